What follows belongs to an exercise in optimizing a design on an open flow for small area, a short achievable clock period and few clock cycles per item; a production flow would make more cautious choices.
RTL that was checked went through simulation tests only; none was proved equivalent to the original.
Runs are listed by start time; runs that overlapped did not see each other's results, and the first one shown may already differ from the original design.
Some runs may be left out. An edit can pass the tests and still lose a function that they never use.
The RTL of runs 4 to 10, 14 to 17, 19, 20 and 24 was laid out without a check of its function.
No activity file was given, so power comes from the tool's default toggle rates.

[run.sh]
#!/bin/bash
# synth_recipe.tcl (not shown) runs the flow's synth.tcl, then flattens the netlist and writes it again
# the make line also repeats each setting of config.mk as NAME=value (left out here)
make -C /OpenROAD-flow-scripts/flow DESIGN_CONFIG=/design/flow/config.mk WORK_HOME=/design/flow/orfs CLKGATE_MAP_FILE= SYNTH_SCRIPT=/design/flow/synth_recipe.tcl finish
[config.mk]
export PLATFORM = sky130hd
export DESIGN_NAME = indexed_insert_remove_list
export DESIGN_NICKNAME = indexed_insert_remove_list
export VERILOG_FILES = /design/flow/design.v
export SDC_FILE = /design/flow/constraint.sdc
export NUM_CORES = 4
export LEC_CHECK = 0
export CAP_MARGIN = 20
export CELL_PAD_IN_SITES_DETAIL_PLACEMENT = 2
export CELL_PAD_IN_SITES_GLOBAL_PLACEMENT = 2
export CORE_MARGIN = 2
export CORE_UTILIZATION = 35
export SLEW_MARGIN = 20
[constraint.sdc]
create_clock -name core_clock -period 5.0 [get_ports {clk}]
set_input_delay 1.0000 -clock core_clock [delete_from_list [all_inputs] [get_ports {clk}]]
set_output_delay 1.0000 -clock core_clock [all_outputs]
set_load 0.01 [all_outputs]
[design.v]
package iirl_pkg;
	localparam int CAPACITY_DEF    = 16;
	localparam int VALUE_WIDTH_DEF = 32;
	typedef enum logic [1:0] {
		FUNC_READ   = 2'd0,
		FUNC_INSERT = 2'd1,
		FUNC_REMOVE = 2'd2,
		FUNC_FILL   = 2'd3
	} func_t;
	typedef enum logic [1:0] {
		STAT_OK    = 2'd0,
		STAT_RANGE = 2'd1,
		STAT_FULL  = 2'd2
	} status_t;
	typedef struct packed {
		logic load;
		logic exec;
	} iirl_cmd_t;
endpackage
module iirl_ctrl (
	input  logic clk,
	input  logic arst_n,
	input  logic req_valid,
	output logic req_ready,
	output logic rsp_valid,
	input  logic rsp_ready,
	output logic load_q,    
	output logic exec,      
	output logic o_from_x,  
	output logic o_from_k,  
	output logic k_load     
);
	logic q_valid, o_valid, k_valid;
	logic take;
	assign take      = o_valid & rsp_ready;
	assign exec      = q_valid & ~k_valid;
	assign req_ready = ~q_valid | ~k_valid;
	assign rsp_valid = o_valid;
	assign load_q    = req_valid & req_ready;
	assign o_from_k  = k_valid & take;
	assign o_from_x  = exec & (~o_valid | take);
	assign k_load    = exec & o_valid & ~take;
	always_ff @(posedge clk or negedge arst_n) begin
		if (!arst_n) begin
			q_valid <= 1'b0;
			o_valid <= 1'b0;
			k_valid <= 1'b0;
		end else begin
			q_valid <= load_q | (q_valid & ~exec);
			o_valid <= o_from_k | o_from_x | (o_valid & ~take);
			k_valid <= k_load | (k_valid & ~take);
		end
	end
endmodule
module iirl_dpath #(
	parameter int CAPACITY    = iirl_pkg::CAPACITY_DEF,
	parameter int VALUE_WIDTH = iirl_pkg::VALUE_WIDTH_DEF,
	localparam int CNT_W      = $clog2(CAPACITY + 1)
) (
	input  logic                   clk,
	input  logic                   arst_n,
	input  logic                   load_q,
	input  logic                   exec,
	input  logic                   o_from_x,
	input  logic                   o_from_k,
	input  logic                   k_load,
	input  logic [1:0]             in_func,
	input  logic [CNT_W-1:0]       in_position,
	input  logic [VALUE_WIDTH-1:0] in_value,
	output logic [VALUE_WIDTH-1:0] element,
	output logic [CNT_W-1:0]       count,
	output logic [1:0]             status
);
	localparam int IW = $clog2(CAPACITY);
	localparam logic [CNT_W-1:0] CAP_C = CNT_W'(CAPACITY);
	iirl_pkg::func_t        func_q;
	logic [CNT_W-1:0]       pos_q;
	logic [VALUE_WIDTH-1:0] val_q;
	always_ff @(posedge clk) begin
		if (load_q) begin
			func_q <= iirl_pkg::func_t'(in_func);
			pos_q  <= in_position;
			val_q  <= in_value;
		end
	end
	logic [CNT_W-1:0]       used_q, used_d;
	logic [IW-1:0]          ptr_q [CAPACITY];
	logic [VALUE_WIDTH-1:0] word_q [CAPACITY];
	iirl_pkg::status_t status_d;
	logic rd_ok, ins_ok, rem_ok, fill_ok, elem_d;
	always_comb begin
		status_d = iirl_pkg::STAT_OK;
		used_d   = used_q;
		rd_ok    = 1'b0;
		ins_ok   = 1'b0;
		rem_ok   = 1'b0;
		fill_ok  = 1'b0;
		case (func_q)
			iirl_pkg::FUNC_READ: begin
				if (pos_q < used_q) rd_ok = 1'b1;
				else status_d = iirl_pkg::STAT_RANGE;
			end
			iirl_pkg::FUNC_INSERT: begin
				if (pos_q > used_q) begin
					status_d = iirl_pkg::STAT_RANGE;
				end else if (used_q == CAP_C) begin
					status_d = iirl_pkg::STAT_FULL;
				end else begin
					ins_ok = 1'b1;
					used_d = used_q + CNT_W'(1);
				end
			end
			iirl_pkg::FUNC_REMOVE: begin
				if (pos_q < used_q) begin
					rem_ok = 1'b1;
					used_d = used_q - CNT_W'(1);
				end else begin
					status_d = iirl_pkg::STAT_RANGE;
				end
			end
			default: begin
				if (pos_q > CAP_C) begin
					status_d = iirl_pkg::STAT_RANGE;
				end else begin
					fill_ok = 1'b1;
					used_d  = pos_q;
				end
			end
		endcase
	end
	assign elem_d = rd_ok | rem_ok;
	logic [IW-1:0] pos_slot, last_slot;
	assign pos_slot  = ptr_q[pos_q[IW-1:0]];
	assign last_slot = ptr_q[CAPACITY-1];
	always_ff @(posedge clk or negedge arst_n) begin
		if (!arst_n) used_q <= '0;
		else if (exec) used_q <= used_d;
	end
	for (genvar g = 0; g < CAPACITY; g++) begin : g_ptr
		localparam int PREV = (g == 0) ? 0 : g - 1;
		localparam int NEXT = (g == CAPACITY - 1) ? g : g + 1;
		localparam logic [CNT_W-1:0] IDX = CNT_W'(g);
		always_ff @(posedge clk or negedge arst_n) begin
			if (!arst_n) begin
				ptr_q[g] <= IW'(g);
			end else if (exec) begin
				if (ins_ok) begin
					if (IDX == pos_q) ptr_q[g] <= last_slot;
					else if (IDX > pos_q) ptr_q[g] <= ptr_q[PREV];
				end else if (rem_ok) begin
					if (g == CAPACITY - 1) ptr_q[g] <= pos_slot;
					else if (IDX >= pos_q) ptr_q[g] <= ptr_q[NEXT];
				end
			end
		end
	end
	for (genvar g = 0; g < CAPACITY; g++) begin : g_word
		always_ff @(posedge clk) begin
			if (exec && (fill_ok || (ins_ok && last_slot == IW'(g))))
				word_q[g] <= val_q;
		end
	end
	logic [IW-1:0]     k_slot;
	logic              k_elem;
	iirl_pkg::status_t k_status;
	always_ff @(posedge clk) begin
		if (k_load) begin
			k_slot   <= pos_slot;
			k_elem   <= elem_d;
			k_status <= status_d;
		end
	end
	logic [IW-1:0]          rd_slot;
	logic                   rd_elem;
	logic [VALUE_WIDTH-1:0] element_q;
	logic [CNT_W-1:0]       count_q;
	iirl_pkg::status_t      status_q;
	assign rd_slot = o_from_k ? k_slot : pos_slot;
	assign rd_elem = o_from_k ? k_elem : elem_d;
	always_ff @(posedge clk) begin
		if (o_from_k || o_from_x) begin
			element_q <= rd_elem ? word_q[rd_slot] : '0;
			count_q   <= o_from_k ? used_q : used_d;
			status_q  <= o_from_k ? k_status : status_d;
		end
	end
	assign element = element_q;
	assign count   = count_q;
	assign status  = status_q;
endmodule
module indexed_insert_remove_list #(
	parameter int CAPACITY    = iirl_pkg::CAPACITY_DEF,
	parameter int VALUE_WIDTH = iirl_pkg::VALUE_WIDTH_DEF,
	localparam int CNT_W      = $clog2(CAPACITY + 1)
) (
	input  logic                   clk,
	input  logic                   arst_n,
	input  logic                   req_valid,
	output logic                   req_ready,
	input  logic [1:0]             req_func,
	input  logic [CNT_W-1:0]       req_position,
	input  logic [VALUE_WIDTH-1:0] req_value,
	output logic                   rsp_valid,
	input  logic                   rsp_ready,
	output logic [VALUE_WIDTH-1:0] rsp_element,
	output logic [CNT_W-1:0]       rsp_count,
	output logic [1:0]             rsp_status
);
	logic load_q, exec, o_from_x, o_from_k, k_load;
	iirl_ctrl u_ctrl (
		.clk       (clk),
		.arst_n    (arst_n),
		.req_valid (req_valid),
		.req_ready (req_ready),
		.rsp_valid (rsp_valid),
		.rsp_ready (rsp_ready),
		.load_q    (load_q),
		.exec      (exec),
		.o_from_x  (o_from_x),
		.o_from_k  (o_from_k),
		.k_load    (k_load)
	);
	iirl_dpath #(
		.CAPACITY    (CAPACITY),
		.VALUE_WIDTH (VALUE_WIDTH)
	) u_dpath (
		.clk         (clk),
		.arst_n      (arst_n),
		.load_q      (load_q),
		.exec        (exec),
		.o_from_x    (o_from_x),
		.o_from_k    (o_from_k),
		.k_load      (k_load),
		.in_func     (req_func),
		.in_position (req_position),
		.in_value    (req_value),
		.element     (rsp_element),
		.count       (rsp_count),
		.status      (rsp_status)
	);
endmodule
==> impl_summary.log, run 1 <==
INFO  metric synthCells = 1836
INFO  metric dp_hpwl = 54500 um
INFO  metric floorplan.initialDensity = 0.355
INFO  metric fp.dieW = 282 um
INFO  metric hold_path.class = primary input to async pin
INFO  metric p_switching = 5.88 mW
INFO  metric maximum_frequency_from_static_timing_analysis = 213 MHz
INFO  metric firstDrtPassIters = 6
INFO  metric vias_in_the_first_global_route = 19128
INFO  metric library_cell_used_as_clock_root_buffer = clkbuf_16
INFO  metric cts_hold_repair.buffers = 0
INFO  metric detailed_place.area = 29500 um^2
INFO  metric max-cap-violations = 0
INFO  metric finalSetupTns = 0 ps
INFO  metric outcome = no timing/DRC/antenna violations
INFO  metric clock_transition_at_the_registers_of_the_reported_paths = 60 ps
INFO  metric share_of_yosys_cell_area_claimed_by_the_top_area_cell_type = 0.663
INFO  metric final_min_period_over_clock_period = 0.939
INFO  metric ys_seq_elements = 669
INFO  metric wire_per_inst = 30.0 um
INFO  metric internal_power = 11.7 mW
INFO  metric drive_above_1_share = 0.138
INFO  metric synth_warnings = 4
INFO  metric max_slew_margin = 0.321
INFO  metric area_occupied_by_multi_input_gates = 6870 um^2
INFO  metric die_height = 282 um
INFO  metric critPathCaptureType = flip-flop
INFO  metric share_clk_of_total_power = 0.309
INFO  metric n_fill_cell = 7466
INFO  metric ys_dominant_reg_cell = edfxtp_1
INFO  metric timing_worst_setup_path_type = flip-flop to flip-flop
INFO  metric globalplace.congestion = 0.786
INFO  metric power.sequential.fraction = 0.447
INFO  metric port_buffers = 83
INFO  metric initialDrtViolationCount = 1352
INFO  metric placementRows = 101
INFO  metric synthesis.area_per_instance = 14.7 um^2
INFO  metric tightest_slew = 1010 ps
INFO  metric area_delta_synth_final = 18.0%
INFO  metric timing.final.max_slew_violations = 0
INFO  metric power_density = 551 nW/um^2
INFO  metric netlist_area = 27000 um^2
INFO  metric nets = 2010
INFO  metric synth.yosys.seq_area_share = 0.732
INFO  metric grt_start_max_net_pins = 73
INFO  metric final_design_area_no_fill = 31900 um^2
INFO  metric totalWireLength = 91300 um
INFO  metric cp.required = 5340 ps
INFO  metric synthTopCellsByArea = edfxtp_1 (66%), a22oi_1 (5.2%), dfrtp_1 (3.7%)
INFO  metric tritoncts = built
INFO  metric postCtsSetupBuffers = 0
INFO  metric ant_nets = 0
INFO  metric synthDistinctLibCells = 67
INFO  metric resized_gates_after_cts = 0
INFO  metric gr-usage-all-layers = 0.232
INFO  metric number_of_antenna_violations_at_the_first_check_in_global_routing = 1
INFO  metric clock_sink_count = 669
INFO  metric rsz0062_at_grt = no
INFO  metric clockBufferDepth = 3
INFO  metric switching_share = 0.335
INFO  metric start_kind = flip-flop
INFO  metric total_clock_buffers_created_by_cts = 76
INFO  metric drc = 0
INFO  metric globalRoute.totalOverflow = 0
INFO  metric crit_arrival = 5030 ps
INFO  metric finalCriticalPeriod = 4700 ps
INFO  metric clock_skew = 23.7 ps
INFO  metric detailroute.via_count = 17457
INFO  metric total_leakage_power = 10.0 nW
INFO  metric postSynthNetCount = 1886
INFO  metric core_area = 76200 um^2
INFO  metric report.final.setup_viol = 0
INFO  metric io-pin-count = 84
INFO  metric layout_setup_ws = 304 ps
INFO  metric final_number_of_hold_violating_endpoints = 0
INFO  metric ir_worst_vdd = 236 uV
INFO  metric route.detailed.vias_per_inst = 5.73
INFO  metric synth_async_sr_flop_share = 0.108
INFO  metric synth_edf_count = 597
INFO  metric comb_power_share = 0.244
INFO  metric pre_cts_ws = 466 ps
INFO  metric synth_top_area_cell = edfxtp_1
INFO  metric clock_insertion_delay_worst_skew = 620 ps
INFO  metric regArea = 19800 um^2
INFO  metric grt_first_pass_wirelength = 134000 um
INFO  metric diodes = 0
INFO  metric dieArea = 79400 um^2
INFO  metric critical_path.max_fanout = 32
INFO  metric h_tree_levels = 3
==> routing by layer <==
layer  track usage  wire (um)
met1         0.320      41200
met2         0.390      44500
met3        0.0280       3650
met4        0.0586       1910
met5             0          0
==> placed cells by master, fill, tap and decap left out, types with 6 or more instances in the layout <==
| master | instances |
|---|---|
| and3_1 | 13 |
| clkbuf_16 | 76 |
| nor2_1 | 38 |
| dfstp_2 | 32 |
| clkinv_1 | 22 |
| nor2_4 | 16 |
| nor3_1 | 10 |
| a2bb2oi_1 | 7 |
| clkdlybuf4s50_1 | 82 |
| bufinv_16 | 6 |
| a222oi_1 | 7 |
| a211oi_1 | 8 |
| a21oi_1 | 150 |
| clkbuf_1 | 19 |
| ha_1 | 7 |
| nand3_1 | 74 |
| o21ai_0 | 88 |
| buf_12 | 9 |
| a21o_1 | 8 |
| buf_4 | 71 |
| clkinv_2 | 7 |
| mux2_2 | 15 |
| and4_1 | 12 |
| nor2b_1 | 9 |
| a32oi_1 | 7 |
| o221a_1 | 22 |
| edfxtp_1 | 597 |
| nand2_1 | 159 |
| nor4_4 | 16 |
| inv_1 | 11 |
| nand4_1 | 47 |
| a31oi_1 | 19 |
| dfrtp_1 | 40 |
| a22oi_1 | 186 |
| mux2i_1 | 34 |
==> path summary, 6_finish.rpt <==
path,start,to,slack [ps],depth (start not counted)
worst max register to register,u_dpath.pos_q[2]$_DFFE_PP_,u_dpath.element_q[30]$_SDFFCE_PN0P_,300,11
worst max-delay path,u_dpath.pos_q[2]$_DFFE_PP_,u_dpath.element_q[30]$_SDFFCE_PN0P_,300,11
worst min register to register,u_dpath.ptr_q[6][1]$_DFFE_PN1P_,u_dpath.ptr_q[6][1]$_DFFE_PN1P_,520,2
max in group asynchronous,arst_n,u_dpath.ptr_q[1][3]$_DFFE_PN0P_,4040,1
min in group core_clock,u_dpath.ptr_q[6][1]$_DFFE_PN1P_,u_dpath.ptr_q[6][1]$_DFFE_PN1P_,520,2
worst min-delay path,arst_n,u_dpath.ptr_q[10][2]$_DFFE_PN0P_,450,1
==> logic make-up after synthesis <==
kind of cell               share of synthesized area
AOI/OAI and AO/OA                              0.135
and+or+nand+nor                               0.0845
buffers and inverters                         0.0223
muxes                                         0.0222
adders and majority gates                    0.00324
DFF                                            0.732
xor gates and xnor gates                    0.000973
==> stage by stage <==
| stage | hold slack (ps) | power [mW] | util | std cells |
|---|---|---|---|---|
| after floorplan | 470 | 9.99 | - | 1836 |
| after detailed placement | 509 | 12.3 | 0.387 | 2912 |
| after global routing | 490 | 18.3 | 0.418 | 3048 |
| after CTS | 518 | 17.8 | 0.418 | 3048 |
| final | 445 | 17.6 | 0.418 | 3048 |
| after global placement | 498 | 12.0 | 0.387 | 2912 |
==> area by class of cell <==
class | instances | area share
flip-flops and latches | 669 | 0.620
clock inverters | 40 | 0.0119
repair buffers | 163 | 0.0485
clock buffers | 96 | 0.0623
multi-input cells | 1038 | 0.216
well taps | 1030 | 0.0404
inverters | 12 | 0.00141
==> worst max-delay path: stages, from the launching register on <==
cell,delay (ps)
edfxtp_1,810
buf_4,370
mux2i_1,230
nor4_1,70
nor4_1,720
nand4b_1,280
nand2_2,450
buf_12,250
nor4_4,50
buf_4,350
a2111oi_0,660
a21oi_1,130
==> cells in the mapped netlist, types with 4 or more instances <==
master,instances
a22o_1,5
buf_1,4
o21ai_1,4
and4_1,12
inv_1,11
and3_1,13
a22oi_1,186
a211oi_1,8
a21o_1,8
nor2_1,54
dfrtp_1,40
a32oi_1,7
nand4_1,47
nand2_1,160
mux2_2,15
buf_4,12
and2_1,6
mux2i_1,35
nand2b_1,4
nand3b_1,4
and3b_1,5
dfstp_2,32
ha_1,7
edfxtp_1,597
nor2b_1,9
nor3_1,11
clkbuf_1,52
nor4_2,6
o221a_1,22
o21ai_0,88
nor4_4,11
a222oi_1,7
a31oi_1,19
a21oi_1,150
nor4_1,4
o211ai_1,4
a2bb2oi_1,7
nand3_1,75
buf_2,47
==> state kept, by name (all words and copies together) (netlist names) <==
register	flops
u_dpath.word_q	512
u_dpath.ptr_q	64
u_dpath.pos_q	5
u_ctrl.k_valid	1
u_dpath.k_status	2
u_dpath.val_q	32
u_dpath.k_slot	4
u_dpath.used_q	5
u_dpath.element_q	32
u_dpath.status_q	2
u_ctrl.q_valid	1
u_dpath.count_q	5
u_dpath.func_q	2
u_dpath.k_elem	1
u_ctrl.o_valid	1
==> power groups by stage <==
stage	clock network [mW]	registers (mW)	logic, mW
floorplan	0	7.63	2.36
global placement	0	7.90	4.15
detailed placement	0	7.95	4.31
CTS	5.56	7.86	4.34
global route	5.74	7.93	4.61
finish	5.43	7.85	4.29
Testbench counts, summed over its fixed seeds: cycles 32,016, items 32,000.
==> inputs of run 2 (changes only) <==
--- a/config.mk
+++ b/config.mk
@@ -11,3 +11,4 @@
 export CORE_MARGIN = 2
-export CORE_UTILIZATION = 35
+export CORE_UTILIZATION = 50
+export SETUP_SLACK_MARGIN = 3.0
 export SLEW_MARGIN = 20
==> run 2 against run 1 <==
  * The run now fails in clock tree synthesis (4_1_cts)
  * Area after synthesis is the same
  * Synthesized cell count is the same
==> impl_summary.log, run 2 <==
INFO  metric outcome = stopped before the end
INFO  metric lastStage = clock tree synthesis (4_1_cts)
INFO  metric error_msg = [ERROR DPL-0033] detailed placement checks failed during check placement.
INFO  metric synth_async_sr_flop_share = 0.108 (unchanged)
INFO  metric synthesis.area_per_instance = 14.7 um^2 (unchanged)
INFO  metric library_cell_used_as_clock_root_buffer = clkbuf_16
INFO  metric synth_edf_count = 597 (unchanged)
INFO  metric netlist_area = 27000 um^2 (unchanged)
INFO  metric synth.yosys.seq_area_share = 0.732 (unchanged)
INFO  metric synth_top_area_cell = edfxtp_1
INFO  metric dp_hpwl = 73800 um (+36%)
INFO  metric fp.dieW = 236 um (-16%)
INFO  metric floorplan.initialDensity = 0.504 (+0.150)
INFO  metric placementRows = 85 (-16%)
INFO  metric cts_hold_repair.buffers = 0 (unchanged)
INFO  metric detailed_place.area = 29400 um^2 (-0.31%)
INFO  metric postCtsSetupBuffers = 111 (+111)
INFO  metric io-pin-count = 84 (unchanged)
INFO  metric h_tree_levels = 3 (unchanged)
INFO  metric synthTopCellsByArea = edfxtp_1 (66%), a22oi_1 (5.2%), dfrtp_1 (3.7%)
INFO  metric share_of_yosys_cell_area_claimed_by_the_top_area_cell_type = 0.663 (unchanged)
INFO  metric clockBufferDepth = 3 (unchanged)
INFO  metric synth_warnings = 4 (unchanged)
INFO  metric clock_sink_count = 669 (unchanged)
INFO  metric synthMostInstantiatedCell = edfxtp_1
INFO  metric die_height = 236 um (-16%)
INFO  metric port_buffers = 83 (unchanged)
INFO  metric synth_top_cells_by_count = edfxtp_1 (597), a22oi_1 (186), nand2_1 (160)
INFO  metric postSynthNetCount = 1886 (unchanged)
INFO  metric ys_dominant_reg_cell = edfxtp_1
INFO  metric synthDistinctLibCells = 67 (unchanged)
INFO  metric resized_gates_after_cts = 184 (+184)
INFO  metric synthCells = 1836 (unchanged)
INFO  metric globalplace.congestion = 0.825 (+4.9%)
INFO  metric post-place-cells = 2572 (-12%)
INFO  metric ys_seq_elements = 669 (unchanged)
INFO  metric total_clock_buffers_created_by_cts = 72 (-5.3%)
run 2: cell counts after synthesis:
Identical to the previous run, type by type.
run 2: how the worst max path moves through the flow:
stage / start / endpoint
global placement: rsp_ready / u_dpath.element_q[20]$_SDFFCE_PN0P_
detailed placement: u_dpath.pos_q[1]$_DFFE_PP_ / u_dpath.element_q[13]$_SDFFCE_PN0P_
floorplan: u_dpath.pos_q[2]$_DFFE_PP_ / u_dpath.word_q[12][0]$_DFFE_PP_
run 2: kinds of logic after synthesis:
group                    share of synthesized area
AO/OA/AOI/OAI                                0.135
XOR/XNOR                                  0.000973
adder cells (fa/ha/maj)                    0.00324
buffers and inverters                       0.0223
flip-flops                                   0.732
multiplexers                                0.0222
AND/OR/NAND/NOR                             0.0845
run 2: per-stage QoR:
stage / setup WS [ps] / TNS, ps / hold WS [ps]
3_5_place_dp: -180 / -180 / 508
3_3_place_gp: 637 / 0 / 494
2_1_floorplan: 2040 / 0 / 459
run 2: power by group through the flow:
| stage | combinational (mW) | clock (mW) | sequential (mW) |
|---|---|---|---|
| detailed placement | 4.73 | 0 | 8.08 |
| global placement | 4.21 | 0 | 7.83 |
| floorplan | 2.67 | 0 | 7.61 |
==> inputs of run 3 (changes only) <==
--- a/config.mk
+++ b/config.mk
@@ -7,2 +7,3 @@
 export LEC_CHECK = 0
+export ABC_CLOCK_PERIOD_IN_PS = 2500
 export CAP_MARGIN = 20
@@ -12,3 +13,3 @@
 export CORE_UTILIZATION = 50
-export SETUP_SLACK_MARGIN = 3.0
+export SETUP_SLACK_MARGIN = 2.5
 export SLEW_MARGIN = 20
==> run 3 against run 2 <==
  * The run fails in detailed placement (3_5_place_dp)
  * Area after synthesis unchanged
  * Synthesized cell count is the same
==> impl_summary.log, run 3 <==
INFO  metric synth_warnings = 4 (unchanged)
INFO  metric die_height = 236 um (unchanged)
INFO  metric postSynthNetCount = 1886 (unchanged)
INFO  metric synthesis.area_per_instance = 14.7 um^2 (unchanged)
INFO  metric lastStage = detailed placement (3_5_place_dp)
INFO  metric synth_edf_count = 597 (unchanged)
INFO  metric error_msg = [ERROR DPL-0033] detailed placement checks failed during check placement.
INFO  metric io-pin-count = 84 (unchanged)
INFO  metric synthTopCellsByArea = edfxtp_1 (66%), a22oi_1 (5.2%), dfrtp_1 (3.7%)
INFO  metric ys_seq_elements = 669 (unchanged)
INFO  metric synth_top_area_cell = edfxtp_1
INFO  metric globalplace.congestion = 0.873 (+5.8%)
INFO  metric synthCells = 1836 (unchanged)
INFO  metric ys_dominant_reg_cell = edfxtp_1
INFO  metric dp_hpwl = 76900 um (+4.2%)
INFO  metric port_buffers = 83 (unchanged)
INFO  metric synth_async_sr_flop_share = 0.108 (unchanged)
INFO  metric placementRows = 85 (unchanged)
INFO  metric floorplan.initialDensity = 0.504 (unchanged)
INFO  metric outcome = stopped before the end
INFO  metric synthDistinctLibCells = 67 (unchanged)
INFO  metric synth_top_cells_by_count = edfxtp_1 (597), a22oi_1 (186), nand2_1 (160)
INFO  metric netlist_area = 27000 um^2 (unchanged)
INFO  metric share_of_yosys_cell_area_claimed_by_the_top_area_cell_type = 0.663 (unchanged)
INFO  metric synthMostInstantiatedCell = edfxtp_1
INFO  metric fp.dieW = 236 um (unchanged)
INFO  metric synth.yosys.seq_area_share = 0.732 (unchanged)
==> run 3: cell counts after synthesis <==
No cell type changed its count.
==> run 3: power groups by stage <==
stage          combinational [mW]  sequential (mW)  clock, mW
2_1_floorplan                2.63             7.61          0
3_3_place_gp                 4.12             7.86          0
==> run 3: kinds of logic after synthesis <==
kind of cell    synth area share
flops                      0.732
fa+ha+maj                0.00324
mux                       0.0222
xor+xnor                0.000973
simple gates              0.0845
compound gates             0.135
buf+inv                   0.0223
==> run 3: worst max-delay path by stage <==
stage | startpoint | to
after floorplan | u_dpath.pos_q[2]$_DFFE_PP_ | u_dpath.word_q[12][0]$_DFFE_PP_
after global placement | u_dpath.pos_q[1]$_DFFE_PP_ | u_dpath.element_q[23]$_SDFFCE_PN0P_
==> run 3: metrics by stage <==
stage	cells	instance area (um^2)
floorplan	1836	27600
global placement	2578	29300
==> inputs of run 4 (changes only) <==
--- a/design.v
+++ b/design.v
@@ -30,3 +30,4 @@
 	output logic o_from_k,  
-	output logic k_load     
+	output logic k_load,    
+	output logic k_busy     
 );
@@ -42,2 +43,3 @@
 	assign k_load    = exec & o_valid & ~take;
+	assign k_busy    = k_valid;
 	always_ff @(posedge clk or negedge arst_n) begin
@@ -66,2 +68,3 @@
 	input  logic                   k_load,
+	input  logic                   k_busy,
 	input  logic [1:0]             in_func,
@@ -75,2 +78,3 @@
 	localparam logic [CNT_W-1:0] CAP_C = CNT_W'(CAPACITY);
+	localparam logic [IW-1:0]    LAST  = IW'(CAPACITY - 1);
 	iirl_pkg::func_t        func_q;
@@ -86,3 +90,3 @@
 	logic [CNT_W-1:0]       used_q, used_d;
-	logic [IW-1:0]          ptr_q [CAPACITY];
+	logic [IW-1:0]          pos_of_q [CAPACITY];
 	logic [VALUE_WIDTH-1:0] word_q [CAPACITY];
@@ -131,5 +135,2 @@
 	assign elem_d = rd_ok | rem_ok;
-	logic [IW-1:0] pos_slot, last_slot;
-	assign pos_slot  = ptr_q[pos_q[IW-1:0]];
-	assign last_slot = ptr_q[CAPACITY-1];
 	always_ff @(posedge clk or negedge arst_n) begin
@@ -138,27 +139,37 @@
 	end
-	for (genvar g = 0; g < CAPACITY; g++) begin : g_ptr
-		localparam int PREV = (g == 0) ? 0 : g - 1;
-		localparam int NEXT = (g == CAPACITY - 1) ? g : g + 1;
-		localparam logic [CNT_W-1:0] IDX = CNT_W'(g);
+	logic [IW-1:0] x;
+	assign x = pos_q[IW-1:0];
+	for (genvar s = 0; s < CAPACITY; s++) begin : g_slot
+		logic at_last;
+		assign at_last = (pos_of_q[s] == LAST);
 		always_ff @(posedge clk or negedge arst_n) begin
 			if (!arst_n) begin
-				ptr_q[g] <= IW'(g);
+				pos_of_q[s] <= IW'(s);
 			end else if (exec) begin
 				if (ins_ok) begin
-					if (IDX == pos_q) ptr_q[g] <= last_slot;
-					else if (IDX > pos_q) ptr_q[g] <= ptr_q[PREV];
+					if (at_last) pos_of_q[s] <= x;
+					else if (pos_of_q[s] >= x) pos_of_q[s] <= pos_of_q[s] + IW'(1);
 				end else if (rem_ok) begin
-					if (g == CAPACITY - 1) ptr_q[g] <= pos_slot;
-					else if (IDX >= pos_q) ptr_q[g] <= ptr_q[NEXT];
-				end
-			end
-		end
-	end
-	for (genvar g = 0; g < CAPACITY; g++) begin : g_word
+					if (pos_of_q[s] == x) pos_of_q[s] <= LAST;
+					else if (pos_of_q[s] > x) pos_of_q[s] <= pos_of_q[s] - IW'(1);
+				end
+			end
+		end
 		always_ff @(posedge clk) begin
-			if (exec && (fill_ok || (ins_ok && last_slot == IW'(g))))
-				word_q[g] <= val_q;
-		end
-	end
-	logic [IW-1:0]     k_slot;
+			if (exec && (fill_ok || (ins_ok && at_last)))
+				word_q[s] <= val_q;
+		end
+	end
+	logic [IW-1:0] rd_pos;
+	always_ff @(posedge clk) begin
+		if (k_load) rd_pos <= rem_ok ? LAST : x;
+		else if (load_q && (!k_busy || o_from_k)) rd_pos <= in_position[IW-1:0];
+		else if (o_from_k) rd_pos <= x;
+	end
+	logic [VALUE_WIDTH-1:0] rd_word;
+	always_comb begin
+		rd_word = '0;
+		for (int s = 0; s < CAPACITY; s++)
+			if (pos_of_q[s] == rd_pos) rd_word = rd_word | word_q[s];
+	end
 	logic              k_elem;
@@ -167,3 +178,2 @@
 		if (k_load) begin
-			k_slot   <= pos_slot;
 			k_elem   <= elem_d;
@@ -172,3 +182,2 @@
 	end
-	logic [IW-1:0]          rd_slot;
 	logic                   rd_elem;
@@ -177,3 +186,2 @@
 	iirl_pkg::status_t      status_q;
-	assign rd_slot = o_from_k ? k_slot : pos_slot;
 	assign rd_elem = o_from_k ? k_elem : elem_d;
@@ -181,3 +189,3 @@
 		if (o_from_k || o_from_x) begin
-			element_q <= rd_elem ? word_q[rd_slot] : '0;
+			element_q <= rd_elem ? rd_word : '0;
 			count_q   <= o_from_k ? used_q : used_d;
@@ -208,3 +216,3 @@
 );
-	logic load_q, exec, o_from_x, o_from_k, k_load;
+	logic load_q, exec, o_from_x, o_from_k, k_load, k_busy;
 	iirl_ctrl u_ctrl (
@@ -220,3 +228,4 @@
 		.o_from_k  (o_from_k),
-		.k_load    (k_load)
+		.k_load    (k_load),
+		.k_busy    (k_busy)
 	);
@@ -233,2 +242,3 @@
 		.k_load      (k_load),
+		.k_busy      (k_busy),
 		.in_func     (req_func),
--- a/config.mk
+++ b/config.mk
@@ -7,8 +7,7 @@
 export LEC_CHECK = 0
-export ABC_CLOCK_PERIOD_IN_PS = 2500
 export CAP_MARGIN = 20
-export CELL_PAD_IN_SITES_DETAIL_PLACEMENT = 2
-export CELL_PAD_IN_SITES_GLOBAL_PLACEMENT = 2
+export CELL_PAD_IN_SITES_DETAIL_PLACEMENT = 1
+export CELL_PAD_IN_SITES_GLOBAL_PLACEMENT = 1
 export CORE_MARGIN = 2
-export CORE_UTILIZATION = 50
+export CORE_UTILIZATION = 40
 export SETUP_SLACK_MARGIN = 2.5
==> run 4 against run 3 <==
  * The run now finishes clean
  * Area after synthesis is 12% higher
  * Synthesized cell count is 19% higher
==> impl_summary.log, run 4 <==
INFO  metric globalplace.congestion = 0.805 (-7.8%)
INFO  metric area_delta_synth_final = 38.8%
INFO  metric library_cell_used_as_clock_root_buffer = clkbuf_16
INFO  metric floorplan.initialDensity = 0.402 (-0.102)
INFO  metric port_buffers = 83 (unchanged)
INFO  metric grt_first_pass_wirelength = 164000 um
INFO  metric ys_seq_elements = 669 (unchanged)
INFO  metric clockBufferDepth = 3
INFO  metric reg2reg_slack = 2040 ps
INFO  metric cts_hold_repair.buffers = 0
INFO  metric dp_hpwl = 57700 um (-25%)
INFO  metric synth_top_cells_by_count = edfxtp_1 (597), a21oi_1 (112), ha_1 (103)
INFO  metric totalWireLength = 125000 um
INFO  metric finalSetupTns = 0 ps
INFO  metric vias_in_the_first_global_route = 23177
INFO  metric synthDistinctLibCells = 67 (unchanged)
INFO  metric timing.final.max_slew_violations = 0
INFO  metric max_slew_margin = 0.271
INFO  metric rsz0062_at_grt = yes
INFO  metric synthCells = 2182 (+19%)
INFO  metric n_fill_cell = 7044
INFO  metric synth_top_area_cell = edfxtp_1
INFO  metric critPathCaptureType = flip-flop
INFO  metric route.detailed.vias_per_inst = 6.49
INFO  metric fp.dieW = 280 um (+18%)
INFO  metric ff2ff_path_depth = 11
INFO  metric critical_path.max_fanout = 4
INFO  metric synth_warnings = 4 (unchanged)
INFO  metric finalPower = 27.1 mW
INFO  metric critical_path.reg2reg.endpoint = u_dpath.pos_of_q[3][0]$_DFFE_PN1P_
INFO  metric report.final.setup_viol = 0
INFO  metric largest_register = u_dpath.word_q
INFO  metric yosys.area_share.adder = 0.0424 (+0.0392)
INFO  metric outcome = no timing/DRC/antenna violations
INFO  metric post-place-cells = 3174
INFO  metric nets = 2711
INFO  metric diodes = 0
INFO  metric drive_above_1_share = 0.331
INFO  metric firstDrtPassIters = 5
INFO  metric h_tree_levels = 3
INFO  metric largest_family_of_logic_cells_by_synthesized_area = compound AO/OA/AOI/OAI gates
INFO  metric hold_ws = 502 ps
INFO  metric total_leakage_power = 14.7 nW
INFO  metric placementRows = 101 (+19%)
INFO  metric synthMostInstantiatedCell = edfxtp_1
INFO  metric drc = 0
INFO  metric final_number_of_hold_violating_endpoints = 0
INFO  metric core_area = 75600 um^2
INFO  metric gr-usage-all-layers = 0.290
INFO  metric worst_r2r_startpoint = u_dpath.pos_q[2]$_DFFE_PP_
INFO  metric clock_skew = 34.9 ps
INFO  metric ir_worst_vdd = 374 uV
INFO  metric number_of_antenna_violations_at_the_first_check_in_global_routing = 0
INFO  metric ant_nets = 0
INFO  metric dieArea = 78100 um^2
INFO  metric crit_arrival = 3480 ps
INFO  metric globalRoute.totalOverflow = 0
INFO  metric regArea = 19800 um^2
INFO  metric tritoncts = built
INFO  metric power_density = 643 nW/um^2
INFO  metric synth.yosys.seq_area_share = 0.651 (-0.0806)
INFO  metric clock_transition_at_the_registers_of_the_reported_paths = 60 ps
INFO  metric synthesis.area_per_instance = 13.9 um^2 (-5.4%)
INFO  metric post_synthesis_share_of_cell_area_spent_on_xor_and_xnor_gates = 0.0185 (+0.0175)
INFO  metric layout.cells.most_common_list = edfxtp_1 (597), buf_4 (144), a22o_1 (99), clkbuf_16 (99), buf_12 (83)
INFO  metric detailroute.via_count = 23334
INFO  metric wire_per_inst = 34.8 um
INFO  metric final_min_period_over_clock_period = 0.592
INFO  metric synth_async_sr_flop_share = 0.108 (unchanged)
INFO  metric io-pin-count = 84 (unchanged)
INFO  metric timing_worst_setup_path_type = flip-flop to flip-flop
INFO  metric synthTopCellsByArea = edfxtp_1 (59%), ha_1 (4.2%), dfrtp_1 (3.3%)
INFO  metric largest_reg_flops = 512
INFO  metric maximum_frequency_from_static_timing_analysis = 338 MHz
INFO  metric postSynthNetCount = 2328 (+23%)
INFO  metric area_occupied_by_multi_input_gates = 12100 um^2
INFO  metric initialDrtViolationCount = 2353
INFO  metric total_clock_buffers_created_by_cts = 76
INFO  metric finalNonFillerCells = 3596
INFO  metric finalCriticalPeriod = 2960 ps
INFO  metric post_synth_mux_area_share = 0.00169 (-0.0205)
INFO  metric leading_cell_type_in_the_layout_fill_and_taps_excluded = edfxtp_1
INFO  metric die_height = 280 um (+18%)
INFO  metric netlist_area = 30400 um^2 (+12%)
INFO  metric hold_path.class = primary input to async pin
INFO  metric cp.required = 5520 ps
INFO  metric yosys.area_share.simple = 0.0759 (-0.00861)
INFO  metric grt_start_max_net_pins = 59
INFO  metric synth_edf_count = 597 (unchanged)
INFO  metric share_of_yosys_cell_area_claimed_by_the_top_area_cell_type = 0.590 (-0.0731)
INFO  metric reg_top3 = u_dpath.word_q (512), u_dpath.pos_of_q (64)
INFO  metric clock_sink_count = 669
INFO  metric max-cap-violations = 0
INFO  metric synthesized_area_fraction_occupied_by_ao_oa_aoi_and_oai_cells = 0.175 (+0.0397)
INFO  metric clock_insertion_delay_worst_skew = 640 ps
INFO  metric tightest_slew = 1090 ps
INFO  metric start_kind = flip-flop
INFO  metric ys_dominant_reg_cell = edfxtp_1
## run 4: changes by cell type after synthesis, moves of 64 or more
cell,delta
a22oi_1,-118
nand2_1,-90
xor2_1,+64
ha_1,+96
a22o_1,+94
a221oi_1,+97
inv_1,+73
## run 4: worst max-delay path: stages (launching register included)
cell and delay [ps]:
edfxtp_1 500, ha_4 230, nor2_4 220, a21oi_4 140
buf_6 150, nor4_4 440, buf_12 200, buf_12 130
buf_6 110, a32oi_4 70, a2111oi_1 560, a211oi_2 100
## run 4: cell families (layout without fill, tap and decap cells)
kind of cell             after synthesis  count (layout)
AO/OA/AOI/OAI                        698             703
XOR/XNOR                              64              64
adder cells (fa/ha/maj)              103             103
buffers and inverters                240             671
flip-flops                           669             669
multiplexers                           5               5
AND/OR/NAND/NOR                      403             403
## run 4: final cells by class
type	count	share of cell area
repair buffers	456	0.150
flip-flops and latches	669	0.469
well taps	978	0.0290
multi-input cells	1278	0.287
inverters	84	0.00793
clock inverters	33	0.00802
clock buffers	98	0.0481
## run 4: metal layers
metal	up-vias	GRT usage	share of wire
met4	0	0.119	0.052
met3	349	0.0484	0.075
met2	1188	0.489	0.49
li1	9612	-	-
met1	12185	0.371	0.39
met5	-	0	0
## run 4: worst max path at each step
stage	start	end	slack (ps)	depth (start not counted)
after global routing	u_dpath.pos_q[2]$_DFFE_PP_	u_dpath.pos_of_q[3][0]$_DFFE_PN1P_	2050	11
final	u_dpath.pos_q[2]$_DFFE_PP_	u_dpath.pos_of_q[3][0]$_DFFE_PN1P_	2040	11
after detailed placement	rsp_ready	u_dpath.element_q[14]$_SDFFCE_PN0P_	1330	5
after global placement	u_dpath.pos_q[2]$_DFFE_PP_	u_dpath.word_q[0][26]$_DFFE_PP_	1390	7
after CTS	u_dpath.pos_q[3]$_DFFE_PP_	u_dpath.word_q[7][31]$_DFFE_PP_	2290	11
after floorplan	u_dpath.pos_q[0]$_DFFE_PP_	u_dpath.word_q[13][0]$_DFFE_PP_	1970	9
## run 4: repair_timing
item / 4_1_cts / 5_1_grt
setup buffers: 142 / 85
gates cloned: 40 / 24
pin swaps: 82 / 128
setup endpoints to repair: 697 / 609
resized for setup: 340 / 323
## run 4: stage by stage
stage / setup WS [ps] / area (um^2) / util
4_1_cts: 2290 / 39000 / 0.516
5_1_grt: 2050 / 42100 / 0.558
6_report: 2040 / 42100 / 0.558
2_1_floorplan: 1970 / 30700 / -
3_3_place_gp: 1390 / 32900 / 0.435
3_5_place_dp: 1330 / 32900 / 0.435
## run 4: report_power, final
| part | leakage [nW] | internal, mW | switching, mW |
|---|---|---|---|
| logic | 7.26 | 5.50 | 7.54 |
| registers | 6.27 | 7.37 | 1.21 |
| clock network | 1.15 | 3.08 | 2.37 |
| total | 14.7 | 16.0 | 11.1 |
==> inputs of run 5 (changes only) <==
--- a/design.v
+++ b/design.v
@@ -26,3 +26,3 @@
 	input  logic rsp_ready,
-	output logic load_q,    
+	output logic q_free,    
 	output logic exec,      
@@ -37,5 +37,5 @@
 	assign exec      = q_valid & ~k_valid;
-	assign req_ready = ~q_valid | ~k_valid;
+	assign q_free    = ~q_valid | ~k_valid;
+	assign req_ready = q_free;
 	assign rsp_valid = o_valid;
-	assign load_q    = req_valid & req_ready;
 	assign o_from_k  = k_valid & take;
@@ -50,3 +50,3 @@
 		end else begin
-			q_valid <= load_q | (q_valid & ~exec);
+			q_valid <= (q_free & req_valid) | (q_valid & ~exec);
 			o_valid <= o_from_k | o_from_x | (o_valid & ~take);
@@ -63,3 +63,3 @@
 	input  logic                   arst_n,
-	input  logic                   load_q,
+	input  logic                   q_free,
 	input  logic                   exec,
@@ -79,12 +79,14 @@
 	localparam logic [IW-1:0]    LAST  = IW'(CAPACITY - 1);
-	iirl_pkg::func_t        func_q;
-	logic [CNT_W-1:0]       pos_q;
-	logic [VALUE_WIDTH-1:0] val_q;
-	always_ff @(posedge clk) begin
-		if (load_q) begin
-			func_q <= iirl_pkg::func_t'(in_func);
-			pos_q  <= in_position;
-			val_q  <= in_value;
-		end
-	end
+	function automatic logic gt4(input logic [IW-1:0] a, input logic [IW-1:0] b);
+		logic r;
+		r = 1'b0;
+		for (int i = 0; i < IW; i++) r = (a[i] & ~b[i]) | (~(a[i] ^ b[i]) & r);
+		gt4 = r;
+	endfunction
+	function automatic logic gt5(input logic [CNT_W-1:0] a, input logic [CNT_W-1:0] b);
+		logic r;
+		r = 1'b0;
+		for (int i = 0; i < CNT_W; i++) r = (a[i] & ~b[i]) | (~(a[i] ^ b[i]) & r);
+		gt5 = r;
+	endfunction
 	logic [CNT_W-1:0]       used_q, used_d;
@@ -92,41 +94,33 @@
 	logic [VALUE_WIDTH-1:0] word_q [CAPACITY];
-	iirl_pkg::status_t status_d;
-	logic rd_ok, ins_ok, rem_ok, fill_ok, elem_d;
+	logic [CNT_W-1:0]       pos_q;
+	logic [VALUE_WIDTH-1:0] val_q;
+	logic                   rd_ok, ins_ok, rem_ok, fill_ok;
+	iirl_pkg::status_t      status_d;
+	logic [CNT_W-1:0]  len_in;
+	logic              in_rd, in_ins, in_rem, in_fill;
+	iirl_pkg::status_t in_status;
+	assign len_in = exec ? used_d : used_q;
 	always_comb begin
-		status_d = iirl_pkg::STAT_OK;
-		used_d   = used_q;
-		rd_ok    = 1'b0;
-		ins_ok   = 1'b0;
-		rem_ok   = 1'b0;
-		fill_ok  = 1'b0;
-		case (func_q)
+		in_status = iirl_pkg::STAT_OK;
+		in_rd     = 1'b0;
+		in_ins    = 1'b0;
+		in_rem    = 1'b0;
+		in_fill   = 1'b0;
+		case (in_func)
 			iirl_pkg::FUNC_READ: begin
-				if (pos_q < used_q) rd_ok = 1'b1;
-				else status_d = iirl_pkg::STAT_RANGE;
+				if (gt5(len_in, in_position)) in_rd = 1'b1;
+				else in_status = iirl_pkg::STAT_RANGE;
 			end
 			iirl_pkg::FUNC_INSERT: begin
-				if (pos_q > used_q) begin
-					status_d = iirl_pkg::STAT_RANGE;
-				end else if (used_q == CAP_C) begin
-					status_d = iirl_pkg::STAT_FULL;
-				end else begin
-					ins_ok = 1'b1;
-					used_d = used_q + CNT_W'(1);
-				end
+				if (gt5(in_position, len_in)) in_status = iirl_pkg::STAT_RANGE;
+				else if (len_in == CAP_C) in_status = iirl_pkg::STAT_FULL;
+				else in_ins = 1'b1;
 			end
 			iirl_pkg::FUNC_REMOVE: begin
-				if (pos_q < used_q) begin
-					rem_ok = 1'b1;
-					used_d = used_q - CNT_W'(1);
-				end else begin
-					status_d = iirl_pkg::STAT_RANGE;
-				end
+				if (gt5(len_in, in_position)) in_rem = 1'b1;
+				else in_status = iirl_pkg::STAT_RANGE;
 			end
 			default: begin
-				if (pos_q > CAP_C) begin
-					status_d = iirl_pkg::STAT_RANGE;
-				end else begin
-					fill_ok = 1'b1;
-					used_d  = pos_q;
-				end
+				if (gt5(in_position, CAP_C)) in_status = iirl_pkg::STAT_RANGE;
+				else in_fill = 1'b1;
 			end
@@ -134,3 +128,21 @@
 	end
+	always_ff @(posedge clk) begin
+		if (q_free) begin
+			pos_q    <= in_position;
+			val_q    <= in_value;
+			rd_ok    <= in_rd;
+			ins_ok   <= in_ins;
+			rem_ok   <= in_rem;
+			fill_ok  <= in_fill;
+			status_d <= in_status;
+		end
+	end
+	logic elem_d;
 	assign elem_d = rd_ok | rem_ok;
+	always_comb begin
+		used_d = used_q;
+		if (ins_ok) used_d = used_q + CNT_W'(1);
+		if (rem_ok) used_d = used_q - CNT_W'(1);
+		if (fill_ok) used_d = pos_q;
+	end
 	always_ff @(posedge clk or negedge arst_n) begin
@@ -142,16 +154,20 @@
 	for (genvar s = 0; s < CAPACITY; s++) begin : g_slot
-		logic at_last;
-		assign at_last = (pos_of_q[s] == LAST);
+		logic [IW-1:0] v, nv, step;
+		logic at_last, at_x, above_x;
+		assign v       = pos_of_q[s];
+		assign at_last = &v;
+		assign at_x    = (v == x);
+		assign above_x = gt4(v, x);
+		logic carry;
+		always_comb begin
+			carry = 1'b1;
+			for (int b = 0; b < IW; b++) begin
+				step[b] = v[b] ^ carry;
+				carry   = carry & (v[b] ^ ~ins_ok);
+			end
+		end
+		assign nv = ins_ok ? (at_last ? x : step) : (at_x ? LAST : step);
 		always_ff @(posedge clk or negedge arst_n) begin
-			if (!arst_n) begin
-				pos_of_q[s] <= IW'(s);
-			end else if (exec) begin
-				if (ins_ok) begin
-					if (at_last) pos_of_q[s] <= x;
-					else if (pos_of_q[s] >= x) pos_of_q[s] <= pos_of_q[s] + IW'(1);
-				end else if (rem_ok) begin
-					if (pos_of_q[s] == x) pos_of_q[s] <= LAST;
-					else if (pos_of_q[s] > x) pos_of_q[s] <= pos_of_q[s] - IW'(1);
-				end
-			end
+			if (!arst_n) pos_of_q[s] <= IW'(s);
+			else if (exec && (ins_ok || rem_ok) && (at_x || above_x)) pos_of_q[s] <= nv;
 		end
@@ -165,3 +181,3 @@
 		if (k_load) rd_pos <= rem_ok ? LAST : x;
-		else if (load_q && (!k_busy || o_from_k)) rd_pos <= in_position[IW-1:0];
+		else if (q_free && (!k_busy || o_from_k)) rd_pos <= in_position[IW-1:0];
 		else if (o_from_k) rd_pos <= x;
@@ -216,3 +232,3 @@
 );
-	logic load_q, exec, o_from_x, o_from_k, k_load, k_busy;
+	logic q_free, exec, o_from_x, o_from_k, k_load, k_busy;
 	iirl_ctrl u_ctrl (
@@ -224,3 +240,3 @@
 		.rsp_ready (rsp_ready),
-		.load_q    (load_q),
+		.q_free    (q_free),
 		.exec      (exec),
@@ -237,3 +253,3 @@
 		.arst_n      (arst_n),
-		.load_q      (load_q),
+		.q_free      (q_free),
 		.exec        (exec),
--- a/config.mk
+++ b/config.mk
@@ -12,3 +12,3 @@
 export CORE_UTILIZATION = 40
-export SETUP_SLACK_MARGIN = 2.5
+export SETUP_SLACK_MARGIN = 2.8
 export SLEW_MARGIN = 20
==> run 5 against run 4 <==
  * Sequential power grew 13%
  * Critical endpoint is now u_dpath.status_d[0]$_DFFE_PN_
  * Synthesized cell count down 3.5%
  * Critical path depth is 1 lower
  * Via count fell by 6.2%
  * Design area is 5.4% lower
==> impl_summary.log, run 5 <==
INFO  metric synth_top_cells_by_count = edfxtp_1 (601), nor2_1 (108), a22o_1 (99)
INFO  metric cell_by_cell_listing_of_the_critical_path = nor2b_2 -> a41oi_2 -> mux2i_1 -> a221o_1 -> inv_2 -> ha_4 -> a21oi_4 -> o21ai_2 -> a41o_1 -> and3b_1
INFO  metric largest_family_of_logic_cells_by_synthesized_area = compound AO/OA/AOI/OAI gates
INFO  metric vias_in_the_first_global_route = 21791 (-6.0%)
INFO  metric tightest_slew = 867 ps (-224 ps)
INFO  metric ir_worst_vdd = 330 uV (-12%)
INFO  metric dp_hpwl = 46100 um (-20%)
INFO  metric critPathLaunch = u_dpath.rem_ok$_SDFFCE_PN0N_
INFO  metric netlist_area = 29600 um^2 (-2.5%)
INFO  metric share_clk_of_total_power = 0.184 (-0.017)
INFO  metric synthTopCellsByArea = edfxtp_1 (61%), dfrtp_1 (3.4%), ha_1 (3.1%)
INFO  metric leading_cell_type_in_the_layout_fill_and_taps_excluded = edfxtp_1
INFO  metric die_height = 276 um (-1.2%)
INFO  metric post_synthesis_share_of_cell_area_spent_on_xor_and_xnor_gates = 0.0194 (+0.000978)
INFO  metric grt_first_pass_wirelength = 160000 um (-2.7%)
INFO  metric synth_top_area_cell = edfxtp_1
INFO  metric dieArea = 76200 um^2 (-2.5%)
INFO  metric final_number_of_hold_violating_endpoints = 0 (unchanged)
INFO  metric synth_async_sr_flop_share = 0.107 (-0.000640)
INFO  metric initialDrtViolationCount = 2649 (+13%)
INFO  metric clock_sink_count = 673 (+0.60%)
INFO  metric outcome = no timing/DRC/antenna violations
INFO  metric power.sequential.fraction = 0.336 (+0.019)
INFO  metric detailroute.via_count = 21896 (-6.2%)
INFO  metric clockBufferDepth = 3 (unchanged)
INFO  metric detailed_place.area = 31300 um^2 (-4.9%)
INFO  metric final_design_area_no_fill = 39900 um^2 (-5.4%)
INFO  metric critPathCaptureType = flip-flop
INFO  metric fp.dieW = 276 um (-1.2%)
INFO  metric start_kind = flip-flop
INFO  metric ys_dominant_reg_cell = edfxtp_1
INFO  metric route.detailed.vias_per_inst = 6.32 (-2.6%)
INFO  metric tritoncts = built
INFO  metric post_synth_mux_area_share = 0.0109 (+0.00917)
INFO  metric layout.cells.most_common_list = edfxtp_1 (601), buf_4 (140), buf_12 (110), nor2_1 (103), a22o_1 (98)
INFO  metric report.final.setup_viol = 0 (unchanged)
INFO  metric hold_path.class = primary input to async pin
INFO  metric synth_warnings = 4 (unchanged)
INFO  metric core_area = 73100 um^2 (-3.3%)
INFO  metric slowest_stage = edfxtp_1
INFO  metric timing.final.max_slew_violations = 0 (unchanged)
INFO  metric synthMostInstantiatedCell = edfxtp_1
INFO  metric firstDrtPassIters = 18 (+13)
INFO  metric crit_arrival = 3040 ps (-440 ps)
INFO  metric p_switching = 11.7 mW (+4.9%)
INFO  metric drive_above_1_share = 0.319 (-0.0121)
INFO  metric postSynthNetCount = 2222 (-4.6%)
INFO  metric port_buffers = 83 (unchanged)
INFO  metric power_density = 724 nW/um^2 (+13%)
INFO  metric clock_transition_at_the_registers_of_the_reported_paths = 60 ps (about the same)
INFO  metric max-cap-violations = 0 (unchanged)
INFO  metric largest_reg_flops = 512 (unchanged)
INFO  metric library_cell_used_as_clock_root_buffer = clkbuf_16
INFO  metric timing_worst_setup_path_type = flip-flop to flip-flop
INFO  metric total_clock_buffers_created_by_cts = 73 (-3.9%)
INFO  metric wire_per_inst = 33.5 um (-3.8%)
INFO  metric ant_nets = 0 (unchanged)
INFO  metric internal_power = 17.2 mW (+7.8%)
INFO  metric rsz0062_at_grt = yes
INFO  metric globalRoute.totalOverflow = 0 (unchanged)
INFO  metric globalplace.congestion = 0.767 (-4.7%)
INFO  metric synthesis.area_per_instance = 14.1 um^2 (+1.1%)
INFO  metric synth.yosys.seq_area_share = 0.672 (+0.0207)
INFO  metric io-pin-count = 84 (unchanged)
INFO  metric synthesized_area_fraction_occupied_by_ao_oa_aoi_and_oai_cells = 0.156 (-0.0189)
INFO  metric drc = 0 (unchanged)
INFO  metric number_of_antenna_violations_at_the_first_check_in_global_routing = 3 (+3)
INFO  metric floorplan.initialDensity = 0.405 (+0.00334)
INFO  metric nets = 2569 (-5.2%)
INFO  metric h_tree_levels = 3 (unchanged)
INFO  metric clock_insertion_delay_worst_skew = 650 ps (about the same)
INFO  metric finalCriticalPeriod = 2640 ps (-322 ps)
INFO  metric max_slew_margin = 0.422 (+0.151)
INFO  metric reg_top3 = u_dpath.word_q (512), u_dpath.pos_of_q (64)
INFO  metric diodes = 0 (unchanged)
INFO  metric placementRows = 99 (-2.0%)
INFO  metric switching_share = 0.404 (-0.00650)
INFO  metric yosys.area_share.adder = 0.0313 (-0.0112)
INFO  metric grt_start_max_net_pins = 87 (+47%)
INFO  metric synth_edf_count = 601 (+0.67%)
INFO  metric clock_skew = 33.2 ps (-1.63 ps)
INFO  metric area_delta_synth_final = 34.6%
INFO  metric critical_path.max_fanout = 7 (+3)
INFO  metric hold_ws = 367 ps (-135 ps)
INFO  metric yosys.area_share.simple = 0.0794 (+0.00350)
INFO  metric cp.required = 5410 ps (-110 ps)
INFO  metric worst_path_largest_cell_delay = 530 ps (-30 ps)
INFO  metric largest_register = u_dpath.word_q
INFO  metric cts_hold_repair.buffers = 0 (unchanged)
INFO  metric finalSetupTns = 0 ps (unchanged)
INFO  metric worst_r2r_startpoint = u_dpath.rem_ok$_SDFFCE_PN0N_
INFO  metric final_min_period_over_clock_period = 0.528 (-0.0645)
INFO  metric comb_power_share = 0.480 (-0.002)
INFO  metric totalWireLength = 116000 um (-7.3%)
INFO  metric synthCells = 2105 (-3.5%)
INFO  metric gr-usage-all-layers = 0.290 (+0.000632)
INFO  metric share_of_yosys_cell_area_claimed_by_the_top_area_cell_type = 0.609 (+0.0191)
INFO  metric n_fill_cell = 6917 (-1.8%)
INFO  metric maximum_frequency_from_static_timing_analysis = 379 MHz (+12%)
INFO  metric ys_seq_elements = 673 (+0.60%)
INFO  metric finalPower = 28.9 mW (+6.6%)
INFO  metric total_leakage_power = 13.6 nW (-7.2%)
INFO  metric synthDistinctLibCells = 66 (-1.5%)
==> run 5: cell type report <==
type                            instances  area, um^2  share of cell area
Clock buffer                           96        1930              0.0485
Multi-Input combinational cell       1260       10900               0.273
Timing Repair Buffer                  423        5530               0.139
Tap cell                              959        1200              0.0301
Inverter                               21         100             0.00251
Sequential cell                       673       19900               0.499
Clock inverter                         34         329             0.00825
==> run 5: final timing paths <==
path | endpoint | slack [ps] | cells after the start
worst min register to register | u_dpath.k_status[1]$_DFFE_PP_ | 510 | 0
max in group asynchronous | u_dpath.pos_of_q[4][0]$_DFFE_PN0P_ | 3570 | 2
min in group core_clock | u_dpath.k_status[1]$_DFFE_PP_ | 510 | 0
worst max register to register | u_dpath.status_d[0]$_DFFE_PN_ | 2360 | 10
worst max-delay path | u_dpath.status_d[0]$_DFFE_PN_ | 2360 | 10
worst min-delay path | u_dpath.used_q[0]$_DFF_PN0_ | 370 | 1
==> run 5: logic make-up (layout without fill, tap and decap cells) <==
| logic type | after synthesis | in the layout |
|---|---|---|
| mux | 32 | 32 |
| flops | 673 | 673 |
| simple gates | 432 | 447 |
| compound gates | 643 | 643 |
| buf+inv | 187 | 574 |
| xor+xnor | 64 | 64 |
| fa+ha+maj | 74 | 74 |
==> run 5: repair_timing <==
item / 4_1_cts / 5_1_grt
pin swaps: 87 / 138
gates cloned: 42 / 4
setup endpoints to repair: 697 / 453
setup buffers: 205 / 65
resized for setup: 482 / 181
==> run 5: metrics by stage <==
stage | instances | util | setup WS [ps]
3_5_place_dp | 3020 | 0.428 | 1620
6_report | 3466 | 0.546 | 2360
3_3_place_gp | 3020 | 0.428 | 1650
2_1_floorplan | 2105 | - | 2520
4_1_cts | 3397 | 0.523 | 2420
5_1_grt | 3466 | 0.546 | 2250
==> run 5: critical path, delay by kind of cell, from the launching register on <==
family	cells	cell delay [ps]
buffers and inverters	1	100
muxes	1	150
DFF	1	530
and+or+nand+nor	2	410
adders and majority gates	1	220
AOI/OAI and AO/OA	5	970
==> run 5: power groups by stage <==
stage	clock network [mW]	logic, mW	registers, mW
2_1_floorplan	0	6.23	8.70
3_3_place_gp	0	8.15	9.59
3_5_place_dp	0	8.41	9.69
4_1_cts	5.28	12.3	9.53
5_1_grt	5.54	14.5	9.87
6_report	5.31	13.8	9.71
==> run 5: metal layers <==
metal,global-route usage,share of wire,vias up
li1,-,-,9101
met1,0.383,0.39,11382
met2,0.477,0.48,1164
met3,0.0521,0.085,243
met4,0.115,0.040,6
met5,0,0.00049,-
==> inputs of run 6 (changes only) <==
--- a/config.mk
+++ b/config.mk
@@ -12,3 +12,2 @@
 export CORE_UTILIZATION = 40
-export SETUP_SLACK_MARGIN = 2.8
 export SLEW_MARGIN = 20
==> run 6 against run 5 <==
  * Clock power fell by 0.9%
  * Fmax fell by 29%
  * Core utilization fell by 8.6 points
  * First-iteration DRC count fell by 32%
  * Design area fell by 16%
  * Hold slack improved by 93 ps
  * Register-to-register slack got worse by 1100 ps
  * Still clean
  * Total power fell by 19%
  * Sequential power fell by 2%
==> impl_summary.log, run 6 <==
INFO  metric outcome = no timing/DRC/antenna violations
INFO  metric synth_top_area_cell = edfxtp_1
INFO  metric detailroute.via_count = 19456 (-11%)
INFO  metric number_of_antenna_violations_at_the_first_check_in_global_routing = 0 (-3)
INFO  metric worst_r2r_startpoint = u_dpath.fill_ok$_SDFFCE_PP0N_
INFO  metric placementRows = 99 (unchanged)
INFO  metric ys_dominant_reg_cell = edfxtp_1
INFO  metric comb_power_share = 0.363 (-0.117)
INFO  metric firstDrtPassIters = 16 (-2)
INFO  metric resized_gates_after_cts = 0 (-100%)
INFO  metric reg_top3 = u_dpath.word_q (512), u_dpath.pos_of_q (64)
INFO  metric wire_per_inst = 28.7 um (-14%)
INFO  metric postCtsSetupBuffers = 0 (-100%)
INFO  metric synthTopCellsByArea = edfxtp_1 (61%), dfrtp_1 (3.4%), ha_1 (3.1%)
INFO  metric synthDistinctLibCells = 66 (unchanged)
INFO  metric tritoncts = built
INFO  metric postSynthNetCount = 2222 (unchanged)
INFO  metric synth_top_cells_by_count = edfxtp_1 (601), nor2_1 (108), a22o_1 (99)
INFO  metric layout.cells.most_common_list = edfxtp_1 (601), nor2_1 (107), a22o_1 (99), a221oi_1 (96), nand2_1 (91)
INFO  metric clockBufferDepth = 3 (unchanged)
INFO  metric total_clock_buffers_created_by_cts = 72 (-1.4%)
INFO  metric ys_seq_elements = 673 (unchanged)
INFO  metric max_slew_margin = 0.253 (-0.169)
INFO  metric drc = 0 (unchanged)
INFO  metric p_switching = 9.08 mW (-22%)
INFO  metric clock_skew = 28.4 ps (-4.87 ps)
INFO  metric n_fill_cell = 7306 (+5.6%)
INFO  metric vias_in_the_first_global_route = 20129 (-7.6%)
INFO  metric floorplan.initialDensity = 0.405 (unchanged)
INFO  metric share_clk_of_total_power = 0.226 (+0.042)
INFO  metric finalCriticalPeriod = 3720 ps (+1080 ps)
INFO  metric h_tree_levels = 3 (unchanged)
INFO  metric port_buffers = 83 (unchanged)
INFO  metric cp.required = 5370 ps (-40 ps)
INFO  metric globalplace.congestion = 0.782 (+1.9%)
INFO  metric synth_async_sr_flop_share = 0.107 (unchanged)
INFO  metric report.final.setup_viol = 0 (unchanged)
INFO  metric crit_arrival = 4090 ps (+1050 ps)
INFO  metric synthCells = 2105 (unchanged)
INFO  metric start_kind = flip-flop
INFO  metric switching_share = 0.390 (-0.0139)
INFO  metric netlist_area = 29600 um^2 (unchanged)
INFO  metric power.sequential.fraction = 0.411 (+0.075)
INFO  metric final_min_period_over_clock_period = 0.745 (+0.217)
INFO  metric synth_edf_count = 601 (unchanged)
INFO  metric drive_above_1_share = 0.105 (-0.214)
INFO  metric ff2ff_path_depth = 7 (-3)
INFO  metric cts_hold_repair.buffers = 0 (unchanged)
INFO  metric clock_transition_at_the_registers_of_the_reported_paths = 60 ps (about the same)
INFO  metric reg2reg_slack = 1280 ps (-1080 ps)
INFO  metric hold_path.class = primary input to async pin
INFO  metric finalSetupTns = 0 ps (unchanged)
INFO  metric grt_start_max_net_pins = 126 (+45%)
INFO  metric rsz0062_at_grt = no
INFO  metric total_leakage_power = 11.1 nW (-19%)
INFO  metric die_height = 276 um (unchanged)
INFO  metric largest_reg_flops = 512 (unchanged)
INFO  metric clock_sink_count = 673 (unchanged)
INFO  metric leading_cell_type_in_the_layout_fill_and_taps_excluded = edfxtp_1
INFO  metric timing_worst_setup_path_type = flip-flop to flip-flop
INFO  metric grt_first_pass_wirelength = 135000 um (-16%)
INFO  metric core_area = 73100 um^2 (unchanged)
INFO  metric area_delta_synth_final = 13.4%
INFO  metric max-cap-violations = 0 (unchanged)
INFO  metric hold_ws = 460 ps (+92.9 ps)
INFO  metric gr-usage-all-layers = 0.236 (-0.0540)
INFO  metric ant_nets = 0 (unchanged)
INFO  metric route.detailed.vias_per_inst = 6.14 (-2.8%)
INFO  metric tightest_slew = 1120 ps (+252 ps)
INFO  metric timing.final.max_slew_violations = 0 (unchanged)
INFO  metric largest_register = u_dpath.word_q
INFO  metric dieArea = 76200 um^2 (unchanged)
INFO  metric critPathCaptureType = flip-flop
INFO  metric maximum_frequency_from_static_timing_analysis = 269 MHz (-29%)
INFO  metric dp_hpwl = 49900 um (+8.3%)
INFO  metric diodes = 0 (unchanged)
INFO  metric fp.dieW = 276 um (unchanged)
INFO  metric totalWireLength = 90900 um (-22%)
INFO  metric globalRoute.totalOverflow = 0 (unchanged)
INFO  metric critical_path.max_fanout = 24 (+17)
INFO  metric power_density = 692 nW/um^2 (-4.4%)
INFO  metric internal_power = 14.2 mW (-18%)
INFO  metric io-pin-count = 84 (unchanged)
INFO  metric synth_warnings = 4 (unchanged)
INFO  metric nets = 2268 (-12%)
INFO  metric clock_insertion_delay_worst_skew = 630 ps (-20 ps)
INFO  metric share_of_yosys_cell_area_claimed_by_the_top_area_cell_type = 0.609 (unchanged)
INFO  metric initialDrtViolationCount = 1810 (-32%)
INFO  metric critical_path.reg2reg.endpoint = u_dpath.rd_ok$_SDFFCE_PN0N_
INFO  metric ir_worst_vdd = 521 uV (+58%)
INFO  metric synthMostInstantiatedCell = edfxtp_1
INFO  metric synthesis.area_per_instance = 14.1 um^2 (unchanged)
INFO  metric synth.yosys.seq_area_share = 0.672 (unchanged)
INFO  metric final_number_of_hold_violating_endpoints = 0 (unchanged)
INFO  metric library_cell_used_as_clock_root_buffer = clkbuf_16
==> run 6: cell counts after synthesis <==
No cell type changed its count.
==> run 6: routing by layer <==
metal  wire, um  global-route usage  vias up
met4       2090              0.0608        0
met2      44600               0.398      555
met1      39900               0.327    10257
met5          0                   0        -
met3       4290              0.0273      133
li1           -                   -     8511
==> run 6: worst max-delay path by stage <==
stage / to / slack, ps / start / depth (start not counted)
3_5_place_dp: u_dpath.rd_ok$_SDFFCE_PN0N_ / 1230 / u_dpath.fill_ok$_SDFFCE_PP0N_ / 7
3_3_place_gp: u_dpath.rd_ok$_SDFFCE_PN0N_ / 1420 / u_dpath.fill_ok$_SDFFCE_PP0N_ / 7
2_1_floorplan: u_dpath.count_q[0]$_DFFE_PP_ / 450 / rsp_ready / 2
4_1_cts: u_dpath.rd_ok$_SDFFCE_PN0N_ / 1220 / u_dpath.fill_ok$_SDFFCE_PP0N_ / 7
5_1_grt: u_dpath.rd_ok$_SDFFCE_PN0N_ / 1000 / u_dpath.fill_ok$_SDFFCE_PP0N_ / 7
6_report: u_dpath.rd_ok$_SDFFCE_PN0N_ / 1280 / u_dpath.fill_ok$_SDFFCE_PP0N_ / 7
==> run 6: cells by family after synthesis <==
group | after synthesis | synth area share
adder cells (fa/ha/maj) | 74 | 0.0313
AO/OA/AOI/OAI | 643 | 0.156
flip-flops | 673 | 0.672
buffers and inverters | 187 | 0.0315
AND/OR/NAND/NOR | 432 | 0.0794
multiplexers | 32 | 0.0109
XOR/XNOR | 64 | 0.0194
==> run 6: per-stage QoR <==
stage	setup WS (ps)	cells	power [mW]	area, um^2	utilization
2_1_floorplan	453	2105	14.8	29600	-
3_3_place_gp	1420	3035	17.7	31300	0.428
3_5_place_dp	1230	3036	18.1	31300	0.428
4_1_cts	1220	3167	23.4	33600	0.460
5_1_grt	996	3167	24.5	33600	0.460
6_report	1280	3167	23.3	33600	0.460
==> run 6: final cells by class <==
type	count	area, um^2	share of cell area
flip-flops and latches	673	19900	0.592
clock buffers	88	1880	0.0561
repair buffers	138	1290	0.0383
inverters	21	78.8	0.00235
well taps	959	1200	0.0357
multi-input cells	1245	8850	0.263
clock inverters	43	405	0.0121
==> run 6: critical path: stages, from the launching register on <==
cell and delay [ps]:
edfxtp_1 550, inv_1 780, nand2_1 180, o311ai_0 790, ha_1 410, a2111oi_0 450, a221o_1 270, nor2_1 50
==> run 6: power groups by stage <==
stage          Clock, mW  Combinational (mW)  Sequential (mW)
3_3_place_gp           0                8.15             9.58
3_5_place_dp           0                8.47             9.67
5_1_grt             5.55                9.22             9.76
4_1_cts             5.34                8.52             9.56
6_report            5.26                8.44             9.56
2_1_floorplan          0                6.13             8.72
==> inputs of run 7 (changes only) <==
--- a/design.v
+++ b/design.v
@@ -34,2 +34,4 @@
 	logic q_valid, o_valid, k_valid;
+	logic q_valid_d, o_valid_d, k_valid_d;
+	logic ready_q, rsp_valid_q;    
 	logic take;
@@ -38,4 +40,4 @@
 	assign q_free    = ~q_valid | ~k_valid;
-	assign req_ready = q_free;
-	assign rsp_valid = o_valid;
+	assign req_ready = ready_q;
+	assign rsp_valid = rsp_valid_q;
 	assign o_from_k  = k_valid & take;
@@ -44,11 +46,18 @@
 	assign k_busy    = k_valid;
+	assign q_valid_d = (q_free & req_valid) | (q_valid & ~exec);
+	assign o_valid_d = o_from_k | o_from_x | (o_valid & ~take);
+	assign k_valid_d = k_load | (k_valid & ~take);
 	always_ff @(posedge clk or negedge arst_n) begin
 		if (!arst_n) begin
-			q_valid <= 1'b0;
-			o_valid <= 1'b0;
-			k_valid <= 1'b0;
+			q_valid     <= 1'b0;
+			o_valid     <= 1'b0;
+			k_valid     <= 1'b0;
+			ready_q     <= 1'b1;
+			rsp_valid_q <= 1'b0;
 		end else begin
-			q_valid <= (q_free & req_valid) | (q_valid & ~exec);
-			o_valid <= o_from_k | o_from_x | (o_valid & ~take);
-			k_valid <= k_load | (k_valid & ~take);
+			q_valid     <= q_valid_d;
+			o_valid     <= o_valid_d;
+			k_valid     <= k_valid_d;
+			ready_q     <= ~q_valid_d | ~k_valid_d;
+			rsp_valid_q <= o_valid_d;
 		end
@@ -91,3 +100,3 @@
 	endfunction
-	logic [CNT_W-1:0]       used_q, used_d;
+	logic [CNT_W-1:0]       used_q, used_d;    
 	logic [IW-1:0]          pos_of_q [CAPACITY];
@@ -128,4 +137,12 @@
 	end
+	logic [CNT_W-1:0] in_len;
+	always_comb begin
+		in_len = len_in;
+		if (in_ins) in_len = len_in + CNT_W'(1);
+		if (in_rem) in_len = len_in - CNT_W'(1);
+		if (in_fill) in_len = in_position;
+	end
 	always_ff @(posedge clk) begin
 		if (q_free) begin
+			used_d   <= in_len;
 			pos_q    <= in_position;
@@ -141,8 +158,2 @@
 	assign elem_d = rd_ok | rem_ok;
-	always_comb begin
-		used_d = used_q;
-		if (ins_ok) used_d = used_q + CNT_W'(1);
-		if (rem_ok) used_d = used_q - CNT_W'(1);
-		if (fill_ok) used_d = pos_q;
-	end
 	always_ff @(posedge clk or negedge arst_n) begin
--- a/config.mk
+++ b/config.mk
@@ -12,2 +12,4 @@
 export CORE_UTILIZATION = 40
+export CTS_BUF_LIST = sky130_fd_sc_hd__clkbuf_8
+export SETUP_SLACK_MARGIN = 2.5
 export SLEW_MARGIN = 20
==> run 7 against run 6 <==
  * Still clean on timing, DRC and antenna
  * Design area grew 2.2%
  * Global-route usage rose by 1.2 points
  * Final cell count grew 3.4%
  * Register-to-register slack better by 560 ps
  * Critical path depth is 5 higher
  * Clock power down 14%
  * Sequential power is 0.8% lower
  * Fmax rose by 18%
==> impl_summary.log, run 7 <==
INFO  metric clock_insertion_delay_worst_skew = 750 ps (+120 ps)
INFO  metric gr-usage-all-layers = 0.249 (+0.0122)
INFO  metric pre_cts_ws = 1140 ps (-96.5 ps)
INFO  metric synthMostInstantiatedCell = edfxtp_1
INFO  metric critical_path.max_fanout = 5 (-79%)
INFO  metric report.final.setup_viol = 0 (unchanged)
INFO  metric timing_worst_setup_path_type = flip-flop to flip-flop
INFO  metric largest_reg_flops = 512 (unchanged)
INFO  metric die_height = 275 um (-0.23%)
INFO  metric final_min_period_over_clock_period = 0.632 (-0.113)
INFO  metric detailroute.via_count = 20065 (+3.1%)
INFO  metric synthesis.area_per_instance = 14.0 um^2 (-0.22%)
INFO  metric cts_hold_repair.buffers = 0 (unchanged)
INFO  metric io-pin-count = 84 (unchanged)
INFO  metric ys_dominant_reg_cell = edfxtp_1
INFO  metric synthDistinctLibCells = 56 (-15%)
INFO  metric share_of_yosys_cell_area_claimed_by_the_top_area_cell_type = 0.616 (+0.00689)
INFO  metric final_number_of_hold_violating_endpoints = 0 (unchanged)
INFO  metric total_leakage_power = 11.8 nW (+6.6%)
INFO  metric fin_util = 0.470 (+0.0108)
INFO  metric ys_seq_elements = 678 (+0.74%)
INFO  metric final_design_area_no_fill = 34300 um^2 (+2.2%)
INFO  metric grt_first_pass_wirelength = 138000 um (+2.5%)
INFO  metric hold_path.class = primary input to async pin
INFO  metric finalCriticalPeriod = 3160 ps (-563 ps)
INFO  metric synthCells = 2100 (-0.24%)
INFO  metric tightest_slew = 1120 ps (-3.07 ps)
INFO  metric reg_top3 = u_dpath.word_q (512), u_dpath.pos_of_q (64)
INFO  metric totalWireLength = 95500 um (+5.1%)
INFO  metric area_delta_synth_final = 16.5%
INFO  metric grt_start_max_net_pins = 84 (-33%)
INFO  metric start_kind = flip-flop
INFO  metric dp_hpwl = 48000 um (-3.7%)
INFO  metric number_of_antenna_violations_at_the_first_check_in_global_routing = 2 (+2)
INFO  metric outcome = no timing/DRC/antenna violations
INFO  metric floorplan.initialDensity = 0.404 (-0.00118)
INFO  metric clock_skew = 46.5 ps (+18.1 ps)
INFO  metric synth_top_area_cell = edfxtp_1
INFO  metric clockBufferDepth = 3 (unchanged)
INFO  metric leading_cell_type_in_the_layout_fill_and_taps_excluded = edfxtp_1
INFO  metric synth_async_sr_flop_share = 0.108 (+0.000686)
INFO  metric h_tree_levels = 3 (unchanged)
INFO  metric power_density = 654 nW/um^2 (-5.5%)
INFO  metric maximum_frequency_from_static_timing_analysis = 316 MHz (+18%)
INFO  metric core_area = 73000 um^2 (-0.17%)
INFO  metric synth.yosys.seq_area_share = 0.680 (+0.00807)
INFO  metric synthTopCellsByArea = edfxtp_1 (62%), dfrtp_1 (3.4%), ha_1 (3.1%)
INFO  metric post-place-cells = 3029 (-0.23%)
INFO  metric clock_sink_count = 678 (+0.74%)
INFO  metric firstDrtPassIters = 5 (-11)
INFO  metric nets = 2352 (+3.7%)
INFO  metric fp.dieW = 275 um (-0.23%)
INFO  metric library_cell_used_as_clock_root_buffer = clkbuf_8
INFO  metric ant_nets = 0 (unchanged)
INFO  metric hold_ws = 232 ps (-228 ps)
INFO  metric route.detailed.vias_per_inst = 6.13 (-0.27%)
INFO  metric synth_warnings = 4 (unchanged)
INFO  metric largest_register = u_dpath.word_q
INFO  metric drive_above_1_share = 0.157 (+0.0526)
INFO  metric port_buffers = 83 (unchanged)
INFO  metric wire_per_inst = 29.2 um (+1.6%)
INFO  metric max_slew_margin = 0.256 (+0.00287)
INFO  metric synth_edf_count = 605 (+0.67%)
INFO  metric critPathCaptureType = flip-flop
INFO  metric synth_top_cells_by_count = edfxtp_1 (605), clkbuf_1 (126), a221oi_1 (97), a22o_1 (97), nand2_1 (96)
INFO  metric finalSetupTns = 0 ps (unchanged)
INFO  metric dieArea = 75900 um^2 (-0.46%)
INFO  metric cp.required = 5490 ps (+120 ps)
INFO  metric placementRows = 99 (unchanged)
INFO  metric vias_in_the_first_global_route = 20772 (+3.2%)
INFO  metric drc = 0 (unchanged)
INFO  metric initialDrtViolationCount = 1937 (+7.0%)
INFO  metric max-cap-violations = 0 (unchanged)
INFO  metric layout.cells.most_common_list = edfxtp_1 (605), clkbuf_8 (114), a22o_1 (97), a221oi_1 (96), nand2_1 (93)
INFO  metric ir_worst_vdd = 312 uV (-40%)
INFO  metric finalPower = 22.5 mW (-3.4%)
INFO  metric globalplace.congestion = 0.775 (-0.84%)
INFO  metric crit_arrival = 3650 ps (-440 ps)
INFO  metric rsz0062_at_grt = yes
INFO  metric detailed_place.area = 31500 um^2 (+0.49%)
INFO  metric globalRoute.totalOverflow = 0 (unchanged)
INFO  metric netlist_area = 29500 um^2 (-0.46%)
INFO  metric timing.final.max_slew_violations = 0 (unchanged)
INFO  metric layout_setup_ws = 1840 ps (+563 ps)
INFO  metric postSynthNetCount = 2217 (-0.23%)
INFO  metric finalNonFillerCells = 3275 (+3.4%)
INFO  metric total_clock_buffers_created_by_cts = 111 (+54%)
INFO  metric clock_transition_at_the_registers_of_the_reported_paths = 60 ps (about the same)
INFO  metric tritoncts = built
-- run 7: cell types whose count changed after synthesis, moves of 18 or more --
cell | previous run | this run
a21o_1 | 3 | 30
buf_6 | 19 | 0
clkbuf_1 | 86 | 126
mux2_2 | 1 | 21
buf_2 | 44 | 25
and2_1 | 19 | 1
a21oi_1 | 82 | 57
nor3_1 | 28 | 66
o31ai_1 | 4 | 29
nor2_1 | 108 | 89
-- run 7: worst paths after layout --
kind / slack, ps / to / cells past startpoint / from
max in group asynchronous: 3690 / u_dpath.pos_of_q[10][0]$_DFFE_PN0P_ / 2 / arst_n
min in group core_clock: 530 / u_dpath.k_status[1]$_DFFE_PP_ / 0 / u_dpath.status_d[1]$_DFFE_PN_
setup / recovery: 1840 / u_dpath.used_d[3]$_DFFE_PN_ / 12 / u_ctrl.q_valid$_DFF_PN0_
hold reg to reg: 530 / u_dpath.k_status[1]$_DFFE_PP_ / 0 / u_dpath.status_d[1]$_DFFE_PN_
hold / removal: 230 / u_dpath.used_q[4]$_DFF_PN0_ / 1 / arst_n
setup reg to reg: 1840 / u_dpath.used_d[3]$_DFFE_PN_ / 12 / u_ctrl.q_valid$_DFF_PN0_
-- run 7: critical path, stage by stage (launching register included) --
cell,delay (ps)
dfrtp_1,380
nor2b_4,300
buf_4,180
mux2i_4,290
inv_1,130
ha_1,290
nand3_1,120
nor2_1,70
a22o_1,200
or3b_4,430
o32ai_4,280
xnor2_1,140
a21oi_1,70
-- run 7: power by group --
group          total [mW]  internal (mW)  switching (mW)
logic                8.45           3.25            5.21
registers            9.48           8.05            1.44
clock network        4.53           2.27            2.25
total                22.5           13.6            8.89
-- run 7: kinds of logic (layout without fill, tap and decap cells) --
kind of cell	count (synthesis)	count (layout)	share of synthesized area
buffers and inverters	192	396	0.0260
multiplexers	45	45	0.0163
flip-flops	678	678	0.680
AND/OR/NAND/NOR	424	424	0.0714
XOR/XNOR	67	67	0.0199
adder cells (fa/ha/maj)	74	74	0.0314
AO/OA/AOI/OAI	620	631	0.155
other	0	1	0
-- run 7: layout make-up --
| type | count | area [um^2] |
|---|---|---|
| Tap cell | 959 | 1200 |
| Clock inverter | 79 | 450 |
| Sequential cell | 678 | 20000 |
| Clock buffer | 114 | 1570 |
| Antenna cell | 1 | 2.50 |
| Multi-Input combinational cell | 1241 | 9210 |
| Timing Repair Buffer | 172 | 1730 |
| Fill cell | 7298 | 38600 |
| Inverter | 31 | 123 |
-- run 7: what timing repair did --
action	in CTS	in global routing
endpoints found under the setup margin	626	558
gates resized for setup	111	49
pin swaps	9	7
cloned	10	2
hold endpoints to repair	0	0
setup buffers	24	15
-- run 7: layer usage --
| layer | global-route usage | share of wire | vias up |
|---|---|---|---|
| li1 | - | - | 8725 |
| met1 | 0.337 | 0.43 | 10538 |
| met2 | 0.416 | 0.49 | 659 |
| met3 | 0.0376 | 0.059 | 143 |
| met4 | 0.0686 | 0.023 | 0 |
| met5 | 0 | 0 | - |
==> inputs of run 8 (changes only) <==
--- a/config.mk
+++ b/config.mk
@@ -13,3 +13,3 @@
 export CTS_BUF_LIST = sky130_fd_sc_hd__clkbuf_8
-export SETUP_SLACK_MARGIN = 2.5
+export SETUP_SLACK_MARGIN = 2.0
 export SLEW_MARGIN = 20
==> run 8 against run 7 <==
  * Die area stayed put
  * Largest cell class unchanged
  * Clock power is essentially flat
  * Largest power group unchanged
  * First-iteration DRC count shrank 1.9%
  * Sequential power hardly changed
==> impl_summary.log, run 8 <==
INFO  metric synth_top_area_cell = edfxtp_1
INFO  metric tritoncts = built
INFO  metric synth_warnings = 4 (unchanged)
INFO  metric max-cap-violations = 0 (unchanged)
INFO  metric clock_transition_at_the_registers_of_the_reported_paths = 50 ps (about the same)
INFO  metric final_min_period_over_clock_period = 0.632 (about the same)
INFO  metric route.detailed.vias_per_inst = 6.08 (-0.81%)
INFO  metric number_of_antenna_violations_at_the_first_check_in_global_routing = 1 (-1)
INFO  metric internal_power = 13.5 mW (-0.17%)
INFO  metric groute.layer.met3.usage = 0.0354 (-0.00217)
INFO  metric clock_insertion_delay_worst_skew = 730 ps (-20 ps)
INFO  metric max_slew_margin = 0.255 (-0.00130)
INFO  metric critical_path.max_fanout = 6 (+1)
INFO  metric wire_per_inst = 28.1 um (-3.6%)
INFO  metric h_tree_levels = 3 (unchanged)
INFO  metric synthesis.area_per_instance = 14.0 um^2 (unchanged)
INFO  metric dp_hpwl = 48600 um (+1.3%)
INFO  metric grt_first_pass_wirelength = 133000 um (-3.4%)
INFO  metric total_clock_buffers_created_by_cts = 110 (-0.90%)
INFO  metric layout.cells.most_common_list = edfxtp_1 (605), clkbuf_8 (119), a22o_1 (97), a221oi_1 (97), nand2_1 (95)
INFO  metric port_buffers = 83 (unchanged)
INFO  metric gr-usage-all-layers = 0.239 (-0.00919)
INFO  metric drive_above_1_share = 0.140 (-0.0175)
INFO  metric share_clk_of_total_power = 0.202 (about the same)
INFO  metric synthDistinctLibCells = 56 (unchanged)
INFO  metric finalCriticalPeriod = 3160 ps (+2.72 ps)
INFO  metric final_number_of_hold_violating_endpoints = 0 (unchanged)
INFO  metric timing_worst_setup_path_type = primary input to flip-flop
INFO  metric detailroute.via_count = 19841 (-1.1%)
INFO  metric n_fill_cell = 7261 (-0.51%)
INFO  metric core_area = 73000 um^2 (unchanged)
INFO  metric io-pin-count = 84 (unchanged)
INFO  metric postSynthNetCount = 2217 (unchanged)
INFO  metric drc = 0 (unchanged)
INFO  metric die_height = 275 um (unchanged)
INFO  metric placementRows = 99 (unchanged)
INFO  metric finalSetupTns = 0 ps (unchanged)
INFO  metric gr-max-usage-layer = met2
INFO  metric share_of_yosys_cell_area_claimed_by_the_top_area_cell_type = 0.616 (unchanged)
INFO  metric clock_sink_count = 678 (unchanged)
INFO  metric synth_top_cells_by_count = edfxtp_1 (605), clkbuf_1 (126), a221oi_1 (97), a22o_1 (97), nand2_1 (96)
INFO  metric clock_skew = 45.7 ps (-0.779 ps)
INFO  metric pre_cts_ws = 966 ps (-169 ps)
INFO  metric rsz0062_at_grt = yes
INFO  metric firstDrtPassIters = 5 (unchanged)
INFO  metric power.sequential.fraction = 0.425 (+0.003)
INFO  metric globalRouteMet1Util = 0.324 (-0.0129)
INFO  metric ys_dominant_reg_cell = edfxtp_1
INFO  metric fp.dieW = 275 um (unchanged)
INFO  metric timing.final.max_slew_violations = 0 (unchanged)
INFO  metric area_occupied_by_multi_input_gates = 9020 um^2 (-2.1%)
INFO  metric dieArea = 75900 um^2 (unchanged)
INFO  metric globalRoute.totalOverflow = 0 (unchanged)
INFO  metric cp.required = 5440 ps (-50 ps)
INFO  metric crit_arrival = 3600 ps (-50 ps)
INFO  metric p_switching = 8.75 mW (-1.6%)
INFO  metric area_delta_synth_final = 15.3%
INFO  metric totalWireLength = 91800 um (-3.9%)
INFO  metric largest_reg_flops = 512 (unchanged)
INFO  metric ant_nets = 0 (unchanged)
INFO  metric synthTopCellsByArea = edfxtp_1 (62%), dfrtp_1 (3.4%), ha_1 (3.1%)
INFO  metric largest_register = u_dpath.word_q
INFO  metric netlist_area = 29500 um^2 (unchanged)
INFO  metric ir_worst_vdd = 344 uV (+10%)
INFO  metric critPathCaptureType = flip-flop
INFO  metric switching_share = 0.393 (-0.00345)
INFO  metric grt_start_max_net_pins = 105 (+25%)
INFO  metric vias_in_the_first_global_route = 20488 (-1.4%)
INFO  metric gr-usage-met2 = 0.398 (-0.0182)
INFO  metric synth_edf_count = 605 (unchanged)
INFO  metric reg_top3 = u_dpath.word_q (512), u_dpath.pos_of_q (64)
INFO  metric floorplan.initialDensity = 0.404 (unchanged)
INFO  metric outcome = no timing/DRC/antenna violations
INFO  metric tightest_slew = 1120 ps (+1.96 ps)
INFO  metric synth.yosys.seq_area_share = 0.680 (unchanged)
INFO  metric ys_seq_elements = 678 (unchanged)
INFO  metric synthMostInstantiatedCell = edfxtp_1
INFO  metric total_leakage_power = 11.7 nW (-1.5%)
INFO  metric globalplace.congestion = 0.786 (+1.5%)
INFO  metric synth_async_sr_flop_share = 0.108 (unchanged)
INFO  metric maximum_frequency_from_static_timing_analysis = 316 MHz (about the same)
INFO  metric regArea = 20000 um^2 (unchanged)
INFO  metric report.final.setup_viol = 0 (unchanged)
INFO  metric power_density = 656 nW/um^2 (+0.30%)
INFO  metric hold_path.class = primary input to async pin
INFO  metric initialDrtViolationCount = 1900 (-1.9%)
INFO  metric clockBufferDepth = 3 (unchanged)
INFO  metric synthCells = 2100 (unchanged)
INFO  metric leading_cell_type_in_the_layout_fill_and_taps_excluded = edfxtp_1
INFO  metric nets = 2329 (-0.98%)
INFO  metric layout_setup_ws = 1840 ps (-2.72 ps)
INFO  metric start_kind = primary input
INFO  metric library_cell_used_as_clock_root_buffer = clkbuf_8
INFO  metric comb_power_share = 0.373 (-0.003)
==> run 8: cell counts after synthesis <==
No cell type changed its count.
==> run 8: kinds of logic after synthesis <==
kind of cell | count (synthesis) | synth area share
flip-flops | 678 | 0.680
AO/OA/AOI/OAI | 620 | 0.155
AND/OR/NAND/NOR | 424 | 0.0714
buffers and inverters | 192 | 0.0260
adder cells (fa/ha/maj) | 74 | 0.0314
XOR/XNOR | 67 | 0.0199
multiplexers | 45 | 0.0163
==> run 8: final timing paths <==
kind	cells after the start	endpoint	slack (ps)	from
min in group core_clock	0	u_dpath.k_status[1]$_DFFE_PP_	470	u_dpath.status_d[1]$_DFFE_PN_
max in group asynchronous	2	u_dpath.pos_of_q[7][0]$_DFFE_PN1P_	3640	arst_n
setup reg to reg	13	u_dpath.used_d[1]$_DFFE_PN_	1840	u_ctrl.k_valid$_DFF_PN0_
setup / recovery	10	u_dpath.used_d[1]$_DFFE_PN_	1840	req_position[3]
hold reg to reg	0	u_dpath.k_status[1]$_DFFE_PP_	470	u_dpath.status_d[1]$_DFFE_PN_
hold / removal	1	u_dpath.pos_of_q[9][1]$_DFFE_PN0P_	410	arst_n
==> run 8: critical path, cell delays in order <==
cell and delay (ps):
clkdlybuf4s50_1 730, ha_4 280, and2_4 160, a221o_1 290
a22o_1 240, or3b_4 430, inv_4 100, a211oi_1 60
a211oi_2 240, a21oi_1 60
==> run 8: routing by layer <==
| metal | share of wire | wire length [um] |
|---|---|---|
| met4 | 0.026 | 2430 |
| met5 | 0 | 0 |
| met1 | 0.44 | 40100 |
| met3 | 0.052 | 4730 |
| met2 | 0.48 | 44500 |
==> run 8: layout make-up <==
cell class / count / share of cell area
Antenna cell: 1 / 0.0000737
Multi-Input combinational cell: 1230 / 0.266
Clock buffer: 119 / 0.0482
Clock inverter: 86 / 0.0119
Inverter: 31 / 0.00361
Timing Repair Buffer: 161 / 0.0455
Sequential cell: 678 / 0.590
Tap cell: 959 / 0.0353
==> run 8: timing repair <==
action	in CTS	in global routing
pin swaps	6	8
resized for setup	23	11
hold buffers	0	0
endpoints found under the setup margin	74	13
setup buffers	22	5
==> run 8: through the flow <==
stage          area [um^2]  instances  hold slack [ps]  utilization  power, mW
2_1_floorplan        29500       2100              420            -       14.1
3_3_place_gp         31500       3031              444        0.431       17.1
3_5_place_dp         31500       3031              450        0.431       17.5
4_1_cts              33900       3258              368        0.464       22.3
5_1_grt              34000       3265              410        0.466       23.5
6_report             34000       3265              407        0.466       22.3
==> run 8: power groups by stage <==
stage,clock network [mW],logic (mW),registers (mW)
2_1_floorplan,0,5.40,8.72
3_3_place_gp,0,7.53,9.57
6_report,4.51,8.31,9.48
4_1_cts,4.60,8.24,9.47
5_1_grt,4.83,9.01,9.66
3_5_place_dp,0,7.83,9.68
==> inputs of run 9 (changes only) <==
--- a/design.v
+++ b/design.v
@@ -100,3 +100,3 @@
 	endfunction
-	logic [CNT_W-1:0]       used_q, used_d;    
+	logic [CNT_W-1:0]       used_q, used_d;
 	logic [IW-1:0]          pos_of_q [CAPACITY];
@@ -107,6 +107,24 @@
 	iirl_pkg::status_t      status_d;
-	logic [CNT_W-1:0]  len_in;
+	localparam int NC = 4;
+	logic [CNT_W-1:0] cand [NC];
+	logic [NC-1:0]    c_pick, c_lt, c_gt, c_full;
+	assign cand[0] = used_q;
+	assign cand[1] = used_q + CNT_W'(1);
+	assign cand[2] = used_q - CNT_W'(1);
+	assign cand[3] = pos_q;
+	assign c_pick[1] = exec & ins_ok;
+	assign c_pick[2] = exec & rem_ok;
+	assign c_pick[3] = exec & fill_ok;
+	assign c_pick[0] = ~(c_pick[1] | c_pick[2] | c_pick[3]);
+	for (genvar c = 0; c < NC; c++) begin : g_cmp
+		assign c_lt[c]   = gt5(cand[c], in_position);
+		assign c_gt[c]   = gt5(in_position, cand[c]);
+		assign c_full[c] = (cand[c] == CAP_C);
+	end
+	logic              in_lt, in_gt, in_full;
 	logic              in_rd, in_ins, in_rem, in_fill;
 	iirl_pkg::status_t in_status;
-	assign len_in = exec ? used_d : used_q;
+	assign in_lt   = |(c_pick & c_lt);
+	assign in_gt   = |(c_pick & c_gt);
+	assign in_full = |(c_pick & c_full);
 	always_comb begin
@@ -119,3 +137,3 @@
 			iirl_pkg::FUNC_READ: begin
-				if (gt5(len_in, in_position)) in_rd = 1'b1;
+				if (in_lt) in_rd = 1'b1;
 				else in_status = iirl_pkg::STAT_RANGE;
@@ -123,4 +141,4 @@
 			iirl_pkg::FUNC_INSERT: begin
-				if (gt5(in_position, len_in)) in_status = iirl_pkg::STAT_RANGE;
-				else if (len_in == CAP_C) in_status = iirl_pkg::STAT_FULL;
+				if (in_gt) in_status = iirl_pkg::STAT_RANGE;
+				else if (in_full) in_status = iirl_pkg::STAT_FULL;
 				else in_ins = 1'b1;
@@ -128,3 +146,3 @@
 			iirl_pkg::FUNC_REMOVE: begin
-				if (gt5(len_in, in_position)) in_rem = 1'b1;
+				if (in_lt) in_rem = 1'b1;
 				else in_status = iirl_pkg::STAT_RANGE;
@@ -137,12 +155,4 @@
 	end
-	logic [CNT_W-1:0] in_len;
-	always_comb begin
-		in_len = len_in;
-		if (in_ins) in_len = len_in + CNT_W'(1);
-		if (in_rem) in_len = len_in - CNT_W'(1);
-		if (in_fill) in_len = in_position;
-	end
 	always_ff @(posedge clk) begin
 		if (q_free) begin
-			used_d   <= in_len;
 			pos_q    <= in_position;
@@ -158,2 +168,8 @@
 	assign elem_d = rd_ok | rem_ok;
+	always_comb begin
+		used_d = used_q;
+		if (ins_ok) used_d = used_q + CNT_W'(1);
+		if (rem_ok) used_d = used_q - CNT_W'(1);
+		if (fill_ok) used_d = pos_q;
+	end
 	always_ff @(posedge clk or negedge arst_n) begin
--- a/config.mk
+++ b/config.mk
@@ -13,3 +13,3 @@
 export CTS_BUF_LIST = sky130_fd_sc_hd__clkbuf_8
-export SETUP_SLACK_MARGIN = 2.0
+export SETUP_SLACK_MARGIN = 2.6
 export SLEW_MARGIN = 20
==> run 9 against run 8 <==
  * Register-to-register slack gained 630 ps
  * Combinational power rose by 32%
  * Design area rose by 9.2%
  * Non-clock buffer count grew 105
  * Critical path depth decreased by 1
  * Sequential cell count is 4 lower
  * Total power up 13%
  * Clock power increased by 4.7%
  * Count of clock-buffer cells in the layout fell by 2
  * Fmax increased by 25%
  * Critical endpoint is now u_dpath.status_d[0]$_DFFE_PN_
==> impl_summary.log, run 9 <==
INFO  metric dp_hpwl = 50400 um (+3.6%)
INFO  metric number_of_antenna_violations_at_the_first_check_in_global_routing = 2 (+1)
INFO  metric firstDrtPassIters = 5 (unchanged)
INFO  metric rsz0062_at_grt = yes
INFO  metric core_area = 75600 um^2 (+3.6%)
INFO  metric die_height = 280 um (+1.5%)
INFO  metric total_leakage_power = 12.9 nW (+10%)
INFO  metric gr-usage-met2 = 0.416 (+0.0181)
INFO  metric final_min_period_over_clock_period = 0.506 (-0.126)
INFO  metric drive_above_1_share = 0.251 (+0.111)
INFO  metric synthMostInstantiatedCell = edfxtp_1
INFO  metric dieArea = 78200 um^2 (+3.1%)
INFO  metric report.final.setup_viol = 0 (unchanged)
INFO  metric h_tree_levels = 3 (unchanged)
INFO  metric power_density = 680 nW/um^2 (+3.7%)
INFO  metric share_of_yosys_cell_area_claimed_by_the_top_area_cell_type = 0.594 (-0.0226)
INFO  metric detailroute.via_count = 20957 (+5.6%)
INFO  metric tightest_slew = 941 ps (-177 ps)
INFO  metric final_number_of_hold_violating_endpoints = 0 (unchanged)
INFO  metric pre_cts_ws = 1130 ps (+167 ps)
INFO  metric timing.final.max_slew_violations = 0 (unchanged)
INFO  metric synth_async_sr_flop_share = 0.108 (+0.000639)
INFO  metric worst_r2r_startpoint = u_dpath.used_q[1]$_DFFE_PN0P_
INFO  metric synth_top_cells_by_count = edfxtp_1 (601), a21oi_1 (121), nand2_1 (119)
INFO  metric max-cap-violations = 0 (unchanged)
INFO  metric ys_seq_elements = 674 (-0.59%)
INFO  metric total_clock_buffers_created_by_cts = 110 (unchanged)
INFO  metric hold_ws = 316 ps (-90.5 ps)
INFO  metric finalPower = 25.2 mW (+13%)
INFO  metric synth.yosys.seq_area_share = 0.655 (-0.0245)
INFO  metric cp.required = 5470 ps (+30 ps)
INFO  metric max_slew_margin = 0.373 (+0.118)
INFO  metric gr-usage-all-layers = 0.246 (+0.00687)
INFO  metric timing_worst_setup_path_type = flip-flop to flip-flop
INFO  metric route.detailed.vias_per_inst = 6.10 (+0.37%)
INFO  metric largest_register = u_dpath.word_q
INFO  metric tritoncts = built
INFO  metric floorplan.initialDensity = 0.402 (-0.00182)
INFO  metric ir_worst_vdd = 284 uV (-17%)
INFO  metric area_delta_synth_final = 22.1%
INFO  metric critical_path.max_fanout = 5 (-1)
INFO  metric layout.cells.most_common_list = edfxtp_1 (601), clkbuf_8 (117), nand2_1 (112), a21oi_1 (112), buf_4 (105)
INFO  metric totalWireLength = 103000 um (+12%)
INFO  metric wire_per_inst = 30.0 um (+6.8%)
INFO  metric critPathCaptureType = flip-flop
INFO  metric synthesis.area_per_instance = 14.1 um^2 (+0.11%)
INFO  metric synth_warnings = 5 (+1)
INFO  metric detailed_place.area = 32400 um^2 (+3.0%)
INFO  metric clock_sink_count = 674 (-0.59%)
INFO  metric port_buffers = 83 (unchanged)
INFO  metric finalSetupTns = 0 ps (unchanged)
INFO  metric outcome = no timing/DRC/antenna violations
INFO  metric fp.dieW = 280 um (+1.5%)
INFO  metric netlist_area = 30400 um^2 (+3.1%)
INFO  metric finalNonFillerCells = 3436 (+5.2%)
INFO  metric cts_hold_repair.buffers = 0 (unchanged)
INFO  metric post-place-cells = 3120 (+2.9%)
INFO  metric globalplace.congestion = 0.819 (+4.2%)
INFO  metric grt_first_pass_wirelength = 142000 um (+6.3%)
INFO  metric postSynthNetCount = 2307 (+4.1%)
INFO  metric initialDrtViolationCount = 1844 (-2.9%)
INFO  metric clock_skew = 38.7 ps (-6.96 ps)
INFO  metric maximum_frequency_from_static_timing_analysis = 395 MHz (+25%)
INFO  metric drc = 0 (unchanged)
INFO  metric layout_setup_ws = 2470 ps (+632 ps)
INFO  metric critPathLaunch = u_dpath.used_q[1]$_DFFE_PN0P_
INFO  metric fin_util = 0.491 (+0.0254)
INFO  metric groute.layer.met3.usage = 0.0391 (+0.00371)
INFO  metric clock_transition_at_the_registers_of_the_reported_paths = 70 ps (+20 ps)
INFO  metric vias_in_the_first_global_route = 21343 (+4.2%)
INFO  metric globalRouteMet1Util = 0.329 (+0.00461)
INFO  metric gr-max-usage-layer = met2
INFO  metric synth_top_area_cell = edfxtp_1
INFO  metric largest_reg_flops = 512 (unchanged)
INFO  metric ant_nets = 0 (unchanged)
INFO  metric clockBufferDepth = 3 (unchanged)
INFO  metric finalCriticalPeriod = 2530 ps (-632 ps)
INFO  metric clock_insertion_delay_worst_skew = 740 ps (about the same)
INFO  metric final_design_area_no_fill = 37100 um^2 (+9.2%)
INFO  metric crit_arrival = 3000 ps (-600 ps)
INFO  metric ys_dominant_reg_cell = edfxtp_1
INFO  metric grt_start_max_net_pins = 92 (-12%)
INFO  metric leading_cell_type_in_the_layout_fill_and_taps_excluded = edfxtp_1
INFO  metric synthDistinctLibCells = 56 (unchanged)
INFO  metric library_cell_used_as_clock_root_buffer = clkbuf_8
INFO  metric start_kind = flip-flop
INFO  metric io-pin-count = 84 (unchanged)
INFO  metric globalRoute.totalOverflow = 0 (unchanged)
INFO  metric synth_edf_count = 601 (-0.66%)
INFO  metric hold_path.class = primary input to async pin
INFO  metric nets = 2517 (+8.1%)
INFO  metric reg_top3 = u_dpath.word_q (512), u_dpath.pos_of_q (64)
INFO  metric synthCells = 2163 (+3.0%)
INFO  metric placementRows = 101 (+2.0%)
INFO  metric synthTopCellsByArea = edfxtp_1 (59%), ha_1 (4.2%), dfrtp_1 (3.3%)
## run 9: worst paths after layout
check,to,slack (ps),cells past startpoint
worst max register to register,u_dpath.status_d[0]$_DFFE_PN_,2470,9
worst max-delay path,u_dpath.status_d[0]$_DFFE_PN_,2470,9
min in group core_clock,u_dpath.k_status[1]$_DFFE_PP_,480,0
worst min-delay path,u_dpath.pos_of_q[1][1]$_DFFE_PN0P_,320,1
max in group asynchronous,u_dpath.pos_of_q[6][1]$_DFFE_PN1P_,3740,2
worst min register to register,u_dpath.k_status[1]$_DFFE_PP_,480,0
## run 9: routing by layer
layer	wire (um)	vias up
met4	2650	0
met2	50900	755
met3	6440	181
met1	43200	10974
met5	0	-
li1	-	9047
## run 9: cell families (layout without fill, tap and decap cells)
kind of cell | count (synthesis) | count (layout) | synth area share
flops | 674 | 674 | 0.655
compound gates | 637 | 638 | 0.150
simple gates | 434 | 434 | 0.0820
buf+inv | 196 | 489 | 0.0326
fa+ha+maj | 101 | 101 | 0.0416
xor+xnor | 73 | 73 | 0.0223
mux | 48 | 48 | 0.0165
other cells | 0 | 1 | 0
## run 9: critical path: stages, from the launching register on
cell and delay [ps]:
dfrtp_2 480, ha_4 220, and3_1 220, xnor2_2 160, ha_1 340, a21oi_2 170, o21ai_1 80, a32oi_1 230
o211ai_1 160, and3b_1 220
## run 9: power breakdown
group          switching [mW]  internal (mW)  leakage [nW]
sequential               1.51           8.00          6.41
combinational            6.46           4.56          5.23
clock                    2.29           2.43          1.24
## run 9: area by class of cell
cell class                      instances  area [um^2]
Fill cell                            7419        38500
Clock inverter                         79          500
Timing Repair Buffer                  266         2910
Sequential cell                       674        19900
Tap cell                              978         1220
Antenna cell                            1         2.50
Inverter                               27          123
Clock buffer                          117         1610
Multi-Input combinational cell       1294        10800
## run 9: repair_timing
action	CTS	global route
cloned	7	12
gates resized for setup	261	153
pin swaps	29	40
endpoints found under the setup margin	675	59
setup buffers	56	44
==> inputs of run 10 (changes only) <==
==> flow/run.sh (new file) <==
#!/bin/bash
# The standard layout, with two settings the platform fixes changed:
# the port buffers are plain buffers rather than delay cells, and timing
# repair may resize cells across footprints.
set -euo pipefail
bash standard.sh MATCH_CELL_FOOTPRINT=0 "BUFFER_PORTS_ARGS=-buffer_cell sky130_fd_sc_hd__buf_2" finish > standard.log 2>&1
==> standard.sh (new file) <==
#!/bin/bash
# synth_recipe.tcl (not shown) runs the flow's synth.tcl, then flattens the netlist and writes it again
# the make line also repeats each setting of config.mk as NAME=value (left out here)
make -C /OpenROAD-flow-scripts/flow DESIGN_CONFIG=/design/flow/config.mk WORK_HOME=/design/flow/orfs CLKGATE_MAP_FILE= SYNTH_SCRIPT=/design/flow/synth_recipe.tcl "${@:-finish}"
removed: run.sh
==> run 10 against run 9 <==
  * Sequential cell count unchanged
  * Non-clock buffer count decreased by 3
  * Count of clock-buffer cells in the layout decreased by 2
  * Largest cell class unchanged
  * Highest routed layer unchanged
  * Hold slack improved by 12 ps
  * Total power decreased by 2.4%
==> impl_summary.log, run 10 <==
INFO  metric detailroute.via_count = 20777 (-0.86%)
INFO  metric power_density = 677 nW/um^2 (-0.45%)
INFO  metric initialDrtViolationCount = 1659 (-10%)
INFO  metric vias_in_the_first_global_route = 21582 (+1.1%)
INFO  metric comb_power_share = 0.423 (-0.013)
INFO  metric grt_first_pass_wirelength = 140000 um (-0.81%)
INFO  metric core_area = 75600 um^2 (unchanged)
INFO  metric ant_nets = 0 (unchanged)
INFO  metric slowest_stage = dfrtp_2
INFO  metric ys_seq_elements = 674 (unchanged)
INFO  metric finalPower = 24.6 mW (-2.4%)
INFO  metric synth_edf_count = 601 (unchanged)
INFO  metric tritoncts = built
INFO  metric h_tree_levels = 3 (unchanged)
INFO  metric dieArea = 78200 um^2 (unchanged)
INFO  metric synth_async_sr_flop_share = 0.108 (unchanged)
INFO  metric synth_warnings = 5 (unchanged)
INFO  metric synthTopCellsByArea = edfxtp_1 (59%), ha_1 (4.2%), dfrtp_1 (3.3%)
INFO  metric share_clk_of_total_power = 0.190 (+0.003)
INFO  metric port_buffers = 83 (unchanged)
INFO  metric synthMostInstantiatedCell = edfxtp_1
INFO  metric placementRows = 101 (unchanged)
INFO  metric rsz0062_at_grt = yes
INFO  metric globalplace.congestion = 0.778 (-5.1%)
INFO  metric power.sequential.fraction = 0.386 (+0.009)
INFO  metric crit_arrival = 2980 ps (-20 ps)
INFO  metric drive_above_1_share = 0.261 (+0.00993)
INFO  metric wire_per_inst = 28.6 um (-4.5%)
INFO  metric clock_transition_at_the_registers_of_the_reported_paths = 60 ps (about the same)
INFO  metric timing_worst_setup_path_type = flip-flop to flip-flop
INFO  metric netlist_area = 30400 um^2 (unchanged)
INFO  metric leading_cell_type_in_the_layout_fill_and_taps_excluded = edfxtp_1
INFO  metric critPathCaptureType = flip-flop
INFO  metric max_slew_margin = 0.403 (+0.0305)
INFO  metric drc = 0 (unchanged)
INFO  metric finalSetupTns = 0 ps (unchanged)
INFO  metric final_min_period_over_clock_period = 0.499 (-0.00752)
INFO  metric dp_hpwl = 50800 um (+0.89%)
INFO  metric internal_power = 14.6 mW (-2.8%)
INFO  metric firstDrtPassIters = 6 (+1)
INFO  metric layout.cells.most_common_list = edfxtp_1 (601), clkbuf_8 (115), a21oi_1 (113), buf_4 (109), nand2_1 (108)
INFO  metric library_cell_used_as_clock_root_buffer = clkbuf_8
INFO  metric hold_path.class = primary input to async pin
INFO  metric nets = 2517 (unchanged)
INFO  metric start_kind = flip-flop
INFO  metric clock_skew = 40.3 ps (+1.59 ps)
INFO  metric final_number_of_hold_violating_endpoints = 0 (unchanged)
INFO  metric synth_top_cells_by_count = edfxtp_1 (601), a21oi_1 (121), nand2_1 (119)
INFO  metric area_delta_synth_final = 19.6%
INFO  metric die_height = 280 um (unchanged)
INFO  metric clockBufferDepth = 3 (unchanged)
INFO  metric share_of_yosys_cell_area_claimed_by_the_top_area_cell_type = 0.594 (unchanged)
INFO  metric critical_path.max_fanout = 4 (-1)
INFO  metric n_fill_cell = 7548 (+1.7%)
INFO  metric synthesis.area_per_instance = 14.1 um^2 (unchanged)
INFO  metric synthCells = 2163 (unchanged)
INFO  metric worst_path_largest_cell_delay = 480 ps (about the same)
INFO  metric synth_top_area_cell = edfxtp_1
INFO  metric switching_share = 0.408 (+0.00194)
INFO  metric p_switching = 10.1 mW (-2.0%)
INFO  metric synth.yosys.seq_area_share = 0.655 (unchanged)
INFO  metric maximum_frequency_from_static_timing_analysis = 401 MHz (+1.5%)
INFO  metric outcome = no timing/DRC/antenna violations
INFO  metric clock_insertion_delay_worst_skew = 760 ps (+20 ps)
INFO  metric finalCriticalPeriod = 2490 ps (-37.6 ps)
INFO  metric gr-usage-all-layers = 0.243 (-0.00333)
INFO  metric floorplan.initialDensity = 0.402 (unchanged)
INFO  metric total_clock_buffers_created_by_cts = 113 (+2.7%)
INFO  metric tightest_slew = 895 ps (-45.7 ps)
INFO  metric globalRoute.totalOverflow = 0 (unchanged)
INFO  metric cell_by_cell_listing_of_the_critical_path = buf_6 -> nor3_4 -> xnor2_2 -> inv_1 -> ha_1 -> nand2_2 -> o21ai_2 -> a311oi_2 -> o211ai_1 -> and3b_1
INFO  metric largest_register = u_dpath.word_q
INFO  metric max-cap-violations = 0 (unchanged)
INFO  metric report.final.setup_viol = 0 (unchanged)
INFO  metric totalWireLength = 98700 um (-4.2%)
INFO  metric io-pin-count = 84 (unchanged)
INFO  metric timing.final.max_slew_violations = 0 (unchanged)
INFO  metric cp.required = 5490 ps (+20 ps)
INFO  metric fp.dieW = 280 um (unchanged)
INFO  metric postSynthNetCount = 2307 (unchanged)
INFO  metric ir_worst_vdd = 352 uV (+24%)
INFO  metric critical_path.top_delay_family = simple AND/OR/NAND/NOR gates
INFO  metric route.detailed.vias_per_inst = 6.03 (-1.2%)
INFO  metric total_leakage_power = 12.7 nW (-1.4%)
INFO  metric critical_path_buf_inv_count = 2 (+2)
INFO  metric synthDistinctLibCells = 56 (unchanged)
INFO  metric ys_dominant_reg_cell = edfxtp_1
INFO  metric clock_sink_count = 674 (unchanged)
INFO  metric number_of_antenna_violations_at_the_first_check_in_global_routing = 2 (unchanged)
INFO  metric grt_start_max_net_pins = 104 (+13%)
INFO  metric largest_reg_flops = 512 (unchanged)
INFO  metric reg_top3 = u_dpath.word_q (512), u_dpath.pos_of_q (64)
==> run 10: cell count changes in the layout (fill, tap and decap cells not counted), sizes merged <==
cell	change
nor2	+1
bufbuf	-5
clkinv	+14
bufinv	-2
diode	+1
clkdlybuf4s15	-13
clkdlybuf4s50	-37
clkinvlp	+5
buf	+60
dlygate4sd2	-2
clkbuf	-8
a21oi	-1
inv	-2
==> run 10: worst paths after layout <==
kind / endpoint / cells after the start / startpoint / slack, ps
min in group core_clock: u_dpath.val_q[30]$_DFFE_PN_ / 1 / req_value[30] / 410
worst min-delay path: u_ctrl.rsp_valid_q$_DFF_PN0_ / 1 / arst_n / 330
worst min register to register: u_dpath.k_status[1]$_DFFE_PP_ / 0 / u_dpath.status_d[1]$_DFFE_PN_ / 470
worst max-delay path: u_dpath.status_d[0]$_DFFE_PN_ / 10 / u_dpath.used_q[0]$_DFFE_PN0P_ / 2510
worst max register to register: u_dpath.status_d[0]$_DFFE_PN_ / 10 / u_dpath.used_q[0]$_DFFE_PN0P_ / 2510
max in group asynchronous: u_dpath.pos_of_q[11][1]$_DFFE_PN1P_ / 2 / arst_n / 3650
==> run 10: final cells by class <==
type	count	area (um^2)	share of cell area
multi-input cells	1294	10500	0.288
inverters	27	126	0.00348
repair buffers	263	2470	0.0681
clock inverters	94	544	0.0150
flip-flops and latches	674	19900	0.548
well taps	978	1220	0.0337
diodes	2	5.00	0.000138
clock buffers	115	1580	0.0435
==> run 10: through the flow <==
step / utilization / hold WS [ps] / setup slack (ps) / instance area [um^2] / instances
after floorplan: - / 420 / 2040 / 30600 / 2163
final: 0.481 / 329 / 2510 / 36400 / 3447
after global routing: 0.481 / 322 / 2430 / 36400 / 3446
after global placement: 0.424 / 446 / 1660 / 32000 / 3112
after detailed placement: 0.424 / 445 / 1640 / 32000 / 3113
after CTS: 0.470 / 298 / 2480 / 35500 / 3412
==> run 10: cell families after synthesis <==
family	count (synthesis)	share of synthesized area
compound gates	637	0.150
xor+xnor	73	0.0223
fa+ha+maj	101	0.0416
buf+inv	196	0.0326
flops	674	0.655
mux	48	0.0165
simple gates	434	0.0820
==> run 10: worst register-to-register path, stage by stage, from the launching register on <==
cell and delay, ps:
dfrtp_2 480, buf_6 160, nor3_4 230, xnor2_2 180, inv_1 90, ha_1 290
nand2_2 90, o21ai_2 60, a311oi_2 240, o211ai_1 210, and3b_1 220
==> run 10: routing by layer <==
layer / share of wire / up-vias / routed length, um / global-route usage
met1: 0.42 / 10811 / 41200 / 0.317
met3: 0.064 / 174 / 6280 / 0.0473
met4: 0.025 / 0 / 2470 / 0.0679
met2: 0.49 / 698 / 48800 / 0.413
met5: 0 / - / 0 / 0
li1: - / 9094 / - / -
==> run 10: power groups by stage <==
stage               clock, mW  sequential (mW)  combinational, mW
global placement            0             9.56               8.21
detailed placement          0             9.67               8.51
floorplan                   0             8.69               6.39
global route             5.00             9.68               11.2
finish                   4.69             9.51               10.4
CTS                      4.79             9.45               9.75
==> run 10: what timing repair did <==
| item | in CTS | in global routing |
|---|---|---|
| endpoints found under the setup margin | 591 | 303 |
| endpoints found under the hold margin | 0 | 0 |
| resized for setup | 130 | 98 |
| setup buffers | 86 | 24 |
| gates cloned | 4 | 9 |
| hold buffers | 0 | 0 |
| pin swaps | 34 | 38 |
==> inputs of run 11 (changes only) <==
--- a/design.v
+++ b/design.v
@@ -101,2 +101,3 @@
 	logic [CNT_W-1:0]       used_q, used_d;
+	logic [CNT_W-1:0]       used_up, used_dn;    
 	logic [IW-1:0]          pos_of_q [CAPACITY];
@@ -111,4 +112,4 @@
 	assign cand[0] = used_q;
-	assign cand[1] = used_q + CNT_W'(1);
-	assign cand[2] = used_q - CNT_W'(1);
+	assign cand[1] = used_up;
+	assign cand[2] = used_dn;
 	assign cand[3] = pos_q;
@@ -170,4 +171,4 @@
 		used_d = used_q;
-		if (ins_ok) used_d = used_q + CNT_W'(1);
-		if (rem_ok) used_d = used_q - CNT_W'(1);
+		if (ins_ok) used_d = used_up;
+		if (rem_ok) used_d = used_dn;
 		if (fill_ok) used_d = pos_q;
@@ -175,4 +176,19 @@
 	always_ff @(posedge clk or negedge arst_n) begin
-		if (!arst_n) used_q <= '0;
-		else if (exec) used_q <= used_d;
+		if (!arst_n) begin
+			used_q  <= '0;
+			used_up <= CNT_W'(1);
+			used_dn <= '1;
+		end else if (exec) begin
+			used_q <= used_d;
+			if (ins_ok) begin
+				used_up <= used_up + CNT_W'(1);
+				used_dn <= used_q;
+			end else if (rem_ok) begin
+				used_up <= used_q;
+				used_dn <= used_dn - CNT_W'(1);
+			end else if (fill_ok) begin
+				used_up <= pos_q + CNT_W'(1);
+				used_dn <= pos_q - CNT_W'(1);
+			end
+		end
 	end
@@ -206,6 +222,14 @@
 	logic [IW-1:0] rd_pos;
+	logic          rd_en;
 	always_ff @(posedge clk) begin
-		if (k_load) rd_pos <= rem_ok ? LAST : x;
-		else if (q_free && (!k_busy || o_from_k)) rd_pos <= in_position[IW-1:0];
-		else if (o_from_k) rd_pos <= x;
+		if (k_load) begin
+			rd_pos <= rem_ok ? LAST : x;
+			rd_en  <= elem_d;
+		end else if (q_free && (!k_busy || o_from_k)) begin
+			rd_pos <= in_position[IW-1:0];
+			rd_en  <= in_rd | in_rem;
+		end else if (o_from_k) begin
+			rd_pos <= x;
+			rd_en  <= elem_d;
+		end
 	end
@@ -217,11 +241,6 @@
 	end
-	logic              k_elem;
 	iirl_pkg::status_t k_status;
 	always_ff @(posedge clk) begin
-		if (k_load) begin
-			k_elem   <= elem_d;
-			k_status <= status_d;
-		end
+		if (k_load) k_status <= status_d;
 	end
-	logic                   rd_elem;
 	logic [VALUE_WIDTH-1:0] element_q;
@@ -229,8 +248,7 @@
 	iirl_pkg::status_t      status_q;
-	assign rd_elem = o_from_k ? k_elem : elem_d;
 	always_ff @(posedge clk) begin
 		if (o_from_k || o_from_x) begin
-			element_q <= rd_elem ? rd_word : '0;
-			count_q   <= o_from_k ? used_q : used_d;
-			status_q  <= o_from_k ? k_status : status_d;
+			element_q <= rd_en ? rd_word : '0;
+			count_q   <= k_busy ? used_q : used_d;
+			status_q  <= k_busy ? k_status : status_d;
 		end
--- a/config.mk
+++ b/config.mk
@@ -11,5 +11,5 @@
 export CORE_MARGIN = 2
-export CORE_UTILIZATION = 40
-export CTS_BUF_LIST = sky130_fd_sc_hd__clkbuf_8
-export SETUP_SLACK_MARGIN = 2.6
+export CORE_UTILIZATION = 50
+export CTS_BUF_LIST = sky130_fd_sc_hd__clkbuf_16
+export SETUP_SLACK_MARGIN = 2.75
 export SLEW_MARGIN = 20
==> run 11 against run 10 <==
  * Non-clock buffer count increased by 10
  * Core utilization increased by 13 points
  * Area after synthesis increased by 3.2%
  * Sequential power increased by 1%
  * Clock power increased by 19%
  * Via count increased by 3.9%
  * Largest power group unchanged
  * Still clean
  * Hold slack improved by 130 ps
  * Combinational power increased by 6%
  * Synthesized cell count increased by 4.9%
==> impl_summary.log, run 11 <==
INFO  metric floorplan.initialDensity = 0.507 (+0.105)
INFO  metric layout.cells.most_common_list = edfxtp_1 (601), a22oi_1 (130), nand3_1 (123), buf_4 (120), a21oi_1 (117)
INFO  metric met3_length = 7010 um (+12%)
INFO  metric wl_met1 = 41100 um (-0.16%)
INFO  metric start_kind = flip-flop
INFO  metric vias_in_the_first_global_route = 22180 (+2.8%)
INFO  metric highest-signal-layer = met4
INFO  metric clock_skew = 33.0 ps (-7.30 ps)
INFO  metric report.final.setup_viol = 0 (unchanged)
INFO  metric finalSetupTns = 0 ps (unchanged)
INFO  metric synthCells = 2270 (+4.9%)
INFO  metric synthesis.area_per_instance = 13.8 um^2 (-1.7%)
INFO  metric h_tree_levels = 3 (unchanged)
INFO  metric initialDrtViolationCount = 1987 (+20%)
INFO  metric synth_top_area_cell = edfxtp_1
INFO  metric synth.yosys.seq_area_share = 0.643 (-0.0121)
INFO  metric route.met2.wl = 50500 um (+3.4%)
INFO  metric diodes = 0 (-2)
INFO  metric nets = 2594 (+3.1%)
INFO  metric ys_dominant_reg_cell = edfxtp_1
INFO  metric detailroute.via_count = 21596 (+3.9%)
INFO  metric final_number_of_hold_violating_endpoints = 0 (unchanged)
INFO  metric clock_insertion_delay_worst_skew = 630 ps (-130 ps)
INFO  metric totalWireLength = 102000 um (+3.3%)
INFO  metric synthDistinctLibCells = 57 (+1.8%)
INFO  metric synthTopCellsByArea = edfxtp_1 (58%), ha_1 (4.0%), dfrtp_1 (3.5%)
INFO  metric max_slew_margin = 0.374 (-0.0293)
INFO  metric fin_util = 0.608 (+0.126)
INFO  metric power_density = 697 nW/um^2 (+2.9%)
INFO  metric number_of_antenna_violations_at_the_first_check_in_global_routing = 1 (-1)
INFO  metric clockBufferDepth = 3 (unchanged)
INFO  metric hold_path.class = flip-flop to flip-flop
INFO  metric largest_register = u_dpath.word_q
INFO  metric library_cell_used_as_clock_root_buffer = clkbuf_16
INFO  metric clock_sink_count = 684 (+1.5%)
INFO  metric globalRoute.totalOverflow = 0 (unchanged)
INFO  metric wire_per_inst = 30.5 um (+6.4%)
INFO  metric core_area = 61800 um^2 (-18%)
INFO  metric grt_start_max_net_pins = 82 (-21%)
INFO  metric ys_seq_elements = 684 (+1.5%)
INFO  metric drive_above_1_share = 0.256 (-0.00427)
INFO  metric timing.final.max_slew_violations = 0 (unchanged)
INFO  metric synth_top_cells_by_count = edfxtp_1 (601), a22oi_1 (132), nand2_1 (130)
INFO  metric gr-usage-all-layers = 0.311 (+0.0681)
INFO  metric synthMostInstantiatedCell = edfxtp_1
INFO  metric hold_ws = 460 ps (+131 ps)
INFO  metric finalCriticalPeriod = 2390 ps (-103 ps)
INFO  metric largest_reg_flops = 512 (unchanged)
INFO  metric tightest_slew = 939 ps (+43.9 ps)
INFO  metric finalPower = 26.2 mW (+6.3%)
INFO  metric crit_arrival = 2760 ps (-220 ps)
INFO  metric ir_worst_vdd = 318 uV (-9.7%)
INFO  metric critPathCaptureType = flip-flop
INFO  metric tritoncts = built
INFO  metric clock_transition_at_the_registers_of_the_reported_paths = 60 ps (about the same)
INFO  metric fp.dieW = 254 um (-9.0%)
INFO  metric firstDrtPassIters = 5 (-1)
INFO  metric synth_edf_count = 601 (unchanged)
INFO  metric die_height = 254 um (-9.0%)
INFO  metric total_leakage_power = 13.4 nW (+5.9%)
INFO  metric grt_first_pass_wirelength = 147000 um (+4.7%)
INFO  metric synth_async_sr_flop_share = 0.121 (+0.0130)
INFO  metric globalplace.congestion = 0.829 (+6.6%)
INFO  metric reg_top3 = u_dpath.word_q (512), u_dpath.pos_of_q (64)
INFO  metric netlist_area = 31400 um^2 (+3.2%)
INFO  metric postSynthNetCount = 2414 (+4.6%)
INFO  metric max-cap-violations = 0 (unchanged)
INFO  metric rsz0062_at_grt = yes
INFO  metric share_of_yosys_cell_area_claimed_by_the_top_area_cell_type = 0.575 (-0.0185)
INFO  metric outcome = no timing/DRC/antenna violations
INFO  metric leading_cell_type_in_the_layout_fill_and_taps_excluded = edfxtp_1
INFO  metric timing_worst_setup_path_type = flip-flop to flip-flop
INFO  metric dieArea = 64800 um^2 (-17%)
INFO  metric final_min_period_over_clock_period = 0.478 (-0.0205)
INFO  metric port_buffers = 83 (unchanged)
INFO  metric synth_warnings = 5 (unchanged)
INFO  metric placementRows = 91 (-9.9%)
INFO  metric total_clock_buffers_created_by_cts = 74 (-35%)
INFO  metric io-pin-count = 84 (unchanged)
INFO  metric critical_path.max_fanout = 7 (+3)
INFO  metric route.detailed.vias_per_inst = 6.45 (+7.0%)
INFO  metric cp.required = 5370 ps (-120 ps)
INFO  metric dp_hpwl = 52200 um (+2.7%)
INFO  metric ant_nets = 0 (unchanged)
INFO  metric maximum_frequency_from_static_timing_analysis = 418 MHz (+4.3%)
INFO  metric drc = 0 (unchanged)
INFO  metric area_delta_synth_final = 19.8% (about the same)
-- run 11: routing by layer --
metal	global-route usage	up-vias
li1	-	9333
met4	0.108	0
met1	0.415	11181
met3	0.0431	194
met5	0	-
met2	0.524	888
-- run 11: metrics by stage --
stage	setup WS, ps	cell area [um^2]	cells
detailed placement	1700	32500	3077
global route	2520	37600	3349
floorplan	2460	31500	2270
CTS	2610	36400	3297
finish	2610	37600	3349
global placement	1730	32500	3075
-- run 11: path summary, 6_finish.rpt --
| check | startpoint | endpoint | slack, ps | cells after the start |
|---|---|---|---|---|
| worst max-delay path | u_dpath.rd_pos[0]$_DFFE_PP_ | u_dpath.element_q[1]$_SDFFCE_PN0P_ | 2610 | 11 |
| worst min-delay path | u_dpath.status_d[0]$_DFFE_PN_ | u_dpath.k_status[0]$_DFFE_PP_ | 460 | 0 |
| worst max register to register | u_dpath.rd_pos[0]$_DFFE_PP_ | u_dpath.element_q[1]$_SDFFCE_PN0P_ | 2610 | 11 |
| worst min register to register | u_dpath.status_d[0]$_DFFE_PN_ | u_dpath.k_status[0]$_DFFE_PP_ | 460 | 0 |
| max in group asynchronous | arst_n | u_dpath.pos_of_q[15][2]$_DFFE_PN1P_ | 3480 | 2 |
| min in group asynchronous | arst_n | u_dpath.pos_of_q[8][1]$_DFFE_PN0P_ | 510 | 1 |
-- run 11: cell type report --
type / instances / area [um^2]
fillers: 5839 / 24300
flip-flops and latches: 684 / 20200
multi-input cells: 1382 / 11100
repair buffers: 273 / 2560
clock buffers: 75 / 1880
well taps: 837 / 1050
clock inverters: 63 / 592
inverters: 34 / 164
repair inverters: 1 / 8.76
-- run 11: kinds of logic after synthesis --
logic type               Yosys count  synth area share
buffers and inverters            207            0.0363
AND/OR/NAND/NOR                  503            0.0892
AO/OA/AOI/OAI                    651             0.149
XOR/XNOR                          70            0.0239
multiplexers                      54            0.0179
adder cells (fa/ha/maj)          101            0.0403
flip-flops                       684             0.643
-- run 11: where the power goes --
group	leakage, nW	internal, mW	switching, mW	total [mW]
clock	1.24	3.19	2.40	5.58
combinational	5.67	4.40	6.56	11.0
sequential	6.53	8.12	1.52	9.64
total	13.4	15.7	10.5	26.2
-- run 11: worst max-delay path: stages, from the launching register on --
cell	delay, ps
edfxtp_1	410
buf_4	170
buf_12	150
xor2_4	150
nor4_4	50
buf_6	140
buf_12	130
buf_6	110
a22o_4	250
a221oi_4	260
nand3_1	110
o21a_1	190
-- run 11: what timing repair did --
| action | in CTS | in global routing |
|---|---|---|
| hold buffers | 0 | 0 |
| setup buffers | 74 | 48 |
| setup endpoints to repair | 667 | 510 |
| resized for setup | 160 | 138 |
| pin swaps | 24 | 45 |
| gates cloned | 8 | 4 |
Testbench counts for the RTL of run 11, summed over its fixed seeds: cycles 32,016, items 32,000.
==> inputs of run 12 (changes only) <==
--- a/config.mk
+++ b/config.mk
@@ -12,4 +12,4 @@
 export CORE_UTILIZATION = 50
-export CTS_BUF_LIST = sky130_fd_sc_hd__clkbuf_16
-export SETUP_SLACK_MARGIN = 2.75
+export CTS_BUF_LIST = sky130_fd_sc_hd__clkbuf_8
+export SETUP_SLACK_MARGIN = 2.6
 export SLEW_MARGIN = 20
==> run 12 against run 11 <==
  * Still clean
  * Setup slack got worse by 62 ps
  * Global-route usage fell by 1.1 points
  * Die area stayed put
  * Hold slack lost 270 ps
  * Fmax is 2.5% lower
  * Combinational power is 8% lower
  * Area after synthesis unchanged
  * Clock power shrank 15%
  * Core utilization fell by 1.9 points
  * Wire length decreased by 3.6%
  * Critical path depth fell by 2
  * Register-to-register slack got worse by 60 ps
  * Highest routed layer unchanged
==> impl_summary.log, run 12 <==
INFO  metric clockBufferDepth = 3 (unchanged)
INFO  metric ys_seq_elements = 684 (unchanged)
INFO  metric synthMostInstantiatedCell = edfxtp_1
INFO  metric power_density = 672 nW/um^2 (-3.6%)
INFO  metric final_min_period_over_clock_period = 0.490 (+0.0124)
INFO  metric initialDrtViolationCount = 1685 (-15%)
INFO  metric outcome = no timing/DRC/antenna violations
INFO  metric ys_dominant_reg_cell = edfxtp_1
INFO  metric synth.yosys.seq_area_share = 0.643 (unchanged)
INFO  metric globalplace.congestion = 0.809 (-2.5%)
INFO  metric cp.required = 5460 ps (+90 ps)
INFO  metric critical_path.top_delay_family = compound AO/OA/AOI/OAI gates
INFO  metric maximum_frequency_from_static_timing_analysis = 408 MHz (-2.5%)
INFO  metric ir_worst_vdd = 324 uV (+1.9%)
INFO  metric library_cell_used_as_clock_root_buffer = clkbuf_8
INFO  metric critical_path.max_fanout = 32 (+25)
INFO  metric firstDrtPassIters = 5 (unchanged)
INFO  metric vias_in_the_first_global_route = 21952 (-1.0%)
INFO  metric totalWireLength = 98400 um (-3.6%)
INFO  metric synthDistinctLibCells = 57 (unchanged)
INFO  metric finalCriticalPeriod = 2450 ps (+61.8 ps)
INFO  metric clock_skew = 36.1 ps (+3.14 ps)
INFO  metric core_area = 61800 um^2 (unchanged)
INFO  metric area_occupied_by_multi_input_gates = 11000 um^2 (-1.5%)
INFO  metric worst_path_largest_cell_delay = 530 ps (+120 ps)
INFO  metric finalSetupTns = 0 ps (unchanged)
INFO  metric timing_worst_setup_path_type = flip-flop to flip-flop
INFO  metric detailroute.via_count = 21280 (-1.5%)
INFO  metric critPathLaunch = u_dpath.rd_pos[2]$_DFFE_PP_
INFO  metric timing.final.max_slew_violations = 0 (unchanged)
INFO  metric n_fill_cell = 5997 (+2.7%)
INFO  metric gr-usage-all-layers = 0.300 (-0.0112)
INFO  metric dp_hpwl = 52200 um (about the same)
INFO  metric grt_start_max_net_pins = 113 (+38%)
INFO  metric h_tree_levels = 3 (unchanged)
INFO  metric regArea = 20200 um^2 (about the same)
INFO  metric die_height = 254 um (unchanged)
INFO  metric worst_r2r_startpoint = u_dpath.rd_pos[2]$_DFFE_PP_
INFO  metric placementRows = 91 (unchanged)
INFO  metric drc = 0 (unchanged)
INFO  metric critical_path.reg2reg.endpoint = u_dpath.element_q[12]$_SDFFCE_PN0P_
INFO  metric crit_path_frequent_cell = buf_12
INFO  metric fp.dieW = 254 um (unchanged)
INFO  metric clock_insertion_delay_worst_skew = 720 ps (+90 ps)
INFO  metric clock_transition_at_the_registers_of_the_reported_paths = 60 ps (about the same)
INFO  metric wire_per_inst = 29.2 um (-4.2%)
INFO  metric synthesis.area_per_instance = 13.8 um^2 (unchanged)
INFO  metric drive_above_1_share = 0.245 (-0.0112)
INFO  metric postSynthNetCount = 2414 (unchanged)
INFO  metric synth_top_area_cell = edfxtp_1
INFO  metric ant_nets = 0 (unchanged)
INFO  metric slowest_stage = edfxtp_1
INFO  metric number_of_antenna_violations_at_the_first_check_in_global_routing = 1 (unchanged)
INFO  metric rsz0062_at_grt = yes
INFO  metric netlist_area = 31400 um^2 (unchanged)
INFO  metric synth_async_sr_flop_share = 0.121 (unchanged)
INFO  metric critical_path_buf_inv_count = 3 (-2)
INFO  metric critPathCaptureType = flip-flop
INFO  metric synth_edf_count = 601 (unchanged)
INFO  metric tritoncts = built
INFO  metric layout_setup_ws = 2550 ps (-61.8 ps)
INFO  metric dieArea = 64800 um^2 (unchanged)
INFO  metric max_slew_margin = 0.403 (+0.0293)
INFO  metric reg2reg_slack = 2550 ps (-60 ps)
INFO  metric pre_cts_ws = 1770 ps (+75.2 ps)
INFO  metric synth_warnings = 5 (unchanged)
INFO  metric largest_register = u_dpath.word_q
INFO  metric port_buffers = 83 (unchanged)
INFO  metric start_kind = flip-flop
INFO  metric globalRoute.totalOverflow = 0 (unchanged)
INFO  metric area_delta_synth_final = 16.1%
INFO  metric final_number_of_hold_violating_endpoints = 0 (unchanged)
INFO  metric io-pin-count = 84 (unchanged)
INFO  metric nets = 2585 (-0.35%)
INFO  metric layout.cells.most_common_list = edfxtp_1 (601), a22oi_1 (131), nand3_1 (124), a21oi_1 (117), clkbuf_8 (115)
INFO  metric grt_first_pass_wirelength = 142000 um (-3.4%)
INFO  metric crit_arrival = 2910 ps (+150 ps)
INFO  metric total_clock_buffers_created_by_cts = 111 (+50%)
INFO  metric cell_by_cell_listing_of_the_critical_path = buf_12 -> buf_4 -> xor2_2 -> nor4_4 -> buf_12 -> a22o_1 -> a221oi_1 -> nand3_1 -> o21a_1
INFO  metric largest_reg_flops = 512 (unchanged)
INFO  metric hold_path.class = primary input to async pin
INFO  metric report.final.setup_viol = 0 (unchanged)
INFO  metric leading_cell_type_in_the_layout_fill_and_taps_excluded = edfxtp_1
INFO  metric synthCells = 2270 (unchanged)
INFO  metric reg_top3 = u_dpath.word_q (512), u_dpath.pos_of_q (64)
INFO  metric tightest_slew = 892 ps (-47.1 ps)
INFO  metric route.detailed.vias_per_inst = 6.31 (-2.1%)
INFO  metric total_leakage_power = 13.0 nW (-3.1%)
INFO  metric max-cap-violations = 0 (unchanged)
INFO  metric floorplan.initialDensity = 0.507 (unchanged)
INFO  metric share_of_yosys_cell_area_claimed_by_the_top_area_cell_type = 0.575 (unchanged)
INFO  metric synth_top_cells_by_count = edfxtp_1 (601), a22oi_1 (132), nand2_1 (130)
INFO  metric synthTopCellsByArea = edfxtp_1 (58%), ha_1 (4.0%), dfrtp_1 (3.5%)
INFO  metric ff2ff_path_depth = 9 (-2)
INFO  metric clock_sink_count = 684 (unchanged)
-- run 12: worst max-delay path by stage --
stage | to | slack [ps] | depth (start not counted)
detailed placement | u_dpath.word_q[15][22]$_DFFE_PP_ | 1770 | 6
CTS | u_dpath.element_q[21]$_SDFFCE_PN0P_ | 2570 | 8
global route | u_dpath.pos_of_q[5][0]$_DFFE_PN1P_ | 2450 | 10
global placement | u_dpath.word_q[15][6]$_DFFE_PP_ | 1810 | 6
finish | u_dpath.element_q[12]$_SDFFCE_PN0P_ | 2550 | 9
floorplan | u_dpath.word_q[10][0]$_DFFE_PP_ | 2460 | 4
-- run 12: stage by stage --
step	power (mW)	cell area, um^2	utilization	instances	hold WS [ps]
4_1_cts	23.7	35300	0.570	3314	138
3_3_place_gp	18.0	32400	0.525	3073	446
3_5_place_dp	18.4	32400	0.525	3074	444
5_1_grt	25.8	36400	0.589	3371	173
6_report	24.5	36400	0.589	3371	190
2_1_floorplan	15.6	31500	-	2270	422
-- run 12: cell families (layout without fill, tap and decap cells) --
family | count (synthesis) | after routing | share of synthesized area
flip-flops | 684 | 684 | 0.643
AO/OA/AOI/OAI | 651 | 651 | 0.149
AND/OR/NAND/NOR | 503 | 505 | 0.0892
buffers and inverters | 207 | 468 | 0.0363
adder cells (fa/ha/maj) | 101 | 101 | 0.0403
XOR/XNOR | 70 | 70 | 0.0239
multiplexers | 54 | 54 | 0.0179
other | 0 | 1 | 0
-- run 12: final cells by class --
class                   instances  share of cell area
clock inverters                91              0.0153
clock buffers                 114              0.0431
flip-flops and latches        684               0.555
multi-input cells            1381               0.301
inverters                      34             0.00388
repair buffers                229              0.0533
well taps                     837              0.0288
diodes                          1           0.0000687
-- run 12: report_power, final --
part	internal, mW	switching [mW]
logic	3.92	6.16
clock network	2.43	2.28
registers	8.13	1.53
-- run 12: repair_timing --
action	4_1_cts	5_1_grt
resized for setup	93	122
pin swaps	4	43
endpoints found under the setup margin	650	192
cloned	4	3
setup buffers	31	53
hold buffers	0	0
-- run 12: routing by layer --
layer,track usage,routed length (um)
met1,0.398,40800
met2,0.504,48600
met3,0.0436,5960
met4,0.107,2970
met5,0,0
==> inputs of run 13 (changes only) <==
--- a/config.mk
+++ b/config.mk
@@ -11,5 +11,7 @@
 export CORE_MARGIN = 2
-export CORE_UTILIZATION = 50
+export CORE_UTILIZATION = 55
 export CTS_BUF_LIST = sky130_fd_sc_hd__clkbuf_8
-export SETUP_SLACK_MARGIN = 2.6
+export CTS_CLUSTER_DIAMETER = 50
+export CTS_CLUSTER_SIZE = 20
+export SETUP_SLACK_MARGIN = 2.65
 export SLEW_MARGIN = 20
==> run 13 against run 12 <==
  * Largest cell class unchanged
  * Sequential share of layout area down 1.5 points
  * Highest routed layer unchanged
  * Count of clock-buffer cells in the layout decreased by 44
  * Fmax is 2.2% lower
  * Critical endpoint is now u_dpath.element_q[16]$_SDFFCE_PN0P_
  * Area after synthesis is the same
==> impl_summary.log, run 13 <==
INFO  metric wire_per_inst = 34.0 um (+17%)
INFO  metric final_min_period_over_clock_period = 0.501 (+0.0109)
INFO  metric outcome = no timing/DRC/antenna violations
INFO  metric tritoncts = built
INFO  metric critical_path.max_fanout = 6 (-81%)
INFO  metric synth_edf_count = 601 (unchanged)
INFO  metric ir_worst_vdd = 386 uV (+19%)
INFO  metric io-pin-count = 84 (unchanged)
INFO  metric rsz0062_at_grt = yes
INFO  metric dp_hpwl = 53700 um (+2.9%)
INFO  metric synthCells = 2270 (unchanged)
INFO  metric clock_insertion_delay_worst_skew = 720 ps (about the same)
INFO  metric clock_skew = 49.5 ps (+13.4 ps)
INFO  metric synthDistinctLibCells = 57 (unchanged)
INFO  metric timing_worst_setup_path_type = flip-flop to flip-flop
INFO  metric layout_setup_ws = 2490 ps (-54.7 ps)
INFO  metric finalSetupTns = 0 ps (unchanged)
INFO  metric h_tree_levels = 3 (unchanged)
INFO  metric area_occupied_by_multi_input_gates = 11600 um^2 (+5.5%)
INFO  metric n_fill_cell = 5214 (-13%)
INFO  metric gr-usage-all-layers = 0.361 (+0.0615)
INFO  metric groute.layer.met3.usage = 0.0502 (+0.00662)
INFO  metric ant_nets = 0 (unchanged)
INFO  metric initialDrtViolationCount = 2766 (+64%)
INFO  metric pre_cts_ws = 1500 ps (-275 ps)
INFO  metric clock_transition_at_the_registers_of_the_reported_paths = 110 ps (+50 ps)
INFO  metric report.final.setup_viol = 0 (unchanged)
INFO  metric hold_path.class = primary input to async pin
INFO  metric gr-usage-met2 = 0.611 (+0.107)
INFO  metric netlist_area = 31400 um^2 (unchanged)
INFO  metric synthesis.area_per_instance = 13.8 um^2 (unchanged)
INFO  metric gr-max-usage-layer = met2
INFO  metric leading_cell_type_in_the_layout_fill_and_taps_excluded = edfxtp_1
INFO  metric vias_in_the_first_global_route = 23124 (+5.3%)
INFO  metric total_clock_buffers_created_by_cts = 69 (-38%)
INFO  metric placementRows = 87 (-4.4%)
INFO  metric finalNonFillerCells = 3279 (-2.7%)
INFO  metric globalplace.congestion = 0.786 (-2.8%)
INFO  metric share_of_yosys_cell_area_claimed_by_the_top_area_cell_type = 0.575 (unchanged)
INFO  metric grt_first_pass_wirelength = 155000 um (+9.5%)
INFO  metric max_slew_margin = 0.384 (-0.0196)
INFO  metric floorplan.initialDensity = 0.556 (+0.0489)
INFO  metric largest_register = u_dpath.word_q
INFO  metric ys_seq_elements = 684 (unchanged)
INFO  metric reg_top3 = u_dpath.word_q (512), u_dpath.pos_of_q (64)
INFO  metric ff2ff_path_depth = 10 (+1)
INFO  metric timing.final.max_slew_violations = 0 (unchanged)
INFO  metric synth.yosys.seq_area_share = 0.643 (unchanged)
INFO  metric post-place-cells = 2991 (-2.7%)
INFO  metric synth_top_area_cell = edfxtp_1
INFO  metric maximum_frequency_from_static_timing_analysis = 399 MHz (-2.2%)
INFO  metric cts_hold_repair.buffers = 0 (unchanged)
INFO  metric globalRouteMet1Util = 0.467 (+0.0687)
INFO  metric finalPower = 25.9 mW (+5.7%)
INFO  metric clockBufferDepth = 3 (unchanged)
INFO  metric die_height = 243 um (-4.6%)
INFO  metric power_density = 691 nW/um^2 (+2.8%)
INFO  metric library_cell_used_as_clock_root_buffer = clkbuf_8
INFO  metric total_leakage_power = 13.3 nW (+2.5%)
INFO  metric detailroute.via_count = 22507 (+5.8%)
INFO  metric hold_ws = 385 ps (+195 ps)
INFO  metric synth_top_cells_by_count = edfxtp_1 (601), a22oi_1 (132), nand2_1 (130)
INFO  metric max-cap-violations = 0 (unchanged)
INFO  metric area_delta_synth_final = 19.3%
INFO  metric ys_dominant_reg_cell = edfxtp_1
INFO  metric grt_start_max_net_pins = 77 (-32%)
INFO  metric globalRoute.totalOverflow = 0 (unchanged)
INFO  metric postSynthNetCount = 2414 (unchanged)
INFO  metric port_buffers = 83 (unchanged)
INFO  metric route.detailed.vias_per_inst = 6.86 (+8.7%)
INFO  metric start_kind = flip-flop
INFO  metric core_area = 56400 um^2 (-8.8%)
INFO  metric cp.required = 5470 ps (about the same)
INFO  metric largest_reg_flops = 512 (unchanged)
INFO  metric drc = 0 (unchanged)
INFO  metric regArea = 20200 um^2 (about the same)
INFO  metric layout.cells.most_common_list = edfxtp_1 (601), a22oi_1 (122), nand3_1 (119), a21oi_1 (117), nand2_1 (110)
INFO  metric dieArea = 59000 um^2 (-9.0%)
INFO  metric clock_sink_count = 684 (unchanged)
INFO  metric totalWireLength = 111000 um (+13%)
INFO  metric tightest_slew = 925 ps (+32.6 ps)
INFO  metric synth_async_sr_flop_share = 0.121 (unchanged)
INFO  metric firstDrtPassIters = 6 (+1)
INFO  metric fp.dieW = 243 um (-4.6%)
INFO  metric drive_above_1_share = 0.274 (+0.0288)
INFO  metric crit_arrival = 2980 ps (+70 ps)
INFO  metric critPathCaptureType = flip-flop
INFO  metric synthTopCellsByArea = edfxtp_1 (58%), ha_1 (4.0%), dfrtp_1 (3.5%)
INFO  metric synthMostInstantiatedCell = edfxtp_1
INFO  metric number_of_antenna_violations_at_the_first_check_in_global_routing = 2 (+1)
INFO  metric synth_warnings = 5 (unchanged)
INFO  metric finalCriticalPeriod = 2510 ps (+54.7 ps)
INFO  metric final_number_of_hold_violating_endpoints = 0 (unchanged)
INFO  metric nets = 2612 (+1.0%)
-- run 13: cell counts after synthesis --
Identical to the previous run, type by type.
-- run 13: worst paths after layout --
kind,from,endpoint,slack (ps)
min in group core_clock,u_dpath.status_d[0]$_DFFE_PN_,u_dpath.k_status[0]$_DFFE_PP_,450
worst max-delay path,u_dpath.rd_pos[0]$_DFFE_PP_,u_dpath.element_q[16]$_SDFFCE_PN0P_,2490
worst max register to register,u_dpath.rd_pos[0]$_DFFE_PP_,u_dpath.element_q[16]$_SDFFCE_PN0P_,2490
worst min register to register,u_dpath.status_d[0]$_DFFE_PN_,u_dpath.k_status[0]$_DFFE_PP_,450
worst min-delay path,arst_n,u_ctrl.q_valid$_DFF_PN0_,380
max in group asynchronous,arst_n,u_dpath.pos_of_q[1][0]$_DFFE_PN1P_,3560
-- run 13: layout make-up --
type	instances	area share
inverters	34	0.00374
clock inverters	55	0.0181
well taps	756	0.0253
flip-flops and latches	684	0.539
clock buffers	70	0.0257
diodes	1	0.0000668
multi-input cells	1389	0.309
repair buffers	290	0.0789
-- run 13: critical path: stages, from the launching register on --
cell      delay [ps]
edfxtp_1         530
buf_12           220
buf_12           130
xor2_4           150
nor4_4            50
buf_6            150
buf_8            140
buf_2            170
a22oi_1          370
nand3_1          140
o21a_1           190
-- run 13: metrics by stage --
step,util,instance area [um^2]
2_1_floorplan,-,31500
3_3_place_gp,0.573,32300
3_5_place_dp,0.574,32300
4_1_cts,0.646,36400
5_1_grt,0.664,37400
6_report,0.664,37400
-- run 13: cells by family (layout without fill, tap and decap cells) --
logic type      count (synthesis)  in the layout  synth area share
flops                         684            684             0.643
compound gates                651            652             0.149
simple gates                  503            512            0.0892
buf+inv                       207            449            0.0363
fa+ha+maj                     101            101            0.0403
xor+xnor                       70             70            0.0239
mux                            54             54            0.0179
other cells                     0              1                 0
-- run 13: repair_timing --
action	in CTS	in global routing
setup endpoints to repair	664	380
setup buffers	106	27
gates resized for setup	218	126
endpoints found under the hold margin	0	0
pin swaps	55	69
cloned	20	9
-- run 13: layer usage --
metal | vias to the layer above | part of all wire | wire length (um)
met5 | - | 0 | 0
met4 | 0 | 0.048 | 5380
met3 | 314 | 0.083 | 9310
met2 | 1261 | 0.49 | 55100
met1 | 11578 | 0.37 | 41700
li1 | 9354 | - | -
-- run 13: power breakdown --
part	total [mW]	internal, mW	leakage (nW)	switching, mW
combinational	11.8	4.77	6.00	7.05
clock	4.15	1.72	0.820	2.42
sequential	9.91	8.12	6.53	1.79
total	25.9	14.6	13.3	11.3
==> inputs of run 14 (changes only) <==
--- a/design.v
+++ b/design.v
@@ -88,8 +88,2 @@
 	localparam logic [IW-1:0]    LAST  = IW'(CAPACITY - 1);
-	function automatic logic gt4(input logic [IW-1:0] a, input logic [IW-1:0] b);
-		logic r;
-		r = 1'b0;
-		for (int i = 0; i < IW; i++) r = (a[i] & ~b[i]) | (~(a[i] ^ b[i]) & r);
-		gt4 = r;
-	endfunction
 	function automatic logic gt5(input logic [CNT_W-1:0] a, input logic [CNT_W-1:0] b);
@@ -102,3 +96,3 @@
 	logic [CNT_W-1:0]       used_up, used_dn;    
-	logic [IW-1:0]          pos_of_q [CAPACITY];
+	logic [IW-1:0]          ptr_q [CAPACITY];
 	logic [VALUE_WIDTH-1:0] word_q [CAPACITY];
@@ -194,26 +188,28 @@
 	end
-	logic [IW-1:0] x;
-	assign x = pos_q[IW-1:0];
-	for (genvar s = 0; s < CAPACITY; s++) begin : g_slot
-		logic [IW-1:0] v, nv, step;
-		logic at_last, at_x, above_x;
-		assign v       = pos_of_q[s];
-		assign at_last = &v;
-		assign at_x    = (v == x);
-		assign above_x = gt4(v, x);
-		logic carry;
-		always_comb begin
-			carry = 1'b1;
-			for (int b = 0; b < IW; b++) begin
-				step[b] = v[b] ^ carry;
-				carry   = carry & (v[b] ^ ~ins_ok);
-			end
-		end
-		assign nv = ins_ok ? (at_last ? x : step) : (at_x ? LAST : step);
+	logic [IW-1:0] x, last_slot, rd_slot;
+	assign x         = pos_q[IW-1:0];
+	assign last_slot = ptr_q[CAPACITY-1];
+	for (genvar i = 0; i < CAPACITY; i++) begin : g_ptr
+		localparam int PREV = (i == 0) ? 0 : i - 1;
+		localparam int NEXT = (i == CAPACITY - 1) ? i : i + 1;
+		logic at_x, above_x;
+		assign at_x    = (x == IW'(i));
+		assign above_x = (IW'(i) > x);
 		always_ff @(posedge clk or negedge arst_n) begin
-			if (!arst_n) pos_of_q[s] <= IW'(s);
-			else if (exec && (ins_ok || rem_ok) && (at_x || above_x)) pos_of_q[s] <= nv;
+			if (!arst_n) begin
+				ptr_q[i] <= IW'(i);
+			end else if (exec) begin
+				if (ins_ok) begin
+					if (at_x) ptr_q[i] <= last_slot;
+					else if (above_x) ptr_q[i] <= ptr_q[PREV];
+				end else if (rem_ok) begin
+					if (i == CAPACITY - 1) ptr_q[i] <= rd_slot;
+					else if (at_x || above_x) ptr_q[i] <= ptr_q[NEXT];
+				end
+			end
 		end
+	end
+	for (genvar s = 0; s < CAPACITY; s++) begin : g_word
 		always_ff @(posedge clk) begin
-			if (exec && (fill_ok || (ins_ok && at_last)))
+			if (exec && (fill_ok || (ins_ok && last_slot == IW'(s))))
 				word_q[s] <= val_q;
@@ -221,14 +217,21 @@
 	end
-	logic [IW-1:0] rd_pos;
-	logic          rd_en;
+	logic [IW-1:0] p, src, idx;
+	logic          rd_en, ld_rd;
+	assign p = in_position[IW-1:0];
+	always_comb begin
+		src = p;
+		if (exec && ins_ok) begin
+			if (p == x) src = LAST;
+			else if (p > x) src = p - IW'(1);
+		end else if (exec && rem_ok) begin
+			if (p == LAST) src = x;
+			else if (p >= x) src = p + IW'(1);
+		end
+	end
+	assign idx   = q_free ? src : x;
+	assign ld_rd = k_busy ? o_from_k : !k_load;
 	always_ff @(posedge clk) begin
-		if (k_load) begin
-			rd_pos <= rem_ok ? LAST : x;
-			rd_en  <= elem_d;
-		end else if (q_free && (!k_busy || o_from_k)) begin
-			rd_pos <= in_position[IW-1:0];
-			rd_en  <= in_rd | in_rem;
-		end else if (o_from_k) begin
-			rd_pos <= x;
-			rd_en  <= elem_d;
+		if (ld_rd) begin
+			rd_slot <= ptr_q[idx];
+			rd_en   <= q_free ? (in_rd | in_rem) : elem_d;
 		end
@@ -239,3 +242,3 @@
 		for (int s = 0; s < CAPACITY; s++)
-			if (pos_of_q[s] == rd_pos) rd_word = rd_word | word_q[s];
+			if (rd_slot == IW'(s)) rd_word = rd_word | word_q[s];
 	end
--- a/config.mk
+++ b/config.mk
@@ -11,7 +11,5 @@
 export CORE_MARGIN = 2
-export CORE_UTILIZATION = 55
+export CORE_UTILIZATION = 50
 export CTS_BUF_LIST = sky130_fd_sc_hd__clkbuf_8
-export CTS_CLUSTER_DIAMETER = 50
-export CTS_CLUSTER_SIZE = 20
-export SETUP_SLACK_MARGIN = 2.65
+export SETUP_SLACK_MARGIN = 2.6
 export SLEW_MARGIN = 20
==> run 14 against run 13 <==
  * Clock power rose by 11%
  * Final cell count fell by 9.0%
  * Via count fell by 18%
  * Critical path depth rose by 3
  * Total power fell by 16%
  * Sequential power fell by 2%
  * Die area fell by 1.1%
  * Global-route usage fell by 6.3 points
  * Largest power group is now registers
==> impl_summary.log, run 14 <==
INFO  metric outcome = no timing/DRC/antenna violations
INFO  metric share_of_yosys_cell_area_claimed_by_the_top_area_cell_type = 0.640 (+0.0650)
INFO  metric route.detailed.vias_per_inst = 6.16 (-10%)
INFO  metric netlist_area = 28200 um^2 (-10%)
INFO  metric synth_edf_count = 601 (unchanged)
INFO  metric finalCriticalPeriod = 3310 ps (+801 ps)
INFO  metric cts_hold_repair.buffers = 0 (unchanged)
INFO  metric postSynthNetCount = 2013 (-17%)
INFO  metric timing.final.max_slew_violations = 0 (unchanged)
INFO  metric clockBufferDepth = 3 (unchanged)
INFO  metric synth_top_area_cell = edfxtp_1
INFO  metric timing_worst_setup_path_type = primary input to flip-flop
INFO  metric synthCells = 1927 (-15%)
INFO  metric synth_top_cells_by_count = edfxtp_1 (601), a22oi_1 (130), nand2_1 (121)
INFO  metric power_density = 648 nW/um^2 (-6.1%)
INFO  metric total_leakage_power = 11.8 nW (-11%)
INFO  metric maximum_frequency_from_static_timing_analysis = 302 MHz (-24%)
INFO  metric clock_sink_count = 684 (unchanged)
INFO  metric start_kind = primary input
INFO  metric drive_above_1_share = 0.242 (-0.0321)
INFO  metric critical_path.top_delay_family = compound AO/OA/AOI/OAI gates
INFO  metric gr-usage-all-layers = 0.299 (-0.0625)
INFO  metric rsz0062_at_grt = yes
INFO  metric area_delta_synth_final = 18.2%
INFO  metric reg_top3 = u_dpath.word_q (512), u_dpath.ptr_q (64)
INFO  metric globalRoute.totalOverflow = 0 (unchanged)
INFO  metric grt_first_pass_wirelength = 126000 um (-19%)
INFO  metric ir_worst_vdd = 350 uV (-9.1%)
INFO  metric cell_by_cell_listing_of_the_critical_path = buf_6 -> clkinvlp_4 -> ha_4 -> nand4_1 -> nand2_2 -> a211oi_4 -> o31ai_1 -> a22o_2 -> buf_4 -> mux2i_1 -> a222oi_1 -> o21ai_1 -> mux2i_1
INFO  metric fp.dieW = 241 um (-0.58%)
INFO  metric die_height = 241 um (-0.58%)
INFO  metric globalplace.congestion = 0.841 (+6.9%)
INFO  metric synth_warnings = 5 (unchanged)
INFO  metric io-pin-count = 84 (unchanged)
INFO  metric core_area = 56100 um^2 (-0.58%)
INFO  metric placementRows = 87 (unchanged)
INFO  metric h_tree_levels = 3 (unchanged)
INFO  metric number_of_antenna_violations_at_the_first_check_in_global_routing = 1 (-1)
INFO  metric clock_transition_at_the_registers_of_the_reported_paths = 60 ps (-50 ps)
INFO  metric report.final.setup_viol = 0 (unchanged)
INFO  metric wire_per_inst = 28.9 um (-15%)
INFO  metric dieArea = 58300 um^2 (-1.1%)
INFO  metric hold_ws = 371 ps (-13.5 ps)
INFO  metric totalWireLength = 86400 um (-23%)
INFO  metric fin_util = 0.594 (-0.0695)
INFO  metric critPathCaptureType = flip-flop
INFO  metric hold_path.class = primary input to async pin
INFO  metric worst_path_largest_cell_delay = 450 ps (-80 ps)
INFO  metric port_buffers = 83 (unchanged)
INFO  metric crit_arrival = 3840 ps (+860 ps)
INFO  metric slowest_stage = a222oi_1
INFO  metric max_slew_margin = 0.451 (+0.0677)
INFO  metric ant_nets = 0 (unchanged)
INFO  metric leading_cell_type_in_the_layout_fill_and_taps_excluded = edfxtp_1
INFO  metric initialDrtViolationCount = 1493 (-46%)
INFO  metric critical_path.max_fanout = 13 (+7)
INFO  metric floorplan.initialDensity = 0.503 (-0.0536)
INFO  metric synthTopCellsByArea = edfxtp_1 (64%), dfrtp_1 (3.9%), dfstp_2 (3.6%)
INFO  metric synth_async_sr_flop_share = 0.121 (unchanged)
INFO  metric layout.cells.most_common_list = edfxtp_1 (601), a22oi_1 (130), clkbuf_8 (120), nand2_1 (111), nand3_1 (97)
INFO  metric synthesis.area_per_instance = 14.6 um^2 (+5.8%)
INFO  metric max-cap-violations = 0 (unchanged)
INFO  metric detailroute.via_count = 18378 (-18%)
INFO  metric vias_in_the_first_global_route = 19309 (-16%)
INFO  metric crit_path_frequent_cell = mux2i_1
INFO  metric total_clock_buffers_created_by_cts = 110 (+59%)
INFO  metric detailed_place.area = 29900 um^2 (-7.5%)
INFO  metric tritoncts = built
INFO  metric drc = 0 (unchanged)
INFO  metric synth.yosys.seq_area_share = 0.716 (+0.0727)
INFO  metric final_design_area_no_fill = 33300 um^2 (-11%)
INFO  metric library_cell_used_as_clock_root_buffer = clkbuf_8
INFO  metric firstDrtPassIters = 5 (-1)
INFO  metric critical_path_buf_inv_count = 3 (-2)
INFO  metric clock_skew = 19.8 ps (-29.7 ps)
INFO  metric tightest_slew = 823 ps (-102 ps)
INFO  metric grt_start_max_net_pins = 106 (+38%)
INFO  metric ys_dominant_reg_cell = edfxtp_1
INFO  metric cp.required = 5530 ps (+60 ps)
INFO  metric synthMostInstantiatedCell = edfxtp_1
INFO  metric largest_reg_flops = 512 (unchanged)
INFO  metric ys_seq_elements = 684 (unchanged)
INFO  metric final_min_period_over_clock_period = 0.662 (+0.160)
INFO  metric nets = 2219 (-15%)
INFO  metric largest_register = u_dpath.word_q
INFO  metric clock_insertion_delay_worst_skew = 720 ps (about the same)
INFO  metric finalPower = 21.6 mW (-16%)
INFO  metric final_number_of_hold_violating_endpoints = 0 (unchanged)
INFO  metric finalSetupTns = 0 ps (unchanged)
INFO  metric synthDistinctLibCells = 75 (+32%)
INFO  metric dp_hpwl = 47200 um (-12%)
run 14: cell count changes after synthesis, moves of 28 or more:
cell	previous run	this run
a21oi_1	120	84
o211ai_1	38	3
o21ai_0	85	119
ha_1	101	43
xor2_1	49	2
mux2i_1	37	75
o22ai_1	33	5
buf_2	47	6
run 14: cell type report:
| type | count | area (um^2) |
|---|---|---|
| diodes | 1 | 2.50 |
| clock buffers | 119 | 1640 |
| clock inverters | 88 | 473 |
| fillers | 5315 | 22700 |
| inverters | 33 | 170 |
| multi-input cells | 1106 | 8280 |
| flip-flops and latches | 684 | 20200 |
| well taps | 756 | 946 |
| repair buffers | 196 | 1630 |
| repair inverters | 2 | 17.5 |
run 14: final timing paths:
| check | from | endpoint | slack (ps) | depth (start not counted) |
|---|---|---|---|---|
| worst max-delay path | req_position[3] | u_dpath.rd_slot[3]$_DFFE_PP_ | 1690 | 13 |
| worst min-delay path | arst_n | u_dpath.ptr_q[4][1]$_DFFE_PN0P_ | 370 | 1 |
| worst max register to register | u_dpath.pos_q[1]$_DFFE_PN_ | u_dpath.rd_slot[3]$_DFFE_PP_ | 1720 | 13 |
| worst min register to register | u_dpath.status_d[1]$_DFFE_PN_ | u_dpath.k_status[1]$_DFFE_PP_ | 450 | 0 |
| max in group asynchronous | arst_n | u_ctrl.ready_q$_DFF_PN1_ | 3660 | 2 |
| min in group core_clock | u_dpath.status_d[1]$_DFFE_PN_ | u_dpath.k_status[1]$_DFFE_PP_ | 450 | 0 |
run 14: cell families (layout without fill, tap and decap cells):
kind of cell,Yosys count,in the layout,share of synthesized area
XOR/XNOR,6,6,0.00186
multiplexers,109,109,0.0406
buffers and inverters,141,438,0.0210
AO/OA/AOI/OAI,562,564,0.140
other,0,1,0
flip-flops,684,684,0.716
AND/OR/NAND/NOR,382,384,0.0618
adder cells (fa/ha/maj),43,43,0.0191
run 14: metrics by stage:
step,setup WS (ps),cells
detailed placement,366,2712
global placement,443,2709
floorplan,1390,1927
finish,1690,2985
CTS,1800,2972
global route,1610,2985
run 14: repair_timing:
| action | in CTS | in global routing |
|---|---|---|
| endpoints found under the setup margin | 651 | 606 |
| pin swaps | 29 | 17 |
| setup buffers | 47 | 11 |
| gates cloned | 6 | 1 |
| resized for setup | 136 | 45 |
run 14: where the power goes:
part	switching [mW]	internal, mW	total (mW)
Clock	2.25	2.36	4.62
Combinational	4.59	2.64	7.23
Sequential	1.28	8.48	9.76
run 14: layer usage:
metal / up-vias / GRT usage / routed length, um
li1: 8063 / - / -
met1: 9511 / 0.406 / 35700
met2: 687 / 0.501 / 42800
met3: 117 / 0.0447 / 5810
met4: 0 / 0.0898 / 2010
met5: - / 0 / 0
==> inputs of run 15 (changes only) <==
--- a/design.v
+++ b/design.v
@@ -88,2 +88,8 @@
 	localparam logic [IW-1:0]    LAST  = IW'(CAPACITY - 1);
+	function automatic logic gt4(input logic [IW-1:0] a, input logic [IW-1:0] b);
+		logic r;
+		r = 1'b0;
+		for (int i = 0; i < IW; i++) r = (a[i] & ~b[i]) | (~(a[i] ^ b[i]) & r);
+		gt4 = r;
+	endfunction
 	function automatic logic gt5(input logic [CNT_W-1:0] a, input logic [CNT_W-1:0] b);
@@ -196,3 +202,3 @@
 		assign at_x    = (x == IW'(i));
-		assign above_x = (IW'(i) > x);
+		assign above_x = gt4(IW'(i), x);
 		always_ff @(posedge clk or negedge arst_n) begin
@@ -217,16 +223,30 @@
 	end
-	logic [IW-1:0] p, src, idx;
-	logic          rd_en, ld_rd;
-	assign p = in_position[IW-1:0];
+	logic [CAPACITY-1:0] p_oh, x_oh, src_oh;
+	logic                mv_ins, mv_rem, p_at_x, rd_en, ld_rd;
+	logic [IW-1:0]       look;
+	for (genvar i = 0; i < CAPACITY; i++) begin : g_oh
+		assign p_oh[i] = (in_position[IW-1:0] == IW'(i));
+		assign x_oh[i] = (x == IW'(i));
+	end
+	assign mv_ins = exec & ins_ok;
+	assign mv_rem = exec & rem_ok;
+	assign p_at_x = |(p_oh & x_oh);
+	for (genvar i = 0; i < CAPACITY; i++) begin : g_src
+		localparam int PREV = (i == 0) ? 0 : i - 1;
+		localparam int NEXT = (i == CAPACITY - 1) ? i : i + 1;
+		logic below_x, from_up, from_down;
+		assign below_x   = gt4(x, IW'(i));
+		assign from_up   = (i < CAPACITY - 1) && mv_ins && !below_x && p_oh[NEXT];
+		assign from_down = (i > 0) && mv_rem && !gt4(x, IW'(PREV)) && p_oh[PREV];
+		assign src_oh[i] = q_free & (
+			(p_oh[i] & (!(mv_ins | mv_rem) | below_x)) | from_up | from_down |
+			(mv_ins & (i == CAPACITY - 1) & p_at_x) |
+			(mv_rem & x_oh[i] & p_oh[CAPACITY-1]))
+			| (!q_free & x_oh[i]);
+	end
 	always_comb begin
-		src = p;
-		if (exec && ins_ok) begin
-			if (p == x) src = LAST;
-			else if (p > x) src = p - IW'(1);
-		end else if (exec && rem_ok) begin
-			if (p == LAST) src = x;
-			else if (p >= x) src = p + IW'(1);
-		end
+		look = '0;
+		for (int i = 0; i < CAPACITY; i++)
+			if (src_oh[i]) look = look | ptr_q[i];
 	end
-	assign idx   = q_free ? src : x;
 	assign ld_rd = k_busy ? o_from_k : !k_load;
@@ -234,3 +254,3 @@
 		if (ld_rd) begin
-			rd_slot <= ptr_q[idx];
+			rd_slot <= look;
 			rd_en   <= q_free ? (in_rd | in_rem) : elem_d;
==> run 15 against run 14 <==
  * Via count up 13%
  * Final cell count up 5.4%
  * Sequential cell count unchanged
  * Critical path depth down 5
  * Clock skew up 40 ps
  * Die area up 3.6%
  * Fmax up 22%
  * Hold slack worse by 54 ps
  * Core utilization up 1.8 points
  * Sequential share of layout area down 3.4 points
  * Total power up 2.7%
  * Critical endpoint is now u_dpath.rd_slot[1]$_DFFE_PP_
  * Largest power group unchanged
==> impl_summary.log, run 15 <==
INFO  metric synth.yosys.seq_area_share = 0.691 (-0.0253)
INFO  metric grt_start_max_net_pins = 83 (-22%)
INFO  metric p_switching = 8.65 mW (+6.5%)
INFO  metric final_min_period_over_clock_period = 0.542 (-0.119)
INFO  metric gr-usage-all-layers = 0.341 (+0.0421)
INFO  metric drive_above_1_share = 0.269 (+0.0270)
INFO  metric drc = 0 (unchanged)
INFO  metric timing_worst_setup_path_type = flip-flop to flip-flop
INFO  metric synth_async_sr_flop_share = 0.121 (unchanged)
INFO  metric netlist_area = 29200 um^2 (+3.7%)
INFO  metric critical_path.reg2reg.endpoint = u_dpath.rd_slot[1]$_DFFE_PP_
INFO  metric placementRows = 88 (+1.1%)
INFO  metric clock_skew = 59.3 ps (+39.5 ps)
INFO  metric groute.layer.met3.usage = 0.0604 (+0.0157)
INFO  metric port_buffers = 83 (unchanged)
INFO  metric grt_first_pass_wirelength = 149000 um (+18%)
INFO  metric total_leakage_power = 12.6 nW (+6.2%)
INFO  metric wire_per_inst = 32.9 um (+14%)
INFO  metric reg_top3 = u_dpath.word_q (512), u_dpath.ptr_q (64)
INFO  metric die_height = 246 um (+1.8%)
INFO  metric switching_share = 0.390 (+0.0140)
INFO  metric gr-usage-met2 = 0.566 (+0.0657)
INFO  metric gr-max-usage-layer = met2
INFO  metric area_delta_synth_final = 20.9%
INFO  metric fp.dieW = 246 um (+1.8%)
INFO  metric ys_dominant_reg_cell = edfxtp_1
INFO  metric synth_top_cells_by_count = edfxtp_1 (601), a22oi_1 (152), nor2_1 (100)
INFO  metric final_number_of_hold_violating_endpoints = 0 (unchanged)
INFO  metric timing.final.max_slew_violations = 0 (unchanged)
INFO  metric vias_in_the_first_global_route = 21733 (+13%)
INFO  metric maximum_frequency_from_static_timing_analysis = 369 MHz (+22%)
INFO  metric nets = 2384 (+7.4%)
INFO  metric power_density = 628 nW/um^2 (-3.1%)
INFO  metric worst_r2r_startpoint = u_ctrl.k_valid$_DFF_PN0_
INFO  metric tritoncts = built
INFO  metric library_cell_used_as_clock_root_buffer = clkbuf_8
INFO  metric max-cap-violations = 0 (unchanged)
INFO  metric critPathCaptureType = flip-flop
INFO  metric clockBufferDepth = 3 (unchanged)
INFO  metric floorplan.initialDensity = 0.506 (+0.00362)
INFO  metric core_area = 57700 um^2 (+2.9%)
INFO  metric critical_path.max_fanout = 18 (+5)
INFO  metric globalRoute.totalOverflow = 0 (unchanged)
INFO  metric ys_seq_elements = 684 (unchanged)
INFO  metric clock_transition_at_the_registers_of_the_reported_paths = 60 ps (about the same)
INFO  metric layout.cells.most_common_list = edfxtp_1 (601), a22oi_1 (151), buf_4 (125), clkbuf_8 (110), nand3_1 (93)
INFO  metric outcome = no timing/DRC/antenna violations
INFO  metric max_slew_margin = 0.358 (-0.0930)
INFO  metric ff2ff_path_depth = 8 (-5)
INFO  metric ir_worst_vdd = 389 uV (+11%)
INFO  metric globalRouteMet1Util = 0.431 (+0.0248)
INFO  metric cp.required = 5530 ps (about the same)
INFO  metric clock_sink_count = 684 (unchanged)
INFO  metric h_tree_levels = 3 (unchanged)
INFO  metric finalCriticalPeriod = 2710 ps (-597 ps)
INFO  metric synthCells = 2051 (+6.4%)
INFO  metric synthesis.area_per_instance = 14.2 um^2 (-2.6%)
INFO  metric critPathLaunch = u_ctrl.k_valid$_DFF_PN0_
INFO  metric synth_edf_count = 601 (unchanged)
INFO  metric largest_reg_flops = 512 (unchanged)
INFO  metric share_of_yosys_cell_area_claimed_by_the_top_area_cell_type = 0.618 (-0.0226)
INFO  metric hold_path.class = primary input to async pin
INFO  metric dieArea = 60400 um^2 (+3.6%)
INFO  metric globalplace.congestion = 0.990 (+18%)
INFO  metric firstDrtPassIters = 5 (unchanged)
INFO  metric largest_register = u_dpath.word_q
INFO  metric ant_nets = 0 (unchanged)
INFO  metric totalWireLength = 103000 um (+20%)
INFO  metric share_clk_of_total_power = 0.200 (-0.014)
INFO  metric clock_insertion_delay_worst_skew = 730 ps (about the same)
INFO  metric finalNonFillerCells = 3146 (+5.4%)
INFO  metric synthTopCellsByArea = edfxtp_1 (62%), a22oi_1 (3.9%), dfrtp_1 (3.8%)
INFO  metric route.detailed.vias_per_inst = 6.63 (+7.7%)
INFO  metric tightest_slew = 955 ps (+132 ps)
INFO  metric io-pin-count = 84 (unchanged)
INFO  metric internal_power = 13.5 mW (+0.41%)
INFO  metric dp_hpwl = 63800 um (+35%)
INFO  metric pre_cts_ws = 1310 ps (+941 ps)
INFO  metric reg2reg_slack = 2290 ps (+570 ps)
INFO  metric hold_ws = 318 ps (-53.8 ps)
INFO  metric rsz0062_at_grt = yes
INFO  metric report.final.setup_viol = 0 (unchanged)
INFO  metric crit_arrival = 3240 ps (-600 ps)
INFO  metric synth_top_area_cell = edfxtp_1
INFO  metric number_of_antenna_violations_at_the_first_check_in_global_routing = 2 (+1)
INFO  metric post-place-cells = 2836 (+4.6%)
INFO  metric leading_cell_type_in_the_layout_fill_and_taps_excluded = edfxtp_1
INFO  metric initialDrtViolationCount = 2137 (+43%)
INFO  metric postSynthNetCount = 2135 (+6.1%)
INFO  metric comb_power_share = 0.341 (+0.006)
INFO  metric n_fill_cell = 5469 (+2.9%)
INFO  metric start_kind = flip-flop
INFO  metric finalSetupTns = 0 ps (unchanged)
INFO  metric endpoint = u_dpath.rd_slot[1]$_DFFE_PP_
INFO  metric synthDistinctLibCells = 76 (+1.3%)
INFO  metric power.sequential.fraction = 0.459 (+0.007)
INFO  metric synthMostInstantiatedCell = edfxtp_1
INFO  metric layout_setup_ws = 2290 ps (+597 ps)
INFO  metric synth_warnings = 5 (unchanged)
INFO  metric detailroute.via_count = 20855 (+13%)
INFO  metric total_clock_buffers_created_by_cts = 107 (-2.7%)
==> run 15: cell count changes after synthesis, moves of 10 or more <==
cell,before,now
a22oi_1,130,152
a311oi_1,1,15
and3b_1,1,11
buf_2,6,17
clkbuf_1,85,97
inv_1,29,42
mux2_2,33,45
mux2i_1,75,60
nand2_1,121,75
nor2_1,87,100
nor3_1,12,25
o211ai_1,3,22
o21ai_0,119,87
==> run 15: area by class of cell <==
type / instances / area [um^2] / share of cell area
Tap cell: 765 / 957 / 0.0271
Inverter: 42 / 179 / 0.00506
Timing Repair Buffer: 259 / 2460 / 0.0696
Antenna cell: 1 / 2.50 / 0.0000708
Multi-Input combinational cell: 1206 / 9600 / 0.272
Sequential cell: 684 / 20200 / 0.571
Clock inverter: 80 / 455 / 0.0129
Clock buffer: 109 / 1500 / 0.0425
==> run 15: routing by layer <==
| layer | part of all wire | routed length, um | up-vias |
|---|---|---|---|
| met4 | 0.048 | 4980 | 2 |
| met3 | 0.072 | 7420 | 237 |
| met5 | 0.00015 | 16 | - |
| li1 | - | - | 8781 |
| met1 | 0.39 | 40500 | 10787 |
| met2 | 0.49 | 50600 | 1048 |
==> run 15: worst min-delay path by stage <==
| stage | start | end | slack, ps | cells past startpoint |
|---|---|---|---|---|
| after floorplan | u_dpath.status_d[0]$_DFFE_PN_ | u_dpath.k_status[0]$_DFFE_PP_ | 420 | 0 |
| after global placement | u_dpath.status_d[1]$_DFFE_PN_ | u_dpath.k_status[1]$_DFFE_PP_ | 430 | 0 |
| after detailed placement | u_dpath.status_d[1]$_DFFE_PN_ | u_dpath.k_status[1]$_DFFE_PP_ | 450 | 0 |
| after CTS | arst_n | u_dpath.used_q[0]$_DFFE_PN0N_ | 310 | 1 |
| after global routing | arst_n | u_dpath.used_q[0]$_DFFE_PN0N_ | 330 | 1 |
| final | arst_n | u_dpath.used_q[0]$_DFFE_PN0N_ | 320 | 1 |
==> run 15: power by group through the flow <==
stage | clock network, mW | logic [mW] | registers [mW]
finish | 4.45 | 7.56 | 10.2
global route | 4.75 | 8.01 | 10.3
CTS | 4.48 | 7.27 | 10.1
detailed placement | 0 | 6.25 | 10.3
global placement | 0 | 5.79 | 10.2
floorplan | 0 | 3.76 | 9.42
==> run 15: logic make-up after synthesis <==
logic type | after synthesis | share of synthesized area
muxes | 105 | 0.0379
buffers and inverters | 168 | 0.0229
xor gates and xnor gates | 5 | 0.00150
DFF | 684 | 0.691
AOI/OAI and AO/OA | 632 | 0.156
adders and majority gates | 41 | 0.0176
and+or+nand+nor | 416 | 0.0736
==> run 15: critical path, cell delays in order (launching register included) <==
cell       delay [ps]
dfrtp_4           520
buf_4             170
nand3b_1          150
buf_4             230
nor3_1            810
o21ai_0           250
nand4_1           210
nor4_4             70
o2111ai_1         100
==> run 15: metrics by stage <==
stage	area (um^2)	utilization	power (mW)
finish	35300	0.612	22.2
global route	35300	0.612	23.0
CTS	35000	0.606	21.8
detailed placement	31400	0.545	16.5
global placement	30900	0.536	16.0
floorplan	29600	-	13.2
==> run 15: what timing repair did <==
action                                  in CTS  in global routing
gates resized for setup                    133                 48
endpoints found under the setup margin     654                133
pin swaps                                   59                 15
hold buffers                                 0                  0
gates cloned                                 9                  0
setup buffers                               96                 15
==> inputs of run 16 (changes only) <==
--- a/design.v
+++ b/design.v
@@ -240,7 +240,5 @@
 		assign from_down = (i > 0) && mv_rem && !gt4(x, IW'(PREV)) && p_oh[PREV];
-		assign src_oh[i] = q_free & (
-			(p_oh[i] & (!(mv_ins | mv_rem) | below_x)) | from_up | from_down |
+		assign src_oh[i] = (p_oh[i] & (!(mv_ins | mv_rem) | below_x)) | from_up | from_down |
 			(mv_ins & (i == CAPACITY - 1) & p_at_x) |
-			(mv_rem & x_oh[i] & p_oh[CAPACITY-1]))
-			| (!q_free & x_oh[i]);
+			(mv_rem & x_oh[i] & p_oh[CAPACITY-1]);
 	end
@@ -251,2 +249,10 @@
 	end
+	logic [IW-1:0] q_slot;
+	logic          q_en;
+	always_ff @(posedge clk) begin
+		if (q_free) begin
+			q_slot <= look;
+			q_en   <= in_rd | in_rem;
+		end
+	end
 	assign ld_rd = k_busy ? o_from_k : !k_load;
@@ -254,4 +260,4 @@
 		if (ld_rd) begin
-			rd_slot <= look;
-			rd_en   <= q_free ? (in_rd | in_rem) : elem_d;
+			rd_slot <= q_free ? look : q_slot;
+			rd_en   <= q_free ? (in_rd | in_rem) : q_en;
 		end
==> run 16 against run 15 <==
  * Clock power up 3%
  * Final cell count shrank 3.7%
  * Count of clock-buffer cells in the layout up 2
  * Critical path depth is 4 higher
  * Fmax shrank 2.3%
  * Sequential power hardly changed
  * Combinational power decreased by 7.7%
  * Via count down 7.1%
  * Total power fell by 3.1%
  * Synthesized cell count down 4.9%
  * Sequential cell count up 4
  * Register-to-register slack lost 60 ps
  * Critical endpoint is now u_dpath.rd_slot[3]$_DFFE_PP_
==> impl_summary.log, run 16 <==
INFO  metric finalCriticalPeriod = 2770 ps (+63.4 ps)
INFO  metric synth_top_area_cell = edfxtp_1
INFO  metric p_switching = 8.06 mW (-6.8%)
INFO  metric dp_hpwl = 52600 um (-18%)
INFO  metric drc = 0 (unchanged)
INFO  metric layout.cells.most_common_list = edfxtp_1 (600), a22oi_1 (136), nand3_1 (115), clkbuf_8 (112), buf_4 (110)
INFO  metric slowest_stage = edfxtp_1
INFO  metric power_density = 628 nW/um^2 (about the same)
INFO  metric reg2reg_slack = 2230 ps (-60 ps)
INFO  metric synth_edf_count = 600 (-0.17%)
INFO  metric largest_reg_flops = 512 (unchanged)
INFO  metric clockBufferDepth = 3 (unchanged)
INFO  metric worst_path_largest_cell_delay = 420 ps (-390 ps)
INFO  metric io-pin-count = 84 (unchanged)
INFO  metric synth_top_cells_by_count = edfxtp_1 (600), a22oi_1 (137), nand3_1 (117)
INFO  metric critical_path.reg2reg.endpoint = u_dpath.rd_slot[3]$_DFFE_PP_
INFO  metric switching_share = 0.375 (-0.0149)
INFO  metric synthDistinctLibCells = 81 (+6.6%)
INFO  metric regArea = 20200 um^2 (+0.32%)
INFO  metric crit_arrival = 3220 ps (-20 ps)
INFO  metric clock_transition_at_the_registers_of_the_reported_paths = 80 ps (+20 ps)
INFO  metric leading_cell_type_in_the_layout_fill_and_taps_excluded = edfxtp_1
INFO  metric totalWireLength = 91300 um (-12%)
INFO  metric ys_dominant_reg_cell = edfxtp_1
INFO  metric comb_power_share = 0.325 (-0.016)
INFO  metric clock_insertion_delay_worst_skew = 730 ps (about the same)
INFO  metric timing.critical_path.depth = 12 (+4)
INFO  metric hold_ws = 409 ps (+91.6 ps)
INFO  metric power.sequential.fraction = 0.463 (+0.004)
INFO  metric grt_start_max_net_pins = 115 (+39%)
INFO  metric timing.final.max_slew_violations = 0 (unchanged)
INFO  metric max-cap-violations = 0 (unchanged)
INFO  metric detailroute.via_count = 19366 (-7.1%)
INFO  metric synthesis.area_per_instance = 14.6 um^2 (+2.7%)
INFO  metric dieArea = 59000 um^2 (-2.3%)
INFO  metric final_min_period_over_clock_period = 0.555 (+0.0127)
INFO  metric ff2ff_path_depth = 12 (+4)
INFO  metric synth.yosys.seq_area_share = 0.709 (+0.0186)
INFO  metric max_slew_margin = 0.381 (+0.0230)
INFO  metric tightest_slew = 928 ps (-27.1 ps)
INFO  metric ys_seq_elements = 688 (+0.58%)
INFO  metric area_delta_synth_final = 19.9%
INFO  metric total_clock_buffers_created_by_cts = 109 (+1.9%)
INFO  metric ir_worst_vdd = 388 uV (-0.32%)
INFO  metric share_of_yosys_cell_area_claimed_by_the_top_area_cell_type = 0.631 (+0.0134)
INFO  metric vias_in_the_first_global_route = 20316 (-6.5%)
INFO  metric critical_path.max_fanout = 6 (-12)
INFO  metric synthTopCellsByArea = edfxtp_1 (63%), dfrtp_1 (3.9%), a22oi_1 (3.6%)
INFO  metric die_height = 243 um (-1.1%)
INFO  metric critical_path_buf_inv_count = 3 (+1)
INFO  metric wire_per_inst = 30.1 um (-8.4%)
INFO  metric final_number_of_hold_violating_endpoints = 0 (unchanged)
INFO  metric drive_above_1_share = 0.271 (+0.00242)
INFO  metric total_leakage_power = 12.3 nW (-2.5%)
INFO  metric hold_path.class = primary input to async pin
INFO  metric synth_async_sr_flop_share = 0.121 (-0.000705)
INFO  metric timing_worst_setup_path_type = flip-flop to flip-flop
INFO  metric fp.dieW = 243 um (-1.1%)
INFO  metric crit_path_frequent_cell = ha_4
INFO  metric largest_register = u_dpath.word_q
INFO  metric synthMostInstantiatedCell = edfxtp_1
INFO  metric area_occupied_by_multi_input_gates = 8740 um^2 (-9.0%)
INFO  metric finalSetupTns = 0 ps (unchanged)
INFO  metric globalplace.congestion = 0.917 (-7.4%)
INFO  metric rsz0062_at_grt = yes
INFO  metric critPathCaptureType = flip-flop
INFO  metric synthCells = 1951 (-4.9%)
INFO  metric grt_first_pass_wirelength = 134000 um (-9.9%)
INFO  metric postSynthNetCount = 2035 (-4.7%)
INFO  metric number_of_antenna_violations_at_the_first_check_in_global_routing = 0 (-2)
INFO  metric n_fill_cell = 5343 (-2.3%)
INFO  metric cts_hold_repair.buffers = 0 (unchanged)
INFO  metric critical_path.top_delay_family = compound AO/OA/AOI/OAI gates
INFO  metric route.detailed.vias_per_inst = 6.39 (-3.6%)
INFO  metric h_tree_levels = 3 (unchanged)
INFO  metric firstDrtPassIters = 5 (unchanged)
INFO  metric library_cell_used_as_clock_root_buffer = clkbuf_8
INFO  metric core_area = 56400 um^2 (-2.3%)
INFO  metric share_clk_of_total_power = 0.213 (+0.013)
INFO  metric globalRoute.totalOverflow = 0 (unchanged)
INFO  metric start_kind = flip-flop
INFO  metric ant_nets = 0 (unchanged)
INFO  metric initialDrtViolationCount = 1826 (-15%)
INFO  metric internal_power = 13.4 mW (-0.75%)
INFO  metric synth_warnings = 5 (unchanged)
INFO  metric nets = 2276 (-4.5%)
INFO  metric cell_by_cell_listing_of_the_critical_path = buf_6 -> ha_4 -> buf_12 -> ha_4 -> and2_4 -> o311ai_2 -> o211ai_1 -> buf_4 -> a22o_1 -> a221oi_2 -> and4_1 -> a31oi_1
INFO  metric maximum_frequency_from_static_timing_analysis = 360 MHz (-2.3%)
INFO  metric reg_top3 = u_dpath.word_q (512), u_dpath.ptr_q (64)
INFO  metric outcome = no timing/DRC/antenna violations
INFO  metric worst_r2r_startpoint = u_dpath.pos_q[1]$_DFFE_PN_
INFO  metric clock_sink_count = 688 (+0.58%)
INFO  metric clock_skew = 27.6 ps (-31.7 ps)
INFO  metric floorplan.initialDensity = 0.506 (about the same)
INFO  metric netlist_area = 28500 um^2 (-2.3%)
INFO  metric tritoncts = built
INFO  metric port_buffers = 83 (unchanged)
INFO  metric report.final.setup_viol = 0 (unchanged)
INFO  metric placementRows = 87 (-1.1%)
INFO  metric gr-usage-all-layers = 0.308 (-0.0325)
INFO  metric cp.required = 5440 ps (-90 ps)
[run 16: cell families after synthesis]
| group | count (synthesis) | synth area share |
|---|---|---|
| AND/OR/NAND/NOR | 404 | 0.0708 |
| AO/OA/AOI/OAI | 557 | 0.140 |
| XOR/XNOR | 6 | 0.00184 |
| flip-flops | 688 | 0.709 |
| adder cells (fa/ha/maj) | 41 | 0.0180 |
| multiplexers | 104 | 0.0384 |
| buffers and inverters | 151 | 0.0215 |
[run 16: cell type report]
type,instances,share of cell area
diodes,1,0.0000731
clock buffers,111,0.0446
clock inverters,82,0.0147
inverters,31,0.00435
multi-input cells,1117,0.255
flip-flops and latches,688,0.591
well taps,756,0.0276
repair buffers,245,0.0620
[run 16: power groups by stage]
stage               combinational (mW)  clock [mW]  sequential [mW]
finish                            6.98        4.57             9.95
global route                      7.50        4.87             10.1
CTS                               6.71        4.63             9.90
detailed placement                5.95           0             10.1
global placement                  5.74           0             9.96
floorplan                         3.71           0             9.41
[run 16: timing repair]
action,CTS,global route
gates resized for setup,137,37
endpoints found under the setup margin,628,301
cloned,6,3
pin swaps,64,8
setup buffers,89,18
[run 16: metrics by stage]
stage	area, um^2	setup slack [ps]	power [mW]	instances	util
after detailed placement	30400	1270	16.0	2721	0.539
after global routing	34200	2150	22.5	3030	0.607
after global placement	30400	1230	15.7	2719	0.538
final	34200	2230	21.5	3031	0.607
after CTS	33900	2290	21.2	3009	0.600
after floorplan	29000	2070	13.1	1951	-
[run 16: worst max path at each step]
stage / startpoint / to / slack (ps)
6_report: u_dpath.pos_q[1]$_DFFE_PN_ / u_dpath.rd_slot[3]$_DFFE_PP_ / 2230
5_1_grt: req_position[0] / u_dpath.rd_slot[2]$_DFFE_PP_ / 2150
4_1_cts: u_dpath.pos_q[1]$_DFFE_PN_ / u_dpath.rd_slot[2]$_DFFE_PP_ / 2290
3_5_place_dp: req_position[1] / u_dpath.rd_slot[3]$_DFFE_PP_ / 1270
3_3_place_gp: req_position[1] / u_dpath.rd_slot[3]$_DFFE_PP_ / 1230
2_1_floorplan: u_ctrl.k_valid$_DFF_PN0_ / u_dpath.word_q[1][0]$_DFFE_PP_ / 2070
[run 16: metal layers]
layer  GRT usage  up-vias  part of all wire
li1            -     8316                 -
met1       0.437    10054              0.43
met2       0.491      846              0.47
met3      0.0494      150             0.073
met4       0.100        0             0.025
met5           0        -                 0
==> inputs of run 17 (changes only) <==
--- a/config.mk
+++ b/config.mk
@@ -13,3 +13,3 @@
 export CTS_BUF_LIST = sky130_fd_sc_hd__clkbuf_8
-export SETUP_SLACK_MARGIN = 2.6
+export SETUP_SLACK_MARGIN = 2.75
 export SLEW_MARGIN = 20
==> run 17 against run 16 <==
  * Wire length is 4.9% higher
  * Register-to-register slack about the same
  * Area after synthesis unchanged
  * Final cell count rose by 1.2%
  * Setup slack improved by 9.9 ps
  * Via count increased by 2.0%
  * Clock power is essentially flat
  * Total power up 2.0%
  * Design area rose by 1.2%
  * Largest cell class unchanged
  * Largest power group unchanged
  * Highest routed layer is now met5
==> impl_summary.log, run 17 <==
INFO  metric clock_insertion_delay_worst_skew = 720 ps (about the same)
INFO  metric synth_async_sr_flop_share = 0.121 (unchanged)
INFO  metric synth_top_cells_by_count = edfxtp_1 (600), a22oi_1 (137), nand3_1 (117)
INFO  metric gr-usage-all-layers = 0.311 (+0.00277)
INFO  metric clock_sink_count = 688 (unchanged)
INFO  metric maximum_frequency_from_static_timing_analysis = 362 MHz (+0.36%)
INFO  metric reg_top3 = u_dpath.word_q (512), u_dpath.ptr_q (64)
INFO  metric slowest_stage = edfxtp_1
INFO  metric leading_cell_type_in_the_layout_fill_and_taps_excluded = edfxtp_1
INFO  metric fp.dieW = 243 um (unchanged)
INFO  metric pre_cts_ws = 1380 ps (+114 ps)
INFO  metric final_min_period_over_clock_period = 0.553 (-0.00198)
INFO  metric layout.cells.most_common_list = edfxtp_1 (600), a22oi_1 (135), buf_4 (123), clkbuf_8 (119), nand3_1 (116)
INFO  metric drive_above_1_share = 0.286 (+0.0149)
INFO  metric rsz0062_at_grt = yes
INFO  metric h_tree_levels = 3 (unchanged)
INFO  metric ys_seq_elements = 688 (unchanged)
INFO  metric critPathCaptureType = flip-flop
INFO  metric worst_path_largest_cell_delay = 460 ps (+40 ps)
INFO  metric netlist_area = 28500 um^2 (unchanged)
INFO  metric largest_register = u_dpath.word_q
INFO  metric largest_family_of_logic_cells_by_synthesized_area = compound AO/OA/AOI/OAI gates
INFO  metric port_buffers = 83 (unchanged)
INFO  metric route.detailed.vias_per_inst = 6.44 (+0.83%)
INFO  metric start_kind = flip-flop
INFO  metric critical_path_buf_inv_count = 2 (-1)
INFO  metric dieArea = 59000 um^2 (unchanged)
INFO  metric power_density = 633 nW/um^2 (+0.76%)
INFO  metric area_delta_synth_final = 21.4%
INFO  metric synthesized_area_fraction_occupied_by_ao_oa_aoi_and_oai_cells = 0.140 (unchanged)
INFO  metric clockBufferDepth = 3 (unchanged)
INFO  metric critical_path.top_delay_family = compound AO/OA/AOI/OAI gates
INFO  metric postSynthNetCount = 2035 (unchanged)
INFO  metric post_synthesis_share_of_cell_area_spent_on_xor_and_xnor_gates = 0.00184 (unchanged)
INFO  metric total_clock_buffers_created_by_cts = 110 (+0.92%)
INFO  metric dp_hpwl = 53700 um (+1.9%)
INFO  metric ir_worst_vdd = 365 uV (-5.9%)
INFO  metric synth_top_area_cell = edfxtp_1
INFO  metric detailroute.via_count = 19759 (+2.0%)
INFO  metric cts_hold_repair.buffers = 0 (unchanged)
INFO  metric layout_setup_ws = 2240 ps (+9.88 ps)
INFO  metric yosys.area_share.adder = 0.0180 (unchanged)
INFO  metric totalWireLength = 95800 um (+4.9%)
INFO  metric grt_first_pass_wirelength = 135000 um (+0.78%)
INFO  metric io-pin-count = 84 (unchanged)
INFO  metric n_fill_cell = 5319 (-0.45%)
INFO  metric total_leakage_power = 12.5 nW (+1.9%)
INFO  metric cp.required = 5440 ps (about the same)
INFO  metric die_height = 243 um (unchanged)
INFO  metric floorplan.initialDensity = 0.506 (unchanged)
INFO  metric tightest_slew = 787 ps (-142 ps)
INFO  metric synthesis.area_per_instance = 14.6 um^2 (unchanged)
INFO  metric number_of_antenna_violations_at_the_first_check_in_global_routing = 2 (+2)
INFO  metric worst_r2r_startpoint = u_dpath.pos_q[1]$_DFFE_PN_
INFO  metric synthDistinctLibCells = 81 (unchanged)
INFO  metric finalNonFillerCells = 3067 (+1.2%)
INFO  metric cell_by_cell_listing_of_the_critical_path = buf_4 -> ha_4 -> ha_4 -> and2_4 -> o311ai_2 -> o211ai_1 -> buf_4 -> a22o_1 -> a221oi_2 -> and4_1 -> a31oi_1
INFO  metric synth.yosys.seq_area_share = 0.709 (unchanged)
INFO  metric synth_warnings = 5 (unchanged)
INFO  metric max-cap-violations = 0 (unchanged)
INFO  metric vias_in_the_first_global_route = 20334 (+0.089%)
INFO  metric synthCells = 1951 (unchanged)
INFO  metric grt_start_max_net_pins = 58 (-50%)
INFO  metric final_number_of_hold_violating_endpoints = 0 (unchanged)
INFO  metric share_of_yosys_cell_area_claimed_by_the_top_area_cell_type = 0.631 (unchanged)
INFO  metric synth_edf_count = 600 (unchanged)
INFO  metric ff2ff_path_depth = 11 (-1)
INFO  metric crit_arrival = 3200 ps (-20 ps)
INFO  metric finalSetupTns = 0 ps (unchanged)
INFO  metric largest_reg_flops = 512 (unchanged)
INFO  metric finalPower = 21.9 mW (+2.0%)
INFO  metric hold_path.class = primary input to async pin
INFO  metric firstDrtPassIters = 5 (unchanged)
INFO  metric placementRows = 87 (unchanged)
INFO  metric nets = 2298 (+0.97%)
INFO  metric max_slew_margin = 0.468 (+0.0873)
INFO  metric wire_per_inst = 31.2 um (+3.7%)
INFO  metric clock_skew = 44.1 ps (+16.5 ps)
INFO  metric synthMostInstantiatedCell = edfxtp_1
INFO  metric core_area = 56400 um^2 (unchanged)
INFO  metric outcome = no timing/DRC/antenna violations
INFO  metric yosys.area_share.simple = 0.0708 (unchanged)
INFO  metric critical_path.max_fanout = 4 (-2)
INFO  metric finalCriticalPeriod = 2760 ps (-9.88 ps)
INFO  metric post_synth_mux_area_share = 0.0384 (unchanged)
INFO  metric globalplace.congestion = 0.915 (-0.23%)
INFO  metric critical_path.reg2reg.endpoint = u_dpath.rd_slot[1]$_DFFE_PP_
INFO  metric report.final.setup_viol = 0 (unchanged)
INFO  metric tritoncts = built
INFO  metric timing.final.max_slew_violations = 0 (unchanged)
INFO  metric library_cell_used_as_clock_root_buffer = clkbuf_8
INFO  metric ant_nets = 0 (unchanged)
INFO  metric clock_transition_at_the_registers_of_the_reported_paths = 60 ps (-20 ps)
INFO  metric ys_dominant_reg_cell = edfxtp_1
INFO  metric drc = 0 (unchanged)
INFO  metric reg2reg_slack = 2240 ps (about the same)
INFO  metric timing_worst_setup_path_type = flip-flop to flip-flop
INFO  metric initialDrtViolationCount = 1966 (+7.7%)
INFO  metric synthTopCellsByArea = edfxtp_1 (63%), dfrtp_1 (3.9%), a22oi_1 (3.6%)
INFO  metric globalRoute.totalOverflow = 0 (unchanged)
INFO  metric post-place-cells = 2726 (+0.18%)
## run 17: cell types whose count changed in the layout (fill, tap and decap cells not counted), moves of 4 or more
cell,previous run,this run
buf_4,110,123
buf_6,22,33
a221oi_1,58,43
dfstp_4,0,4
inv_1,59,63
nor2_4,16,12
clkbuf_16,4,10
clkinv_2,7,16
a221oi_2,16,30
clkbuf_8,112,119
dfstp_2,39,35
## run 17: metal layers
metal,wire [um],up-vias,GRT usage
li1,-,8347,-
met5,10,-,0
met2,47200,965,0.526
met3,7020,234,0.0512
met4,4060,2,0.131
met1,37500,10211,0.400
## run 17: layout make-up
type / instances / area [um^2] / area share
Tap cell: 756 / 946 / 0.0273
Sequential cell: 688 / 20300 / 0.585
Multi-Input combinational cell: 1113 / 8730 / 0.252
Clock inverter: 88 / 467 / 0.0135
Inverter: 31 / 126 / 0.00365
Timing Repair Buffer: 270 / 2490 / 0.0717
Clock buffer: 119 / 1640 / 0.0473
Antenna cell: 2 / 5.00 / 0.000144
## run 17: timing repair
action,in CTS,in global routing
setup buffers,83,35
gates cloned,3,11
resized for setup,139,103
pin swaps,34,36
setup endpoints to repair,716,514
## run 17: report_power, final
group | internal (mW) | leakage, nW | switching, mW | total (mW)
logic | 2.79 | 4.72 | 4.59 | 7.39
clock network | 2.36 | 1.22 | 2.24 | 4.60
registers | 8.56 | 6.57 | 1.39 | 9.95
## run 17: worst reg2reg max path, delay by kind of cell, from the launching register on
family | cells | cell delay [ps]
simple gates | 2 | 400
compound gates | 5 | 910
buf+inv | 2 | 400
fa+ha+maj | 2 | 370
flops | 1 | 460
## run 17: worst max path at each step
stage | start | to | slack [ps] | cells past startpoint
after floorplan | req_position[1] | u_dpath.status_d[1]$_DFFE_PN_ | 2170 | 9
after global placement | u_dpath.pos_q[1]$_DFFE_PN_ | u_dpath.rd_slot[2]$_DFFE_PP_ | 1440 | 9
after detailed placement | u_dpath.pos_q[1]$_DFFE_PN_ | u_dpath.rd_slot[2]$_DFFE_PP_ | 1380 | 9
after CTS | u_dpath.pos_q[1]$_DFFE_PN_ | u_dpath.rd_slot[2]$_DFFE_PP_ | 2310 | 9
after global routing | u_dpath.pos_q[0]$_DFFE_PN_ | u_dpath.rd_slot[2]$_DFFE_PP_ | 2120 | 10
final | u_dpath.pos_q[1]$_DFFE_PN_ | u_dpath.rd_slot[1]$_DFFE_PP_ | 2240 | 11
## run 17: per-stage QoR
stage,util,hold WS (ps),area (um^2)
after floorplan,-,422,28800
after global placement,0.536,457,30200
after detailed placement,0.537,467,30300
after CTS,0.597,338,33600
after global routing,0.615,378,34700
final,0.615,354,34700
## run 17: cells by family (layout without fill, tap and decap cells)
logic type	count (synthesis)	count (layout)
flip-flops	688	688
AO/OA/AOI/OAI	557	557
AND/OR/NAND/NOR	404	405
buffers and inverters	151	508
multiplexers	104	104
adder cells (fa/ha/maj)	41	41
XOR/XNOR	6	6
other	0	2
==> inputs of run 18 (changes only) <==
==> design.v: back to that of run 11 <==
--- a/config.mk
+++ b/config.mk
@@ -15 +15,2 @@
 export SLEW_MARGIN = 20
+export TNS_END_PERCENT = 5
==> run 18 against run 17 <==
  * Clock skew shrank 4.5 ps
  * Via count grew 9.4%
  * Sequential cell count shrank 4
  * Die area grew 9.7%
  * Critical path type unchanged
  * Synthesized cell count grew 16%
  * Register-to-register slack gained 330 ps
  * Largest power group is now combinational logic
  * Design area grew 6.3%
  * Count of clock-buffer cells in the layout shrank 6
  * Fmax grew 13%
==> impl_summary.log, run 18 <==
INFO  metric vias_in_the_first_global_route = 22174 (+9.0%)
INFO  metric clockBufferDepth = 3 (unchanged)
INFO  metric globalRoute.totalOverflow = 0 (unchanged)
INFO  metric max-cap-violations = 0 (unchanged)
INFO  metric largest_register = u_dpath.word_q
INFO  metric synth_edf_count = 601 (+0.17%)
INFO  metric power.sequential.fraction = 0.385 (-0.069)
INFO  metric initialDrtViolationCount = 1930 (-1.8%)
INFO  metric area_delta_synth_final = 17.4%
INFO  metric leading_cell_type_in_the_layout_fill_and_taps_excluded = edfxtp_1
INFO  metric hold_path.class = primary input to async pin
INFO  metric synthesis.area_per_instance = 13.8 um^2 (-5.6%)
INFO  metric layout.cells.most_common_list = edfxtp_1 (601), a22oi_1 (132), nand3_1 (126), a21oi_1 (117), nand2_1 (115)
INFO  metric start_kind = flip-flop
INFO  metric library_cell_used_as_clock_root_buffer = clkbuf_8
INFO  metric clock_transition_at_the_registers_of_the_reported_paths = 70 ps (about the same)
INFO  metric grt_start_max_net_pins = 89 (+53%)
INFO  metric internal_power = 14.9 mW (+9.0%)
INFO  metric synth_top_cells_by_count = edfxtp_1 (601), a22oi_1 (132), nand2_1 (130)
INFO  metric port_buffers = 83 (unchanged)
INFO  metric placementRows = 91 (+4.6%)
INFO  metric route.detailed.vias_per_inst = 6.38 (-1.0%)
INFO  metric finalCriticalPeriod = 2440 ps (-326 ps)
INFO  metric report.final.setup_viol = 0 (unchanged)
INFO  metric postSynthNetCount = 2414 (+19%)
INFO  metric synth_top_area_cell = edfxtp_1
INFO  metric core_area = 61800 um^2 (+9.6%)
INFO  metric die_height = 254 um (+4.7%)
INFO  metric synth.yosys.seq_area_share = 0.643 (-0.0661)
INFO  metric drc = 0 (unchanged)
INFO  metric drive_above_1_share = 0.243 (-0.0433)
INFO  metric share_of_yosys_cell_area_claimed_by_the_top_area_cell_type = 0.575 (-0.0558)
INFO  metric totalWireLength = 101000 um (+5.0%)
INFO  metric nets = 2608 (+13%)
INFO  metric firstDrtPassIters = 5 (unchanged)
INFO  metric synthTopCellsByArea = edfxtp_1 (58%), ha_1 (4.0%), dfrtp_1 (3.5%)
INFO  metric grt_first_pass_wirelength = 144000 um (+6.5%)
INFO  metric post-place-cells = 3080 (+13%)
INFO  metric synth_warnings = 5 (unchanged)
INFO  metric clock_insertion_delay_worst_skew = 730 ps (about the same)
INFO  metric total_clock_buffers_created_by_cts = 112 (+1.8%)
INFO  metric crit_arrival = 2920 ps (-280 ps)
INFO  metric critPathCaptureType = flip-flop
INFO  metric dp_hpwl = 51700 um (-3.7%)
INFO  metric switching_share = 0.407 (+0.0320)
INFO  metric cp.required = 5480 ps (+40 ps)
INFO  metric synthDistinctLibCells = 57 (-30%)
INFO  metric final_min_period_over_clock_period = 0.488 (-0.0652)
INFO  metric netlist_area = 31400 um^2 (+9.9%)
INFO  metric fp.dieW = 254 um (+4.7%)
INFO  metric reg_top3 = u_dpath.word_q (512), u_dpath.pos_of_q (64)
INFO  metric gr-usage-all-layers = 0.302 (-0.00910)
INFO  metric detailed_place.area = 32500 um^2 (+7.3%)
INFO  metric diodes = 0 (-2)
INFO  metric rsz0062_at_grt = yes
INFO  metric max_slew_margin = 0.377 (-0.0914)
INFO  metric dieArea = 64800 um^2 (+9.7%)
INFO  metric comb_power_share = 0.420 (+0.083)
INFO  metric p_switching = 10.3 mW (+25%)
INFO  metric hold_ws = 348 ps (-6.54 ps)
INFO  metric final_number_of_hold_violating_endpoints = 0 (unchanged)
INFO  metric fin_util = 0.596 (-0.0189)
INFO  metric synth_async_sr_flop_share = 0.121 (+0.000705)
INFO  metric clock_skew = 39.6 ps (-4.47 ps)
INFO  metric io-pin-count = 84 (unchanged)
INFO  metric outcome = no timing/DRC/antenna violations
INFO  metric tritoncts = built
INFO  metric detailroute.via_count = 21608 (+9.4%)
INFO  metric ir_worst_vdd = 404 uV (+11%)
INFO  metric globalplace.congestion = 0.802 (-12%)
INFO  metric finalNonFillerCells = 3389 (+10%)
INFO  metric tightest_slew = 934 ps (+148 ps)
INFO  metric number_of_antenna_violations_at_the_first_check_in_global_routing = 0 (-2)
INFO  metric ys_dominant_reg_cell = edfxtp_1
INFO  metric h_tree_levels = 3 (unchanged)
INFO  metric maximum_frequency_from_static_timing_analysis = 410 MHz (+13%)
INFO  metric largest_reg_flops = 512 (unchanged)
INFO  metric timing_worst_setup_path_type = flip-flop to flip-flop
INFO  metric finalSetupTns = 0 ps (unchanged)
INFO  metric timing.final.max_slew_violations = 0 (unchanged)
INFO  metric critical_path.max_fanout = 8 (+4)
INFO  metric ys_seq_elements = 684 (-0.58%)
INFO  metric synthMostInstantiatedCell = edfxtp_1
INFO  metric ant_nets = 0 (unchanged)
INFO  metric synthCells = 2270 (+16%)
INFO  metric share_clk_of_total_power = 0.196 (-0.014)
INFO  metric wire_per_inst = 29.7 um (-4.9%)
INFO  metric clock_sink_count = 684 (-0.58%)
INFO  metric total_leakage_power = 13.3 nW (+6.2%)
INFO  metric floorplan.initialDensity = 0.507 (+0.00112)
INFO  metric final_design_area_no_fill = 36800 um^2 (+6.3%)
INFO  metric power_density = 684 nW/um^2 (+8.1%)
## run 18: cell count changes after synthesis, moves of 23 or more
cell / change
a21oi_1: +31
a221oi_1: -30
a221oi_2: +23
and3_1: +31
buf_2: +25
buf_6: +23
ha_1: +60
mux2_2: -27
mux2i_1: -23
nand2_1: +34
o211ai_1: +35
o22ai_1: +25
xor2_1: +47
## run 18: layer usage
layer / up-vias / track usage / wire length (um)
met1: 11278 / 0.408 / 42100
li1: 9355 / - / -
met5: - / 0 / 0
met3: 183 / 0.0420 / 6310
met2: 792 / 0.508 / 49800
met4: 0 / 0.0941 / 2410
## run 18: cell type report
type                    count  area (um^2)
clock buffers             113         1560
clock inverters            89          667
fillers                  5961        25000
inverters                  34          143
multi-input cells        1380        10900
flip-flops and latches    684        20200
well taps                 837         1050
repair buffers            252         2320
## run 18: kinds of logic (layout without fill, tap and decap cells)
logic type | count (synthesis) | in the layout | synth area share
AOI/OAI and AO/OA | 651 | 651 | 0.149
xor gates and xnor gates | 70 | 70 | 0.0239
adders and majority gates | 101 | 101 | 0.0403
buffers and inverters | 207 | 488 | 0.0363
DFF | 684 | 684 | 0.643
muxes | 54 | 54 | 0.0179
and+or+nand+nor | 503 | 504 | 0.0892
## run 18: worst max-delay path: stages (launching register included)
cell,delay [ps]
edfxtp_1,400
buf_4,180
buf_4,170
xor2_2,170
nor4_4,70
buf_6,130
clkbuf_16,180
buf_6,120
a22o_1,180
a221oi_2,270
nand3_1,120
o21a_1,190
## run 18: per-stage QoR
stage          total power, mW  worst slack, ps
2_1_floorplan             15.6             2460
3_5_place_dp              18.5             1800
6_report                  25.2             2560
4_1_cts                   24.3             2580
3_3_place_gp              18.1             1850
5_1_grt                   26.5             2520
## run 18: power groups by stage
stage          clock (mW)  combinational (mW)  sequential, mW
5_1_grt              5.24                11.4            9.86
3_5_place_dp            0                8.67            9.84
2_1_floorplan           0                6.73            8.86
6_report             4.94                10.6            9.70
4_1_cts              5.01                9.74            9.59
3_3_place_gp            0                8.35            9.76
## run 18: final timing paths
kind	from	endpoint	cells past startpoint	slack [ps]
setup / recovery	u_dpath.rd_pos[2]$_DFFE_PP_	u_dpath.element_q[3]$_SDFFCE_PN0P_	11	2560
min in group core_clock	req_value[27]	u_dpath.val_q[27]$_DFFE_PN_	1	450
setup reg to reg	u_dpath.rd_pos[2]$_DFFE_PP_	u_dpath.element_q[3]$_SDFFCE_PN0P_	11	2560
max in group asynchronous	arst_n	u_dpath.pos_of_q[3][0]$_DFFE_PN1P_	2	3540
hold reg to reg	u_dpath.status_d[0]$_DFFE_PN_	u_dpath.k_status[0]$_DFFE_PP_	0	450
hold / removal	arst_n	u_dpath.pos_of_q[13][1]$_DFFE_PN0P_	1	350
## run 18: what timing repair did
item	in CTS	in global routing
pin swaps	16	47
gates resized for setup	112	107
gates cloned	6	5
setup buffers	56	40
endpoints found under the setup margin	690	445
endpoints found under the hold margin	0	0
hold buffers	0	0
Testbench counts for the RTL of run 18, summed over its fixed seeds: cycles 32,016, items 32,000.
==> inputs of run 19 (changes only) <==
--- a/design.v
+++ b/design.v
@@ -197,17 +197,16 @@
 	for (genvar s = 0; s < CAPACITY; s++) begin : g_slot
-		logic [IW-1:0] v, nv, step;
+		logic [IW-1:0] v, nv, flip;
+		logic [IW-1:0] same;
 		logic at_last, at_x, above_x;
 		assign v       = pos_of_q[s];
+		assign same    = ~(v ^ x);
 		assign at_last = &v;
-		assign at_x    = (v == x);
-		assign above_x = gt4(v, x);
-		logic carry;
-		always_comb begin
-			carry = 1'b1;
-			for (int b = 0; b < IW; b++) begin
-				step[b] = v[b] ^ carry;
-				carry   = carry & (v[b] ^ ~ins_ok);
-			end
-		end
-		assign nv = ins_ok ? (at_last ? x : step) : (at_x ? LAST : step);
+		assign at_x    = &same;
+		assign above_x = (v[3] & ~x[3]) | (same[3] & ((v[2] & ~x[2]) |
+			(same[2] & ((v[1] & ~x[1]) | (same[1] & v[0] & ~x[0])))));
+		assign flip[0] = 1'b1;
+		assign flip[1] = ins_ok ? v[0] : ~v[0];
+		assign flip[2] = ins_ok ? (v[0] & v[1]) : ~(v[0] | v[1]);
+		assign flip[3] = ins_ok ? (v[0] & v[1] & v[2]) : ~(v[0] | v[1] | v[2]);
+		assign nv = ins_ok ? (at_last ? x : v ^ flip) : (at_x ? LAST : v ^ flip);
 		always_ff @(posedge clk or negedge arst_n) begin
--- a/config.mk
+++ b/config.mk
@@ -7,3 +7,3 @@
 export LEC_CHECK = 0
-export CAP_MARGIN = 20
+export CAP_MARGIN = 5
 export CELL_PAD_IN_SITES_DETAIL_PLACEMENT = 1
@@ -12,5 +12,5 @@
 export CORE_UTILIZATION = 50
-export CTS_BUF_LIST = sky130_fd_sc_hd__clkbuf_8
+export CTS_BUF_LIST = sky130_fd_sc_hd__clkbuf_4
 export SETUP_SLACK_MARGIN = 2.75
-export SLEW_MARGIN = 20
+export SLEW_MARGIN = 5
 export TNS_END_PERCENT = 5
==> run 19 against run 18 <==
  * Clock power fell by 4%
  * First-iteration DRC count fell by 3.4%
  * Fmax fell by 7.9%
  * Non-clock buffer count rose by 29
  * Critical path type is now flip-flop to primary output
  * Largest power group unchanged
==> impl_summary.log, run 19 <==
INFO  metric outcome = no timing/DRC/antenna violations
INFO  metric clock_sink_count = 684 (unchanged)
INFO  metric vias_in_the_first_global_route = 22052 (-0.55%)
INFO  metric firstDrtPassIters = 7 (+2)
INFO  metric core_area = 61700 um^2 (-0.18%)
INFO  metric route.met2.wl = 49000 um (-1.6%)
INFO  metric globalRoute.totalOverflow = 0 (unchanged)
INFO  metric synthCells = 2239 (-1.4%)
INFO  metric synthesis.area_per_instance = 13.9 um^2 (+0.90%)
INFO  metric report.final.setup_viol = 0 (unchanged)
INFO  metric synthTopCellsByArea = edfxtp_1 (58%), dfrtp_1 (3.5%), ha_1 (3.4%)
INFO  metric grt_first_pass_wirelength = 140000 um (-2.8%)
INFO  metric worst_path_largest_cell_delay = 440 ps (+40 ps)
INFO  metric hold_path.class = primary input to flip-flop
INFO  metric cp.required = 4000 ps (-1480 ps)
INFO  metric met3_length = 6110 um (-3.2%)
INFO  metric synth_top_cells_by_count = edfxtp_1 (601), a21oi_1 (145), a22oi_1 (127)
INFO  metric critPathCaptureType = primary output
INFO  metric library_cell_used_as_clock_root_buffer = clkbuf_4
INFO  metric grt_start_max_net_pins = 82 (-7.9%)
INFO  metric gr-usage-all-layers = 0.296 (-0.00601)
INFO  metric crit_arrival = 1650 ps (-1270 ps)
INFO  metric dieArea = 64400 um^2 (-0.48%)
INFO  metric synth_top_area_cell = edfxtp_1
INFO  metric placementRows = 91 (unchanged)
INFO  metric globalplace.congestion = 0.833 (+3.8%)
INFO  metric io-pin-count = 84 (unchanged)
INFO  metric totalWireLength = 98900 um (-1.7%)
INFO  metric ys_seq_elements = 684 (unchanged)
INFO  metric max_slew_margin = 0.317 (-0.0605)
INFO  metric ir_worst_vdd = 284 uV (-30%)
INFO  metric initialDrtViolationCount = 1864 (-3.4%)
INFO  metric cell_by_cell_listing_of_the_critical_path = buf_2
INFO  metric port_buffers = 83 (unchanged)
INFO  metric n_fill_cell = 6050 (+1.5%)
INFO  metric nets = 2669 (+2.3%)
INFO  metric clockBufferDepth = 3 (unchanged)
INFO  metric total_clock_buffers_created_by_cts = 178 (+59%)
INFO  metric fp.dieW = 254 um (-0.24%)
INFO  metric power_density = 663 nW/um^2 (-3.1%)
INFO  metric slowest_stage = edfxtp_1
INFO  metric clock_skew = 89.9 ps (+50.3 ps)
INFO  metric leading_cell_type_in_the_layout_fill_and_taps_excluded = edfxtp_1
INFO  metric synth_warnings = 5 (unchanged)
INFO  metric number_of_antenna_violations_at_the_first_check_in_global_routing = 2 (+2)
INFO  metric route.detailed.vias_per_inst = 6.19 (-2.9%)
INFO  metric highest-signal-layer = met4
INFO  metric area_delta_synth_final = 18.1%
INFO  metric total_leakage_power = 13.1 nW (-1.2%)
INFO  metric detailroute.via_count = 21770 (+0.75%)
INFO  metric critical_path.max_fanout = 1 (-7)
INFO  metric share_of_yosys_cell_area_claimed_by_the_top_area_cell_type = 0.578 (+0.00279)
INFO  metric critical_path.top_delay_family = flip-flops
INFO  metric finalSetupTns = 0 ps (unchanged)
INFO  metric reg_top3 = u_dpath.word_q (512), u_dpath.pos_of_q (64)
INFO  metric timing_worst_setup_path_type = flip-flop to primary output
INFO  metric synth.yosys.seq_area_share = 0.646 (+0.00312)
INFO  metric drive_above_1_share = 0.305 (+0.0618)
INFO  metric clock_transition_at_the_registers_of_the_reported_paths = 70 ps (about the same)
INFO  metric largest_register = u_dpath.word_q
INFO  metric largest_reg_flops = 512 (unchanged)
INFO  metric ys_dominant_reg_cell = edfxtp_1
INFO  metric finalCriticalPeriod = 2650 ps (+210 ps)
INFO  metric timing.final.max_slew_violations = 0 (unchanged)
INFO  metric post-place-cells = 3060 (-0.65%)
INFO  metric clock_insertion_delay_worst_skew = 1060 ps (+330 ps)
INFO  metric floorplan.initialDensity = 0.506 (-0.00152)
INFO  metric h_tree_levels = 4 (+1)
INFO  metric final_number_of_hold_violating_endpoints = 0 (unchanged)
INFO  metric wire_per_inst = 28.1 um (-5.3%)
INFO  metric tritoncts = built
INFO  metric ant_nets = 0 (unchanged)
INFO  metric layout.cells.most_common_list = edfxtp_1 (601), clkbuf_4 (257), buf_4 (134), a21oi_1 (130), a22oi_1 (126)
INFO  metric wl_met1 = 40800 um (-3.0%)
INFO  metric critical_path_buf_inv_count = 1 (-4)
INFO  metric drc = 0 (unchanged)
INFO  metric final_min_period_over_clock_period = 0.530 (+0.0420)
INFO  metric max-cap-violations = 0 (unchanged)
INFO  metric start_kind = flip-flop
INFO  metric synthDistinctLibCells = 71 (+25%)
INFO  metric dp_hpwl = 51900 um (+0.46%)
INFO  metric die_height = 254 um (-0.24%)
INFO  metric maximum_frequency_from_static_timing_analysis = 378 MHz (-7.9%)
INFO  metric synthMostInstantiatedCell = edfxtp_1
INFO  metric rsz0062_at_grt = yes
INFO  metric synth_edf_count = 601 (unchanged)
INFO  metric postSynthNetCount = 2367 (-1.9%)
INFO  metric tightest_slew = 1020 ps (+87.0 ps)
INFO  metric synth_async_sr_flop_share = 0.121 (unchanged)
INFO  metric netlist_area = 31200 um^2 (-0.48%)
INFO  metric finalNonFillerCells = 3517 (+3.8%)
## run 19: cell families (layout without fill, tap and decap cells)
group / after synthesis / after routing / synth area share
AOI/OAI and AO/OA: 700 / 704 / 0.163
xor gates and xnor gates: 98 / 98 / 0.0339
adders and majority gates: 85 / 85 / 0.0341
buffers and inverters: 205 / 635 / 0.0376
DFF: 684 / 684 / 0.646
muxes: 27 / 27 / 0.00898
other: 0 / 6 / 0
and+or+nand+nor: 440 / 441 / 0.0759
## run 19: cell type report
type / instances / area, um^2 / share of cell area
clock inverters: 56 / 262 / 0.00709
well taps: 837 / 1050 / 0.0284
flip-flops and latches: 684 / 20200 / 0.548
repair buffers: 281 / 2430 / 0.0658
multi-input cells: 1355 / 10800 / 0.294
inverters: 41 / 165 / 0.00448
diodes: 6 / 15.0 / 0.000407
clock buffers: 257 / 1930 / 0.0523
## run 19: path summary, 6_finish.rpt
| check | start | endpoint | slack, ps | cells after the start |
|---|---|---|---|---|
| max | u_dpath.element_q[10]$_SDFFCE_PN0P_ | rsp_element[10] | 2350 | 1 |
| min | req_value[29] | u_dpath.val_q[29]$_DFFE_PN_ | 120 | 1 |
| max reg2reg | u_dpath.rd_pos[2]$_DFFE_PP_ | u_dpath.element_q[1]$_SDFFCE_PN0P_ | 2490 | 10 |
| min reg2reg | u_dpath.status_d[0]$_DFFE_PN_ | u_dpath.k_status[0]$_DFFE_PP_ | 460 | 0 |
| max in group asynchronous | arst_n | u_dpath.pos_of_q[9][1]$_DFFE_PN0P_ | 3330 | 3 |
| min in group asynchronous | arst_n | u_dpath.pos_of_q[1][3]$_DFFE_PN0P_ | 550 | 2 |
## run 19: routing by layer
metal	global-route usage	vias up
li1	-	9493
met1	0.388	11264
met2	0.493	814
met3	0.0565	199
met4	0.107	0
met5	0	-
## run 19: stage by stage
| step | worst slack [ps] | cell area, um^2 | utilization | total power, mW | hold WS (ps) |
|---|---|---|---|---|---|
| final | 2350 | 36900 | 0.598 | 24.5 | 117 |
| after global routing | 2240 | 36900 | 0.597 | 25.8 | 55.1 |
| after CTS | 2260 | 34900 | 0.565 | 23.0 | 45.8 |
| after detailed placement | 1650 | 32400 | 0.525 | 18.1 | 458 |
| after global placement | 1680 | 32400 | 0.525 | 17.7 | 439 |
| after floorplan | 2280 | 31300 | - | 15.2 | 422 |
## run 19: what timing repair did
action	4_1_cts	5_1_grt
setup endpoints to repair	701	642
setup buffers	24	101
hold buffers	1	0
pin swaps	7	54
cloned	1	11
hold endpoints to repair	10	0
resized for setup	21	207
## run 19: power breakdown
part	leakage, nW	internal, mW	switching [mW]
clock network	1.31	2.37	2.37
logic	5.30	4.03	6.07
registers	6.51	8.13	1.48
==> inputs of run 20 (changes only) <==
--- a/config.mk
+++ b/config.mk
@@ -12,3 +12,3 @@
 export CORE_UTILIZATION = 50
-export CTS_BUF_LIST = sky130_fd_sc_hd__clkbuf_4
+export CTS_BUF_LIST = sky130_fd_sc_hd__clkbuf_8
 export SETUP_SLACK_MARGIN = 2.75
==> run 20 against run 19 <==
  * Design area decreased by 0.80%
  * Largest power group unchanged
  * Non-clock buffer count decreased by 28
  * Critical path depth increased by 9
  * Fmax increased by 6.4%
  * Critical endpoint is now u_dpath.element_q[28]$_SDFFCE_PN0P_
==> impl_summary.log, run 20 <==
INFO  metric outcome = no timing/DRC/antenna violations
INFO  metric finalSetupTns = 0 ps (unchanged)
INFO  metric final_design_area_no_fill = 36600 um^2 (-0.80%)
INFO  metric synthDistinctLibCells = 71 (unchanged)
INFO  metric clock_skew = 55.2 ps (-34.7 ps)
INFO  metric start_kind = flip-flop
INFO  metric clock_transition_at_the_registers_of_the_reported_paths = 60 ps (about the same)
INFO  metric reg_top3 = u_dpath.word_q (512), u_dpath.pos_of_q (64)
INFO  metric synth_top_area_cell = edfxtp_1
INFO  metric synthTopCellsByArea = edfxtp_1 (58%), dfrtp_1 (3.5%), ha_1 (3.4%)
INFO  metric max-cap-violations = 0 (unchanged)
INFO  metric layout.cells.most_common_list = edfxtp_1 (601), a22oi_1 (127), a21oi_1 (126), clkbuf_8 (119), buf_4 (105)
INFO  metric die_height = 254 um (unchanged)
INFO  metric cp.required = 5560 ps (+1560 ps)
INFO  metric hold_path.class = primary input to async pin
INFO  metric ys_seq_elements = 684 (unchanged)
INFO  metric synth_warnings = 5 (unchanged)
INFO  metric final_number_of_hold_violating_endpoints = 0 (unchanged)
INFO  metric total_leakage_power = 12.9 nW (-1.5%)
INFO  metric grt_start_max_net_pins = 82 (unchanged)
INFO  metric fp.dieW = 254 um (unchanged)
INFO  metric ys_dominant_reg_cell = edfxtp_1
INFO  metric cts_hold_repair.buffers = 0 (-1)
INFO  metric ir_worst_vdd = 280 uV (-1.3%)
INFO  metric largest_reg_flops = 512 (unchanged)
INFO  metric timing.final.max_slew_violations = 0 (unchanged)
INFO  metric share_of_yosys_cell_area_claimed_by_the_top_area_cell_type = 0.578 (unchanged)
INFO  metric core_area = 61700 um^2 (unchanged)
INFO  metric clock_sink_count = 684 (unchanged)
INFO  metric detailed_place.area = 32400 um^2 (unchanged)
INFO  metric port_buffers = 83 (unchanged)
INFO  metric ant_nets = 0 (unchanged)
INFO  metric drive_above_1_share = 0.264 (-0.0407)
INFO  metric io-pin-count = 84 (unchanged)
INFO  metric tightest_slew = 1010 ps (-9.06 ps)
INFO  metric synthMostInstantiatedCell = edfxtp_1
INFO  metric library_cell_used_as_clock_root_buffer = clkbuf_8
INFO  metric globalplace.congestion = 0.833 (unchanged)
INFO  metric synth.yosys.seq_area_share = 0.646 (unchanged)
INFO  metric floorplan.initialDensity = 0.506 (unchanged)
INFO  metric crit_arrival = 3050 ps (+1400 ps)
INFO  metric synthesis.area_per_instance = 13.9 um^2 (unchanged)
INFO  metric power_density = 659 nW/um^2 (-0.64%)
INFO  metric finalPower = 24.1 mW (-1.4%)
INFO  metric globalRoute.totalOverflow = 0 (unchanged)
INFO  metric initialDrtViolationCount = 1631 (-13%)
INFO  metric postSynthNetCount = 2367 (unchanged)
INFO  metric hold_ws = 334 ps (+217 ps)
INFO  metric dieArea = 64400 um^2 (unchanged)
INFO  metric critical_path.reg2reg.endpoint = u_dpath.element_q[28]$_SDFFCE_PN0P_
INFO  metric clock_insertion_delay_worst_skew = 750 ps (-310 ps)
INFO  metric synthCells = 2239 (unchanged)
INFO  metric number_of_antenna_violations_at_the_first_check_in_global_routing = 1 (-1)
INFO  metric report.final.setup_viol = 0 (unchanged)
INFO  metric wire_per_inst = 28.6 um (+1.8%)
INFO  metric vias_in_the_first_global_route = 21560 (-2.2%)
INFO  metric synth_async_sr_flop_share = 0.121 (unchanged)
INFO  metric gr-usage-all-layers = 0.295 (-0.00143)
INFO  metric synth_edf_count = 601 (unchanged)
INFO  metric final_min_period_over_clock_period = 0.498 (-0.0317)
INFO  metric timing_worst_setup_path_type = flip-flop to flip-flop
INFO  metric finalCriticalPeriod = 2490 ps (-158 ps)
INFO  metric total_clock_buffers_created_by_cts = 111 (-38%)
INFO  metric worst_r2r_startpoint = u_dpath.rd_pos[0]$_DFFE_PP_
INFO  metric critical_path.max_fanout = 16 (+15)
INFO  metric maximum_frequency_from_static_timing_analysis = 402 MHz (+6.4%)
INFO  metric nets = 2573 (-3.6%)
INFO  metric synth_top_cells_by_count = edfxtp_1 (601), a21oi_1 (145), a22oi_1 (127)
INFO  metric totalWireLength = 96700 um (-2.2%)
INFO  metric grt_first_pass_wirelength = 140000 um (+0.27%)
INFO  metric h_tree_levels = 3 (-1)
INFO  metric clockBufferDepth = 3 (unchanged)
INFO  metric dp_hpwl = 51900 um (unchanged)
INFO  metric placementRows = 91 (unchanged)
INFO  metric largest_register = u_dpath.word_q
INFO  metric reg2reg_slack = 2510 ps (+20 ps)
INFO  metric firstDrtPassIters = 5 (-2)
INFO  metric tritoncts = built
INFO  metric max_slew_margin = 0.323 (+0.00606)
INFO  metric critPathCaptureType = flip-flop
INFO  metric drc = 0 (unchanged)
INFO  metric ff2ff_path_depth = 10 (unchanged)
INFO  metric area_delta_synth_final = 17.2%
INFO  metric netlist_area = 31200 um^2 (unchanged)
INFO  metric detailroute.via_count = 20954 (-3.7%)
INFO  metric rsz0062_at_grt = yes
INFO  metric leading_cell_type_in_the_layout_fill_and_taps_excluded = edfxtp_1
INFO  metric route.detailed.vias_per_inst = 6.20 (+0.18%)
## run 20: cell counts after synthesis
No cell type changed its count.
## run 20: logic make-up (layout without fill, tap and decap cells)
kind of cell	count (synthesis)	in the layout	synth area share
other	0	1	0
buffers and inverters	205	503	0.0376
AND/OR/NAND/NOR	440	441	0.0759
flip-flops	684	684	0.646
AO/OA/AOI/OAI	700	703	0.163
multiplexers	27	27	0.00898
XOR/XNOR	98	98	0.0339
adder cells (fa/ha/maj)	85	85	0.0341
## run 20: metal layers
layer  wire (um)  track usage
met1       40500        0.394
met2       48500        0.497
met3        5400       0.0434
met4        2340       0.0948
met5           0            0
## run 20: timing repair
item | in CTS | in global routing
setup endpoints to repair | 701 | 620
gates cloned | 2 | 7
resized for setup | 61 | 183
endpoints found under the hold margin | 0 | 0
setup buffers | 44 | 56
pin swaps | 13 | 46
## run 20: cell type report
type,count,area (um^2)
timing repair buffer,253,2200
tap,837,1050
fill,5918,25100
clock buffer,119,1640
sequential,684,20200
antenna,1,2.50
multi-input combinational,1354,10900
inverter,41,165
clock inverter,90,463
## run 20: critical path, cell delays in order (launching register included)
cell and delay, ps:
edfxtp_1 420, buf_12 180, buf_12 140, buf_4 150, xor2_4 150, nor4_4 380
buf_4 200, buf_6 290, a22oi_1 150, nand3_1 110, o21a_1 130
## run 20: per-stage QoR
step           utilization  cells  setup slack [ps]
6_report             0.593   3379              2510
2_1_floorplan            -   2239              2280
5_1_grt              0.593   3379              2440
3_3_place_gp         0.525   3060              1680
3_5_place_dp         0.525   3060              1650
4_1_cts              0.570   3315              2310
## run 20: report_power, final
part,internal (mW),switching [mW]
registers,8.12,1.51
clock network,2.32,2.30
logic,3.90,5.96
total,14.3,9.77
## run 20: worst max-delay path by stage
| stage | from | end | slack [ps] | cells after the start |
|---|---|---|---|---|
| after floorplan | u_dpath.pos_of_q[12][3]$_DFFE_PN1P_ | u_dpath.word_q[12][0]$_DFFE_PP_ | 2280 | 3 |
| after global placement | u_ctrl.k_valid$_DFF_PN0_ | u_dpath.word_q[11][24]$_DFFE_PP_ | 1680 | 5 |
| after detailed placement | u_ctrl.k_valid$_DFF_PN0_ | u_dpath.word_q[11][29]$_DFFE_PP_ | 1650 | 5 |
| after CTS | u_dpath.pos_q[3]$_DFFE_PN_ | u_dpath.pos_of_q[2][3]$_DFFE_PN0P_ | 2310 | 8 |
| after global routing | u_dpath.rd_pos[0]$_DFFE_PP_ | u_dpath.element_q[21]$_SDFFCE_PN0P_ | 2440 | 10 |
| final | u_dpath.rd_pos[0]$_DFFE_PP_ | u_dpath.element_q[28]$_SDFFCE_PN0P_ | 2510 | 10 |
==> inputs of run 21 (changes only) <==
--- a/design.v
+++ b/design.v
@@ -197,16 +197,17 @@
 	for (genvar s = 0; s < CAPACITY; s++) begin : g_slot
-		logic [IW-1:0] v, nv, flip;
-		logic [IW-1:0] same;
+		logic [IW-1:0] v, nv, step;
 		logic at_last, at_x, above_x;
 		assign v       = pos_of_q[s];
-		assign same    = ~(v ^ x);
 		assign at_last = &v;
-		assign at_x    = &same;
-		assign above_x = (v[3] & ~x[3]) | (same[3] & ((v[2] & ~x[2]) |
-			(same[2] & ((v[1] & ~x[1]) | (same[1] & v[0] & ~x[0])))));
-		assign flip[0] = 1'b1;
-		assign flip[1] = ins_ok ? v[0] : ~v[0];
-		assign flip[2] = ins_ok ? (v[0] & v[1]) : ~(v[0] | v[1]);
-		assign flip[3] = ins_ok ? (v[0] & v[1] & v[2]) : ~(v[0] | v[1] | v[2]);
-		assign nv = ins_ok ? (at_last ? x : v ^ flip) : (at_x ? LAST : v ^ flip);
+		assign at_x    = (v == x);
+		assign above_x = gt4(v, x);
+		logic carry;
+		always_comb begin
+			carry = 1'b1;
+			for (int b = 0; b < IW; b++) begin
+				step[b] = v[b] ^ carry;
+				carry   = carry & (v[b] ^ ~ins_ok);
+			end
+		end
+		assign nv = ins_ok ? (at_last ? x : step) : (at_x ? LAST : step);
 		always_ff @(posedge clk or negedge arst_n) begin
==> run 21 against run 20 <==
  * Core utilization fell by 0.083 points
  * Clock skew shrank 8.5 ps
  * Critical path depth is 1 lower
  * Critical path type unchanged
  * Wire length increased by 2.8%
  * Sequential share of layout area about the same
  * Synthesized cell count increased by 1.4%
  * Hold slack better by 20 ps
  * Final cell count barely moved
  * Via count increased by 2.4%
  * Combinational power about the same
  * Clock power increased by 5.4%
  * Count of clock-buffer cells in the layout up 1
==> impl_summary.log, run 21 <==
INFO  metric ir_worst_vdd = 532 uV (+90%)
INFO  metric synth_warnings = 5 (unchanged)
INFO  metric postSynthNetCount = 2414 (+2.0%)
INFO  metric synthesized_area_fraction_occupied_by_ao_oa_aoi_and_oai_cells = 0.149 (-0.0141)
INFO  metric tritoncts = built
INFO  metric largest_reg_flops = 512 (unchanged)
INFO  metric hold_path.class = primary input to async pin
INFO  metric cell_by_cell_listing_of_the_critical_path = buf_12 -> buf_4 -> xor2_2 -> nor4_4 -> buf_12 -> a22o_1 -> a221oi_2 -> nand3_1 -> o21a_1
INFO  metric yosys.area_share.adder = 0.0403 (+0.00622)
INFO  metric area_delta_synth_final = 16.7%
INFO  metric vias_in_the_first_global_route = 22183 (+2.9%)
INFO  metric drive_above_1_share = 0.237 (-0.0272)
INFO  metric slowest_stage = edfxtp_1
INFO  metric finalSetupTns = 0 ps (unchanged)
INFO  metric crit_path_frequent_cell = buf_12
INFO  metric final_min_period_over_clock_period = 0.483 (-0.0146)
INFO  metric maximum_frequency_from_static_timing_analysis = 414 MHz (+3.0%)
INFO  metric share_of_yosys_cell_area_claimed_by_the_top_area_cell_type = 0.575 (-0.00279)
INFO  metric hold_ws = 354 ps (+20.3 ps)
INFO  metric clock_skew = 46.7 ps (-8.52 ps)
INFO  metric power_density = 677 nW/um^2 (+2.8%)
INFO  metric dieArea = 64800 um^2 (+0.48%)
INFO  metric post_synth_mux_area_share = 0.0179 (+0.00893)
INFO  metric critical_path.max_fanout = 32 (+16)
INFO  metric largest_family_of_logic_cells_by_synthesized_area = compound AO/OA/AOI/OAI gates
INFO  metric synth_top_cells_by_count = edfxtp_1 (601), a22oi_1 (132), nand2_1 (130)
INFO  metric worst_path_largest_cell_delay = 410 ps (about the same)
INFO  metric ys_seq_elements = 684 (unchanged)
INFO  metric grt_start_max_net_pins = 89 (+8.5%)
INFO  metric outcome = no timing/DRC/antenna violations
INFO  metric drc = 0 (unchanged)
INFO  metric cp.required = 5460 ps (-100 ps)
INFO  metric critPathCaptureType = flip-flop
INFO  metric io-pin-count = 84 (unchanged)
INFO  metric netlist_area = 31400 um^2 (+0.48%)
INFO  metric max-cap-violations = 0 (unchanged)
INFO  metric synth.yosys.seq_area_share = 0.643 (-0.00312)
INFO  metric number_of_antenna_violations_at_the_first_check_in_global_routing = 1 (unchanged)
INFO  metric detailroute.via_count = 21458 (+2.4%)
INFO  metric final_number_of_hold_violating_endpoints = 0 (unchanged)
INFO  metric ant_nets = 0 (unchanged)
INFO  metric largest_register = u_dpath.word_q
INFO  metric synthDistinctLibCells = 57 (-20%)
INFO  metric globalplace.congestion = 0.802 (-3.7%)
INFO  metric ys_dominant_reg_cell = edfxtp_1
INFO  metric p_switching = 10.1 mW (+3.5%)
INFO  metric wire_per_inst = 29.4 um (+2.8%)
INFO  metric power.sequential.fraction = 0.392 (-0.007)
INFO  metric reg_top3 = u_dpath.word_q (512), u_dpath.pos_of_q (64)
INFO  metric internal_power = 14.7 mW (+2.3%)
INFO  metric switching_share = 0.408 (+0.00279)
INFO  metric finalCriticalPeriod = 2420 ps (-73.0 ps)
INFO  metric nets = 2595 (+0.86%)
INFO  metric yosys.area_share.simple = 0.0892 (+0.0133)
INFO  metric clock_transition_at_the_registers_of_the_reported_paths = 60 ps (about the same)
INFO  metric floorplan.initialDensity = 0.507 (+0.00152)
INFO  metric synth_async_sr_flop_share = 0.121 (unchanged)
INFO  metric layout.cells.most_common_list = edfxtp_1 (601), a22oi_1 (131), nand3_1 (125), clkbuf_8 (121), a21oi_1 (117)
INFO  metric gr-usage-all-layers = 0.303 (+0.00815)
INFO  metric synthTopCellsByArea = edfxtp_1 (58%), ha_1 (4.0%), dfrtp_1 (3.5%)
INFO  metric totalWireLength = 99500 um (+2.8%)
INFO  metric timing_worst_setup_path_type = flip-flop to flip-flop
INFO  metric synthMostInstantiatedCell = edfxtp_1
INFO  metric initialDrtViolationCount = 1772 (+8.6%)
INFO  metric clockBufferDepth = 3 (unchanged)
INFO  metric leading_cell_type_in_the_layout_fill_and_taps_excluded = edfxtp_1
INFO  metric core_area = 61800 um^2 (+0.18%)
INFO  metric library_cell_used_as_clock_root_buffer = clkbuf_8
INFO  metric dp_hpwl = 51700 um (-0.44%)
INFO  metric total_clock_buffers_created_by_cts = 114 (+2.7%)
INFO  metric cts_hold_repair.buffers = 0 (unchanged)
INFO  metric placementRows = 91 (unchanged)
INFO  metric synth_edf_count = 601 (unchanged)
INFO  metric tightest_slew = 1040 ps (+26.3 ps)
INFO  metric globalRoute.totalOverflow = 0 (unchanged)
INFO  metric comb_power_share = 0.412 (+0.003)
INFO  metric report.final.setup_viol = 0 (unchanged)
INFO  metric port_buffers = 83 (unchanged)
INFO  metric share_clk_of_total_power = 0.196 (+0.004)
INFO  metric fp.dieW = 254 um (+0.24%)
INFO  metric synth_top_area_cell = edfxtp_1
INFO  metric die_height = 254 um (+0.24%)
INFO  metric post_synthesis_share_of_cell_area_spent_on_xor_and_xnor_gates = 0.0239 (-0.0100)
INFO  metric grt_first_pass_wirelength = 144000 um (+3.0%)
INFO  metric timing.final.max_slew_violations = 0 (unchanged)
INFO  metric total_leakage_power = 13.2 nW (+1.9%)
INFO  metric route.detailed.vias_per_inst = 6.35 (+2.4%)
INFO  metric synthesis.area_per_instance = 13.8 um^2 (-0.89%)
INFO  metric firstDrtPassIters = 5 (unchanged)
INFO  metric clock_sink_count = 684 (unchanged)
INFO  metric crit_arrival = 2870 ps (-180 ps)
INFO  metric h_tree_levels = 3 (unchanged)
INFO  metric synthCells = 2270 (+1.4%)
INFO  metric start_kind = flip-flop
INFO  metric max_slew_margin = 0.308 (-0.0150)
INFO  metric rsz0062_at_grt = yes
INFO  metric clock_insertion_delay_worst_skew = 740 ps (about the same)
run 21: layout make-up:
| class | instances | area (um^2) |
|---|---|---|
| Fill cell | 5922 | 25200 |
| Sequential cell | 684 | 20200 |
| Multi-Input combinational cell | 1381 | 10800 |
| Timing Repair Buffer | 236 | 2200 |
| Clock buffer | 120 | 1650 |
| Tap cell | 837 | 1050 |
| Clock inverter | 87 | 552 |
| Inverter | 34 | 143 |
| Antenna cell | 1 | 2.50 |
run 21: timing repair:
item | CTS | global route
resized for setup | 121 | 77
pin swaps | 12 | 30
cloned | 5 | 6
setup endpoints to repair | 690 | 583
setup buffers | 40 | 41
run 21: per-stage QoR:
| stage | total power, mW | setup WS (ps) | area [um^2] | utilization | cells |
|---|---|---|---|---|---|
| 5_1_grt | 26.1 | 2540 | 36600 | 0.592 | 3380 |
| 3_3_place_gp | 18.1 | 1850 | 32500 | 0.526 | 3080 |
| 2_1_floorplan | 15.6 | 2460 | 31500 | - | 2270 |
| 4_1_cts | 24.2 | 2570 | 35700 | 0.578 | 3332 |
| 3_5_place_dp | 18.5 | 1820 | 32500 | 0.526 | 3080 |
| 6_report | 24.8 | 2580 | 36600 | 0.592 | 3380 |
run 21: kinds of logic (layout without fill, tap and decap cells):
logic type,count (synthesis),after routing
DFF,684,684
AOI/OAI and AO/OA,651,651
and+or+nand+nor,503,505
buffers and inverters,207,477
adders and majority gates,101,101
xor gates and xnor gates,70,70
muxes,54,54
other,0,1
run 21: power by group through the flow:
| stage | clock, mW | sequential (mW) | combinational (mW) |
|---|---|---|---|
| CTS | 4.94 | 9.63 | 9.61 |
| global route | 5.17 | 9.87 | 11.0 |
| finish | 4.87 | 9.71 | 10.2 |
| detailed placement | 0 | 9.85 | 8.67 |
| global placement | 0 | 9.76 | 8.35 |
| floorplan | 0 | 8.86 | 6.73 |
run 21: final timing paths:
path	startpoint	to	slack, ps	cells past startpoint
worst max-delay path	u_dpath.rd_pos[0]$_DFFE_PP_	u_dpath.element_q[29]$_SDFFCE_PN0P_	2580	9
worst min-delay path	arst_n	u_dpath.pos_of_q[13][1]$_DFFE_PN0P_	350	1
worst max register to register	u_dpath.rd_pos[0]$_DFFE_PP_	u_dpath.element_q[29]$_SDFFCE_PN0P_	2580	9
worst min register to register	u_dpath.status_d[0]$_DFFE_PN_	u_dpath.k_status[0]$_DFFE_PP_	460	0
max in group asynchronous	arst_n	u_ctrl.k_valid$_DFF_PN0_	3560	2
min in group core_clock	req_value[12]	u_dpath.val_q[12]$_DFFE_PN_	450	1
run 21: metal layers:
metal / share of wire / vias to the layer above / GRT usage
met3: 0.059 / 171 / 0.0381
met1: 0.42 / 11203 / 0.409
met4: 0.022 / 0 / 0.0855
met5: 0 / - / 0
met2: 0.50 / 761 / 0.516
li1: - / 9323 / -
run 21: critical path, delay by kind of cell (launching register included):
family	cells	cell delay [ps]
AOI/OAI and AO/OA	3	710
DFF	1	410
and+or+nand+nor	2	260
xor gates and xnor gates	1	180
buffers and inverters	3	530
Testbench counts for the RTL of run 21, summed over its fixed seeds: cycles 32,016, items 32,000.
==> inputs of run 22 (changes only) <==
--- a/config.mk
+++ b/config.mk
@@ -13,2 +13,3 @@
 export CTS_BUF_LIST = sky130_fd_sc_hd__clkbuf_8
+export PLACE_DENSITY = 0.72
 export SETUP_SLACK_MARGIN = 2.75
==> run 22 against run 21 <==
  * Still clean
  * Design area is 0.11% lower
  * Wire length down 0.29%
  * Critical path depth did not move
  * Core utilization fell by 0.063 points
  * Count of clock-buffer cells in the layout fell by 5
  * Clock skew down 0.92 ps
  * Final cell count decreased by 0.27%
  * Non-clock buffer count down 7
  * Fmax is 0.61% higher
  * Total power is 0.59% lower
  * Critical path type unchanged
==> impl_summary.log, run 22 <==
INFO  metric outcome = no timing/DRC/antenna violations
INFO  metric leading_cell_type_in_the_layout_fill_and_taps_excluded = edfxtp_1
INFO  metric synth_top_area_cell = edfxtp_1
INFO  metric drive_above_1_share = 0.240 (+0.00360)
INFO  metric synthesis.area_per_instance = 13.8 um^2 (unchanged)
INFO  metric cell_by_cell_listing_of_the_critical_path = buf_12 -> buf_12 -> xor2_1 -> nor4_4 -> buf_12 -> a22o_1 -> a221oi_1 -> nand3_1 -> o21a_1
INFO  metric power_density = 674 nW/um^2 (-0.49%)
INFO  metric detailed_place.area = 32400 um^2 (-0.31%)
INFO  metric ant_nets = 0 (unchanged)
INFO  metric cp.required = 5480 ps (+20 ps)
INFO  metric timing_worst_setup_path_type = flip-flop to flip-flop
INFO  metric worst_r2r_startpoint = u_dpath.rd_pos[3]$_DFFE_PP_
INFO  metric timing.final.max_slew_violations = 0 (unchanged)
INFO  metric worst_path_largest_cell_delay = 410 ps (about the same)
INFO  metric reg_top3 = u_dpath.word_q (512), u_dpath.pos_of_q (64)
INFO  metric layout_setup_ws = 2600 ps (+14.5 ps)
INFO  metric crit_path_frequent_cell = buf_12
INFO  metric synthesized_area_fraction_occupied_by_ao_oa_aoi_and_oai_cells = 0.149 (unchanged)
INFO  metric critical_path.top_delay_family = compound AO/OA/AOI/OAI gates
INFO  metric critical_path_buf_inv_count = 3 (unchanged)
INFO  metric dieArea = 64800 um^2 (unchanged)
INFO  metric hold_ws = 372 ps (+17.6 ps)
INFO  metric maximum_frequency_from_static_timing_analysis = 416 MHz (+0.61%)
INFO  metric crit_arrival = 2880 ps (about the same)
INFO  metric n_fill_cell = 5984 (+1.0%)
INFO  metric largest_reg_flops = 512 (unchanged)
INFO  metric dp_hpwl = 52000 um (+0.62%)
INFO  metric placementRows = 91 (unchanged)
INFO  metric synthMostInstantiatedCell = edfxtp_1
INFO  metric largest_family_of_logic_cells_by_synthesized_area = compound AO/OA/AOI/OAI gates
INFO  metric clock_skew = 45.7 ps (-0.923 ps)
INFO  metric synth.yosys.seq_area_share = 0.643 (unchanged)
INFO  metric core_area = 61800 um^2 (unchanged)
INFO  metric largest_register = u_dpath.word_q
INFO  metric area_delta_synth_final = 16.6%
INFO  metric floorplan.initialDensity = 0.507 (unchanged)
INFO  metric post_synthesis_share_of_cell_area_spent_on_xor_and_xnor_gates = 0.0239 (unchanged)
INFO  metric initialDrtViolationCount = 2184 (+23%)
INFO  metric nets = 2588 (-0.27%)
INFO  metric clock_sink_count = 684 (unchanged)
INFO  metric grt_start_max_net_pins = 86 (-3.4%)
INFO  metric finalSetupTns = 0 ps (unchanged)
INFO  metric drc = 0 (unchanged)
INFO  metric globalRoute.totalOverflow = 0 (unchanged)
INFO  metric total_clock_buffers_created_by_cts = 110 (-3.5%)
INFO  metric fp.dieW = 254 um (unchanged)
INFO  metric ys_seq_elements = 684 (unchanged)
INFO  metric totalWireLength = 99200 um (-0.29%)
INFO  metric library_cell_used_as_clock_root_buffer = clkbuf_8
INFO  metric critPathCaptureType = flip-flop
INFO  metric start_kind = flip-flop
INFO  metric grt_first_pass_wirelength = 142000 um (-1.5%)
INFO  metric final_number_of_hold_violating_endpoints = 0 (unchanged)
INFO  metric clockBufferDepth = 3 (unchanged)
INFO  metric firstDrtPassIters = 7 (+2)
INFO  metric total_leakage_power = 13.1 nW (-0.34%)
INFO  metric tritoncts = built
INFO  metric route.detailed.vias_per_inst = 6.43 (+1.3%)
INFO  metric port_buffers = 83 (unchanged)
INFO  metric synth_top_cells_by_count = edfxtp_1 (601), a22oi_1 (132), nand2_1 (130)
INFO  metric pre_cts_ws = 1750 ps (-66.5 ps)
INFO  metric ir_worst_vdd = 405 uV (-24%)
INFO  metric ff2ff_path_depth = 9 (unchanged)
INFO  metric post_synth_mux_area_share = 0.0179 (unchanged)
INFO  metric h_tree_levels = 3 (unchanged)
INFO  metric report.final.setup_viol = 0 (unchanged)
INFO  metric gr-usage-all-layers = 0.297 (-0.00618)
INFO  metric max-cap-violations = 0 (unchanged)
INFO  metric vias_in_the_first_global_route = 22301 (+0.53%)
INFO  metric number_of_antenna_violations_at_the_first_check_in_global_routing = 2 (+1)
INFO  metric detailroute.via_count = 21675 (+1.0%)
INFO  metric reg2reg_slack = 2600 ps (about the same)
INFO  metric clock_insertion_delay_worst_skew = 750 ps (about the same)
INFO  metric final_design_area_no_fill = 36600 um^2 (-0.11%)
INFO  metric wire_per_inst = 29.4 um (about the same)
INFO  metric netlist_area = 31400 um^2 (unchanged)
INFO  metric synthCells = 2270 (unchanged)
INFO  metric share_of_yosys_cell_area_claimed_by_the_top_area_cell_type = 0.575 (unchanged)
INFO  metric regArea = 20200 um^2 (about the same)
INFO  metric critical_path.reg2reg.endpoint = u_dpath.element_q[23]$_SDFFCE_PN0P_
INFO  metric postSynthNetCount = 2414 (unchanged)
INFO  metric synth_edf_count = 601 (unchanged)
INFO  metric final_min_period_over_clock_period = 0.480 (-0.00291)
INFO  metric yosys.area_share.adder = 0.0403 (unchanged)
INFO  metric synthTopCellsByArea = edfxtp_1 (58%), ha_1 (4.0%), dfrtp_1 (3.5%)
INFO  metric max_slew_margin = 0.305 (-0.00230)
INFO  metric die_height = 254 um (unchanged)
INFO  metric io-pin-count = 84 (unchanged)
INFO  metric yosys.area_share.simple = 0.0892 (unchanged)
INFO  metric synthDistinctLibCells = 57 (unchanged)
INFO  metric globalplace.congestion = 0.856 (+6.7%)
INFO  metric rsz0062_at_grt = yes
INFO  metric area_occupied_by_multi_input_gates = 11000 um^2 (+2.1%)
INFO  metric synth_warnings = 5 (unchanged)
INFO  metric layout.cells.most_common_list = edfxtp_1 (601), a22oi_1 (131), nand3_1 (121), a21oi_1 (117), clkbuf_8 (115)
INFO  metric hold_path.class = primary input to async pin
INFO  metric synth_async_sr_flop_share = 0.121 (unchanged)
INFO  metric clock_transition_at_the_registers_of_the_reported_paths = 60 ps (about the same)
INFO  metric slowest_stage = edfxtp_1
INFO  metric ys_dominant_reg_cell = edfxtp_1
INFO  metric finalCriticalPeriod = 2400 ps (-14.5 ps)
INFO  metric critical_path.max_fanout = 32 (unchanged)
INFO  metric tightest_slew = 1040 ps (+3.45 ps)
## run 22: cell counts after synthesis
Identical to the previous run, type by type.
## run 22: cells by family (layout without fill, tap and decap cells)
family / after synthesis / after routing
adders and majority gates: 101 / 101
and+or+nand+nor: 503 / 509
buffers and inverters: 207 / 464
muxes: 54 / 54
DFF: 684 / 684
AOI/OAI and AO/OA: 651 / 651
xor gates and xnor gates: 70 / 70
other: 0 / 1
## run 22: repair_timing
item                       in CTS  in global routing
hold buffers                    0                  0
resized for setup             105                135
setup endpoints to repair     700                494
pin swaps                       8                 32
setup buffers                  45                 39
cloned                          6                  9
## run 22: cell type report
type | instances | share of cell area
clock buffer | 115 | 0.0433
inverter | 34 | 0.00390
clock inverter | 86 | 0.0125
multi-input combinational | 1385 | 0.302
antenna | 1 | 0.0000684
sequential | 684 | 0.552
timing repair buffer | 229 | 0.0573
tap | 837 | 0.0286
## run 22: where the power goes
group,internal (mW),switching (mW),total [mW]
Clock,2.25,2.29,4.54
Sequential,8.14,1.54,9.68
Combinational,4.04,6.38,10.4
Total,14.4,10.2,24.6
## run 22: worst max path at each step
stage,from,to,slack (ps),cells after the start
floorplan,u_dpath.fill_ok$_SDFFCE_PP0N_,u_dpath.word_q[10][0]$_DFFE_PP_,2460,4
global placement,u_ctrl.k_valid$_DFF_PN0_,u_dpath.word_q[15][13]$_DFFE_PP_,1760,6
detailed placement,u_ctrl.k_valid$_DFF_PN0_,u_dpath.word_q[15][13]$_DFFE_PP_,1750,6
CTS,u_dpath.element_q[10]$_SDFFCE_PN0P_,rsp_element[10],2580,1
global route,u_dpath.pos_q[1]$_DFFE_PN_,u_dpath.pos_of_q[2][1]$_DFFE_PN1P_,2490,10
finish,u_dpath.rd_pos[3]$_DFFE_PP_,u_dpath.element_q[23]$_SDFFCE_PN0P_,2600,9
## run 22: routing by layer
layer,global-route usage,wire length [um],up-vias
met3,0.0471,6330,237
met5,0,0,-
li1,-,-,9324
met2,0.499,49500,927
met4,0.107,3640,0
met1,0.391,39700,11187
## run 22: per-stage QoR
stage | total power, mW | std cells | util
CTS | 23.6 | 3322 | 0.573
detailed placement | 18.4 | 3070 | 0.524
finish | 24.6 | 3371 | 0.591
global placement | 17.9 | 3070 | 0.524
floorplan | 15.6 | 2270 | -
global route | 25.8 | 3371 | 0.591
## run 22: worst register-to-register path, delay by kind of cell, from the launching register on
kind / cells / cell delay, ps
compound gates: 3 / 740
buf+inv: 3 / 520
flops: 1 / 410
simple gates: 2 / 250
xor+xnor: 1 / 240
==> inputs of run 23 (changes only) <==
--- a/config.mk
+++ b/config.mk
@@ -13,4 +13,3 @@
 export CTS_BUF_LIST = sky130_fd_sc_hd__clkbuf_8
-export PLACE_DENSITY = 0.72
-export SETUP_SLACK_MARGIN = 2.75
+export SETUP_SLACK_MARGIN = 2.9
 export SLEW_MARGIN = 5
==> run 23 against run 22 <==
  * Largest cell class unchanged
  * Clock skew shrank 13 ps
  * Register-to-register slack lost 20 ps
  * Clock power is essentially flat
  * Still clean on timing, DRC and antenna
  * Critical path depth grew 1
  * Highest routed layer unchanged
  * Sequential cell count is the same
  * Area after synthesis is the same
==> impl_summary.log, run 23 <==
INFO  metric finalCriticalPeriod = 2430 ps (+24.8 ps)
INFO  metric dieArea = 64800 um^2 (unchanged)
INFO  metric ys_dominant_reg_cell = edfxtp_1
INFO  metric synth.yosys.seq_area_share = 0.643 (unchanged)
INFO  metric report.final.setup_viol = 0 (unchanged)
INFO  metric n_fill_cell = 5957 (-0.45%)
INFO  metric hold_path.class = primary input to async pin
INFO  metric largest_register = u_dpath.word_q
INFO  metric totalWireLength = 104000 um (+4.9%)
INFO  metric ant_nets = 0 (unchanged)
INFO  metric fp.dieW = 254 um (unchanged)
INFO  metric postSynthNetCount = 2414 (unchanged)
INFO  metric ff2ff_path_depth = 10 (+1)
INFO  metric final_min_period_over_clock_period = 0.485 (+0.00497)
INFO  metric synthDistinctLibCells = 57 (unchanged)
INFO  metric tightest_slew = 989 ps (-53.1 ps)
INFO  metric finalSetupTns = 0 ps (unchanged)
INFO  metric synth_edf_count = 601 (unchanged)
INFO  metric reg_top3 = u_dpath.word_q (512), u_dpath.pos_of_q (64)
INFO  metric firstDrtPassIters = 6 (-1)
INFO  metric drive_above_1_share = 0.269 (+0.0290)
INFO  metric synthTopCellsByArea = edfxtp_1 (58%), ha_1 (4.0%), dfrtp_1 (3.5%)
INFO  metric synth_async_sr_flop_share = 0.121 (unchanged)
INFO  metric synthesis.area_per_instance = 13.8 um^2 (unchanged)
INFO  metric timing_worst_setup_path_type = flip-flop to flip-flop
INFO  metric critical_path.max_fanout = 7 (-78%)
INFO  metric finalPower = 25.1 mW (+1.9%)
INFO  metric floorplan.initialDensity = 0.507 (unchanged)
INFO  metric io-pin-count = 84 (unchanged)
INFO  metric synth_top_area_cell = edfxtp_1
INFO  metric clock_sink_count = 684 (unchanged)
INFO  metric globalplace.congestion = 0.822 (-3.9%)
INFO  metric crit_arrival = 2900 ps (+20 ps)
INFO  metric synth_warnings = 5 (unchanged)
INFO  metric grt_first_pass_wirelength = 145000 um (+2.2%)
INFO  metric cp.required = 5470 ps (about the same)
INFO  metric vias_in_the_first_global_route = 22060 (-1.1%)
INFO  metric port_buffers = 83 (unchanged)
INFO  metric globalRoute.totalOverflow = 0 (unchanged)
INFO  metric drc = 0 (unchanged)
INFO  metric outcome = no timing/DRC/antenna violations
INFO  metric core_area = 61800 um^2 (unchanged)
INFO  metric tritoncts = built
INFO  metric total_clock_buffers_created_by_cts = 111 (+0.91%)
INFO  metric share_of_yosys_cell_area_claimed_by_the_top_area_cell_type = 0.575 (unchanged)
INFO  metric library_cell_used_as_clock_root_buffer = clkbuf_8
INFO  metric maximum_frequency_from_static_timing_analysis = 412 MHz (-1.0%)
INFO  metric ir_worst_vdd = 354 uV (-12%)
INFO  metric total_leakage_power = 13.5 nW (+3.0%)
INFO  metric power_density = 674 nW/um^2 (about the same)
INFO  metric wire_per_inst = 30.1 um (+2.4%)
INFO  metric clock_skew = 32.7 ps (-13.0 ps)
INFO  metric die_height = 254 um (unchanged)
INFO  metric synthMostInstantiatedCell = edfxtp_1
INFO  metric route.detailed.vias_per_inst = 6.37 (-1.0%)
INFO  metric area_delta_synth_final = 18.9%
INFO  metric dp_hpwl = 54900 um (+5.6%)
INFO  metric number_of_antenna_violations_at_the_first_check_in_global_routing = 3 (+1)
INFO  metric leading_cell_type_in_the_layout_fill_and_taps_excluded = edfxtp_1
INFO  metric detailroute.via_count = 21973 (+1.4%)
INFO  metric nets = 2664 (+2.9%)
INFO  metric grt_start_max_net_pins = 156 (+81%)
INFO  metric max_slew_margin = 0.341 (+0.0354)
INFO  metric gr-usage-all-layers = 0.308 (+0.0114)
INFO  metric largest_reg_flops = 512 (unchanged)
INFO  metric rsz0062_at_grt = yes
INFO  metric synthCells = 2270 (unchanged)
INFO  metric start_kind = flip-flop
INFO  metric h_tree_levels = 3 (unchanged)
INFO  metric ys_seq_elements = 684 (unchanged)
INFO  metric clock_transition_at_the_registers_of_the_reported_paths = 60 ps (about the same)
INFO  metric synth_top_cells_by_count = edfxtp_1 (601), a22oi_1 (132), nand2_1 (130)
INFO  metric clockBufferDepth = 3 (unchanged)
INFO  metric timing.final.max_slew_violations = 0 (unchanged)
INFO  metric cts_hold_repair.buffers = 0 (unchanged)
INFO  metric placementRows = 91 (unchanged)
INFO  metric netlist_area = 31400 um^2 (unchanged)
INFO  metric critPathCaptureType = flip-flop
INFO  metric max-cap-violations = 0 (unchanged)
INFO  metric final_number_of_hold_violating_endpoints = 0 (unchanged)
INFO  metric initialDrtViolationCount = 1917 (-12%)
INFO  metric layout.cells.most_common_list = edfxtp_1 (601), buf_4 (157), a22oi_1 (131), clkbuf_8 (116), nand3_1 (115)
INFO  metric clock_insertion_delay_worst_skew = 740 ps (about the same)
run 23: routing by layer:
metal	part of all wire	vias to the layer above	track usage
met5	0	-	0
li1	-	9489	-
met1	0.40	11389	0.406
met2	0.49	873	0.512
met4	0.035	0	0.110
met3	0.070	222	0.0566
run 23: worst paths after layout:
path                                          startpoint                                   to  slack (ps)
max                          u_dpath.rd_pos[1]$_DFFE_PP_  u_dpath.element_q[17]$_SDFFCE_PN0P_        2570
min                                               arst_n       u_dpath.used_up[4]$_DFFE_PN0P_         410
max reg2reg                  u_dpath.rd_pos[1]$_DFFE_PP_  u_dpath.element_q[17]$_SDFFCE_PN0P_        2570
min reg2reg                u_dpath.status_d[0]$_DFFE_PN_        u_dpath.k_status[0]$_DFFE_PP_         450
max in group asynchronous                         arst_n  u_dpath.pos_of_q[14][2]$_DFFE_PN1P_        3690
min in group core_clock                     req_value[3]           u_dpath.val_q[3]$_DFFE_PN_         430
run 23: layout make-up:
class                   count  area [um^2]  share of cell area
well taps                 837         1050              0.0281
inverters                  34          146             0.00392
flip-flops and latches    684        20200               0.542
multi-input cells        1389        11300               0.303
clock inverters            90          424              0.0114
clock buffers             116         1600              0.0428
repair buffers            300         2590              0.0694
diodes                      2         5.00            0.000134
run 23: metrics by stage:
step / hold slack, ps / cells / instance area [um^2] / setup slack (ps) / util
floorplan: 422 / 2270 / 31600 / 2650 / -
global placement: 443 / 3085 / 32500 / 1800 / 0.526
detailed placement: 453 / 3085 / 32500 / 1710 / 0.526
CTS: 381 / 3362 / 35700 / 2580 / 0.577
global route: 405 / 3451 / 37300 / 2510 / 0.603
finish: 412 / 3452 / 37300 / 2570 / 0.603
run 23: cell families (layout without fill, tap and decap cells):
group                    count (synthesis)  count (layout)  synth area share
XOR/XNOR                                70              70            0.0239
multiplexers                            54              54            0.0179
AND/OR/NAND/NOR                        503             513            0.0892
AO/OA/AOI/OAI                          651             651             0.149
flip-flops                             684             684             0.643
adder cells (fa/ha/maj)                101             101            0.0403
buffers and inverters                  207             540            0.0363
other                                    0               2                 0
run 23: report_power, final:
part	leakage [nW]	internal (mW)	total (mW)	switching (mW)
Combinational	5.79	4.34	10.8	6.51
Sequential	6.53	8.14	9.74	1.60
Clock	1.20	2.21	4.54	2.33
run 23: worst max-delay path: stages, from the launching register on:
cell	delay, ps
edfxtp_1	410
buf_12	170
buf_4	160
xor2_4	160
nor4_4	80
buf_12	160
buf_4	150
a22o_1	240
a221oi_2	310
nand3_1	140
o21a_1	190
run 23: timing repair:
item,4_1_cts,5_1_grt
pin swaps,19,61
gates cloned,9,8
setup buffers,62,80
gates resized for setup,111,161
endpoints found under the setup margin,727,721
==> inputs of run 24 (changes only) <==
--- a/design.v
+++ b/design.v
@@ -194,3 +194,4 @@
 	end
-	logic [IW-1:0] x;
+	logic [IW-1:0]       x;
+	logic [CAPACITY-1:0] slot_at_x;    
 	assign x = pos_q[IW-1:0];
@@ -202,2 +203,3 @@
 		assign at_x    = (v == x);
+		assign slot_at_x[s] = at_x;
 		assign above_x = gt4(v, x);
@@ -221,13 +223,28 @@
 	end
-	logic [IW-1:0] rd_pos;
-	logic          rd_en;
+	logic [IW-1:0] p, src;
+	assign p = in_position[IW-1:0];
+	always_comb begin
+		src = p;
+		if (exec && ins_ok) begin
+			if (p == x) src = LAST;
+			else if (gt4(p, x)) src = p - IW'(1);
+		end else if (exec && rem_ok) begin
+			if (p == LAST) src = x;
+			else if (!gt4(x, p)) src = p + IW'(1);
+		end
+	end
+	logic [CAPACITY-1:0] rd_sel, slot_at_src;
+	logic                rd_en;
+	for (genvar s = 0; s < CAPACITY; s++) begin : g_src
+		assign slot_at_src[s] = (pos_of_q[s] == src);
+	end
 	always_ff @(posedge clk) begin
 		if (k_load) begin
-			rd_pos <= rem_ok ? LAST : x;
+			rd_sel <= slot_at_x;
 			rd_en  <= elem_d;
 		end else if (q_free && (!k_busy || o_from_k)) begin
-			rd_pos <= in_position[IW-1:0];
+			rd_sel <= slot_at_src;
 			rd_en  <= in_rd | in_rem;
 		end else if (o_from_k) begin
-			rd_pos <= x;
+			rd_sel <= slot_at_x;
 			rd_en  <= elem_d;
@@ -239,3 +256,3 @@
 		for (int s = 0; s < CAPACITY; s++)
-			if (pos_of_q[s] == rd_pos) rd_word = rd_word | word_q[s];
+			if (rd_sel[s]) rd_word = rd_word | word_q[s];
 	end
--- a/config.mk
+++ b/config.mk
@@ -13,3 +13,3 @@
 export CTS_BUF_LIST = sky130_fd_sc_hd__clkbuf_8
-export SETUP_SLACK_MARGIN = 2.9
+export SETUP_SLACK_MARGIN = 2.75
 export SLEW_MARGIN = 5
==> run 24 against run 23 <==
  * Sequential cell count increased by 12
  * Area after synthesis increased by 0.56%
  * Critical endpoint is now u_dpath.rd_sel[13]$_DFFE_PP_
  * Setup slack got worse by 380 ps
  * Global-route usage decreased by 0.31 points
  * Clock power increased by 5.5%
  * Register-to-register slack got worse by 340 ps
==> impl_summary.log, run 24 <==
INFO  metric outcome = no timing/DRC/antenna violations
INFO  metric total_clock_buffers_created_by_cts = 113 (+1.8%)
INFO  metric grt_start_max_net_pins = 101 (-35%)
INFO  metric final_min_period_over_clock_period = 0.561 (+0.0753)
INFO  metric cp.required = 5550 ps (+80 ps)
INFO  metric final_number_of_hold_violating_endpoints = 0 (unchanged)
INFO  metric area_delta_synth_final = 15.4%
INFO  metric synthesis.area_per_instance = 13.4 um^2 (-3.0%)
INFO  metric synthMostInstantiatedCell = edfxtp_1
INFO  metric synth_top_cells_by_count = edfxtp_1 (613), a22oi_1 (176), nand2_1 (146)
INFO  metric synth.yosys.seq_area_share = 0.651 (+0.00783)
INFO  metric clock_transition_at_the_registers_of_the_reported_paths = 60 ps (about the same)
INFO  metric detailroute.via_count = 21840 (-0.61%)
INFO  metric tightest_slew = 1030 ps (+38.4 ps)
INFO  metric start_kind = primary input
INFO  metric ys_dominant_reg_cell = edfxtp_1
INFO  metric vias_in_the_first_global_route = 22825 (+3.5%)
INFO  metric die_height = 255 um (+0.28%)
INFO  metric number_of_antenna_violations_at_the_first_check_in_global_routing = 1 (-2)
INFO  metric leading_cell_type_in_the_layout_fill_and_taps_excluded = edfxtp_1
INFO  metric clock_skew = 31.6 ps (-1.09 ps)
INFO  metric cts_hold_repair.buffers = 0 (unchanged)
INFO  metric floorplan.initialDensity = 0.503 (-0.00454)
INFO  metric globalRoute.totalOverflow = 0 (unchanged)
INFO  metric finalSetupTns = 0 ps (unchanged)
INFO  metric ant_nets = 0 (unchanged)
INFO  metric wire_per_inst = 28.9 um (-4.2%)
INFO  metric dp_hpwl = 52200 um (-5.0%)
INFO  metric globalplace.congestion = 0.812 (-1.3%)
INFO  metric nets = 2657 (-0.26%)
INFO  metric h_tree_levels = 3 (unchanged)
INFO  metric totalWireLength = 99600 um (-4.2%)
INFO  metric rsz0062_at_grt = yes
INFO  metric reg_top3 = u_dpath.word_q (512), u_dpath.pos_of_q (64)
INFO  metric hold_path.class = primary input to flip-flop
INFO  metric clock_sink_count = 696 (+1.8%)
INFO  metric firstDrtPassIters = 5 (-1)
INFO  metric max_slew_margin = 0.315 (-0.0256)
INFO  metric largest_reg_flops = 512 (unchanged)
INFO  metric largest_register = u_dpath.word_q
INFO  metric library_cell_used_as_clock_root_buffer = clkbuf_8
INFO  metric n_fill_cell = 6083 (+2.1%)
INFO  metric fp.dieW = 255 um (+0.28%)
INFO  metric drc = 0 (unchanged)
INFO  metric critical_path.max_fanout = 10 (+3)
INFO  metric grt_first_pass_wirelength = 145000 um (+0.11%)
INFO  metric netlist_area = 31500 um^2 (+0.56%)
INFO  metric initialDrtViolationCount = 1965 (+2.5%)
INFO  metric synthDistinctLibCells = 71 (+25%)
INFO  metric synthTopCellsByArea = edfxtp_1 (58%), ha_1 (4.2%), a22oi_1 (4.2%)
INFO  metric total_leakage_power = 12.9 nW (-4.2%)
INFO  metric power_density = 639 nW/um^2 (-5.1%)
INFO  metric met3_length = 6760 um (-6.6%)
INFO  metric crit_arrival = 3350 ps (+450 ps)
INFO  metric synthCells = 2353 (+3.7%)
INFO  metric report.final.setup_viol = 0 (unchanged)
INFO  metric route.met2.wl = 49200 um (-4.2%)
INFO  metric tritoncts = built
INFO  metric max-cap-violations = 0 (unchanged)
INFO  metric clock_insertion_delay_worst_skew = 730 ps (about the same)
INFO  metric postSynthNetCount = 2502 (+3.6%)
INFO  metric synth_top_area_cell = edfxtp_1
INFO  metric core_area = 62700 um^2 (+1.5%)
INFO  metric synth_async_sr_flop_share = 0.119 (-0.00209)
INFO  metric dieArea = 65100 um^2 (+0.55%)
INFO  metric synth_warnings = 5 (unchanged)
INFO  metric clockBufferDepth = 3 (unchanged)
INFO  metric placementRows = 92 (+1.1%)
INFO  metric gr-usage-all-layers = 0.305 (-0.00315)
INFO  metric synth_edf_count = 613 (+2.0%)
INFO  metric port_buffers = 83 (unchanged)
INFO  metric finalCriticalPeriod = 2800 ps (+376 ps)
INFO  metric layout_setup_ws = 2200 ps (-376 ps)
INFO  metric timing.final.max_slew_violations = 0 (unchanged)
INFO  metric maximum_frequency_from_static_timing_analysis = 357 MHz (-13%)
INFO  metric pre_cts_ws = 864 ps (-843 ps)
INFO  metric timing_worst_setup_path_type = primary input to flip-flop
INFO  metric critPathCaptureType = flip-flop
INFO  metric ys_seq_elements = 696 (+1.8%)
INFO  metric drive_above_1_share = 0.208 (-0.0611)
INFO  metric highest-signal-layer = met5
INFO  metric route.detailed.vias_per_inst = 6.33 (-0.55%)
INFO  metric ir_worst_vdd = 309 uV (-13%)
INFO  metric share_of_yosys_cell_area_claimed_by_the_top_area_cell_type = 0.584 (+0.00821)
INFO  metric wl_met1 = 40700 um (-2.4%)
INFO  metric layout.cells.most_common_list = edfxtp_1 (613), a22oi_1 (176), nand2_1 (137), clkbuf_8 (115), a21oi_1 (113)
INFO  metric io-pin-count = 84 (unchanged)
[run 24: changes by cell type in the layout (fill, tap and decap cells not counted), sizes merged, moves of 37 or more]
| cell | previous run | this run |
|---|---|---|
| buf | 295 | 204 |
| xnor2 | 3 | 70 |
| xor2 | 67 | 2 |
| a22oi | 132 | 176 |
| o21ai | 85 | 126 |
| nand4 | 25 | 62 |
[run 24: kinds of logic (layout without fill, tap and decap cells)]
group,count (synthesis),after routing,share of synthesized area
other,0,2,0
buffers and inverters,224,472,0.0304
muxes,53,53,0.0178
adders and majority gates,106,106,0.0420
xor gates and xnor gates,72,72,0.0224
and+or+nand+nor,518,518,0.0840
DFF,696,696,0.651
AOI/OAI and AO/OA,684,685,0.152
[run 24: through the flow]
stage	power [mW]	instance area, um^2	util	hold slack (ps)	instances
after floorplan	14.8	31700	-	422	2353
after global placement	17.3	33100	0.527	445	3174
after detailed placement	17.7	33100	0.527	447	3174
after CTS	23.1	35900	0.573	386	3428
after global routing	24.5	36400	0.580	413	3448
final	23.3	36400	0.580	447	3450
[run 24: what timing repair did]
action                     in CTS  in global routing
setup endpoints to repair     688                600
pin swaps                      16                 21
hold endpoints to repair        0                  0
gates cloned                    5                  2
setup buffers                  40                 18
resized for setup              53                 55
[run 24: layer usage]
metal / GRT usage / vias to the layer above
met3: 0.0511 / 170
met5: 0 / -
met1: 0.399 / 11213
li1: - / 9611
met4: 0.115 / 2
met2: 0.511 / 844
[run 24: path summary, 6_finish.rpt]
path	depth (start not counted)	endpoint	from	slack, ps
max in group asynchronous	2	u_dpath.pos_of_q[3][0]$_DFFE_PN1P_	arst_n	3610
min in group asynchronous	1	u_dpath.pos_of_q[0][3]$_DFFE_PN0P_	arst_n	460
worst max register to register	10	u_dpath.rd_sel[13]$_DFFE_PP_	u_dpath.pos_q[1]$_DFFE_PN_	2230
worst min-delay path	1	u_dpath.val_q[17]$_DFFE_PN_	req_value[17]	450
worst max-delay path	12	u_dpath.rd_sel[13]$_DFFE_PP_	req_position[1]	2200
worst min register to register	0	u_dpath.k_status[0]$_DFFE_PP_	u_dpath.status_d[0]$_DFFE_PN_	470
[run 24: cell type report]
class	count	area, um^2	area share
Sequential cell	696	20500	0.564
Timing Repair Buffer	209	1760	0.0482
Inverter	54	226	0.00622
Tap cell	846	1060	0.0291
Clock buffer	115	1580	0.0435
Multi-Input combinational cell	1434	10700	0.293
Clock inverter	94	571	0.0157
Antenna cell	2	5.00	0.000137
[run 24: report_power, final]
| part | leakage, nW | switching (mW) | internal (mW) | total, mW |
|---|---|---|---|---|
| clock | 1.21 | 2.37 | 2.42 | 4.79 |
| combinational | 5.05 | 5.43 | 3.37 | 8.80 |
| sequential | 6.68 | 1.45 | 8.23 | 9.68 |
[run 24: worst max-delay path: stages]
cell and delay [ps]:
buf_12 100, clkinvlp_4 100, ha_4 260, a211oi_4 260
o21bai_4 120, nor4_4 170, mux2_4 320, a311o_2 350
buf_12 170, buf_4 160, xnor2_2 120, o32ai_2 190
==> inputs of run 25 (changes only) <==
--- a/design.v
+++ b/design.v
@@ -194,4 +194,3 @@
 	end
-	logic [IW-1:0]       x;
-	logic [CAPACITY-1:0] slot_at_x;    
+	logic [IW-1:0] x;
 	assign x = pos_q[IW-1:0];
@@ -203,3 +202,2 @@
 		assign at_x    = (v == x);
-		assign slot_at_x[s] = at_x;
 		assign above_x = gt4(v, x);
@@ -223,28 +221,13 @@
 	end
-	logic [IW-1:0] p, src;
-	assign p = in_position[IW-1:0];
-	always_comb begin
-		src = p;
-		if (exec && ins_ok) begin
-			if (p == x) src = LAST;
-			else if (gt4(p, x)) src = p - IW'(1);
-		end else if (exec && rem_ok) begin
-			if (p == LAST) src = x;
-			else if (!gt4(x, p)) src = p + IW'(1);
-		end
-	end
-	logic [CAPACITY-1:0] rd_sel, slot_at_src;
-	logic                rd_en;
-	for (genvar s = 0; s < CAPACITY; s++) begin : g_src
-		assign slot_at_src[s] = (pos_of_q[s] == src);
-	end
+	logic [IW-1:0] rd_pos;
+	logic          rd_en;
 	always_ff @(posedge clk) begin
 		if (k_load) begin
-			rd_sel <= slot_at_x;
+			rd_pos <= rem_ok ? LAST : x;
 			rd_en  <= elem_d;
 		end else if (q_free && (!k_busy || o_from_k)) begin
-			rd_sel <= slot_at_src;
+			rd_pos <= in_position[IW-1:0];
 			rd_en  <= in_rd | in_rem;
 		end else if (o_from_k) begin
-			rd_sel <= slot_at_x;
+			rd_pos <= x;
 			rd_en  <= elem_d;
@@ -256,3 +239,3 @@
 		for (int s = 0; s < CAPACITY; s++)
-			if (rd_sel[s]) rd_word = rd_word | word_q[s];
+			if (pos_of_q[s] == rd_pos) rd_word = rd_word | word_q[s];
 	end
--- a/config.mk
+++ b/config.mk
@@ -13,2 +13,3 @@
 export CTS_BUF_LIST = sky130_fd_sc_hd__clkbuf_8
+export GPL_ROUTABILITY_DRIVEN = 0
 export SETUP_SLACK_MARGIN = 2.75
==> run 25 against run 24 <==
  * Sequential cell count fell by 12
  * Clock power rose by 2%
  * First-iteration DRC count fell by 9.8%
==> impl_summary.log, run 25 <==
INFO  metric pre_cts_ws = 1820 ps (+954 ps)
INFO  metric critical_path.max_fanout = 32 (+22)
INFO  metric io-pin-count = 84 (unchanged)
INFO  metric tightest_slew = 1040 ps (+11.2 ps)
INFO  metric share_clk_of_total_power = 0.196 (-0.010)
INFO  metric synth_edf_count = 601 (-2.0%)
INFO  metric final_min_period_over_clock_period = 0.483 (-0.0774)
INFO  metric largest_reg_flops = 512 (unchanged)
INFO  metric totalWireLength = 99500 um (-0.13%)
INFO  metric synth.yosys.seq_area_share = 0.643 (-0.00783)
INFO  metric grt_start_max_net_pins = 89 (-12%)
INFO  metric outcome = no timing/DRC/antenna violations
INFO  metric cp.required = 5460 ps (-90 ps)
INFO  metric die_height = 254 um (-0.28%)
INFO  metric ant_nets = 0 (unchanged)
INFO  metric comb_power_share = 0.412 (+0.034)
INFO  metric leading_cell_type_in_the_layout_fill_and_taps_excluded = edfxtp_1
INFO  metric layout.cells.most_common_list = edfxtp_1 (601), a22oi_1 (131), nand3_1 (125), clkbuf_8 (121), a21oi_1 (117)
INFO  metric report.final.setup_viol = 0 (unchanged)
INFO  metric hold_path.class = primary input to async pin
INFO  metric detailed_place.area = 32500 um^2 (-1.7%)
INFO  metric wire_per_inst = 29.4 um (+1.9%)
INFO  metric placementRows = 91 (-1.1%)
INFO  metric globalRoute.totalOverflow = 0 (unchanged)
INFO  metric detailroute.via_count = 21458 (-1.7%)
INFO  metric timing.final.max_slew_violations = 0 (unchanged)
INFO  metric total_clock_buffers_created_by_cts = 114 (+0.88%)
INFO  metric cts_hold_repair.buffers = 0 (unchanged)
INFO  metric synth_top_cells_by_count = edfxtp_1 (601), a22oi_1 (132), nand2_1 (130)
INFO  metric synth_async_sr_flop_share = 0.121 (+0.00209)
INFO  metric critPathCaptureType = flip-flop
INFO  metric synth_warnings = 5 (unchanged)
INFO  metric cell_by_cell_listing_of_the_critical_path = buf_12 -> buf_4 -> xor2_2 -> nor4_4 -> buf_12 -> a22o_1 -> a221oi_2 -> nand3_1 -> o21a_1
INFO  metric power_density = 677 nW/um^2 (+5.9%)
INFO  metric core_area = 61800 um^2 (-1.5%)
INFO  metric netlist_area = 31400 um^2 (-0.56%)
INFO  metric timing_worst_setup_path_type = flip-flop to flip-flop
INFO  metric drive_above_1_share = 0.237 (+0.0285)
INFO  metric finalNonFillerCells = 3380 (-2.0%)
INFO  metric layout_setup_ws = 2580 ps (+387 ps)
INFO  metric total_leakage_power = 13.2 nW (+1.7%)
INFO  metric fp.dieW = 254 um (-0.28%)
INFO  metric library_cell_used_as_clock_root_buffer = clkbuf_8
INFO  metric number_of_antenna_violations_at_the_first_check_in_global_routing = 1 (unchanged)
INFO  metric reg_top3 = u_dpath.word_q (512), u_dpath.pos_of_q (64)
INFO  metric tritoncts = built
INFO  metric dp_hpwl = 51700 um (-0.92%)
INFO  metric h_tree_levels = 3 (unchanged)
INFO  metric dieArea = 64800 um^2 (-0.55%)
INFO  metric switching_share = 0.408 (+0.0107)
INFO  metric clock_insertion_delay_worst_skew = 740 ps (about the same)
INFO  metric worst_path_largest_cell_delay = 410 ps (+60 ps)
INFO  metric crit_path_frequent_cell = buf_12
INFO  metric clock_transition_at_the_registers_of_the_reported_paths = 60 ps (about the same)
INFO  metric clockBufferDepth = 3 (unchanged)
INFO  metric route.detailed.vias_per_inst = 6.35 (+0.29%)
INFO  metric synthesis.area_per_instance = 13.8 um^2 (+3.1%)
INFO  metric share_of_yosys_cell_area_claimed_by_the_top_area_cell_type = 0.575 (-0.00821)
INFO  metric postSynthNetCount = 2414 (-3.5%)
INFO  metric clock_sink_count = 684 (-1.7%)
INFO  metric finalCriticalPeriod = 2420 ps (-387 ps)
INFO  metric firstDrtPassIters = 5 (unchanged)
INFO  metric start_kind = flip-flop
INFO  metric max-cap-violations = 0 (unchanged)
INFO  metric power.sequential.fraction = 0.392 (-0.024)
INFO  metric final_design_area_no_fill = 36600 um^2 (+0.54%)
INFO  metric finalSetupTns = 0 ps (unchanged)
INFO  metric rsz0062_at_grt = yes
INFO  metric ir_worst_vdd = 532 uV (+72%)
INFO  metric slowest_stage = edfxtp_1
INFO  metric final_number_of_hold_violating_endpoints = 0 (unchanged)
INFO  metric largest_register = u_dpath.word_q
INFO  metric vias_in_the_first_global_route = 22183 (-2.8%)
INFO  metric max_slew_margin = 0.308 (-0.00747)
INFO  metric port_buffers = 83 (unchanged)
INFO  metric floorplan.initialDensity = 0.507 (+0.00454)
INFO  metric synthCells = 2270 (-3.5%)
INFO  metric nets = 2595 (-2.3%)
INFO  metric gr-usage-all-layers = 0.303 (-0.00206)
INFO  metric crit_arrival = 2870 ps (-480 ps)
INFO  metric post-place-cells = 3080 (-3.0%)
INFO  metric internal_power = 14.7 mW (+4.6%)
INFO  metric maximum_frequency_from_static_timing_analysis = 414 MHz (+16%)
INFO  metric area_delta_synth_final = 16.7%
INFO  metric grt_first_pass_wirelength = 144000 um (-0.79%)
INFO  metric clock_skew = 46.7 ps (+15.0 ps)
INFO  metric synthDistinctLibCells = 57 (-20%)
INFO  metric synthTopCellsByArea = edfxtp_1 (58%), ha_1 (4.0%), dfrtp_1 (3.5%)
INFO  metric drc = 0 (unchanged)
INFO  metric ys_seq_elements = 684 (-1.7%)
INFO  metric p_switching = 10.1 mW (+9.4%)
INFO  metric synth_top_area_cell = edfxtp_1
INFO  metric ys_dominant_reg_cell = edfxtp_1
INFO  metric synthMostInstantiatedCell = edfxtp_1
INFO  metric initialDrtViolationCount = 1772 (-9.8%)
## run 25: cell types whose count changed in the layout (fill, tap and decap cells not counted), sizes merged, moves of 26 or more
cell	delta
o21ai	-41
nand3	+26
nor3	-28
a22oi	-44
xor2	+65
xnor2	-67
nand4	-37
## run 25: cell type report
| class | instances | area (um^2) |
|---|---|---|
| inverters | 34 | 143 |
| flip-flops and latches | 684 | 20200 |
| multi-input cells | 1381 | 10800 |
| diodes | 1 | 2.50 |
| repair buffers | 236 | 2200 |
| fillers | 5922 | 25200 |
| clock inverters | 87 | 552 |
| clock buffers | 120 | 1650 |
| well taps | 837 | 1050 |
## run 25: worst max-delay path, delay by kind of cell (launching register included)
kind                   cells  cell delay, ps
flip-flops                 1             410
buffers and inverters      3             530
AO/OA/AOI/OAI              3             710
AND/OR/NAND/NOR            2             260
XOR/XNOR                   1             180
## run 25: final timing paths
kind	start	to	slack, ps	cells after the start
setup / recovery	u_dpath.rd_pos[0]$_DFFE_PP_	u_dpath.element_q[29]$_SDFFCE_PN0P_	2580	9
hold / removal	arst_n	u_dpath.pos_of_q[13][1]$_DFFE_PN0P_	350	1
setup reg to reg	u_dpath.rd_pos[0]$_DFFE_PP_	u_dpath.element_q[29]$_SDFFCE_PN0P_	2580	9
hold reg to reg	u_dpath.status_d[0]$_DFFE_PN_	u_dpath.k_status[0]$_DFFE_PP_	460	0
max in group asynchronous	arst_n	u_ctrl.k_valid$_DFF_PN0_	3560	2
min in group core_clock	req_value[12]	u_dpath.val_q[12]$_DFFE_PN_	450	1
## run 25: power groups by stage
stage / clock [mW] / combinational (mW) / sequential, mW
global route: 5.17 / 11.0 / 9.87
detailed placement: 0 / 8.67 / 9.85
global placement: 0 / 8.35 / 9.76
finish: 4.87 / 10.2 / 9.71
CTS: 4.94 / 9.61 / 9.63
floorplan: 0 / 6.73 / 8.86
## run 25: routing by layer
layer,GRT usage,wire [um],vias up
met5,0,0,-
met4,0.0855,2200,0
met3,0.0381,5870,171
met2,0.516,49700,761
met1,0.409,41700,11203
li1,-,-,9323
## run 25: logic make-up (layout without fill, tap and decap cells)
family                   Yosys count  in the layout  share of synthesized area
buffers and inverters            207            477                     0.0363
multiplexers                      54             54                     0.0179
adder cells (fa/ha/maj)          101            101                     0.0403
flip-flops                       684            684                      0.643
AO/OA/AOI/OAI                    651            651                      0.149
XOR/XNOR                          70             70                     0.0239
other                              0              1                          0
AND/OR/NAND/NOR                  503            505                     0.0892
## run 25: metrics by stage
stage	hold slack, ps	utilization	power (mW)
6_report	354	0.592	24.8
3_5_place_dp	447	0.526	18.5
3_3_place_gp	440	0.526	18.1
2_1_floorplan	422	-	15.6
4_1_cts	339	0.578	24.2
5_1_grt	372	0.592	26.1
## run 25: what timing repair did
item	in CTS	in global routing
resized for setup	121	77
gates cloned	5	6
pin swaps	12	30
setup buffers	40	41
setup endpoints to repair	690	583
Testbench counts for the RTL of run 25, summed over its fixed seeds: cycles 32,016, items 32,000.
==> inputs of run 26 (changes only) <==
--- a/config.mk
+++ b/config.mk
@@ -8,4 +8,4 @@
 export CAP_MARGIN = 5
-export CELL_PAD_IN_SITES_DETAIL_PLACEMENT = 1
-export CELL_PAD_IN_SITES_GLOBAL_PLACEMENT = 1
+export CELL_PAD_IN_SITES_DETAIL_PLACEMENT = 0
+export CELL_PAD_IN_SITES_GLOBAL_PLACEMENT = 0
 export CORE_MARGIN = 2
@@ -13,3 +13,2 @@
 export CTS_BUF_LIST = sky130_fd_sc_hd__clkbuf_8
-export GPL_ROUTABILITY_DRIVEN = 0
 export SETUP_SLACK_MARGIN = 2.75
==> run 26 against run 25 <==
  * Sequential cell count stayed put
  * Design area shrank 0.97%
  * Combinational power hardly changed
  * Via count decreased by 1.4%
  * Setup slack improved by 16 ps
  * Largest power group unchanged
  * Sequential power down 0.7%
  * Wire length shrank 9.0%
  * Clock skew shrank 1.8 ps
  * Area after synthesis unchanged
  * Register-to-register slack gained 20 ps
  * Core utilization down 0.57 points
  * Critical path type unchanged
==> impl_summary.log, run 26 <==
INFO  metric outcome = no timing/DRC/antenna violations
INFO  metric maximum_frequency_from_static_timing_analysis = 417 MHz (+0.67%)
INFO  metric core_area = 61800 um^2 (unchanged)
INFO  metric io-pin-count = 84 (unchanged)
INFO  metric hold_ws = 363 ps (+8.60 ps)
INFO  metric placementRows = 91 (unchanged)
INFO  metric die_height = 254 um (unchanged)
INFO  metric drive_above_1_share = 0.231 (-0.00557)
INFO  metric fp.dieW = 254 um (unchanged)
INFO  metric clock_insertion_delay_worst_skew = 740 ps (about the same)
INFO  metric grt_start_max_net_pins = 152 (+71%)
INFO  metric floorplan.initialDensity = 0.507 (unchanged)
INFO  metric globalRoute.totalOverflow = 0 (unchanged)
INFO  metric detailed_place.area = 32400 um^2 (-0.25%)
INFO  metric dp_hpwl = 46900 um (-9.3%)
INFO  metric firstDrtPassIters = 6 (+1)
INFO  metric clock_skew = 44.9 ps (-1.78 ps)
INFO  metric totalWireLength = 90500 um (-9.0%)
INFO  metric largest_register = u_dpath.word_q
INFO  metric leading_cell_type_in_the_layout_fill_and_taps_excluded = edfxtp_1
INFO  metric wire_per_inst = 26.9 um (-8.7%)
INFO  metric total_clock_buffers_created_by_cts = 109 (-4.4%)
INFO  metric grt_first_pass_wirelength = 131000 um (-9.3%)
INFO  metric share_of_yosys_cell_area_claimed_by_the_top_area_cell_type = 0.575 (unchanged)
INFO  metric start_kind = flip-flop
INFO  metric synth.yosys.seq_area_share = 0.643 (unchanged)
INFO  metric max_slew_margin = 0.387 (+0.0798)
INFO  metric finalSetupTns = 0 ps (unchanged)
INFO  metric rsz0062_at_grt = yes
INFO  metric largest_reg_flops = 512 (unchanged)
INFO  metric crit_arrival = 2900 ps (+30 ps)
INFO  metric ant_nets = 0 (unchanged)
INFO  metric ff2ff_path_depth = 9 (unchanged)
INFO  metric synthTopCellsByArea = edfxtp_1 (58%), ha_1 (4.0%), dfrtp_1 (3.5%)
INFO  metric critPathLaunch = u_dpath.rd_pos[0]$_DFFE_PP_
INFO  metric postSynthNetCount = 2414 (unchanged)
INFO  metric h_tree_levels = 3 (unchanged)
INFO  metric vias_in_the_first_global_route = 20410 (-8.0%)
INFO  metric timing.final.max_slew_violations = 0 (unchanged)
INFO  metric synthDistinctLibCells = 57 (unchanged)
INFO  metric nets = 2591 (-0.15%)
INFO  metric number_of_antenna_violations_at_the_first_check_in_global_routing = 0 (-1)
INFO  metric synthMostInstantiatedCell = edfxtp_1
INFO  metric total_leakage_power = 13.1 nW (-0.80%)
INFO  metric endpoint = u_dpath.element_q[8]$_SDFFCE_PN0P_
INFO  metric final_min_period_over_clock_period = 0.480 (-0.00321)
INFO  metric synth_warnings = 5 (unchanged)
INFO  metric synth_top_cells_by_count = edfxtp_1 (601), a22oi_1 (132), nand2_1 (130)
INFO  metric initialDrtViolationCount = 2161 (+22%)
INFO  metric gr-usage-all-layers = 0.273 (-0.0298)
INFO  metric critical_path.reg2reg.endpoint = u_dpath.element_q[8]$_SDFFCE_PN0P_
INFO  metric area_delta_synth_final = 15.5%
INFO  metric synth_top_area_cell = edfxtp_1
INFO  metric reg_top3 = u_dpath.word_q (512), u_dpath.pos_of_q (64)
INFO  metric synthCells = 2270 (unchanged)
INFO  metric timing_worst_setup_path_type = flip-flop to flip-flop
INFO  metric final_number_of_hold_violating_endpoints = 0 (unchanged)
INFO  metric clock_transition_at_the_registers_of_the_reported_paths = 60 ps (about the same)
INFO  metric max-cap-violations = 0 (unchanged)
INFO  metric pre_cts_ws = 1770 ps (-49.9 ps)
INFO  metric report.final.setup_viol = 0 (unchanged)
INFO  metric worst_r2r_startpoint = u_dpath.rd_pos[0]$_DFFE_PP_
INFO  metric synth_edf_count = 601 (unchanged)
INFO  metric finalCriticalPeriod = 2400 ps (-16.0 ps)
INFO  metric route.detailed.vias_per_inst = 6.28 (-1.1%)
INFO  metric layout_setup_ws = 2600 ps (+16.0 ps)
INFO  metric power_density = 662 nW/um^2 (-2.3%)
INFO  metric critical_path.max_fanout = 32 (unchanged)
INFO  metric clockBufferDepth = 3 (unchanged)
INFO  metric netlist_area = 31400 um^2 (unchanged)
INFO  metric diodes = 0 (-1)
INFO  metric globalplace.congestion = 0.855
INFO  metric synth_async_sr_flop_share = 0.121 (unchanged)
INFO  metric tritoncts = built
INFO  metric tightest_slew = 919 ps (-120 ps)
INFO  metric hold_path.class = primary input to async pin
INFO  metric synthesis.area_per_instance = 13.8 um^2 (unchanged)
INFO  metric port_buffers = 83 (unchanged)
INFO  metric library_cell_used_as_clock_root_buffer = clkbuf_8
INFO  metric ir_worst_vdd = 343 uV (-36%)
INFO  metric ys_dominant_reg_cell = edfxtp_1
INFO  metric dieArea = 64800 um^2 (unchanged)
INFO  metric critPathCaptureType = flip-flop
INFO  metric layout.cells.most_common_list = edfxtp_1 (601), a22oi_1 (132), nand3_1 (125), a21oi_1 (118), nand2_1 (116)
INFO  metric detailroute.via_count = 21156 (-1.4%)
INFO  metric reg2reg_slack = 2600 ps (+20 ps)
INFO  metric cp.required = 5490 ps (+30 ps)
INFO  metric clock_sink_count = 684 (unchanged)
INFO  metric drc = 0 (unchanged)
INFO  metric ys_seq_elements = 684 (unchanged)
INFO  metric final_design_area_no_fill = 36200 um^2 (-0.97%)
## run 26: cell counts after synthesis
Identical to the previous run, type by type.
## run 26: critical path, stage by stage, from the launching register on
cell and delay, ps:
edfxtp_1 430, buf_12 160, buf_4 190, xor2_1 230
nor4_4 90, buf_12 200, a22o_1 260, a221oi_2 250
nand3_1 140, o21a_1 210
## run 26: per-stage QoR
step / utilization / cells / power [mW]
after floorplan: - / 2270 / 15.6
after global placement: 0.524 / 3069 / 17.9
after detailed placement: 0.524 / 3069 / 18.2
after CTS: 0.569 / 3326 / 23.2
after global routing: 0.586 / 3371 / 25.3
final: 0.586 / 3371 / 24.0
## run 26: area by class of cell
class | count | area [um^2]
Fill cell | 4904 | 25600
Sequential cell | 684 | 20200
Multi-Input combinational cell | 1382 | 10900
Timing Repair Buffer | 236 | 2000
Clock buffer | 115 | 1580
Tap cell | 837 | 1050
Clock inverter | 83 | 414
Inverter | 34 | 143
## run 26: what timing repair did
| item | CTS | global route |
|---|---|---|
| pin swaps | 10 | 17 |
| hold buffers | 0 | 0 |
| resized for setup | 56 | 121 |
| gates cloned | 3 | 6 |
| setup endpoints to repair | 697 | 618 |
| setup buffers | 56 | 39 |
## run 26: power breakdown
group          internal [mW]  total (mW)  switching (mW)  leakage [nW]
Combinational           3.94        9.92            5.98          5.33
Clock                   2.19        4.42            2.23          1.20
Sequential              8.13        9.64            1.52          6.53
Total                   14.3        24.0            9.73          13.1
## run 26: worst min path at each step
stage	from	cells past startpoint	slack (ps)	end
floorplan	u_dpath.status_d[0]$_DFFE_PN_	0	420	u_dpath.k_status[0]$_DFFE_PP_
global placement	u_dpath.status_d[0]$_DFFE_PN_	0	440	u_dpath.k_status[0]$_DFFE_PP_
detailed placement	u_dpath.status_d[0]$_DFFE_PN_	0	450	u_dpath.k_status[0]$_DFFE_PP_
CTS	arst_n	1	340	u_dpath.used_q[0]$_DFFE_PN0P_
global route	arst_n	1	380	u_dpath.used_q[0]$_DFFE_PN0P_
finish	arst_n	1	360	u_dpath.used_q[1]$_DFFE_PN0P_
## run 26: cell families after synthesis
group           after synthesis  share of synthesized area
simple gates                503                     0.0892
buf+inv                     207                     0.0363
xor+xnor                     70                     0.0239
mux                          54                     0.0179
compound gates              651                      0.149
fa+ha+maj                   101                     0.0403
flops                       684                      0.643
## run 26: routing by layer
layer	GRT usage	share of wire
met5	0	0
met4	0.0812	0.024
met3	0.0382	0.076
met2	0.451	0.48
met1	0.377	0.42

[static timing again, ports no longer ideal]
No port has a modelled driver above. Below, the same layouts with a new extraction and two added sets of constraints. Step 1, drivers: a clkbuf_16 drives clk and a buf_2 each remaining input, both assumed. Step 2 also shifts input and output timing later by t, the mid clock arrival at the registers, as if the neighbouring blocks saw the same clock. Three values: ideal, step 1, step 2; two values: the first two.
run | shift t [ns] | setup WS [ns] | clock arrival spread, ns | slew at the worst register clock pin (ns)
run 1 | 0.677 | 0.304 / 0.304 / 0.304 | 0.026 / 0.025 | 0.06 / 0.06
run 4 | 0.689 | 2.038 / 2.038 / 1.861 | 0.035 / 0.035 | 0.07 / 0.07
run 5 | 0.706 | 2.361 / 2.361 / 2.022 | 0.033 / 0.034 | 0.07 / 0.07
run 6 | 0.676 | 1.277 / 1.277 / 1.277 | 0.030 / 0.029 | 0.07 / 0.07
run 7 | 0.794 | 1.840 / 1.840 / 1.092 | 0.047 / 0.047 | 0.06 / 0.06
run 8 | 0.771 | 1.838 / 1.841 / 1.103 | 0.046 / 0.046 | 0.07 / 0.07
run 9 | 0.780 | 2.469 / 2.469 / 1.709 | 0.039 / 0.039 | 0.07 / 0.07
run 10 | 0.800 | 2.507 / 2.507 / 1.901 | 0.043 / 0.043 | 0.07 / 0.07
run 11 | 0.679 | 2.609 / 2.609 / 2.179 | 0.033 / 0.033 | 0.07 / 0.07
run 12 | 0.770 | 2.548 / 2.548 / 1.958 | 0.037 / 0.036 | 0.07 / 0.07
run 13 | 0.760 | 2.493 / 2.493 / 2.096 | 0.050 / 0.050 | 0.12 / 0.12
run 14 | 0.767 | 1.692 / 1.715 / 0.948 | 0.022 / 0.022 | 0.07 / 0.07
run 15 | 0.766 | 2.289 / 2.289 / 1.796 | 0.062 / 0.062 | 0.07 / 0.07
run 16 | 0.770 | 2.226 / 2.226 / 1.524 | 0.028 / 0.028 | 0.08 / 0.08
run 17 | 0.760 | 2.236 / 2.236 / 1.629 | 0.044 / 0.044 | 0.07 / 0.07
run 18 | 0.776 | 2.562 / 2.533 / 2.004 | 0.041 / 0.041 | 0.07 / 0.07
run 19 | 1.074 | 2.352 / 2.290 / 1.714 | 0.097 / 0.098 | 0.08 / 0.08
run 20 | 0.772 | 2.511 / 2.511 / 1.851 | 0.055 / 0.055 | 0.07 / 0.07
run 21 | 0.778 | 2.584 / 2.539 / 1.996 | 0.050 / 0.051 | 0.07 / 0.07
run 22 | 0.791 | 2.598 / 2.562 / 2.100 | 0.051 / 0.051 | 0.07 / 0.07
run 23 | 0.789 | 2.573 / 2.569 / 2.137 | 0.038 / 0.038 | 0.07 / 0.07
run 24 | 0.773 | 2.197 / 2.197 / 1.424 | 0.032 / 0.032 | 0.07 / 0.07
run 25 | 0.778 | 2.584 / 2.539 / 1.996 | 0.050 / 0.051 | 0.07 / 0.07
run 26 | 0.780 | 2.600 / 2.546 / 2.089 | 0.045 / 0.044 | 0.07 / 0.07
After both steps every run listed still meets setup and hold. For run 24, which loses most, drivers alone change the setup slack by 0.000 ns; drivers and shift together by -0.773 ns.
